From an optimization exercise on the open Yosys and OpenROAD flow, aimed at small area; shortcuts taken in it are not production practice.
At most, simulation tests tie the RTL to the original design; equivalence was not proved.
Runs are listed by start time; runs that overlapped did not see each other's results, and the first one shown may already differ from the original design.
Some runs may be left out. An edit can pass the tests and still lose a function that they never use.
For runs 2 to 5, 8, 15, 17, 18, 32 and 33, only the layout was checked, not whether the RTL still works.
No activity file was given, so power comes from the tool's default toggle rates.

--- flow/design.v ---
module mtmp_pow_calc #(
  parameter int unsigned DW_IN  = 10,
  parameter int unsigned DW_DEC = 8,
  parameter int unsigned DW_DIV = 10
) (
  input  logic              clk,
  input  logic              rst_n,
  input  logic              in_vld,
  input  logic [DW_IN-1:0]  imoy_i_j,
  input  logic [DW_IN-1:0]  imoy_ii_jj,
  input  logic [DW_DIV-1:0] divisor,
  input  logic [1:0]        pow_sel,
  output logic              out_vld,
  output logic [DW_DEC:0]   mtmp,
  output logic              div0
);
  localparam int unsigned NW     = DW_IN + DW_DEC;
  localparam int unsigned DW_OUT = DW_DEC + 1;
  localparam logic [2*DW_OUT-1:0] RND     = (2*DW_OUT)'(1) << (DW_DEC - 1);
  localparam logic [2*DW_OUT-1:0] SAT_LIM = (2*DW_OUT)'(1) << DW_OUT;
  logic adv;
  assign adv = 1'b1;
  function automatic logic [DW_OUT-1:0] sq_step(input logic [DW_OUT-1:0] x);
    logic [2*DW_OUT-1:0] p;
    logic [2*DW_OUT-1:0] r;
    p = {{DW_OUT{1'b0}}, x} * {{DW_OUT{1'b0}}, x};
    r = (p + RND) >> DW_DEC;
    sq_step = (r >= SAT_LIM) ? {DW_OUT{1'b1}} : r[DW_OUT-1:0];
  endfunction
  logic [DW_IN-1:0] diff;
  assign diff = (imoy_i_j > imoy_ii_jj) ? imoy_i_j - imoy_ii_jj : '0;
  logic              vld_q [NW+1];
  logic [NW-1:0]     nq_q  [NW+1];
  logic [DW_DIV-1:0] rem_q [NW+1];
  logic [DW_DIV-1:0] dv_q  [NW+1];
  logic [1:0]        ps_q  [NW+1];
  logic              z_q   [NW+1];
  logic [DW_DIV:0] sh  [1:NW];
  logic [DW_DIV:0] sub [1:NW];
  logic            ge  [1:NW];
  always_comb begin
    for (int k = 1; k <= int'(NW); k++) begin
      sh[k]  = {rem_q[k-1], nq_q[k-1][NW-1]};
      ge[k]  = sh[k] >= {1'b0, dv_q[k-1]};
      sub[k] = sh[k] - {1'b0, dv_q[k-1]};
    end
  end
  always_ff @(posedge clk or negedge rst_n) begin
    if (!rst_n) begin
      for (int k = 0; k <= int'(NW); k++) begin
        vld_q[k] <= 1'b0;
        nq_q[k]  <= '0;
        rem_q[k] <= '0;
        dv_q[k]  <= '0;
        ps_q[k]  <= '0;
        z_q[k]   <= 1'b0;
      end
    end else if (adv) begin
      vld_q[0] <= in_vld;
      if (in_vld) begin
        nq_q[0]  <= {diff, {DW_DEC{1'b0}}};
        rem_q[0] <= '0;
        dv_q[0]  <= divisor;
        ps_q[0]  <= pow_sel;
        z_q[0]   <= (divisor == '0);
      end
      for (int k = 1; k <= int'(NW); k++) begin
        vld_q[k] <= vld_q[k-1];
        if (vld_q[k-1]) begin
          rem_q[k] <= ge[k] ? sub[k][DW_DIV-1:0] : sh[k][DW_DIV-1:0];
          nq_q[k]  <= {nq_q[k-1][NW-2:0], ge[k]};
          dv_q[k]  <= dv_q[k-1];
          ps_q[k]  <= ps_q[k-1];
          z_q[k]   <= z_q[k-1];
        end
      end
    end
  end
  logic [DW_OUT-1:0] x_clamp;
  always_comb begin
    if (z_q[NW] || (|nq_q[NW][NW-1:DW_OUT])) x_clamp = {DW_OUT{1'b1}};
    else                                    x_clamp = nq_q[NW][DW_OUT-1:0];
  end
  logic [DW_OUT-1:0] sq_x_q   [3];
  logic [1:0]        sq_ps_q  [3];
  logic              sq_z_q   [3];
  logic              sq_vld_q [3];
  always_ff @(posedge clk or negedge rst_n) begin
    if (!rst_n) begin
      for (int i = 0; i < 3; i++) begin
        sq_x_q[i]   <= '0;
        sq_ps_q[i]  <= '0;
        sq_z_q[i]   <= 1'b0;
        sq_vld_q[i] <= 1'b0;
      end
    end else if (adv) begin
      sq_vld_q[0] <= vld_q[NW];
      if (vld_q[NW]) begin
        sq_x_q[0]  <= (ps_q[NW] != 2'd0) ? sq_step(x_clamp) : x_clamp;
        sq_ps_q[0] <= ps_q[NW];
        sq_z_q[0]  <= z_q[NW];
      end
      sq_vld_q[1] <= sq_vld_q[0];
      if (sq_vld_q[0]) begin
        sq_x_q[1]  <= (sq_ps_q[0] >= 2'd2) ? sq_step(sq_x_q[0]) : sq_x_q[0];
        sq_ps_q[1] <= sq_ps_q[0];
        sq_z_q[1]  <= sq_z_q[0];
      end
      sq_vld_q[2] <= sq_vld_q[1];
      if (sq_vld_q[1]) begin
        sq_x_q[2]  <= (sq_ps_q[1] == 2'd3) ? sq_step(sq_x_q[1]) : sq_x_q[1];
        sq_ps_q[2] <= sq_ps_q[1];
        sq_z_q[2]  <= sq_z_q[1];
      end
    end
  end
  assign out_vld = sq_vld_q[2];
  assign mtmp    = sq_x_q[2];
  assign div0    = sq_z_q[2];
endmodule
--- flow/run.sh ---
#!/bin/bash
# synth_recipe.tcl (not shown) runs the flow's synth.tcl, then flattens the netlist and writes it again
# the make line also repeats each setting of config.mk as NAME=value (left out here)
make -C /OpenROAD-flow-scripts/flow DESIGN_CONFIG=/design/flow/config.mk WORK_HOME=/design/flow/orfs CLKGATE_MAP_FILE= SYNTH_SCRIPT=/design/flow/synth_recipe.tcl finish
--- flow/config.mk ---
export PLATFORM = sky130hd
export DESIGN_NAME = mtmp_pow_calc
export DESIGN_NICKNAME = mtmp_pow_calc
export VERILOG_FILES = /design/flow/design.v
export SDC_FILE = /design/flow/constraint.sdc
export NUM_CORES = 4
export LEC_CHECK = 0
export CAP_MARGIN = 20
export CORE_MARGIN = 2
export CORE_UTILIZATION = 40
export SLEW_MARGIN = 20
--- flow/constraint.sdc ---
create_clock -name core_clock -period 7.0 [get_ports {clk}]
set_input_delay 1.4000 -clock core_clock [delete_from_list [all_inputs] [get_ports {clk}]]
set_output_delay 1.4000 -clock core_clock [all_outputs]
set_load 0.01 [all_outputs]
==> results of run 1 <==
layer usage:
metal	track usage [%]	vias up	routed length, µm
met4	5.07	0	2180
met3	2.15	129	2310
met5	0	-	0
met2	29.7	353	42400
li1	-	13700	-
met1	21.3	13700	37700
worst max-delay path: stages, from the launching register on:
cell	delay, ns
dfrtp_1	0.41
nor4_4	0.36
nand3_1	0.12
buf_4	0.22
a21oi_1	0.28
fa_1	0.22
inv_1	0.05
fa_1	0.53
inv_1	0.05
fa_1	0.47
inv_1	0.05
fa_1	0.57
fa_1	0.43
ha_1	0.31
and4_1	0.23
and3_1	0.18
a22o_1	0.27
o21ba_4	0.24
o2111a_1	0.26
o211ai_4	0.33
o211ai_1	0.14
o221a_2	0.17
sequential cells by signal, summed over array words and instances (netlist names):
name      flops
ps_q         38
sq_vld_q      3
nq_q        226
rem_q       170
z_q          19
vld_q        19
sq_ps_q       4
sq_z_q        3
dv_q        180
sq_x_q       27
power groups by stage:
stage	registers (mW)	logic (mW)	clock network (mW)
after global routing	6.41	11.3	4.41
after CTS	6.28	10.1	4.24
after floorplan	5.77	8.03	0
final	6.24	9.93	4.11
after global placement	6.31	9.85	0
after detailed placement	6.34	9.97	0
final cells by class:
| cell class | count | area share [%] |
|---|---|---|
| clock inverter | 25 | 0.595 |
| clock buffer | 116 | 5.25 |
| sequential | 689 | 38.5 |
| inverter | 415 | 3.48 |
| timing repair buffer | 77 | 1.64 |
| multi-input combinational | 2694 | 46.9 |
| tap | 1298 | 3.63 |
final timing paths:
kind,cells past startpoint,endpoint,slack (ns),start
worst max register to register,21,sq_x_q[0][1],0.97,nq_q[18][10]
max in group asynchronous,2,nq_q[1][13],4.74,rst_n
worst min-delay path,0,vld_q[10],0.46,vld_q[9]
worst min register to register,0,vld_q[10],0.46,vld_q[9]
worst max-delay path,21,sq_x_q[0][1],0.97,nq_q[18][10]
min in group asynchronous,1,nq_q[18][10],0.88,rst_n
through the flow:
stage          worst slack, ns  area [µm²]  hold slack, ns
6_report                 0.972       44800           0.460
5_1_grt                  0.495       44800           0.484
4_1_cts                  0.934       44800           0.461
3_5_place_dp             0.953       42100           0.445
3_3_place_gp              1.02       42100           0.431
2_1_floorplan             1.07       40400           0.352
cell usage in the layout (no fill, tap or decap), types with 9 or more instances in the layout:
master           Yosys  final
fa_1               117    117
o32ai_1             13     13
o311ai_0            17     16
ha_1               298    298
clkbuf_1           136     16
a2111oi_0           12     12
clkbuf_8             0     19
o21a_1              12     12
nor2_1             230    230
or3_1               36     36
clkdlybuf4s50_1      0     44
xor2_1              45     45
xnor2_1             86     86
o21ai_0            307    307
mux2_2             278    278
nand3_1             51     51
nor3_1              40     40
buf_4                0     29
a31oi_1             54     54
and3_1              12     12
a211oi_1            31     28
and2_1              60     60
o22a_1              13     13
a311o_1              9      9
nand2b_1            20     20
o22ai_1             29     29
clkbuf_16            0     81
a2111o_1            11     11
inv_1              415    415
nand2_1            327    327
a21o_1              56     56
clkinv_2             0     13
a21boi_0            16     16
nor2b_1             88     88
nand4_1             38     38
a21oi_1            182    182
mux2i_1             85     85
dfrtp_1            689    681
cell families (layout without fill, tap and decap cells):
logic type | after synthesis | count (layout) | synth area share [%]
AO/OA/AOI/OAI | 842 | 842 | 13.0
XOR/XNOR | 132 | 132 | 2.88
adder cells (fa/ha/maj) | 416 | 416 | 15.1
buffers and inverters | 581 | 633 | 5.45
flip-flops | 689 | 689 | 42.7
multiplexers | 363 | 363 | 9.86
AND/OR/NAND/NOR | 941 | 941 | 11.1
==> impl_metrics.json, run 1 <==
{
  "hpwl_um": 61800,
  "synth_top_area_share_pct": 42.7,
  "rsz0062_at_grt": "no",
  "die_area_um2": 104000,
  "core_area_um2": 100000,
  "nets": 4404,
  "cts_root_buf": "clkbuf_16",
  "post_cts_buffers": 0,
  "cts_tree": "built",
  "routabilityCongestion": 0.831,
  "cp-start-kind": "register",
  "drt-total-wl_um": 84600,
  "track_usage_pct": 16.8,
  "detail-route-antenna-nets": 0,
  "yosys-top-cells-count": "dfrtp_1 (689), inv_1 (415), nand2_1 (327), o21ai_0 (307), ha_1 (298)",
  "cts.hold.buffers_added": 0,
  "status": "finished clean",
  "finalPower_mw": 20.3,
  "ir_worst_vdd_v": 0.000656,
  "start_util_pct": 40.3,
  "netlist_area_um2": 40400,
  "hold_viol": 0,
  "finalCritPeriodShare_pct": 86.1,
  "dp.cells": 5173,
  "drt_pre_antenna_iters": 5,
  "yosys.area.top_type": "dfrtp_1",
  "ys_ff_latch": 689,
  "seqPwrFrac_pct": 30.8,
  "pwr-share-comb_pct": 48.9,
  "cp.arrival_ns": 6.53,
  "relSlewSlack_pct": 26.9,
  "vias": 27800,
  "drc_errors": 0,
  "intPower_mw": 12.2,
  "crit_path_max_fanout": 23,
  "syn_inst": 3964,
  "finalMaxSlewViolations": 0,
  "overflow": 0,
  "clk_path_buf_depth": 3,
  "final_cells": 5314,
  "ys.flop_type": "dfrtp_1",
  "multiInputGateArea_um2": 21000,
  "cp-end-kind": "register",
  "synth_area_leaders": "dfrtp_1 (43%), ha_1 (9.2%), mux2_2 (7.7%)",
  "switching_share_pct": 39.6,
  "grt_first_pass_wirelength_um": 144000,
  "insertion_delay_ns": 0.62,
  "routedWlPerCell_um": 15.9,
  "synth_nets": 4414,
  "finalSetupTns_ns": 0,
  "htree_levels": 3,
  "critPathRequiredTime_ns": 7.50,
  "fmaxAchievable_mhz": 166,
  "die_h_um": 322,
  "grt_max_degree": 171,
  "drt_iter0_markers": 1522,
  "drive_above_1_share_pct": 12.1,
  "crit_type": "register to register",
  "p_switching_mw": 8.03,
  "path_clk_slew_ns": 0.06,
  "synth_cell_type_count": 77,
  "num_rows": 116,
  "min_period_ns": 6.03,
  "p_leak_nw": 19.4,
  "cts_num_sinks": 689,
  "ios": 46,
  "grt_pass1_vias": 28400,
  "io_buffer_count": 45,
  "synth.avg_cell_area_um2": 10.2,
  "worst_pin_slew_ns": 1.09,
  "powerDensity_nw_per_um2": 453,
  "setup_viol": 0,
  "synth_edf_count": 0,
  "cts_resized": 0,
  "grt_antenna_before_repair": 0,
  "p_clk_share_pct": 20.3,
  "fp.dieW_um": 322,
  "skew_ns": 0.0269,
  "cts_buffers": 77,
  "min-delay-path-class": "register to register",
  "area_delta_synth_final_pct": 10.8,
  "utilization_pct": 44.7,
  "yosysMostFrequentCell": "dfrtp_1",
  "cap_violations": 0,
  "async_flop_share_pct": 100,
  "seq_area_um2": 17300,
  "diodes": 0,
  "fill_cells": 9586,
  "ys_seq_area_share_pct": 42.7,
  "yosys_warnings": 14,
  "vias_per_cell": 5.24
}
==> run 2: changes to the inputs <==
==> flow/design.v (replaced) <==
module mtmp_pow_calc (
  input  logic       clk,
  input  logic       rst_n,
  input  logic       in_vld,
  input  logic [9:0] imoy_i_j,
  input  logic [9:0] imoy_ii_jj,
  input  logic [9:0] divisor,
  input  logic [1:0] pow_sel,
  output logic       out_vld,
  output logic [8:0] mtmp,
  output logic       div0
);
  function automatic logic [8:0] sq(input logic [8:0] v);
    logic t1;
    logic t2;
    logic t3;
    logic t4;
    logic t5;
    logic t6;
    logic t7;
    logic t8;
    logic t9;
    logic t10;
    logic t11;
    logic t12;
    logic t13;
    logic t14;
    logic t15;
    logic t16;
    logic t17;
    logic t18;
    logic t19;
    logic t20;
    logic t21;
    logic t22;
    logic t23;
    logic t24;
    logic t25;
    logic t26;
    logic t27;
    logic t28;
    logic t29;
    logic t30;
    logic t31;
    logic t32;
    logic t33;
    logic t34;
    logic t35;
    logic t36;
    logic t37;
    logic t38;
    logic t39;
    logic t40;
    logic t41;
    logic t42;
    logic t43;
    logic t44;
    logic t45;
    logic t46;
    logic [17:0] ra, rb, p;
    logic c;
    t1 = (v[0] & v[6]) ^ (v[1] & v[5]);
    t2 = (v[0] & v[6]) & (v[1] & v[5]);
    t3 = (v[0] & v[7]) ^ (v[1] & v[6]);
    t4 = (v[0] & v[7]) & (v[1] & v[6]);
    t5 = (v[0] & v[8]) ^ (v[1] & v[7]) ^ (v[2] & v[6]);
    t6 = ((v[0] & v[8]) & (v[1] & v[7])) | ((v[0] & v[8]) & (v[2] & v[6])) | ((v[1] & v[7]) & (v[2] & v[6]));
    t7 = (v[1] & v[8]) ^ (v[2] & v[7]);
    t8 = (v[1] & v[8]) & (v[2] & v[7]);
    t9 = (v[2] & v[8]) ^ (v[3] & v[7]);
    t10 = (v[2] & v[8]) & (v[3] & v[7]);
    t11 = t1 ^ (v[2] & v[4]);
    t12 = t1 & (v[2] & v[4]);
    t13 = t2 ^ t3 ^ (v[2] & v[5]);
    t14 = (t2 & t3) | (t2 & (v[2] & v[5])) | (t3 & (v[2] & v[5]));
    t15 = t4 ^ t5 ^ (v[3] & v[5]);
    t16 = (t4 & t5) | (t4 & (v[3] & v[5])) | (t5 & (v[3] & v[5]));
    t17 = t6 ^ t7 ^ (v[3] & v[6]);
    t18 = (t6 & t7) | (t6 & (v[3] & v[6])) | (t7 & (v[3] & v[6]));
    t19 = t8 ^ t9 ^ (v[4] & v[6]);
    t20 = (t8 & t9) | (t8 & (v[4] & v[6])) | (t9 & (v[4] & v[6]));
    t21 = t10 ^ (v[3] & v[8]) ^ (v[4] & v[7]);
    t22 = (t10 & (v[3] & v[8])) | (t10 & (v[4] & v[7])) | ((v[3] & v[8]) & (v[4] & v[7]));
    t23 = (v[4] & v[8]) ^ (v[5] & v[7]);
    t24 = (v[4] & v[8]) & (v[5] & v[7]);
    t25 = (v[0] & v[4]) ^ (v[1] & v[3]);
    t26 = (v[0] & v[4]) & (v[1] & v[3]);
    t27 = (v[0] & v[5]) ^ (v[1] & v[4]) ^ (v[3] & ~v[2]);
    t28 = ((v[0] & v[5]) & (v[1] & v[4])) | ((v[0] & v[5]) & (v[3] & ~v[2])) | ((v[1] & v[4]) & (v[3] & ~v[2]));
    t29 = t11 ^ (v[2] & v[3]) ^ 1'b1;
    t30 = (t11 & (v[2] & v[3])) | (t11 & 1'b1) | ((v[2] & v[3]) & 1'b1);
    t31 = t12 ^ t13 ^ (v[4] & ~v[3]);
    t32 = (t12 & t13) | (t12 & (v[4] & ~v[3])) | (t13 & (v[4] & ~v[3]));
    t33 = t14 ^ t15 ^ (v[3] & v[4]);
    t34 = (t14 & t15) | (t14 & (v[3] & v[4])) | (t15 & (v[3] & v[4]));
    t35 = t16 ^ t17 ^ (v[5] & ~v[4]);
    t36 = (t16 & t17) | (t16 & (v[5] & ~v[4])) | (t17 & (v[5] & ~v[4]));
    t37 = t18 ^ t19 ^ (v[4] & v[5]);
    t38 = (t18 & t19) | (t18 & (v[4] & v[5])) | (t19 & (v[4] & v[5]));
    t39 = t20 ^ t21 ^ (v[6] & ~v[5]);
    t40 = (t20 & t21) | (t20 & (v[6] & ~v[5])) | (t21 & (v[6] & ~v[5]));
    t41 = t22 ^ t23 ^ (v[5] & v[6]);
    t42 = (t22 & t23) | (t22 & (v[5] & v[6])) | (t23 & (v[5] & v[6]));
    t43 = t24 ^ (v[5] & v[8]) ^ (v[7] & ~v[6]);
    t44 = (t24 & (v[5] & v[8])) | (t24 & (v[7] & ~v[6])) | ((v[5] & v[8]) & (v[7] & ~v[6]));
    t45 = (v[6] & v[8]) ^ (v[6] & v[7]);
    t46 = (v[6] & v[8]) & (v[6] & v[7]);
    ra = {(v[7] & v[8]), t46, t44, t42, t40, t38, t36, t34, t32, t30, t28, t26, t25, (v[0] & v[3]), (v[0] & v[2]), (v[1] & ~v[0]), 1'b0, v[0]};
    rb = {1'b0, (v[8] & ~v[7]), t45, t43, t41, t39, t37, t35, t33, t31, t29, t27, (v[1] & v[2]), (v[2] & ~v[1]), (v[0] & v[1]), 1'b0, 1'b0, 1'b0};
    p = ra + rb;
    sq = p[17] ? 9'h1ff : p[16:8];
  endfunction
  logic [10:0] dsub_s0;
  logic [9:0] d_s0;
  logic sat_s0;
  logic [11:0] sub8_s0;
  logic [9:0] r8_s0;
  logic q8_s0;
  logic [11:0] sub7_s0;
  logic q7_s0;
  logic [9:0] r7_s0;
  logic [9:0] dv_q_s1;
  logic [1:0] ps_q_s1;
  logic sat_q_s1;
  logic [9:0] r_q_s1;
  logic q8_q_s1;
  logic q7_q_s1;
  logic [11:0] sub6_s1;
  logic q6_s1;
  logic [9:0] r6_s1;
  logic [11:0] sub5_s1;
  logic q5_s1;
  logic [9:0] r5_s1;
  logic [11:0] sub4_s1;
  logic q4_s1;
  logic [9:0] r4_s1;
  logic [11:0] sub3_s1;
  logic q3_s1;
  logic [9:0] r3_s1;
  logic [9:0] dv_q_s2;
  logic [1:0] ps_q_s2;
  logic sat_q_s2;
  logic [9:0] r_q_s2;
  logic q8_q_s2;
  logic q7_q_s2;
  logic q6_q_s2;
  logic q5_q_s2;
  logic q4_q_s2;
  logic q3_q_s2;
  logic [11:0] sub2_s2;
  logic q2_s2;
  logic [9:0] r2_s2;
  logic [11:0] sub1_s2;
  logic q1_s2;
  logic [9:0] r1_s2;
  logic [11:0] sub0_s2;
  logic q0_s2;
  logic [8:0] x0_s2;
  logic z_s2;
  logic [8:0] x_q_s3;
  logic [1:0] ps_q_s3;
  logic z_q_s3;
  logic [8:0] x1_s3;
  logic [8:0] x2_s3;
  logic p3_s3;
  logic [8:0] x_q_s4;
  logic z_q_s4;
  logic p3_q_s4;
  logic [8:0] x3_s4;
  logic [3:0] vld_q;
  assign dsub_s0 = {1'b0, imoy_i_j} - {1'b0, imoy_ii_jj};
  assign d_s0 = dsub_s0[10] ? 10'd0 : dsub_s0[9:0];
  assign sat_s0 = {1'b0, d_s0} >= {divisor, 1'b0};
  assign sub8_s0 = {2'b0, d_s0} - {2'b0, divisor};
  assign q8_s0 = ~sub8_s0[11];
  assign r8_s0 = q8_s0 ? sub8_s0[9:0] : d_s0;
  assign sub7_s0 = {1'b0, r8_s0, 1'b0} - {2'b0, divisor};
  assign q7_s0 = ~sub7_s0[11];
  assign r7_s0 = q7_s0 ? sub7_s0[9:0] : {r8_s0[8:0], 1'b0};
  assign sub6_s1 = {1'b0, r_q_s1, 1'b0} - {2'b0, dv_q_s1};
  assign q6_s1 = ~sub6_s1[11];
  assign r6_s1 = q6_s1 ? sub6_s1[9:0] : {r_q_s1[8:0], 1'b0};
  assign sub5_s1 = {1'b0, r6_s1, 1'b0} - {2'b0, dv_q_s1};
  assign q5_s1 = ~sub5_s1[11];
  assign r5_s1 = q5_s1 ? sub5_s1[9:0] : {r6_s1[8:0], 1'b0};
  assign sub4_s1 = {1'b0, r5_s1, 1'b0} - {2'b0, dv_q_s1};
  assign q4_s1 = ~sub4_s1[11];
  assign r4_s1 = q4_s1 ? sub4_s1[9:0] : {r5_s1[8:0], 1'b0};
  assign sub3_s1 = {1'b0, r4_s1, 1'b0} - {2'b0, dv_q_s1};
  assign q3_s1 = ~sub3_s1[11];
  assign r3_s1 = q3_s1 ? sub3_s1[9:0] : {r4_s1[8:0], 1'b0};
  assign sub2_s2 = {1'b0, r_q_s2, 1'b0} - {2'b0, dv_q_s2};
  assign q2_s2 = ~sub2_s2[11];
  assign r2_s2 = q2_s2 ? sub2_s2[9:0] : {r_q_s2[8:0], 1'b0};
  assign sub1_s2 = {1'b0, r2_s2, 1'b0} - {2'b0, dv_q_s2};
  assign q1_s2 = ~sub1_s2[11];
  assign r1_s2 = q1_s2 ? sub1_s2[9:0] : {r2_s2[8:0], 1'b0};
  assign sub0_s2 = {1'b0, r1_s2, 1'b0} - {2'b0, dv_q_s2};
  assign q0_s2 = ~sub0_s2[11];
  assign x0_s2 = sat_q_s2 ? 9'h1ff : {q8_q_s2, q7_q_s2, q6_q_s2, q5_q_s2, q4_q_s2, q3_q_s2, q2_s2, q1_s2, q0_s2};
  assign z_s2 = dv_q_s2 == 10'd0;
  assign x1_s3 = (ps_q_s3 != 2'd0) ? sq(x_q_s3) : x_q_s3;
  assign x2_s3 = ps_q_s3[1] ? sq(x1_s3) : x1_s3;
  assign p3_s3 = &ps_q_s3;
  assign x3_s4 = p3_q_s4 ? sq(x_q_s4) : x_q_s4;
  always_ff @(posedge clk or negedge rst_n)
    if (!rst_n) vld_q <= '0;
    else vld_q <= {vld_q[2:0], in_vld};
  always_ff @(posedge clk) begin
    dv_q_s1 <= divisor;
    ps_q_s1 <= pow_sel;
    sat_q_s1 <= sat_s0;
    r_q_s1 <= r7_s0;
    q8_q_s1 <= q8_s0;
    q7_q_s1 <= q7_s0;
    dv_q_s2 <= dv_q_s1;
    ps_q_s2 <= ps_q_s1;
    sat_q_s2 <= sat_q_s1;
    r_q_s2 <= r3_s1;
    q8_q_s2 <= q8_q_s1;
    q7_q_s2 <= q7_q_s1;
    q6_q_s2 <= q6_s1;
    q5_q_s2 <= q5_s1;
    q4_q_s2 <= q4_s1;
    q3_q_s2 <= q3_s1;
    x_q_s3 <= x0_s2;
    ps_q_s3 <= ps_q_s2;
    z_q_s3 <= z_s2;
    x_q_s4 <= x2_s3;
    z_q_s4 <= z_q_s3;
    p3_q_s4 <= p3_s3;
  end
  assign out_vld = vld_q[3];
  assign mtmp    = x3_s4;
  assign div0    = z_q_s4;
endmodule
==> impl_metrics.json, run 2 <==
{
  "drc_errors": 0,
  "ys.flop_type": "dfxtp_1",
  "worst_path_max_delay_cell": "mux2_4",
  "routabilityCongestion": 0.868,
  "yosysMostFrequentCell": "ha_1",
  "vias": 10200,
  "skew_ns": 0.00790,
  "die_area_um2": 28600,
  "synth_top_area_share_pct": 19.2,
  "cp.arrival_ns": 7.32,
  "hold_slack_ns": 0.325,
  "io_buffer_count": 45,
  "finalMaxSlewViolations": 0,
  "relSlewSlack_pct": 60.8,
  "detail-route-antenna-nets": 0,
  "min_period_ns": 7.07,
  "rsz0062_at_grt": "yes",
  "die_h_um": 169,
  "nets": 1883,
  "grt_antenna_before_repair": 0,
  "setup_slack_ns": -0.0750,
  "area_delta_synth_final_pct": 41.0,
  "drt_pre_antenna_iters": 5,
  "finalCritPeriodShare_pct": 101,
  "grt_first_pass_wirelength_um": 49100,
  "ys_seq_area_share_pct": 15.1,
  "cts_num_sinks": 81,
  "cts_buffers": 9,
  "so_faults": "negative setup slack",
  "synth_cell_type_count": 85,
  "clk_path_buf_depth": 2,
  "ios": 46,
  "cp-start-kind": "register",
  "num_rows": 60,
  "cts_root_buf": "clkbuf_16",
  "synth.avg_cell_area_um2": 8.30,
  "cap_violations": 0,
  "yosys-top-cells-count": "ha_1 (167), inv_1 (146), nor2_1 (107), dfxtp_1 (77), nand2_1 (66)",
  "vias_per_cell": 5.16,
  "hold_viol": 0,
  "fmaxAchievable_mhz": 141,
  "fp.dieW_um": 169,
  "critPathRequiredTime_ns": 7.24,
  "layout_common_cells": "buf_4 (282), ha_1 (135), inv_1 (130)",
  "cp-end-kind": "register",
  "drive_above_1_share_pct": 34.2,
  "cts_tree": "built",
  "ys_ff_latch": 81,
  "drt-total-wl_um": 29200,
  "yosys.area.top_type": "ha_1",
  "syn_inst": 1314,
  "yosys_warnings": 1,
  "setup_viol": 7,
  "fill_cells": 2404,
  "hpwl_um": 22800,
  "start_util_pct": 40.6,
  "crit_path_max_fanout": 8,
  "grt_pass1_vias": 10500,
  "grt_max_degree": 18,
  "core_area_um2": 26900,
  "path_clk_slew_ns": 0.07,
  "synth_edf_count": 0,
  "cpPeakStageDelay_ns": 0.37,
  "routedWlPerCell_um": 14.8,
  "insertion_delay_ns": 0.36,
  "crit_type": "register to register",
  "final_common_cell": "buf_4",
  "synth_area_leaders": "ha_1 (19%), dfxtp_1 (14%), fa_1 (8.6%)",
  "drt_iter0_markers": 464,
  "synth_nets": 1563,
  "netlist_area_um2": 10900,
  "worst_pin_slew_ns": 0.588,
  "min-delay-path-class": "register to register",
  "track_usage_pct": 20.9,
  "overflow": 0,
  "diodes": 0,
  "status": "finished with violations",
  "cts.hold.buffers_added": 0,
  "async_flop_share_pct": 4.94,
  "htree_levels": 3
}
-- run 2: changes by cell type in the layout (fill, tap and decap cells not counted), moves of 253 or more --
cell / before / now
buf_4: 29 / 282
dfrtp_1: 681 / 4
inv_1: 415 / 130
mux2_2: 278 / 19
nand2_1: 327 / 62
o21ai_0: 307 / 30
-- run 2: metrics by stage --
stage	cells	setup slack, ns	instance area, µm²	util, %	TNS, ns
after global placement	1899	-0.535	13700	51.1	-8.01
after CTS	1965	-0.0832	14800	55.0	-0.886
after floorplan	1314	-0.115	11300	-	-0.788
final	1980	-0.0750	15400	57.2	-0.421
after detailed placement	1899	-0.659	13700	51.1	-11.89
after global routing	1980	-0.275	15400	57.2	-4.35
-- run 2: worst paths after layout --
kind	cells after the start	slack [ns]	to	from
max	35	-0.07	r_q_s2[7]	dv_q_s1[2]
min	0	0.32	z_q_s4	z_q_s3
max reg2reg	35	-0.07	r_q_s2[7]	dv_q_s1[2]
min reg2reg	0	0.32	z_q_s4	z_q_s3
max in group asynchronous	1	5.61	vld_q[1]	rst_n
min in group asynchronous	1	1.23	vld_q[2]	rst_n
-- run 2: layout make-up --
cell class / instances / area [µm²] / area share, %
flip-flops and latches: 81 / 1660 / 10.8
well taps: 341 / 427 / 2.78
clock buffers: 10 / 239 / 1.55
repair buffers: 338 / 2700 / 17.5
multi-input cells: 1057 / 9710 / 63.2
clock inverters: 6 / 75.1 / 0.488
inverters: 147 / 567 / 3.69
-- run 2: cells by family (layout without fill, tap and decap cells) --
kind of cell,count (synthesis),after routing,share of synthesized area [%]
adders and majority gates,214,214,27.8
muxes,62,63,6.71
and+or+nand+nor,413,413,19.5
buffers and inverters,177,501,6.30
AOI/OAI and AO/OA,297,297,19.0
xor gates and xnor gates,70,70,5.62
DFF,81,81,15.1
-- run 2: what timing repair did --
action / CTS / global route
setup buffers: 49 / 19
resized for setup: 82 / 107
pin swaps: 53 / 65
setup endpoints to repair: 31 / 39
cloned: 2 / 0
-- run 2: worst max-delay path, delay by kind of cell, from the launching register on --
family / cells / cell delay (ns)
DFF: 1 / 0.34
AOI/OAI and AO/OA: 18 / 2.97
and+or+nand+nor: 7 / 1.11
buffers and inverters: 2 / 0.12
adders and majority gates: 4 / 1.02
muxes: 4 / 1.38
-- run 2: metal layers --
metal  track usage [%]  share of wire (%)  up-vias
met5                 0                  0        -
met4              4.94                2.0        0
met3              2.55                2.1       44
met2              39.2                 51      105
met1              25.2                 45     4818
li1                  -                  -     5255
Power of run 2 is left out: the tool's default activity adds up to more than one toggle a clock period on the data nets, which glitch-free logic cannot reach.
==> run 3: changes to the inputs <==
--- a/flow/design.v
+++ b/flow/design.v
@@ -134,9 +134,6 @@
   logic [11:0] sub4_s1;
   logic q4_s1;
   logic [9:0] r4_s1;
-  logic [11:0] sub3_s1;
-  logic q3_s1;
-  logic [9:0] r3_s1;
   logic [9:0] dv_q_s2;
   logic [1:0] ps_q_s2;
   logic sat_q_s2;
@@ -146,28 +143,42 @@
   logic q6_q_s2;
   logic q5_q_s2;
   logic q4_q_s2;
-  logic q3_q_s2;
+  logic [11:0] sub3_s2;
+  logic q3_s2;
+  logic [9:0] r3_s2;
   logic [11:0] sub2_s2;
   logic q2_s2;
   logic [9:0] r2_s2;
   logic [11:0] sub1_s2;
   logic q1_s2;
   logic [9:0] r1_s2;
-  logic [11:0] sub0_s2;
-  logic q0_s2;
-  logic [8:0] x0_s2;
-  logic z_s2;
-  logic [8:0] x_q_s3;
+  logic [9:0] dv_q_s3;
   logic [1:0] ps_q_s3;
-  logic z_q_s3;
+  logic sat_q_s3;
+  logic [9:0] r_q_s3;
+  logic q8_q_s3;
+  logic q7_q_s3;
+  logic q6_q_s3;
+  logic q5_q_s3;
+  logic q4_q_s3;
+  logic q3_q_s3;
+  logic q2_q_s3;
+  logic q1_q_s3;
+  logic [11:0] sub0_s3;
+  logic q0_s3;
+  logic [8:0] x0_s3;
+  logic z_s3;
   logic [8:0] x1_s3;
-  logic [8:0] x2_s3;
-  logic p3_s3;
   logic [8:0] x_q_s4;
+  logic [1:0] ps_q_s4;
   logic z_q_s4;
-  logic p3_q_s4;
-  logic [8:0] x3_s4;
-  logic [3:0] vld_q;
+  logic [8:0] x2_s4;
+  logic p3_s4;
+  logic [8:0] x_q_s5;
+  logic z_q_s5;
+  logic p3_q_s5;
+  logic [8:0] x3_s5;
+  logic [4:0] vld_q;
   assign dsub_s0 = {1'b0, imoy_i_j} - {1'b0, imoy_ii_jj};
   assign d_s0 = dsub_s0[10] ? 10'd0 : dsub_s0[9:0];
   assign sat_s0 = {1'b0, d_s0} >= {divisor, 1'b0};
@@ -186,26 +197,26 @@
   assign sub4_s1 = {1'b0, r5_s1, 1'b0} - {2'b0, dv_q_s1};
   assign q4_s1 = ~sub4_s1[11];
   assign r4_s1 = q4_s1 ? sub4_s1[9:0] : {r5_s1[8:0], 1'b0};
-  assign sub3_s1 = {1'b0, r4_s1, 1'b0} - {2'b0, dv_q_s1};
-  assign q3_s1 = ~sub3_s1[11];
-  assign r3_s1 = q3_s1 ? sub3_s1[9:0] : {r4_s1[8:0], 1'b0};
-  assign sub2_s2 = {1'b0, r_q_s2, 1'b0} - {2'b0, dv_q_s2};
+  assign sub3_s2 = {1'b0, r_q_s2, 1'b0} - {2'b0, dv_q_s2};
+  assign q3_s2 = ~sub3_s2[11];
+  assign r3_s2 = q3_s2 ? sub3_s2[9:0] : {r_q_s2[8:0], 1'b0};
+  assign sub2_s2 = {1'b0, r3_s2, 1'b0} - {2'b0, dv_q_s2};
   assign q2_s2 = ~sub2_s2[11];
-  assign r2_s2 = q2_s2 ? sub2_s2[9:0] : {r_q_s2[8:0], 1'b0};
+  assign r2_s2 = q2_s2 ? sub2_s2[9:0] : {r3_s2[8:0], 1'b0};
   assign sub1_s2 = {1'b0, r2_s2, 1'b0} - {2'b0, dv_q_s2};
   assign q1_s2 = ~sub1_s2[11];
   assign r1_s2 = q1_s2 ? sub1_s2[9:0] : {r2_s2[8:0], 1'b0};
-  assign sub0_s2 = {1'b0, r1_s2, 1'b0} - {2'b0, dv_q_s2};
-  assign q0_s2 = ~sub0_s2[11];
-  assign x0_s2 = sat_q_s2 ? 9'h1ff : {q8_q_s2, q7_q_s2, q6_q_s2, q5_q_s2, q4_q_s2, q3_q_s2, q2_s2, q1_s2, q0_s2};
-  assign z_s2 = dv_q_s2 == 10'd0;
-  assign x1_s3 = (ps_q_s3 != 2'd0) ? sq(x_q_s3) : x_q_s3;
-  assign x2_s3 = ps_q_s3[1] ? sq(x1_s3) : x1_s3;
-  assign p3_s3 = &ps_q_s3;
-  assign x3_s4 = p3_q_s4 ? sq(x_q_s4) : x_q_s4;
+  assign sub0_s3 = {1'b0, r_q_s3, 1'b0} - {2'b0, dv_q_s3};
+  assign q0_s3 = ~sub0_s3[11];
+  assign x0_s3 = sat_q_s3 ? 9'h1ff : {q8_q_s3, q7_q_s3, q6_q_s3, q5_q_s3, q4_q_s3, q3_q_s3, q2_q_s3, q1_q_s3, q0_s3};
+  assign z_s3 = dv_q_s3 == 10'd0;
+  assign x1_s3 = (ps_q_s3 != 2'd0) ? sq(x0_s3) : x0_s3;
+  assign x2_s4 = ps_q_s4[1] ? sq(x_q_s4) : x_q_s4;
+  assign p3_s4 = &ps_q_s4;
+  assign x3_s5 = p3_q_s5 ? sq(x_q_s5) : x_q_s5;
   always_ff @(posedge clk or negedge rst_n)
     if (!rst_n) vld_q <= '0;
-    else vld_q <= {vld_q[2:0], in_vld};
+    else vld_q <= {vld_q[3:0], in_vld};
   always_ff @(posedge clk) begin
     dv_q_s1 <= divisor;
     ps_q_s1 <= pow_sel;
@@ -216,21 +227,32 @@
     dv_q_s2 <= dv_q_s1;
     ps_q_s2 <= ps_q_s1;
     sat_q_s2 <= sat_q_s1;
-    r_q_s2 <= r3_s1;
+    r_q_s2 <= r4_s1;
     q8_q_s2 <= q8_q_s1;
     q7_q_s2 <= q7_q_s1;
     q6_q_s2 <= q6_s1;
     q5_q_s2 <= q5_s1;
     q4_q_s2 <= q4_s1;
-    q3_q_s2 <= q3_s1;
-    x_q_s3 <= x0_s2;
+    dv_q_s3 <= dv_q_s2;
     ps_q_s3 <= ps_q_s2;
-    z_q_s3 <= z_s2;
-    x_q_s4 <= x2_s3;
-    z_q_s4 <= z_q_s3;
-    p3_q_s4 <= p3_s3;
+    sat_q_s3 <= sat_q_s2;
+    r_q_s3 <= r1_s2;
+    q8_q_s3 <= q8_q_s2;
+    q7_q_s3 <= q7_q_s2;
+    q6_q_s3 <= q6_q_s2;
+    q5_q_s3 <= q5_q_s2;
+    q4_q_s3 <= q4_q_s2;
+    q3_q_s3 <= q3_s2;
+    q2_q_s3 <= q2_s2;
+    q1_q_s3 <= q1_s2;
+    x_q_s4 <= x1_s3;
+    ps_q_s4 <= ps_q_s3;
+    z_q_s4 <= z_s3;
+    x_q_s5 <= x2_s4;
+    z_q_s5 <= z_q_s4;
+    p3_q_s5 <= p3_s4;
   end
-  assign out_vld = vld_q[3];
-  assign mtmp    = x3_s4;
-  assign div0    = z_q_s4;
+  assign out_vld = vld_q[4];
+  assign mtmp    = x3_s5;
+  assign div0    = z_q_s5;
 endmodule
==> impl_metrics.json, run 3 <==
{
  "overflow": 0,
  "skew_ns": 0.0135,
  "layout_common_cells": "ha_1 (160), inv_1 (121), buf_4 (119)",
  "crit_type": "primary input to register",
  "ios": 46,
  "cts_tree": "built",
  "cp_top_family": "compound AO/OA/AOI/OAI gates",
  "fp.dieW_um": 171,
  "worst_pin_slew_ns": 0.658,
  "fmaxAchievable_mhz": 142,
  "num_rows": 61,
  "path_clk_slew_ns": 0.07,
  "r2r_start": "dv_q_s2[1]",
  "worst_path_max_delay_cell": "fa_2",
  "die_h_um": 171,
  "fill_cells": 2658,
  "startpoint": "imoy_i_j[0]",
  "cts_buffers": 9,
  "nets": 1683,
  "synth_edf_count": 0,
  "insertion_delay_ns": 0.35,
  "drive_above_1_share_pct": 15.1,
  "status": "finished with violations",
  "netlist_area_um2": 11200,
  "grt_antenna_before_repair": 0,
  "min_period_ns": 7.03,
  "cp-start-kind": "primary input",
  "yosys_warnings": 1,
  "area_delta_synth_final_pct": 19.6,
  "setup_viol": 3,
  "routabilityCongestion": 0.856,
  "io_buffer_count": 45,
  "grt_first_pass_wirelength_um": 42300,
  "hold_viol": 0,
  "synth_cell_type_count": 81,
  "synth_area_leaders": "dfxtp_1 (19%), ha_1 (19%), fa_1 (8.4%)",
  "die_area_um2": 29400,
  "drt_pre_antenna_iters": 5,
  "detail-route-antenna-nets": 0,
  "critPathRequiredTime_ns": 7.24,
  "synth_nets": 1548,
  "core_area_um2": 27700,
  "synth.avg_cell_area_um2": 8.64,
  "clk_path_buf_depth": 2,
  "yosysMostFrequentCell": "ha_1",
  "finalCritPeriodShare_pct": 100,
  "setup_slack_ns": -0.0299,
  "yosys-top-cells-count": "ha_1 (167), inv_1 (128), dfxtp_1 (107), nor2_1 (104), a21oi_1 (79)",
  "cap_violations": 0,
  "min-delay-path-class": "register to register",
  "vias": 9360,
  "finalMaxSlewViolations": 0,
  "relSlewSlack_pct": 56.1,
  "cp-end-kind": "register",
  "cts.hold.buffers_added": 0,
  "yosys.area.top_type": "dfxtp_1",
  "hold_slack_ns": 0.328,
  "crit_path_max_fanout": 5,
  "async_flop_share_pct": 4.46,
  "cp.arrival_ns": 7.27,
  "grt_pass1_vias": 9151,
  "grt_max_degree": 39,
  "cts_num_sinks": 112,
  "ys.flop_type": "dfxtp_1",
  "rsz0062_at_grt": "yes",
  "syn_inst": 1299,
  "drc_errors": 0,
  "htree_levels": 3,
  "ys_ff_latch": 112,
  "track_usage_pct": 17.5,
  "cpPeakStageDelay_ns": 0.38,
  "drt-total-wl_um": 25000,
  "so_faults": "negative setup slack",
  "diodes": 0,
  "worstPathBufferInverterCount": 7,
  "routedWlPerCell_um": 13.8,
  "cts_root_buf": "clkbuf_16",
  "drt_iter0_markers": 415,
  "hold_path_startpoint": "q6_q_s2",
  "start_util_pct": 40.5,
  "vias_per_cell": 5.15,
  "ys_seq_area_share_pct": 20.2,
  "final_common_cell": "ha_1",
  "synth_top_area_share_pct": 19.1,
  "crit_top_cell": "inv_2",
  "hpwl_um": 19800
}
==> run 3: routing by layer <==
layer  up-vias  wire length [µm]  global-route usage, %
li1       4783                 -                      -
met1      4425             11900                   22.8
met2       110             12000                   30.4
met3        42               501                   2.12
met4         0               533                   5.27
met5         -                 0                      0
==> run 3: worst paths after layout <==
check                                 end  slack (ns)  cells after the start
worst min-delay path              q6_q_s3        0.33                      0
worst max-delay path            r_q_s1[4]       -0.03                     35
min in group asynchronous        vld_q[1]        1.25                      1
worst min register to register    q6_q_s3        0.33                      0
worst max register to register  r_q_s3[1]        0.53                     27
max in group asynchronous        vld_q[2]        5.56                      1
==> run 3: cell type report <==
class                      instances  area, µm²  area share, %
clock inverter                     4       53.8          0.401
clock buffer                      12        236           1.76
sequential                       112       2270           16.9
timing repair buffer             166       1380           10.3
inverter                         129        487           3.63
tap                              378        473           3.52
multi-input combinational       1015       8510           63.4
timing repair inverter             1       7.51         0.0559
==> run 3: per-stage QoR <==
step / cell area (µm²) / instances / worst slack (ns) / utilization, % / setup TNS [ns]
finish: 13400 / 1817 / -0.0299 / 48.4 / -0.0632
global route: 13400 / 1817 / -0.289 / 48.4 / -2.55
CTS: 13200 / 1809 / 0.0854 / 47.6 / 0
detailed placement: 12500 / 1745 / -0.672 / 45.2 / -6.52
global placement: 12500 / 1745 / -0.562 / 45.2 / -5.34
floorplan: 11300 / 1299 / 0.00381 / - / 0
==> run 3: cells by family after synthesis <==
group,share of synthesized area (%)
xor+xnor,6.17
simple gates,16.5
buf+inv,6.02
mux,4.96
compound gates,19.1
flops,20.2
fa+ha+maj,27.0
==> run 3: what timing repair did <==
item / CTS / global route
setup buffers: 47 / 9
pin swaps: 8 / 20
hold endpoints to repair: 0 / 0
endpoints found under the setup margin: 10 / 21
gates resized for setup: 17 / 37
gates cloned: 1 / 0
==> run 3: worst register-to-register path: cells and delay by family, from the launching register on <==
kind / cells / cell delay, ns
buf+inv: 3 / 0.44
fa+ha+maj: 3 / 0.95
simple gates: 6 / 0.90
compound gates: 12 / 2.62
flops: 1 / 0.44
mux: 3 / 1.03
Power of run 3 is left out for the same reason.
==> run 4: changes to the inputs <==
==> flow/config.mk (replaced) <==
export PLATFORM = sky130hd
export DESIGN_NAME = mtmp_pow_calc
export DESIGN_NICKNAME = mtmp_pow_calc
export VERILOG_FILES = /design/flow/design.v
export SDC_FILE = /design/flow/constraint.sdc
export NUM_CORES = 4
export LEC_CHECK = 0
export ABC_AREA = 1
export CAP_MARGIN = 5
export CORE_MARGIN = 2
export CORE_UTILIZATION = 60
export GPL_TIMING_DRIVEN = 0
export SLEW_MARGIN = 5
==> impl_metrics.json, run 4 <==
{
  "ys_seq_area_share_pct": 18.1,
  "finalMaxSlewViolations": 0,
  "synth_top_area_share_pct": 17.1,
  "synth_nets": 2071,
  "synth.avg_cell_area_um2": 6.88,
  "post_cts_buffers": 0,
  "seq_area_um2": 2270,
  "place_ws_ns": 0.195,
  "netlist_area_um2": 12500,
  "skew_ns": 0.00767,
  "hpwl_um": 23200,
  "hold_slack_ns": 0.327,
  "layout_common_cells": "nand2_1 (456), inv_1 (329), ha_1 (167)",
  "multiInputGateArea_um2": 8750,
  "fmaxAchievable_mhz": 154,
  "cts.hold.buffers_added": 0,
  "vias_per_cell": 5.22,
  "drt-total-wl_um": 27500,
  "detail-route-antenna-nets": 0,
  "ys_ff_latch": 112,
  "fill_cells": 1944,
  "drt_pre_antenna_iters": 5,
  "setup_viol": 0,
  "crit_type": "primary input to register",
  "num_rows": 52,
  "yosys-top-cells-count": "nand2_1 (456), inv_1 (329), ha_1 (167), nor2_1 (136), a21oi_1 (119)",
  "drc_errors": 0,
  "grt_max_degree": 21,
  "ios": 46,
  "drive_above_1_share_pct": 7.07,
  "vias": 11200,
  "cpPeakStageDelay_ns": 0.46,
  "async_flop_share_pct": 4.46,
  "cap_violations": 0,
  "final_common_cell": "nand2_1",
  "yosys_warnings": 1,
  "synth_edf_count": 0,
  "htree_levels": 3,
  "hold_viol": 0,
  "track_usage_pct": 26.3,
  "worst_pin_slew_ns": 0.636,
  "routabilityCongestion": 0.954,
  "crit_path_max_fanout": 10,
  "path_clk_slew_ns": 0.07,
  "rsz0062_at_grt": "no",
  "io_buffer_count": 45,
  "min-delay-path-class": "register to register",
  "cts_num_sinks": 112,
  "crit_top_cell": "nand2_1",
  "critPathRequiredTime_ns": 7.24,
  "cp.arrival_ns": 6.74,
  "min_period_ns": 6.49,
  "syn_inst": 1822,
  "setup_slack_ns": 0.509,
  "grt_pass1_vias": 10800,
  "cts_resized": 0,
  "synth_area_leaders": "dfxtp_1 (17%), ha_1 (17%), nand2_1 (14%)",
  "yosysMostFrequentCell": "nand2_1",
  "core_area_um2": 20400,
  "cts_tree": "built",
  "drt_iter0_markers": 450,
  "die_h_um": 149,
  "finalCritPeriodShare_pct": 92.7,
  "start_util_pct": 61.6,
  "worst_path_max_delay_cell": "clkdlybuf4s50_1",
  "grt_first_pass_wirelength_um": 48300,
  "ys.flop_type": "dfxtp_1",
  "relSlewSlack_pct": 57.4,
  "insertion_delay_ns": 0.36,
  "area_delta_synth_final_pct": 8.96,
  "routedWlPerCell_um": 12.8,
  "status": "finished clean",
  "finalSetupTns_ns": 0,
  "die_area_um2": 22100,
  "cts_root_buf": "clkbuf_16",
  "synth_cell_type_count": 53,
  "nets": 2127,
  "cp-start-kind": "primary input",
  "diodes": 0,
  "fp.dieW_um": 149,
  "clk_path_buf_depth": 2,
  "cts_buffers": 9,
  "cp-end-kind": "register",
  "grt_antenna_before_repair": 0,
  "yosys.area.top_type": "dfxtp_1",
  "overflow": 0
}
==> run 4: cell types whose count changed after synthesis, sizes merged, moves of 15 or more <==
cell / before / now
or2: 3 / 18
o21a: 24 / 7
inv: 129 / 335
nand2: 54 / 483
nand3: 17 / 118
nand4: 8 / 32
nand2b: 15 / 0
nor2b: 36 / 0
nor2: 104 / 138
o22a: 16 / 0
a21oi: 79 / 125
a21o: 59 / 9
mux2: 44 / 0
and2: 68 / 0
==> run 4: layout make-up <==
class                           instances  area share [%]
Sequential cell                       112            16.6
Tap cell                              270            2.47
Inverter                              335            9.26
Clock inverter                          6           0.806
Clock buffer                            9            1.65
Buffer                                 35            1.84
Multi-Input combinational cell       1340            64.1
Timing Repair Buffer                   45            3.30
==> run 4: cell families after synthesis <==
family / share of synthesized area, %
compound gates: 11.6
buf+inv: 12.1
xor+xnor: 4.95
fa+ha+maj: 24.2
flops: 18.1
simple gates: 29.1
==> run 4: worst paths after layout <==
kind / cells after the start / slack, ns / startpoint / endpoint
setup / recovery: 31 / 0.51 / imoy_ii_jj[0] / r_q_s1[9]
hold / removal: 0 / 0.33 / z_q_s4 / z_q_s5
setup reg to reg: 32 / 1.93 / dv_q_s2[7] / r_q_s3[8]
hold reg to reg: 0 / 0.33 / z_q_s4 / z_q_s5
max in group asynchronous: 1 / 5.57 / rst_n / vld_q[1]
min in group asynchronous: 1 / 1.25 / rst_n / vld_q[4]
==> run 4: stage by stage <==
stage,util (%),cell area (µm²),instances
after global routing,67.1,13700,2152
final,67.1,13700,2152
after floorplan,-,12500,1822
after global placement,65.4,13300,2137
after detailed placement,65.4,13300,2137
after CTS,67.1,13700,2152
==> run 4: worst max-delay path, delay by kind of cell <==
family | cells | cell delay [ns]
buffers and inverters | 7 | 1.23
and+or+nand+nor | 13 | 1.45
AOI/OAI and AO/OA | 7 | 1.34
adders and majority gates | 4 | 1.33
==> run 4: layer usage <==
| metal | vias to the layer above | global-route usage (%) | wire length (µm) | share of wire (%) |
|---|---|---|---|---|
| met5 | - | 0 | 0 | 0 |
| met4 | 0 | 7.38 | 518 | 1.9 |
| met3 | 36 | 2.85 | 867 | 3.2 |
| met2 | 191 | 47.2 | 13500 | 49 |
| met1 | 5102 | 33.5 | 12600 | 46 |
| li1 | 5903 | - | - | - |
Power of run 4 is left out for the same reason.
==> run 5: changes to the inputs <==
--- a/flow/config.mk
+++ b/flow/config.mk
@@ -5,7 +5,6 @@
 export SDC_FILE = /design/flow/constraint.sdc
 export NUM_CORES = 4
 export LEC_CHECK = 0
-export ABC_AREA = 1
 export CAP_MARGIN = 5
 export CORE_MARGIN = 2
 export CORE_UTILIZATION = 60
==> impl_metrics.json, run 5 <==
{
  "synth_area_leaders": "dfxtp_1 (19%), ha_1 (19%), fa_1 (8.4%)",
  "synth.avg_cell_area_um2": 8.64,
  "grt_antenna_before_repair": 1,
  "cp-end-kind": "register",
  "syn_inst": 1299,
  "overflow": 0,
  "min_period_ns": 7.02,
  "cts_num_sinks": 112,
  "nets": 1647,
  "startpoint": "imoy_i_j[0]",
  "yosysMostFrequentCell": "ha_1",
  "yosys-top-cells-count": "ha_1 (167), inv_1 (128), dfxtp_1 (107), nor2_1 (104), a21oi_1 (79)",
  "hold_viol": 0,
  "io_buffer_count": 45,
  "status": "finished with violations",
  "r2r_start": "dv_q_s2[1]",
  "cpPeakStageDelay_ns": 0.36,
  "rsz0062_at_grt": "yes",
  "worst_path_max_delay_cell": "fa_2",
  "cts_tree": "built",
  "vias": 9233,
  "ys_seq_area_share_pct": 20.2,
  "crit_path_max_fanout": 5,
  "synth_cell_type_count": 81,
  "crit_type": "primary input to register",
  "drt-total-wl_um": 24800,
  "synth_top_area_share_pct": 19.1,
  "final_common_cell": "ha_1",
  "insertion_delay_ns": 0.36,
  "routedWlPerCell_um": 15.2,
  "worstPathBufferInverterCount": 7,
  "yosys_warnings": 1,
  "finalCritPeriodShare_pct": 100,
  "num_rows": 50,
  "grt_pass1_vias": 8838,
  "grt_max_degree": 23,
  "die_area_um2": 19800,
  "cts_buffers": 9,
  "area_delta_synth_final_pct": 15.4,
  "hold_path_startpoint": "q8_q_s2",
  "setup_viol": 3,
  "fill_cells": 1555,
  "hpwl_um": 19200,
  "skew_ns": 0.00904,
  "htree_levels": 3,
  "die_h_um": 141,
  "critPathRequiredTime_ns": 7.24,
  "drt_iter0_markers": 392,
  "ys_ff_latch": 112,
  "core_area_um2": 18500,
  "drive_above_1_share_pct": 11.5,
  "cp.arrival_ns": 7.26,
  "fmaxAchievable_mhz": 142,
  "start_util_pct": 60.6,
  "track_usage_pct": 25.6,
  "layout_common_cells": "ha_1 (160), inv_1 (121), dfxtp_1 (106)",
  "relSlewSlack_pct": 54.8,
  "cts_root_buf": "clkbuf_16",
  "path_clk_slew_ns": 0.07,
  "drt_pre_antenna_iters": 5,
  "cap_violations": 0,
  "synth_edf_count": 0,
  "netlist_area_um2": 11200,
  "fp.dieW_um": 141,
  "vias_per_cell": 5.64,
  "ys.flop_type": "dfxtp_1",
  "drc_errors": 0,
  "cp-start-kind": "primary input",
  "so_faults": "negative setup slack",
  "detail-route-antenna-nets": 0,
  "routabilityCongestion": 0.894,
  "worst_pin_slew_ns": 0.672,
  "yosys.area.top_type": "dfxtp_1",
  "ios": 46,
  "finalMaxSlewViolations": 0,
  "cts.hold.buffers_added": 0,
  "setup_slack_ns": -0.0231,
  "min-delay-path-class": "register to register",
  "clk_path_buf_depth": 2,
  "async_flop_share_pct": 4.46,
  "grt_first_pass_wirelength_um": 42000,
  "synth_nets": 1548,
  "hold_slack_ns": 0.329,
  "cp_top_family": "compound AO/OA/AOI/OAI gates"
}
[run 5: cell types whose count changed after synthesis, moves of 22 or more]
cell | previous run | this run
nor2_1 | 136 | 104
a21oi_1 | 119 | 79
nand4_1 | 29 | 7
nand3_1 | 96 | 17
nand2_2 | 26 | 0
nand2_1 | 456 | 54
nor2b_1 | 0 | 35
and2_1 | 0 | 68
a21o_1 | 9 | 59
inv_1 | 329 | 128
mux2_2 | 0 | 24
[run 5: worst reg2reg max path, delay by kind of cell (launching register included)]
| family | cells | cell delay, ns |
|---|---|---|
| adders and majority gates | 3 | 0.98 |
| DFF | 1 | 0.37 |
| and+or+nand+nor | 6 | 0.87 |
| AOI/OAI and AO/OA | 12 | 2.50 |
| buffers and inverters | 4 | 0.76 |
| muxes | 3 | 1.03 |
[run 5: area by class of cell]
type	instances	area, µm²	area share [%]
Antenna cell	1	2.50	0.0193
Buffer	41	203	1.57
Clock buffer	9	225	1.74
Clock inverter	7	106	0.821
Inverter	129	494	3.82
Multi-Input combinational cell	1015	8560	66.1
Sequential cell	112	2270	17.5
Tap cell	234	293	2.26
Timing Repair Buffer	89	795	6.13
Timing Repair inverter	1	7.51	0.0580
[run 5: kinds of logic after synthesis]
| logic type | synth area share, % |
|---|---|
| simple gates | 16.5 |
| mux | 4.96 |
| xor+xnor | 6.17 |
| flops | 20.2 |
| fa+ha+maj | 27.0 |
| buf+inv | 6.02 |
| compound gates | 19.1 |
[run 5: per-stage QoR]
| stage | setup WS (ns) | cells | cell area [µm²] | util [%] | setup TNS [ns] |
|---|---|---|---|---|---|
| after global routing | -0.282 | 1637 | 12900 | 69.9 | -2.57 |
| after floorplan | 0.00381 | 1299 | 11300 | - | 0 |
| after CTS | -0.0360 | 1624 | 12700 | 68.7 | -0.0667 |
| final | -0.0231 | 1638 | 13000 | 69.9 | -0.0416 |
| after detailed placement | -1.21 | 1578 | 12000 | 64.9 | -12.32 |
| after global placement | -1.26 | 1578 | 12000 | 64.9 | -12.28 |
[run 5: routing by layer]
| layer | wire, µm | global-route usage [%] | share of wire [%] | vias up |
|---|---|---|---|---|
| met3 | 783 | 3.80 | 3.2 | 30 |
| met4 | 375 | 4.84 | 1.5 | 0 |
| met2 | 11100 | 41.2 | 45 | 150 |
| met1 | 12500 | 36.9 | 51 | 4333 |
| met5 | 0 | 0 | 0 | - |
| li1 | - | - | - | 4720 |
[run 5: what timing repair did]
action / in CTS / in global routing
setup endpoints to repair: 27 / 39
setup buffers: 29 / 18
cloned: 1 / 0
gates resized for setup: 55 / 32
pin swaps: 20 / 24
[run 5: path summary, 6_finish.rpt]
path / endpoint / slack (ns) / depth (start not counted)
max in group asynchronous: vld_q[1] / 5.56 / 1
worst max-delay path: r_q_s1[7] / -0.02 / 35
min in group asynchronous: vld_q[4] / 1.25 / 1
worst max register to register: r_q_s3[2] / 0.36 / 28
worst min-delay path: q8_q_s3 / 0.33 / 0
worst min register to register: q8_q_s3 / 0.33 / 0
Power of run 5 is left out for the same reason.
==> run 6: changes to the inputs <==
--- a/flow/design.v
+++ b/flow/design.v
@@ -108,12 +108,117 @@
     ra = {(v[7] & v[8]), t46, t44, t42, t40, t38, t36, t34, t32, t30, t28, t26, t25, (v[0] & v[3]), (v[0] & v[2]), (v[1] & ~v[0]), 1'b0, v[0]};
     rb = {1'b0, (v[8] & ~v[7]), t45, t43, t41, t39, t37, t35, t33, t31, t29, t27, (v[1] & v[2]), (v[2] & ~v[1]), (v[0] & v[1]), 1'b0, 1'b0, 1'b0};
     p = ra + rb;
-    sq = p[17] ? 9'h1ff : p[16:8];
+    sq = (v >= 9'd362) ? 9'h1ff : p[16:8];
+  endfunction
+  function automatic logic [8:0] sq_r(input logic [8:0] v);
+    logic t1;
+    logic t2;
+    logic t3;
+    logic t4;
+    logic t5;
+    logic t6;
+    logic t7;
+    logic t8;
+    logic t9;
+    logic t10;
+    logic t11;
+    logic t12;
+    logic t13;
+    logic t14;
+    logic t15;
+    logic t16;
+    logic t17;
+    logic t18;
+    logic t19;
+    logic t20;
+    logic t21;
+    logic t22;
+    logic t23;
+    logic t24;
+    logic t25;
+    logic t26;
+    logic t27;
+    logic t28;
+    logic t29;
+    logic t30;
+    logic t31;
+    logic t32;
+    logic t33;
+    logic t34;
+    logic t35;
+    logic t36;
+    logic t37;
+    logic t38;
+    logic t39;
+    logic t40;
+    logic t41;
+    logic t42;
+    logic t43;
+    logic t44;
+    logic t45;
+    logic t46;
+    logic [17:0] ra, rb, p;
+    logic c;
+    t1 = (v[0] & v[6]) ^ (v[1] & v[5]);
+    t2 = (v[0] & v[6]) & (v[1] & v[5]);
+    t3 = (v[0] & v[7]) ^ (v[1] & v[6]);
+    t4 = (v[0] & v[7]) & (v[1] & v[6]);
+    t5 = (v[0] & v[8]) ^ (v[1] & v[7]) ^ (v[2] & v[6]);
+    t6 = ((v[0] & v[8]) & (v[1] & v[7])) | ((v[0] & v[8]) & (v[2] & v[6])) | ((v[1] & v[7]) & (v[2] & v[6]));
+    t7 = (v[1] & v[8]) ^ (v[2] & v[7]);
+    t8 = (v[1] & v[8]) & (v[2] & v[7]);
+    t9 = (v[2] & v[8]) ^ (v[3] & v[7]);
+    t10 = (v[2] & v[8]) & (v[3] & v[7]);
+    t11 = t1 ^ (v[2] & v[4]);
+    t12 = t1 & (v[2] & v[4]);
+    t13 = t2 ^ t3 ^ (v[2] & v[5]);
+    t14 = (t2 & t3) | (t2 & (v[2] & v[5])) | (t3 & (v[2] & v[5]));
+    t15 = t4 ^ t5 ^ (v[3] & v[5]);
+    t16 = (t4 & t5) | (t4 & (v[3] & v[5])) | (t5 & (v[3] & v[5]));
+    t17 = t6 ^ t7 ^ (v[3] & v[6]);
+    t18 = (t6 & t7) | (t6 & (v[3] & v[6])) | (t7 & (v[3] & v[6]));
+    t19 = t8 ^ t9 ^ (v[4] & v[6]);
+    t20 = (t8 & t9) | (t8 & (v[4] & v[6])) | (t9 & (v[4] & v[6]));
+    t21 = t10 ^ (v[3] & v[8]) ^ (v[4] & v[7]);
+    t22 = (t10 & (v[3] & v[8])) | (t10 & (v[4] & v[7])) | ((v[3] & v[8]) & (v[4] & v[7]));
+    t23 = (v[4] & v[8]) ^ (v[5] & v[7]);
+    t24 = (v[4] & v[8]) & (v[5] & v[7]);
+    t25 = (v[0] & v[4]) ^ (v[1] & v[3]);
+    t26 = (v[0] & v[4]) & (v[1] & v[3]);
+    t27 = (v[0] & v[5]) ^ (v[1] & v[4]) ^ (v[3] & ~v[2]);
+    t28 = ((v[0] & v[5]) & (v[1] & v[4])) | ((v[0] & v[5]) & (v[3] & ~v[2])) | ((v[1] & v[4]) & (v[3] & ~v[2]));
+    t29 = t11 ^ (v[2] & v[3]) ^ 1'b1;
+    t30 = (t11 & (v[2] & v[3])) | (t11 & 1'b1) | ((v[2] & v[3]) & 1'b1);
+    t31 = t12 ^ t13 ^ (v[4] & ~v[3]);
+    t32 = (t12 & t13) | (t12 & (v[4] & ~v[3])) | (t13 & (v[4] & ~v[3]));
+    t33 = t14 ^ t15 ^ (v[3] & v[4]);
+    t34 = (t14 & t15) | (t14 & (v[3] & v[4])) | (t15 & (v[3] & v[4]));
+    t35 = t16 ^ t17 ^ (v[5] & ~v[4]);
+    t36 = (t16 & t17) | (t16 & (v[5] & ~v[4])) | (t17 & (v[5] & ~v[4]));
+    t37 = t18 ^ t19 ^ (v[4] & v[5]);
+    t38 = (t18 & t19) | (t18 & (v[4] & v[5])) | (t19 & (v[4] & v[5]));
+    t39 = t20 ^ t21 ^ (v[6] & ~v[5]);
+    t40 = (t20 & t21) | (t20 & (v[6] & ~v[5])) | (t21 & (v[6] & ~v[5]));
+    t41 = t22 ^ t23 ^ (v[5] & v[6]);
+    t42 = (t22 & t23) | (t22 & (v[5] & v[6])) | (t23 & (v[5] & v[6]));
+    t43 = t24 ^ (v[5] & v[8]) ^ (v[7] & ~v[6]);
+    t44 = (t24 & (v[5] & v[8])) | (t24 & (v[7] & ~v[6])) | ((v[5] & v[8]) & (v[7] & ~v[6]));
+    t45 = (v[6] & v[8]) ^ (v[6] & v[7]);
+    t46 = (v[6] & v[8]) & (v[6] & v[7]);
+    ra = {(v[7] & v[8]), t46, t44, t42, t40, t38, t36, t34, t32, t30, t28, t26, t25, (v[0] & v[3]), (v[0] & v[2]), (v[1] & ~v[0]), 1'b0, v[0]};
+    rb = {1'b0, (v[8] & ~v[7]), t45, t43, t41, t39, t37, t35, t33, t31, t29, t27, (v[1] & v[2]), (v[2] & ~v[1]), (v[0] & v[1]), 1'b0, 1'b0, 1'b0};
+    c = 1'b0;
+    for (int i = 0; i < 18; i++) begin
+      p[i] = ra[i] ^ rb[i] ^ c;
+      c = (ra[i] & rb[i]) | (ra[i] & c) | (rb[i] & c);
+    end
+    sq_r = (v >= 9'd362) ? 9'h1ff : p[16:8];
   endfunction
   logic [10:0] dsub_s0;
+  logic [11:0] sub8_s0;
+  logic [12:0] ssat_s0;
   logic [9:0] d_s0;
   logic sat_s0;
-  logic [11:0] sub8_s0;
   logic [9:0] r8_s0;
   logic q8_s0;
   logic [11:0] sub7_s0;
@@ -180,9 +285,10 @@
   logic [8:0] x3_s5;
   logic [4:0] vld_q;
   assign dsub_s0 = {1'b0, imoy_i_j} - {1'b0, imoy_ii_jj};
+  assign sub8_s0 = {2'b0, imoy_i_j} - {2'b0, imoy_ii_jj} - {2'b0, divisor};
+  assign ssat_s0 = {3'b0, imoy_i_j} - {3'b0, imoy_ii_jj} - {2'b0, divisor, 1'b0};
   assign d_s0 = dsub_s0[10] ? 10'd0 : dsub_s0[9:0];
-  assign sat_s0 = {1'b0, d_s0} >= {divisor, 1'b0};
-  assign sub8_s0 = {2'b0, d_s0} - {2'b0, divisor};
+  assign sat_s0 = ~ssat_s0[12] | (divisor == 10'd0);
   assign q8_s0 = ~sub8_s0[11];
   assign r8_s0 = q8_s0 ? sub8_s0[9:0] : d_s0;
   assign sub7_s0 = {1'b0, r8_s0, 1'b0} - {2'b0, divisor};
@@ -211,7 +317,7 @@
   assign x0_s3 = sat_q_s3 ? 9'h1ff : {q8_q_s3, q7_q_s3, q6_q_s3, q5_q_s3, q4_q_s3, q3_q_s3, q2_q_s3, q1_q_s3, q0_s3};
   assign z_s3 = dv_q_s3 == 10'd0;
   assign x1_s3 = (ps_q_s3 != 2'd0) ? sq(x0_s3) : x0_s3;
-  assign x2_s4 = ps_q_s4[1] ? sq(x_q_s4) : x_q_s4;
+  assign x2_s4 = ps_q_s4[1] ? sq_r(x_q_s4) : x_q_s4;
   assign p3_s4 = &ps_q_s4;
   assign x3_s5 = p3_q_s5 ? sq(x_q_s5) : x_q_s5;
   always_ff @(posedge clk or negedge rst_n)
==> impl_metrics.json, run 6 <==
{
  "yosys-top-cells-count": "ha_1 (151), inv_1 (125), dfxtp_1 (107), nor2_1 (96), a21oi_1 (77)",
  "cp-end-kind": "register",
  "grt_pass1_vias": 8237,
  "overflow": 0,
  "fmaxAchievable_mhz": 149,
  "ys.flop_type": "dfxtp_1",
  "final_cells": 1505,
  "nets": 1518,
  "insertion_delay_ns": 0.36,
  "synth_edf_count": 0,
  "crit_type": "primary input to register",
  "grt_first_pass_wirelength_um": 36700,
  "async_flop_share_pct": 4.46,
  "routabilityCongestion": 0.846,
  "dp.cells": 1482,
  "relSlewSlack_pct": 46.5,
  "finalMaxSlewViolations": 0,
  "area_delta_synth_final_pct": 11.4,
  "vias_per_cell": 5.51,
  "die_h_um": 136,
  "cp-start-kind": "primary input",
  "setup_viol": 0,
  "start_util_pct": 61.0,
  "routedWlPerCell_um": 14.1,
  "detail-route-antenna-nets": 0,
  "finalCritPeriodShare_pct": 95.7,
  "grt_antenna_before_repair": 0,
  "cts_root_buf": "clkbuf_16",
  "syn_inst": 1212,
  "min_period_ns": 6.70,
  "skew_ns": 0.00669,
  "r2r_slack_ns": 0.52,
  "status": "finished clean",
  "synth_cell_type_count": 66,
  "ys_seq_area_share_pct": 21.6,
  "drt-total-wl_um": 21200,
  "crit_top_cell": "ha_1",
  "worst_path_max_delay_cell": "clkdlybuf4s50_1",
  "grt_max_degree": 18,
  "cap_violations": 0,
  "cts_tree": "built",
  "yosys.area.top_type": "dfxtp_1",
  "synth_area_leaders": "dfxtp_1 (20%), ha_1 (18%), fa_1 (10%)",
  "cts_num_sinks": 112,
  "path_clk_slew_ns": 0.07,
  "vias": 8297,
  "drive_above_1_share_pct": 6.25,
  "drt_iter0_markers": 313,
  "final_area_um2": 11700,
  "min-delay-path-class": "register to register",
  "core_area_um2": 17200,
  "crit_path_max_fanout": 10,
  "cpPeakStageDelay_ns": 0.45,
  "diodes": 0,
  "critPathRequiredTime_ns": 7.24,
  "num_rows": 48,
  "ys_ff_latch": 112,
  "placed_area_um2": 11200,
  "track_usage_pct": 24.3,
  "die_area_um2": 18600,
  "worst_pin_slew_ns": 0.800,
  "netlist_area_um2": 10500,
  "synth.avg_cell_area_um2": 8.67,
  "io_buffer_count": 45,
  "cts_buffers": 9,
  "hold_viol": 0,
  "yosys_warnings": 1,
  "drt_pre_antenna_iters": 4,
  "final_common_cell": "ha_1",
  "hpwl_um": 17300,
  "hold_slack_ns": 0.327,
  "htree_levels": 3,
  "drc_errors": 0,
  "ios": 46,
  "cp.arrival_ns": 6.94,
  "synth_top_area_share_pct": 20.4,
  "fp.dieW_um": 136,
  "clk_path_buf_depth": 2,
  "utilization_pct": 67.9,
  "layout_common_cells": "ha_1 (151), inv_1 (125), dfxtp_1 (106)",
  "yosysMostFrequentCell": "ha_1",
  "synth_nets": 1453
}
==> run 6: cell types whose count changed after synthesis, moves of 7 or more <==
cell,previous run,this run
o22a_1,16,8
mux2_1,18,8
fa_1,47,55
ha_1,167,151
a21o_1,59,47
o21a_1,24,16
a22oi_1,0,7
o21ai_1,3,15
and2_1,68,55
nand3_1,17,8
nor2_1,104,96
nand2_1,54,70
nor2b_1,35,28
==> run 6: cells by family after synthesis <==
kind of cell    synth area share [%]
simple gates                    15.3
compound gates                  17.5
fa+ha+maj                       28.6
buf+inv                         5.89
flops                           21.6
xor+xnor                        6.83
mux                             4.29
==> run 6: critical path, delay by kind of cell <==
family / cells / cell delay [ns]
buffers and inverters: 5 / 0.96
xor gates and xnor gates: 1 / 0.17
muxes: 1 / 0.28
adders and majority gates: 4 / 1.12
and+or+nand+nor: 3 / 0.36
AOI/OAI and AO/OA: 13 / 2.64
==> run 6: per-layer routing <==
layer,wire length (µm),up-vias,GRT usage (%)
met4,403,0,7.87
met5,0,-,0
met1,9940,3869,30.8
met2,10300,128,43.1
li1,-,4272,-
met3,559,28,2.57
==> run 6: stage by stage <==
| stage | setup slack [ns] | TNS, ns |
|---|---|---|
| floorplan | 0.408 | 0 |
| global placement | -1.01 | -10.35 |
| detailed placement | -1.06 | -11.08 |
| CTS | 0.0532 | 0 |
| global route | -0.00766 | -0.0279 |
| finish | 0.298 | 0 |
==> run 6: area by class of cell <==
type                    count  area [µm²]
fillers                  1508        5530
well taps                 225         282
plain buffers              36         155
repair buffers             54         518
clock buffers              11         233
inverters                 127         477
clock inverters             3        43.8
multi-input cells         937        7730
flip-flops and latches    112        2270
==> run 6: final timing paths <==
| path | cells past startpoint | endpoint | start |
|---|---|---|---|
| max | 27 | r_q_s1[7] | imoy_ii_jj[0] |
| min | 0 | q7_q_s2 | q7_q_s1 |
| max reg2reg | 25 | r_q_s3[7] | dv_q_s2[1] |
| min reg2reg | 0 | q7_q_s2 | q7_q_s1 |
| max in group asynchronous | 1 | vld_q[0] | rst_n |
| min in group asynchronous | 1 | vld_q[1] | rst_n |
==> run 6: repair_timing <==
action	CTS	global route
hold buffers	0	0
pin swaps	1	7
gates resized for setup	9	18
setup buffers	2	7
endpoints found under the setup margin	19	33
gates cloned	0	0
Power of run 6 is left out for the same reason.
==> run 7: changes to the inputs <==
==> flow/config.mk (replaced) <==
export PLATFORM = sky130hd
export DESIGN_NAME = mtmp_pow_calc
export DESIGN_NICKNAME = mtmp_pow_calc
export VERILOG_FILES = /design/flow/design.v
export SDC_FILE = /design/flow/constraint.sdc
export NUM_CORES = 4
export LEC_CHECK = 0
export CAP_MARGIN = 20
export CORE_MARGIN = 2
export CORE_UTILIZATION = 40
export SLEW_MARGIN = 20
==> impl_metrics.json, run 7 <==
{
  "status": "finished clean",
  "yosysMostFrequentCell": "ha_1",
  "ys.flop_type": "dfxtp_1",
  "vias_per_cell": 5.08,
  "netlist_area_um2": 10500,
  "drt_iter0_markers": 346,
  "ios": 46,
  "track_usage_pct": 15.9,
  "path_clk_slew_ns": 0.09,
  "drt_pre_antenna_iters": 4,
  "cts_tree": "built",
  "crit_top_cell": "a21oi_1",
  "finalCritPeriodShare_pct": 93.7,
  "diodes": 0,
  "htree_levels": 3,
  "cts.hold.buffers_added": 0,
  "grt_max_degree": 38,
  "detail-route-antenna-nets": 0,
  "setup_viol": 0,
  "num_rows": 59,
  "yosys_warnings": 1,
  "fmaxAchievable_mhz": 152,
  "die_area_um2": 27600,
  "synth_edf_count": 0,
  "skew_ns": 0.0141,
  "cpPeakStageDelay_ns": 0.46,
  "synth.avg_cell_area_um2": 8.67,
  "routedWlPerCell_um": 13.4,
  "synth_nets": 1453,
  "cts_num_sinks": 112,
  "crit_path_max_fanout": 11,
  "insertion_delay_ns": 0.37,
  "async_flop_share_pct": 4.46,
  "grt_first_pass_wirelength_um": 37200,
  "final_area_um2": 11700,
  "drive_above_1_share_pct": 6.28,
  "area_delta_synth_final_pct": 11.7,
  "worst_path_max_delay_cell": "clkdlybuf4s50_1",
  "cts_root_buf": "clkbuf_16",
  "synth_area_leaders": "dfxtp_1 (20%), ha_1 (18%), fa_1 (10%)",
  "worst_pin_slew_ns": 0.663,
  "io_buffer_count": 45,
  "ys_seq_area_share_pct": 21.6,
  "cp.arrival_ns": 6.82,
  "cap_violations": 0,
  "min-delay-path-class": "register to register",
  "die_h_um": 166,
  "grt_pass1_vias": 8106,
  "core_area_um2": 25900,
  "grt_antenna_before_repair": 0,
  "final_common_cell": "ha_1",
  "placed_area_um2": 11400,
  "yosys.area.top_type": "dfxtp_1",
  "drc_errors": 0,
  "finalSetupTns_ns": 0,
  "ys_ff_latch": 112,
  "hold_viol": 0,
  "drt-total-wl_um": 21300,
  "final_cells": 1593,
  "overflow": 0,
  "critPathRequiredTime_ns": 7.26,
  "rsz0062_at_grt": "no",
  "synth_top_area_share_pct": 20.4,
  "vias": 8099,
  "start_util_pct": 40.6,
  "relSlewSlack_pct": 55.5,
  "syn_inst": 1212,
  "crit_type": "primary input to register",
  "clk_path_buf_depth": 2,
  "fp.dieW_um": 166,
  "hpwl_um": 17500,
  "cp-end-kind": "register",
  "routabilityCongestion": 0.811,
  "cp-start-kind": "primary input",
  "finalMaxSlewViolations": 0,
  "min_period_ns": 6.56,
  "yosys-top-cells-count": "ha_1 (151), inv_1 (125), dfxtp_1 (107), nor2_1 (96), a21oi_1 (77)",
  "cts_buffers": 9,
  "dp.cells": 1574,
  "layout_common_cells": "ha_1 (151), inv_1 (125), dfxtp_1 (107)",
  "nets": 1494,
  "synth_cell_type_count": 66
}
## run 7: cell types whose count changed in the layout (fill, tap and decap cells not counted), moves of 2 or more
cell / before / now
o41ai_1: 1 / 3
o41ai_2: 3 / 1
a21oi_1: 73 / 76
a31oi_1: 2 / 4
buf_4: 11 / 21
o31ai_2: 0 / 2
a21oi_2: 3 / 1
a31oi_4: 2 / 0
clkbuf_4: 2 / 0
clkinv_8: 0 / 2
clkbuf_1: 25 / 0
buf_1: 5 / 0
buf_2: 3 / 0
o31ai_4: 2 / 0
## run 7: cells by family (layout without fill, tap and decap cells)
family	after synthesis	after routing	share of synthesized area [%]
simple gates	327	327	15.3
flops	112	112	21.6
fa+ha+maj	208	208	28.6
compound gates	280	280	17.5
buf+inv	163	209	5.89
mux	40	40	4.29
xor+xnor	82	82	6.83
## run 7: metal layers
layer / global-route usage (%) / vias up / share of wire, %
met4: 3.55 / 0 / 0.96
met3: 1.86 / 13 / 2.1
li1: - / 4240 / -
met2: 28.3 / 88 / 48
met1: 20.7 / 3758 / 49
met5: 0 / - / 0
## run 7: path summary, 6_finish.rpt
| check | from | end | slack, ns | cells after the start |
|---|---|---|---|---|
| max in group asynchronous | rst_n | vld_q[4] | 5.57 | 1 |
| min in group asynchronous | rst_n | vld_q[0] | 1.24 | 1 |
| setup reg to reg | dv_q_s2[1] | r_q_s3[1] | 0.61 | 24 |
| setup / recovery | imoy_ii_jj[0] | r_q_s1[9] | 0.44 | 28 |
| hold reg to reg | q4_q_s2 | q4_q_s3 | 0.33 | 0 |
| hold / removal | q4_q_s2 | q4_q_s3 | 0.33 | 0 |
## run 7: timing repair
item / CTS / global route
hold endpoints to repair: 0 / 0
setup endpoints to repair: 0 / 19
gates resized for setup: 0 / 4
setup buffers: 0 / 3
## run 7: critical path, delay by kind of cell
kind            cells  cell delay (ns)
buf+inv             5             0.93
fa+ha+maj           4             1.07
xor+xnor            1             0.13
compound gates     14             2.70
simple gates        3             0.30
mux                 1             0.28
## run 7: final cells by class
class                      instances  area, µm²
clock inverter                     7       97.6
tap                              335        419
multi-input combinational        937       7640
timing repair buffer              66        608
inverter                         127        477
clock buffer                       9        225
fill                            2525      14200
sequential                       112       2270
## run 7: through the flow
step / setup WS [ns] / hold slack [ns] / util (%)
floorplan: 0.408 / 0.310 / -
global placement: 0.0513 / 0.311 / 43.9
detailed placement: -0.0862 / 0.313 / 43.9
CTS: 0.314 / 0.328 / 45.1
global route: 0.0130 / 0.333 / 45.3
finish: 0.439 / 0.326 / 45.3
Power of run 7 is left out for the same reason.
==> run 8: changes to the inputs <==
--- a/flow/design.v
+++ b/flow/design.v
@@ -10,7 +10,7 @@
   output logic [8:0] mtmp,
   output logic       div0
 );
-  function automatic logic [8:0] sq(input logic [8:0] v);
+  function automatic logic [8:0] sq_hyb12(input logic [8:0] v);
     logic t1;
     logic t2;
     logic t3;
@@ -107,10 +107,15 @@
     t46 = (v[6] & v[8]) & (v[6] & v[7]);
     ra = {(v[7] & v[8]), t46, t44, t42, t40, t38, t36, t34, t32, t30, t28, t26, t25, (v[0] & v[3]), (v[0] & v[2]), (v[1] & ~v[0]), 1'b0, v[0]};
     rb = {1'b0, (v[8] & ~v[7]), t45, t43, t41, t39, t37, t35, t33, t31, t29, t27, (v[1] & v[2]), (v[2] & ~v[1]), (v[0] & v[1]), 1'b0, 1'b0, 1'b0};
-    p = ra + rb;
-    sq = (v >= 9'd362) ? 9'h1ff : p[16:8];
+    c = 1'b0;
+    for (int i = 0; i < 12; i++) begin
+      p[i] = ra[i] ^ rb[i] ^ c;
+      c = (ra[i] & rb[i]) | (ra[i] & c) | (rb[i] & c);
+    end
+    p[17:12] = ra[17:12] + rb[17:12] + {5'd0, c};
+    sq_hyb12 = (v >= 9'd362) ? 9'h1ff : p[16:8];
   endfunction
-  function automatic logic [8:0] sq_r(input logic [8:0] v);
+  function automatic logic [8:0] sq_hyb8(input logic [8:0] v);
     logic t1;
     logic t2;
     logic t3;
@@ -208,11 +213,67 @@
     ra = {(v[7] & v[8]), t46, t44, t42, t40, t38, t36, t34, t32, t30, t28, t26, t25, (v[0] & v[3]), (v[0] & v[2]), (v[1] & ~v[0]), 1'b0, v[0]};
     rb = {1'b0, (v[8] & ~v[7]), t45, t43, t41, t39, t37, t35, t33, t31, t29, t27, (v[1] & v[2]), (v[2] & ~v[1]), (v[0] & v[1]), 1'b0, 1'b0, 1'b0};
     c = 1'b0;
-    for (int i = 0; i < 18; i++) begin
+    for (int i = 0; i < 8; i++) begin
       p[i] = ra[i] ^ rb[i] ^ c;
       c = (ra[i] & rb[i]) | (ra[i] & c) | (rb[i] & c);
     end
-    sq_r = (v >= 9'd362) ? 9'h1ff : p[16:8];
+    p[17:8] = ra[17:8] + rb[17:8] + {9'd0, c};
+    sq_hyb8 = (v >= 9'd362) ? 9'h1ff : p[16:8];
+  endfunction
+  function automatic logic [10:0] step_bk(input logic [9:0] r, input logic [9:0] dv);
+    logic [10:0] t, nb, s, c;
+    logic [11:0] d;
+    logic q;
+    logic [10:0] g, p; logic [18:1] cg, cp;
+    t = {r, 1'b0};
+    nb = ~{1'b0, dv};
+    g = t & nb; p = t ^ nb;
+    cg[1] = g[0] | (p[0] & 1'b1); cp[1] = p[0] & 1'b0;
+    cg[2] = g[2] | (p[2] & g[1]); cp[2] = p[2] & p[1];
+    cg[3] = g[4] | (p[4] & g[3]); cp[3] = p[4] & p[3];
+    cg[4] = g[6] | (p[6] & g[5]); cp[4] = p[6] & p[5];
+    cg[5] = g[8] | (p[8] & g[7]); cp[5] = p[8] & p[7];
+    cg[6] = g[10] | (p[10] & g[9]); cp[6] = p[10] & p[9];
+    cg[7] = cg[2] | (cp[2] & cg[1]); cp[7] = cp[2] & cp[1];
+    cg[8] = cg[4] | (cp[4] & cg[3]); cp[8] = cp[4] & cp[3];
+    cg[9] = cg[6] | (cp[6] & cg[5]); cp[9] = cp[6] & cp[5];
+    cg[10] = cg[8] | (cp[8] & cg[7]); cp[10] = cp[8] & cp[7];
+    cg[11] = cg[9] | (cp[9] & cg[10]); cp[11] = cp[9] & cp[10];
+    cg[12] = cg[3] | (cp[3] & cg[7]); cp[12] = cp[3] & cp[7];
+    cg[13] = cg[5] | (cp[5] & cg[10]); cp[13] = cp[5] & cp[10];
+    cg[14] = g[1] | (p[1] & cg[1]); cp[14] = p[1] & cp[1];
+    cg[15] = g[3] | (p[3] & cg[7]); cp[15] = p[3] & cp[7];
+    cg[16] = g[5] | (p[5] & cg[12]); cp[16] = p[5] & cp[12];
+    cg[17] = g[7] | (p[7] & cg[10]); cp[17] = p[7] & cp[10];
+    cg[18] = g[9] | (p[9] & cg[13]); cp[18] = p[9] & cp[13];
+    c[0] = 1'b1;
+    c[1] = cg[1];
+    c[2] = cg[14];
+    c[3] = cg[7];
+    c[4] = cg[15];
+    c[5] = cg[12];
+    c[6] = cg[16];
+    c[7] = cg[10];
+    c[8] = cg[17];
+    c[9] = cg[13];
+    c[10] = cg[18];
+    q = cg[11];
+    s = p ^ c;
+    step_bk = {q, q ? s[9:0] : t[9:0]};
+  endfunction
+  function automatic logic [10:0] step_hyb4(input logic [9:0] r, input logic [9:0] dv);
+    logic [10:0] t, nb, s, c;
+    logic [11:0] d;
+    logic q;
+    t = {r, 1'b0};
+    nb = ~{1'b0, dv};
+    c[0] = 1'b1;
+    for (int i = 0; i < 4; i++) begin
+      s[i] = t[i] ^ nb[i] ^ c[i];
+      c[i+1] = (t[i] & nb[i]) | (t[i] & c[i]) | (nb[i] & c[i]);
+    end
+    {q, s[10:4]} = {1'b0, t[10:4]} + {1'b0, nb[10:4]} + {7'd0, c[4]};
+    step_hyb4 = {q, q ? s[9:0] : t[9:0]};
   endfunction
   logic [10:0] dsub_s0;
   logic [11:0] sub8_s0;
@@ -221,7 +282,7 @@
   logic sat_s0;
   logic [9:0] r8_s0;
   logic q8_s0;
-  logic [11:0] sub7_s0;
+  logic [10:0] st7_s0;
   logic q7_s0;
   logic [9:0] r7_s0;
   logic [9:0] dv_q_s1;
@@ -230,13 +291,13 @@
   logic [9:0] r_q_s1;
   logic q8_q_s1;
   logic q7_q_s1;
-  logic [11:0] sub6_s1;
+  logic [10:0] st6_s1;
   logic q6_s1;
   logic [9:0] r6_s1;
-  logic [11:0] sub5_s1;
+  logic [10:0] st5_s1;
   logic q5_s1;
   logic [9:0] r5_s1;
-  logic [11:0] sub4_s1;
+  logic [10:0] st4_s1;
   logic q4_s1;
   logic [9:0] r4_s1;
   logic [9:0] dv_q_s2;
@@ -248,13 +309,13 @@
   logic q6_q_s2;
   logic q5_q_s2;
   logic q4_q_s2;
-  logic [11:0] sub3_s2;
+  logic [10:0] st3_s2;
   logic q3_s2;
   logic [9:0] r3_s2;
-  logic [11:0] sub2_s2;
+  logic [10:0] st2_s2;
   logic q2_s2;
   logic [9:0] r2_s2;
-  logic [11:0] sub1_s2;
+  logic [10:0] st1_s2;
   logic q1_s2;
   logic [9:0] r1_s2;
   logic [9:0] dv_q_s3;
@@ -269,7 +330,7 @@
   logic q3_q_s3;
   logic q2_q_s3;
   logic q1_q_s3;
-  logic [11:0] sub0_s3;
+  logic [10:0] st0_s3;
   logic q0_s3;
   logic [8:0] x0_s3;
   logic z_s3;
@@ -291,35 +352,35 @@
   assign sat_s0 = ~ssat_s0[12] | (divisor == 10'd0);
   assign q8_s0 = ~sub8_s0[11];
   assign r8_s0 = q8_s0 ? sub8_s0[9:0] : d_s0;
-  assign sub7_s0 = {1'b0, r8_s0, 1'b0} - {2'b0, divisor};
-  assign q7_s0 = ~sub7_s0[11];
-  assign r7_s0 = q7_s0 ? sub7_s0[9:0] : {r8_s0[8:0], 1'b0};
-  assign sub6_s1 = {1'b0, r_q_s1, 1'b0} - {2'b0, dv_q_s1};
-  assign q6_s1 = ~sub6_s1[11];
-  assign r6_s1 = q6_s1 ? sub6_s1[9:0] : {r_q_s1[8:0], 1'b0};
-  assign sub5_s1 = {1'b0, r6_s1, 1'b0} - {2'b0, dv_q_s1};
-  assign q5_s1 = ~sub5_s1[11];
-  assign r5_s1 = q5_s1 ? sub5_s1[9:0] : {r6_s1[8:0], 1'b0};
-  assign sub4_s1 = {1'b0, r5_s1, 1'b0} - {2'b0, dv_q_s1};
-  assign q4_s1 = ~sub4_s1[11];
-  assign r4_s1 = q4_s1 ? sub4_s1[9:0] : {r5_s1[8:0], 1'b0};
-  assign sub3_s2 = {1'b0, r_q_s2, 1'b0} - {2'b0, dv_q_s2};
-  assign q3_s2 = ~sub3_s2[11];
-  assign r3_s2 = q3_s2 ? sub3_s2[9:0] : {r_q_s2[8:0], 1'b0};
-  assign sub2_s2 = {1'b0, r3_s2, 1'b0} - {2'b0, dv_q_s2};
-  assign q2_s2 = ~sub2_s2[11];
-  assign r2_s2 = q2_s2 ? sub2_s2[9:0] : {r3_s2[8:0], 1'b0};
-  assign sub1_s2 = {1'b0, r2_s2, 1'b0} - {2'b0, dv_q_s2};
-  assign q1_s2 = ~sub1_s2[11];
-  assign r1_s2 = q1_s2 ? sub1_s2[9:0] : {r2_s2[8:0], 1'b0};
-  assign sub0_s3 = {1'b0, r_q_s3, 1'b0} - {2'b0, dv_q_s3};
-  assign q0_s3 = ~sub0_s3[11];
+  assign st7_s0 = step_bk(r8_s0, divisor);
+  assign q7_s0 = st7_s0[10];
+  assign r7_s0 = st7_s0[9:0];
+  assign st6_s1 = step_bk(r_q_s1, dv_q_s1);
+  assign q6_s1 = st6_s1[10];
+  assign r6_s1 = st6_s1[9:0];
+  assign st5_s1 = step_bk(r6_s1, dv_q_s1);
+  assign q5_s1 = st5_s1[10];
+  assign r5_s1 = st5_s1[9:0];
+  assign st4_s1 = step_hyb4(r5_s1, dv_q_s1);
+  assign q4_s1 = st4_s1[10];
+  assign r4_s1 = st4_s1[9:0];
+  assign st3_s2 = step_bk(r_q_s2, dv_q_s2);
+  assign q3_s2 = st3_s2[10];
+  assign r3_s2 = st3_s2[9:0];
+  assign st2_s2 = step_bk(r3_s2, dv_q_s2);
+  assign q2_s2 = st2_s2[10];
+  assign r2_s2 = st2_s2[9:0];
+  assign st1_s2 = step_hyb4(r2_s2, dv_q_s2);
+  assign q1_s2 = st1_s2[10];
+  assign r1_s2 = st1_s2[9:0];
+  assign st0_s3 = step_bk(r_q_s3, dv_q_s3);
+  assign q0_s3 = st0_s3[10];
   assign x0_s3 = sat_q_s3 ? 9'h1ff : {q8_q_s3, q7_q_s3, q6_q_s3, q5_q_s3, q4_q_s3, q3_q_s3, q2_q_s3, q1_q_s3, q0_s3};
   assign z_s3 = dv_q_s3 == 10'd0;
-  assign x1_s3 = (ps_q_s3 != 2'd0) ? sq(x0_s3) : x0_s3;
-  assign x2_s4 = ps_q_s4[1] ? sq_r(x_q_s4) : x_q_s4;
+  assign x1_s3 = (ps_q_s3 != 2'd0) ? sq_hyb12(x0_s3) : x0_s3;
+  assign x2_s4 = ps_q_s4[1] ? sq_hyb12(x_q_s4) : x_q_s4;
   assign p3_s4 = &ps_q_s4;
-  assign x3_s5 = p3_q_s5 ? sq(x_q_s5) : x_q_s5;
+  assign x3_s5 = p3_q_s5 ? sq_hyb8(x_q_s5) : x_q_s5;
   always_ff @(posedge clk or negedge rst_n)
     if (!rst_n) vld_q <= '0;
     else vld_q <= {vld_q[3:0], in_vld};
==> impl_metrics.json, run 8 <==
{
  "critPathRequiredTime_ns": 7.26,
  "die_h_um": 166,
  "grt_pass1_vias": 7984,
  "layout_common_cells": "inv_1 (137), ha_1 (132), dfxtp_1 (105)",
  "cpPeakStageDelay_ns": 0.53,
  "hold_viol": 0,
  "routedWlPerCell_um": 14.1,
  "nets": 1467,
  "synth_top_area_share_pct": 20.5,
  "final_area_um2": 12100,
  "finalCritPeriodShare_pct": 95.5,
  "synth_cell_type_count": 73,
  "top_usage_layer": "met2",
  "use_met2_pct": 28.3,
  "grt_antenna_before_repair": 0,
  "worst_path_max_delay_cell": "or4_1",
  "die_area_um2": 27500,
  "crit_type": "register to register",
  "final_common_cell": "inv_1",
  "routabilityCongestion": 0.831,
  "worst_pin_slew_ns": 0.640,
  "synth_edf_count": 0,
  "vias": 7925,
  "ios": 46,
  "yosys_warnings": 1,
  "status": "finished clean",
  "met3_usage_pct": 2.00,
  "ys_ff_latch": 112,
  "crit_top_cell": "fa_1",
  "placed_area_um2": 11700,
  "finalMaxSlewViolations": 0,
  "cts_num_sinks": 112,
  "drt-total-wl_um": 21900,
  "cap_violations": 0,
  "drt_pre_antenna_iters": 4,
  "fill_cells": 2448,
  "core_area_um2": 25900,
  "min_period_ns": 6.69,
  "yosys.area.top_type": "dfxtp_1",
  "cp-start-kind": "register",
  "fmaxAchievable_mhz": 150,
  "drc_errors": 0,
  "htree_levels": 3,
  "ys_seq_area_share_pct": 21.7,
  "diodes": 0,
  "ys.flop_type": "dfxtp_1",
  "grt.met1_usage_pct": 22.4,
  "track_usage_pct": 16.5,
  "crit_path_max_fanout": 8,
  "yosys-top-cells-count": "inv_1 (137), ha_1 (132), dfxtp_1 (107), fa_1 (86), nor2_1 (66)",
  "grt_max_degree": 39,
  "async_flop_share_pct": 4.46,
  "num_rows": 59,
  "insertion_delay_ns": 0.36,
  "fp.dieW_um": 166,
  "syn_inst": 1130,
  "setup_viol": 0,
  "area_delta_synth_final_pct": 15.8,
  "cts_tree": "built",
  "clk_path_buf_depth": 2,
  "cp-end-kind": "register",
  "drive_above_1_share_pct": 13.0,
  "drt_iter0_markers": 352,
  "netlist_area_um2": 10500,
  "synth_area_leaders": "dfxtp_1 (20%), fa_1 (16%), ha_1 (16%)",
  "skew_ns": 0.00835,
  "relSlewSlack_pct": 57.3,
  "cts_root_buf": "clkbuf_16",
  "yosysMostFrequentCell": "inv_1",
  "hpwl_um": 18200,
  "detail-route-antenna-nets": 0,
  "min-delay-path-class": "register to register",
  "cts_buffers": 9,
  "overflow": 0,
  "grt_first_pass_wirelength_um": 38000,
  "synth_nets": 1383,
  "io_buffer_count": 45,
  "synth.avg_cell_area_um2": 9.27,
  "vias_per_cell": 5.10,
  "cp.arrival_ns": 6.94,
  "start_util_pct": 40.4,
  "path_clk_slew_ns": 0.08
}
==> run 8: cell count changes after synthesis, sizes merged, moves of 7 or more <==
cell | previous run | this run
fa | 55 | 86
nor2 | 96 | 66
o21ai | 61 | 31
ha | 151 | 132
nand2 | 70 | 55
xnor2 | 46 | 32
xor2 | 36 | 22
inv | 127 | 140
mux2i | 6 | 17
nor2b | 28 | 17
a21oi | 77 | 67
o22a | 8 | 16
a22oi | 7 | 0
==> run 8: repair_timing <==
item,4_1_cts,5_1_grt
pin swaps,0,8
setup buffers,0,5
setup endpoints to repair,8,34
gates resized for setup,1,34
hold buffers,0,0
==> run 8: worst paths after layout <==
check,from,depth (start not counted),slack (ns),end
worst min-delay path,q8_q_s2,0,0.33,q8_q_s3
worst max register to register,dv_q_s1[1],27,0.31,r_q_s2[2]
max in group asynchronous,rst_n,1,5.57,vld_q[2]
min in group asynchronous,rst_n,1,1.25,vld_q[3]
worst min register to register,q8_q_s2,0,0.33,q8_q_s3
worst max-delay path,dv_q_s1[1],27,0.31,r_q_s2[2]
==> run 8: layout make-up <==
type / count / area (µm²) / area share, %
clock buffers: 9 / 225 / 1.86
clock inverters: 7 / 88.8 / 0.733
inverters: 140 / 526 / 4.34
multi-input cells: 840 / 7630 / 63.0
flip-flops and latches: 112 / 2270 / 18.7
well taps: 335 / 419 / 3.46
repair buffers: 111 / 962 / 7.94
==> run 8: metrics by stage <==
stage                     TNS, ns  hold slack (ns)  worst slack, ns  utilization, %  cells
after global placement     -0.651            0.310          -0.0942            45.0   1533
after floorplan                 0            0.310           0.0253               -   1130
final                           0            0.331            0.314            46.8   1554
after global routing      -0.0333            0.336          -0.0319            46.8   1554
after CTS                       0            0.332           0.0155            46.2   1549
after detailed placement   -0.679            0.312           -0.102            45.0   1533
==> run 8: cells by family (layout without fill, tap and decap cells) <==
| group | Yosys count | after routing | share of synthesized area, % |
|---|---|---|---|
| XOR/XNOR | 54 | 54 | 4.52 |
| AND/OR/NAND/NOR | 273 | 273 | 13.4 |
| multiplexers | 45 | 45 | 4.76 |
| flip-flops | 112 | 112 | 21.7 |
| AO/OA/AOI/OAI | 247 | 247 | 16.6 |
| buffers and inverters | 178 | 267 | 6.52 |
| adder cells (fa/ha/maj) | 221 | 221 | 32.5 |
==> run 8: critical path, delay by kind of cell (launching register included) <==
family          cells  cell delay (ns)
simple gates        4             0.94
compound gates     11             2.04
mux                 3             0.82
flops               1             0.34
fa+ha+maj           6             2.09
buf+inv             3             0.35
==> run 8: per-layer routing <==
layer,part of all wire [%],vias up
met1,47,3785
met3,2.4,26
met2,49,83
met4,1.3,0
li1,-,4031
met5,0,-
Power of run 8 is left out for the same reason.
==> run 9: changes to the inputs <==
--- a/flow/design.v
+++ b/flow/design.v
@@ -10,6 +10,111 @@
   output logic [8:0] mtmp,
   output logic       div0
 );
+  function automatic logic [8:0] sq_hyb10(input logic [8:0] v);
+    logic t1;
+    logic t2;
+    logic t3;
+    logic t4;
+    logic t5;
+    logic t6;
+    logic t7;
+    logic t8;
+    logic t9;
+    logic t10;
+    logic t11;
+    logic t12;
+    logic t13;
+    logic t14;
+    logic t15;
+    logic t16;
+    logic t17;
+    logic t18;
+    logic t19;
+    logic t20;
+    logic t21;
+    logic t22;
+    logic t23;
+    logic t24;
+    logic t25;
+    logic t26;
+    logic t27;
+    logic t28;
+    logic t29;
+    logic t30;
+    logic t31;
+    logic t32;
+    logic t33;
+    logic t34;
+    logic t35;
+    logic t36;
+    logic t37;
+    logic t38;
+    logic t39;
+    logic t40;
+    logic t41;
+    logic t42;
+    logic t43;
+    logic t44;
+    logic t45;
+    logic t46;
+    logic [17:0] ra, rb, p;
+    logic c;
+    t1 = (v[0] & v[6]) ^ (v[1] & v[5]);
+    t2 = (v[0] & v[6]) & (v[1] & v[5]);
+    t3 = (v[0] & v[7]) ^ (v[1] & v[6]);
+    t4 = (v[0] & v[7]) & (v[1] & v[6]);
+    t5 = (v[0] & v[8]) ^ (v[1] & v[7]) ^ (v[2] & v[6]);
+    t6 = ((v[0] & v[8]) & (v[1] & v[7])) | ((v[0] & v[8]) & (v[2] & v[6])) | ((v[1] & v[7]) & (v[2] & v[6]));
+    t7 = (v[1] & v[8]) ^ (v[2] & v[7]);
+    t8 = (v[1] & v[8]) & (v[2] & v[7]);
+    t9 = (v[2] & v[8]) ^ (v[3] & v[7]);
+    t10 = (v[2] & v[8]) & (v[3] & v[7]);
+    t11 = t1 ^ (v[2] & v[4]);
+    t12 = t1 & (v[2] & v[4]);
+    t13 = t2 ^ t3 ^ (v[2] & v[5]);
+    t14 = (t2 & t3) | (t2 & (v[2] & v[5])) | (t3 & (v[2] & v[5]));
+    t15 = t4 ^ t5 ^ (v[3] & v[5]);
+    t16 = (t4 & t5) | (t4 & (v[3] & v[5])) | (t5 & (v[3] & v[5]));
+    t17 = t6 ^ t7 ^ (v[3] & v[6]);
+    t18 = (t6 & t7) | (t6 & (v[3] & v[6])) | (t7 & (v[3] & v[6]));
+    t19 = t8 ^ t9 ^ (v[4] & v[6]);
+    t20 = (t8 & t9) | (t8 & (v[4] & v[6])) | (t9 & (v[4] & v[6]));
+    t21 = t10 ^ (v[3] & v[8]) ^ (v[4] & v[7]);
+    t22 = (t10 & (v[3] & v[8])) | (t10 & (v[4] & v[7])) | ((v[3] & v[8]) & (v[4] & v[7]));
+    t23 = (v[4] & v[8]) ^ (v[5] & v[7]);
+    t24 = (v[4] & v[8]) & (v[5] & v[7]);
+    t25 = (v[0] & v[4]) ^ (v[1] & v[3]);
+    t26 = (v[0] & v[4]) & (v[1] & v[3]);
+    t27 = (v[0] & v[5]) ^ (v[1] & v[4]) ^ (v[3] & ~v[2]);
+    t28 = ((v[0] & v[5]) & (v[1] & v[4])) | ((v[0] & v[5]) & (v[3] & ~v[2])) | ((v[1] & v[4]) & (v[3] & ~v[2]));
+    t29 = t11 ^ (v[2] & v[3]) ^ 1'b1;
+    t30 = (t11 & (v[2] & v[3])) | (t11 & 1'b1) | ((v[2] & v[3]) & 1'b1);
+    t31 = t12 ^ t13 ^ (v[4] & ~v[3]);
+    t32 = (t12 & t13) | (t12 & (v[4] & ~v[3])) | (t13 & (v[4] & ~v[3]));
+    t33 = t14 ^ t15 ^ (v[3] & v[4]);
+    t34 = (t14 & t15) | (t14 & (v[3] & v[4])) | (t15 & (v[3] & v[4]));
+    t35 = t16 ^ t17 ^ (v[5] & ~v[4]);
+    t36 = (t16 & t17) | (t16 & (v[5] & ~v[4])) | (t17 & (v[5] & ~v[4]));
+    t37 = t18 ^ t19 ^ (v[4] & v[5]);
+    t38 = (t18 & t19) | (t18 & (v[4] & v[5])) | (t19 & (v[4] & v[5]));
+    t39 = t20 ^ t21 ^ (v[6] & ~v[5]);
+    t40 = (t20 & t21) | (t20 & (v[6] & ~v[5])) | (t21 & (v[6] & ~v[5]));
+    t41 = t22 ^ t23 ^ (v[5] & v[6]);
+    t42 = (t22 & t23) | (t22 & (v[5] & v[6])) | (t23 & (v[5] & v[6]));
+    t43 = t24 ^ (v[5] & v[8]) ^ (v[7] & ~v[6]);
+    t44 = (t24 & (v[5] & v[8])) | (t24 & (v[7] & ~v[6])) | ((v[5] & v[8]) & (v[7] & ~v[6]));
+    t45 = (v[6] & v[8]) ^ (v[6] & v[7]);
+    t46 = (v[6] & v[8]) & (v[6] & v[7]);
+    ra = {(v[7] & v[8]), t46, t44, t42, t40, t38, t36, t34, t32, t30, t28, t26, t25, (v[0] & v[3]), (v[0] & v[2]), (v[1] & ~v[0]), 1'b0, v[0]};
+    rb = {1'b0, (v[8] & ~v[7]), t45, t43, t41, t39, t37, t35, t33, t31, t29, t27, (v[1] & v[2]), (v[2] & ~v[1]), (v[0] & v[1]), 1'b0, 1'b0, 1'b0};
+    c = 1'b0;
+    for (int i = 0; i < 10; i++) begin
+      p[i] = ra[i] ^ rb[i] ^ c;
+      c = (ra[i] & rb[i]) | (ra[i] & c) | (rb[i] & c);
+    end
+    p[17:10] = ra[17:10] + rb[17:10] + {7'd0, c};
+    sq_hyb10 = (v >= 9'd362) ? 9'h1ff : p[16:8];
+  endfunction
   function automatic logic [8:0] sq_hyb12(input logic [8:0] v);
     logic t1;
     logic t2;
@@ -261,20 +366,6 @@
     s = p ^ c;
     step_bk = {q, q ? s[9:0] : t[9:0]};
   endfunction
-  function automatic logic [10:0] step_hyb4(input logic [9:0] r, input logic [9:0] dv);
-    logic [10:0] t, nb, s, c;
-    logic [11:0] d;
-    logic q;
-    t = {r, 1'b0};
-    nb = ~{1'b0, dv};
-    c[0] = 1'b1;
-    for (int i = 0; i < 4; i++) begin
-      s[i] = t[i] ^ nb[i] ^ c[i];
-      c[i+1] = (t[i] & nb[i]) | (t[i] & c[i]) | (nb[i] & c[i]);
-    end
-    {q, s[10:4]} = {1'b0, t[10:4]} + {1'b0, nb[10:4]} + {7'd0, c[4]};
-    step_hyb4 = {q, q ? s[9:0] : t[9:0]};
-  endfunction
   logic [10:0] dsub_s0;
   logic [11:0] sub8_s0;
   logic [12:0] ssat_s0;
@@ -361,7 +452,7 @@
   assign st5_s1 = step_bk(r6_s1, dv_q_s1);
   assign q5_s1 = st5_s1[10];
   assign r5_s1 = st5_s1[9:0];
-  assign st4_s1 = step_hyb4(r5_s1, dv_q_s1);
+  assign st4_s1 = step_bk(r5_s1, dv_q_s1);
   assign q4_s1 = st4_s1[10];
   assign r4_s1 = st4_s1[9:0];
   assign st3_s2 = step_bk(r_q_s2, dv_q_s2);
@@ -370,14 +461,14 @@
   assign st2_s2 = step_bk(r3_s2, dv_q_s2);
   assign q2_s2 = st2_s2[10];
   assign r2_s2 = st2_s2[9:0];
-  assign st1_s2 = step_hyb4(r2_s2, dv_q_s2);
+  assign st1_s2 = step_bk(r2_s2, dv_q_s2);
   assign q1_s2 = st1_s2[10];
   assign r1_s2 = st1_s2[9:0];
   assign st0_s3 = step_bk(r_q_s3, dv_q_s3);
   assign q0_s3 = st0_s3[10];
   assign x0_s3 = sat_q_s3 ? 9'h1ff : {q8_q_s3, q7_q_s3, q6_q_s3, q5_q_s3, q4_q_s3, q3_q_s3, q2_q_s3, q1_q_s3, q0_s3};
   assign z_s3 = dv_q_s3 == 10'd0;
-  assign x1_s3 = (ps_q_s3 != 2'd0) ? sq_hyb12(x0_s3) : x0_s3;
+  assign x1_s3 = (ps_q_s3 != 2'd0) ? sq_hyb10(x0_s3) : x0_s3;
   assign x2_s4 = ps_q_s4[1] ? sq_hyb12(x_q_s4) : x_q_s4;
   assign p3_s4 = &ps_q_s4;
   assign x3_s5 = p3_q_s5 ? sq_hyb8(x_q_s5) : x_q_s5;
==> impl_metrics.json, run 9 <==
{
  "min_period_ns": 6.60,
  "layout_common_cells": "ha_1 (142), inv_1 (135), dfxtp_1 (105)",
  "post_cts_buffers": 0,
  "drc_errors": 0,
  "ios": 46,
  "die_area_um2": 27700,
  "worst_pin_slew_ns": 0.956,
  "min-delay-path-class": "register to register",
  "synth_top_area_share_pct": 20.3,
  "core_area_um2": 26000,
  "detail-route-antenna-nets": 0,
  "hold_viol": 0,
  "ys.flop_type": "dfxtp_1",
  "synth.avg_cell_area_um2": 9.06,
  "finalCritPeriodShare_pct": 94.3,
  "cp_top_family": "adder cells",
  "worstPathCellList": "and2_1 > ha_1 > fa_1 > inv_1 > fa_1 > inv_1 > fa_1 > fa_1 > a21o_1 > a21oi_1 > nor2b_1 > o21a_1 > o41ai_1 > xor2_1 > nand3b_1 > o211ai_1 > clkdlybuf4s50_1",
  "yosys-top-cells-count": "ha_1 (142), inv_1 (135), dfxtp_1 (107), nand2_1 (91), fa_1 (80)",
  "cp.arrival_ns": 5.20,
  "yosys_warnings": 1,
  "ys_ff_latch": 112,
  "crit_type": "register to primary output",
  "rsz0062_at_grt": "no",
  "cts_num_sinks": 112,
  "synth_area_leaders": "dfxtp_1 (20%), ha_1 (17%), fa_1 (15%)",
  "diodes": 0,
  "setup_viol": 0,
  "track_usage_pct": 15.6,
  "drive_above_1_share_pct": 7.01,
  "yosysMostFrequentCell": "ha_1",
  "status": "finished clean",
  "syn_inst": 1165,
  "path_clk_slew_ns": 0.08,
  "crit_top_cell": "fa_1",
  "start_util_pct": 40.6,
  "drt_iter0_markers": 359,
  "fmaxAchievable_mhz": 152,
  "synth_cell_type_count": 68,
  "vias_per_cell": 5.04,
  "cp-end-kind": "primary output",
  "routedWlPerCell_um": 13.5,
  "area_delta_synth_final_pct": 10.5,
  "die_h_um": 166,
  "grt_first_pass_wirelength_um": 36200,
  "r2r_slack_ns": 0.62,
  "critPathRequiredTime_ns": 5.60,
  "worstPathBufferInverterCount": 3,
  "io_buffer_count": 45,
  "cts_buffers": 9,
  "relSlewSlack_pct": 36.1,
  "fp.dieW_um": 166,
  "cpPeakStageDelay_ns": 0.57,
  "skew_ns": 0.0115,
  "htree_levels": 3,
  "drt_pre_antenna_iters": 4,
  "hpwl_um": 17400,
  "grt_pass1_vias": 7706,
  "synth_nets": 1422,
  "cp-start-kind": "register",
  "cts_root_buf": "clkbuf_16",
  "finalSetupTns_ns": 0,
  "clk_path_buf_depth": 2,
  "cts.hold.buffers_added": 0,
  "num_rows": 59,
  "drt-total-wl_um": 20800,
  "ys_seq_area_share_pct": 21.5,
  "grt_max_degree": 25,
  "cts_tree": "built",
  "overflow": 0,
  "grt_antenna_before_repair": 0,
  "yosys.area.top_type": "dfxtp_1",
  "final_common_cell": "ha_1",
  "netlist_area_um2": 10600,
  "worst_path_max_delay_cell": "clkdlybuf4s50_1",
  "nets": 1451,
  "cap_violations": 0,
  "routabilityCongestion": 0.857,
  "insertion_delay_ns": 0.35,
  "async_flop_share_pct": 4.46,
  "synth_edf_count": 0,
  "crit_path_max_fanout": 8,
  "finalMaxSlewViolations": 0,
  "vias": 7737
}
-- run 9: area by class of cell --
type	count	area [µm²]
clock buffers	9	225
clock inverters	7	75.1
fillers	2575	14300
inverters	135	507
multi-input cells	883	7660
flip-flops and latches	112	2270
well taps	335	419
repair buffers	53	510
-- run 9: worst paths after layout --
check                                start   endpoint  cells after the start
worst min register to register     q6_q_s2    q6_q_s3                      0
max in group asynchronous            rst_n   vld_q[2]                      1
worst min-delay path               q6_q_s2    q6_q_s3                      0
worst max register to register  dv_q_s1[1]  r_q_s2[6]                     24
worst max-delay path             x_q_s5[1]    mtmp[8]                     17
min in group asynchronous            rst_n   vld_q[4]                      1
-- run 9: cell families after synthesis --
logic type	Yosys count	synth area share, %
XOR/XNOR	59	4.90
AND/OR/NAND/NOR	326	15.2
multiplexers	59	6.40
adder cells (fa/ha/maj)	225	32.3
AO/OA/AOI/OAI	214	13.6
buffers and inverters	170	6.12
flip-flops	112	21.5
-- run 9: routing by layer --
| layer | GRT usage [%] | routed length, µm | vias to the layer above |
|---|---|---|---|
| li1 | - | - | 4000 |
| met1 | 20.2 | 9870 | 3682 |
| met2 | 27.8 | 10500 | 46 |
| met3 | 2.00 | 280 | 9 |
| met4 | 3.22 | 151 | 0 |
| met5 | 0 | 0 | - |
-- run 9: stage by stage --
step           cells  hold WS, ns  setup slack, ns  area [µm²]  util [%]
3_3_place_gp    1518        0.311            0.245       11300      43.7
4_1_cts         1534        0.322            0.276       11600      44.8
3_5_place_dp    1518        0.312           0.0880       11300      43.7
5_1_grt         1534        0.335          0.00597       11700      44.9
6_report        1534        0.322            0.402       11700      44.9
2_1_floorplan   1165        0.310            0.512       10600         -
-- run 9: repair_timing --
| action | CTS | global route |
|---|---|---|
| hold endpoints to repair | 0 | 0 |
| resized for setup | 0 | 5 |
| setup endpoints to repair | 0 | 10 |
Power of run 9 is left out for the same reason.
==> run 10: changes to the inputs <==
==> flow/design.v: back to that of run 6 <==
==> flow/flow/run.sh (new file) <==
#!/bin/bash
# The standard layout, with the port buffers made from the smallest plain buffer cell
# instead of the delay buffer buffer_ports picks by default. Everything else is unchanged.
set -euo pipefail
bash standard.sh "BUFFER_PORTS_ARGS=-buffer_cell sky130_fd_sc_hd__buf_1" finish > standard.log 2>&1
==> flow/standard.sh (new file) <==
#!/bin/bash
# synth_recipe.tcl (not shown) runs the flow's synth.tcl, then flattens the netlist and writes it again
# the make line also repeats each setting of config.mk as NAME=value (left out here)
make -C /OpenROAD-flow-scripts/flow DESIGN_CONFIG=/design/flow/config.mk WORK_HOME=/design/flow/orfs CLKGATE_MAP_FILE= SYNTH_SCRIPT=/design/flow/synth_recipe.tcl "${@:-finish}"
removed: flow/run.sh
==> impl_metrics.json, run 10 <==
{
  "num_rows": 59,
  "r2r_slack_ns": 0.47,
  "cp-end-kind": "register",
  "syn_inst": 1212,
  "grt_first_pass_wirelength_um": 37200,
  "crit_path_max_fanout": 11,
  "finalSetupTns_ns": 0,
  "min-delay-path-class": "register to register",
  "drive_above_1_share_pct": 5.45,
  "cp-start-kind": "register",
  "fp.dieW_um": 166,
  "wl_met3_um": 443,
  "cp.arrival_ns": 6.78,
  "fmaxAchievable_mhz": 153,
  "area_delta_synth_final_pct": 8.19,
  "critPathRequiredTime_ns": 7.25,
  "grt_max_degree": 38,
  "layout_common_cells": "ha_1 (151), inv_1 (125), dfxtp_1 (107)",
  "ys_seq_area_share_pct": 21.6,
  "cts_buffers": 9,
  "overflow": 0,
  "hold_viol": 0,
  "clk_path_buf_depth": 2,
  "ys.flop_type": "dfxtp_1",
  "finalMaxSlewViolations": 0,
  "cpPeakStageDelay_ns": 0.49,
  "final_common_cell": "ha_1",
  "top_layer": "met4",
  "hold_slack_ns": 0.321,
  "ios": 46,
  "min_path_cells": 0,
  "netlist_area_um2": 10500,
  "fill_cells": 2555,
  "rr_worst_depth": 23,
  "track_usage_pct": 15.9,
  "drt_iter0_markers": 273,
  "core_area_um2": 25900,
  "path_clk_slew_ns": 0.09,
  "yosys.area.top_type": "dfxtp_1",
  "synth.avg_cell_area_um2": 8.67,
  "setup_slack_ns": 0.467,
  "die_area_um2": 27600,
  "crit_top_cell": "ha_1",
  "crit_type": "register to register",
  "detail-route-antenna-nets": 0,
  "drt_pre_antenna_iters": 4,
  "cp_top_family": "compound AO/OA/AOI/OAI gates",
  "place_ws_ns": 0.0107,
  "vias_per_cell": 5.17,
  "dr_wl_met2_um": 9740,
  "grt_pass1_vias": 7990,
  "vias": 8179,
  "cts_num_sinks": 112,
  "skew_ns": 0.0105,
  "grt_antenna_before_repair": 0,
  "async_flop_share_pct": 4.46,
  "synth_area_leaders": "dfxtp_1 (20%), ha_1 (18%), fa_1 (10%)",
  "status": "finished clean",
  "yosys-top-cells-count": "ha_1 (151), inv_1 (125), dfxtp_1 (107), nor2_1 (96), a21oi_1 (77)",
  "cts_root_buf": "clkbuf_16",
  "setup_viol": 0,
  "die_h_um": 166,
  "htree_levels": 3,
  "finalCritPeriodShare_pct": 93.3,
  "io_buffer_count": 45,
  "cts.hold.buffers_added": 0,
  "cts_tree": "built",
  "routedWlPerCell_um": 13.4,
  "ys_ff_latch": 112,
  "synth_nets": 1453,
  "min_period_ns": 6.53,
  "synth_top_area_share_pct": 20.4,
  "m1WireLength_um": 10700,
  "start_util_pct": 40.6,
  "yosysMostFrequentCell": "ha_1",
  "worst_pin_slew_ns": 0.672,
  "relSlewSlack_pct": 55.1,
  "post_cts_buffers": 0,
  "nets": 1484,
  "routabilityCongestion": 0.864,
  "worstPathCellList": "inv_1 > ha_1 > nor2b_1 > o2111ai_1 > nand3_1 > a311o_1 > mux2_2 > ha_1 > and3_1 > a211oi_2 > a22oi_1 > a41oi_1 > buf_4 > mux2_2 > ha_1 > o21ai_0 > a21oi_1 > o41ai_2 > nand2b_1 > a21oi_1 > a211oi_4 > inv_2 > mux2_4",
  "rsz0062_at_grt": "no",
  "cp.depth": 23,
  "worst_path_max_delay_cell": "a211oi_4",
  "yosys_warnings": 1,
  "synth_edf_count": 0,
  "worstPathBufferInverterCount": 3,
  "cap_violations": 0,
  "insertion_delay_ns": 0.37,
  "hpwl_um": 17500,
  "diodes": 0,
  "drt-total-wl_um": 21200,
  "synth_cell_type_count": 66,
  "cts_resized": 0,
  "drc_errors": 0
}
run 10: changes by cell type in the layout (fill, tap and decap cells not counted), sizes merged, moves of 12 or more:
cell | previous run | this run
a21o | 19 | 47
nand2 | 92 | 70
xnor2 | 34 | 46
mux2i | 18 | 6
o21ai | 43 | 61
fa | 80 | 55
nor2b | 16 | 28
buf | 8 | 56
clkdlybuf4s50 | 45 | 0
nor2 | 76 | 96
a21oi | 65 | 77
run 10: cell type report:
| class | instances | area [µm²] | share of cell area, % |
|---|---|---|---|
| tap | 335 | 419 | 3.69 |
| inverter | 127 | 477 | 4.19 |
| sequential | 112 | 2270 | 19.9 |
| timing repair buffer | 56 | 251 | 2.21 |
| clock buffer | 9 | 225 | 1.98 |
| multi-input combinational | 937 | 7640 | 67.2 |
| clock inverter | 7 | 88.8 | 0.781 |
run 10: worst paths after layout:
check / start / to
max in group asynchronous: rst_n / vld_q[4]
min: q4_q_s2 / q4_q_s3
min reg2reg: q4_q_s2 / q4_q_s3
max: dv_q_s1[1] / r_q_s2[7]
max reg2reg: dv_q_s1[1] / r_q_s2[7]
min in group asynchronous: rst_n / vld_q[1]
run 10: layer usage:
metal | vias to the layer above | track usage, %
met1 | 3832 | 21.7
met5 | - | 0
met4 | 0 | 4.46
met3 | 23 | 1.50
met2 | 97 | 26.9
li1 | 4227 | -
run 10: worst reg2reg max path, delay by kind of cell (launching register included):
family	cells	cell delay, ns
simple gates	4	0.75
fa+ha+maj	3	0.94
compound gates	10	2.79
buf+inv	3	0.48
flops	1	0.44
mux	3	1.03
run 10: logic make-up (layout without fill, tap and decap cells):
group                    after synthesis  after routing  synth area share, %
multiplexers                          40             40                 4.29
adder cells (fa/ha/maj)              208            208                 28.6
XOR/XNOR                              82             82                 6.83
AND/OR/NAND/NOR                      327            327                 15.3
flip-flops                           112            112                 21.6
AO/OA/AOI/OAI                        280            280                 17.5
buffers and inverters                163            199                 5.89
run 10: stage by stage:
step                      std cells  util [%]  instance area (µm²)
final                          1583      43.9                11400
after global routing           1583      43.9                11400
after CTS                      1583      43.8                11400
after detailed placement       1567      42.6                11000
after global placement         1567      42.6                11000
after floorplan                1212         -                10500
Power of run 10 is left out for the same reason.
==> run 11: changes to the inputs <==
==> flow/design.v: back to that of run 9 <==
==> flow/run.sh (new file) <==
#!/bin/bash
# synth_recipe.tcl (not shown) runs the flow's synth.tcl, then flattens the netlist and writes it again
# the make line also repeats each setting of config.mk as NAME=value (left out here)
make -C /OpenROAD-flow-scripts/flow DESIGN_CONFIG=/design/flow/config.mk WORK_HOME=/design/flow/orfs CLKGATE_MAP_FILE= SYNTH_SCRIPT=/design/flow/synth_recipe.tcl finish
--- a/flow/config.mk
+++ b/flow/config.mk
@@ -8,4 +8,5 @@
 export CAP_MARGIN = 20
 export CORE_MARGIN = 2
 export CORE_UTILIZATION = 40
+export CTS_CLUSTER_SIZE = 30
 export SLEW_MARGIN = 20
removed: flow/flow/run.sh
removed: flow/standard.sh
==> impl_metrics.json, run 11 <==
{
  "post_cts_buffers": 0,
  "drt_pre_antenna_iters": 4,
  "worstPathCellList": "and2_1 > ha_1 > fa_1 > inv_1 > fa_1 > inv_1 > fa_1 > fa_1 > a21o_1 > a21oi_1 > nor2b_1 > o21a_1 > o41ai_1 > xor2_1 > nand3b_1 > o211ai_1 > clkdlybuf4s50_1",
  "crit_path_max_fanout": 8,
  "cp-end-kind": "primary output",
  "synth_cell_type_count": 68,
  "rr_worst_depth": 24,
  "dp.cells": 1518,
  "area_delta_synth_final_pct": 10.5,
  "cts_tree": "built",
  "detail-route-antenna-nets": 0,
  "routabilityCongestion": 0.857,
  "synth_top_area_share_pct": 20.3,
  "drt-total-wl_um": 20800,
  "fmaxAchievable_mhz": 152,
  "final_common_cell": "ha_1",
  "min_period_ns": 6.60,
  "overflow": 0,
  "synth_edf_count": 0,
  "finalCritPeriodShare_pct": 94.3,
  "cap_violations": 0,
  "cp.depth": 17,
  "worstPathBufferInverterCount": 3,
  "vias_per_cell": 5.04,
  "cp_top_family": "adder cells",
  "grt_pass1_vias": 7706,
  "cts_num_sinks": 112,
  "met3_usage_pct": 2.00,
  "die_area_um2": 27700,
  "multiInputGateArea_um2": 7660,
  "clk_path_buf_depth": 2,
  "worst_pin_slew_ns": 0.956,
  "ys_ff_latch": 112,
  "layout_common_cells": "ha_1 (142), inv_1 (135), dfxtp_1 (105)",
  "cpPeakStageDelay_ns": 0.57,
  "final_cells": 1534,
  "insertion_delay_ns": 0.35,
  "yosys.area.top_type": "dfxtp_1",
  "grt_first_pass_wirelength_um": 36200,
  "ys_seq_area_share_pct": 21.5,
  "htree_levels": 3,
  "status": "finished clean",
  "diodes": 0,
  "vias": 7737,
  "finalMaxSlewViolations": 0,
  "hpwl_um": 17400,
  "min_path_cells": 0,
  "use_met2_pct": 27.8,
  "grt_max_degree": 25,
  "nets": 1451,
  "fill_cells": 2575,
  "routedWlPerCell_um": 13.5,
  "yosysMostFrequentCell": "ha_1",
  "grt_antenna_before_repair": 0,
  "num_rows": 59,
  "cp-start-kind": "register",
  "cts.hold.buffers_added": 0,
  "skew_ns": 0.0115,
  "drive_above_1_share_pct": 7.01,
  "cts_resized": 0,
  "cp.arrival_ns": 5.20,
  "seq_area_um2": 2270,
  "setup_viol": 0,
  "finalSetupTns_ns": 0,
  "min-delay-path-class": "register to register",
  "yosys-top-cells-count": "ha_1 (142), inv_1 (135), dfxtp_1 (107), nand2_1 (91), fa_1 (80)",
  "crit_top_cell": "fa_1",
  "top_usage_layer": "met2",
  "crit_type": "register to primary output",
  "synth.avg_cell_area_um2": 9.06,
  "cts_root_buf": "clkbuf_16",
  "core_area_um2": 26000,
  "netlist_area_um2": 10600,
  "io_buffer_count": 45,
  "ios": 46,
  "cts_buffers": 9,
  "async_flop_share_pct": 4.46,
  "rsz0062_at_grt": "no",
  "die_h_um": 166,
  "hold_viol": 0,
  "ys.flop_type": "dfxtp_1",
  "track_usage_pct": 15.6,
  "path_clk_slew_ns": 0.08,
  "drt_iter0_markers": 359,
  "critPathRequiredTime_ns": 5.60,
  "start_util_pct": 40.6,
  "fp.dieW_um": 166,
  "synth_nets": 1422,
  "grt.met1_usage_pct": 20.2,
  "yosys_warnings": 1,
  "syn_inst": 1165,
  "relSlewSlack_pct": 36.1,
  "drc_errors": 0,
  "worst_path_max_delay_cell": "clkdlybuf4s50_1",
  "synth_area_leaders": "dfxtp_1 (20%), ha_1 (17%), fa_1 (15%)"
}
run 11: cell count changes in the layout (fill, tap and decap cells not counted), moves of 10 or more:
cell and change:
buf_1 -45, xor2_1 -11, nor2b_1 -12, clkdlybuf4s50_1 +45, inv_1 +10, nor2_1 -20
mux2i_1 +12, xnor2_1 -12, o21ai_1 -12, nand2_1 +21, a21o_1 -28, a21oi_1 -11
fa_1 +25, nor3_1 +11
run 11: logic make-up after synthesis:
kind of cell | after synthesis | synth area share, %
muxes | 59 | 6.40
DFF | 112 | 21.5
adders and majority gates | 225 | 32.3
buffers and inverters | 170 | 6.12
xor gates and xnor gates | 59 | 4.90
AOI/OAI and AO/OA | 214 | 13.6
and+or+nand+nor | 326 | 15.2
run 11: path summary, 6_finish.rpt:
check | startpoint | slack [ns] | to
max | x_q_s5[1] | 0.40 | mtmp[8]
min | q6_q_s2 | 0.32 | q6_q_s3
max reg2reg | dv_q_s1[1] | 0.62 | r_q_s2[6]
min reg2reg | q6_q_s2 | 0.32 | q6_q_s3
max in group asynchronous | rst_n | 5.57 | vld_q[2]
min in group asynchronous | rst_n | 1.26 | vld_q[4]
run 11: final cells by class:
class | instances | share of cell area, %
Multi-Input combinational cell | 883 | 65.6
Clock buffer | 9 | 1.93
Inverter | 135 | 4.35
Sequential cell | 112 | 19.5
Tap cell | 335 | 3.59
Clock inverter | 7 | 0.644
Timing Repair Buffer | 53 | 4.38
run 11: per-stage QoR:
step | hold WS, ns | worst slack, ns | util [%] | area [µm²]
final | 0.322 | 0.402 | 44.9 | 11700
after global routing | 0.335 | 0.00597 | 44.9 | 11700
after CTS | 0.322 | 0.276 | 44.8 | 11600
after detailed placement | 0.312 | 0.0880 | 43.7 | 11300
after global placement | 0.311 | 0.245 | 43.7 | 11300
after floorplan | 0.310 | 0.512 | - | 10600
run 11: metal layers:
layer / vias up / part of all wire, % / wire length [µm]
li1: 4000 / - / -
met1: 3682 / 47 / 9870
met2: 46 / 50 / 10500
met3: 9 / 1.3 / 280
met4: 0 / 0.73 / 151
met5: - / 0 / 0
Power of run 11 is left out for the same reason.
==> run 12: changes to the inputs <==
==> flow/flow/run.sh (new file) <==
#!/bin/bash
# The standard layout, with the port buffers made from the smallest plain buffer cell
# instead of the delay buffer buffer_ports picks by default. Everything else is unchanged.
set -euo pipefail
bash standard.sh "BUFFER_PORTS_ARGS=-buffer_cell sky130_fd_sc_hd__buf_1" finish > standard.log 2>&1
==> flow/standard.sh (new file) <==
#!/bin/bash
# synth_recipe.tcl (not shown) runs the flow's synth.tcl, then flattens the netlist and writes it again
# the make line also repeats each setting of config.mk as NAME=value (left out here)
make -C /OpenROAD-flow-scripts/flow DESIGN_CONFIG=/design/flow/config.mk WORK_HOME=/design/flow/orfs CLKGATE_MAP_FILE= SYNTH_SCRIPT=/design/flow/synth_recipe.tcl "${@:-finish}"
--- a/flow/config.mk
+++ b/flow/config.mk
@@ -8,5 +8,4 @@
 export CAP_MARGIN = 20
 export CORE_MARGIN = 2
 export CORE_UTILIZATION = 40
-export CTS_CLUSTER_SIZE = 30
 export SLEW_MARGIN = 20
removed: flow/run.sh
==> impl_metrics.json, run 12 <==
{
  "status": "finished clean",
  "rsz0062_at_grt": "no",
  "ys_ff_latch": 112,
  "cp-end-kind": "register",
  "routedWlPerCell_um": 13.6,
  "drc_errors": 0,
  "drt_iter0_markers": 321,
  "cts_buffers": 9,
  "drt-total-wl_um": 20900,
  "detail-route-antenna-nets": 0,
  "grt_first_pass_wirelength_um": 36400,
  "grt_max_degree": 25,
  "finalMaxSlewViolations": 0,
  "synth_cell_type_count": 68,
  "routabilityCongestion": 0.835,
  "htree_levels": 3,
  "post_cts_buffers": 0,
  "async_flop_share_pct": 4.46,
  "die_area_um2": 27700,
  "hold_viol": 0,
  "syn_inst": 1165,
  "yosysMostFrequentCell": "ha_1",
  "cts_num_sinks": 112,
  "cts_tree": "built",
  "cp.arrival_ns": 6.70,
  "nets": 1450,
  "min-delay-path-class": "register to register",
  "min_period_ns": 6.45,
  "rr_worst_depth": 25,
  "yosys-top-cells-count": "ha_1 (142), inv_1 (135), dfxtp_1 (107), nand2_1 (91), fa_1 (80)",
  "grt_antenna_before_repair": 0,
  "crit_type": "register to register",
  "layout_common_cells": "ha_1 (142), inv_1 (135), dfxtp_1 (107)",
  "yosys_warnings": 1,
  "cts_resized": 0,
  "ys.flop_type": "dfxtp_1",
  "relSlewSlack_pct": 34.7,
  "cts.hold.buffers_added": 0,
  "final_common_cell": "ha_1",
  "insertion_delay_ns": 0.36,
  "hold_path_startpoint": "q7_q_s2",
  "finalCritPeriodShare_pct": 92.1,
  "fp.dieW_um": 166,
  "crit_path_max_fanout": 10,
  "ys_seq_area_share_pct": 21.5,
  "hpwl_um": 17400,
  "drt_pre_antenna_iters": 4,
  "synth.avg_cell_area_um2": 9.06,
  "yosys.area.top_type": "dfxtp_1",
  "num_rows": 59,
  "min_path_cells": 0,
  "synth_top_area_share_pct": 20.3,
  "core_area_um2": 26000,
  "diodes": 0,
  "skew_ns": 0.00949,
  "track_usage_pct": 15.6,
  "setup_viol": 0,
  "utilization_pct": 43.7,
  "drive_above_1_share_pct": 6.59,
  "vias": 7700,
  "synth_area_leaders": "dfxtp_1 (20%), ha_1 (17%), fa_1 (15%)",
  "vias_per_cell": 5.02,
  "synth_edf_count": 0,
  "cts_root_buf": "clkbuf_16",
  "die_h_um": 166,
  "synth_nets": 1422,
  "overflow": 0,
  "path_clk_slew_ns": 0.08,
  "start_util_pct": 40.6,
  "critPathRequiredTime_ns": 7.25,
  "r2r_start": "dv_q_s1[1]",
  "io_buffer_count": 45,
  "grt_pass1_vias": 7766,
  "cap_violations": 0,
  "netlist_area_um2": 10600,
  "startpoint": "dv_q_s1[1]",
  "area_delta_synth_final_pct": 7.59,
  "cp-start-kind": "register",
  "ios": 46,
  "finalSetupTns_ns": 0,
  "fmaxAchievable_mhz": 155,
  "clk_path_buf_depth": 2,
  "worst_pin_slew_ns": 0.976
}
-- run 12: cell counts after synthesis --
Identical to the previous run, type by type.
-- run 12: final timing paths --
check	to	slack, ns
min in group asynchronous	vld_q[4]	0.87
max	r_q_s2[6]	0.55
max in group asynchronous	vld_q[0]	5.93
max reg2reg	r_q_s2[6]	0.55
min reg2reg	q7_q_s3	0.32
min	q7_q_s3	0.32
-- run 12: layout make-up --
type | instances | area (µm²)
Clock buffer | 10 | 229
Multi-Input combinational cell | 883 | 7650
Timing Repair Buffer | 52 | 221
Sequential cell | 112 | 2270
Fill cell | 2577 | 14600
Tap cell | 335 | 419
Clock inverter | 6 | 55.1
Inverter | 135 | 507
-- run 12: kinds of logic (layout without fill, tap and decap cells) --
kind of cell	Yosys count	in the layout	share of synthesized area, %
xor+xnor	59	59	4.90
mux	59	59	6.40
compound gates	214	214	13.6
simple gates	326	326	15.2
flops	112	112	21.5
buf+inv	170	203	6.12
fa+ha+maj	225	225	32.3
-- run 12: critical path, cell delays in order, from the launching register on --
cell and delay [ns]:
dfxtp_1 0.35, inv_1 0.11, ha_1 0.29, nor2b_1 0.14
o31ai_1 0.43, a21oi_1 0.22, o21ai_1 0.29, nand2_1 0.16
buf_4 0.20, mux2i_1 0.27, inv_1 0.08, ha_1 0.28
o21ai_0 0.08, nor2_1 0.15, o41ai_2 0.12, a21oi_1 0.21
nand2_1 0.10, nand2_1 0.33, mux2_2 0.40, ha_1 0.30
a21o_1 0.20, a311oi_1 0.47, o41ai_2 0.18, nand2_1 0.10
or3b_1 0.52, mux2_2 0.35
-- run 12: metrics by stage --
step / area, µm² / instances / setup slack, ns / hold WS (ns)
after floorplan: 10600 / 1165 / 0.512 / 0.310
after global placement: 11100 / 1517 / 0.475 / 0.310
after detailed placement: 11100 / 1517 / 0.352 / 0.312
after CTS: 11300 / 1533 / 0.592 / 0.327
after global routing: 11400 / 1533 / 0.0236 / 0.332
final: 11400 / 1533 / 0.550 / 0.324
-- run 12: layer usage --
layer / wire length (µm) / track usage [%]
met5: 0 / 0
met4: 238 / 3.34
met3: 453 / 2.09
met2: 10300 / 27.8
met1: 9910 / 20.3
Power of run 12 is left out for the same reason.
==> run 13: changes to the inputs <==
==> flow/flow/run.sh (replaced) <==
#!/bin/bash
# The standard layout, with the port buffers made from the smallest plain buffer cell
# instead of the delay buffer buffer_ports picks by default, and a clock tree of clkbuf_8
# cells in clusters of at most 10 flip-flops, without dummy loads. Everything else is unchanged.
set -euo pipefail
bash standard.sh \
  "BUFFER_PORTS_ARGS=-buffer_cell sky130_fd_sc_hd__buf_1" \
  "CTS_ARGS=-sink_clustering_enable -repair_clock_nets -dont_use_dummy_load -buf_list sky130_fd_sc_hd__clkbuf_8 -root_buf sky130_fd_sc_hd__clkbuf_8 -sink_clustering_buffer sky130_fd_sc_hd__clkbuf_8 -sink_clustering_size 10" \
  finish > standard.log 2>&1
--- a/flow/config.mk
+++ b/flow/config.mk
@@ -7,5 +7,5 @@
 export LEC_CHECK = 0
 export CAP_MARGIN = 20
 export CORE_MARGIN = 2
-export CORE_UTILIZATION = 40
+export CORE_UTILIZATION = 55
 export SLEW_MARGIN = 20
==> impl_metrics.json, run 13 <==
{
  "cts_root_buf": "clkbuf_8",
  "ios": 46,
  "synth_nets": 1422,
  "nets": 1450,
  "drt-total-wl_um": 20800,
  "cp-end-kind": "register",
  "insertion_delay_ns": 0.40,
  "syn_inst": 1165,
  "fmaxAchievable_mhz": 155,
  "setup_viol": 0,
  "cap_violations": 0,
  "overflow": 0,
  "drive_above_1_share_pct": 6.21,
  "finalSetupTns_ns": 0,
  "grt_pass1_vias": 7557,
  "rr_worst_depth": 26,
  "hold_viol": 0,
  "yosys_warnings": 1,
  "layout_common_cells": "ha_1 (142), inv_1 (135), dfxtp_1 (107)",
  "grt_antenna_before_repair": 0,
  "ys.flop_type": "dfxtp_1",
  "grt_first_pass_wirelength_um": 36300,
  "finalCritPeriodShare_pct": 92.2,
  "final_common_cell": "ha_1",
  "yosys.area.top_type": "dfxtp_1",
  "crit_path_max_fanout": 12,
  "critPathRequiredTime_ns": 7.25,
  "crit_type": "primary input to register",
  "drt_iter0_markers": 242,
  "cp-start-kind": "primary input",
  "num_rows": 50,
  "cts_tree": "built",
  "cts_num_sinks": 112,
  "core_area_um2": 18800,
  "cpPeakStageDelay_ns": 0.42,
  "synth_edf_count": 0,
  "die_area_um2": 20300,
  "netlist_area_um2": 10600,
  "yosys-top-cells-count": "ha_1 (142), inv_1 (135), dfxtp_1 (107), nand2_1 (91), fa_1 (80)",
  "detail-route-antenna-nets": 0,
  "async_flop_share_pct": 4.46,
  "die_h_um": 143,
  "skew_ns": 0.0398,
  "cp.arrival_ns": 6.70,
  "drc_errors": 0,
  "synth_cell_type_count": 68,
  "path_clk_slew_ns": 0.11,
  "ys_ff_latch": 112,
  "io_buffer_count": 45,
  "min_period_ns": 6.45,
  "worst_pin_slew_ns": 0.923,
  "fp.dieW_um": 143,
  "clk_path_buf_depth": 2,
  "drt_pre_antenna_iters": 5,
  "routabilityCongestion": 0.840,
  "relSlewSlack_pct": 38.4,
  "ys_seq_area_share_pct": 21.5,
  "cts_buffers": 9,
  "start_util_pct": 56.2,
  "min-delay-path-class": "register to register",
  "synth.avg_cell_area_um2": 9.06,
  "htree_levels": 3,
  "final_area_um2": 11100,
  "utilization_pct": 59.1,
  "vias": 7635,
  "area_delta_synth_final_pct": 5.06,
  "hpwl_um": 17300,
  "min_path_cells": 0,
  "routedWlPerCell_um": 14.6,
  "synth_area_leaders": "dfxtp_1 (20%), ha_1 (17%), fa_1 (15%)",
  "cts.hold.buffers_added": 0,
  "post_cts_buffers": 0,
  "placed_area_um2": 10900,
  "vias_per_cell": 5.36,
  "worst_path_max_delay_cell": "fa_1",
  "finalMaxSlewViolations": 0,
  "yosysMostFrequentCell": "ha_1",
  "track_usage_pct": 21.9,
  "status": "finished clean",
  "rsz0062_at_grt": "no",
  "grt_max_degree": 25,
  "synth_top_area_share_pct": 20.3,
  "diodes": 0
}
run 13: metal layers:
metal	part of all wire, %	up-vias	global-route usage (%)
met5	0	-	0
met4	0.49	0	2.55
met2	46	60	36.5
met3	2.3	8	3.47
li1	-	3985	-
met1	51	3582	31.0
run 13: worst paths after layout:
path | from | end | slack (ns)
worst max-delay path | imoy_i_j[0] | r_q_s1[4] | 0.55
worst min-delay path | q8_q_s1 | q8_q_s2 | 0.29
worst max register to register | dv_q_s3[1] | x_q_s4[8] | 0.69
worst min register to register | q8_q_s1 | q8_q_s2 | 0.29
max in group asynchronous | rst_n | vld_q[2] | 5.97
min in group asynchronous | rst_n | vld_q[4] | 0.83
run 13: cell type report:
class                      count  area [µm²]
timing repair buffer          52         234
tap                          234         293
multi-input combinational    883        7660
clock buffer                   9         124
sequential                   112        2270
fill                        1738        7680
inverter                     135         507
run 13: stage by stage:
step	setup slack [ns]	instances	hold slack (ns)
CTS	0.532	1425	0.288
global placement	0.262	1416	0.312
floorplan	0.512	1165	0.310
detailed placement	0.185	1416	0.312
global route	0.0454	1425	0.299
finish	0.547	1425	0.295
run 13: logic make-up after synthesis:
group / Yosys count / synth area share (%)
fa+ha+maj: 225 / 32.3
simple gates: 326 / 15.2
compound gates: 214 / 13.6
mux: 59 / 6.40
buf+inv: 170 / 6.12
xor+xnor: 59 / 4.90
flops: 112 / 21.5
run 13: worst max-delay path: cells and delay by family:
kind	cells	cell delay, ns
simple gates	4	0.36
buf+inv	5	0.41
fa+ha+maj	4	1.14
xor+xnor	1	0.24
mux	1	0.38
compound gates	13	2.75
run 13: repair_timing:
| action | 4_1_cts | 5_1_grt |
|---|---|---|
| setup endpoints to repair | 0 | 8 |
| hold endpoints to repair | 0 | 0 |
| gates resized for setup | 0 | 2 |
Power of run 13 is left out for the same reason.
==> run 14: changes to the inputs <==
--- a/flow/design.v
+++ b/flow/design.v
@@ -325,13 +325,13 @@
     p[17:8] = ra[17:8] + rb[17:8] + {9'd0, c};
     sq_hyb8 = (v >= 9'd362) ? 9'h1ff : p[16:8];
   endfunction
-  function automatic logic [10:0] step_bk(input logic [9:0] r, input logic [9:0] dv);
+  function automatic logic [10:0] step_bk(input logic [9:0] r, input logic [9:0] ndv);
     logic [10:0] t, nb, s, c;
     logic [11:0] d;
     logic q;
     logic [10:0] g, p; logic [18:1] cg, cp;
     t = {r, 1'b0};
-    nb = ~{1'b0, dv};
+    nb = {1'b1, ndv};
     g = t & nb; p = t ^ nb;
     cg[1] = g[0] | (p[0] & 1'b1); cp[1] = p[0] & 1'b0;
     cg[2] = g[2] | (p[2] & g[1]); cp[2] = p[2] & p[1];
@@ -376,7 +376,7 @@
   logic [10:0] st7_s0;
   logic q7_s0;
   logic [9:0] r7_s0;
-  logic [9:0] dv_q_s1;
+  logic [9:0] ndv_q_s1;
   logic [1:0] ps_q_s1;
   logic sat_q_s1;
   logic [9:0] r_q_s1;
@@ -391,7 +391,7 @@
   logic [10:0] st4_s1;
   logic q4_s1;
   logic [9:0] r4_s1;
-  logic [9:0] dv_q_s2;
+  logic [9:0] ndv_q_s2;
   logic [1:0] ps_q_s2;
   logic sat_q_s2;
   logic [9:0] r_q_s2;
@@ -409,7 +409,7 @@
   logic [10:0] st1_s2;
   logic q1_s2;
   logic [9:0] r1_s2;
-  logic [9:0] dv_q_s3;
+  logic [9:0] ndv_q_s3;
   logic [1:0] ps_q_s3;
   logic sat_q_s3;
   logic [9:0] r_q_s3;
@@ -443,31 +443,31 @@
   assign sat_s0 = ~ssat_s0[12] | (divisor == 10'd0);
   assign q8_s0 = ~sub8_s0[11];
   assign r8_s0 = q8_s0 ? sub8_s0[9:0] : d_s0;
-  assign st7_s0 = step_bk(r8_s0, divisor);
+  assign st7_s0 = step_bk(r8_s0, ~divisor);
   assign q7_s0 = st7_s0[10];
   assign r7_s0 = st7_s0[9:0];
-  assign st6_s1 = step_bk(r_q_s1, dv_q_s1);
+  assign st6_s1 = step_bk(r_q_s1, ndv_q_s1);
   assign q6_s1 = st6_s1[10];
   assign r6_s1 = st6_s1[9:0];
-  assign st5_s1 = step_bk(r6_s1, dv_q_s1);
+  assign st5_s1 = step_bk(r6_s1, ndv_q_s1);
   assign q5_s1 = st5_s1[10];
   assign r5_s1 = st5_s1[9:0];
-  assign st4_s1 = step_bk(r5_s1, dv_q_s1);
+  assign st4_s1 = step_bk(r5_s1, ndv_q_s1);
   assign q4_s1 = st4_s1[10];
   assign r4_s1 = st4_s1[9:0];
-  assign st3_s2 = step_bk(r_q_s2, dv_q_s2);
+  assign st3_s2 = step_bk(r_q_s2, ndv_q_s2);
   assign q3_s2 = st3_s2[10];
   assign r3_s2 = st3_s2[9:0];
-  assign st2_s2 = step_bk(r3_s2, dv_q_s2);
+  assign st2_s2 = step_bk(r3_s2, ndv_q_s2);
   assign q2_s2 = st2_s2[10];
   assign r2_s2 = st2_s2[9:0];
-  assign st1_s2 = step_bk(r2_s2, dv_q_s2);
+  assign st1_s2 = step_bk(r2_s2, ndv_q_s2);
   assign q1_s2 = st1_s2[10];
   assign r1_s2 = st1_s2[9:0];
-  assign st0_s3 = step_bk(r_q_s3, dv_q_s3);
+  assign st0_s3 = step_bk(r_q_s3, ndv_q_s3);
   assign q0_s3 = st0_s3[10];
   assign x0_s3 = sat_q_s3 ? 9'h1ff : {q8_q_s3, q7_q_s3, q6_q_s3, q5_q_s3, q4_q_s3, q3_q_s3, q2_q_s3, q1_q_s3, q0_s3};
-  assign z_s3 = dv_q_s3 == 10'd0;
+  assign z_s3 = &ndv_q_s3;
   assign x1_s3 = (ps_q_s3 != 2'd0) ? sq_hyb10(x0_s3) : x0_s3;
   assign x2_s4 = ps_q_s4[1] ? sq_hyb12(x_q_s4) : x_q_s4;
   assign p3_s4 = &ps_q_s4;
@@ -476,13 +476,13 @@
     if (!rst_n) vld_q <= '0;
     else vld_q <= {vld_q[3:0], in_vld};
   always_ff @(posedge clk) begin
-    dv_q_s1 <= divisor;
+    ndv_q_s1 <= ~divisor;
     ps_q_s1 <= pow_sel;
     sat_q_s1 <= sat_s0;
     r_q_s1 <= r7_s0;
     q8_q_s1 <= q8_s0;
     q7_q_s1 <= q7_s0;
-    dv_q_s2 <= dv_q_s1;
+    ndv_q_s2 <= ndv_q_s1;
     ps_q_s2 <= ps_q_s1;
     sat_q_s2 <= sat_q_s1;
     r_q_s2 <= r4_s1;
@@ -491,7 +491,7 @@
     q6_q_s2 <= q6_s1;
     q5_q_s2 <= q5_s1;
     q4_q_s2 <= q4_s1;
-    dv_q_s3 <= dv_q_s2;
+    ndv_q_s3 <= ndv_q_s2;
     ps_q_s3 <= ps_q_s2;
     sat_q_s3 <= sat_q_s2;
     r_q_s3 <= r1_s2;
==> impl_metrics.json, run 14 <==
{
  "status": "finished clean",
  "die_area_um2": 19900,
  "overflow": 0,
  "synth_nets": 1381,
  "start_util_pct": 55.6,
  "startpoint": "imoy_i_j[0]",
  "cts_tree": "built",
  "setup_viol": 0,
  "grt_pass1_vias": 7575,
  "drc_errors": 0,
  "cp.arrival_ns": 6.75,
  "synthAdderAreaFrac_pct": 32.9,
  "routabilityCongestion": 0.837,
  "drt_pre_antenna_iters": 4,
  "core_area_um2": 18600,
  "crit_path_max_fanout": 10,
  "cp-start-kind": "primary input",
  "final_common_cell": "ha_1",
  "cap_violations": 0,
  "insertion_delay_ns": 0.38,
  "fp.dieW_um": 141,
  "ys_seq_area_share_pct": 21.9,
  "io_buffer_count": 45,
  "synth_area_leaders": "dfxtp_1 (21%), ha_1 (17%), fa_1 (15%)",
  "relSlewSlack_pct": 48.7,
  "htree_levels": 3,
  "critPathCapture": "r_q_s1[6]",
  "min-delay-path-class": "register to register",
  "syn_inst": 1124,
  "yosys_warnings": 1,
  "nets": 1416,
  "vias": 7587,
  "cts_buffers": 9,
  "finalCritPeriodShare_pct": 92.9,
  "yosys.area.top_type": "dfxtp_1",
  "ios": 46,
  "grt_first_pass_wirelength_um": 35600,
  "crit_type": "primary input to register",
  "rr_worst_depth": 27,
  "yosys-top-cells-count": "ha_1 (142), inv_1 (122), dfxtp_1 (107), a21oi_1 (81), fa_1 (80)",
  "synth_top_area_share_pct": 20.7,
  "layout_common_cells": "ha_1 (142), inv_1 (122), dfxtp_1 (107)",
  "r2r-end": "x_q_s4[8]",
  "die_h_um": 141,
  "track_usage_pct": 21.6,
  "yosysMostFrequentCell": "ha_1",
  "area_delta_synth_final_pct": 5.53,
  "synth_cell_type_count": 66,
  "cts.hold.buffers_added": 0,
  "ys_ff_latch": 112,
  "ys.flop_type": "dfxtp_1",
  "min_period_ns": 6.50,
  "synth_edf_count": 0,
  "grt_antenna_before_repair": 0,
  "worst_pin_slew_ns": 0.770,
  "synthMuxAreaShare_pct": 4.84,
  "synth_comb_area_leader": "adder cells",
  "finalMaxSlewViolations": 0,
  "drt-total-wl_um": 19700,
  "cts_num_sinks": 112,
  "hold_viol": 0,
  "async_flop_share_pct": 4.46,
  "netlist_area_um2": 10300,
  "hpwl_um": 16300,
  "detail-route-antenna-nets": 0,
  "rsz0062_at_grt": "no",
  "synth_compound_area_share_pct": 16.5,
  "synthSimpleGateAreaFrac_pct": 13.2,
  "drt_iter0_markers": 351,
  "critPathRequiredTime_ns": 7.25,
  "finalSetupTns_ns": 0,
  "diodes": 0,
  "r2r_slack_ns": 0.69,
  "vias_per_cell": 5.45,
  "grt_max_degree": 39,
  "drive_above_1_share_pct": 5.62,
  "routedWlPerCell_um": 14.2,
  "skew_ns": 0.0296,
  "num_rows": 50,
  "cts_resized": 0,
  "path_clk_slew_ns": 0.10,
  "r2r_start": "ndv_q_s3[4]",
  "cp-end-kind": "register",
  "clk_path_buf_depth": 2,
  "fmaxAchievable_mhz": 154,
  "synth_xor_area_share_pct": 4.83,
  "synth.avg_cell_area_um2": 9.20,
  "cts_root_buf": "clkbuf_8"
}
## run 14: cell count changes after synthesis, sizes merged, moves of 9 or more
cell / previous run / this run
a21o: 19 / 49
a21oi: 65 / 82
inv: 135 / 122
mux2: 41 / 25
nand2: 92 / 60
nor2: 76 / 67
nor3: 31 / 21
## run 14: final cells by class
type                            count  area [µm²]
Clock buffer                        9         124
Timing Repair Buffer               63         304
Fill cell                        1712        7670
Inverter                          122         458
Multi-Input combinational cell    851        7460
Tap cell                          234         293
Sequential cell                   112        2270
## run 14: how the worst min path moves through the flow
stage | start | end | slack, ns | cells past startpoint
floorplan | ps_q_s1[0] | ps_q_s2[0] | 0.31 | 0
global placement | ps_q_s1[1] | ps_q_s2[1] | 0.31 | 0
detailed placement | ps_q_s2[0] | ps_q_s3[0] | 0.31 | 0
CTS | q7_q_s1 | q7_q_s2 | 0.32 | 0
global route | q7_q_s1 | q7_q_s2 | 0.33 | 0
finish | sat_q_s1 | sat_q_s2 | 0.32 | 0
## run 14: logic make-up after synthesis
kind of cell / count (synthesis)
and+or+nand+nor: 269
AOI/OAI and AO/OA: 256
adders and majority gates: 224
buffers and inverters: 161
DFF: 112
xor gates and xnor gates: 57
muxes: 45
## run 14: critical path, stage by stage
cell and delay (ns):
buf_1 0.07, inv_1 0.05, ha_1 0.15, inv_1 0.05, fa_1 0.39, a21oi_1 0.18, o21ai_0 0.15, or4_1 0.41
a31oi_1 0.27, xnor2_1 0.22, ha_1 0.32, nand3_1 0.10, a21oi_1 0.05, a2111oi_2 0.39, buf_4 0.23, nor2b_1 0.05
a211o_1 0.27, inv_1 0.06, ha_1 0.21, nor2b_1 0.12, o21ai_0 0.22, a21oi_1 0.13, nor4_1 0.19, nor3_1 0.13
a31o_2 0.29, a21o_1 0.31, mux2_2 0.32
## run 14: repair_timing
item	4_1_cts	5_1_grt
endpoints found under the setup margin	0	2
setup buffers	0	3
endpoints found under the hold margin	0	0
## run 14: routing by layer
layer,routed length [µm],GRT usage (%),vias up
met1,9950,30.9,3580
met5,0,0,-
li1,-,-,3887
met2,8960,34.7,97
met4,255,5.21,0
met3,549,3.09,23
## run 14: through the flow
stage / std cells / util (%) / setup WS, ns / area [µm²] / hold slack, ns
floorplan: 1124 / - / 0.638 / 10300 / 0.310
global placement: 1379 / 57.9 / 0.122 / 10800 / 0.310
detailed placement: 1379 / 57.9 / 0.0525 / 10800 / 0.312
CTS: 1388 / 58.6 / 0.440 / 10900 / 0.324
global route: 1391 / 58.7 / 0.0169 / 10900 / 0.326
finish: 1391 / 58.7 / 0.497 / 10900 / 0.318
Power of run 14 is left out for the same reason.
==> run 15: changes to the inputs <==
--- a/flow/design.v
+++ b/flow/design.v
@@ -10,111 +10,6 @@
   output logic [8:0] mtmp,
   output logic       div0
 );
-  function automatic logic [8:0] sq_hyb10(input logic [8:0] v);
-    logic t1;
-    logic t2;
-    logic t3;
-    logic t4;
-    logic t5;
-    logic t6;
-    logic t7;
-    logic t8;
-    logic t9;
-    logic t10;
-    logic t11;
-    logic t12;
-    logic t13;
-    logic t14;
-    logic t15;
-    logic t16;
-    logic t17;
-    logic t18;
-    logic t19;
-    logic t20;
-    logic t21;
-    logic t22;
-    logic t23;
-    logic t24;
-    logic t25;
-    logic t26;
-    logic t27;
-    logic t28;
-    logic t29;
-    logic t30;
-    logic t31;
-    logic t32;
-    logic t33;
-    logic t34;
-    logic t35;
-    logic t36;
-    logic t37;
-    logic t38;
-    logic t39;
-    logic t40;
-    logic t41;
-    logic t42;
-    logic t43;
-    logic t44;
-    logic t45;
-    logic t46;
-    logic [17:0] ra, rb, p;
-    logic c;
-    t1 = (v[0] & v[6]) ^ (v[1] & v[5]);
-    t2 = (v[0] & v[6]) & (v[1] & v[5]);
-    t3 = (v[0] & v[7]) ^ (v[1] & v[6]);
-    t4 = (v[0] & v[7]) & (v[1] & v[6]);
-    t5 = (v[0] & v[8]) ^ (v[1] & v[7]) ^ (v[2] & v[6]);
-    t6 = ((v[0] & v[8]) & (v[1] & v[7])) | ((v[0] & v[8]) & (v[2] & v[6])) | ((v[1] & v[7]) & (v[2] & v[6]));
-    t7 = (v[1] & v[8]) ^ (v[2] & v[7]);
-    t8 = (v[1] & v[8]) & (v[2] & v[7]);
-    t9 = (v[2] & v[8]) ^ (v[3] & v[7]);
-    t10 = (v[2] & v[8]) & (v[3] & v[7]);
-    t11 = t1 ^ (v[2] & v[4]);
-    t12 = t1 & (v[2] & v[4]);
-    t13 = t2 ^ t3 ^ (v[2] & v[5]);
-    t14 = (t2 & t3) | (t2 & (v[2] & v[5])) | (t3 & (v[2] & v[5]));
-    t15 = t4 ^ t5 ^ (v[3] & v[5]);
-    t16 = (t4 & t5) | (t4 & (v[3] & v[5])) | (t5 & (v[3] & v[5]));
-    t17 = t6 ^ t7 ^ (v[3] & v[6]);
-    t18 = (t6 & t7) | (t6 & (v[3] & v[6])) | (t7 & (v[3] & v[6]));
-    t19 = t8 ^ t9 ^ (v[4] & v[6]);
-    t20 = (t8 & t9) | (t8 & (v[4] & v[6])) | (t9 & (v[4] & v[6]));
-    t21 = t10 ^ (v[3] & v[8]) ^ (v[4] & v[7]);
-    t22 = (t10 & (v[3] & v[8])) | (t10 & (v[4] & v[7])) | ((v[3] & v[8]) & (v[4] & v[7]));
-    t23 = (v[4] & v[8]) ^ (v[5] & v[7]);
-    t24 = (v[4] & v[8]) & (v[5] & v[7]);
-    t25 = (v[0] & v[4]) ^ (v[1] & v[3]);
-    t26 = (v[0] & v[4]) & (v[1] & v[3]);
-    t27 = (v[0] & v[5]) ^ (v[1] & v[4]) ^ (v[3] & ~v[2]);
-    t28 = ((v[0] & v[5]) & (v[1] & v[4])) | ((v[0] & v[5]) & (v[3] & ~v[2])) | ((v[1] & v[4]) & (v[3] & ~v[2]));
-    t29 = t11 ^ (v[2] & v[3]) ^ 1'b1;
-    t30 = (t11 & (v[2] & v[3])) | (t11 & 1'b1) | ((v[2] & v[3]) & 1'b1);
-    t31 = t12 ^ t13 ^ (v[4] & ~v[3]);
-    t32 = (t12 & t13) | (t12 & (v[4] & ~v[3])) | (t13 & (v[4] & ~v[3]));
-    t33 = t14 ^ t15 ^ (v[3] & v[4]);
-    t34 = (t14 & t15) | (t14 & (v[3] & v[4])) | (t15 & (v[3] & v[4]));
-    t35 = t16 ^ t17 ^ (v[5] & ~v[4]);
-    t36 = (t16 & t17) | (t16 & (v[5] & ~v[4])) | (t17 & (v[5] & ~v[4]));
-    t37 = t18 ^ t19 ^ (v[4] & v[5]);
-    t38 = (t18 & t19) | (t18 & (v[4] & v[5])) | (t19 & (v[4] & v[5]));
-    t39 = t20 ^ t21 ^ (v[6] & ~v[5]);
-    t40 = (t20 & t21) | (t20 & (v[6] & ~v[5])) | (t21 & (v[6] & ~v[5]));
-    t41 = t22 ^ t23 ^ (v[5] & v[6]);
-    t42 = (t22 & t23) | (t22 & (v[5] & v[6])) | (t23 & (v[5] & v[6]));
-    t43 = t24 ^ (v[5] & v[8]) ^ (v[7] & ~v[6]);
-    t44 = (t24 & (v[5] & v[8])) | (t24 & (v[7] & ~v[6])) | ((v[5] & v[8]) & (v[7] & ~v[6]));
-    t45 = (v[6] & v[8]) ^ (v[6] & v[7]);
-    t46 = (v[6] & v[8]) & (v[6] & v[7]);
-    ra = {(v[7] & v[8]), t46, t44, t42, t40, t38, t36, t34, t32, t30, t28, t26, t25, (v[0] & v[3]), (v[0] & v[2]), (v[1] & ~v[0]), 1'b0, v[0]};
-    rb = {1'b0, (v[8] & ~v[7]), t45, t43, t41, t39, t37, t35, t33, t31, t29, t27, (v[1] & v[2]), (v[2] & ~v[1]), (v[0] & v[1]), 1'b0, 1'b0, 1'b0};
-    c = 1'b0;
-    for (int i = 0; i < 10; i++) begin
-      p[i] = ra[i] ^ rb[i] ^ c;
-      c = (ra[i] & rb[i]) | (ra[i] & c) | (rb[i] & c);
-    end
-    p[17:10] = ra[17:10] + rb[17:10] + {7'd0, c};
-    sq_hyb10 = (v >= 9'd362) ? 9'h1ff : p[16:8];
-  endfunction
   function automatic logic [8:0] sq_hyb12(input logic [8:0] v);
     logic t1;
     logic t2;
@@ -409,22 +304,13 @@
   logic [10:0] st1_s2;
   logic q1_s2;
   logic [9:0] r1_s2;
-  logic [9:0] ndv_q_s3;
+  logic [10:0] st0_s2;
+  logic q0_s2;
+  logic z_s2;
+  logic [8:0] x0_s2;
+  logic [8:0] x_q_s3;
   logic [1:0] ps_q_s3;
-  logic sat_q_s3;
-  logic [9:0] r_q_s3;
-  logic q8_q_s3;
-  logic q7_q_s3;
-  logic q6_q_s3;
-  logic q5_q_s3;
-  logic q4_q_s3;
-  logic q3_q_s3;
-  logic q2_q_s3;
-  logic q1_q_s3;
-  logic [10:0] st0_s3;
-  logic q0_s3;
-  logic [8:0] x0_s3;
-  logic z_s3;
+  logic z_q_s3;
   logic [8:0] x1_s3;
   logic [8:0] x_q_s4;
   logic [1:0] ps_q_s4;
@@ -464,11 +350,11 @@
   assign st1_s2 = step_bk(r2_s2, ndv_q_s2);
   assign q1_s2 = st1_s2[10];
   assign r1_s2 = st1_s2[9:0];
-  assign st0_s3 = step_bk(r_q_s3, ndv_q_s3);
-  assign q0_s3 = st0_s3[10];
-  assign x0_s3 = sat_q_s3 ? 9'h1ff : {q8_q_s3, q7_q_s3, q6_q_s3, q5_q_s3, q4_q_s3, q3_q_s3, q2_q_s3, q1_q_s3, q0_s3};
-  assign z_s3 = &ndv_q_s3;
-  assign x1_s3 = (ps_q_s3 != 2'd0) ? sq_hyb10(x0_s3) : x0_s3;
+  assign st0_s2 = step_bk(r1_s2, ndv_q_s2);
+  assign q0_s2 = st0_s2[10];
+  assign z_s2 = &ndv_q_s2;
+  assign x0_s2 = sat_q_s2 ? 9'h1ff : {q8_q_s2, q7_q_s2, q6_q_s2, q5_q_s2, q4_q_s2, q3_s2, q2_s2, q1_s2, q0_s2};
+  assign x1_s3 = (ps_q_s3 != 2'd0) ? sq_hyb12(x_q_s3) : x_q_s3;
   assign x2_s4 = ps_q_s4[1] ? sq_hyb12(x_q_s4) : x_q_s4;
   assign p3_s4 = &ps_q_s4;
   assign x3_s5 = p3_q_s5 ? sq_hyb8(x_q_s5) : x_q_s5;
@@ -491,21 +377,12 @@
     q6_q_s2 <= q6_s1;
     q5_q_s2 <= q5_s1;
     q4_q_s2 <= q4_s1;
-    ndv_q_s3 <= ndv_q_s2;
+    x_q_s3 <= x0_s2;
     ps_q_s3 <= ps_q_s2;
-    sat_q_s3 <= sat_q_s2;
-    r_q_s3 <= r1_s2;
-    q8_q_s3 <= q8_q_s2;
-    q7_q_s3 <= q7_q_s2;
-    q6_q_s3 <= q6_q_s2;
-    q5_q_s3 <= q5_q_s2;
-    q4_q_s3 <= q4_q_s2;
-    q3_q_s3 <= q3_s2;
-    q2_q_s3 <= q2_s2;
-    q1_q_s3 <= q1_s2;
+    z_q_s3 <= z_s2;
     x_q_s4 <= x1_s3;
     ps_q_s4 <= ps_q_s3;
-    z_q_s4 <= z_s3;
+    z_q_s4 <= z_q_s3;
     x_q_s5 <= x2_s4;
     z_q_s5 <= z_q_s4;
     p3_q_s5 <= p3_s4;
==> impl_metrics.json, run 15 <==
{
  "synth.avg_cell_area_um2": 9.23,
  "status": "finished clean",
  "min_period_ns": 6.64,
  "nets": 1376,
  "netlist_area_um2": 9880,
  "ys_seq_area_share_pct": 19.1,
  "track_usage_pct": 21.0,
  "ys.flop_type": "dfxtp_1",
  "yosys-top-cells-count": "ha_1 (140), inv_1 (115), dfxtp_1 (88), fa_1 (82), and2_1 (78)",
  "drive_above_1_share_pct": 7.61,
  "hold_path_startpoint": "z_q_s3",
  "hold_viol": 0,
  "worst_path_max_delay_cell": "fa_1",
  "cap_violations": 0,
  "r2r_start": "ndv_q_s2[4]",
  "cp.arrival_ns": 6.88,
  "io_buffer_count": 45,
  "cts_root_buf": "clkbuf_8",
  "skew_ns": 0.0282,
  "synth_edf_count": 0,
  "setup_viol": 0,
  "start_util_pct": 55.6,
  "final_common_cell": "ha_1",
  "routedWlPerCell_um": 14.2,
  "drt_iter0_markers": 340,
  "path_clk_slew_ns": 0.08,
  "min_path_cells": 0,
  "cp-start-kind": "register",
  "detail-route-antenna-nets": 0,
  "area_delta_synth_final_pct": 6.48,
  "cts_num_sinks": 93,
  "finalSetupTns_ns": 0,
  "crit_path_max_fanout": 6,
  "finalCritPeriodShare_pct": 94.8,
  "die_h_um": 138,
  "cp-end-kind": "register",
  "die_area_um2": 19100,
  "insertion_delay_ns": 0.38,
  "relSlewSlack_pct": 51.6,
  "yosys_warnings": 1,
  "layout_common_cells": "ha_1 (140), inv_1 (115), dfxtp_1 (87)",
  "vias": 7313,
  "grt_antenna_before_repair": 0,
  "num_rows": 49,
  "drt_pre_antenna_iters": 7,
  "ios": 46,
  "worst_pin_slew_ns": 0.718,
  "grt_pass1_vias": 7210,
  "grt_first_pass_wirelength_um": 33700,
  "vias_per_cell": 5.43,
  "hpwl_um": 15900,
  "cpPeakStageDelay_ns": 0.42,
  "drc_errors": 0,
  "yosysMostFrequentCell": "ha_1",
  "finalMaxSlewViolations": 0,
  "overflow": 0,
  "synth_top_area_share_pct": 17.8,
  "synth_area_leaders": "dfxtp_1 (18%), ha_1 (18%), fa_1 (17%)",
  "grt_max_degree": 18,
  "r2r_slack_ns": 0.36,
  "fmaxAchievable_mhz": 151,
  "multiInputGateArea_um2": 7470,
  "critPathRequiredTime_ns": 7.25,
  "crit_top_cell": "ha_1",
  "ys_ff_latch": 93,
  "yosys.area.top_type": "dfxtp_1",
  "cts_buffers": 9,
  "routabilityCongestion": 0.823,
  "htree_levels": 3,
  "fill_cells": 1666,
  "r2r-end": "x_q_s3[0]",
  "syn_inst": 1071,
  "seq_area_um2": 1890,
  "rr_worst_depth": 29,
  "drt-total-wl_um": 19100,
  "crit_type": "register to register",
  "core_area_um2": 17800,
  "min-delay-path-class": "register to register",
  "hold_path_end": "z_q_s4",
  "clk_path_buf_depth": 2,
  "cts_tree": "built",
  "fp.dieW_um": 138,
  "synth_nets": 1328,
  "async_flop_share_pct": 5.38,
  "diodes": 0,
  "synth_cell_type_count": 68
}
[run 15: cell count changes after synthesis, moves of 6 or more]
cell      before  now
a21o_1        49   28
dfxtp_1      107   88
and2_1        60   78
a21oi_1       81   64
o21ai_0       38   23
clkbuf_1      33   22
or2_2          1    9
inv_1        122  115
nor2_1        66   60
[run 15: critical path, delay by kind of cell, from the launching register on]
family                     cells  cell delay [ns]
AOI/OAI and AO/OA             15             3.09
muxes                          2             0.59
and+or+nand+nor                7             0.77
DFF                            1             0.36
adders and majority gates      5             1.70
[run 15: worst max-delay path by stage]
stage | endpoint | depth (start not counted) | start | slack [ns]
final | x_q_s3[0] | 29 | ndv_q_s2[4] | 0.36
after global routing | x_q_s3[0] | 29 | ndv_q_s2[4] | -0.007
after CTS | x_q_s3[0] | 28 | ndv_q_s2[4] | 0.06
after detailed placement | x_q_s3[0] | 28 | ndv_q_s2[4] | 0.08
after global placement | r_q_s1[4] | 25 | imoy_i_j[0] | 0.20
after floorplan | x_q_s3[0] | 29 | ndv_q_s2[4] | 0.49
[run 15: routing by layer]
metal,track usage (%),share of wire [%],vias to the layer above,routed length [µm]
met5,0,0,-,0
met4,4.62,1.0,0,193
met3,3.12,2.0,16,391
met2,35.0,48,65,9100
met1,29.2,49,3493,9440
li1,-,-,3739,-
[run 15: cell families (layout without fill, tap and decap cells)]
| logic type | count (synthesis) | after routing | synth area share (%) |
|---|---|---|---|
| AO/OA/AOI/OAI | 208 | 208 | 14.2 |
| AND/OR/NAND/NOR | 291 | 291 | 15.3 |
| adder cells (fa/ha/maj) | 228 | 228 | 34.9 |
| XOR/XNOR | 58 | 58 | 5.14 |
| flip-flops | 93 | 93 | 19.1 |
| multiplexers | 49 | 49 | 5.66 |
| buffers and inverters | 144 | 190 | 5.61 |
[run 15: area by class of cell]
type / instances / area share, %
multi-input combinational: 834 / 71.0
sequential: 93 / 17.9
timing repair buffer: 66 / 3.10
clock buffer: 9 / 1.18
inverter: 115 / 4.10
tap: 229 / 2.72
[run 15: repair_timing]
action	CTS	global route
setup buffers	0	2
gates resized for setup	0	9
endpoints found under the setup margin	0	1
hold buffers	0	0
[run 15: through the flow]
step	instances	utilization [%]	instance area, µm²	setup slack [ns]	hold slack (ns)
global route	1346	59.2	10500	-0.00715	0.341
detailed placement	1335	58.3	10400	0.0803	0.313
floorplan	1071	-	9880	0.492	0.310
global placement	1335	58.3	10400	0.204	0.310
finish	1346	59.2	10500	0.361	0.333
CTS	1344	59.0	10500	0.0594	0.338
Power of run 15 is left out for the same reason.
==> run 16: changes to the inputs <==
--- a/flow/design.v
+++ b/flow/design.v
@@ -324,11 +324,11 @@
   logic [4:0] vld_q;
   assign dsub_s0 = {1'b0, imoy_i_j} - {1'b0, imoy_ii_jj};
   assign sub8_s0 = {2'b0, imoy_i_j} - {2'b0, imoy_ii_jj} - {2'b0, divisor};
-  assign ssat_s0 = {3'b0, imoy_i_j} - {3'b0, imoy_ii_jj} - {2'b0, divisor, 1'b0};
   assign d_s0 = dsub_s0[10] ? 10'd0 : dsub_s0[9:0];
-  assign sat_s0 = ~ssat_s0[12] | (divisor == 10'd0);
   assign q8_s0 = ~sub8_s0[11];
   assign r8_s0 = q8_s0 ? sub8_s0[9:0] : d_s0;
+  assign ssat_s0 = {3'b0, imoy_i_j} - {3'b0, imoy_ii_jj} - {2'b0, divisor, 1'b0};
+  assign sat_s0 = ~ssat_s0[12] | (divisor == 10'd0);
   assign st7_s0 = step_bk(r8_s0, ~divisor);
   assign q7_s0 = st7_s0[10];
   assign r7_s0 = st7_s0[9:0];
==> impl_metrics.json, run 16 <==
{
  "fp.dieW_um": 138,
  "synth_edf_count": 0,
  "routedWlPerCell_um": 14.2,
  "cp-end-kind": "register",
  "core_area_um2": 17800,
  "synth_top_area_share_pct": 17.8,
  "num_rows": 49,
  "fmaxAchievable_mhz": 151,
  "cpPeakStageDelay_ns": 0.42,
  "path_clk_slew_ns": 0.08,
  "rr_worst_depth": 29,
  "relSlewSlack_pct": 51.6,
  "drt_pre_antenna_iters": 7,
  "async_flop_share_pct": 5.38,
  "start_util_pct": 55.6,
  "grt.met1_usage_pct": 29.2,
  "layout_common_cells": "ha_1 (140), inv_1 (115), dfxtp_1 (87)",
  "grt_antenna_before_repair": 0,
  "diodes": 0,
  "drt-total-wl_um": 19100,
  "nets": 1376,
  "min_period_ns": 6.64,
  "ios": 46,
  "cp_top_family": "compound AO/OA/AOI/OAI gates",
  "yosys_warnings": 1,
  "synth_nets": 1328,
  "io_buffer_count": 45,
  "cp.depth": 29,
  "detail-route-antenna-nets": 0,
  "overflow": 0,
  "die_h_um": 138,
  "drive_above_1_share_pct": 7.61,
  "yosysMostFrequentCell": "ha_1",
  "syn_inst": 1071,
  "htree_levels": 3,
  "grt_max_degree": 18,
  "cts_root_buf": "clkbuf_8",
  "worst_pin_slew_ns": 0.718,
  "setup_viol": 0,
  "cts_num_sinks": 93,
  "netlist_area_um2": 9880,
  "yosys.area.top_type": "dfxtp_1",
  "crit_path_max_fanout": 6,
  "status": "finished clean",
  "grt_pass1_vias": 7210,
  "insertion_delay_ns": 0.38,
  "finalMaxSlewViolations": 0,
  "crit_top_cell": "ha_1",
  "worst_path_max_delay_cell": "fa_1",
  "fill_cells": 1666,
  "hold_viol": 0,
  "top_usage_layer": "met2",
  "area_delta_synth_final_pct": 6.48,
  "min-delay-path-class": "register to register",
  "clk_path_buf_depth": 2,
  "worstPathBufferInverterCount": 0,
  "yosys-top-cells-count": "ha_1 (140), inv_1 (115), dfxtp_1 (88), fa_1 (82), and2_1 (78)",
  "die_area_um2": 19100,
  "vias_per_cell": 5.43,
  "drt_iter0_markers": 340,
  "cp-start-kind": "register",
  "min_path_cells": 0,
  "use_met2_pct": 35.0,
  "crit_type": "register to register",
  "final_common_cell": "ha_1",
  "synth_area_leaders": "dfxtp_1 (18%), ha_1 (18%), fa_1 (17%)",
  "vias": 7313,
  "synth_cell_type_count": 68,
  "cts_tree": "built",
  "track_usage_pct": 21.0,
  "met3_usage_pct": 3.12,
  "synth.avg_cell_area_um2": 9.23,
  "ys_ff_latch": 93,
  "finalCritPeriodShare_pct": 94.8,
  "finalSetupTns_ns": 0,
  "skew_ns": 0.0282,
  "routabilityCongestion": 0.823,
  "ys_seq_area_share_pct": 19.1,
  "ys.flop_type": "dfxtp_1",
  "grt_first_pass_wirelength_um": 33700,
  "critPathRequiredTime_ns": 7.25,
  "cap_violations": 0,
  "cts_buffers": 9,
  "drc_errors": 0,
  "cp.arrival_ns": 6.88,
  "hpwl_um": 15900
}
[run 16: metal layers]
layer / part of all wire (%) / vias up
li1: - / 3739
met1: 49 / 3493
met2: 48 / 65
met3: 2.0 / 16
met4: 1.0 / 0
met5: 0 / -
[run 16: final timing paths]
kind | startpoint | to | slack, ns
max | ndv_q_s2[4] | x_q_s3[0] | 0.36
min | z_q_s3 | z_q_s4 | 0.33
min reg2reg | z_q_s3 | z_q_s4 | 0.33
max reg2reg | ndv_q_s2[4] | x_q_s3[0] | 0.36
min in group asynchronous | rst_n | vld_q[4] | 0.85
max in group asynchronous | rst_n | vld_q[3] | 5.94
[run 16: repair_timing]
action,4_1_cts,5_1_grt
setup endpoints to repair,0,1
gates resized for setup,0,9
hold buffers,0,0
setup buffers,0,2
[run 16: through the flow]
step | utilization [%] | setup WS [ns] | instance area (µm²) | instances | hold WS (ns)
6_report | 59.2 | 0.361 | 10500 | 1346 | 0.333
5_1_grt | 59.2 | -0.00715 | 10500 | 1346 | 0.341
4_1_cts | 59.0 | 0.0594 | 10500 | 1344 | 0.338
3_5_place_dp | 58.3 | 0.0803 | 10400 | 1335 | 0.313
3_3_place_gp | 58.3 | 0.204 | 10400 | 1335 | 0.310
2_1_floorplan | - | 0.492 | 9880 | 1071 | 0.310
[run 16: final cells by class]
cell class,instances,area [µm²],share of cell area [%]
Sequential cell,93,1890,17.9
Multi-Input combinational cell,834,7470,71.0
Timing Repair Buffer,66,327,3.10
Tap cell,229,287,2.72
Inverter,115,432,4.10
Clock buffer,9,124,1.18
[run 16: cell families after synthesis]
logic type | count (synthesis) | synth area share, %
fa+ha+maj | 228 | 34.9
compound gates | 208 | 14.2
mux | 49 | 5.66
simple gates | 291 | 15.3
xor+xnor | 58 | 5.14
buf+inv | 144 | 5.61
flops | 93 | 19.1
Power of run 16 is left out for the same reason.
==> run 17: changes to the inputs <==
--- a/flow/design.v
+++ b/flow/design.v
@@ -10,7 +10,7 @@
   output logic [8:0] mtmp,
   output logic       div0
 );
-  function automatic logic [8:0] sq_hyb12(input logic [8:0] v);
+  function automatic logic [8:0] sq_hyb12t(input logic [8:0] v);
     logic t1;
     logic t2;
     logic t3;
@@ -105,17 +105,17 @@
     t44 = (t24 & (v[5] & v[8])) | (t24 & (v[7] & ~v[6])) | ((v[5] & v[8]) & (v[7] & ~v[6]));
     t45 = (v[6] & v[8]) ^ (v[6] & v[7]);
     t46 = (v[6] & v[8]) & (v[6] & v[7]);
-    ra = {(v[7] & v[8]), t46, t44, t42, t40, t38, t36, t34, t32, t30, t28, t26, t25, (v[0] & v[3]), (v[0] & v[2]), (v[1] & ~v[0]), 1'b0, v[0]};
-    rb = {1'b0, (v[8] & ~v[7]), t45, t43, t41, t39, t37, t35, t33, t31, t29, t27, (v[1] & v[2]), (v[2] & ~v[1]), (v[0] & v[1]), 1'b0, 1'b0, 1'b0};
+    ra = {1'b0, t46, t44, t42, t40, t38, t36, t34, t32, t30, t28, t26, t25, (v[0] & v[3]), (v[0] & v[2]), (v[1] & ~v[0]), 1'b0, v[0]};
+    rb = {1'b0, v[8], t45, t43, t41, t39, t37, t35, t33, t31, t29, t27, (v[1] & v[2]), (v[2] & ~v[1]), (v[0] & v[1]), 1'b0, 1'b0, 1'b0};
     c = 1'b0;
     for (int i = 0; i < 12; i++) begin
       p[i] = ra[i] ^ rb[i] ^ c;
       c = (ra[i] & rb[i]) | (ra[i] & c) | (rb[i] & c);
     end
     p[17:12] = ra[17:12] + rb[17:12] + {5'd0, c};
-    sq_hyb12 = (v >= 9'd362) ? 9'h1ff : p[16:8];
+    sq_hyb12t = (v >= 9'd362) ? 9'h1ff : p[16:8];
   endfunction
-  function automatic logic [8:0] sq_hyb8(input logic [8:0] v);
+  function automatic logic [8:0] sq_hyb8t(input logic [8:0] v);
     logic t1;
     logic t2;
     logic t3;
@@ -210,15 +210,15 @@
     t44 = (t24 & (v[5] & v[8])) | (t24 & (v[7] & ~v[6])) | ((v[5] & v[8]) & (v[7] & ~v[6]));
     t45 = (v[6] & v[8]) ^ (v[6] & v[7]);
     t46 = (v[6] & v[8]) & (v[6] & v[7]);
-    ra = {(v[7] & v[8]), t46, t44, t42, t40, t38, t36, t34, t32, t30, t28, t26, t25, (v[0] & v[3]), (v[0] & v[2]), (v[1] & ~v[0]), 1'b0, v[0]};
-    rb = {1'b0, (v[8] & ~v[7]), t45, t43, t41, t39, t37, t35, t33, t31, t29, t27, (v[1] & v[2]), (v[2] & ~v[1]), (v[0] & v[1]), 1'b0, 1'b0, 1'b0};
+    ra = {1'b0, t46, t44, t42, t40, t38, t36, t34, t32, t30, t28, t26, t25, (v[0] & v[3]), (v[0] & v[2]), (v[1] & ~v[0]), 1'b0, v[0]};
+    rb = {1'b0, v[8], t45, t43, t41, t39, t37, t35, t33, t31, t29, t27, (v[1] & v[2]), (v[2] & ~v[1]), (v[0] & v[1]), 1'b0, 1'b0, 1'b0};
     c = 1'b0;
     for (int i = 0; i < 8; i++) begin
       p[i] = ra[i] ^ rb[i] ^ c;
       c = (ra[i] & rb[i]) | (ra[i] & c) | (rb[i] & c);
     end
     p[17:8] = ra[17:8] + rb[17:8] + {9'd0, c};
-    sq_hyb8 = (v >= 9'd362) ? 9'h1ff : p[16:8];
+    sq_hyb8t = (v >= 9'd362) ? 9'h1ff : p[16:8];
   endfunction
   function automatic logic [10:0] step_bk(input logic [9:0] r, input logic [9:0] ndv);
     logic [10:0] t, nb, s, c;
@@ -354,10 +354,10 @@
   assign q0_s2 = st0_s2[10];
   assign z_s2 = &ndv_q_s2;
   assign x0_s2 = sat_q_s2 ? 9'h1ff : {q8_q_s2, q7_q_s2, q6_q_s2, q5_q_s2, q4_q_s2, q3_s2, q2_s2, q1_s2, q0_s2};
-  assign x1_s3 = (ps_q_s3 != 2'd0) ? sq_hyb12(x_q_s3) : x_q_s3;
-  assign x2_s4 = ps_q_s4[1] ? sq_hyb12(x_q_s4) : x_q_s4;
+  assign x1_s3 = (ps_q_s3 != 2'd0) ? sq_hyb12t(x_q_s3) : x_q_s3;
+  assign x2_s4 = ps_q_s4[1] ? sq_hyb12t(x_q_s4) : x_q_s4;
   assign p3_s4 = &ps_q_s4;
-  assign x3_s5 = p3_q_s5 ? sq_hyb8(x_q_s5) : x_q_s5;
+  assign x3_s5 = p3_q_s5 ? sq_hyb8t(x_q_s5) : x_q_s5;
   always_ff @(posedge clk or negedge rst_n)
     if (!rst_n) vld_q <= '0;
     else vld_q <= {vld_q[3:0], in_vld};
==> impl_metrics.json, run 17 <==
{
  "finalSetupTns_ns": 0,
  "r2r_start": "r_q_s2[0]",
  "nets": 1386,
  "synth.avg_cell_area_um2": 9.27,
  "detail-route-antenna-nets": 0,
  "clk_path_buf_depth": 2,
  "synth_nets": 1321,
  "diodes": 0,
  "ios": 46,
  "drt_iter0_markers": 270,
  "finalMaxSlewViolations": 0,
  "yosys.area.top_type": "dfxtp_1",
  "cts_num_sinks": 93,
  "io_buffer_count": 45,
  "cts_root_buf": "clkbuf_8",
  "fp.dieW_um": 138,
  "syn_inst": 1064,
  "hpwl_um": 16100,
  "ys_ff_latch": 93,
  "routedWlPerCell_um": 14.3,
  "insertion_delay_ns": 0.37,
  "setup_viol": 0,
  "cp-start-kind": "register",
  "crit_path_max_fanout": 6,
  "finalCritPeriodShare_pct": 96.1,
  "synth_cell_type_count": 67,
  "crit_type": "register to register",
  "synth_area_leaders": "dfxtp_1 (18%), ha_1 (18%), fa_1 (17%)",
  "routabilityCongestion": 0.808,
  "drive_above_1_share_pct": 9.76,
  "hold_viol": 0,
  "layout_common_cells": "ha_1 (138), inv_1 (115), dfxtp_1 (88)",
  "yosysMostFrequentCell": "ha_1",
  "vias": 7350,
  "ys.flop_type": "dfxtp_1",
  "start_util_pct": 56.6,
  "cts_tree": "built",
  "netlist_area_um2": 9860,
  "drt_pre_antenna_iters": 4,
  "r2r_slack_ns": 0.27,
  "final_cells": 1352,
  "min-delay-path-class": "register to register",
  "overflow": 0,
  "crit_top_cell": "ha_1",
  "grt_max_degree": 16,
  "worst_pin_slew_ns": 0.792,
  "cap_violations": 0,
  "grt_pass1_vias": 7237,
  "hold_slack_ns": 0.329,
  "cts_buffers": 9,
  "utilization_pct": 61.6,
  "dp.cells": 1342,
  "min_period_ns": 6.73,
  "fmaxAchievable_mhz": 149,
  "vias_per_cell": 5.44,
  "startpoint": "r_q_s2[0]",
  "cpPeakStageDelay_ns": 0.56,
  "critPathCapture": "x_q_s3[0]",
  "num_rows": 48,
  "status": "finished clean",
  "track_usage_pct": 22.0,
  "die_area_um2": 19000,
  "yosys_warnings": 1,
  "ys_seq_area_share_pct": 19.1,
  "relSlewSlack_pct": 46.6,
  "yosys-top-cells-count": "ha_1 (140), inv_1 (115), dfxtp_1 (88), fa_1 (82), and2_1 (79)",
  "r2r-end": "x_q_s3[0]",
  "critPathRequiredTime_ns": 7.24,
  "cts.hold.buffers_added": 0,
  "grt_first_pass_wirelength_um": 33600,
  "fill_cells": 1612,
  "cp-end-kind": "register",
  "cp.arrival_ns": 6.96,
  "skew_ns": 0.0231,
  "die_h_um": 138,
  "synth_top_area_share_pct": 17.9,
  "synth_edf_count": 0,
  "htree_levels": 3,
  "core_area_um2": 17400,
  "final_common_cell": "ha_1",
  "rr_worst_depth": 30,
  "worst_path_max_delay_cell": "or4b_4",
  "grt_antenna_before_repair": 0,
  "area_delta_synth_final_pct": 8.71,
  "path_clk_slew_ns": 0.08,
  "drt-total-wl_um": 19300,
  "drc_errors": 0,
  "async_flop_share_pct": 5.38
}
-- run 17: cell count changes after synthesis, sizes merged, moves of 4 or more --
cell and change:
o21ai +13, xor2 +9, a21o +5, nor3 -5
xnor2 -10, nand2b +4, mux2 +4, nand2 -11
nor2 -11, nand3 +6
-- run 17: kinds of logic after synthesis --
logic type | after synthesis | synth area share, %
XOR/XNOR | 57 | 5.06
AND/OR/NAND/NOR | 275 | 14.9
flip-flops | 93 | 19.1
multiplexers | 50 | 5.52
AO/OA/AOI/OAI | 217 | 14.8
adder cells (fa/ha/maj) | 228 | 35.0
buffers and inverters | 144 | 5.58
-- run 17: timing repair --
item / CTS / global route
endpoints found under the setup margin: 1 / 9
setup buffers: 0 / 1
cloned: 0 / 0
gates resized for setup: 3 / 21
pin swaps: 0 / 6
-- run 17: worst min path at each step --
stage / startpoint / endpoint / slack [ns] / cells past startpoint
floorplan: ps_q_s1[0] / ps_q_s2[0] / 0.31 / 0
global placement: z_q_s4 / z_q_s5 / 0.31 / 0
detailed placement: q8_q_s1 / q8_q_s2 / 0.31 / 0
CTS: sat_q_s1 / sat_q_s2 / 0.33 / 0
global route: q8_q_s1 / q8_q_s2 / 0.34 / 0
finish: sat_q_s1 / sat_q_s2 / 0.33 / 0
-- run 17: critical path: cells and delay by family, from the launching register on --
kind	cells	cell delay [ns]
adders and majority gates	4	1.13
muxes	3	1.01
and+or+nand+nor	8	1.63
AOI/OAI and AO/OA	13	2.21
buffers and inverters	2	0.31
DFF	1	0.32
-- run 17: layout make-up --
class	instances	area (µm²)	area share, %
clock buffer	9	124	1.16
inverter	116	435	4.06
multi-input combinational	827	7530	70.2
sequential	93	1890	17.6
tap	225	282	2.63
timing repair buffer	82	467	4.35
-- run 17: stage by stage --
stage	instance area [µm²]	setup slack, ns
after detailed placement	10500	-0.147
final	10700	0.274
after floorplan	9860	0.190
after CTS	10600	0.0456
after global placement	10500	0.0264
after global routing	10700	-0.0505
-- run 17: metal layers --
metal | share of wire, % | wire [µm] | up-vias | track usage (%)
met1 | 51 | 9950 | 3511 | 31.3
met5 | 0 | 0 | - | 0
li1 | - | - | 3770 | -
met2 | 46 | 8820 | 59 | 35.9
met3 | 1.9 | 365 | 10 | 3.00
met4 | 0.99 | 192 | 0 | 4.54
Power of run 17 is left out for the same reason.
==> run 18: changes to the inputs <==
==> flow/design.v: back to that of run 15 <==
==> flow/flow/run.sh (replaced) <==
#!/bin/bash
# The standard layout, with the port buffers made from the smallest plain buffer cell
# instead of the delay buffer buffer_ports picks by default, and a clock tree of clkbuf_16
# cells in clusters of up to 30 flip-flops, without dummy loads. Everything else is unchanged.
set -euo pipefail
bash standard.sh \
  "BUFFER_PORTS_ARGS=-buffer_cell sky130_fd_sc_hd__buf_1" \
  "CTS_ARGS=-sink_clustering_enable -repair_clock_nets -dont_use_dummy_load -buf_list sky130_fd_sc_hd__clkbuf_16 -root_buf sky130_fd_sc_hd__clkbuf_16 -sink_clustering_buffer sky130_fd_sc_hd__clkbuf_16 -sink_clustering_size 30" \
  finish > standard.log 2>&1
--- a/flow/config.mk
+++ b/flow/config.mk
@@ -7,5 +7,5 @@
 export LEC_CHECK = 0
 export CAP_MARGIN = 20
 export CORE_MARGIN = 2
-export CORE_UTILIZATION = 55
+export CORE_UTILIZATION = 60
 export SLEW_MARGIN = 20
==> impl_metrics.json, run 18 <==
{
  "clk_path_buf_depth": 2,
  "r2r_slack_ns": 0.45,
  "critPathRequiredTime_ns": 7.22,
  "synth_area_leaders": "dfxtp_1 (18%), ha_1 (18%), fa_1 (17%)",
  "cp.arrival_ns": 6.83,
  "routabilityCongestion": 0.814,
  "skew_ns": 0.0179,
  "synth.avg_cell_area_um2": 9.23,
  "rsz0062_at_grt": "no",
  "seq_area_um2": 1890,
  "cts_buffers": 9,
  "track_usage_pct": 22.7,
  "num_rows": 46,
  "synth_top_area_share_pct": 17.8,
  "die_area_um2": 17500,
  "vias": 7202,
  "status": "finished clean",
  "core_area_um2": 16000,
  "crit_type": "primary input to register",
  "final_cells": 1327,
  "synth_nets": 1328,
  "grt_pass1_vias": 7087,
  "layout_common_cells": "ha_1 (140), inv_1 (115), dfxtp_1 (87)",
  "cp-start-kind": "primary input",
  "cts.hold.buffers_added": 0,
  "multiInputGateArea_um2": 7480,
  "fill_cells": 1397,
  "hpwl_um": 15500,
  "r2r_start": "ndv_q_s2[4]",
  "drt-total-wl_um": 18900,
  "insertion_delay_ns": 0.35,
  "nets": 1370,
  "synth_edf_count": 0,
  "startpoint": "imoy_i_j[0]",
  "drt_iter0_markers": 380,
  "yosys-top-cells-count": "ha_1 (140), inv_1 (115), dfxtp_1 (88), fa_1 (82), and2_1 (78)",
  "yosys_warnings": 1,
  "netlist_area_um2": 9880,
  "cap_violations": 0,
  "syn_inst": 1071,
  "yosys.area.top_type": "dfxtp_1",
  "path_clk_slew_ns": 0.05,
  "async_flop_share_pct": 5.38,
  "synth_cell_type_count": 68,
  "fp.dieW_um": 132,
  "cts_tree": "built",
  "grt_max_degree": 18,
  "start_util_pct": 61.8,
  "setup_slack_ns": 0.383,
  "htree_levels": 3,
  "ys_seq_area_share_pct": 19.1,
  "drt_pre_antenna_iters": 6,
  "final_common_cell": "ha_1",
  "min_period_ns": 6.62,
  "grt_antenna_before_repair": 0,
  "hold_viol": 0,
  "yosysMostFrequentCell": "ha_1",
  "vias_per_cell": 5.43,
  "overflow": 0,
  "drive_above_1_share_pct": 7.20,
  "cts_num_sinks": 93,
  "area_delta_synth_final_pct": 6.98,
  "cts_root_buf": "clkbuf_16",
  "hold_path_startpoint": "ps_q_s2[0]",
  "routedWlPerCell_um": 14.2,
  "place_ws_ns": -0.0421,
  "ys_ff_latch": 93,
  "utilization_pct": 66.1,
  "rr_worst_depth": 29,
  "setup_viol": 0,
  "finalSetupTns_ns": 0,
  "relSlewSlack_pct": 34.4,
  "ios": 46,
  "io_buffer_count": 45,
  "ys.flop_type": "dfxtp_1",
  "diodes": 0,
  "grt_first_pass_wirelength_um": 33200,
  "cp-end-kind": "register",
  "dp.cells": 1318,
  "finalMaxSlewViolations": 0,
  "detail-route-antenna-nets": 0,
  "die_h_um": 132,
  "crit_path_max_fanout": 11,
  "min_path_cells": 0,
  "worst_pin_slew_ns": 0.981,
  "fmaxAchievable_mhz": 151,
  "drc_errors": 0,
  "min-delay-path-class": "register to register",
  "finalCritPeriodShare_pct": 94.5
}
run 18: layout make-up:
cell class	count	share of cell area, %
clock buffers	9	2.13
inverters	115	4.08
multi-input cells	834	70.7
flip-flops and latches	93	17.9
well taps	216	2.56
repair buffers	60	2.66
run 18: through the flow:
| step | cell area (µm²) | hold slack (ns) |
|---|---|---|
| after floorplan | 9880 | 0.310 |
| after global placement | 10300 | 0.310 |
| after detailed placement | 10300 | 0.316 |
| after CTS | 10500 | 0.333 |
| after global routing | 10600 | 0.340 |
| final | 10600 | 0.331 |
run 18: cells by family after synthesis:
family                     Yosys count  share of synthesized area, %
and+or+nand+nor                    291                          15.3
adders and majority gates          228                          34.9
AOI/OAI and AO/OA                  208                          14.2
buffers and inverters              144                          5.61
DFF                                 93                          19.1
xor gates and xnor gates            58                          5.14
muxes                               49                          5.66
run 18: layer usage:
layer / vias to the layer above / global-route usage, % / part of all wire, %
met1: 3403 / 32.4 / 51
met2: 57 / 37.2 / 46
li1: 3733 / - / -
met5: - / 0 / 0
met3: 9 / 4.04 / 2.1
met4: 0 / 2.81 / 0.47
run 18: timing repair:
item,in CTS,in global routing
setup buffers,0,0
pin swaps,0,1
setup endpoints to repair,1,1
resized for setup,1,7
run 18: worst paths after layout:
| path | endpoint |
|---|---|
| worst min register to register | ps_q_s3[0] |
| worst min-delay path | ps_q_s3[0] |
| worst max-delay path | r_q_s1[4] |
| max in group asynchronous | vld_q[1] |
| worst max register to register | x_q_s3[0] |
| min in group asynchronous | vld_q[4] |
run 18: critical path, cell delays in order:
cell and delay (ns):
buf_1 0.07, inv_1 0.04, ha_1 0.15, inv_1 0.05, fa_1 0.40, a21o_1 0.19
a211o_1 0.30, a21oi_1 0.23, xnor2_1 0.16, ha_1 0.35, o21ai_0 0.09, a211oi_1 0.37
o211ai_1 0.19, nor2b_1 0.21, buf_4 0.21, or2_2 0.28, a21oi_1 0.20, ha_1 0.29
a21o_1 0.19, a31oi_1 0.24, a21oi_1 0.17, a41o_1 0.30, nor3_1 0.15, buf_4 0.23
mux2_2 0.36
Power of run 18 is left out for the same reason.
==> run 19: changes to the inputs <==
==> flow/design.v (replaced) <==
module mtmp_pow_calc (
  input  logic       clk,
  input  logic       rst_n,
  input  logic       in_vld,
  input  logic [9:0] imoy_i_j,
  input  logic [9:0] imoy_ii_jj,
  input  logic [9:0] divisor,
  input  logic [1:0] pow_sel,
  output logic       out_vld,
  output logic [8:0] mtmp,
  output logic       div0
);
  function automatic logic [8:0] sq_whyb10(input logic [8:0] v);
    logic t1;
    logic t2;
    logic t3;
    logic t4;
    logic t5;
    logic t6;
    logic t7;
    logic t8;
    logic t9;
    logic t10;
    logic t11;
    logic t12;
    logic t13;
    logic t14;
    logic t15;
    logic t16;
    logic t17;
    logic t18;
    logic t19;
    logic t20;
    logic t21;
    logic t22;
    logic t23;
    logic t24;
    logic t25;
    logic t26;
    logic t27;
    logic t28;
    logic t29;
    logic t30;
    logic t31;
    logic t32;
    logic t33;
    logic t34;
    logic t35;
    logic t36;
    logic t37;
    logic t38;
    logic t39;
    logic t40;
    logic t41;
    logic t42;
    logic [17:0] ra, rb, p;
    logic c;
    t1 = (v[0] & v[4]) ^ (v[1] & v[3]) ^ (v[1] & v[2]);
    t2 = ((v[0] & v[4]) & (v[1] & v[3])) | ((v[0] & v[4]) & (v[1] & v[2])) | ((v[1] & v[3]) & (v[1] & v[2]));
    t3 = (v[0] & v[5]) ^ (v[1] & v[4]) ^ (v[3] & ~v[2]);
    t4 = ((v[0] & v[5]) & (v[1] & v[4])) | ((v[0] & v[5]) & (v[3] & ~v[2])) | ((v[1] & v[4]) & (v[3] & ~v[2]));
    t5 = (v[0] & v[6]) ^ (v[1] & v[5]) ^ (v[2] & v[4]);
    t6 = ((v[0] & v[6]) & (v[1] & v[5])) | ((v[0] & v[6]) & (v[2] & v[4])) | ((v[1] & v[5]) & (v[2] & v[4]));
    t7 = (v[0] & v[7]) ^ (v[1] & v[6]) ^ (v[2] & v[5]);
    t8 = ((v[0] & v[7]) & (v[1] & v[6])) | ((v[0] & v[7]) & (v[2] & v[5])) | ((v[1] & v[6]) & (v[2] & v[5]));
    t9 = (v[0] & v[8]) ^ (v[1] & v[7]) ^ (v[2] & v[6]);
    t10 = ((v[0] & v[8]) & (v[1] & v[7])) | ((v[0] & v[8]) & (v[2] & v[6])) | ((v[1] & v[7]) & (v[2] & v[6]));
    t11 = (v[1] & v[8]) ^ (v[2] & v[7]) ^ (v[3] & v[6]);
    t12 = ((v[1] & v[8]) & (v[2] & v[7])) | ((v[1] & v[8]) & (v[3] & v[6])) | ((v[2] & v[7]) & (v[3] & v[6]));
    t13 = (v[2] & v[8]) ^ (v[3] & v[7]) ^ (v[4] & v[6]);
    t14 = ((v[2] & v[8]) & (v[3] & v[7])) | ((v[2] & v[8]) & (v[4] & v[6])) | ((v[3] & v[7]) & (v[4] & v[6]));
    t15 = (v[3] & v[8]) ^ (v[4] & v[7]) ^ (v[6] & ~v[5]);
    t16 = ((v[3] & v[8]) & (v[4] & v[7])) | ((v[3] & v[8]) & (v[6] & ~v[5])) | ((v[4] & v[7]) & (v[6] & ~v[5]));
    t17 = (v[4] & v[8]) ^ (v[5] & v[7]) ^ (v[5] & v[6]);
    t18 = ((v[4] & v[8]) & (v[5] & v[7])) | ((v[4] & v[8]) & (v[5] & v[6])) | ((v[5] & v[7]) & (v[5] & v[6]));
    t19 = t4 ^ t5 ^ (v[2] & v[3]);
    t20 = (t4 & t5) | (t4 & (v[2] & v[3])) | (t5 & (v[2] & v[3]));
    t21 = t6 ^ t7 ^ (v[4] & ~v[3]);
    t22 = (t6 & t7) | (t6 & (v[4] & ~v[3])) | (t7 & (v[4] & ~v[3]));
    t23 = t8 ^ t9 ^ (v[3] & v[5]);
    t24 = (t8 & t9) | (t8 & (v[3] & v[5])) | (t9 & (v[3] & v[5]));
    t25 = t10 ^ t11 ^ (v[5] & ~v[4]);
    t26 = (t10 & t11) | (t10 & (v[5] & ~v[4])) | (t11 & (v[5] & ~v[4]));
    t27 = t12 ^ t13 ^ (v[4] & v[5]);
    t28 = (t12 & t13) | (t12 & (v[4] & v[5])) | (t13 & (v[4] & v[5]));
    t29 = t18 ^ (v[5] & v[8]) ^ (v[7] & ~v[6]);
    t30 = (t18 & (v[5] & v[8])) | (t18 & (v[7] & ~v[6])) | ((v[5] & v[8]) & (v[7] & ~v[6]));
    t31 = t22 ^ t23 ^ (v[3] & v[4]);
    t32 = (t22 & t23) | (t22 & (v[3] & v[4])) | (t23 & (v[3] & v[4]));
    t33 = t28 ^ t14 ^ t15;
    t34 = (t28 & t14) | (t28 & t15) | (t14 & t15);
    t35 = t30 ^ (v[6] & v[8]) ^ (v[6] & v[7]);
    t36 = (t30 & (v[6] & v[8])) | (t30 & (v[6] & v[7])) | ((v[6] & v[8]) & (v[6] & v[7]));
    t37 = t32 ^ t24 ^ t25;
    t38 = (t32 & t24) | (t32 & t25) | (t24 & t25);
    t39 = t34 ^ t16 ^ t17;
    t40 = (t34 & t16) | (t34 & t17) | (t16 & t17);
    t41 = t38 ^ t26 ^ t27;
    t42 = (t38 & t26) | (t38 & t27) | (t26 & t27);
    ra = {(v[7] & v[8]), t36, t35, t40, t39, t42, t41, t37, t31, t20, t19, t2, t1, (v[0] & v[3]), (v[0] & v[2]), (v[1] & ~v[0]), 1'b0, v[0]};
    rb = {1'b0, (v[8] & ~v[7]), 1'b0, t29, 1'b0, t33, 1'b0, 1'b0, 1'b0, t21, 1'b1, t3, 1'b0, (v[2] & ~v[1]), (v[0] & v[1]), 1'b0, 1'b0, 1'b0};
    c = 1'b0;
    for (int i = 0; i < 10; i++) begin
      p[i] = ra[i] ^ rb[i] ^ c;
      c = (ra[i] & rb[i]) | (ra[i] & c) | (rb[i] & c);
    end
    p[17:10] = ra[17:10] + rb[17:10] + {7'd0, c};
    sq_whyb10 = (v >= 9'd362) ? 9'h1ff : p[16:8];
  endfunction
  function automatic logic [8:0] sq_whyb8(input logic [8:0] v);
    logic t1;
    logic t2;
    logic t3;
    logic t4;
    logic t5;
    logic t6;
    logic t7;
    logic t8;
    logic t9;
    logic t10;
    logic t11;
    logic t12;
    logic t13;
    logic t14;
    logic t15;
    logic t16;
    logic t17;
    logic t18;
    logic t19;
    logic t20;
    logic t21;
    logic t22;
    logic t23;
    logic t24;
    logic t25;
    logic t26;
    logic t27;
    logic t28;
    logic t29;
    logic t30;
    logic t31;
    logic t32;
    logic t33;
    logic t34;
    logic t35;
    logic t36;
    logic t37;
    logic t38;
    logic t39;
    logic t40;
    logic t41;
    logic t42;
    logic [17:0] ra, rb, p;
    logic c;
    t1 = (v[0] & v[4]) ^ (v[1] & v[3]) ^ (v[1] & v[2]);
    t2 = ((v[0] & v[4]) & (v[1] & v[3])) | ((v[0] & v[4]) & (v[1] & v[2])) | ((v[1] & v[3]) & (v[1] & v[2]));
    t3 = (v[0] & v[5]) ^ (v[1] & v[4]) ^ (v[3] & ~v[2]);
    t4 = ((v[0] & v[5]) & (v[1] & v[4])) | ((v[0] & v[5]) & (v[3] & ~v[2])) | ((v[1] & v[4]) & (v[3] & ~v[2]));
    t5 = (v[0] & v[6]) ^ (v[1] & v[5]) ^ (v[2] & v[4]);
    t6 = ((v[0] & v[6]) & (v[1] & v[5])) | ((v[0] & v[6]) & (v[2] & v[4])) | ((v[1] & v[5]) & (v[2] & v[4]));
    t7 = (v[0] & v[7]) ^ (v[1] & v[6]) ^ (v[2] & v[5]);
    t8 = ((v[0] & v[7]) & (v[1] & v[6])) | ((v[0] & v[7]) & (v[2] & v[5])) | ((v[1] & v[6]) & (v[2] & v[5]));
    t9 = (v[0] & v[8]) ^ (v[1] & v[7]) ^ (v[2] & v[6]);
    t10 = ((v[0] & v[8]) & (v[1] & v[7])) | ((v[0] & v[8]) & (v[2] & v[6])) | ((v[1] & v[7]) & (v[2] & v[6]));
    t11 = (v[1] & v[8]) ^ (v[2] & v[7]) ^ (v[3] & v[6]);
    t12 = ((v[1] & v[8]) & (v[2] & v[7])) | ((v[1] & v[8]) & (v[3] & v[6])) | ((v[2] & v[7]) & (v[3] & v[6]));
    t13 = (v[2] & v[8]) ^ (v[3] & v[7]) ^ (v[4] & v[6]);
    t14 = ((v[2] & v[8]) & (v[3] & v[7])) | ((v[2] & v[8]) & (v[4] & v[6])) | ((v[3] & v[7]) & (v[4] & v[6]));
    t15 = (v[3] & v[8]) ^ (v[4] & v[7]) ^ (v[6] & ~v[5]);
    t16 = ((v[3] & v[8]) & (v[4] & v[7])) | ((v[3] & v[8]) & (v[6] & ~v[5])) | ((v[4] & v[7]) & (v[6] & ~v[5]));
    t17 = (v[4] & v[8]) ^ (v[5] & v[7]) ^ (v[5] & v[6]);
    t18 = ((v[4] & v[8]) & (v[5] & v[7])) | ((v[4] & v[8]) & (v[5] & v[6])) | ((v[5] & v[7]) & (v[5] & v[6]));
    t19 = t4 ^ t5 ^ (v[2] & v[3]);
    t20 = (t4 & t5) | (t4 & (v[2] & v[3])) | (t5 & (v[2] & v[3]));
    t21 = t6 ^ t7 ^ (v[4] & ~v[3]);
    t22 = (t6 & t7) | (t6 & (v[4] & ~v[3])) | (t7 & (v[4] & ~v[3]));
    t23 = t8 ^ t9 ^ (v[3] & v[5]);
    t24 = (t8 & t9) | (t8 & (v[3] & v[5])) | (t9 & (v[3] & v[5]));
    t25 = t10 ^ t11 ^ (v[5] & ~v[4]);
    t26 = (t10 & t11) | (t10 & (v[5] & ~v[4])) | (t11 & (v[5] & ~v[4]));
    t27 = t12 ^ t13 ^ (v[4] & v[5]);
    t28 = (t12 & t13) | (t12 & (v[4] & v[5])) | (t13 & (v[4] & v[5]));
    t29 = t18 ^ (v[5] & v[8]) ^ (v[7] & ~v[6]);
    t30 = (t18 & (v[5] & v[8])) | (t18 & (v[7] & ~v[6])) | ((v[5] & v[8]) & (v[7] & ~v[6]));
    t31 = t22 ^ t23 ^ (v[3] & v[4]);
    t32 = (t22 & t23) | (t22 & (v[3] & v[4])) | (t23 & (v[3] & v[4]));
    t33 = t28 ^ t14 ^ t15;
    t34 = (t28 & t14) | (t28 & t15) | (t14 & t15);
    t35 = t30 ^ (v[6] & v[8]) ^ (v[6] & v[7]);
    t36 = (t30 & (v[6] & v[8])) | (t30 & (v[6] & v[7])) | ((v[6] & v[8]) & (v[6] & v[7]));
    t37 = t32 ^ t24 ^ t25;
    t38 = (t32 & t24) | (t32 & t25) | (t24 & t25);
    t39 = t34 ^ t16 ^ t17;
    t40 = (t34 & t16) | (t34 & t17) | (t16 & t17);
    t41 = t38 ^ t26 ^ t27;
    t42 = (t38 & t26) | (t38 & t27) | (t26 & t27);
    ra = {(v[7] & v[8]), t36, t35, t40, t39, t42, t41, t37, t31, t20, t19, t2, t1, (v[0] & v[3]), (v[0] & v[2]), (v[1] & ~v[0]), 1'b0, v[0]};
    rb = {1'b0, (v[8] & ~v[7]), 1'b0, t29, 1'b0, t33, 1'b0, 1'b0, 1'b0, t21, 1'b1, t3, 1'b0, (v[2] & ~v[1]), (v[0] & v[1]), 1'b0, 1'b0, 1'b0};
    c = 1'b0;
    for (int i = 0; i < 8; i++) begin
      p[i] = ra[i] ^ rb[i] ^ c;
      c = (ra[i] & rb[i]) | (ra[i] & c) | (rb[i] & c);
    end
    p[17:8] = ra[17:8] + rb[17:8] + {9'd0, c};
    sq_whyb8 = (v >= 9'd362) ? 9'h1ff : p[16:8];
  endfunction
  function automatic logic [10:0] step_bk(input logic [9:0] r, input logic [9:0] ndv);
    logic [10:0] t, nb, s, c;
    logic [11:0] d;
    logic q;
    logic [10:0] g, p; logic [18:1] cg, cp;
    t = {r, 1'b0};
    nb = {1'b1, ndv};
    g = t & nb; p = t ^ nb;
    cg[1] = g[0] | (p[0] & 1'b1); cp[1] = p[0] & 1'b0;
    cg[2] = g[2] | (p[2] & g[1]); cp[2] = p[2] & p[1];
    cg[3] = g[4] | (p[4] & g[3]); cp[3] = p[4] & p[3];
    cg[4] = g[6] | (p[6] & g[5]); cp[4] = p[6] & p[5];
    cg[5] = g[8] | (p[8] & g[7]); cp[5] = p[8] & p[7];
    cg[6] = g[10] | (p[10] & g[9]); cp[6] = p[10] & p[9];
    cg[7] = cg[2] | (cp[2] & cg[1]); cp[7] = cp[2] & cp[1];
    cg[8] = cg[4] | (cp[4] & cg[3]); cp[8] = cp[4] & cp[3];
    cg[9] = cg[6] | (cp[6] & cg[5]); cp[9] = cp[6] & cp[5];
    cg[10] = cg[8] | (cp[8] & cg[7]); cp[10] = cp[8] & cp[7];
    cg[11] = cg[9] | (cp[9] & cg[10]); cp[11] = cp[9] & cp[10];
    cg[12] = cg[3] | (cp[3] & cg[7]); cp[12] = cp[3] & cp[7];
    cg[13] = cg[5] | (cp[5] & cg[10]); cp[13] = cp[5] & cp[10];
    cg[14] = g[1] | (p[1] & cg[1]); cp[14] = p[1] & cp[1];
    cg[15] = g[3] | (p[3] & cg[7]); cp[15] = p[3] & cp[7];
    cg[16] = g[5] | (p[5] & cg[12]); cp[16] = p[5] & cp[12];
    cg[17] = g[7] | (p[7] & cg[10]); cp[17] = p[7] & cp[10];
    cg[18] = g[9] | (p[9] & cg[13]); cp[18] = p[9] & cp[13];
    c[0] = 1'b1;
    c[1] = cg[1];
    c[2] = cg[14];
    c[3] = cg[7];
    c[4] = cg[15];
    c[5] = cg[12];
    c[6] = cg[16];
    c[7] = cg[10];
    c[8] = cg[17];
    c[9] = cg[13];
    c[10] = cg[18];
    q = cg[11];
    s = p ^ c;
    step_bk = {q, q ? s[9:0] : t[9:0]};
  endfunction
  logic [10:0] dsub_s0;
  logic [11:0] sub8_s0;
  logic [12:0] ssat_s0;
  logic [9:0] d_s0;
  logic sat_s0;
  logic [9:0] r8_s0;
  logic q8_s0;
  logic [10:0] st7_s0;
  logic q7_s0;
  logic [9:0] r7_s0;
  logic [9:0] ndv_q_s1;
  logic [1:0] ps_q_s1;
  logic sat_q_s1;
  logic [9:0] r_q_s1;
  logic q8_q_s1;
  logic q7_q_s1;
  logic [10:0] st6_s1;
  logic q6_s1;
  logic [9:0] r6_s1;
  logic [10:0] st5_s1;
  logic q5_s1;
  logic [9:0] r5_s1;
  logic [10:0] st4_s1;
  logic q4_s1;
  logic [9:0] r4_s1;
  logic [9:0] ndv_q_s2;
  logic [1:0] ps_q_s2;
  logic sat_q_s2;
  logic [9:0] r_q_s2;
  logic q8_q_s2;
  logic q7_q_s2;
  logic q6_q_s2;
  logic q5_q_s2;
  logic q4_q_s2;
  logic [10:0] st3_s2;
  logic q3_s2;
  logic [9:0] r3_s2;
  logic [10:0] st2_s2;
  logic q2_s2;
  logic [9:0] r2_s2;
  logic [10:0] st1_s2;
  logic q1_s2;
  logic [9:0] r1_s2;
  logic [10:0] st0_s2;
  logic q0_s2;
  logic z_s2;
  logic [8:0] x0_s2;
  logic [8:0] x_q_s3;
  logic [1:0] ps_q_s3;
  logic z_q_s3;
  logic [8:0] x1_s3;
  logic [8:0] x_q_s4;
  logic [1:0] ps_q_s4;
  logic z_q_s4;
  logic [8:0] x2_s4;
  logic p3_s4;
  logic [8:0] x_q_s5;
  logic z_q_s5;
  logic p3_q_s5;
  logic [8:0] x3_s5;
  logic [4:0] vld_q;
  assign dsub_s0 = {1'b0, imoy_i_j} - {1'b0, imoy_ii_jj};
  assign sub8_s0 = {2'b0, imoy_i_j} - {2'b0, imoy_ii_jj} - {2'b0, divisor};
  assign d_s0 = dsub_s0[10] ? 10'd0 : dsub_s0[9:0];
  assign q8_s0 = ~sub8_s0[11];
  assign r8_s0 = q8_s0 ? sub8_s0[9:0] : d_s0;
  assign ssat_s0 = {3'b0, imoy_i_j} - {3'b0, imoy_ii_jj} - {2'b0, divisor, 1'b0};
  assign sat_s0 = ~ssat_s0[12] | (divisor == 10'd0);
  assign st7_s0 = step_bk(r8_s0, ~divisor);
  assign q7_s0 = st7_s0[10];
  assign r7_s0 = st7_s0[9:0];
  assign st6_s1 = step_bk(r_q_s1, ndv_q_s1);
  assign q6_s1 = st6_s1[10];
  assign r6_s1 = st6_s1[9:0];
  assign st5_s1 = step_bk(r6_s1, ndv_q_s1);
  assign q5_s1 = st5_s1[10];
  assign r5_s1 = st5_s1[9:0];
  assign st4_s1 = step_bk(r5_s1, ndv_q_s1);
  assign q4_s1 = st4_s1[10];
  assign r4_s1 = st4_s1[9:0];
  assign st3_s2 = step_bk(r_q_s2, ndv_q_s2);
  assign q3_s2 = st3_s2[10];
  assign r3_s2 = st3_s2[9:0];
  assign st2_s2 = step_bk(r3_s2, ndv_q_s2);
  assign q2_s2 = st2_s2[10];
  assign r2_s2 = st2_s2[9:0];
  assign st1_s2 = step_bk(r2_s2, ndv_q_s2);
  assign q1_s2 = st1_s2[10];
  assign r1_s2 = st1_s2[9:0];
  assign st0_s2 = step_bk(r1_s2, ndv_q_s2);
  assign q0_s2 = st0_s2[10];
  assign z_s2 = &ndv_q_s2;
  assign x0_s2 = sat_q_s2 ? 9'h1ff : {q8_q_s2, q7_q_s2, q6_q_s2, q5_q_s2, q4_q_s2, q3_s2, q2_s2, q1_s2, q0_s2};
  assign x1_s3 = (ps_q_s3 != 2'd0) ? sq_whyb10(x_q_s3) : x_q_s3;
  assign x2_s4 = ps_q_s4[1] ? sq_whyb10(x_q_s4) : x_q_s4;
  assign p3_s4 = &ps_q_s4;
  assign x3_s5 = p3_q_s5 ? sq_whyb8(x_q_s5) : x_q_s5;
  always_ff @(posedge clk or negedge rst_n)
    if (!rst_n) vld_q <= '0;
    else vld_q <= {vld_q[3:0], in_vld};
  always_ff @(posedge clk) begin
    ndv_q_s1 <= ~divisor;
    ps_q_s1 <= pow_sel;
    sat_q_s1 <= sat_s0;
    r_q_s1 <= r7_s0;
    q8_q_s1 <= q8_s0;
    q7_q_s1 <= q7_s0;
    ndv_q_s2 <= ndv_q_s1;
    ps_q_s2 <= ps_q_s1;
    sat_q_s2 <= sat_q_s1;
    r_q_s2 <= r4_s1;
    q8_q_s2 <= q8_q_s1;
    q7_q_s2 <= q7_q_s1;
    q6_q_s2 <= q6_s1;
    q5_q_s2 <= q5_s1;
    q4_q_s2 <= q4_s1;
    x_q_s3 <= x0_s2;
    ps_q_s3 <= ps_q_s2;
    z_q_s3 <= z_s2;
    x_q_s4 <= x1_s3;
    ps_q_s4 <= ps_q_s3;
    z_q_s4 <= z_q_s3;
    x_q_s5 <= x2_s4;
    z_q_s5 <= z_q_s4;
    p3_q_s5 <= p3_s4;
  end
  assign out_vld = vld_q[4];
  assign mtmp    = x3_s5;
  assign div0    = z_q_s5;
endmodule
==> flow/flow/run.sh (replaced) <==
#!/bin/bash
# The standard layout, with the port buffers made from the smallest plain buffer cell
# instead of the delay buffer buffer_ports picks by default, and a clock tree of clkbuf_8
# cells in clusters of at most 10 flip-flops, without dummy loads. Everything else is unchanged.
set -euo pipefail
bash standard.sh \
  "BUFFER_PORTS_ARGS=-buffer_cell sky130_fd_sc_hd__buf_1" \
  "CTS_ARGS=-sink_clustering_enable -repair_clock_nets -dont_use_dummy_load -buf_list sky130_fd_sc_hd__clkbuf_8 -root_buf sky130_fd_sc_hd__clkbuf_8 -sink_clustering_buffer sky130_fd_sc_hd__clkbuf_8 -sink_clustering_size 10" \
  finish > standard.log 2>&1
--- a/flow/config.mk
+++ b/flow/config.mk
@@ -7,5 +7,5 @@
 export LEC_CHECK = 0
 export CAP_MARGIN = 20
 export CORE_MARGIN = 2
-export CORE_UTILIZATION = 60
+export CORE_UTILIZATION = 55
 export SLEW_MARGIN = 20
==> impl_metrics.json, run 19 <==
{
  "final_cells": 1297,
  "routedWlPerCell_um": 14.2,
  "cp-end-kind": "register",
  "track_usage_pct": 21.4,
  "drive_above_1_share_pct": 8.68,
  "die_h_um": 136,
  "path_clk_slew_ns": 0.10,
  "cts_tree": "built",
  "startpoint": "r_q_s2[0]",
  "fp.dieW_um": 136,
  "routabilityCongestion": 0.778,
  "r2r_start": "r_q_s2[0]",
  "syn_inst": 1035,
  "yosys_warnings": 1,
  "core_area_um2": 17200,
  "worst_pin_slew_ns": 0.942,
  "detail-route-antenna-nets": 0,
  "io_buffer_count": 45,
  "drt-total-wl_um": 18400,
  "drt_iter0_markers": 291,
  "fill_cells": 1590,
  "critPathCapture": "x_q_s3[0]",
  "hpwl_um": 15400,
  "area_delta_synth_final_pct": 6.33,
  "vias": 7003,
  "synth_edf_count": 0,
  "setup_slack_ns": 0.424,
  "skew_ns": 0.0289,
  "crit_path_max_fanout": 5,
  "yosysMostFrequentCell": "ha_1",
  "netlist_area_um2": 9630,
  "insertion_delay_ns": 0.38,
  "place_ws_ns": 0.00236,
  "diodes": 0,
  "ys_ff_latch": 93,
  "die_area_um2": 18600,
  "hold_viol": 0,
  "final_common_cell": "ha_1",
  "num_rows": 48,
  "ys.flop_type": "dfxtp_1",
  "start_util_pct": 55.9,
  "cts_root_buf": "clkbuf_8",
  "layout_common_cells": "ha_1 (111), inv_1 (98), fa_1 (92)",
  "min_period_ns": 6.58,
  "finalCritPeriodShare_pct": 93.9,
  "vias_per_cell": 5.40,
  "synth_nets": 1275,
  "finalMaxSlewViolations": 0,
  "grt_pass1_vias": 6953,
  "clk_path_buf_depth": 2,
  "synth_cell_type_count": 68,
  "rr_worst_depth": 29,
  "yosys.area.top_type": "fa_1",
  "cp-start-kind": "register",
  "ys_seq_area_share_pct": 19.6,
  "grt_max_degree": 19,
  "status": "finished clean",
  "min-delay-path-class": "register to register",
  "nets": 1314,
  "grt_antenna_before_repair": 0,
  "setup_viol": 0,
  "crit_type": "register to register",
  "cts_buffers": 9,
  "ios": 46,
  "drt_pre_antenna_iters": 4,
  "synth_area_leaders": "fa_1 (19%), dfxtp_1 (18%), ha_1 (15%)",
  "cpPeakStageDelay_ns": 0.45,
  "async_flop_share_pct": 5.38,
  "grt_first_pass_wirelength_um": 32300,
  "r2r-end": "x_q_s3[0]",
  "cts_num_sinks": 93,
  "drc_errors": 0,
  "htree_levels": 3,
  "cap_violations": 0,
  "fmaxAchievable_mhz": 152,
  "worst_path_max_delay_cell": "o41ai_2",
  "r2r_slack_ns": 0.42,
  "synth.avg_cell_area_um2": 9.30,
  "seq_area_um2": 1890,
  "synth_top_area_share_pct": 19.1,
  "cp.arrival_ns": 6.84,
  "yosys-top-cells-count": "ha_1 (113), inv_1 (98), fa_1 (92), nand2_1 (90), dfxtp_1 (88)",
  "overflow": 0,
  "multiInputGateArea_um2": 7290,
  "dp.cells": 1284,
  "relSlewSlack_pct": 37.2,
  "critPathRequiredTime_ns": 7.26
}
[run 19: cell count changes in the layout (fill, tap and decap cells not counted), moves of 5 or more]
cell       change
inv_1         -17
clkbuf_16      -9
o22a_1         +5
clkbuf_8       +9
ha_1          -29
and2_1        -27
fa_1          +10
nand2_1       +28
o21ai_1        +5
a21o_1         -7
a21oi_1       -16
[run 19: kinds of logic after synthesis]
kind of cell	share of synthesized area, %
compound gates	14.4
xor+xnor	5.37
fa+ha+maj	34.1
buf+inv	5.31
flops	19.6
mux	6.13
simple gates	15.0
[run 19: area by class of cell]
cell class | instances | share of cell area, %
Timing Repair Buffer | 61 | 2.82
Sequential cell | 93 | 18.4
Clock buffer | 9 | 1.21
Tap cell | 225 | 2.75
Inverter | 98 | 3.59
Multi-Input combinational cell | 811 | 71.2
[run 19: worst max-delay path, delay by kind of cell, from the launching register on]
kind | cells | cell delay (ns)
AND/OR/NAND/NOR | 4 | 0.39
buffers and inverters | 1 | 0.16
multiplexers | 2 | 0.58
adder cells (fa/ha/maj) | 5 | 1.63
AO/OA/AOI/OAI | 17 | 3.32
flip-flops | 1 | 0.39
[run 19: metrics by stage]
step | hold slack (ns) | utilization, % | instance area (µm²) | TNS (ns)
after floorplan | 0.310 | - | 9630 | 0
after global placement | 0.310 | 58.2 | 10000 | 0
after detailed placement | 0.315 | 58.2 | 10000 | 0
after CTS | 0.307 | 58.9 | 10200 | 0
after global routing | 0.314 | 59.4 | 10200 | -0.00742
final | 0.307 | 59.4 | 10200 | 0
[run 19: metal layers]
layer | track usage (%) | wire length (µm)
met1 | 30.0 | 9330
met2 | 34.8 | 8480
met3 | 3.88 | 459
met4 | 4.51 | 150
met5 | 0 | 0
[run 19: how the worst min path moves through the flow]
stage | cells after the start | start | slack (ns) | endpoint
6_report | 0 | q7_q_s1 | 0.31 | q7_q_s2
5_1_grt | 0 | q7_q_s1 | 0.31 | q7_q_s2
4_1_cts | 0 | q7_q_s1 | 0.31 | q7_q_s2
3_5_place_dp | 0 | z_q_s3 | 0.31 | z_q_s4
3_3_place_gp | 0 | z_q_s4 | 0.31 | z_q_s5
2_1_floorplan | 0 | ps_q_s1[0] | 0.31 | ps_q_s2[0]
[run 19: what timing repair did]
action / in CTS / in global routing
setup buffers: 0 / 4
hold buffers: 0 / 0
setup endpoints to repair: 0 / 1
gates resized for setup: 0 / 14
Power of run 19 is left out for the same reason.
==> run 20: changes to the inputs <==
--- a/flow/design.v
+++ b/flow/design.v
@@ -245,6 +245,20 @@
     s = p ^ c;
     step_bk = {q, q ? s[9:0] : t[9:0]};
   endfunction
+  function automatic logic [10:0] step_hyb4(input logic [9:0] r, input logic [9:0] ndv);
+    logic [10:0] t, nb, s, c;
+    logic [11:0] d;
+    logic q;
+    t = {r, 1'b0};
+    nb = {1'b1, ndv};
+    c[0] = 1'b1;
+    for (int i = 0; i < 4; i++) begin
+      s[i] = t[i] ^ nb[i] ^ c[i];
+      c[i+1] = (t[i] & nb[i]) | (t[i] & c[i]) | (nb[i] & c[i]);
+    end
+    {q, s[10:4]} = {1'b0, t[10:4]} + {1'b0, nb[10:4]} + {7'd0, c[4]};
+    step_hyb4 = {q, q ? s[9:0] : t[9:0]};
+  endfunction
   logic [10:0] dsub_s0;
   logic [11:0] sub8_s0;
   logic [12:0] ssat_s0;
@@ -319,7 +333,7 @@
   assign st6_s1 = step_bk(r_q_s1, ndv_q_s1);
   assign q6_s1 = st6_s1[10];
   assign r6_s1 = st6_s1[9:0];
-  assign st5_s1 = step_bk(r6_s1, ndv_q_s1);
+  assign st5_s1 = step_hyb4(r6_s1, ndv_q_s1);
   assign q5_s1 = st5_s1[10];
   assign r5_s1 = st5_s1[9:0];
   assign st4_s1 = step_bk(r5_s1, ndv_q_s1);
--- a/flow/config.mk
+++ b/flow/config.mk
@@ -7,5 +7,5 @@
 export LEC_CHECK = 0
 export CAP_MARGIN = 20
 export CORE_MARGIN = 2
-export CORE_UTILIZATION = 55
+export CORE_UTILIZATION = 70
 export SLEW_MARGIN = 20
==> impl_metrics.json, run 20 <==
{
  "final_common_cell": "ha_1",
  "drive_above_1_share_pct": 9.21,
  "setup_viol": 0,
  "crit_path_max_fanout": 9,
  "path_clk_slew_ns": 0.08,
  "synth_cell_type_count": 62,
  "worst_path_max_delay_cell": "mux2_2",
  "fill_cells": 1012,
  "cts_num_sinks": 93,
  "multiInputGateArea_um2": 7100,
  "worst_pin_slew_ns": 0.672,
  "crit_top_cell": "a21o_1",
  "cpPeakStageDelay_ns": 0.38,
  "skew_ns": 0.0241,
  "hold_viol": 0,
  "vias": 7022,
  "drt-total-wl_um": 17700,
  "fmaxAchievable_mhz": 148,
  "hpwl_um": 14300,
  "ios": 46,
  "diodes": 0,
  "htree_levels": 3,
  "fp.dieW_um": 120,
  "drt_pre_antenna_iters": 4,
  "routabilityCongestion": 0.854,
  "r2r_slack_ns": 0.26,
  "synth.avg_cell_area_um2": 9.38,
  "num_rows": 42,
  "status": "finished clean",
  "netlist_area_um2": 9460,
  "synth_edf_count": 0,
  "insertion_delay_ns": 0.36,
  "yosysMostFrequentCell": "ha_1",
  "core_area_um2": 13200,
  "cap_violations": 0,
  "cts_tree": "built",
  "track_usage_pct": 26.2,
  "cp.arrival_ns": 7.00,
  "synth_area_leaders": "fa_1 (20%), dfxtp_1 (19%), ha_1 (14%)",
  "grt_pass1_vias": 7044,
  "hold_path_end": "q7_q_s2",
  "ys.flop_type": "dfxtp_1",
  "seq_area_um2": 1890,
  "nets": 1293,
  "grt_antenna_before_repair": 0,
  "grt_max_degree": 17,
  "dp.cells": 1214,
  "startpoint": "ndv_q_s2[2]",
  "finalCritPeriodShare_pct": 96.2,
  "min_path_cells": 0,
  "die_area_um2": 14500,
  "yosys.area.top_type": "fa_1",
  "yosys-top-cells-count": "ha_1 (109), inv_1 (98), fa_1 (94), nand2_1 (90), dfxtp_1 (88)",
  "cts_root_buf": "clkbuf_8",
  "r2r-end": "x_q_s3[0]",
  "synth_nets": 1247,
  "drc_errors": 0,
  "detail-route-antenna-nets": 0,
  "rr_worst_depth": 30,
  "yosys_warnings": 1,
  "start_util_pct": 71.4,
  "cp-end-kind": "register",
  "grt_first_pass_wirelength_um": 31000,
  "die_h_um": 120,
  "ys_ff_latch": 93,
  "synth_top_area_share_pct": 19.9,
  "hold_path_startpoint": "q7_q_s1",
  "async_flop_share_pct": 5.38,
  "layout_common_cells": "ha_1 (109), inv_1 (98), fa_1 (94)",
  "cp-start-kind": "register",
  "clk_path_buf_depth": 2,
  "final_cells": 1229,
  "cts_buffers": 9,
  "drt_iter0_markers": 240,
  "io_buffer_count": 45,
  "finalMaxSlewViolations": 0,
  "relSlewSlack_pct": 54.9,
  "syn_inst": 1009,
  "crit_type": "register to register",
  "routedWlPerCell_um": 14.4,
  "area_delta_synth_final_pct": 6.07,
  "overflow": 0,
  "critPathRequiredTime_ns": 7.26,
  "min-delay-path-class": "register to register",
  "rsz0062_at_grt": "yes",
  "r2r_start": "ndv_q_s2[2]",
  "vias_per_cell": 5.71,
  "min_period_ns": 6.74,
  "ys_seq_area_share_pct": 19.9
}
run 20: cells by family after synthesis:
family                     after synthesis  share of synthesized area [%]
and+or+nand+nor                        278                           14.7
xor gates and xnor gates                56                           5.18
buffers and inverters                  130                           5.34
AOI/OAI and AO/OA                      194                           14.0
muxes                                   52                           6.24
DFF                                     93                           19.9
adders and majority gates              206                           34.6
run 20: worst max-delay path by stage:
stage | cells after the start | slack [ns] | end
floorplan | 32 | 0.0009 | x_q_s3[0]
global placement | 26 | 0.03 | r_q_s1[8]
detailed placement | 30 | -0.14 | x_q_s3[0]
CTS | 30 | 0.003 | x_q_s3[0]
global route | 30 | -0.16 | x_q_s3[0]
finish | 30 | 0.26 | x_q_s3[0]
run 20: repair_timing:
action | CTS | global route
gates resized for setup | 2 | 9
setup endpoints to repair | 1 | 16
pin swaps | 1 | 5
setup buffers | 0 | 6
hold buffers | 0 | 0
endpoints found under the hold margin | 0 | 0
run 20: area by class of cell:
cell class	count	area share (%)
Sequential cell	93	18.8
Inverter	98	3.67
Timing Repair Buffer	67	3.33
Tap cell	176	2.19
Multi-Input combinational cell	786	70.7
Clock buffer	9	1.23
run 20: layer usage:
metal  track usage (%)  wire length [µm]
met5                 0                 0
met1              33.7              8230
met4              7.92               267
met3              2.78               474
met2              46.6              8700
run 20: critical path, delay by kind of cell, from the launching register on:
kind            cells  cell delay, ns
simple gates        3            0.47
fa+ha+maj           4            1.10
mux                 2            0.74
flops               1            0.36
buf+inv             1            0.18
compound gates     20            3.75
run 20: through the flow:
step	setup WS (ns)	hold slack (ns)	area (µm²)	util [%]	TNS, ns
after floorplan	0.000911	0.310	9460	-	0
after global placement	0.0308	0.311	9830	74.2	0
after detailed placement	-0.141	0.313	9830	74.2	-0.283
after CTS	0.00293	0.334	9960	75.2	0
after global routing	-0.156	0.339	10000	75.8	-0.156
final	0.264	0.333	10000	75.8	0
Power of run 20 is left out for the same reason.
==> run 21: changes to the inputs <==
--- a/flow/config.mk
+++ b/flow/config.mk
@@ -7,5 +7,5 @@
 export LEC_CHECK = 0
 export CAP_MARGIN = 20
 export CORE_MARGIN = 2
-export CORE_UTILIZATION = 70
+export CORE_UTILIZATION = 55
 export SLEW_MARGIN = 20
==> impl_metrics.json, run 21 <==
{
  "status": "finished clean",
  "syn_inst": 1009,
  "hold_viol": 0,
  "dp.cells": 1263,
  "start_util_pct": 56.6,
  "yosys-top-cells-count": "ha_1 (109), inv_1 (98), fa_1 (94), nand2_1 (90), dfxtp_1 (88)",
  "die_h_um": 135,
  "io_buffer_count": 45,
  "ys.flop_type": "dfxtp_1",
  "die_area_um2": 18300,
  "ys_ff_latch": 93,
  "cp.arrival_ns": 6.90,
  "synth_cell_type_count": 62,
  "nets": 1294,
  "htree_levels": 3,
  "num_rows": 47,
  "core_area_um2": 16700,
  "critPathRequiredTime_ns": 7.26,
  "seq_area_um2": 1890,
  "synth.avg_cell_area_um2": 9.38,
  "r2r-end": "x_q_s3[0]",
  "grt_antenna_before_repair": 0,
  "cts_buffers": 9,
  "vias_per_cell": 5.37,
  "cts_root_buf": "clkbuf_8",
  "final_area_um2": 10100,
  "drive_above_1_share_pct": 9.58,
  "drt_iter0_markers": 220,
  "drt-total-wl_um": 18100,
  "multiInputGateArea_um2": 7100,
  "startpoint": "ndv_q_s2[2]",
  "clk_path_buf_depth": 2,
  "finalMaxSlewViolations": 0,
  "fmaxAchievable_mhz": 151,
  "drt_pre_antenna_iters": 6,
  "yosysMostFrequentCell": "ha_1",
  "cts_tree": "built",
  "cp-start-kind": "register",
  "routedWlPerCell_um": 14.2,
  "setup_viol": 0,
  "synth_area_leaders": "fa_1 (20%), dfxtp_1 (19%), ha_1 (14%)",
  "cap_violations": 0,
  "drc_errors": 0,
  "synth_edf_count": 0,
  "finalCritPeriodShare_pct": 94.9,
  "min_period_ns": 6.64,
  "synth_top_area_share_pct": 19.9,
  "final_cells": 1274,
  "yosys.area.top_type": "fa_1",
  "cp-end-kind": "register",
  "hold_slack_ns": 0.326,
  "fp.dieW_um": 135,
  "finalSetupTns_ns": 0,
  "grt_first_pass_wirelength_um": 32000,
  "vias": 6836,
  "yosys_warnings": 1,
  "overflow": 0,
  "fill_cells": 1530,
  "ys_seq_area_share_pct": 19.9,
  "r2r_start": "ndv_q_s2[2]",
  "hpwl_um": 14900,
  "rsz0062_at_grt": "no",
  "relSlewSlack_pct": 54.5,
  "grt_pass1_vias": 6909,
  "crit_path_max_fanout": 8,
  "final_common_cell": "ha_1",
  "worst_path_max_delay_cell": "mux2_2",
  "layout_common_cells": "ha_1 (109), inv_1 (98), fa_1 (94)",
  "cpPeakStageDelay_ns": 0.39,
  "detail-route-antenna-nets": 0,
  "cts.hold.buffers_added": 0,
  "ios": 46,
  "diodes": 0,
  "rr_worst_depth": 29,
  "placed_area_um2": 9920,
  "cts_num_sinks": 93,
  "track_usage_pct": 21.5,
  "min-delay-path-class": "register to register",
  "path_clk_slew_ns": 0.10,
  "critPathCapture": "x_q_s3[0]",
  "netlist_area_um2": 9460,
  "worst_pin_slew_ns": 0.678,
  "insertion_delay_ns": 0.38,
  "crit_type": "register to register",
  "routabilityCongestion": 0.789,
  "skew_ns": 0.0255,
  "r2r_slack_ns": 0.36,
  "area_delta_synth_final_pct": 6.80,
  "grt_max_degree": 18,
  "async_flop_share_pct": 5.38,
  "synth_nets": 1247
}
run 21: cell counts after synthesis:
Identical to the previous run, type by type.
run 21: final cells by class:
type / instances / area share, %
clock buffers: 9 / 1.23
flip-flops and latches: 93 / 18.7
well taps: 220 / 2.72
multi-input cells: 786 / 70.3
repair buffers: 68 / 3.42
inverters: 98 / 3.64
run 21: worst min path at each step:
| stage | endpoint | from | slack, ns | depth (start not counted) |
|---|---|---|---|---|
| after floorplan | ps_q_s2[0] | ps_q_s1[0] | 0.31 | 0 |
| after global placement | sat_q_s2 | sat_q_s1 | 0.31 | 0 |
| after detailed placement | ps_q_s2[0] | ps_q_s1[0] | 0.31 | 0 |
| after CTS | q7_q_s2 | q7_q_s1 | 0.32 | 0 |
| after global routing | q7_q_s2 | q7_q_s1 | 0.32 | 0 |
| final | q7_q_s2 | q7_q_s1 | 0.33 | 0 |
run 21: layer usage:
metal | vias up | global-route usage (%) | wire, µm
met2 | 85 | 36.6 | 8570
met3 | 19 | 2.81 | 429
met4 | 0 | 6.66 | 318
met5 | - | 0 | 0
met1 | 3231 | 28.7 | 8800
li1 | 3501 | - | -
run 21: logic make-up after synthesis:
kind of cell | after synthesis | share of synthesized area [%]
compound gates | 194 | 14.0
xor+xnor | 56 | 5.18
fa+ha+maj | 206 | 34.6
buf+inv | 130 | 5.34
flops | 93 | 19.9
mux | 52 | 6.24
simple gates | 278 | 14.7
run 21: critical path, delay by kind of cell (launching register included):
kind | cells | cell delay [ns]
and+or+nand+nor | 2 | 0.37
DFF | 1 | 0.35
muxes | 3 | 1.10
AOI/OAI and AO/OA | 18 | 3.26
buffers and inverters | 2 | 0.32
adders and majority gates | 4 | 1.12
run 21: what timing repair did:
action,4_1_cts,5_1_grt
gates resized for setup,0,15
setup endpoints to repair,0,7
setup buffers,0,2
run 21: through the flow:
stage / setup WS [ns] / util (%)
4_1_cts: 0.0420 / 60.2
3_5_place_dp: 0.0523 / 59.4
2_1_floorplan: 0.000911 / -
6_report: 0.358 / 60.5
3_3_place_gp: 0.0617 / 59.4
5_1_grt: 0.00712 / 60.5
Power of run 21 is left out for the same reason.
==> run 22: changes to the inputs <==
--- a/flow/config.mk
+++ b/flow/config.mk
@@ -8,4 +8,5 @@
 export CAP_MARGIN = 20
 export CORE_MARGIN = 2
 export CORE_UTILIZATION = 55
+export GPL_ROUTABILITY_DRIVEN = 0
 export SLEW_MARGIN = 20
==> impl_metrics.json, run 22 <==
{
  "status": "finished clean",
  "track_usage_pct": 21.5,
  "die_h_um": 135,
  "drt_pre_antenna_iters": 6,
  "diodes": 0,
  "io_buffer_count": 45,
  "yosys.area.top_type": "fa_1",
  "grt_pass1_vias": 6909,
  "drc_errors": 0,
  "num_rows": 47,
  "relSlewSlack_pct": 54.5,
  "worst_pin_slew_ns": 0.678,
  "hold_path_end": "q7_q_s2",
  "crit_type": "register to register",
  "synth_cell_type_count": 62,
  "synth_top_area_share_pct": 19.9,
  "synthSimpleGateAreaFrac_pct": 14.7,
  "core_area_um2": 16700,
  "finalCritPeriodShare_pct": 94.9,
  "grt_antenna_before_repair": 0,
  "dp.cells": 1263,
  "clk_path_buf_depth": 2,
  "area_delta_synth_final_pct": 6.80,
  "rsz0062_at_grt": "no",
  "cp-end-kind": "register",
  "skew_ns": 0.0255,
  "path_clk_slew_ns": 0.10,
  "ys.flop_type": "dfxtp_1",
  "min_period_ns": 6.64,
  "yosys-top-cells-count": "ha_1 (109), inv_1 (98), fa_1 (94), nand2_1 (90), dfxtp_1 (88)",
  "synth_compound_area_share_pct": 14.0,
  "synth_comb_area_leader": "adder cells",
  "routedWlPerCell_um": 14.2,
  "overflow": 0,
  "placed_area_um2": 9920,
  "r2r-end": "x_q_s3[0]",
  "final_common_cell": "ha_1",
  "yosys_warnings": 1,
  "cts_tree": "built",
  "r2r_slack_ns": 0.36,
  "critPathRequiredTime_ns": 7.26,
  "cts.hold.buffers_added": 0,
  "ys_seq_area_share_pct": 19.9,
  "finalSetupTns_ns": 0,
  "vias_per_cell": 5.37,
  "ios": 46,
  "insertion_delay_ns": 0.38,
  "synth_edf_count": 0,
  "synth_area_leaders": "fa_1 (20%), dfxtp_1 (19%), ha_1 (14%)",
  "hpwl_um": 14900,
  "vias": 6836,
  "finalMaxSlewViolations": 0,
  "cts_root_buf": "clkbuf_8",
  "setup_viol": 0,
  "worst_path_max_delay_cell": "mux2_2",
  "fp.dieW_um": 135,
  "min_path_cells": 0,
  "hold_viol": 0,
  "async_flop_share_pct": 5.38,
  "synth_xor_area_share_pct": 5.18,
  "start_util_pct": 56.6,
  "final_cells": 1274,
  "rr_worst_depth": 29,
  "fmaxAchievable_mhz": 151,
  "cpPeakStageDelay_ns": 0.39,
  "cts_buffers": 9,
  "htree_levels": 3,
  "netlist_area_um2": 9460,
  "yosysMostFrequentCell": "ha_1",
  "grt_max_degree": 18,
  "final_area_um2": 10100,
  "synth_nets": 1247,
  "cap_violations": 0,
  "drt_iter0_markers": 220,
  "die_area_um2": 18300,
  "grt_first_pass_wirelength_um": 32000,
  "synth.avg_cell_area_um2": 9.38,
  "crit_path_max_fanout": 8,
  "synthAdderAreaFrac_pct": 34.6,
  "cp-start-kind": "register",
  "drt-total-wl_um": 18100,
  "syn_inst": 1009,
  "r2r_start": "ndv_q_s2[2]",
  "drive_above_1_share_pct": 9.58,
  "cts_num_sinks": 93,
  "min-delay-path-class": "register to register",
  "ys_ff_latch": 93,
  "synthMuxAreaShare_pct": 6.24,
  "cp.arrival_ns": 6.90,
  "layout_common_cells": "ha_1 (109), inv_1 (98), fa_1 (94)",
  "hold_path_startpoint": "q7_q_s1",
  "detail-route-antenna-nets": 0,
  "nets": 1294
}
==> run 22: cell counts after synthesis <==
Identical to the previous run, type by type.
==> run 22: worst max path at each step <==
stage / startpoint / to / slack, ns / depth (start not counted)
floorplan: ndv_q_s2[1] / x_q_s3[0] / 0.0009 / 32
global placement: imoy_i_j[0] / r_q_s1[6] / 0.06 / 26
detailed placement: r_q_s2[0] / x_q_s3[0] / 0.05 / 30
CTS: r_q_s2[0] / x_q_s3[0] / 0.04 / 30
global route: ndv_q_s2[2] / x_q_s3[0] / 0.007 / 29
finish: ndv_q_s2[2] / x_q_s3[0] / 0.36 / 29
==> run 22: layout make-up <==
| type | instances | area, µm² |
|---|---|---|
| Timing Repair Buffer | 68 | 345 |
| Tap cell | 220 | 275 |
| Fill cell | 1530 | 6600 |
| Clock buffer | 9 | 124 |
| Multi-Input combinational cell | 786 | 7100 |
| Sequential cell | 93 | 1890 |
| Inverter | 98 | 368 |
==> run 22: per-layer routing <==
metal | GRT usage (%) | wire (µm) | vias to the layer above
met4 | 6.66 | 318 | 0
met3 | 2.81 | 429 | 19
met5 | 0 | 0 | -
li1 | - | - | 3501
met1 | 28.7 | 8800 | 3231
met2 | 36.6 | 8570 | 85
==> run 22: cell families after synthesis <==
logic type,after synthesis
adders and majority gates,206
DFF,93
muxes,52
AOI/OAI and AO/OA,194
buffers and inverters,130
and+or+nand+nor,278
xor gates and xnor gates,56
==> run 22: what timing repair did <==
item | CTS | global route
resized for setup | 0 | 15
setup buffers | 0 | 2
setup endpoints to repair | 0 | 7
==> run 22: through the flow <==
stage	util (%)	hold WS (ns)	worst slack [ns]
after floorplan	-	0.310	0.000911
after global placement	59.4	0.312	0.0617
after detailed placement	59.4	0.312	0.0523
after CTS	60.2	0.323	0.0420
after global routing	60.5	0.321	0.00712
final	60.5	0.326	0.358
==> run 22: critical path: cells and delay by family, from the launching register on <==
kind	cells	cell delay, ns
multiplexers	3	1.10
buffers and inverters	2	0.32
adder cells (fa/ha/maj)	4	1.12
AND/OR/NAND/NOR	2	0.37
AO/OA/AOI/OAI	18	3.26
flip-flops	1	0.35
Power of run 22 is left out for the same reason.
==> run 23: changes to the inputs <==
--- a/flow/config.mk
+++ b/flow/config.mk
@@ -8,5 +8,5 @@
 export CAP_MARGIN = 20
 export CORE_MARGIN = 2
 export CORE_UTILIZATION = 55
-export GPL_ROUTABILITY_DRIVEN = 0
+export GPL_TIMING_DRIVEN = 0
 export SLEW_MARGIN = 20
==> impl_metrics.json, run 23 <==
{
  "setup_viol": 0,
  "seq_area_um2": 1910,
  "synth_top_area_share_pct": 19.9,
  "htree_levels": 3,
  "crit_path_max_fanout": 5,
  "ys_seq_area_share_pct": 19.9,
  "cts_num_sinks": 93,
  "insertion_delay_ns": 0.38,
  "die_h_um": 135,
  "synthSimpleGateAreaFrac_pct": 14.7,
  "grt_pass1_vias": 7102,
  "core_area_um2": 16700,
  "cp-start-kind": "register",
  "start_util_pct": 56.6,
  "netlist_area_um2": 9460,
  "grt_max_degree": 16,
  "layout_common_cells": "ha_1 (104), inv_1 (98), fa_1 (94)",
  "hpwl_um": 14300,
  "yosys_warnings": 1,
  "drt_pre_antenna_iters": 4,
  "drive_above_1_share_pct": 12.7,
  "ios": 46,
  "final_cells": 1318,
  "fill_cells": 1505,
  "skew_ns": 0.0261,
  "synthMuxAreaShare_pct": 6.24,
  "yosysMostFrequentCell": "ha_1",
  "worstPathBufferInverterCount": 14,
  "synthAdderAreaFrac_pct": 34.6,
  "drt-total-wl_um": 18000,
  "synth_nets": 1247,
  "multiInputGateArea_um2": 7220,
  "crit_type": "register to register",
  "ys.flop_type": "dfxtp_1",
  "routedWlPerCell_um": 13.7,
  "drc_errors": 0,
  "cts.hold.buffers_added": 0,
  "vias": 7058,
  "grt_first_pass_wirelength_um": 31600,
  "cp-end-kind": "register",
  "synth_area_leaders": "fa_1 (20%), dfxtp_1 (19%), ha_1 (14%)",
  "dp.cells": 1274,
  "yosys-top-cells-count": "ha_1 (109), inv_1 (98), fa_1 (94), nand2_1 (90), dfxtp_1 (88)",
  "detail-route-antenna-nets": 0,
  "final_common_cell": "ha_1",
  "min_period_ns": 6.76,
  "fp.dieW_um": 135,
  "hold_viol": 0,
  "cts_tree": "built",
  "synth_xor_area_share_pct": 5.18,
  "overflow": 0,
  "yosys.area.top_type": "fa_1",
  "critPathRequiredTime_ns": 7.27,
  "worst_pin_slew_ns": 0.732,
  "cts_buffers": 9,
  "relSlewSlack_pct": 51.0,
  "routabilityCongestion": 0.782,
  "cpPeakStageDelay_ns": 0.41,
  "async_flop_share_pct": 5.38,
  "fmaxAchievable_mhz": 148,
  "cts_root_buf": "clkbuf_8",
  "crit_top_cell": "buf_4",
  "cp.arrival_ns": 7.03,
  "synth_edf_count": 0,
  "finalCritPeriodShare_pct": 96.5,
  "grt_antenna_before_repair": 0,
  "io_buffer_count": 45,
  "cap_violations": 0,
  "die_area_um2": 18300,
  "status": "finished clean",
  "area_delta_synth_final_pct": 11.0,
  "worst_path_max_delay_cell": "a311o_1",
  "nets": 1338,
  "vias_per_cell": 5.36,
  "synth_compound_area_share_pct": 14.0,
  "synth.avg_cell_area_um2": 9.38,
  "track_usage_pct": 21.1,
  "synth_comb_area_leader": "adder cells",
  "path_clk_slew_ns": 0.09,
  "cp_top_family": "compound AO/OA/AOI/OAI gates",
  "finalMaxSlewViolations": 0,
  "drt_iter0_markers": 227,
  "syn_inst": 1009,
  "min-delay-path-class": "register to register",
  "diodes": 0,
  "synth_cell_type_count": 62,
  "clk_path_buf_depth": 2,
  "num_rows": 47,
  "ys_ff_latch": 93
}
-- run 23: cell counts after synthesis --
No cell type changed its count.
-- run 23: worst paths after layout --
kind                             startpoint        end  slack (ns)  cells past startpoint
max in group asynchronous             rst_n   vld_q[3]        5.94                      1
worst max-delay path            ndv_q_s2[6]  x_q_s3[0]        0.24                     35
worst min register to register     sat_q_s1   sat_q_s2        0.30                      0
worst min-delay path               sat_q_s1   sat_q_s2        0.30                      0
min in group asynchronous             rst_n   vld_q[4]        0.85                      1
worst max register to register  ndv_q_s2[6]  x_q_s3[0]        0.24                     35
-- run 23: what timing repair did --
| action | 4_1_cts | 5_1_grt |
|---|---|---|
| setup buffers | 23 | 12 |
| pin swaps | 8 | 16 |
| gates resized for setup | 26 | 34 |
| setup endpoints to repair | 19 | 22 |
-- run 23: stage by stage --
stage | worst slack [ns] | hold slack (ns) | area, µm² | TNS (ns) | util [%]
floorplan | 0.000911 | 0.310 | 9460 | 0 | -
global placement | -1.45 | 0.313 | 9900 | -7.13 | 59.3
detailed placement | -1.41 | 0.312 | 9900 | -7.84 | 59.3
CTS | 0.00338 | 0.296 | 10300 | 0 | 61.5
global route | -0.0152 | 0.290 | 10500 | -0.0152 | 62.9
finish | 0.245 | 0.300 | 10500 | 0 | 62.9
-- run 23: kinds of logic (layout without fill, tap and decap cells) --
| family | Yosys count | count (layout) |
|---|---|---|
| multiplexers | 52 | 52 |
| XOR/XNOR | 56 | 56 |
| adder cells (fa/ha/maj) | 206 | 206 |
| AO/OA/AOI/OAI | 194 | 194 |
| buffers and inverters | 130 | 219 |
| AND/OR/NAND/NOR | 278 | 278 |
| flip-flops | 93 | 93 |
-- run 23: layout make-up --
type                            instances  area share (%)
Timing Repair Buffer                   80            4.18
Clock buffer                            9            1.18
Sequential cell                        93            18.1
Inverter                               98            3.50
Tap cell                              220            2.62
Multi-Input combinational cell        786            68.8
Buffer                                 32            1.57
-- run 23: routing by layer --
layer / global-route usage (%) / vias to the layer above / wire length (µm)
met4: 6.77 / 0 / 361
met2: 37.2 / 81 / 8680
met1: 27.0 / 3362 / 8540
li1: - / 3595 / -
met3: 2.77 / 20 / 464
met5: 0 / - / 0
Power of run 23 is left out for the same reason.
==> run 24: changes to the inputs <==
==> flow/flow/run.sh (replaced) <==
#!/bin/bash
# The standard layout, with the port buffers made from the smallest plain buffer cell
# instead of the delay buffer buffer_ports picks by default, and a clock tree with a clkbuf_8
# root and clkbuf_4 leaf buffers, without dummy loads. Everything else is unchanged.
set -euo pipefail
bash standard.sh \
  "BUFFER_PORTS_ARGS=-buffer_cell sky130_fd_sc_hd__buf_1" \
  "CTS_ARGS=-sink_clustering_enable -repair_clock_nets -dont_use_dummy_load -buf_list {sky130_fd_sc_hd__clkbuf_4 sky130_fd_sc_hd__clkbuf_8} -root_buf sky130_fd_sc_hd__clkbuf_8 -sink_clustering_buffer sky130_fd_sc_hd__clkbuf_4 -sink_clustering_size 10" \
  finish > standard.log 2>&1
--- a/flow/config.mk
+++ b/flow/config.mk
@@ -8,5 +8,4 @@
 export CAP_MARGIN = 20
 export CORE_MARGIN = 2
 export CORE_UTILIZATION = 55
-export GPL_TIMING_DRIVEN = 0
 export SLEW_MARGIN = 20
==> impl_metrics.json, run 24 <==
{
  "status": "finished clean",
  "synth_cell_type_count": 62,
  "routabilityCongestion": 0.789,
  "cp-start-kind": "register",
  "hold_path_startpoint": "q7_q_s1",
  "worst_pin_slew_ns": 0.678,
  "fp.dieW_um": 135,
  "yosys.area.top_type": "fa_1",
  "vias": 6836,
  "synth_edf_count": 0,
  "drt_pre_antenna_iters": 6,
  "skew_ns": 0.0255,
  "rsz0062_at_grt": "no",
  "grt_antenna_before_repair": 0,
  "synth.avg_cell_area_um2": 9.38,
  "cp.arrival_ns": 6.90,
  "yosys-top-cells-count": "ha_1 (109), inv_1 (98), fa_1 (94), nand2_1 (90), dfxtp_1 (88)",
  "hold_path_end": "q7_q_s2",
  "hold_viol": 0,
  "min_path_cells": 0,
  "synth_area_leaders": "fa_1 (20%), dfxtp_1 (19%), ha_1 (14%)",
  "setup_viol": 0,
  "grt_first_pass_wirelength_um": 32000,
  "hpwl_um": 14900,
  "relSlewSlack_pct": 54.5,
  "r2r_slack_ns": 0.36,
  "final_cells": 1274,
  "yosys_warnings": 1,
  "min_period_ns": 6.64,
  "ios": 46,
  "min-delay-path-class": "register to register",
  "io_buffer_count": 45,
  "cp-end-kind": "register",
  "cp_top_family": "compound AO/OA/AOI/OAI gates",
  "fill_cells": 1530,
  "worst_path_max_delay_cell": "mux2_2",
  "cts.hold.buffers_added": 0,
  "setup_slack_ns": 0.358,
  "dp.cells": 1263,
  "utilization_pct": 60.5,
  "place_ws_ns": 0.0523,
  "synth_top_area_share_pct": 19.9,
  "ys_seq_area_share_pct": 19.9,
  "fmaxAchievable_mhz": 151,
  "cts_num_sinks": 93,
  "yosysMostFrequentCell": "ha_1",
  "finalCritPeriodShare_pct": 94.9,
  "ys_ff_latch": 93,
  "rr_worst_depth": 29,
  "drt_iter0_markers": 220,
  "track_usage_pct": 21.5,
  "r2r_start": "ndv_q_s2[2]",
  "overflow": 0,
  "grt_max_degree": 18,
  "worstPathBufferInverterCount": 2,
  "nets": 1294,
  "start_util_pct": 56.6,
  "final_common_cell": "ha_1",
  "synth_nets": 1247,
  "cts_tree": "built",
  "layout_common_cells": "ha_1 (109), inv_1 (98), fa_1 (94)",
  "cap_violations": 0,
  "finalSetupTns_ns": 0,
  "syn_inst": 1009,
  "diodes": 0,
  "cts_root_buf": "clkbuf_8",
  "die_area_um2": 18300,
  "ys.flop_type": "dfxtp_1",
  "drive_above_1_share_pct": 9.58,
  "insertion_delay_ns": 0.38,
  "finalMaxSlewViolations": 0,
  "area_delta_synth_final_pct": 6.80,
  "r2r-end": "x_q_s3[0]",
  "cpPeakStageDelay_ns": 0.39,
  "htree_levels": 3,
  "core_area_um2": 16700,
  "routedWlPerCell_um": 14.2,
  "vias_per_cell": 5.37,
  "cts_buffers": 9,
  "path_clk_slew_ns": 0.10,
  "num_rows": 47,
  "async_flop_share_pct": 5.38,
  "drc_errors": 0,
  "clk_path_buf_depth": 2,
  "drt-total-wl_um": 18100,
  "critPathRequiredTime_ns": 7.26,
  "detail-route-antenna-nets": 0,
  "crit_type": "register to register",
  "die_h_um": 135,
  "crit_path_max_fanout": 8,
  "grt_pass1_vias": 6909,
  "netlist_area_um2": 9460
}
## run 24: changes by cell type in the layout (fill, tap and decap cells not counted), moves of 4 or more
cell / change
buf_4: -11
buf_6: -5
clkbuf_1: -24
dfxtp_1: +7
dfxtp_2: -5
ha_1: +5
ha_4: -4
o21ai_0: +5
## run 24: per-layer routing
layer	wire length (µm)	GRT usage [%]	vias up
met1	8800	28.7	3231
met4	318	6.66	0
met5	0	0	-
met2	8570	36.6	85
li1	-	-	3501
met3	429	2.81	19
## run 24: repair_timing
item | in CTS | in global routing
gates resized for setup | 0 | 15
endpoints found under the hold margin | 0 | 0
setup buffers | 0 | 2
setup endpoints to repair | 0 | 7
## run 24: area by class of cell
type | count | area (µm²) | share of cell area [%]
Tap cell | 220 | 275 | 2.72
Multi-Input combinational cell | 786 | 7100 | 70.3
Sequential cell | 93 | 1890 | 18.7
Clock buffer | 9 | 124 | 1.23
Timing Repair Buffer | 68 | 345 | 3.42
Inverter | 98 | 368 | 3.64
## run 24: worst max-delay path by stage
stage                start        end  slack (ns)  cells past startpoint
6_report       ndv_q_s2[2]  x_q_s3[0]        0.36                     29
3_3_place_gp   imoy_i_j[0]  r_q_s1[6]        0.06                     26
4_1_cts          r_q_s2[0]  x_q_s3[0]        0.04                     30
3_5_place_dp     r_q_s2[0]  x_q_s3[0]        0.05                     30
5_1_grt        ndv_q_s2[2]  x_q_s3[0]       0.007                     29
2_1_floorplan  ndv_q_s2[1]  x_q_s3[0]      0.0009                     32
## run 24: kinds of logic (layout without fill, tap and decap cells)
family	count (synthesis)	count (layout)	synth area share, %
buf+inv	130	175	5.34
fa+ha+maj	206	206	34.6
mux	52	52	6.24
flops	93	93	19.9
compound gates	194	194	14.0
simple gates	278	278	14.7
xor+xnor	56	56	5.18
## run 24: per-stage QoR
step	area [µm²]	hold slack (ns)
floorplan	9460	0.310
global placement	9920	0.312
detailed placement	9920	0.312
CTS	10000	0.323
global route	10100	0.321
finish	10100	0.326
Power of run 24 is left out for the same reason.
==> run 25: changes to the inputs <==
--- a/flow/design.v
+++ b/flow/design.v
@@ -245,20 +245,6 @@
     s = p ^ c;
     step_bk = {q, q ? s[9:0] : t[9:0]};
   endfunction
-  function automatic logic [10:0] step_hyb4(input logic [9:0] r, input logic [9:0] ndv);
-    logic [10:0] t, nb, s, c;
-    logic [11:0] d;
-    logic q;
-    t = {r, 1'b0};
-    nb = {1'b1, ndv};
-    c[0] = 1'b1;
-    for (int i = 0; i < 4; i++) begin
-      s[i] = t[i] ^ nb[i] ^ c[i];
-      c[i+1] = (t[i] & nb[i]) | (t[i] & c[i]) | (nb[i] & c[i]);
-    end
-    {q, s[10:4]} = {1'b0, t[10:4]} + {1'b0, nb[10:4]} + {7'd0, c[4]};
-    step_hyb4 = {q, q ? s[9:0] : t[9:0]};
-  endfunction
   logic [10:0] dsub_s0;
   logic [11:0] sub8_s0;
   logic [12:0] ssat_s0;
@@ -333,7 +319,7 @@
   assign st6_s1 = step_bk(r_q_s1, ndv_q_s1);
   assign q6_s1 = st6_s1[10];
   assign r6_s1 = st6_s1[9:0];
-  assign st5_s1 = step_hyb4(r6_s1, ndv_q_s1);
+  assign st5_s1 = step_bk(r6_s1, ndv_q_s1);
   assign q5_s1 = st5_s1[10];
   assign r5_s1 = st5_s1[9:0];
   assign st4_s1 = step_bk(r5_s1, ndv_q_s1);
==> flow/flow/run.sh (replaced) <==
#!/bin/bash
set -euo pipefail
export MTMP_ABC_SCRIPT="$PWD/flow/abc.script"
export MTMP_REF_SYNTH="$PWD/synth_recipe.tcl"
bash standard.sh \
  "SYNTH_SCRIPT=$PWD/flow/synth.tcl" \
  "BUFFER_PORTS_ARGS=-buffer_cell sky130_fd_sc_hd__buf_1" \
  "CTS_ARGS=-sink_clustering_enable -repair_clock_nets -dont_use_dummy_load -buf_list sky130_fd_sc_hd__clkbuf_8 -root_buf sky130_fd_sc_hd__clkbuf_8 -sink_clustering_buffer sky130_fd_sc_hd__clkbuf_8 -sink_clustering_size 10" \
  finish > standard.log 2>&1
==> flow/flow/abc.script (new file) <==
&get -n
&st
&dch
&nf
&put
buffer -c
topo
stime -c
upsize -c
dnsize -c
==> flow/flow/synth.tcl (new file) <==
proc abc {args} {
  set i [lsearch -exact $args -script]
  if {$i >= 0} { lset args [expr {$i + 1}] $::env(MTMP_ABC_SCRIPT) }
  yosys abc {*}$args
}
source $::env(MTMP_REF_SYNTH)
==> impl_metrics.json, run 25 <==
{
  "fmaxAchievable_mhz": 153,
  "grt_max_degree": 17,
  "yosysMostFrequentCell": "nand2_1",
  "min_path_cells": 0,
  "r2r_slack_ns": 0.46,
  "die_h_um": 134,
  "drt_pre_antenna_iters": 6,
  "hold_path_startpoint": "q7_q_s1",
  "track_usage_pct": 22.1,
  "insertion_delay_ns": 0.36,
  "critPathRequiredTime_ns": 7.23,
  "die_area_um2": 18000,
  "drc_errors": 0,
  "grt_first_pass_wirelength_um": 32700,
  "worst_pin_slew_ns": 0.487,
  "hold_path_end": "q7_q_s2",
  "num_rows": 47,
  "finalSetupTns_ns": 0,
  "cts_tree": "built",
  "yosys.area.top_type": "fa_1",
  "synth_area_leaders": "fa_1 (20%), dfxtp_1 (19%), ha_1 (15%)",
  "crit_type": "register to register",
  "drt-total-wl_um": 18100,
  "vias": 6817,
  "placed_area_um2": 9890,
  "start_util_pct": 56.3,
  "layout_common_cells": "nand2_1 (113), ha_1 (113), inv_1 (99)",
  "hpwl_um": 15200,
  "ys_seq_area_share_pct": 20.2,
  "synth_edf_count": 0,
  "cts_root_buf": "clkbuf_8",
  "relSlewSlack_pct": 67.2,
  "yosys-top-cells-count": "nand2_1 (115), ha_1 (113), inv_1 (99), fa_1 (92), dfxtp_1 (88)",
  "syn_inst": 1007,
  "rr_worst_depth": 31,
  "drive_above_1_share_pct": 9.30,
  "cp-end-kind": "register",
  "fp.dieW_um": 134,
  "area_delta_synth_final_pct": 7.92,
  "cts.hold.buffers_added": 0,
  "r2r_start": "ndv_q_s2[4]",
  "synth.avg_cell_area_um2": 9.27,
  "cts_num_sinks": 93,
  "synth_top_area_share_pct": 19.7,
  "async_flop_share_pct": 5.38,
  "yosys_warnings": 1,
  "setup_viol": 0,
  "finalCritPeriodShare_pct": 93.4,
  "status": "finished clean",
  "skew_ns": 0.0304,
  "htree_levels": 3,
  "final_area_um2": 10100,
  "grt_antenna_before_repair": 0,
  "synth_cell_type_count": 54,
  "clk_path_buf_depth": 2,
  "vias_per_cell": 5.31,
  "cp-start-kind": "register",
  "rsz0062_at_grt": "yes",
  "overflow": 0,
  "cp.arrival_ns": 6.77,
  "netlist_area_um2": 9330,
  "crit_path_max_fanout": 8,
  "diodes": 0,
  "ys.flop_type": "dfxtp_1",
  "ys_ff_latch": 93,
  "startpoint": "ndv_q_s2[4]",
  "grt_pass1_vias": 6934,
  "synth_nets": 1247,
  "hold_viol": 0,
  "routabilityCongestion": 0.797,
  "routedWlPerCell_um": 14.1,
  "core_area_um2": 16600,
  "finalMaxSlewViolations": 0,
  "detail-route-antenna-nets": 0,
  "r2r-end": "x_q_s3[0]",
  "worst_path_max_delay_cell": "mux2_2",
  "drt_iter0_markers": 241,
  "ios": 46,
  "nets": 1307,
  "min_period_ns": 6.54,
  "cap_violations": 0,
  "cts_buffers": 9,
  "min-delay-path-class": "register to register",
  "io_buffer_count": 45,
  "cpPeakStageDelay_ns": 0.39,
  "path_clk_slew_ns": 0.10
}
run 25: what timing repair did:
action,4_1_cts,5_1_grt
hold endpoints to repair,0,0
resized for setup,0,8
endpoints found under the setup margin,0,5
setup buffers,0,6
run 25: critical path: cells and delay by family, from the launching register on:
| family | cells | cell delay [ns] |
|---|---|---|
| buffers and inverters | 2 | 0.32 |
| AO/OA/AOI/OAI | 16 | 2.73 |
| multiplexers | 3 | 1.08 |
| flip-flops | 1 | 0.33 |
| AND/OR/NAND/NOR | 6 | 0.70 |
| adder cells (fa/ha/maj) | 4 | 1.25 |
run 25: cell families (layout without fill, tap and decap cells):
| logic type | after synthesis | in the layout | share of synthesized area [%] |
|---|---|---|---|
| AOI/OAI and AO/OA | 196 | 196 | 13.8 |
| xor gates and xnor gates | 71 | 71 | 6.66 |
| adders and majority gates | 208 | 208 | 35.2 |
| buffers and inverters | 131 | 189 | 5.39 |
| DFF | 93 | 93 | 20.2 |
| muxes | 41 | 41 | 5.03 |
| and+or+nand+nor | 267 | 267 | 13.7 |
run 25: per-stage QoR:
stage	setup slack, ns	hold WS, ns	instances	util, %
global placement	0.441	0.309	1270	59.6
global route	-0.0672	0.315	1285	60.7
detailed placement	0.201	0.312	1270	59.6
CTS	0.179	0.301	1279	60.4
floorplan	0.180	0.310	1007	-
finish	0.462	0.296	1285	60.7
run 25: layout make-up:
| class | instances | area [µm²] |
|---|---|---|
| multi-input combinational | 783 | 6960 |
| sequential | 93 | 1890 |
| tap | 220 | 275 |
| timing repair buffer | 81 | 452 |
| fill | 1508 | 6510 |
| inverter | 99 | 372 |
| clock buffer | 9 | 124 |
run 25: worst max path at each step:
stage,end,slack [ns],cells after the start
after global routing,x_q_s3[0],-0.07,32
after detailed placement,x_q_s3[0],0.20,32
final,x_q_s3[0],0.46,31
after floorplan,x_q_s3[0],0.18,31
after CTS,x_q_s3[0],0.18,32
after global placement,x_q_s3[0],0.44,30
run 25: routing by layer:
layer,global-route usage (%),share of wire [%],up-vias
li1,-,-,3506
met1,31.7,50,3237
met2,35.8,47,65
met3,3.48,2.0,9
met4,3.98,0.82,0
met5,0,0,-
Power of run 25 is left out for the same reason.
==> run 26: changes to the inputs <==
--- a/flow/design.v
+++ b/flow/design.v
@@ -245,6 +245,20 @@
     s = p ^ c;
     step_bk = {q, q ? s[9:0] : t[9:0]};
   endfunction
+  function automatic logic [10:0] step_hyb4(input logic [9:0] r, input logic [9:0] ndv);
+    logic [10:0] t, nb, s, c;
+    logic [11:0] d;
+    logic q;
+    t = {r, 1'b0};
+    nb = {1'b1, ndv};
+    c[0] = 1'b1;
+    for (int i = 0; i < 4; i++) begin
+      s[i] = t[i] ^ nb[i] ^ c[i];
+      c[i+1] = (t[i] & nb[i]) | (t[i] & c[i]) | (nb[i] & c[i]);
+    end
+    {q, s[10:4]} = {1'b0, t[10:4]} + {1'b0, nb[10:4]} + {7'd0, c[4]};
+    step_hyb4 = {q, q ? s[9:0] : t[9:0]};
+  endfunction
   logic [10:0] dsub_s0;
   logic [11:0] sub8_s0;
   logic [12:0] ssat_s0;
@@ -319,7 +333,7 @@
   assign st6_s1 = step_bk(r_q_s1, ndv_q_s1);
   assign q6_s1 = st6_s1[10];
   assign r6_s1 = st6_s1[9:0];
-  assign st5_s1 = step_bk(r6_s1, ndv_q_s1);
+  assign st5_s1 = step_hyb4(r6_s1, ndv_q_s1);
   assign q5_s1 = st5_s1[10];
   assign r5_s1 = st5_s1[9:0];
   assign st4_s1 = step_bk(r5_s1, ndv_q_s1);
==> impl_metrics.json, run 26 <==
{
  "final_cells": 1247,
  "hpwl_um": 15700,
  "grt_first_pass_wirelength_um": 33500,
  "dp.cells": 1232,
  "start_util_pct": 55.9,
  "drive_above_1_share_pct": 10.7,
  "cp-start-kind": "register",
  "rr_worst_depth": 32,
  "ys.flop_type": "dfxtp_1",
  "grt_max_degree": 17,
  "routabilityCongestion": 0.837,
  "cts_tree": "built",
  "ys_ff_latch": 93,
  "yosysMostFrequentCell": "nand2_1",
  "skew_ns": 0.0275,
  "cp.arrival_ns": 6.98,
  "io_buffer_count": 45,
  "cts_num_sinks": 93,
  "place_ws_ns": -0.481,
  "drt-total-wl_um": 19200,
  "async_flop_share_pct": 5.38,
  "core_area_um2": 16500,
  "crit_path_max_fanout": 5,
  "finalMaxSlewViolations": 0,
  "grt_pass1_vias": 7124,
  "ios": 46,
  "synth_nets": 1211,
  "path_clk_slew_ns": 0.09,
  "layout_common_cells": "nand2_1 (109), ha_1 (109), fa_1 (94)",
  "ys_seq_area_share_pct": 20.4,
  "nets": 1267,
  "crit_type": "register to register",
  "cts.hold.buffers_added": 0,
  "hold_path_end": "q8_q_s2",
  "setup_viol": 0,
  "r2r_slack_ns": 0.27,
  "netlist_area_um2": 9240,
  "hold_path_startpoint": "q8_q_s1",
  "yosys.area.top_type": "fa_1",
  "synth_top_area_share_pct": 20.4,
  "r2r_start": "ndv_q_s2[2]",
  "rsz0062_at_grt": "yes",
  "finalCritPeriodShare_pct": 96.1,
  "finalSetupTns_ns": 0,
  "min_period_ns": 6.73,
  "setup_slack_ns": 0.275,
  "detail-route-antenna-nets": 0,
  "fp.dieW_um": 134,
  "min_path_cells": 0,
  "worst_pin_slew_ns": 0.781,
  "cts_root_buf": "clkbuf_8",
  "yosys-top-cells-count": "nand2_1 (111), ha_1 (109), fa_1 (94), inv_1 (90), dfxtp_1 (88)",
  "worst_path_max_delay_cell": "mux2_2",
  "cp-end-kind": "register",
  "vias_per_cell": 5.44,
  "cts_buffers": 9,
  "overflow": 0,
  "status": "finished clean",
  "min-delay-path-class": "register to register",
  "drc_errors": 0,
  "htree_levels": 3,
  "area_delta_synth_final_pct": 8.39,
  "routedWlPerCell_um": 15.4,
  "fmaxAchievable_mhz": 149,
  "diodes": 0,
  "synth_cell_type_count": 57,
  "cap_violations": 0,
  "synth_edf_count": 0,
  "syn_inst": 973,
  "r2r-end": "x_q_s3[0]",
  "track_usage_pct": 23.0,
  "grt_antenna_before_repair": 0,
  "insertion_delay_ns": 0.37,
  "vias": 6783,
  "clk_path_buf_depth": 2,
  "hold_viol": 0,
  "drt_pre_antenna_iters": 4,
  "critPathRequiredTime_ns": 7.26,
  "utilization_pct": 60.6,
  "drt_iter0_markers": 265,
  "num_rows": 47,
  "worstPathBufferInverterCount": 2,
  "synth_area_leaders": "fa_1 (20%), dfxtp_1 (19%), ha_1 (15%)",
  "relSlewSlack_pct": 47.4,
  "die_area_um2": 17800,
  "cp_top_family": "compound AO/OA/AOI/OAI gates",
  "cpPeakStageDelay_ns": 0.38,
  "yosys_warnings": 1,
  "die_h_um": 134,
  "synth.avg_cell_area_um2": 9.49
}
run 26: cell types whose count changed after synthesis, sizes merged, moves of 4 or more:
cell | previous run | this run
inv | 99 | 91
nor2 | 37 | 27
nand2 | 115 | 111
xor2 | 34 | 40
mux2 | 32 | 38
o21ai | 34 | 30
a21oi | 75 | 69
xnor2 | 37 | 29
clkbuf | 29 | 23
buf | 3 | 7
ha | 113 | 109
run 26: layout make-up:
type,count,area (µm²)
multi-input combinational,760,6990
clock buffer,9,124
fill,1437,6520
tap,220,275
inverter,91,344
timing repair buffer,74,387
sequential,93,1890
run 26: repair_timing:
item                                   CTS  global route
gates resized for setup                  7            22
pin swaps                                1             8
cloned                                   0             1
setup buffers                            2             3
endpoints found under the hold margin    0             0
setup endpoints to repair                1            19
run 26: worst register-to-register path, delay by kind of cell, from the launching register on:
| family | cells | cell delay (ns) |
|---|---|---|
| buffers and inverters | 2 | 0.27 |
| muxes | 2 | 0.75 |
| DFF | 1 | 0.36 |
| and+or+nand+nor | 7 | 0.86 |
| AOI/OAI and AO/OA | 17 | 3.08 |
| adders and majority gates | 4 | 1.32 |
run 26: routing by layer:
layer	part of all wire, %	GRT usage [%]	vias to the layer above
li1	-	-	3397
met1	48	31.1	3316
met2	49	39.5	57
met3	2.3	3.54	13
met4	0.85	4.20	0
met5	0	0	-
run 26: how the worst max path moves through the flow:
stage | start | endpoint | slack, ns | cells after the start
final | ndv_q_s2[2] | x_q_s3[0] | 0.27 | 32
after global routing | ndv_q_s2[2] | x_q_s3[0] | -0.16 | 33
after CTS | ndv_q_s2[4] | x_q_s3[0] | 0.03 | 32
after detailed placement | ndv_q_s2[2] | x_q_s3[0] | -0.48 | 33
after global placement | ndv_q_s2[2] | x_q_s3[0] | -0.17 | 32
after floorplan | ndv_q_s2[5] | x_q_s3[0] | 0.60 | 31
run 26: cells by family after synthesis:
kind of cell	after synthesis	share of synthesized area (%)
AND/OR/NAND/NOR	250	13.0
adder cells (fa/ha/maj)	206	35.5
AO/OA/AOI/OAI	188	13.6
buffers and inverters	121	5.08
flip-flops	93	20.4
XOR/XNOR	69	6.54
multiplexers	46	5.87
run 26: metrics by stage:
step | instance area (µm²) | hold slack (ns)
final | 10000 | 0.312
after detailed placement | 9730 | 0.312
after floorplan | 9240 | 0.310
after global routing | 10000 | 0.309
after global placement | 9730 | 0.311
after CTS | 9900 | 0.310
Power of run 26 is left out for the same reason.
==> run 27: changes to the inputs <==
==> flow/flow/abc.script (replaced) <==
&get -n
&st
&dch
&nf
&put
buffer -c
topo
stime -c
dnsize -c
==> impl_metrics.json, run 27 <==
{
  "cts_tree": "built",
  "ys_seq_area_share_pct": 20.6,
  "status": "finished clean",
  "critPathRequiredTime_ns": 7.26,
  "crit_top_cell": "a21o_1",
  "synth_area_leaders": "fa_1 (21%), dfxtp_1 (19%), ha_1 (15%)",
  "synth.avg_cell_area_um2": 9.40,
  "crit_type": "primary input to register",
  "drt_iter0_markers": 285,
  "yosysMostFrequentCell": "nand2_1",
  "cpPeakStageDelay_ns": 0.45,
  "hold_viol": 0,
  "drc_errors": 0,
  "ys.flop_type": "dfxtp_1",
  "fp.dieW_um": 133,
  "worst_path_max_delay_cell": "a221o_1",
  "grt_max_degree": 16,
  "cp-start-kind": "primary input",
  "cts_root_buf": "clkbuf_8",
  "cts_buffers": 9,
  "clk_path_buf_depth": 2,
  "layout_common_cells": "nand2_1 (107), ha_1 (107), fa_1 (94)",
  "track_usage_pct": 22.8,
  "fill_cells": 1417,
  "vias": 6814,
  "cp_top_family": "compound AO/OA/AOI/OAI gates",
  "start_util_pct": 55.8,
  "netlist_area_um2": 9150,
  "skew_ns": 0.0211,
  "setup_viol": 0,
  "num_rows": 47,
  "grt_pass1_vias": 6995,
  "drive_above_1_share_pct": 11.0,
  "die_h_um": 133,
  "nets": 1264,
  "ios": 46,
  "htree_levels": 3,
  "synth_nets": 1211,
  "yosys_warnings": 1,
  "path_clk_slew_ns": 0.09,
  "insertion_delay_ns": 0.37,
  "syn_inst": 973,
  "drt_pre_antenna_iters": 5,
  "fmaxAchievable_mhz": 153,
  "final_cells": 1244,
  "hpwl_um": 15500,
  "synth_top_area_share_pct": 20.6,
  "cp-end-kind": "register",
  "synth_cell_type_count": 46,
  "crit_path_max_fanout": 11,
  "synth_edf_count": 0,
  "async_flop_share_pct": 5.38,
  "cp.arrival_ns": 6.81,
  "detail-route-antenna-nets": 0,
  "cap_violations": 0,
  "cts_num_sinks": 93,
  "worstPathBufferInverterCount": 4,
  "core_area_um2": 16400,
  "finalMaxSlewViolations": 0,
  "diodes": 0,
  "die_area_um2": 17700,
  "min-delay-path-class": "register to register",
  "vias_per_cell": 5.48,
  "finalCritPeriodShare_pct": 93.7,
  "worst_pin_slew_ns": 0.808,
  "ys_ff_latch": 93,
  "dp.cells": 1227,
  "relSlewSlack_pct": 45.5,
  "grt_antenna_before_repair": 0,
  "drt-total-wl_um": 18900,
  "overflow": 0,
  "min_period_ns": 6.56,
  "io_buffer_count": 45,
  "yosys.area.top_type": "fa_1",
  "routedWlPerCell_um": 15.2,
  "routabilityCongestion": 0.841,
  "yosys-top-cells-count": "nand2_1 (111), ha_1 (109), fa_1 (94), inv_1 (91), dfxtp_1 (88)",
  "grt_first_pass_wirelength_um": 33100,
  "area_delta_synth_final_pct": 8.34
}
## run 27: cell count changes in the layout (fill, tap and decap cells not counted), sizes merged
cell   before  now
o21ai      31   30
buf        74   72
## run 27: cell families (layout without fill, tap and decap cells)
family | after synthesis | after routing | synth area share (%)
flip-flops | 93 | 93 | 20.6
adder cells (fa/ha/maj) | 206 | 206 | 35.8
AO/OA/AOI/OAI | 188 | 188 | 13.3
XOR/XNOR | 69 | 69 | 6.61
multiplexers | 46 | 46 | 5.55
buffers and inverters | 121 | 172 | 4.99
AND/OR/NAND/NOR | 250 | 250 | 13.1
## run 27: what timing repair did
item / 4_1_cts / 5_1_grt
gates resized for setup: 5 / 26
hold buffers: 0 / 0
setup endpoints to repair: 1 / 11
pin swaps: 2 / 5
setup buffers: 2 / 6
## run 27: final cells by class
cell class / instances / area [µm²] / area share [%]
Multi-Input combinational cell: 759 / 6900 / 69.7
Clock buffer: 9 / 124 / 1.25
Tap cell: 220 / 275 / 2.78
Sequential cell: 93 / 1900 / 19.1
Timing Repair Buffer: 72 / 372 / 3.75
Inverter: 91 / 342 / 3.45
## run 27: path summary, 6_finish.rpt
path                             start   endpoint  slack (ns)  depth (start not counted)
max                        imoy_i_j[0]  r_q_s1[9]        0.44                         26
min                            q7_q_s1    q7_q_s2        0.33                          0
max reg2reg                ndv_q_s1[4]  r_q_s2[4]        0.46                         30
min reg2reg                    q7_q_s1    q7_q_s2        0.33                          0
max in group asynchronous        rst_n   vld_q[0]        5.92                          1
min in group asynchronous        rst_n   vld_q[2]        0.86                          1
## run 27: per-layer routing
layer	up-vias	global-route usage [%]	wire length (µm)
met3	16	3.75	537
met1	3344	31.3	8880
met5	-	0	0
met2	70	38.6	9320
li1	3384	-	-
met4	0	3.70	165
## run 27: through the flow
step / utilization [%] / setup slack (ns) / hold WS, ns / TNS, ns / area, µm²
final: 60.4 / 0.443 / 0.330 / 0 / 9910
after global routing: 60.4 / -0.00269 / 0.333 / -0.00269 / 9910
after CTS: 59.6 / 0.0808 / 0.323 / 0 / 9780
after detailed placement: 58.6 / -0.302 / 0.318 / -0.302 / 9620
after global placement: 58.6 / -0.187 / 0.309 / -0.187 / 9620
after floorplan: - / 0.592 / 0.310 / 0 / 9150
## run 27: worst register-to-register path, delay by kind of cell (launching register included)
| kind | cells | cell delay [ns] |
|---|---|---|
| flip-flops | 1 | 0.36 |
| buffers and inverters | 4 | 0.58 |
| AO/OA/AOI/OAI | 14 | 2.56 |
| multiplexers | 2 | 0.65 |
| adder cells (fa/ha/maj) | 6 | 1.91 |
| AND/OR/NAND/NOR | 4 | 0.36 |
Power of run 27 is left out for the same reason.
==> run 28: changes to the inputs <==
==> flow/flow/abc.script (replaced) <==
strash
dch
map -a
topo
stime -c
buffer -c
dnsize -c
==> impl_metrics.json, run 28 <==
{
  "critPathRequiredTime_ns": 7.26,
  "synth_nets": 1337,
  "placed_area_um2": 9830,
  "ys.flop_type": "dfxtp_1",
  "crit_top_cell": "nand2_1",
  "start_util_pct": 56.5,
  "grt_pass1_vias": 7421,
  "synth.avg_cell_area_um2": 8.19,
  "place_ws_ns": 0.0218,
  "drive_above_1_share_pct": 9.14,
  "hold_path_startpoint": "ps_q_s1[1]",
  "drt-total-wl_um": 18500,
  "cts_root_buf": "clkbuf_8",
  "cts_buffers": 9,
  "core_area_um2": 15900,
  "r2r_slack_ns": 0.51,
  "async_flop_share_pct": 5.38,
  "finalCritPeriodShare_pct": 92.7,
  "path_clk_slew_ns": 0.08,
  "insertion_delay_ns": 0.37,
  "fmaxAchievable_mhz": 154,
  "min_period_ns": 6.49,
  "ys_ff_latch": 93,
  "die_h_um": 132,
  "cts_tree": "built",
  "final_cells": 1419,
  "synth_area_leaders": "fa_1 (21%), dfxtp_1 (20%), ha_1 (15%)",
  "crit_type": "register to register",
  "num_rows": 46,
  "synth_cell_type_count": 40,
  "cp.arrival_ns": 6.75,
  "fp.dieW_um": 132,
  "r2r-end": "x_q_s3[0]",
  "layout_common_cells": "inv_1 (186), nand2_1 (181), nor2_1 (117)",
  "syn_inst": 1099,
  "hpwl_um": 15300,
  "final_common_cell": "inv_1",
  "min-delay-path-class": "register to register",
  "netlist_area_um2": 9000,
  "min_path_cells": 0,
  "ys_seq_area_share_pct": 21.0,
  "vias": 7210,
  "detail-route-antenna-nets": 0,
  "io_buffer_count": 45,
  "yosys-top-cells-count": "inv_1 (189), nand2_1 (182), nor2_1 (119), ha_1 (109), fa_1 (94)",
  "rr_worst_depth": 37,
  "cts_num_sinks": 93,
  "drt_iter0_markers": 306,
  "cpPeakStageDelay_ns": 0.39,
  "cp-end-kind": "register",
  "routedWlPerCell_um": 13.0,
  "cp_top_family": "compound AO/OA/AOI/OAI gates",
  "final_area_um2": 10100,
  "vias_per_cell": 5.08,
  "routabilityCongestion": 0.847,
  "drt_pre_antenna_iters": 6,
  "synth_top_area_share_pct": 20.9,
  "overflow": 0,
  "worst_pin_slew_ns": 0.790,
  "finalMaxSlewViolations": 0,
  "grt_first_pass_wirelength_um": 33400,
  "crit_path_max_fanout": 8,
  "track_usage_pct": 23.1,
  "clk_path_buf_depth": 2,
  "htree_levels": 3,
  "drc_errors": 0,
  "seq_area_um2": 1890,
  "ios": 46,
  "relSlewSlack_pct": 47.3,
  "cap_violations": 0,
  "worstPathBufferInverterCount": 3,
  "die_area_um2": 17400,
  "dp.cells": 1404,
  "nets": 1443,
  "synth_edf_count": 0,
  "yosysMostFrequentCell": "inv_1",
  "status": "finished clean",
  "area_delta_synth_final_pct": 12.2,
  "skew_ns": 0.0331,
  "r2r_start": "ndv_q_s2[4]",
  "setup_viol": 0,
  "yosys.area.top_type": "fa_1",
  "hold_viol": 0,
  "yosys_warnings": 1,
  "hold_path_end": "ps_q_s2[1]",
  "diodes": 0,
  "grt_max_degree": 17,
  "hold_slack_ns": 0.332,
  "cp-start-kind": "register",
  "setup_slack_ns": 0.509,
  "worst_path_max_delay_cell": "a2111o_1",
  "fill_cells": 1474,
  "multiInputGateArea_um2": 6460,
  "grt_antenna_before_repair": 0
}
-- run 28: stage by stage --
step	util (%)	setup TNS, ns
CTS	62.4	0
floorplan	-	0
detailed placement	61.6	0
global route	63.4	-0.0458
global placement	61.6	0
finish	63.4	0
-- run 28: worst max-delay path by stage --
stage / depth (start not counted) / slack [ns] / end / from
5_1_grt: 44 / -0.01 / r_q_s2[8] / r_q_s1[0]
3_5_place_dp: 38 / 0.02 / x_q_s3[0] / ndv_q_s2[4]
4_1_cts: 38 / 0.06 / x_q_s3[0] / ndv_q_s2[4]
3_3_place_gp: 38 / 0.17 / x_q_s3[0] / ndv_q_s2[4]
2_1_floorplan: 36 / 0.02 / x_q_s3[0] / ndv_q_s2[4]
6_report: 37 / 0.51 / x_q_s3[0] / ndv_q_s2[4]
-- run 28: metal layers --
layer	GRT usage [%]	part of all wire [%]	wire, µm	up-vias
li1	-	-	-	3732
met1	31.3	48	8860	3342
met2	38.8	47	8710	117
met3	2.77	3.2	584	19
met4	7.19	1.6	299	0
met5	0	0	0	-
-- run 28: worst register-to-register path: cells and delay by family, from the launching register on --
family	cells	cell delay, ns
flip-flops	1	0.32
adder cells (fa/ha/maj)	4	1.20
AO/OA/AOI/OAI	18	3.21
buffers and inverters	3	0.45
multiplexers	1	0.35
AND/OR/NAND/NOR	11	0.87
-- run 28: what timing repair did --
item                       4_1_cts  5_1_grt
resized for setup                1       39
pin swaps                        0       13
hold buffers                     0        0
setup buffers                    0        6
setup endpoints to repair        1       22
-- run 28: area by class of cell --
class,count,area share [%]
Tap cell,216,2.68
Multi-Input combinational cell,804,63.9
Timing Repair Buffer,106,6.37
Sequential cell,93,18.7
Clock buffer,9,1.23
Inverter,191,7.10
-- run 28: kinds of logic (layout without fill, tap and decap cells) --
group / count (synthesis) / count (layout) / synth area share (%)
DFF: 93 / 93 / 21.0
buffers and inverters: 202 / 306 / 8.44
AOI/OAI and AO/OA: 201 / 201 / 13.4
muxes: 3 / 3 / 0.375
and+or+nand+nor: 332 / 332 / 14.5
xor gates and xnor gates: 65 / 65 / 6.33
adders and majority gates: 203 / 203 / 36.1
Power of run 28 is left out for the same reason.
==> run 29: changes to the inputs <==
==> flow/flow/abc.script (replaced) <==
&get -n
&st
&dch
&nf
&put
buffer -c
topo
stime -c
dnsize -c
==> impl_metrics.json, run 29 <==
{
  "synth_xor_area_share_pct": 6.61,
  "start_util_pct": 55.8,
  "drt_iter0_markers": 285,
  "syn_inst": 973,
  "ys_seq_area_share_pct": 20.6,
  "overflow": 0,
  "fill_cells": 1417,
  "routabilityCongestion": 0.841,
  "num_rows": 47,
  "grt_antenna_before_repair": 0,
  "drive_above_1_share_pct": 11.0,
  "setup_slack_ns": 0.443,
  "synthMuxAreaShare_pct": 5.55,
  "synthAdderAreaFrac_pct": 35.8,
  "min_period_ns": 6.56,
  "synth_compound_area_share_pct": 13.3,
  "synth_area_leaders": "fa_1 (21%), dfxtp_1 (19%), ha_1 (15%)",
  "yosys-top-cells-count": "nand2_1 (111), ha_1 (109), fa_1 (94), inv_1 (91), dfxtp_1 (88)",
  "cts_root_buf": "clkbuf_8",
  "synth_comb_area_leader": "adder cells",
  "ys_ff_latch": 93,
  "synth.avg_cell_area_um2": 9.40,
  "min-delay-path-class": "register to register",
  "area_delta_synth_final_pct": 8.34,
  "fmaxAchievable_mhz": 153,
  "synth_top_area_share_pct": 20.6,
  "cp-start-kind": "primary input",
  "status": "finished clean",
  "yosys_warnings": 1,
  "finalSetupTns_ns": 0,
  "cp-end-kind": "register",
  "ios": 46,
  "core_area_um2": 16400,
  "layout_common_cells": "nand2_1 (107), ha_1 (107), fa_1 (94)",
  "critPathRequiredTime_ns": 7.26,
  "nets": 1264,
  "yosysMostFrequentCell": "nand2_1",
  "multiInputGateArea_um2": 6900,
  "cts_tree": "built",
  "track_usage_pct": 22.8,
  "ys.flop_type": "dfxtp_1",
  "r2r_slack_ns": 0.46,
  "cts.hold.buffers_added": 0,
  "cts_buffers": 9,
  "vias_per_cell": 5.48,
  "synth_cell_type_count": 46,
  "worst_path_max_delay_cell": "a221o_1",
  "place_ws_ns": -0.302,
  "hpwl_um": 15500,
  "routedWlPerCell_um": 15.2,
  "diodes": 0,
  "finalCritPeriodShare_pct": 93.7,
  "crit_path_max_fanout": 11,
  "yosys.area.top_type": "fa_1",
  "synthSimpleGateAreaFrac_pct": 13.1,
  "vias": 6814,
  "startpoint": "imoy_i_j[0]",
  "cts_num_sinks": 93,
  "synth_nets": 1211,
  "insertion_delay_ns": 0.37,
  "hold_viol": 0,
  "skew_ns": 0.0211,
  "drt-total-wl_um": 18900,
  "async_flop_share_pct": 5.38,
  "setup_viol": 0,
  "path_clk_slew_ns": 0.09,
  "drt_pre_antenna_iters": 5,
  "crit_top_cell": "a21o_1",
  "cp.arrival_ns": 6.81,
  "r2r_start": "ndv_q_s1[4]",
  "grt_max_degree": 16,
  "relSlewSlack_pct": 45.5,
  "crit_type": "primary input to register",
  "netlist_area_um2": 9150,
  "cap_violations": 0,
  "seq_area_um2": 1900,
  "htree_levels": 3,
  "die_area_um2": 17700,
  "hold_path_startpoint": "q7_q_s1",
  "fp.dieW_um": 133,
  "die_h_um": 133,
  "io_buffer_count": 45,
  "clk_path_buf_depth": 2,
  "detail-route-antenna-nets": 0,
  "worst_pin_slew_ns": 0.808,
  "finalMaxSlewViolations": 0,
  "cpPeakStageDelay_ns": 0.45,
  "grt_first_pass_wirelength_um": 33100,
  "drc_errors": 0,
  "grt_pass1_vias": 6995,
  "synth_edf_count": 0
}
==> run 29: cell types whose count changed after synthesis, sizes merged, moves of 29 or more <==
cell | before | now
mux2 | 3 | 38
inv | 189 | 91
a22oi | 29 | 0
nor2 | 120 | 27
nand2 | 182 | 111
and2 | 2 | 49
==> run 29: final cells by class <==
type | count | area share (%)
Tap cell | 220 | 2.78
Timing Repair Buffer | 72 | 3.75
Multi-Input combinational cell | 759 | 69.7
Inverter | 91 | 3.45
Clock buffer | 9 | 1.25
Sequential cell | 93 | 19.1
==> run 29: path summary, 6_finish.rpt <==
kind | end | cells past startpoint
worst max register to register | r_q_s2[4] | 30
max in group asynchronous | vld_q[0] | 1
worst min-delay path | q7_q_s2 | 0
min in group asynchronous | vld_q[2] | 1
worst max-delay path | r_q_s1[9] | 26
worst min register to register | q7_q_s2 | 0
==> run 29: cell families after synthesis <==
group,Yosys count
xor gates and xnor gates,69
DFF,93
muxes,46
buffers and inverters,121
and+or+nand+nor,250
adders and majority gates,206
AOI/OAI and AO/OA,188
==> run 29: what timing repair did <==
item,4_1_cts,5_1_grt
setup endpoints to repair,1,11
setup buffers,2,6
resized for setup,5,26
pin swaps,2,5
==> run 29: metal layers <==
| layer | wire length [µm] | vias to the layer above | global-route usage, % |
|---|---|---|---|
| met5 | 0 | - | 0 |
| met4 | 165 | 0 | 3.70 |
| met3 | 537 | 16 | 3.75 |
| met2 | 9320 | 70 | 38.6 |
| met1 | 8880 | 3344 | 31.3 |
| li1 | - | 3384 | - |
==> run 29: critical path, delay by kind of cell <==
family / cells / cell delay [ns]
AO/OA/AOI/OAI: 13 / 2.86
adder cells (fa/ha/maj): 4 / 1.21
AND/OR/NAND/NOR: 3 / 0.39
buffers and inverters: 4 / 0.38
multiplexers: 1 / 0.35
XOR/XNOR: 1 / 0.21
==> run 29: through the flow <==
stage | hold slack, ns | utilization, % | cells | cell area, µm²
6_report | 0.330 | 60.4 | 1244 | 9910
2_1_floorplan | 0.310 | - | 973 | 9150
3_5_place_dp | 0.318 | 58.6 | 1227 | 9620
5_1_grt | 0.333 | 60.4 | 1244 | 9910
4_1_cts | 0.323 | 59.6 | 1238 | 9780
3_3_place_gp | 0.309 | 58.6 | 1227 | 9620
Power of run 29 is left out for the same reason.
==> run 30: changes to the inputs <==
--- a/flow/config.mk
+++ b/flow/config.mk
@@ -7,5 +7,5 @@
 export LEC_CHECK = 0
 export CAP_MARGIN = 20
 export CORE_MARGIN = 2
-export CORE_UTILIZATION = 55
+export CORE_UTILIZATION = 65
 export SLEW_MARGIN = 20
==> impl_metrics.json, run 30 <==
{
  "status": "finished clean",
  "vias": 6945,
  "drc_errors": 0,
  "worst_pin_slew_ns": 0.771,
  "grt_pass1_vias": 6916,
  "diodes": 0,
  "placed_area_um2": 9530,
  "drt_iter0_markers": 420,
  "detail-route-antenna-nets": 0,
  "synth_area_leaders": "fa_1 (21%), dfxtp_1 (19%), ha_1 (15%)",
  "nets": 1258,
  "cts_num_sinks": 93,
  "cp-start-kind": "register",
  "yosys.area.top_type": "fa_1",
  "min-delay-path-class": "register to register",
  "vias_per_cell": 5.80,
  "insertion_delay_ns": 0.37,
  "setup_viol": 0,
  "synth.avg_cell_area_um2": 9.40,
  "drive_above_1_share_pct": 10.4,
  "synth_edf_count": 0,
  "yosysMostFrequentCell": "nand2_1",
  "async_flop_share_pct": 5.38,
  "syn_inst": 973,
  "cp-end-kind": "register",
  "drt_pre_antenna_iters": 4,
  "ys_seq_area_share_pct": 20.6,
  "grt_max_degree": 18,
  "drt-total-wl_um": 19000,
  "final_cells": 1198,
  "start_util_pct": 66.2,
  "htree_levels": 3,
  "final_common_cell": "nand2_1",
  "fmaxAchievable_mhz": 148,
  "yosys_warnings": 1,
  "area_delta_synth_final_pct": 7.11,
  "ys_ff_latch": 93,
  "routedWlPerCell_um": 15.9,
  "num_rows": 43,
  "netlist_area_um2": 9150,
  "die_h_um": 123,
  "cts_tree": "built",
  "clk_path_buf_depth": 2,
  "grt_first_pass_wirelength_um": 32000,
  "ys.flop_type": "dfxtp_1",
  "crit_type": "register to register",
  "cts_root_buf": "clkbuf_8",
  "cpPeakStageDelay_ns": 0.41,
  "final_area_um2": 9800,
  "synth_nets": 1211,
  "cts_buffers": 9,
  "grt_antenna_before_repair": 0,
  "hpwl_um": 15400,
  "crit_path_max_fanout": 11,
  "synth_cell_type_count": 46,
  "synth_top_area_share_pct": 20.6,
  "rsz0062_at_grt": "yes",
  "die_area_um2": 15000,
  "critPathRequiredTime_ns": 7.25,
  "path_clk_slew_ns": 0.10,
  "worst_path_max_delay_cell": "fa_1",
  "overflow": 0,
  "track_usage_pct": 26.4,
  "hold_path_startpoint": "q8_q_s1",
  "cap_violations": 0,
  "yosys-top-cells-count": "nand2_1 (111), ha_1 (109), fa_1 (94), inv_1 (91), dfxtp_1 (88)",
  "startpoint": "ndv_q_s1[2]",
  "ios": 46,
  "hold_slack_ns": 0.296,
  "dp.cells": 1182,
  "cp.arrival_ns": 7.01,
  "cts.hold.buffers_added": 0,
  "io_buffer_count": 45,
  "finalCritPeriodShare_pct": 96.6,
  "min_period_ns": 6.76,
  "hold_viol": 0,
  "relSlewSlack_pct": 48.1,
  "routabilityCongestion": 0.912,
  "core_area_um2": 13800,
  "finalMaxSlewViolations": 0,
  "skew_ns": 0.0331,
  "r2r_start": "ndv_q_s1[2]",
  "layout_common_cells": "nand2_1 (110), ha_1 (108), fa_1 (93)",
  "fp.dieW_um": 123
}
[run 30: cell types whose count changed in the layout (fill, tap and decap cells not counted), moves of 2 or more]
cell / delta
o21ai_1: -2
nand2_1: +3
o21ai_0: +3
nand2_2: -3
buf_4: -6
[run 30: cells by family (layout without fill, tap and decap cells)]
family,after synthesis,count (layout),synth area share [%]
and+or+nand+nor,250,250,13.1
adders and majority gates,206,206,35.8
AOI/OAI and AO/OA,188,188,13.3
buffers and inverters,121,166,4.99
DFF,93,93,20.6
xor gates and xnor gates,69,69,6.61
muxes,46,46,5.55
[run 30: worst paths after layout]
| check | to | slack, ns | depth (start not counted) |
|---|---|---|---|
| max reg2reg | r_q_s2[8] | 0.24 | 27 |
| max | r_q_s2[8] | 0.24 | 27 |
| max in group asynchronous | vld_q[0] | 5.93 | 1 |
| min | q8_q_s2 | 0.30 | 0 |
| min in group asynchronous | vld_q[3] | 0.84 | 1 |
| min reg2reg | q8_q_s2 | 0.30 | 0 |
[run 30: what timing repair did]
action,4_1_cts,5_1_grt
cloned,0,0
hold endpoints to repair,0,0
gates resized for setup,5,20
setup buffers,2,5
pin swaps,1,5
endpoints found under the setup margin,1,22
[run 30: layout make-up]
cell class	instances	area, µm²
multi-input combinational	759	6890
fill	1115	4030
sequential	93	1890
inverter	91	342
timing repair buffer	66	327
tap	180	225
clock buffer	9	124
[run 30: critical path, delay by kind of cell, from the launching register on]
| family | cells | cell delay [ns] |
|---|---|---|
| AOI/OAI and AO/OA | 13 | 2.64 |
| buffers and inverters | 2 | 0.38 |
| and+or+nand+nor | 4 | 0.38 |
| adders and majority gates | 5 | 1.86 |
| DFF | 1 | 0.35 |
| muxes | 3 | 1.00 |
[run 30: layer usage]
| layer | vias to the layer above | track usage [%] | part of all wire, % |
|---|---|---|---|
| met5 | - | 0 | 0 |
| met2 | 97 | 45.3 | 50 |
| met1 | 3457 | 35.7 | 46 |
| met3 | 18 | 3.86 | 2.7 |
| li1 | 3373 | - | - |
| met4 | 0 | 5.53 | 1.1 |
[run 30: metrics by stage]
step	setup WS (ns)	utilization, %	setup TNS (ns)
floorplan	0.592	-	0
global placement	-0.0845	68.9	-0.0845
detailed placement	-0.294	68.9	-1.32
CTS	0.0230	70.1	0
global route	-0.210	70.9	-1.38
finish	0.241	70.9	0
Power of run 30 is left out for the same reason.
==> run 31: changes to the inputs <==
==> flow/flow/abc.script (replaced) <==
&get -n
&st
&dch
&nf
&put
topo
stime -c
--- a/flow/config.mk
+++ b/flow/config.mk
@@ -7,5 +7,5 @@
 export LEC_CHECK = 0
 export CAP_MARGIN = 20
 export CORE_MARGIN = 2
-export CORE_UTILIZATION = 65
+export CORE_UTILIZATION = 55
 export SLEW_MARGIN = 20
==> impl_metrics.json, run 31 <==
{
  "grt_antenna_before_repair": 0,
  "diodes": 0,
  "finalMaxSlewViolations": 0,
  "fill_cells": 1383,
  "clk_path_buf_depth": 2,
  "utilization_pct": 62.3,
  "grt_pass1_vias": 7239,
  "cts_buffers": 9,
  "nets": 1266,
  "fmaxAchievable_mhz": 149,
  "crit_path_max_fanout": 11,
  "worst_pin_slew_ns": 0.802,
  "drt-total-wl_um": 19300,
  "dp.cells": 1223,
  "cts_num_sinks": 93,
  "hpwl_um": 15600,
  "min-delay-path-class": "register to register",
  "cts_tree": "built",
  "cp-end-kind": "register",
  "drc_errors": 0,
  "setup_viol": 0,
  "multiInputGateArea_um2": 6910,
  "ys.flop_type": "dfxtp_1",
  "grt_first_pass_wirelength_um": 33500,
  "cap_violations": 0,
  "drt_pre_antenna_iters": 4,
  "insertion_delay_ns": 0.39,
  "cp-start-kind": "primary input",
  "drt_iter0_markers": 301,
  "crit_type": "primary input to register",
  "yosys_warnings": 1,
  "netlist_area_um2": 9020,
  "ys_ff_latch": 93,
  "worst_path_max_delay_cell": "a221o_2",
  "yosys.area.top_type": "fa_1",
  "syn_inst": 943,
  "die_area_um2": 17400,
  "layout_common_cells": "nand2_1 (109), ha_1 (107), fa_1 (93)",
  "grt_max_degree": 20,
  "synth_cell_type_count": 41,
  "crit_top_cell": "a21o_1",
  "final_cells": 1242,
  "io_buffer_count": 45,
  "die_h_um": 132,
  "min_period_ns": 6.71,
  "cp.arrival_ns": 6.96,
  "finalCritPeriodShare_pct": 95.9,
  "skew_ns": 0.0328,
  "routedWlPerCell_um": 15.5,
  "area_delta_synth_final_pct": 10.1,
  "async_flop_share_pct": 5.38,
  "dr_wl_met2_um": 9650,
  "overflow": 0,
  "path_clk_slew_ns": 0.08,
  "cts_root_buf": "clkbuf_8",
  "fp.dieW_um": 132,
  "start_util_pct": 56.6,
  "final_common_cell": "nand2_1",
  "vias": 6911,
  "critPathRequiredTime_ns": 7.25,
  "synth_edf_count": 0,
  "cts.hold.buffers_added": 0,
  "yosysMostFrequentCell": "nand2_1",
  "relSlewSlack_pct": 46.0,
  "m1WireLength_um": 8810,
  "seq_area_um2": 1890,
  "yosys-top-cells-count": "nand2_1 (111), ha_1 (109), fa_1 (94), clkinv_1 (91), dfxtp_1 (88)",
  "detail-route-antenna-nets": 0,
  "status": "finished clean",
  "top_layer": "met4",
  "vias_per_cell": 5.56,
  "wl_met3_um": 481,
  "ys_seq_area_share_pct": 20.9,
  "synth_area_leaders": "fa_1 (21%), dfxtp_1 (20%), ha_1 (15%)",
  "drive_above_1_share_pct": 6.34,
  "num_rows": 46,
  "synth_top_area_share_pct": 20.9,
  "htree_levels": 3,
  "core_area_um2": 15900,
  "cpPeakStageDelay_ns": 0.44,
  "synth.avg_cell_area_um2": 9.57,
  "ios": 46,
  "track_usage_pct": 23.2,
  "hold_slack_ns": 0.332,
  "synth_nets": 1181,
  "routabilityCongestion": 0.857,
  "hold_viol": 0
}
[run 31: per-layer routing]
metal | vias to the layer above | global-route usage, %
met5 | - | 0
met4 | 0 | 6.10
met3 | 28 | 3.61
met2 | 101 | 41.0
met1 | 3388 | 29.5
li1 | 3394 | -
[run 31: path summary, 6_finish.rpt]
check                            endpoint  cells after the start         from  slack, ns
min in group asynchronous        vld_q[4]                      1        rst_n       0.83
worst min-delay path               z_q_s5                      0       z_q_s4       0.33
worst max register to register  r_q_s2[2]                     31  ndv_q_s1[6]       0.45
worst min register to register     z_q_s5                      0       z_q_s4       0.33
worst max-delay path            r_q_s1[2]                     26  imoy_i_j[0]       0.29
max in group asynchronous        vld_q[2]                      1        rst_n       5.96
[run 31: cell families (layout without fill, tap and decap cells)]
| family | after synthesis | count (layout) | share of synthesized area, % |
|---|---|---|---|
| AO/OA/AOI/OAI | 188 | 188 | 13.4 |
| XOR/XNOR | 69 | 69 | 6.70 |
| adder cells (fa/ha/maj) | 206 | 206 | 36.3 |
| buffers and inverters | 91 | 174 | 3.79 |
| flip-flops | 93 | 93 | 20.9 |
| multiplexers | 46 | 46 | 5.63 |
| AND/OR/NAND/NOR | 250 | 250 | 13.3 |
[run 31: area by class of cell]
| type | count | share of cell area (%) |
|---|---|---|
| clock buffer | 9 | 1.25 |
| timing repair buffer | 74 | 4.02 |
| multi-input combinational | 759 | 69.5 |
| tap | 216 | 2.72 |
| inverter | 91 | 3.44 |
| sequential | 93 | 19.0 |
[run 31: worst max-delay path: cells and delay by family]
| kind | cells | cell delay, ns |
|---|---|---|
| muxes | 1 | 0.35 |
| adders and majority gates | 4 | 1.23 |
| buffers and inverters | 4 | 0.40 |
| AOI/OAI and AO/OA | 13 | 2.96 |
| and+or+nand+nor | 3 | 0.37 |
| xor gates and xnor gates | 1 | 0.20 |
[run 31: timing repair]
item / in CTS / in global routing
resized for setup: 4 / 34
pin swaps: 0 / 7
endpoints found under the setup margin: 1 / 22
setup buffers: 5 / 5
[run 31: stage by stage]
step           setup TNS [ns]  setup WS [ns]  cell area (µm²)
4_1_cts                     0         0.0161             9790
6_report                    0          0.289             9930
5_1_grt              -0.00958       -0.00491             9930
2_1_floorplan               0        0.00482             9020
3_5_place_dp            -2.82         -0.300             9610
3_3_place_gp           -0.175        -0.0318             9610
Power of run 31 is left out for the same reason.
==> run 32: changes to the inputs <==
--- a/flow/design.v
+++ b/flow/design.v
@@ -10,103 +10,6 @@
   output logic [8:0] mtmp,
   output logic       div0
 );
-  function automatic logic [8:0] sq_whyb10(input logic [8:0] v);
-    logic t1;
-    logic t2;
-    logic t3;
-    logic t4;
-    logic t5;
-    logic t6;
-    logic t7;
-    logic t8;
-    logic t9;
-    logic t10;
-    logic t11;
-    logic t12;
-    logic t13;
-    logic t14;
-    logic t15;
-    logic t16;
-    logic t17;
-    logic t18;
-    logic t19;
-    logic t20;
-    logic t21;
-    logic t22;
-    logic t23;
-    logic t24;
-    logic t25;
-    logic t26;
-    logic t27;
-    logic t28;
-    logic t29;
-    logic t30;
-    logic t31;
-    logic t32;
-    logic t33;
-    logic t34;
-    logic t35;
-    logic t36;
-    logic t37;
-    logic t38;
-    logic t39;
-    logic t40;
-    logic t41;
-    logic t42;
-    logic [17:0] ra, rb, p;
-    logic c;
-    t1 = (v[0] & v[4]) ^ (v[1] & v[3]) ^ (v[1] & v[2]);
-    t2 = ((v[0] & v[4]) & (v[1] & v[3])) | ((v[0] & v[4]) & (v[1] & v[2])) | ((v[1] & v[3]) & (v[1] & v[2]));
-    t3 = (v[0] & v[5]) ^ (v[1] & v[4]) ^ (v[3] & ~v[2]);
-    t4 = ((v[0] & v[5]) & (v[1] & v[4])) | ((v[0] & v[5]) & (v[3] & ~v[2])) | ((v[1] & v[4]) & (v[3] & ~v[2]));
-    t5 = (v[0] & v[6]) ^ (v[1] & v[5]) ^ (v[2] & v[4]);
-    t6 = ((v[0] & v[6]) & (v[1] & v[5])) | ((v[0] & v[6]) & (v[2] & v[4])) | ((v[1] & v[5]) & (v[2] & v[4]));
-    t7 = (v[0] & v[7]) ^ (v[1] & v[6]) ^ (v[2] & v[5]);
-    t8 = ((v[0] & v[7]) & (v[1] & v[6])) | ((v[0] & v[7]) & (v[2] & v[5])) | ((v[1] & v[6]) & (v[2] & v[5]));
-    t9 = (v[0] & v[8]) ^ (v[1] & v[7]) ^ (v[2] & v[6]);
-    t10 = ((v[0] & v[8]) & (v[1] & v[7])) | ((v[0] & v[8]) & (v[2] & v[6])) | ((v[1] & v[7]) & (v[2] & v[6]));
-    t11 = (v[1] & v[8]) ^ (v[2] & v[7]) ^ (v[3] & v[6]);
-    t12 = ((v[1] & v[8]) & (v[2] & v[7])) | ((v[1] & v[8]) & (v[3] & v[6])) | ((v[2] & v[7]) & (v[3] & v[6]));
-    t13 = (v[2] & v[8]) ^ (v[3] & v[7]) ^ (v[4] & v[6]);
-    t14 = ((v[2] & v[8]) & (v[3] & v[7])) | ((v[2] & v[8]) & (v[4] & v[6])) | ((v[3] & v[7]) & (v[4] & v[6]));
-    t15 = (v[3] & v[8]) ^ (v[4] & v[7]) ^ (v[6] & ~v[5]);
-    t16 = ((v[3] & v[8]) & (v[4] & v[7])) | ((v[3] & v[8]) & (v[6] & ~v[5])) | ((v[4] & v[7]) & (v[6] & ~v[5]));
-    t17 = (v[4] & v[8]) ^ (v[5] & v[7]) ^ (v[5] & v[6]);
-    t18 = ((v[4] & v[8]) & (v[5] & v[7])) | ((v[4] & v[8]) & (v[5] & v[6])) | ((v[5] & v[7]) & (v[5] & v[6]));
-    t19 = t4 ^ t5 ^ (v[2] & v[3]);
-    t20 = (t4 & t5) | (t4 & (v[2] & v[3])) | (t5 & (v[2] & v[3]));
-    t21 = t6 ^ t7 ^ (v[4] & ~v[3]);
-    t22 = (t6 & t7) | (t6 & (v[4] & ~v[3])) | (t7 & (v[4] & ~v[3]));
-    t23 = t8 ^ t9 ^ (v[3] & v[5]);
-    t24 = (t8 & t9) | (t8 & (v[3] & v[5])) | (t9 & (v[3] & v[5]));
-    t25 = t10 ^ t11 ^ (v[5] & ~v[4]);
-    t26 = (t10 & t11) | (t10 & (v[5] & ~v[4])) | (t11 & (v[5] & ~v[4]));
-    t27 = t12 ^ t13 ^ (v[4] & v[5]);
-    t28 = (t12 & t13) | (t12 & (v[4] & v[5])) | (t13 & (v[4] & v[5]));
-    t29 = t18 ^ (v[5] & v[8]) ^ (v[7] & ~v[6]);
-    t30 = (t18 & (v[5] & v[8])) | (t18 & (v[7] & ~v[6])) | ((v[5] & v[8]) & (v[7] & ~v[6]));
-    t31 = t22 ^ t23 ^ (v[3] & v[4]);
-    t32 = (t22 & t23) | (t22 & (v[3] & v[4])) | (t23 & (v[3] & v[4]));
-    t33 = t28 ^ t14 ^ t15;
-    t34 = (t28 & t14) | (t28 & t15) | (t14 & t15);
-    t35 = t30 ^ (v[6] & v[8]) ^ (v[6] & v[7]);
-    t36 = (t30 & (v[6] & v[8])) | (t30 & (v[6] & v[7])) | ((v[6] & v[8]) & (v[6] & v[7]));
-    t37 = t32 ^ t24 ^ t25;
-    t38 = (t32 & t24) | (t32 & t25) | (t24 & t25);
-    t39 = t34 ^ t16 ^ t17;
-    t40 = (t34 & t16) | (t34 & t17) | (t16 & t17);
-    t41 = t38 ^ t26 ^ t27;
-    t42 = (t38 & t26) | (t38 & t27) | (t26 & t27);
-    ra = {(v[7] & v[8]), t36, t35, t40, t39, t42, t41, t37, t31, t20, t19, t2, t1, (v[0] & v[3]), (v[0] & v[2]), (v[1] & ~v[0]), 1'b0, v[0]};
-    rb = {1'b0, (v[8] & ~v[7]), 1'b0, t29, 1'b0, t33, 1'b0, 1'b0, 1'b0, t21, 1'b1, t3, 1'b0, (v[2] & ~v[1]), (v[0] & v[1]), 1'b0, 1'b0, 1'b0};
-    c = 1'b0;
-    for (int i = 0; i < 10; i++) begin
-      p[i] = ra[i] ^ rb[i] ^ c;
-      c = (ra[i] & rb[i]) | (ra[i] & c) | (rb[i] & c);
-    end
-    p[17:10] = ra[17:10] + rb[17:10] + {7'd0, c};
-    sq_whyb10 = (v >= 9'd362) ? 9'h1ff : p[16:8];
-  endfunction
   function automatic logic [8:0] sq_whyb8(input logic [8:0] v);
     logic t1;
     logic t2;
@@ -310,16 +213,13 @@
   logic [1:0] ps_q_s3;
   logic z_q_s3;
   logic [8:0] x1_s3;
+  logic [8:0] x2_s3;
+  logic p3_s3;
   logic [8:0] x_q_s4;
-  logic [1:0] ps_q_s4;
   logic z_q_s4;
-  logic [8:0] x2_s4;
-  logic p3_s4;
-  logic [8:0] x_q_s5;
-  logic z_q_s5;
-  logic p3_q_s5;
-  logic [8:0] x3_s5;
-  logic [4:0] vld_q;
+  logic p3_q_s4;
+  logic [8:0] x3_s4;
+  logic [3:0] vld_q;
   assign dsub_s0 = {1'b0, imoy_i_j} - {1'b0, imoy_ii_jj};
   assign sub8_s0 = {2'b0, imoy_i_j} - {2'b0, imoy_ii_jj} - {2'b0, divisor};
   assign d_s0 = dsub_s0[10] ? 10'd0 : dsub_s0[9:0];
@@ -352,13 +252,13 @@
   assign q0_s2 = st0_s2[10];
   assign z_s2 = &ndv_q_s2;
   assign x0_s2 = sat_q_s2 ? 9'h1ff : {q8_q_s2, q7_q_s2, q6_q_s2, q5_q_s2, q4_q_s2, q3_s2, q2_s2, q1_s2, q0_s2};
-  assign x1_s3 = (ps_q_s3 != 2'd0) ? sq_whyb10(x_q_s3) : x_q_s3;
-  assign x2_s4 = ps_q_s4[1] ? sq_whyb10(x_q_s4) : x_q_s4;
-  assign p3_s4 = &ps_q_s4;
-  assign x3_s5 = p3_q_s5 ? sq_whyb8(x_q_s5) : x_q_s5;
+  assign x1_s3 = (ps_q_s3 != 2'd0) ? sq_whyb8(x_q_s3) : x_q_s3;
+  assign x2_s3 = ps_q_s3[1] ? sq_whyb8(x1_s3) : x1_s3;
+  assign p3_s3 = &ps_q_s3;
+  assign x3_s4 = p3_q_s4 ? sq_whyb8(x_q_s4) : x_q_s4;
   always_ff @(posedge clk or negedge rst_n)
     if (!rst_n) vld_q <= '0;
-    else vld_q <= {vld_q[3:0], in_vld};
+    else vld_q <= {vld_q[2:0], in_vld};
   always_ff @(posedge clk) begin
     ndv_q_s1 <= ~divisor;
     ps_q_s1 <= pow_sel;
@@ -378,14 +278,11 @@
     x_q_s3 <= x0_s2;
     ps_q_s3 <= ps_q_s2;
     z_q_s3 <= z_s2;
-    x_q_s4 <= x1_s3;
-    ps_q_s4 <= ps_q_s3;
+    x_q_s4 <= x2_s3;
     z_q_s4 <= z_q_s3;
-    x_q_s5 <= x2_s4;
-    z_q_s5 <= z_q_s4;
-    p3_q_s5 <= p3_s4;
+    p3_q_s4 <= p3_s3;
   end
-  assign out_vld = vld_q[4];
-  assign mtmp    = x3_s5;
-  assign div0    = z_q_s5;
+  assign out_vld = vld_q[3];
+  assign mtmp    = x3_s4;
+  assign div0    = z_q_s4;
 endmodule
==> flow/flow/abc.script (replaced) <==
&get -n
&st
&dch
&nf
&put
buffer -c
topo
stime -c
dnsize -c
==> impl_metrics.json, run 32 <==
{
  "area_delta_synth_final_pct": 13.2,
  "routedWlPerCell_um": 13.9,
  "worst_path_max_delay_cell": "fa_1",
  "yosys_warnings": 1,
  "synth_edf_count": 0,
  "grt_max_degree": 16,
  "cts.hold.buffers_added": 0,
  "cap_violations": 0,
  "detail-route-antenna-nets": 0,
  "fill_cells": 1480,
  "num_rows": 46,
  "worst_pin_slew_ns": 0.860,
  "htree_levels": 3,
  "crit_type": "register to register",
  "dr_wl_met2_um": 8460,
  "rsz0062_at_grt": "yes",
  "nets": 1327,
  "cp-end-kind": "register",
  "status": "finished clean",
  "ys_ff_latch": 80,
  "fp.dieW_um": 132,
  "track_usage_pct": 21.6,
  "fmaxAchievable_mhz": 147,
  "grt_first_pass_wirelength_um": 31300,
  "finalMaxSlewViolations": 0,
  "yosysMostFrequentCell": "inv_1",
  "wl_met3_um": 459,
  "synth_cell_type_count": 51,
  "drive_above_1_share_pct": 15.0,
  "m1WireLength_um": 8990,
  "insertion_delay_ns": 0.36,
  "hpwl_um": 14800,
  "synth_area_leaders": "fa_1 (21%), dfxtp_1 (17%), ha_1 (15%)",
  "drt_iter0_markers": 259,
  "vias": 6918,
  "yosys.area.top_type": "fa_1",
  "routabilityCongestion": 0.834,
  "cts_buffers": 9,
  "grt_antenna_before_repair": 0,
  "rr_worst_depth": 29,
  "relSlewSlack_pct": 42.7,
  "vias_per_cell": 5.29,
  "die_h_um": 132,
  "core_area_um2": 15900,
  "clk_path_buf_depth": 2,
  "die_area_um2": 17300,
  "cp-start-kind": "register",
  "min_period_ns": 6.80,
  "start_util_pct": 56.3,
  "final_common_cell": "inv_1",
  "top_layer": "met4",
  "netlist_area_um2": 8940,
  "cp.arrival_ns": 7.08,
  "finalCritPeriodShare_pct": 97.2,
  "setup_viol": 0,
  "synth_nets": 1227,
  "async_flop_share_pct": 5.00,
  "synth_top_area_share_pct": 21.0,
  "drt_pre_antenna_iters": 4,
  "crit_path_max_fanout": 4,
  "min-delay-path-class": "register to register",
  "min_path_cells": 0,
  "io_buffer_count": 45,
  "synth.avg_cell_area_um2": 9.01,
  "cts_root_buf": "clkbuf_8",
  "cts_tree": "built",
  "diodes": 0,
  "cpPeakStageDelay_ns": 0.48,
  "critPathRequiredTime_ns": 7.28,
  "ys.flop_type": "dfxtp_1",
  "skew_ns": 0.0221,
  "drt-total-wl_um": 18200,
  "grt_pass1_vias": 6720,
  "path_clk_slew_ns": 0.09,
  "overflow": 0,
  "ys_seq_area_share_pct": 18.1,
  "drc_errors": 0,
  "yosys-top-cells-count": "inv_1 (113), ha_1 (105), fa_1 (94), nand2_1 (92), dfxtp_1 (76)",
  "ios": 46,
  "syn_inst": 993,
  "cts_num_sinks": 80,
  "finalSetupTns_ns": 0,
  "hold_viol": 0,
  "layout_common_cells": "inv_1 (110), ha_1 (103), nand2_1 (92)"
}
[run 32: cell types whose count changed after synthesis, moves of 12 or more]
cell      previous run  this run
and2_0              49         0
and2_1               0        35
clkbuf_1             0        29
clkinv_1            91         1
dfxtp_1             88        76
inv_1                0       113
mux2_1              38         0
mux2_2               0        28
nand2_1            111        92
nor2_1              27        54
o22a_1              25        11
[run 32: final timing paths]
check,startpoint,endpoint,slack [ns]
max,x_q_s3[6],x_q_s4[8],0.20
min,ps_q_s1[1],ps_q_s2[1],0.33
max reg2reg,x_q_s3[6],x_q_s4[8],0.20
min reg2reg,ps_q_s1[1],ps_q_s2[1],0.33
max in group asynchronous,rst_n,vld_q[0],5.97
min in group asynchronous,rst_n,vld_q[3],0.84
[run 32: area by class of cell]
type / instances / area [µm²] / share of cell area (%)
Sequential cell: 80 / 1630 / 16.1
Inverter: 114 / 428 / 4.23
Tap cell: 216 / 270 / 2.67
Clock buffer: 9 / 124 / 1.22
Multi-Input combinational cell: 770 / 6950 / 68.7
Timing Repair Buffer: 118 / 717 / 7.08
[run 32: stage by stage]
stage / hold slack (ns) / utilization, % / setup WS, ns / instances / instance area [µm²]
global route: 0.334 / 63.7 / -0.188 / 1307 / 10100
CTS: 0.333 / 62.3 / 0.00383 / 1298 / 9900
floorplan: 0.310 / - / 0.0106 / 993 / 8990
detailed placement: 0.314 / 61.5 / 0.0122 / 1288 / 9770
finish: 0.332 / 63.7 / 0.195 / 1307 / 10100
global placement: 0.311 / 61.5 / 0.101 / 1288 / 9770
[run 32: logic make-up after synthesis]
logic type	after synthesis	synth area share, %
compound gates	196	13.8
xor+xnor	74	7.25
fa+ha+maj	201	36.0
buf+inv	144	6.04
flops	80	18.1
mux	42	5.09
simple gates	256	13.8
[run 32: critical path, delay by kind of cell (launching register included)]
family	cells	cell delay, ns
xor gates and xnor gates	3	0.45
adders and majority gates	10	4.16
buffers and inverters	4	0.24
and+or+nand+nor	6	0.71
DFF	1	0.34
AOI/OAI and AO/OA	6	0.83
[run 32: metal layers]
metal,global-route usage (%),vias up
li1,-,3534
met1,30.2,3292
met2,35.8,77
met3,2.78,15
met4,5.19,0
met5,0,-
[run 32: repair_timing]
item / in CTS / in global routing
endpoints found under the setup margin: 1 / 16
pin swaps: 0 / 26
cloned: 0 / 1
resized for setup: 0 / 44
setup buffers: 1 / 8
Power of run 32 is left out for the same reason.
==> run 33: changes to the inputs <==
--- a/flow/design.v
+++ b/flow/design.v
@@ -212,7 +212,8 @@
   logic [8:0] x_q_s3;
   logic [1:0] ps_q_s3;
   logic z_q_s3;
-  logic [8:0] x1_s3;
+  logic [8:0] y1_s3;
+  logic [8:0] y2_s3;
   logic [8:0] x2_s3;
   logic p3_s3;
   logic [8:0] x_q_s4;
@@ -252,8 +253,9 @@
   assign q0_s2 = st0_s2[10];
   assign z_s2 = &ndv_q_s2;
   assign x0_s2 = sat_q_s2 ? 9'h1ff : {q8_q_s2, q7_q_s2, q6_q_s2, q5_q_s2, q4_q_s2, q3_s2, q2_s2, q1_s2, q0_s2};
-  assign x1_s3 = (ps_q_s3 != 2'd0) ? sq_whyb8(x_q_s3) : x_q_s3;
-  assign x2_s3 = ps_q_s3[1] ? sq_whyb8(x1_s3) : x1_s3;
+  assign y1_s3 = sq_whyb8(x_q_s3);
+  assign y2_s3 = sq_whyb8(y1_s3);
+  assign x2_s3 = (ps_q_s3 == 2'd0) ? x_q_s3 : ps_q_s3[1] ? y2_s3 : y1_s3;
   assign p3_s3 = &ps_q_s3;
   assign x3_s4 = p3_q_s4 ? sq_whyb8(x_q_s4) : x_q_s4;
   always_ff @(posedge clk or negedge rst_n)
==> impl_metrics.json, run 33 <==
{
  "status": "finished clean",
  "min-delay-path-class": "register to register",
  "synthSimpleGateAreaFrac_pct": 16.2,
  "drt-total-wl_um": 19100,
  "final_area_um2": 10300,
  "wl_met3_um": 490,
  "grt_first_pass_wirelength_um": 33000,
  "insertion_delay_ns": 0.36,
  "yosys_warnings": 1,
  "fp.dieW_um": 132,
  "skew_ns": 0.0262,
  "synth_xor_area_share_pct": 6.85,
  "routedWlPerCell_um": 14.0,
  "cpPeakStageDelay_ns": 0.55,
  "yosys-top-cells-count": "nand2_1 (120), inv_1 (112), ha_1 (105), fa_1 (94), dfxtp_1 (76)",
  "synthMuxAreaShare_pct": 4.56,
  "ys_seq_area_share_pct": 17.9,
  "synth_edf_count": 0,
  "min_period_ns": 6.71,
  "netlist_area_um2": 9080,
  "grt_max_degree": 17,
  "cp-end-kind": "register",
  "cp.arrival_ns": 6.97,
  "cts_num_sinks": 80,
  "num_rows": 46,
  "cp-start-kind": "register",
  "synth_area_leaders": "fa_1 (21%), dfxtp_1 (17%), ha_1 (14%)",
  "hpwl_um": 16000,
  "async_flop_share_pct": 5.00,
  "finalCritPeriodShare_pct": 95.9,
  "hold_viol": 0,
  "relSlewSlack_pct": 57.5,
  "io_buffer_count": 45,
  "clk_path_buf_depth": 2,
  "detail-route-antenna-nets": 0,
  "critPathRequiredTime_ns": 7.26,
  "track_usage_pct": 22.8,
  "grt_pass1_vias": 7029,
  "cp_top_family": "adder cells",
  "fmaxAchievable_mhz": 149,
  "htree_levels": 3,
  "die_area_um2": 17600,
  "grt_antenna_before_repair": 0,
  "ys.flop_type": "dfxtp_1",
  "synth_comb_area_leader": "adder cells",
  "dr_wl_met2_um": 9070,
  "area_delta_synth_final_pct": 13.8,
  "setup_viol": 0,
  "cts_tree": "built",
  "die_h_um": 132,
  "vias": 7162,
  "synthAdderAreaFrac_pct": 35.5,
  "synth_compound_area_share_pct": 13.1,
  "synth.avg_cell_area_um2": 8.78,
  "worst_pin_slew_ns": 0.635,
  "start_util_pct": 56.7,
  "fill_cells": 1479,
  "hold_slack_ns": 0.305,
  "diodes": 0,
  "drt_iter0_markers": 335,
  "ys_ff_latch": 80,
  "routabilityCongestion": 0.838,
  "cts_root_buf": "clkbuf_8",
  "m1WireLength_um": 9240,
  "final_common_cell": "nand2_1",
  "nets": 1377,
  "drt_pre_antenna_iters": 8,
  "vias_per_cell": 5.28,
  "yosys.area.top_type": "fa_1",
  "crit_type": "register to register",
  "yosysMostFrequentCell": "nand2_1",
  "worstPathBufferInverterCount": 4,
  "overflow": 0,
  "cap_violations": 0,
  "synth_nets": 1268,
  "crit_path_max_fanout": 4,
  "layout_common_cells": "nand2_1 (119), inv_1 (110), ha_1 (101)",
  "worst_path_max_delay_cell": "fa_1",
  "cts_buffers": 9,
  "drc_errors": 0,
  "ios": 46,
  "path_clk_slew_ns": 0.09,
  "finalMaxSlewViolations": 0,
  "drive_above_1_share_pct": 15.5,
  "synth_cell_type_count": 51,
  "syn_inst": 1034,
  "core_area_um2": 16000,
  "placed_area_um2": 9990,
  "synth_top_area_share_pct": 20.7,
  "top_layer": "met4"
}
## run 33: logic make-up (layout without fill, tap and decap cells)
| group | Yosys count | in the layout |
|---|---|---|
| muxes | 38 | 38 |
| AOI/OAI and AO/OA | 189 | 189 |
| DFF | 80 | 80 |
| buffers and inverters | 142 | 249 |
| xor gates and xnor gates | 71 | 71 |
| adders and majority gates | 202 | 202 |
| and+or+nand+nor | 312 | 312 |
## run 33: worst register-to-register path: cells and delay by family (launching register included)
kind	cells	cell delay [ns]
flops	1	0.33
buf+inv	4	0.24
fa+ha+maj	10	4.34
xor+xnor	2	0.29
compound gates	4	0.60
simple gates	8	0.85
## run 33: metrics by stage
| stage | util (%) | worst slack, ns | setup TNS, ns | cells |
|---|---|---|---|---|
| 4_1_cts | 63.3 | 0.00335 | 0 | 1350 |
| 5_1_grt | 64.6 | -0.0733 | -0.0855 | 1357 |
| 3_5_place_dp | 62.4 | -0.0423 | -0.0423 | 1340 |
| 2_1_floorplan | - | -0.0231 | -0.0231 | 1034 |
| 3_3_place_gp | 62.4 | 0.0518 | 0 | 1340 |
| 6_report | 64.6 | 0.287 | 0 | 1357 |
## run 33: layout make-up
cell class	count	area [µm²]	area share, %
well taps	216	270	2.62
multi-input cells	812	7090	68.6
clock buffers	9	124	1.20
inverters	112	420	4.07
flip-flops and latches	80	1620	15.7
repair buffers	128	800	7.74
## run 33: timing repair
action / in CTS / in global routing
pin swaps: 0 / 20
hold buffers: 0 / 0
resized for setup: 0 / 44
endpoints found under the hold margin: 0 / 0
setup endpoints to repair: 1 / 16
gates cloned: 0 / 1
setup buffers: 1 / 6
## run 33: final timing paths
path,depth (start not counted),slack [ns],startpoint,endpoint
max,28,0.29,x_q_s3[7],x_q_s4[8]
min,0,0.31,q7_q_s1,q7_q_s2
max reg2reg,28,0.29,x_q_s3[7],x_q_s4[8]
min reg2reg,0,0.31,q7_q_s1,q7_q_s2
max in group asynchronous,1,5.97,rst_n,vld_q[2]
min in group asynchronous,1,0.86,rst_n,vld_q[3]
## run 33: routing by layer
layer / GRT usage, % / vias to the layer above
met3: 3.03 / 20
met2: 38.1 / 94
met5: 0 / -
li1: - / 3667
met1: 31.7 / 3381
met4: 4.66 / 0
Power of run 33 is left out for the same reason.

what the ideal ports hide:
Ports are ideal in the flow. The routed layouts listed here were re-timed in OpenROAD.
Step 1 sets driving cells, clkbuf_16 on the clock port and buf_2 on the other inputs (assumed; they add their load-dependent delay and slew).
Step 2 moves the port delays by t, midway between the first and last clock arrival at a register: inputs arrive t later, outputs are due t later. That takes back most of the time a late clock gives input paths.
a / b / c = ideal / step 1 / step 2; a / b = the first two.
| run | t (ns) | setup WS [ns] | latest minus earliest clock arrival (ns) | cell pins on the clock port's net |
|---|---|---|---|---|
| run 1 | 0.681 | 0.972 / 0.972 / 0.972 | 0.027 / 0.028 | 1 |
| run 2 | 0.403 | -0.075 / -0.075 / -0.294 | 0.008 / 0.008 | 1 |
| run 3 | 0.390 | -0.030 / -0.018 / -0.407 | 0.014 / 0.013 | 1 |
| run 4 | 0.403 | 0.509 / 0.525 / 0.122 | 0.010 / 0.011 | 1 |
| run 5 | 0.397 | -0.023 / -0.021 / -0.418 | 0.011 / 0.011 | 1 |
| run 6 | 0.399 | 0.298 / 0.324 / -0.075 | 0.010 / 0.010 | 1 |
| run 7 | 0.407 | 0.439 / 0.459 / 0.052 | 0.017 / 0.016 | 1 |
| run 8 | 0.402 | 0.314 / 0.314 / 0.102 | 0.008 / 0.009 | 1 |
| run 9 | 0.392 | 0.402 / 0.356 / 0.072 | 0.014 / 0.013 | 1 |
| run 10 | 0.404 | 0.467 / 0.467 / 0.102 | 0.012 / 0.011 | 1 |
| run 11 | 0.392 | 0.402 / 0.356 / 0.072 | 0.014 / 0.013 | 1 |
| run 12 | 0.400 | 0.550 / 0.550 / 0.400 | 0.010 / 0.010 | 1 |
| run 13 | 0.413 | 0.547 / 0.543 / 0.151 | 0.041 / 0.040 | 1 |
| run 14 | 0.409 | 0.497 / 0.517 / 0.108 | 0.030 / 0.030 | 1 |
| run 15 | 0.400 | 0.361 / 0.361 / -0.012 | 0.033 / 0.034 | 1 |
| run 16 | 0.400 | 0.361 / 0.361 / -0.012 | 0.033 / 0.034 | 1 |
| run 17 | 0.399 | 0.274 / 0.274 / 0.250 | 0.024 / 0.023 | 1 |
| run 18 | 0.376 | 0.383 / 0.403 / 0.027 | 0.019 / 0.018 | 1 |
| run 19 | 0.411 | 0.424 / 0.424 / 0.049 | 0.030 / 0.030 | 1 |
| run 20 | 0.401 | 0.264 / 0.264 / 0.048 | 0.039 / 0.039 | 1 |
| run 21 | 0.407 | 0.358 / 0.358 / 0.163 | 0.027 / 0.028 | 1 |
| run 22 | 0.407 | 0.358 / 0.358 / 0.163 | 0.027 / 0.028 | 1 |
| run 23 | 0.405 | 0.245 / 0.245 / 0.107 | 0.027 / 0.028 | 1 |
| run 24 | 0.407 | 0.358 / 0.358 / 0.163 | 0.027 / 0.028 | 1 |
| run 25 | 0.390 | 0.462 / 0.462 / 0.457 | 0.030 / 0.030 | 1 |
| run 26 | 0.398 | 0.275 / 0.275 / -0.045 | 0.028 / 0.028 | 1 |
| run 27 | 0.400 | 0.443 / 0.457 / 0.056 | 0.021 / 0.021 | 1 |
| run 28 | 0.393 | 0.509 / 0.509 / 0.323 | 0.034 / 0.034 | 1 |
| run 29 | 0.400 | 0.443 / 0.457 / 0.056 | 0.021 / 0.021 | 1 |
| run 30 | 0.396 | 0.241 / 0.241 / -0.052 | 0.033 / 0.033 | 1 |
| run 31 | 0.413 | 0.289 / 0.311 / -0.102 | 0.032 / 0.033 | 1 |
| run 32 | 0.393 | 0.195 / 0.195 / 0.195 | 0.022 / 0.022 | 1 |
| run 33 | 0.383 | 0.287 / 0.287 / 0.102 | 0.034 / 0.034 | 1 |
Met with ideal ports but missed after step 2: setup timing in 6 of these runs. The setup slack of run 13, which loses most, moves by -0.004 ns with the drivers and by -0.396 ns with both steps.
